Context: an optimization exercise on an open-source flow, tuned for small area, a short achievable clock period and few clock cycles per item. The choices shown serve that exercise and are no tape-out recipe.
Where RTL was checked, it was by simulation tests only, not by an equivalence proof against the original.
The runs stand in the order in which they began. Some may have run side by side, so a run need not build on the results above it, and the first need not be the original design.
The series may have gaps, and a smaller design here may also do less where the tests do not look.
The RTL of runs 2 to 7 was laid out without a check of its function.

### flow/run.sh
#!/bin/bash
# synth_recipe.tcl (not shown) runs the flow's synth.tcl, then flattens the netlist and writes it again
# the make line also repeats each setting of config.mk as NAME=value (left out here)
make -C /OpenROAD-flow-scripts/flow DESIGN_CONFIG=/design/flow/config.mk WORK_HOME=/design/flow/orfs CLKGATE_MAP_FILE= SYNTH_SCRIPT=/design/flow/synth_recipe.tcl finish
### flow/constraint.sdc
create_clock -name core_clock -period 10.0 [get_ports {clk}]
set_input_delay 2.0000 -clock core_clock [delete_from_list [all_inputs] [get_ports {clk}]]
set_output_delay 2.0000 -clock core_clock [all_outputs]
set_load 0.01 [all_outputs]
### flow/design.v
`timescale 1ns / 1ps
`default_nettype none
module calibrated_field_angle (
	input  wire        clk,
	input  wire        arst_n,
	input  wire        sample_valid,
	output wire        sample_ready,
	input  wire [15:0] sample_field_x,
	input  wire [15:0] sample_field_y,
	input  wire        sample_read_failed,
	output wire        result_valid,
	input  wire        result_ready,
	output wire [15:0] result_angle,
	output wire        result_failed,
	input  wire        cfg_valid,
	output wire        cfg_ready,
	input  wire [2:0]  cfg_index,
	input  wire [15:0] cfg_data
);
	reg  [15:0] x_offset_q, y_offset_q, x_scale_q, y_scale_q, zero_angle_q;
	reg         reverse_dir_q;
	wire        adv;
	assign cfg_ready = 1'b1;
	always @(posedge clk or negedge arst_n) begin
		if (!arst_n) begin
			x_offset_q    <= 16'd0;
			y_offset_q    <= 16'd0;
			x_scale_q     <= 16'd4096;
			y_scale_q     <= 16'd4096;
			zero_angle_q  <= 16'd0;
			reverse_dir_q <= 1'b0;
		end else if (cfg_valid) begin
			case (cfg_index)
				3'd0: x_offset_q    <= cfg_data;
				3'd1: y_offset_q    <= cfg_data;
				3'd2: x_scale_q     <= cfg_data;
				3'd3: y_scale_q     <= cfg_data;
				3'd4: zero_angle_q  <= cfg_data;
				3'd5: reverse_dir_q <= cfg_data[0];
				default: ;
			endcase
		end
	end
	assign sample_ready = adv;
	wire signed [16:0] dx = $signed({sample_field_x[15], sample_field_x}) - $signed({x_offset_q[15], x_offset_q});
	wire signed [16:0] dy = $signed({sample_field_y[15], sample_field_y}) - $signed({y_offset_q[15], y_offset_q});
	wire signed [16:0] ndx = $signed({x_offset_q[15], x_offset_q}) - $signed({sample_field_x[15], sample_field_x});
	wire signed [16:0] ndy = $signed({y_offset_q[15], y_offset_q}) - $signed({sample_field_y[15], sample_field_y});
	reg         va;
	reg  [15:0] ax_a, ay_a;
	reg         sx_a, sy_a, f_a;
	always @(posedge clk or negedge arst_n)
		if (!arst_n) va <= 1'b0;
		else if (adv) va <= sample_valid;
	always @(posedge clk)
		if (adv) begin
			ax_a <= dx[16] ? ndx[15:0] : dx[15:0];
			ay_a <= dy[16] ? ndy[15:0] : dy[15:0];
			sx_a <= dx[16];
			sy_a <= dy[16];
			f_a  <= sample_read_failed;
		end
	reg         vb;
	reg  [31:0] a_b, b_b;
	reg         npx_b, npy_b, bz_b, z_b, f_b;
	wire        xz = (ax_a == 16'd0) || (x_scale_q == 16'd0);
	wire        yz = (ay_a == 16'd0) || (y_scale_q == 16'd0);
	always @(posedge clk or negedge arst_n)
		if (!arst_n) vb <= 1'b0;
		else if (adv) vb <= va;
	always @(posedge clk)
		if (adv) begin
			a_b   <= ax_a * x_scale_q;
			b_b   <= ay_a * y_scale_q;
			npx_b <= sx_a && !xz;
			npy_b <= sy_a && !yz;
			bz_b  <= yz;
			z_b   <= xz && yz;
			f_b   <= f_a;
		end
	wire d0_c0 = npx_b ? (npy_b || bz_b) : !npy_b;
	wire [32:0] x1_c0 = {1'b0, a_b} + {1'b0, b_b};
	wire signed [32:0] y1_c0 = d0_c0 ? ($signed({1'b0, b_b}) - $signed({1'b0, a_b})) : ($signed({1'b0, a_b}) - $signed({1'b0, b_b}));
	wire d1_c0 = !y1_c0[32];
	wire signed [35:0] xe1_c0 = $signed({3'd0, x1_c0});
	wire signed [35:0] ye1_c0 = y1_c0;
	wire signed [35:0] xs1_c0 = xe1_c0 >>> 1;
	wire signed [35:0] ys1_c0 = ye1_c0 >>> 1;
	wire signed [35:0] yn1_c0 = ye1_c0 + (xs1_c0 ^ {36{d1_c0}}) + {35'd0, d1_c0};
	wire signed [32:0] y2_c0 = yn1_c0[32:0];
	wire signed [35:0] xn1_c0 = xe1_c0 + (ys1_c0 ^ {36{!d1_c0}}) + {35'd0, !d1_c0};
	wire [32:0] x2_c0 = xn1_c0[32:0];
	reg v_c0, f_c0, z_c0;
	always @(posedge clk or negedge arst_n)
		if (!arst_n) v_c0 <= 1'b0;
		else if (adv) v_c0 <= vb;
	reg [2:0] dec_c0;
	reg [32:0] xr_c0;
	reg signed [32:0] yr_c0;
	always @(posedge clk)
		if (adv) begin
			dec_c0 <= {d1_c0, d0_c0, npx_b};
			f_c0 <= f_b;
			z_c0 <= z_b;
			xr_c0 <= x2_c0;
			yr_c0 <= y2_c0;
		end
	wire d2_c1 = !yr_c0[32];
	wire signed [35:0] xe2_c1 = $signed({3'd0, xr_c0});
	wire signed [35:0] ye2_c1 = yr_c0;
	wire signed [35:0] xs2_c1 = xe2_c1 >>> 2;
	wire signed [35:0] ys2_c1 = ye2_c1 >>> 2;
	wire signed [35:0] yn2_c1 = ye2_c1 + (xs2_c1 ^ {36{d2_c1}}) + {35'd0, d2_c1};
	wire signed [32:0] y3_c1 = yn2_c1[32:0];
	wire signed [35:0] xn2_c1 = xe2_c1 + (ys2_c1 ^ {36{!d2_c1}}) + {35'd0, !d2_c1};
	wire [33:0] x3_c1 = xn2_c1[33:0];
	wire d3_c1 = !y3_c1[32];
	wire signed [35:0] xe3_c1 = $signed({2'd0, x3_c1});
	wire signed [35:0] ye3_c1 = y3_c1;
	wire signed [35:0] xs3_c1 = xe3_c1 >>> 3;
	wire signed [35:0] ys3_c1 = ye3_c1 >>> 3;
	wire signed [35:0] yn3_c1 = ye3_c1 + (xs3_c1 ^ {36{d3_c1}}) + {35'd0, d3_c1};
	wire signed [31:0] y4_c1 = yn3_c1[31:0];
	wire signed [35:0] xn3_c1 = xe3_c1 + (ys3_c1 ^ {36{!d3_c1}}) + {35'd0, !d3_c1};
	wire [33:0] x4_c1 = xn3_c1[33:0];
	reg v_c1, f_c1, z_c1;
	always @(posedge clk or negedge arst_n)
		if (!arst_n) v_c1 <= 1'b0;
		else if (adv) v_c1 <= v_c0;
	reg [4:0] dec_c1;
	reg [33:0] xr_c1;
	reg signed [31:0] yr_c1;
	always @(posedge clk)
		if (adv) begin
			dec_c1 <= {d3_c1, d2_c1, dec_c0[2], dec_c0[1], dec_c0[0]};
			f_c1 <= f_c0;
			z_c1 <= z_c0;
			xr_c1 <= x4_c1;
			yr_c1 <= y4_c1;
		end
	wire d4_c2 = !yr_c1[31];
	wire signed [35:0] xe4_c2 = $signed({2'd0, xr_c1});
	wire signed [35:0] ye4_c2 = yr_c1;
	wire signed [35:0] xs4_c2 = xe4_c2 >>> 4;
	wire signed [35:0] ys4_c2 = ye4_c2 >>> 4;
	wire signed [35:0] yn4_c2 = ye4_c2 + (xs4_c2 ^ {36{d4_c2}}) + {35'd0, d4_c2};
	wire signed [30:0] y5_c2 = yn4_c2[30:0];
	wire signed [35:0] xn4_c2 = xe4_c2 + (ys4_c2 ^ {36{!d4_c2}}) + {35'd0, !d4_c2};
	wire [33:0] x5_c2 = xn4_c2[33:0];
	wire d5_c2 = !y5_c2[30];
	wire signed [35:0] xe5_c2 = $signed({2'd0, x5_c2});
	wire signed [35:0] ye5_c2 = y5_c2;
	wire signed [35:0] xs5_c2 = xe5_c2 >>> 5;
	wire signed [35:0] ys5_c2 = ye5_c2 >>> 5;
	wire signed [35:0] yn5_c2 = ye5_c2 + (xs5_c2 ^ {36{d5_c2}}) + {35'd0, d5_c2};
	wire signed [29:0] y6_c2 = yn5_c2[29:0];
	wire signed [35:0] xn5_c2 = xe5_c2 + (ys5_c2 ^ {36{!d5_c2}}) + {35'd0, !d5_c2};
	wire [33:0] x6_c2 = xn5_c2[33:0];
	reg v_c2, f_c2, z_c2;
	always @(posedge clk or negedge arst_n)
		if (!arst_n) v_c2 <= 1'b0;
		else if (adv) v_c2 <= v_c1;
	reg [6:0] dec_c2;
	reg [33:0] xr_c2;
	reg signed [29:0] yr_c2;
	always @(posedge clk)
		if (adv) begin
			dec_c2 <= {d5_c2, d4_c2, dec_c1[4], dec_c1[3], dec_c1[2], dec_c1[1], dec_c1[0]};
			f_c2 <= f_c1;
			z_c2 <= z_c1;
			xr_c2 <= x6_c2;
			yr_c2 <= y6_c2;
		end
	wire d6_c3 = !yr_c2[29];
	wire signed [35:0] xe6_c3 = $signed({2'd0, xr_c2});
	wire signed [35:0] ye6_c3 = yr_c2;
	wire signed [35:0] xs6_c3 = xe6_c3 >>> 6;
	wire signed [35:0] ys6_c3 = ye6_c3 >>> 6;
	wire signed [35:0] yn6_c3 = ye6_c3 + (xs6_c3 ^ {36{d6_c3}}) + {35'd0, d6_c3};
	wire signed [28:0] y7_c3 = yn6_c3[28:0];
	wire signed [35:0] xn6_c3 = xe6_c3 + (ys6_c3 ^ {36{!d6_c3}}) + {35'd0, !d6_c3};
	wire [33:0] x7_c3 = xn6_c3[33:0];
	wire d7_c3 = !y7_c3[28];
	wire signed [35:0] xe7_c3 = $signed({2'd0, x7_c3});
	wire signed [35:0] ye7_c3 = y7_c3;
	wire signed [35:0] xs7_c3 = xe7_c3 >>> 7;
	wire signed [35:0] ys7_c3 = ye7_c3 >>> 7;
	wire signed [35:0] yn7_c3 = ye7_c3 + (xs7_c3 ^ {36{d7_c3}}) + {35'd0, d7_c3};
	wire signed [27:0] y8_c3 = yn7_c3[27:0];
	wire signed [35:0] xn7_c3 = xe7_c3 + (ys7_c3 ^ {36{!d7_c3}}) + {35'd0, !d7_c3};
	wire [33:0] x8_c3 = xn7_c3[33:0];
	reg v_c3, f_c3, z_c3;
	always @(posedge clk or negedge arst_n)
		if (!arst_n) v_c3 <= 1'b0;
		else if (adv) v_c3 <= v_c2;
	reg [8:0] dec_c3;
	reg [33:0] xr_c3;
	reg signed [27:0] yr_c3;
	always @(posedge clk)
		if (adv) begin
			dec_c3 <= {d7_c3, d6_c3, dec_c2[6], dec_c2[5], dec_c2[4], dec_c2[3], dec_c2[2], dec_c2[1], dec_c2[0]};
			f_c3 <= f_c2;
			z_c3 <= z_c2;
			xr_c3 <= x8_c3;
			yr_c3 <= y8_c3;
		end
	wire d8_c4 = !yr_c3[27];
	wire signed [35:0] xe8_c4 = $signed({2'd0, xr_c3});
	wire signed [35:0] ye8_c4 = yr_c3;
	wire signed [35:0] xs8_c4 = xe8_c4 >>> 8;
	wire signed [35:0] ys8_c4 = ye8_c4 >>> 8;
	wire signed [35:0] yn8_c4 = ye8_c4 + (xs8_c4 ^ {36{d8_c4}}) + {35'd0, d8_c4};
	wire signed [26:0] y9_c4 = yn8_c4[26:0];
	wire signed [35:0] xn8_c4 = xe8_c4 + (ys8_c4 ^ {36{!d8_c4}}) + {35'd0, !d8_c4};
	wire [33:0] x9_c4 = xn8_c4[33:0];
	wire d9_c4 = !y9_c4[26];
	wire signed [35:0] xe9_c4 = $signed({2'd0, x9_c4});
	wire signed [35:0] ye9_c4 = y9_c4;
	wire signed [35:0] xs9_c4 = xe9_c4 >>> 9;
	wire signed [35:0] ys9_c4 = ye9_c4 >>> 9;
	wire signed [35:0] yn9_c4 = ye9_c4 + (xs9_c4 ^ {36{d9_c4}}) + {35'd0, d9_c4};
	wire signed [25:0] y10_c4 = yn9_c4[25:0];
	wire signed [35:0] xn9_c4 = xe9_c4 + (ys9_c4 ^ {36{!d9_c4}}) + {35'd0, !d9_c4};
	wire [33:0] x10_c4 = xn9_c4[33:0];
	reg v_c4, f_c4, z_c4;
	always @(posedge clk or negedge arst_n)
		if (!arst_n) v_c4 <= 1'b0;
		else if (adv) v_c4 <= v_c3;
	reg [10:0] dec_c4;
	reg [33:0] xr_c4;
	reg signed [25:0] yr_c4;
	always @(posedge clk)
		if (adv) begin
			dec_c4 <= {d9_c4, d8_c4, dec_c3[8], dec_c3[7], dec_c3[6], dec_c3[5], dec_c3[4], dec_c3[3], dec_c3[2], dec_c3[1], dec_c3[0]};
			f_c4 <= f_c3;
			z_c4 <= z_c3;
			xr_c4 <= x10_c4;
			yr_c4 <= y10_c4;
		end
	wire d10_c5 = !yr_c4[25];
	wire signed [35:0] xe10_c5 = $signed({2'd0, xr_c4});
	wire signed [35:0] ye10_c5 = yr_c4;
	wire signed [35:0] xs10_c5 = xe10_c5 >>> 10;
	wire signed [35:0] ys10_c5 = ye10_c5 >>> 10;
	wire signed [35:0] yn10_c5 = ye10_c5 + (xs10_c5 ^ {36{d10_c5}}) + {35'd0, d10_c5};
	wire signed [24:0] y11_c5 = yn10_c5[24:0];
	wire signed [35:0] xn10_c5 = xe10_c5 + (ys10_c5 ^ {36{!d10_c5}}) + {35'd0, !d10_c5};
	wire [33:0] x11_c5 = xn10_c5[33:0];
	wire d11_c5 = !y11_c5[24];
	wire signed [35:0] xe11_c5 = $signed({2'd0, x11_c5});
	wire signed [35:0] ye11_c5 = y11_c5;
	wire signed [35:0] xs11_c5 = xe11_c5 >>> 11;
	wire signed [35:0] ys11_c5 = ye11_c5 >>> 11;
	wire signed [35:0] yn11_c5 = ye11_c5 + (xs11_c5 ^ {36{d11_c5}}) + {35'd0, d11_c5};
	wire signed [23:0] y12_c5 = yn11_c5[23:0];
	wire signed [35:0] xn11_c5 = xe11_c5 + (ys11_c5 ^ {36{!d11_c5}}) + {35'd0, !d11_c5};
	wire [33:0] x12_c5 = xn11_c5[33:0];
	reg v_c5, f_c5, z_c5;
	always @(posedge clk or negedge arst_n)
		if (!arst_n) v_c5 <= 1'b0;
		else if (adv) v_c5 <= v_c4;
	reg [12:0] dec_c5;
	reg [33:0] xr_c5;
	reg signed [23:0] yr_c5;
	always @(posedge clk)
		if (adv) begin
			dec_c5 <= {d11_c5, d10_c5, dec_c4[10], dec_c4[9], dec_c4[8], dec_c4[7], dec_c4[6], dec_c4[5], dec_c4[4], dec_c4[3], dec_c4[2], dec_c4[1], dec_c4[0]};
			f_c5 <= f_c4;
			z_c5 <= z_c4;
			xr_c5 <= x12_c5;
			yr_c5 <= y12_c5;
		end
	wire d12_c6 = !yr_c5[23];
	wire signed [35:0] xe12_c6 = $signed({2'd0, xr_c5});
	wire signed [35:0] ye12_c6 = yr_c5;
	wire signed [35:0] xs12_c6 = xe12_c6 >>> 12;
	wire signed [35:0] ys12_c6 = ye12_c6 >>> 12;
	wire signed [35:0] yn12_c6 = ye12_c6 + (xs12_c6 ^ {36{d12_c6}}) + {35'd0, d12_c6};
	wire signed [22:0] y13_c6 = yn12_c6[22:0];
	wire signed [35:0] xn12_c6 = xe12_c6 + (ys12_c6 ^ {36{!d12_c6}}) + {35'd0, !d12_c6};
	wire [33:0] x13_c6 = xn12_c6[33:0];
	wire d13_c6 = !y13_c6[22];
	wire signed [35:0] xe13_c6 = $signed({2'd0, x13_c6});
	wire signed [35:0] ye13_c6 = y13_c6;
	wire signed [35:0] xs13_c6 = xe13_c6 >>> 13;
	wire signed [35:0] ys13_c6 = ye13_c6 >>> 13;
	wire signed [35:0] yn13_c6 = ye13_c6 + (xs13_c6 ^ {36{d13_c6}}) + {35'd0, d13_c6};
	wire signed [21:0] y14_c6 = yn13_c6[21:0];
	wire signed [35:0] xn13_c6 = xe13_c6 + (ys13_c6 ^ {36{!d13_c6}}) + {35'd0, !d13_c6};
	wire [33:0] x14_c6 = xn13_c6[33:0];
	reg v_c6, f_c6, z_c6;
	always @(posedge clk or negedge arst_n)
		if (!arst_n) v_c6 <= 1'b0;
		else if (adv) v_c6 <= v_c5;
	reg [14:0] dec_c6;
	reg [33:0] xr_c6;
	reg signed [21:0] yr_c6;
	always @(posedge clk)
		if (adv) begin
			dec_c6 <= {d13_c6, d12_c6, dec_c5[12], dec_c5[11], dec_c5[10], dec_c5[9], dec_c5[8], dec_c5[7], dec_c5[6], dec_c5[5], dec_c5[4], dec_c5[3], dec_c5[2], dec_c5[1], dec_c5[0]};
			f_c6 <= f_c5;
			z_c6 <= z_c5;
			xr_c6 <= x14_c6;
			yr_c6 <= y14_c6;
		end
	wire d14_c7 = !yr_c6[21];
	wire signed [35:0] xe14_c7 = $signed({2'd0, xr_c6});
	wire signed [35:0] ye14_c7 = yr_c6;
	wire signed [35:0] xs14_c7 = xe14_c7 >>> 14;
	wire signed [35:0] ys14_c7 = ye14_c7 >>> 14;
	wire signed [35:0] yn14_c7 = ye14_c7 + (xs14_c7 ^ {36{d14_c7}}) + {35'd0, d14_c7};
	wire signed [20:0] y15_c7 = yn14_c7[20:0];
	wire d15_c7 = !y15_c7[20];
	reg v_c7, f_c7, z_c7;
	always @(posedge clk or negedge arst_n)
		if (!arst_n) v_c7 <= 1'b0;
		else if (adv) v_c7 <= v_c6;
	reg [16:0] dec_c7;
	always @(posedge clk)
		if (adv) begin
			dec_c7 <= {d15_c7, d14_c7, dec_c6[14], dec_c6[13], dec_c6[12], dec_c6[11], dec_c6[10], dec_c6[9], dec_c6[8], dec_c6[7], dec_c6[6], dec_c6[5], dec_c6[4], dec_c6[3], dec_c6[2], dec_c6[1], dec_c6[0]};
			f_c7 <= f_c6;
			z_c7 <= z_c6;
		end
	wire [31:0] acc = 32'hB8F9ADE9
		+ {dec_c7[0], 31'd0}
		+ (dec_c7[1] ? 32'h40000000 : 32'd0)
		+ (dec_c7[2] ? 32'h25C80A3A : 32'd0)
		+ (dec_c7[3] ? 32'h13F670B6 : 32'd0)
		+ (dec_c7[4] ? 32'h0A2223A8 : 32'd0)
		+ (dec_c7[5] ? 32'h05161A86 : 32'd0)
		+ (dec_c7[6] ? 32'h028BAFC2 : 32'd0)
		+ (dec_c7[7] ? 32'h0145EC3C : 32'd0)
		+ (dec_c7[8] ? 32'h00A2F8AA : 32'd0)
		+ (dec_c7[9] ? 32'h00517CA6 : 32'd0)
		+ (dec_c7[10] ? 32'h0028BE5E : 32'd0)
		+ (dec_c7[11] ? 32'h00145F30 : 32'd0)
		+ (dec_c7[12] ? 32'h000A2F98 : 32'd0)
		+ (dec_c7[13] ? 32'h000517CC : 32'd0)
		+ (dec_c7[14] ? 32'h00028BE6 : 32'd0)
		+ (dec_c7[15] ? 32'h000145F2 : 32'd0)
		+ (dec_c7[16] ? 32'h0000A2F8 : 32'd0);
	reg         vp, fp;
	reg  [15:0] theta_p;
	always @(posedge clk or negedge arst_n)
		if (!arst_n) vp <= 1'b0;
		else if (adv) vp <= v_c7;
	always @(posedge clk)
		if (adv) begin
			fp      <= f_c7;
			theta_p <= z_c7 ? 16'd0 : acc[31:16];
		end
	wire [15:0] diff = theta_p - zero_angle_q;
	wire [15:0] ndiff = zero_angle_q - theta_p;
	wire [15:0] ang = fp ? 16'd0 : (reverse_dir_q ? ndiff : diff);
	reg         out_v_q, skid_v_q;
	reg  [15:0] out_ang_q, skid_ang_q;
	reg         out_fail_q, skid_fail_q;
	assign adv = !skid_v_q;
	always @(posedge clk or negedge arst_n) begin
		if (!arst_n) begin
			out_v_q  <= 1'b0;
			skid_v_q <= 1'b0;
		end else if (skid_v_q) begin
			if (result_ready) skid_v_q <= 1'b0;
		end else if (!out_v_q || result_ready) begin
			out_v_q <= vp;
		end else if (vp) begin
			skid_v_q <= 1'b1;
		end
	end
	always @(posedge clk) begin
		if (skid_v_q) begin
			if (result_ready) begin
				out_ang_q  <= skid_ang_q;
				out_fail_q <= skid_fail_q;
			end
		end else if (!out_v_q || result_ready) begin
			out_ang_q  <= ang;
			out_fail_q <= fp;
		end else begin
			skid_ang_q  <= ang;
			skid_fail_q <= fp;
		end
	end
	assign result_valid  = out_v_q;
	assign result_angle  = out_ang_q;
	assign result_failed = out_fail_q;
endmodule
`default_nettype wire
### flow/config.mk
export PLATFORM = sky130hd
export DESIGN_NAME = calibrated_field_angle
export DESIGN_NICKNAME = calibrated_field_angle
export VERILOG_FILES = /design/flow/design.v
export SDC_FILE = /design/flow/constraint.sdc
export NUM_CORES = 4
export LEC_CHECK = 0
export CAP_MARGIN = 20
export CORE_MARGIN = 2
export CORE_UTILIZATION = 40
export SLEW_MARGIN = 20
==> summary.txt, run 1 <==
* # IOs at just under 80
* Worst hold path type: flop to flop
* Least-Margin Pin Slew at around 1.1 ns
* Syn Nets at roughly 12k
* Clock Tree Root: clkbuf_16
* Post-Synthesis Cell Area at just over 90000 µm²
* Clock latency (worst-skew pair) at 0.74 ns
* Rel. slew slack at between 20 and 30%
* Via count at ~71k
* Routed length on met3 at approximately 9900 µm
* Routability cong. at around 0.94
* CTS tree: built
* Max_cap viols at 0
* Outcome: no timing/DRC/antenna violations
* Die height at a little under 500 µm
* Count leader, synth: ha_1
* Antenna-violating nets left at 0
* Setup Buffers After CTS at 0
* Number of global-route vias before repair at 71.8k
* Met2 Wirelength at about 130000 µm
* EDFF count, synth at roughly 670
* Clock transition at path regs at approximately 0.06 ns
* Core ar. at around 230000 µm²
* Top sig layer: met5
* Avg WL per Cell at around 20 µm
* Top cells by area, synth: edfxtp_1, ha_1, fa_1
* Seq cells post-synth at about 760
* Depth of the CTS H-tree at 3
* Synth top area share at a little over a fifth
* CTS resizes at 0
* Critical path's most frequent cell: a21oi_1
* Layout area overhead at 7.67%
* Vias/cell at 5.46
* GRT Total Usage at a little over a fifth
* Critical path's largest stage delay at between 0.6 and 0.7 ns
* Hold buffers post-CTS at 0
* Routed WL at between 200000 and 300000 µm
* Setup violations, final at 0
* Multi-input gate area at around 65000 µm²
* Worst r2r path cells at 29
* Max clock buf depth at 3
* Final Hold Viols at 0
* Final nets at approximately 12k
* Number of port buffers at between 70 and 80
* Yosys warns at 1
* Initial DRC count at about 4.3k
* Hpwl dp at around 210000 µm
* Setup TNS at 0 ns
* WL met1 at between 100000 and 150000 µm
* RSZ-0062 raised after global routing: no
* Kind of critical path: flop to flop
* Residual DRC at 0
* GR Overflow Total at 0
* Initial antenna violation count at 6
* CP Data Required Time at between 10 and 15 ns
* Kind of start point of the critical path: flop
* Pre-CTS setup slack at 2.31 ns
* Final Max Slew Viols at 0
* Share of cells above drive strength 1 at around 3.8%
* CP max-delay cell: or4_1
* Max Freq at 129 MHz
* Clock sink count at approximately 760
* Initial Utilization at roughly two fifths
* Fill cells at between 20k and 25k
* Crit path DAT at 8.20 ns
* Mean Syn Cell Area at 9.29 µm²
* CP endpoint kind: flop
* Synth async-reset ratio at roughly 12%
* Drt pass-1 iters at 6
* Die X-Extent at about 480 µm
* Leading area contributor after synthesis: edfxtp_1
* Largest net degree at the start of global routing at 103
* Hold depth at 0
* Cells after Synth at approximately 10k
* Die area at ~240000 µm²
* Top FF cell, synth: edfxtp_1
* Final WS setup at 2.24 ns
* Cell Rows at ~180
* Commonest cells in the netlist: ha_1, inv_1, xnor2_1
* CTS buffer count at 91
* Tmin final at 7.76 ns
* First-pass GRT wire length at between 400000 and 500000 µm
* Library cells used by synthesis at 113
* Skew final at about 0.044 ns
* Post-synthesis sequential area ratio at 24.3%
* Final critical-path share of the clock period at 77.6%
* Register area at between 20000 and 25000 µm²
* Crit-path max FO at 25
==> worst paths after layout <==
path	start	endpoint	slack (ns)
worst max-delay path	yr_c4[25]	xr_c5[30]	2.24
worst min-delay path	f_c2	f_c3	0.39
worst max register to register	yr_c4[25]	xr_c5[30]	2.24
worst min register to register	f_c2	f_c3	0.39
max in group asynchronous	arst_n	zero_angle_q[5]	7.56
min in group asynchronous	arst_n	x_offset_q[12]	1.27
==> cell usage in the layout, fill, tap and decap left out, types with 25 or more instances in the layout <==
cell type	count
ha_1	1120
inv_1	1031
xnor2_1	1029
nand2_1	723
a21oi_1	716
edfxtp_1	669
fa_1	529
nor2_1	497
xor2_1	451
o21ai_0	388
a21o_1	351
and2_1	301
nand3_1	164
o21bai_1	147
nor3_1	138
nand2b_1	114
o21a_1	113
clkbuf_16	95
dfrtp_1	92
nor2b_1	89
clkdlybuf4s50_1	74
nand4_1	72
and3_1	72
mux2_2	67
a31oi_1	61
a211oi_1	59
buf_4	56
o211ai_1	55
o31ai_1	43
mux2i_1	43
or3_1	40
nor4_1	36
a21boi_0	35
a31o_2	25
==> stage by stage <==
| step | cell area (µm²) | util [%] | cells | hold WS, ns |
|---|---|---|---|---|
| floorplan | 92500 | - | 9958 | 0.400 |
| global placement | 96500 | 42.0 | 12800 | 0.400 |
| detailed placement | 96500 | 42.0 | 12800 | 0.405 |
| CTS | 99500 | 43.3 | 13000 | 0.390 |
| global route | 99600 | 43.3 | 13000 | 0.420 |
| finish | 99600 | 43.3 | 13000 | 0.389 |
==> sequential cells by signal, indices dropped and copies added (netlist names), 22 cells and up <==
signal	count
xr_c1	34
xr_c2	34
xr_c3	34
xr_c4	34
xr_c5	34
xr_c0	33
yr_c0	33
a_b	32
b_b	32
yr_c1	32
yr_c2	30
yr_c3	28
yr_c4	26
yr_c5	24
yr_c6	22
==> final cells by class <==
cell class,count,area share [%]
Sequential cell,763,22.5
Timing Repair Buffer,134,1.26
Tap cell,3026,3.80
Clock buffer,115,2.49
Clock inverter,52,0.501
Multi-Input combinational cell,7887,65.5
Antenna cell,4,0.0100
Inverter,1037,3.92
==> worst max-delay path: cells and delay by family, from the launching register on <==
family | cells | cell delay, ns
AOI/OAI and AO/OA | 13 | 2.63
and+or+nand+nor | 7 | 1.77
buffers and inverters | 4 | 1.50
adders and majority gates | 2 | 0.76
xor gates and xnor gates | 3 | 0.46
DFF | 1 | 0.35
==> kinds of logic (layout without fill, tap and decap cells) <==
family	Yosys count	after routing	synth area share, %
simple gates	2378	2378	12.7
compound gates	2264	2264	15.8
fa+ha+maj	1649	1649	26.6
xor+xnor	1484	1484	14.1
buf+inv	1308	1338	5.34
flops	763	763	24.3
mux	111	111	1.29
other cells	1	5	0.00405
==> per-layer routing <==
layer / vias to the layer above / track usage [%]
met5: - / 0
met4: 6 / 7.14
met3: 417 / 2.31
met2: 1642 / 39.4
met1: 34700 / 26.8
li1: 34300 / -
Testbench counts, summed over its fixed seeds: cycles 32,096, items 32,000.
Power of run 1 is left out: the tool's default activity adds up to more than one toggle a clock period on the data nets, which glitch-free logic cannot reach.
==> inputs of run 2 (changes only) <==
==> flow/design.v (replaced) <==
`timescale 1ns / 1ps
`default_nettype none
module calibrated_field_angle (
	input  wire        clk,
	input  wire        arst_n,
	input  wire        sample_valid,
	output wire        sample_ready,
	input  wire [15:0] sample_field_x,
	input  wire [15:0] sample_field_y,
	input  wire        sample_read_failed,
	output wire        result_valid,
	input  wire        result_ready,
	output wire [15:0] result_angle,
	output wire        result_failed,
	input  wire        cfg_valid,
	output wire        cfg_ready,
	input  wire [2:0]  cfg_index,
	input  wire [15:0] cfg_data
);
	reg  [15:0] x_offset_q, y_offset_q, x_scale_q, y_scale_q, zero_angle_q;
	reg         reverse_dir_q;
	wire        adv;
	assign cfg_ready = 1'b1;
	always @(posedge clk or negedge arst_n) begin
		if (!arst_n) begin
			x_offset_q    <= 16'd0;
			y_offset_q    <= 16'd0;
			x_scale_q     <= 16'd4096;
			y_scale_q     <= 16'd4096;
			zero_angle_q  <= 16'd0;
			reverse_dir_q <= 1'b0;
		end else if (cfg_valid) begin
			case (cfg_index)
				3'd0: x_offset_q    <= cfg_data;
				3'd1: y_offset_q    <= cfg_data;
				3'd2: x_scale_q     <= cfg_data;
				3'd3: y_scale_q     <= cfg_data;
				3'd4: zero_angle_q  <= cfg_data;
				3'd5: reverse_dir_q <= cfg_data[0];
				default: ;
			endcase
		end
	end
	assign sample_ready = adv;
	wire signed [16:0] dx = $signed({sample_field_x[15], sample_field_x}) - $signed({x_offset_q[15], x_offset_q});
	wire signed [16:0] dy = $signed({sample_field_y[15], sample_field_y}) - $signed({y_offset_q[15], y_offset_q});
	wire signed [16:0] ndx = $signed({x_offset_q[15], x_offset_q}) - $signed({sample_field_x[15], sample_field_x});
	wire signed [16:0] ndy = $signed({y_offset_q[15], y_offset_q}) - $signed({sample_field_y[15], sample_field_y});
	reg         va;
	reg  [15:0] ax_a, ay_a;
	reg         sx_a, sy_a, f_a;
	always @(posedge clk or negedge arst_n)
		if (!arst_n) va <= 1'b0;
		else if (adv) va <= sample_valid;
	always @(posedge clk)
		if (adv) begin
			ax_a <= dx[16] ? ndx[15:0] : dx[15:0];
			ay_a <= dy[16] ? ndy[15:0] : dy[15:0];
			sx_a <= dx[16];
			sy_a <= dy[16];
			f_a  <= sample_read_failed;
		end
	wire        xz = (ax_a == 16'd0) || (x_scale_q == 16'd0);
	wire        yz = (ay_a == 16'd0) || (y_scale_q == 16'd0);
	reg         vm, npx_m, npy_m, bz_m, z_m, f_m;
	reg  [23:0] al_m, ah_m, bl_m, bh_m;
	always @(posedge clk or negedge arst_n)
		if (!arst_n) vm <= 1'b0;
		else if (adv) vm <= va;
	always @(posedge clk)
		if (adv) begin
			al_m  <= ax_a[7:0] * x_scale_q;
			ah_m  <= ax_a[15:8] * x_scale_q;
			bl_m  <= ay_a[7:0] * y_scale_q;
			bh_m  <= ay_a[15:8] * y_scale_q;
			npx_m <= sx_a && !xz;
			npy_m <= sy_a && !yz;
			bz_m  <= yz;
			z_m   <= xz && yz;
			f_m   <= f_a;
		end
	reg         vb;
	reg  [31:0] a_b, b_b;
	reg         npx_b, npy_b, bz_b, z_b, f_b;
	always @(posedge clk or negedge arst_n)
		if (!arst_n) vb <= 1'b0;
		else if (adv) vb <= vm;
	always @(posedge clk)
		if (adv) begin
			a_b   <= {ah_m, 8'd0} + {8'd0, al_m};
			b_b   <= {bh_m, 8'd0} + {8'd0, bl_m};
			npx_b <= npx_m;
			npy_b <= npy_m;
			bz_b  <= bz_m;
			z_b   <= z_m;
			f_b   <= f_m;
		end
	wire d0_c0 = npx_b ? (npy_b || bz_b) : !npy_b;
	wire [32:0] x1_c0 = {1'b0, a_b} + {1'b0, b_b};
	wire signed [32:0] y1_c0 = d0_c0 ? ($signed({1'b0, b_b}) - $signed({1'b0, a_b})) : ($signed({1'b0, a_b}) - $signed({1'b0, b_b}));
	reg v_c0, f_c0, z_c0;
	always @(posedge clk or negedge arst_n)
		if (!arst_n) v_c0 <= 1'b0;
		else if (adv) v_c0 <= vb;
	reg [1:0] dec_c0;
	reg [32:0] xr_c0;
	reg signed [32:0] yr_c0;
	always @(posedge clk)
		if (adv) begin
			dec_c0 <= {d0_c0, npx_b};
			f_c0 <= f_b;
			z_c0 <= z_b;
			xr_c0 <= x1_c0;
			yr_c0 <= y1_c0;
		end
	wire d1_c1 = !yr_c0[32];
	wire signed [35:0] xe1_c1 = $signed({3'd0, xr_c0});
	wire signed [35:0] ye1_c1 = yr_c0;
	wire signed [35:0] xs1_c1 = xe1_c1 >>> 1;
	wire signed [35:0] ys1_c1 = ye1_c1 >>> 1;
	wire signed [35:0] yn1_c1 = ye1_c1 + (xs1_c1 ^ {36{d1_c1}}) + {35'd0, d1_c1};
	wire signed [32:0] y2_c1 = yn1_c1[32:0];
	wire signed [35:0] xn1_c1 = xe1_c1 + (ys1_c1 ^ {36{!d1_c1}}) + {35'd0, !d1_c1};
	wire [32:0] x2_c1 = xn1_c1[32:0];
	reg v_c1, f_c1, z_c1;
	always @(posedge clk or negedge arst_n)
		if (!arst_n) v_c1 <= 1'b0;
		else if (adv) v_c1 <= v_c0;
	reg [2:0] dec_c1;
	reg [32:0] xr_c1;
	reg signed [32:0] yr_c1;
	always @(posedge clk)
		if (adv) begin
			dec_c1 <= {d1_c1, dec_c0[1], dec_c0[0]};
			f_c1 <= f_c0;
			z_c1 <= z_c0;
			xr_c1 <= x2_c1;
			yr_c1 <= y2_c1;
		end
	wire d2_c2 = !yr_c1[32];
	wire signed [35:0] xe2_c2 = $signed({3'd0, xr_c1});
	wire signed [35:0] ye2_c2 = yr_c1;
	wire signed [35:0] xs2_c2 = xe2_c2 >>> 2;
	wire signed [35:0] ys2_c2 = ye2_c2 >>> 2;
	wire signed [35:0] yn2_c2 = ye2_c2 + (xs2_c2 ^ {36{d2_c2}}) + {35'd0, d2_c2};
	wire signed [32:0] y3_c2 = yn2_c2[32:0];
	wire signed [35:0] xn2_c2 = xe2_c2 + (ys2_c2 ^ {36{!d2_c2}}) + {35'd0, !d2_c2};
	wire [33:0] x3_c2 = xn2_c2[33:0];
	reg v_c2, f_c2, z_c2;
	always @(posedge clk or negedge arst_n)
		if (!arst_n) v_c2 <= 1'b0;
		else if (adv) v_c2 <= v_c1;
	reg [3:0] dec_c2;
	reg [33:0] xr_c2;
	reg signed [32:0] yr_c2;
	always @(posedge clk)
		if (adv) begin
			dec_c2 <= {d2_c2, dec_c1[2], dec_c1[1], dec_c1[0]};
			f_c2 <= f_c1;
			z_c2 <= z_c1;
			xr_c2 <= x3_c2;
			yr_c2 <= y3_c2;
		end
	wire d3_c3 = !yr_c2[32];
	wire signed [35:0] xe3_c3 = $signed({2'd0, xr_c2});
	wire signed [35:0] ye3_c3 = yr_c2;
	wire signed [35:0] xs3_c3 = xe3_c3 >>> 3;
	wire signed [35:0] ys3_c3 = ye3_c3 >>> 3;
	wire signed [35:0] yn3_c3 = ye3_c3 + (xs3_c3 ^ {36{d3_c3}}) + {35'd0, d3_c3};
	wire signed [31:0] y4_c3 = yn3_c3[31:0];
	wire signed [35:0] xn3_c3 = xe3_c3 + (ys3_c3 ^ {36{!d3_c3}}) + {35'd0, !d3_c3};
	wire [33:0] x4_c3 = xn3_c3[33:0];
	reg v_c3, f_c3, z_c3;
	always @(posedge clk or negedge arst_n)
		if (!arst_n) v_c3 <= 1'b0;
		else if (adv) v_c3 <= v_c2;
	reg [4:0] dec_c3;
	reg [33:0] xr_c3;
	reg signed [31:0] yr_c3;
	always @(posedge clk)
		if (adv) begin
			dec_c3 <= {d3_c3, dec_c2[3], dec_c2[2], dec_c2[1], dec_c2[0]};
			f_c3 <= f_c2;
			z_c3 <= z_c2;
			xr_c3 <= x4_c3;
			yr_c3 <= y4_c3;
		end
	wire d4_c4 = !yr_c3[31];
	wire signed [35:0] xe4_c4 = $signed({2'd0, xr_c3});
	wire signed [35:0] ye4_c4 = yr_c3;
	wire signed [35:0] xs4_c4 = xe4_c4 >>> 4;
	wire signed [35:0] ys4_c4 = ye4_c4 >>> 4;
	wire signed [35:0] yn4_c4 = ye4_c4 + (xs4_c4 ^ {36{d4_c4}}) + {35'd0, d4_c4};
	wire signed [30:0] y5_c4 = yn4_c4[30:0];
	wire signed [35:0] xn4_c4 = xe4_c4 + (ys4_c4 ^ {36{!d4_c4}}) + {35'd0, !d4_c4};
	wire [33:0] x5_c4 = xn4_c4[33:0];
	reg v_c4, f_c4, z_c4;
	always @(posedge clk or negedge arst_n)
		if (!arst_n) v_c4 <= 1'b0;
		else if (adv) v_c4 <= v_c3;
	reg [5:0] dec_c4;
	reg [33:0] xr_c4;
	reg signed [30:0] yr_c4;
	always @(posedge clk)
		if (adv) begin
			dec_c4 <= {d4_c4, dec_c3[4], dec_c3[3], dec_c3[2], dec_c3[1], dec_c3[0]};
			f_c4 <= f_c3;
			z_c4 <= z_c3;
			xr_c4 <= x5_c4;
			yr_c4 <= y5_c4;
		end
	wire d5_c5 = !yr_c4[30];
	wire signed [35:0] xe5_c5 = $signed({2'd0, xr_c4});
	wire signed [35:0] ye5_c5 = yr_c4;
	wire signed [35:0] xs5_c5 = xe5_c5 >>> 5;
	wire signed [35:0] ys5_c5 = ye5_c5 >>> 5;
	wire signed [35:0] yn5_c5 = ye5_c5 + (xs5_c5 ^ {36{d5_c5}}) + {35'd0, d5_c5};
	wire signed [29:0] y6_c5 = yn5_c5[29:0];
	wire signed [35:0] xn5_c5 = xe5_c5 + (ys5_c5 ^ {36{!d5_c5}}) + {35'd0, !d5_c5};
	wire [33:0] x6_c5 = xn5_c5[33:0];
	reg v_c5, f_c5, z_c5;
	always @(posedge clk or negedge arst_n)
		if (!arst_n) v_c5 <= 1'b0;
		else if (adv) v_c5 <= v_c4;
	reg [6:0] dec_c5;
	reg [33:0] xr_c5;
	reg signed [29:0] yr_c5;
	always @(posedge clk)
		if (adv) begin
			dec_c5 <= {d5_c5, dec_c4[5], dec_c4[4], dec_c4[3], dec_c4[2], dec_c4[1], dec_c4[0]};
			f_c5 <= f_c4;
			z_c5 <= z_c4;
			xr_c5 <= x6_c5;
			yr_c5 <= y6_c5;
		end
	wire d6_c6 = !yr_c5[29];
	wire signed [35:0] xe6_c6 = $signed({2'd0, xr_c5});
	wire signed [35:0] ye6_c6 = yr_c5;
	wire signed [35:0] xs6_c6 = xe6_c6 >>> 6;
	wire signed [35:0] ys6_c6 = ye6_c6 >>> 6;
	wire signed [35:0] yn6_c6 = ye6_c6 + (xs6_c6 ^ {36{d6_c6}}) + {35'd0, d6_c6};
	wire signed [28:0] y7_c6 = yn6_c6[28:0];
	wire signed [35:0] xn6_c6 = xe6_c6 + (ys6_c6 ^ {36{!d6_c6}}) + {35'd0, !d6_c6};
	wire [33:0] x7_c6 = xn6_c6[33:0];
	reg v_c6, f_c6, z_c6;
	always @(posedge clk or negedge arst_n)
		if (!arst_n) v_c6 <= 1'b0;
		else if (adv) v_c6 <= v_c5;
	reg [7:0] dec_c6;
	reg [33:0] xr_c6;
	reg signed [28:0] yr_c6;
	always @(posedge clk)
		if (adv) begin
			dec_c6 <= {d6_c6, dec_c5[6], dec_c5[5], dec_c5[4], dec_c5[3], dec_c5[2], dec_c5[1], dec_c5[0]};
			f_c6 <= f_c5;
			z_c6 <= z_c5;
			xr_c6 <= x7_c6;
			yr_c6 <= y7_c6;
		end
	wire d7_c7 = !yr_c6[28];
	wire signed [35:0] xe7_c7 = $signed({2'd0, xr_c6});
	wire signed [35:0] ye7_c7 = yr_c6;
	wire signed [35:0] xs7_c7 = xe7_c7 >>> 7;
	wire signed [35:0] ys7_c7 = ye7_c7 >>> 7;
	wire signed [35:0] yn7_c7 = ye7_c7 + (xs7_c7 ^ {36{d7_c7}}) + {35'd0, d7_c7};
	wire signed [27:0] y8_c7 = yn7_c7[27:0];
	wire signed [35:0] xn7_c7 = xe7_c7 + (ys7_c7 ^ {36{!d7_c7}}) + {35'd0, !d7_c7};
	wire [33:0] x8_c7 = xn7_c7[33:0];
	reg v_c7, f_c7, z_c7;
	always @(posedge clk or negedge arst_n)
		if (!arst_n) v_c7 <= 1'b0;
		else if (adv) v_c7 <= v_c6;
	reg [8:0] dec_c7;
	reg [33:0] xr_c7;
	reg signed [27:0] yr_c7;
	always @(posedge clk)
		if (adv) begin
			dec_c7 <= {d7_c7, dec_c6[7], dec_c6[6], dec_c6[5], dec_c6[4], dec_c6[3], dec_c6[2], dec_c6[1], dec_c6[0]};
			f_c7 <= f_c6;
			z_c7 <= z_c6;
			xr_c7 <= x8_c7;
			yr_c7 <= y8_c7;
		end
	wire d8_c8 = !yr_c7[27];
	wire signed [35:0] xe8_c8 = $signed({2'd0, xr_c7});
	wire signed [35:0] ye8_c8 = yr_c7;
	wire signed [35:0] xs8_c8 = xe8_c8 >>> 8;
	wire signed [35:0] ys8_c8 = ye8_c8 >>> 8;
	wire signed [35:0] yn8_c8 = ye8_c8 + (xs8_c8 ^ {36{d8_c8}}) + {35'd0, d8_c8};
	wire signed [26:0] y9_c8 = yn8_c8[26:0];
	wire signed [35:0] xn8_c8 = xe8_c8 + (ys8_c8 ^ {36{!d8_c8}}) + {35'd0, !d8_c8};
	wire [33:0] x9_c8 = xn8_c8[33:0];
	reg v_c8, f_c8, z_c8;
	always @(posedge clk or negedge arst_n)
		if (!arst_n) v_c8 <= 1'b0;
		else if (adv) v_c8 <= v_c7;
	reg [9:0] dec_c8;
	reg [33:0] xr_c8;
	reg signed [26:0] yr_c8;
	always @(posedge clk)
		if (adv) begin
			dec_c8 <= {d8_c8, dec_c7[8], dec_c7[7], dec_c7[6], dec_c7[5], dec_c7[4], dec_c7[3], dec_c7[2], dec_c7[1], dec_c7[0]};
			f_c8 <= f_c7;
			z_c8 <= z_c7;
			xr_c8 <= x9_c8;
			yr_c8 <= y9_c8;
		end
	wire d9_c9 = !yr_c8[26];
	wire signed [35:0] xe9_c9 = $signed({2'd0, xr_c8});
	wire signed [35:0] ye9_c9 = yr_c8;
	wire signed [35:0] xs9_c9 = xe9_c9 >>> 9;
	wire signed [35:0] ys9_c9 = ye9_c9 >>> 9;
	wire signed [35:0] yn9_c9 = ye9_c9 + (xs9_c9 ^ {36{d9_c9}}) + {35'd0, d9_c9};
	wire signed [25:0] y10_c9 = yn9_c9[25:0];
	wire signed [35:0] xn9_c9 = xe9_c9 + (ys9_c9 ^ {36{!d9_c9}}) + {35'd0, !d9_c9};
	wire [33:0] x10_c9 = xn9_c9[33:0];
	reg v_c9, f_c9, z_c9;
	always @(posedge clk or negedge arst_n)
		if (!arst_n) v_c9 <= 1'b0;
		else if (adv) v_c9 <= v_c8;
	reg [10:0] dec_c9;
	reg [33:0] xr_c9;
	reg signed [25:0] yr_c9;
	always @(posedge clk)
		if (adv) begin
			dec_c9 <= {d9_c9, dec_c8[9], dec_c8[8], dec_c8[7], dec_c8[6], dec_c8[5], dec_c8[4], dec_c8[3], dec_c8[2], dec_c8[1], dec_c8[0]};
			f_c9 <= f_c8;
			z_c9 <= z_c8;
			xr_c9 <= x10_c9;
			yr_c9 <= y10_c9;
		end
	wire d10_c10 = !yr_c9[25];
	wire signed [35:0] xe10_c10 = $signed({2'd0, xr_c9});
	wire signed [35:0] ye10_c10 = yr_c9;
	wire signed [35:0] xs10_c10 = xe10_c10 >>> 10;
	wire signed [35:0] ys10_c10 = ye10_c10 >>> 10;
	wire signed [35:0] yn10_c10 = ye10_c10 + (xs10_c10 ^ {36{d10_c10}}) + {35'd0, d10_c10};
	wire signed [24:0] y11_c10 = yn10_c10[24:0];
	wire signed [35:0] xn10_c10 = xe10_c10 + (ys10_c10 ^ {36{!d10_c10}}) + {35'd0, !d10_c10};
	wire [33:0] x11_c10 = xn10_c10[33:0];
	reg v_c10, f_c10, z_c10;
	always @(posedge clk or negedge arst_n)
		if (!arst_n) v_c10 <= 1'b0;
		else if (adv) v_c10 <= v_c9;
	reg [11:0] dec_c10;
	reg [33:0] xr_c10;
	reg signed [24:0] yr_c10;
	always @(posedge clk)
		if (adv) begin
			dec_c10 <= {d10_c10, dec_c9[10], dec_c9[9], dec_c9[8], dec_c9[7], dec_c9[6], dec_c9[5], dec_c9[4], dec_c9[3], dec_c9[2], dec_c9[1], dec_c9[0]};
			f_c10 <= f_c9;
			z_c10 <= z_c9;
			xr_c10 <= x11_c10;
			yr_c10 <= y11_c10;
		end
	wire d11_c11 = !yr_c10[24];
	wire signed [35:0] xe11_c11 = $signed({2'd0, xr_c10});
	wire signed [35:0] ye11_c11 = yr_c10;
	wire signed [35:0] xs11_c11 = xe11_c11 >>> 11;
	wire signed [35:0] ys11_c11 = ye11_c11 >>> 11;
	wire signed [35:0] yn11_c11 = ye11_c11 + (xs11_c11 ^ {36{d11_c11}}) + {35'd0, d11_c11};
	wire signed [23:0] y12_c11 = yn11_c11[23:0];
	wire signed [35:0] xn11_c11 = xe11_c11 + (ys11_c11 ^ {36{!d11_c11}}) + {35'd0, !d11_c11};
	wire [33:0] x12_c11 = xn11_c11[33:0];
	reg v_c11, f_c11, z_c11;
	always @(posedge clk or negedge arst_n)
		if (!arst_n) v_c11 <= 1'b0;
		else if (adv) v_c11 <= v_c10;
	reg [12:0] dec_c11;
	reg [33:0] xr_c11;
	reg signed [23:0] yr_c11;
	always @(posedge clk)
		if (adv) begin
			dec_c11 <= {d11_c11, dec_c10[11], dec_c10[10], dec_c10[9], dec_c10[8], dec_c10[7], dec_c10[6], dec_c10[5], dec_c10[4], dec_c10[3], dec_c10[2], dec_c10[1], dec_c10[0]};
			f_c11 <= f_c10;
			z_c11 <= z_c10;
			xr_c11 <= x12_c11;
			yr_c11 <= y12_c11;
		end
	wire d12_c12 = !yr_c11[23];
	wire signed [35:0] xe12_c12 = $signed({2'd0, xr_c11});
	wire signed [35:0] ye12_c12 = yr_c11;
	wire signed [35:0] xs12_c12 = xe12_c12 >>> 12;
	wire signed [35:0] ys12_c12 = ye12_c12 >>> 12;
	wire signed [35:0] yn12_c12 = ye12_c12 + (xs12_c12 ^ {36{d12_c12}}) + {35'd0, d12_c12};
	wire signed [22:0] y13_c12 = yn12_c12[22:0];
	wire signed [35:0] xn12_c12 = xe12_c12 + (ys12_c12 ^ {36{!d12_c12}}) + {35'd0, !d12_c12};
	wire [33:0] x13_c12 = xn12_c12[33:0];
	reg v_c12, f_c12, z_c12;
	always @(posedge clk or negedge arst_n)
		if (!arst_n) v_c12 <= 1'b0;
		else if (adv) v_c12 <= v_c11;
	reg [13:0] dec_c12;
	reg [33:0] xr_c12;
	reg signed [22:0] yr_c12;
	always @(posedge clk)
		if (adv) begin
			dec_c12 <= {d12_c12, dec_c11[12], dec_c11[11], dec_c11[10], dec_c11[9], dec_c11[8], dec_c11[7], dec_c11[6], dec_c11[5], dec_c11[4], dec_c11[3], dec_c11[2], dec_c11[1], dec_c11[0]};
			f_c12 <= f_c11;
			z_c12 <= z_c11;
			xr_c12 <= x13_c12;
			yr_c12 <= y13_c12;
		end
	wire d13_c13 = !yr_c12[22];
	wire signed [35:0] xe13_c13 = $signed({2'd0, xr_c12});
	wire signed [35:0] ye13_c13 = yr_c12;
	wire signed [35:0] xs13_c13 = xe13_c13 >>> 13;
	wire signed [35:0] ys13_c13 = ye13_c13 >>> 13;
	wire signed [35:0] yn13_c13 = ye13_c13 + (xs13_c13 ^ {36{d13_c13}}) + {35'd0, d13_c13};
	wire signed [21:0] y14_c13 = yn13_c13[21:0];
	wire signed [35:0] xn13_c13 = xe13_c13 + (ys13_c13 ^ {36{!d13_c13}}) + {35'd0, !d13_c13};
	wire [33:0] x14_c13 = xn13_c13[33:0];
	reg v_c13, f_c13, z_c13;
	always @(posedge clk or negedge arst_n)
		if (!arst_n) v_c13 <= 1'b0;
		else if (adv) v_c13 <= v_c12;
	reg [14:0] dec_c13;
	reg [33:0] xr_c13;
	reg signed [21:0] yr_c13;
	always @(posedge clk)
		if (adv) begin
			dec_c13 <= {d13_c13, dec_c12[13], dec_c12[12], dec_c12[11], dec_c12[10], dec_c12[9], dec_c12[8], dec_c12[7], dec_c12[6], dec_c12[5], dec_c12[4], dec_c12[3], dec_c12[2], dec_c12[1], dec_c12[0]};
			f_c13 <= f_c12;
			z_c13 <= z_c12;
			xr_c13 <= x14_c13;
			yr_c13 <= y14_c13;
		end
	wire d14_c14 = !yr_c13[21];
	wire signed [35:0] xe14_c14 = $signed({2'd0, xr_c13});
	wire signed [35:0] ye14_c14 = yr_c13;
	wire signed [35:0] xs14_c14 = xe14_c14 >>> 14;
	wire signed [35:0] ys14_c14 = ye14_c14 >>> 14;
	wire signed [35:0] yn14_c14 = ye14_c14 + (xs14_c14 ^ {36{d14_c14}}) + {35'd0, d14_c14};
	wire signed [20:0] y15_c14 = yn14_c14[20:0];
	reg v_c14, f_c14, z_c14;
	always @(posedge clk or negedge arst_n)
		if (!arst_n) v_c14 <= 1'b0;
		else if (adv) v_c14 <= v_c13;
	reg [15:0] dec_c14;
	reg [33:0] xr_c14;
	reg signed [20:0] yr_c14;
	always @(posedge clk)
		if (adv) begin
			dec_c14 <= {d14_c14, dec_c13[14], dec_c13[13], dec_c13[12], dec_c13[11], dec_c13[10], dec_c13[9], dec_c13[8], dec_c13[7], dec_c13[6], dec_c13[5], dec_c13[4], dec_c13[3], dec_c13[2], dec_c13[1], dec_c13[0]};
			f_c14 <= f_c13;
			z_c14 <= z_c13;
			xr_c14 <= xr_c13;
			yr_c14 <= y15_c14;
		end
	wire d15_c15 = !yr_c14[20];
	reg v_c15, f_c15, z_c15;
	always @(posedge clk or negedge arst_n)
		if (!arst_n) v_c15 <= 1'b0;
		else if (adv) v_c15 <= v_c14;
	reg [16:0] dec_c15;
	always @(posedge clk)
		if (adv) begin
			dec_c15 <= {d15_c15, dec_c14[15], dec_c14[14], dec_c14[13], dec_c14[12], dec_c14[11], dec_c14[10], dec_c14[9], dec_c14[8], dec_c14[7], dec_c14[6], dec_c14[5], dec_c14[4], dec_c14[3], dec_c14[2], dec_c14[1], dec_c14[0]};
			f_c15 <= f_c14;
			z_c15 <= z_c14;
		end
	wire [31:0] acc = 32'hB8F9ADE9
		+ {dec_c15[0], 31'd0}
		+ (dec_c15[1] ? 32'h40000000 : 32'd0)
		+ (dec_c15[2] ? 32'h25C80A3A : 32'd0)
		+ (dec_c15[3] ? 32'h13F670B6 : 32'd0)
		+ (dec_c15[4] ? 32'h0A2223A8 : 32'd0)
		+ (dec_c15[5] ? 32'h05161A86 : 32'd0)
		+ (dec_c15[6] ? 32'h028BAFC2 : 32'd0)
		+ (dec_c15[7] ? 32'h0145EC3C : 32'd0)
		+ (dec_c15[8] ? 32'h00A2F8AA : 32'd0)
		+ (dec_c15[9] ? 32'h00517CA6 : 32'd0)
		+ (dec_c15[10] ? 32'h0028BE5E : 32'd0)
		+ (dec_c15[11] ? 32'h00145F30 : 32'd0)
		+ (dec_c15[12] ? 32'h000A2F98 : 32'd0)
		+ (dec_c15[13] ? 32'h000517CC : 32'd0)
		+ (dec_c15[14] ? 32'h00028BE6 : 32'd0)
		+ (dec_c15[15] ? 32'h000145F2 : 32'd0)
		+ (dec_c15[16] ? 32'h0000A2F8 : 32'd0);
	reg         vp, fp;
	reg  [15:0] theta_p;
	always @(posedge clk or negedge arst_n)
		if (!arst_n) vp <= 1'b0;
		else if (adv) vp <= v_c15;
	always @(posedge clk)
		if (adv) begin
			fp      <= f_c15;
			theta_p <= z_c15 ? 16'd0 : acc[31:16];
		end
	wire [15:0] diff = theta_p - zero_angle_q;
	wire [15:0] ndiff = zero_angle_q - theta_p;
	wire [15:0] ang = fp ? 16'd0 : (reverse_dir_q ? ndiff : diff);
	reg         out_v_q, skid_v_q;
	reg  [15:0] out_ang_q, skid_ang_q;
	reg         out_fail_q, skid_fail_q;
	assign adv = !skid_v_q;
	always @(posedge clk or negedge arst_n) begin
		if (!arst_n) begin
			out_v_q  <= 1'b0;
			skid_v_q <= 1'b0;
		end else if (skid_v_q) begin
			if (result_ready) skid_v_q <= 1'b0;
		end else if (!out_v_q || result_ready) begin
			out_v_q <= vp;
		end else if (vp) begin
			skid_v_q <= 1'b1;
		end
	end
	always @(posedge clk) begin
		if (skid_v_q) begin
			if (result_ready) begin
				out_ang_q  <= skid_ang_q;
				out_fail_q <= skid_fail_q;
			end
		end else if (!out_v_q || result_ready) begin
			out_ang_q  <= ang;
			out_fail_q <= fp;
		end else begin
			skid_ang_q  <= ang;
			skid_fail_q <= fp;
		end
	end
	assign result_valid  = out_v_q;
	assign result_angle  = out_ang_q;
	assign result_failed = out_fail_q;
endmodule
`default_nettype wire
==> summary.txt, run 2 <==
* Max Freq at about 140 MHz
* WHS Endpoint: a_b[3]
* Kind of start point of the critical path: flop
* Max clock buf depth at 4
* Top cells by area, synth: edfxtp_1, ha_1, fa_1
* CP Data Required Time at 10.58 ns
* Commonest cells in the netlist: edfxtp_1, ha_1, inv_1
* Worst hold path type: flop to flop
* RSZ-0062 raised after global routing: no
* Avg WL per Cell at 18.7 µm
* EDFF count, synth at between 1k and 1.5k
* Die height at between 500 and 600 µm
* Die X-Extent at between 500 and 600 µm
* Depth of the CTS H-tree at 4
* Tmin final at 7.34 ns
* Worst r2r path cells at 19
* Clock latency (worst-skew pair) at 0.85 ns
* R2r endpoint: theta_p[15]
* Setup violations, final at 0
* Antenna-violating nets left at 0
* Crit path DAT at 7.92 ns
* HP Start: al_m[3]
* Residual DRC at 0
* Seq cells post-synth at 1399
* Max_cap viols at 0
* First-pass GRT wire length at 427000 µm
* Post-synthesis sequential area ratio at a little under two fifths
* Cell Rows at 193
* Crit-path max FO at 7
* Initial DRC count at 4425
* Final critical-path share of the clock period at between 70 and 80%
* Least-Margin Pin Slew at 1.61 ns
* Initial antenna violation count at 3
* RR Startpoint: dec_c15[13]
* Mean Syn Cell Area at between 10 and 15 µm²
* Leading area contributor after synthesis: edfxtp_1
* Core ar. at approximately 280000 µm²
* Via count at between 70k and 80k
* Setup TNS at 0 ns
* CTS tree: built
* Hold buffers post-CTS at 0
* Post-Synthesis Cell Area at around 110000 µm²
* Final nets at around 12k
* GRT Total Usage at about a fifth
* Hpwl dp at 211000 µm
* Clock Tree Root: clkbuf_16
* Layout check faults: slew limit
* Routed WL at between 200000 and 300000 µm
* Most frequent cells in the layout: edfxtp_1, ha_1, inv_1
* Final Hold Viols at 0
* Syn Nets at about 12k
* Number of global-route vias before repair at between 70k and 80k
* Worst Setup SP: dec_c15[13]
* CTS resizes at 0
* Synth top area share at around a third
* Clock transition at path regs at 0.06 ns
* Yosys warns at 1
* Outcome: finished with violations
* Library cells used by synthesis at 97
* Share of cells above drive strength 1 at 4.34%
* Kind of critical path: flop to flop
* GR Overflow Total at 0
* Final Max Slew Viols at 61
* # IOs at 77
* Rel. slew slack at -7.28%
* Cells after Synth at approximately 11k
* CP endpoint kind: flop
* Number of port buffers at 75
* Hold depth at 0
* Worst R2R Setup Slack at 2.66 ns
* CTS buffer count at between 150 and 200
* Count leader, synth: edfxtp_1
* Setup Buffers After CTS at 0
* Top FF cell, synth: edfxtp_1
* Most common cell after layout, fill and taps aside: edfxtp_1
* Largest net degree at the start of global routing at between 200 and 250
* Layout area overhead at 9.53%
* Synth async-reset ratio at 7.36%
* Vias/cell at roughly 5.3
* Skew final at 0.0820 ns
* Drt pass-1 iters at 5
* Initial Utilization at around 40%
* Clock sink count at between 1k and 1.5k
* Fill cells at about 26k
* Routability cong. at 0.889
* Die area at 281000 µm²
[run 2: changes by cell type in the layout (fill, tap and decap cells not counted), sizes merged, moves of 52 or more]
cell	previous run	this run
edfxtp	669	1296
xor2	452	552
clkbuf	115	212
nor2	498	567
inv	1045	990
xnor2	1032	978
fa	529	477
[run 2: worst max-delay path, cell delays in order (launching register included)]
cell	delay [ns]
edfxtp_1	0.72
inv_1	0.34
fa_1	0.57
fa_1	0.55
inv_1	0.05
fa_1	0.47
fa_1	0.53
fa_1	0.45
ha_1	0.33
nand2_1	0.06
o41ai_1	0.62
a31oi_1	0.26
o21ai_0	0.77
o41ai_1	0.19
o21ai_1	0.42
a21oi_1	0.16
a21oi_1	0.26
a21oi_1	0.12
xnor2_1	0.16
nor2_1	0.06
[run 2: per-stage QoR]
step	std cells	setup WS (ns)	cell area, µm²	hold WS [ns]	util [%]
3_5_place_dp	14200	2.60	116000	0.405	41.9
2_1_floorplan	10600	1.37	111000	0.400	-
3_3_place_gp	14200	2.53	116000	0.402	41.9
6_report	14500	2.66	121000	0.370	43.9
5_1_grt	14500	2.07	121000	0.371	43.9
4_1_cts	14500	2.53	121000	0.357	43.9
[run 2: worst max path at each step]
| stage | end | slack, ns | cells past startpoint |
|---|---|---|---|
| after detailed placement | theta_p[15] | 2.60 | 19 |
| after global routing | theta_p[15] | 2.07 | 19 |
| after floorplan | out_ang_q[0] | 1.37 | 2 |
| after CTS | theta_p[15] | 2.53 | 19 |
| after global placement | theta_p[15] | 2.53 | 19 |
| final | theta_p[15] | 2.66 | 19 |
[run 2: layout make-up]
| cell class | count | area (µm²) | area share [%] |
|---|---|---|---|
| inverters | 988 | 3730 | 3.08 |
| repair buffers | 127 | 1170 | 0.963 |
| multi-input cells | 7939 | 64500 | 53.2 |
| clock inverters | 93 | 1010 | 0.833 |
| well taps | 3705 | 4640 | 3.82 |
| diodes | 3 | 7.51 | 0.00619 |
| flip-flops and latches | 1399 | 41500 | 34.2 |
| clock buffers | 212 | 4660 | 3.85 |
[run 2: cell families after synthesis]
logic type / count (synthesis) / synth area share (%)
mux: 111 / 1.08
flops: 1399 / 37.5
xor+xnor: 1530 / 12.1
buf+inv: 1241 / 4.23
fa+ha+maj: 1598 / 21.3
compound gates: 2201 / 12.8
simple gates: 2498 / 11.0
other cells: 1 / 0.00339
[run 2: per-layer routing]
layer / track usage, % / up-vias / wire, µm
met1: 24.7 / 37200 / 119000
li1: - / 37100 / -
met5: 0 / - / 0
met4: 4.95 / 0 / 6960
met2: 33.8 / 1292 / 135000
met3: 1.88 / 426 / 8990
Power of run 2 is left out for the same reason.
## Run 3: large edit since run 2, in outline
flow/design.v: 527 -> 1255 lines; modules unchanged: 0
  calibrated_field_angle: edited, 524 -> 1252 lines, shown in part
==> module calibrated_field_angle, changes in run 3, first 43 of 1603 lines <==
@@ -19,2 +19,3 @@
 	reg         reverse_dir_q;
+	reg  [17:0] x_scale3_q, y_scale3_q;      
 	wire        adv;
@@ -41,10 +42,14 @@
 	end
+	always @(posedge clk or negedge arst_n) begin
+		if (!arst_n) begin
+			x_scale3_q <= 18'd12288;
+			y_scale3_q <= 18'd12288;
+		end else begin
+			x_scale3_q <= {2'b00, x_scale_q} + {1'b0, x_scale_q, 1'b0};
+			y_scale3_q <= {2'b00, y_scale_q} + {1'b0, y_scale_q, 1'b0};
+		end
+	end
 	assign sample_ready = adv;
-	wire signed [16:0] dx = $signed({sample_field_x[15], sample_field_x}) - $signed({x_offset_q[15], x_offset_q});
-	wire signed [16:0] dy = $signed({sample_field_y[15], sample_field_y}) - $signed({y_offset_q[15], y_offset_q});
-	wire signed [16:0] ndx = $signed({x_offset_q[15], x_offset_q}) - $signed({sample_field_x[15], sample_field_x});
-	wire signed [16:0] ndy = $signed({y_offset_q[15], y_offset_q}) - $signed({sample_field_y[15], sample_field_y});
-	reg         va;
-	reg  [15:0] ax_a, ay_a;
-	reg         sx_a, sy_a, f_a;
+	reg         va, f_a;
+	reg  [15:0] fx_a, fy_a;
 	always @(posedge clk or negedge arst_n)
@@ -54,425 +59,1148 @@
 		if (adv) begin
-			ax_a <= dx[16] ? ndx[15:0] : dx[15:0];
-			ay_a <= dy[16] ? ndy[15:0] : dy[15:0];
-			sx_a <= dx[16];
-			sy_a <= dy[16];
+			fx_a <= sample_field_x;
+			fy_a <= sample_field_y;
 			f_a  <= sample_read_failed;
 		end
-	wire        xz = (ax_a == 16'd0) || (x_scale_q == 16'd0);
-	wire        yz = (ay_a == 16'd0) || (y_scale_q == 16'd0);
-	reg         vm, npx_m, npy_m, bz_m, z_m, f_m;
-	reg  [23:0] al_m, ah_m, bl_m, bh_m;
+	wire [16:0] dxp = {fx_a[15], fx_a} - {x_offset_q[15], x_offset_q};
+	wire [16:0] dxn = {x_offset_q[15], x_offset_q} - {fx_a[15], fx_a};
+	wire [16:0] dyp = {fy_a[15], fy_a} - {y_offset_q[15], y_offset_q};
==> summary.txt, run 3 <==
* Outcome: no timing/DRC/antenna violations
* Library cells used by synthesis at 93
* Worst R2R Setup Slack at about 4.9 ns
* Setup violations, final at 0
* Top FF cell, synth: edfxtp_1
* Largest family of logic cells by synthesized area: adder cells
* Tmin final at approximately 5.1 ns
* Most frequent cells in the layout: edfxtp_1, xnor2_1, ha_1
* Cells after Synth at roughly 10k
* Mean Syn Cell Area at around 11 µm²
* Final critical-path share of the clock period at 50.6%
* Setup Buffers After CTS at 0
* Die height at 522 µm
* Syn Nets at roughly 11k
* WHS Endpoint: f_s14
* Hold depth at 0
* Crit path DAT at around 5.7 ns
* Max Freq at 197 MHz
* Via count at 74.4k
* Skew final at about 0.096 ns
* GR Overflow Total at 0
* Worst hold path type: flop to flop
* Leading area contributor after synthesis: edfxtp_1
* Adder-Cell Fraction of Synth Area at between 10% and 20%
* Vias/cell at roughly 5.4
* Fin Hold WS at 0.377 ns
* Least-Margin Pin Slew at 1.05 ns
* Clock latency (worst-skew pair) at 0.87 ns
* Cell Chain, Critical Path: inv_1 > fa_1 > fa_1 > fa_1 > inv_1 > fa_1 > inv_1 > fa_1 > inv_1 > fa_1 > fa_1 > fa_1 > fa_1
* EDFF count, synth at 1372
* Avg WL per Cell at 20.8 µm
* R2r endpoint: ts_t1[23]
* Hpwl dp at 218000 µm
* Drt pass-1 iters at 8
* Initial DRC count at a little over 5k
* Seq cells post-synth at roughly 1.5k
* Layout area overhead at 9.71%
* Commonest cells in the netlist: edfxtp_1, xnor2_1, ha_1
* Count leader, synth: edfxtp_1
* Die area at approximately 270000 µm²
* Die X-Extent at between 500 and 600 µm
* CP max-delay cell: edfxtp_1
* Largest net degree at the start of global routing at 179
* Final Max Slew Viols at 0
* CP endpoint kind: flop
* Max_cap viols at 0
* Initial antenna violation count at 5
* Antenna-violating nets left at 0
* Depth of the CTS H-tree at 4
* CTS tree: built
* Post-Synthesis Cell Area at roughly 110000 µm²
* CP Data Required Time at ~11 ns
* Rel. slew slack at approximately 30%
* Critical path's most frequent cell: fa_1
* Proportion of synthesized area in mux cells at around 1.0%
* Number of global-route vias before repair at ~75k
* Kind of critical path: flop to flop
* Post-synthesis sequential area ratio at roughly two fifths
* Routability cong. at 0.910
* XOR/XNOR share of the synthesized area at 12.7%
* Worst r2r path cells at 13
* Kind of start point of the critical path: flop
* Synth top area share at 38.4%
* Clock Tree Root: clkbuf_16
* Residual DRC at 0
* Core ar. at roughly 270000 µm²
* First-pass GRT wire length at 440000 µm
* Critical path's largest stage delay at roughly 0.77 ns
* Hold buffers post-CTS at 0
* Clock transition at path regs at approximately 0.06 ns
* Setup TNS at 0 ns
* Final Hold Viols at 0
* Post-synthesis compound-gate area fraction at roughly 15%
* RR Startpoint: dec_s14[7]
* Routed WL at approximately 290000 µm
* Synth async-reset ratio at 9.32%
* Number of port buffers at 75
* Final nets at approximately 11k
* RSZ-0062 raised after global routing: no
* Top cells by area, synth: edfxtp_1, ha_1, xnor2_1
* Clock sink count at 1513
* Initial Utilization at 40.1%
* CTS resizes at 0
* Crit-path max FO at 11
* Yosys warns at 1
* CTS buffer count at around 180
* GRT Total Usage at roughly a fifth
* Most common cell after layout, fill and taps aside: edfxtp_1
* Share of cells above drive strength 1 at under 10%
* # IOs at 77
* Cell Rows at 190
* HP Start: f_s13
* Max clock buf depth at 4
* Post-synthesis simple-gate area fraction at under 10%
==> run 3: layout make-up <==
cell class,count,area (µm²)
Sequential cell,1513,44700
Multi-Input combinational cell,7497,58700
Timing Repair Buffer,170,1520
Antenna cell,3,7.51
Clock inverter,94,1050
Fill cell,24800,150000
Inverter,659,2480
Tap cell,3552,4440
Clock buffer,225,4810
==> run 3: critical path, delay by kind of cell, from the launching register on <==
kind	cells	cell delay, ns
flip-flops	1	0.77
buffers and inverters	4	0.44
adder cells (fa/ha/maj)	9	3.65
==> run 3: worst max path at each step <==
stage	start	end	slack [ns]	cells past startpoint
5_1_grt	y_s0[32]	y_s1[32]	4.60	16
3_5_place_dp	dec_s14[7]	ts_t1[23]	4.82	13
2_1_floorplan	skid_v_q	a_m2[0]	-11.10	2
3_3_place_gp	dec_s14[7]	ts_t1[23]	4.87	13
4_1_cts	dec_s14[7]	ts_t1[23]	4.86	13
6_report	dec_s14[7]	ts_t1[23]	4.94	13
==> run 3: logic make-up after synthesis <==
logic type	after synthesis
flip-flops	1513
buffers and inverters	1034
XOR/XNOR	1558
AND/OR/NAND/NOR	2136
other	1
AO/OA/AOI/OAI	2494
multiplexers	103
adder cells (fa/ha/maj)	1205
==> run 3: routing by layer <==
metal	vias up	wire length [µm]	global-route usage [%]	share of wire, %
met5	-	0	0	0
met4	0	10500	7.02	3.7
met3	464	10600	2.07	3.7
met2	1672	145000	37.2	51
met1	36400	119000	25.8	42
li1	35900	-	-	-
==> run 3: stage by stage <==
stage          setup WS (ns)  util (%)  area (µm²)  std cells
2_1_floorplan         -11.10         -      107000      10000
3_3_place_gp            4.87      41.8      112000      13400
3_5_place_dp            4.82      41.8      112000      13400
4_1_cts                 4.86      44.0      118000      13700
5_1_grt                 4.60      44.0      118000      13700
6_report                4.94      44.0      118000      13700
Power of run 3 is left out for the same reason.
==> inputs of run 4 (changes only) <==
--- a/flow/design.v
+++ b/flow/design.v
@@ -53,3 +53,3 @@
 	end
-	assign sample_ready = adv;
+	assign sample_ready = rdy_q;
 	reg         va, f_a;
@@ -58,5 +58,5 @@
 		if (!arst_n) va <= 1'b0;
-		else if (adv) va <= sample_valid;
+		else if (adv_0) va <= sample_valid;
 	always @(posedge clk)
-		if (adv) begin
+		if (adv_0) begin
 			fx_a <= sample_field_x;
@@ -73,5 +73,5 @@
 		if (!arst_n) vb <= 1'b0;
-		else if (adv) vb <= va;
+		else if (adv_0) vb <= va;
 	always @(posedge clk)
-		if (adv) begin
+		if (adv_0) begin
 			ax_b <= dxp[16] ? dxn[15:0] : dxp[15:0];
@@ -504,5 +504,5 @@
 		if (!arst_n) vm <= 1'b0;
-		else if (adv) vm <= vb;
+		else if (adv_0) vm <= vb;
 	always @(posedge clk)
-		if (adv) begin
+		if (adv_0) begin
 			as_m  <= {rx7[17], mx_c156, mx_s155, mx_c178, mx_s177, mx_c188, mx_s187, mx_c186, mx_s185, mx_c192, mx_s191, mx_c190, mx_s189, mx_s181, mx_c166, mx_c164, mx_c180, mx_s179, mx_c160, mx_s159, mx_c158, mx_s157, mx_c124, mx_s123, mx_c74, mx_s73, mx_c2, mx_s1, rx0[3], rx0[2], rx0[1], rx0[0]};
@@ -521,5 +521,5 @@
 		if (!arst_n) v_m2 <= 1'b0;
-		else if (adv) v_m2 <= vm;
+		else if (adv_1) v_m2 <= vm;
 	always @(posedge clk)
-		if (adv) begin
+		if (adv_1) begin
 			a_m2   <= as_m + ac_m;
@@ -543,5 +543,5 @@
 		if (!arst_n) v_c <= 1'b0;
-		else if (adv) v_c <= v_m2;
+		else if (adv_1) v_c <= v_m2;
 	always @(posedge clk)
-		if (adv) begin
+		if (adv_1) begin
 			dec_c <= {d0, npx_m2};
@@ -557,6 +557,8 @@
 	wire signed [35:0] ysh1 = ye1 >>> 1;
-	wire [36:0] yt1 = {ye1, 1'b1} + {xs1 ^ {36{d1}}, d1};
-	wire [32:0] y2 = yt1[33:1];
-	wire [36:0] xt1 = {xe1, 1'b1} + {ysh1 ^ {36{!d1}}, !d1};
-	wire [32:0] x2 = xt1[33:1];
+	wire [35:0] ya1 = ye1 + xs1;
+	wire [35:0] yb1 = ye1 - xs1;
+	wire [32:0] y2 = d1 ? yb1[32:0] : ya1[32:0];
+	wire [35:0] xa1 = xe1 - ysh1;
+	wire [35:0] xb1 = xe1 + ysh1;
+	wire [32:0] x2 = d1 ? xb1[32:0] : xa1[32:0];
 	reg v_s0, f_s0, z_s0;
@@ -567,5 +569,5 @@
 		if (!arst_n) v_s0 <= 1'b0;
-		else if (adv) v_s0 <= v_c;
+		else if (adv_1) v_s0 <= v_c;
 	always @(posedge clk)
-		if (adv) begin
+		if (adv_1) begin
 			dec_s0 <= {d1, dec_c};
@@ -581,6 +583,8 @@
 	wire signed [35:0] ysh2 = ye2 >>> 2;
-	wire [36:0] yt2 = {ye2, 1'b1} + {xs2 ^ {36{d2}}, d2};
-	wire [32:0] y3 = yt2[33:1];
-	wire [36:0] xt2 = {xe2, 1'b1} + {ysh2 ^ {36{!d2}}, !d2};
-	wire [33:0] x3 = xt2[34:1];
+	wire [35:0] ya2 = ye2 + xs2;
+	wire [35:0] yb2 = ye2 - xs2;
+	wire [32:0] y3 = d2 ? yb2[32:0] : ya2[32:0];
+	wire [35:0] xa2 = xe2 - ysh2;
+	wire [35:0] xb2 = xe2 + ysh2;
+	wire [33:0] x3 = d2 ? xb2[33:0] : xa2[33:0];
 	reg v_s1, f_s1, z_s1;
@@ -591,5 +595,5 @@
 		if (!arst_n) v_s1 <= 1'b0;
-		else if (adv) v_s1 <= v_s0;
+		else if (adv_2) v_s1 <= v_s0;
 	always @(posedge clk)
-		if (adv) begin
+		if (adv_2) begin
 			dec_s1 <= {d2, dec_s0};
@@ -605,6 +609,8 @@
 	wire signed [35:0] ysh3 = ye3 >>> 3;
-	wire [36:0] yt3 = {ye3, 1'b1} + {xs3 ^ {36{d3}}, d3};
-	wire [31:0] y4 = yt3[32:1];
-	wire [36:0] xt3 = {xe3, 1'b1} + {ysh3 ^ {36{!d3}}, !d3};
-	wire [33:0] x4 = xt3[34:1];
+	wire [35:0] ya3 = ye3 + xs3;
+	wire [35:0] yb3 = ye3 - xs3;
+	wire [31:0] y4 = d3 ? yb3[31:0] : ya3[31:0];
+	wire [35:0] xa3 = xe3 - ysh3;
+	wire [35:0] xb3 = xe3 + ysh3;
+	wire [33:0] x4 = d3 ? xb3[33:0] : xa3[33:0];
 	reg v_s2, f_s2, z_s2;
@@ -615,5 +621,5 @@
 		if (!arst_n) v_s2 <= 1'b0;
-		else if (adv) v_s2 <= v_s1;
+		else if (adv_2) v_s2 <= v_s1;
 	always @(posedge clk)
-		if (adv) begin
+		if (adv_2) begin
 			dec_s2 <= {d3, dec_s1};
@@ -629,6 +635,8 @@
 	wire signed [35:0] ysh4 = ye4 >>> 4;
-	wire [36:0] yt4 = {ye4, 1'b1} + {xs4 ^ {36{d4}}, d4};
-	wire [30:0] y5 = yt4[31:1];
-	wire [36:0] xt4 = {xe4, 1'b1} + {ysh4 ^ {36{!d4}}, !d4};
-	wire [33:0] x5 = xt4[34:1];
+	wire [35:0] ya4 = ye4 + xs4;
+	wire [35:0] yb4 = ye4 - xs4;
+	wire [30:0] y5 = d4 ? yb4[30:0] : ya4[30:0];
+	wire [35:0] xa4 = xe4 - ysh4;
+	wire [35:0] xb4 = xe4 + ysh4;
+	wire [33:0] x5 = d4 ? xb4[33:0] : xa4[33:0];
 	reg v_s3, f_s3, z_s3;
@@ -639,5 +647,5 @@
 		if (!arst_n) v_s3 <= 1'b0;
-		else if (adv) v_s3 <= v_s2;
+		else if (adv_3) v_s3 <= v_s2;
 	always @(posedge clk)
-		if (adv) begin
+		if (adv_3) begin
 			dec_s3 <= {d4, dec_s2};
@@ -653,6 +661,8 @@
 	wire signed [35:0] ysh5 = ye5 >>> 5;
-	wire [36:0] yt5 = {ye5, 1'b1} + {xs5 ^ {36{d5}}, d5};
-	wire [29:0] y6 = yt5[30:1];
-	wire [36:0] xt5 = {xe5, 1'b1} + {ysh5 ^ {36{!d5}}, !d5};
-	wire [33:0] x6 = xt5[34:1];
+	wire [35:0] ya5 = ye5 + xs5;
+	wire [35:0] yb5 = ye5 - xs5;
+	wire [29:0] y6 = d5 ? yb5[29:0] : ya5[29:0];
+	wire [35:0] xa5 = xe5 - ysh5;
+	wire [35:0] xb5 = xe5 + ysh5;
+	wire [33:0] x6 = d5 ? xb5[33:0] : xa5[33:0];
 	reg v_s4, f_s4, z_s4;
@@ -663,5 +673,5 @@
 		if (!arst_n) v_s4 <= 1'b0;
-		else if (adv) v_s4 <= v_s3;
+		else if (adv_3) v_s4 <= v_s3;
 	always @(posedge clk)
-		if (adv) begin
+		if (adv_3) begin
 			dec_s4 <= {d5, dec_s3};
@@ -677,6 +687,8 @@
 	wire signed [35:0] ysh6 = ye6 >>> 6;
-	wire [36:0] yt6 = {ye6, 1'b1} + {xs6 ^ {36{d6}}, d6};
-	wire [28:0] y7 = yt6[29:1];
-	wire [36:0] xt6 = {xe6, 1'b1} + {ysh6 ^ {36{!d6}}, !d6};
-	wire [33:0] x7 = xt6[34:1];
+	wire [35:0] ya6 = ye6 + xs6;
+	wire [35:0] yb6 = ye6 - xs6;
+	wire [28:0] y7 = d6 ? yb6[28:0] : ya6[28:0];
+	wire [35:0] xa6 = xe6 - ysh6;
+	wire [35:0] xb6 = xe6 + ysh6;
+	wire [33:0] x7 = d6 ? xb6[33:0] : xa6[33:0];
 	reg v_s5, f_s5, z_s5;
@@ -687,5 +699,5 @@
 		if (!arst_n) v_s5 <= 1'b0;
-		else if (adv) v_s5 <= v_s4;
+		else if (adv_3) v_s5 <= v_s4;
 	always @(posedge clk)
-		if (adv) begin
+		if (adv_3) begin
 			dec_s5 <= {d6, dec_s4};
@@ -701,6 +713,8 @@
 	wire signed [35:0] ysh7 = ye7 >>> 7;
-	wire [36:0] yt7 = {ye7, 1'b1} + {xs7 ^ {36{d7}}, d7};
-	wire [27:0] y8 = yt7[28:1];
-	wire [36:0] xt7 = {xe7, 1'b1} + {ysh7 ^ {36{!d7}}, !d7};
-	wire [33:0] x8 = xt7[34:1];
+	wire [35:0] ya7 = ye7 + xs7;
+	wire [35:0] yb7 = ye7 - xs7;
+	wire [27:0] y8 = d7 ? yb7[27:0] : ya7[27:0];
+	wire [35:0] xa7 = xe7 - ysh7;
+	wire [35:0] xb7 = xe7 + ysh7;
+	wire [33:0] x8 = d7 ? xb7[33:0] : xa7[33:0];
 	reg v_s6, f_s6, z_s6;
@@ -711,5 +725,5 @@
 		if (!arst_n) v_s6 <= 1'b0;
-		else if (adv) v_s6 <= v_s5;
+		else if (adv_4) v_s6 <= v_s5;
 	always @(posedge clk)
-		if (adv) begin
+		if (adv_4) begin
 			dec_s6 <= {d7, dec_s5};
@@ -725,6 +739,8 @@
 	wire signed [35:0] ysh8 = ye8 >>> 8;
-	wire [36:0] yt8 = {ye8, 1'b1} + {xs8 ^ {36{d8}}, d8};
-	wire [26:0] y9 = yt8[27:1];
-	wire [36:0] xt8 = {xe8, 1'b1} + {ysh8 ^ {36{!d8}}, !d8};
-	wire [33:0] x9 = xt8[34:1];
+	wire [35:0] ya8 = ye8 + xs8;
+	wire [35:0] yb8 = ye8 - xs8;
+	wire [26:0] y9 = d8 ? yb8[26:0] : ya8[26:0];
+	wire [35:0] xa8 = xe8 - ysh8;
+	wire [35:0] xb8 = xe8 + ysh8;
+	wire [33:0] x9 = d8 ? xb8[33:0] : xa8[33:0];
 	reg v_s7, f_s7, z_s7;
@@ -735,5 +751,5 @@
 		if (!arst_n) v_s7 <= 1'b0;
-		else if (adv) v_s7 <= v_s6;
+		else if (adv_4) v_s7 <= v_s6;
 	always @(posedge clk)
-		if (adv) begin
+		if (adv_4) begin
 			dec_s7 <= {d8, dec_s6};
@@ -749,6 +765,8 @@
 	wire signed [35:0] ysh9 = ye9 >>> 9;
-	wire [36:0] yt9 = {ye9, 1'b1} + {xs9 ^ {36{d9}}, d9};
-	wire [25:0] y10 = yt9[26:1];
-	wire [36:0] xt9 = {xe9, 1'b1} + {ysh9 ^ {36{!d9}}, !d9};
-	wire [33:0] x10 = xt9[34:1];
+	wire [35:0] ya9 = ye9 + xs9;
+	wire [35:0] yb9 = ye9 - xs9;
+	wire [25:0] y10 = d9 ? yb9[25:0] : ya9[25:0];
+	wire [35:0] xa9 = xe9 - ysh9;
+	wire [35:0] xb9 = xe9 + ysh9;
+	wire [33:0] x10 = d9 ? xb9[33:0] : xa9[33:0];
 	reg v_s8, f_s8, z_s8;
@@ -759,5 +777,5 @@
 		if (!arst_n) v_s8 <= 1'b0;
-		else if (adv) v_s8 <= v_s7;
+		else if (adv_4) v_s8 <= v_s7;
 	always @(posedge clk)
-		if (adv) begin
+		if (adv_4) begin
 			dec_s8 <= {d9, dec_s7};
@@ -773,6 +791,8 @@
 	wire signed [35:0] ysh10 = ye10 >>> 10;
-	wire [36:0] yt10 = {ye10, 1'b1} + {xs10 ^ {36{d10}}, d10};
-	wire [24:0] y11 = yt10[25:1];
-	wire [36:0] xt10 = {xe10, 1'b1} + {ysh10 ^ {36{!d10}}, !d10};
-	wire [33:0] x11 = xt10[34:1];
+	wire [35:0] ya10 = ye10 + xs10;
+	wire [35:0] yb10 = ye10 - xs10;
+	wire [24:0] y11 = d10 ? yb10[24:0] : ya10[24:0];
+	wire [35:0] xa10 = xe10 - ysh10;
+	wire [35:0] xb10 = xe10 + ysh10;
+	wire [33:0] x11 = d10 ? xb10[33:0] : xa10[33:0];
 	reg v_s9, f_s9, z_s9;
@@ -783,5 +803,5 @@
 		if (!arst_n) v_s9 <= 1'b0;
-		else if (adv) v_s9 <= v_s8;
+		else if (adv_5) v_s9 <= v_s8;
 	always @(posedge clk)
-		if (adv) begin
+		if (adv_5) begin
 			dec_s9 <= {d10, dec_s8};
@@ -797,6 +817,8 @@
 	wire signed [35:0] ysh11 = ye11 >>> 11;
-	wire [36:0] yt11 = {ye11, 1'b1} + {xs11 ^ {36{d11}}, d11};
-	wire [23:0] y12 = yt11[24:1];
-	wire [36:0] xt11 = {xe11, 1'b1} + {ysh11 ^ {36{!d11}}, !d11};
-	wire [33:0] x12 = xt11[34:1];
+	wire [35:0] ya11 = ye11 + xs11;
+	wire [35:0] yb11 = ye11 - xs11;
+	wire [23:0] y12 = d11 ? yb11[23:0] : ya11[23:0];
+	wire [35:0] xa11 = xe11 - ysh11;
+	wire [35:0] xb11 = xe11 + ysh11;
+	wire [33:0] x12 = d11 ? xb11[33:0] : xa11[33:0];
 	reg v_s10, f_s10, z_s10;
@@ -807,5 +829,5 @@
 		if (!arst_n) v_s10 <= 1'b0;
-		else if (adv) v_s10 <= v_s9;
+		else if (adv_5) v_s10 <= v_s9;
 	always @(posedge clk)
-		if (adv) begin
+		if (adv_5) begin
 			dec_s10 <= {d11, dec_s9};
@@ -821,6 +843,8 @@
 	wire signed [35:0] ysh12 = ye12 >>> 12;
-	wire [36:0] yt12 = {ye12, 1'b1} + {xs12 ^ {36{d12}}, d12};
-	wire [22:0] y13 = yt12[23:1];
-	wire [36:0] xt12 = {xe12, 1'b1} + {ysh12 ^ {36{!d12}}, !d12};
-	wire [33:0] x13 = xt12[34:1];
+	wire [35:0] ya12 = ye12 + xs12;
+	wire [35:0] yb12 = ye12 - xs12;
+	wire [22:0] y13 = d12 ? yb12[22:0] : ya12[22:0];
+	wire [35:0] xa12 = xe12 - ysh12;
+	wire [35:0] xb12 = xe12 + ysh12;
+	wire [33:0] x13 = d12 ? xb12[33:0] : xa12[33:0];
 	reg v_s11, f_s11, z_s11;
@@ -831,5 +855,5 @@
 		if (!arst_n) v_s11 <= 1'b0;
-		else if (adv) v_s11 <= v_s10;
+		else if (adv_6) v_s11 <= v_s10;
 	always @(posedge clk)
-		if (adv) begin
+		if (adv_6) begin
 			dec_s11 <= {d12, dec_s10};
@@ -845,6 +869,8 @@
 	wire signed [35:0] ysh13 = ye13 >>> 13;
-	wire [36:0] yt13 = {ye13, 1'b1} + {xs13 ^ {36{d13}}, d13};
-	wire [21:0] y14 = yt13[22:1];
-	wire [36:0] xt13 = {xe13, 1'b1} + {ysh13 ^ {36{!d13}}, !d13};
-	wire [33:0] x14 = xt13[34:1];
+	wire [35:0] ya13 = ye13 + xs13;
+	wire [35:0] yb13 = ye13 - xs13;
+	wire [21:0] y14 = d13 ? yb13[21:0] : ya13[21:0];
+	wire [35:0] xa13 = xe13 - ysh13;
+	wire [35:0] xb13 = xe13 + ysh13;
+	wire [33:0] x14 = d13 ? xb13[33:0] : xa13[33:0];
 	reg v_s12, f_s12, z_s12;
@@ -855,5 +881,5 @@
 		if (!arst_n) v_s12 <= 1'b0;
-		else if (adv) v_s12 <= v_s11;
+		else if (adv_6) v_s12 <= v_s11;
 	always @(posedge clk)
-		if (adv) begin
+		if (adv_6) begin
 			dec_s12 <= {d13, dec_s11};
@@ -869,4 +895,5 @@
 	wire signed [35:0] ysh14 = ye14 >>> 14;
-	wire [36:0] yt14 = {ye14, 1'b1} + {xs14 ^ {36{d14}}, d14};
-	wire [20:0] y15 = yt14[21:1];
+	wire [35:0] ya14 = ye14 + xs14;
+	wire [35:0] yb14 = ye14 - xs14;
+	wire [20:0] y15 = d14 ? yb14[20:0] : ya14[20:0];
 	reg v_s13, f_s13, z_s13;
@@ -877,5 +904,5 @@
 		if (!arst_n) v_s13 <= 1'b0;
-		else if (adv) v_s13 <= v_s12;
+		else if (adv_6) v_s13 <= v_s12;
 	always @(posedge clk)
-		if (adv) begin
+		if (adv_6) begin
 			dec_s13 <= {d14, dec_s12};
@@ -891,5 +918,5 @@
 		if (!arst_n) v_s14 <= 1'b0;
-		else if (adv) v_s14 <= v_s13;
+		else if (adv_7) v_s14 <= v_s13;
 	always @(posedge clk)
-		if (adv) begin
+		if (adv_7) begin
 			dec_s14 <= {d15, dec_s13};
@@ -1198,5 +1225,5 @@
 		if (!arst_n) v_t1 <= 1'b0;
-		else if (adv) v_t1 <= v_s14;
+		else if (adv_7) v_t1 <= v_s14;
 	always @(posedge clk)
-		if (adv) begin
+		if (adv_7) begin
 			ts_t1 <= {1'b1, t_c658, t_s657, t_s643, t_s609, t_c608, t_c642, t_c680, t_s679, t_s677, t_s673, t_s667, t_s655, t_c638, t_c654, t_c666, t_s665, t_c664, t_s663, t_c672, t_s671, t_s661, t_c676, t_s675, t_s669, t_s659, t_s645, t_c612, t_s611, t_s559, t_s487, 1'b1};
@@ -1223,3 +1250,48 @@
 	reg         out_fail_q, skid_fail_q;
+	wire        skid_set = out_v_q && !result_ready && vp;
+	reg         rdy_q;
+	always @(posedge clk or negedge arst_n)
+		if (!arst_n) rdy_q <= 1'b1;
+		else rdy_q <= rdy_q ? !skid_set : result_ready;
 	assign adv = !skid_v_q;
+	reg         skid0_q;
+	always @(posedge clk or negedge arst_n)
+		if (!arst_n) skid0_q <= 1'b0;
+		else skid0_q <= skid0_q ? !result_ready : skid_set;
+	wire        adv_0 = !skid0_q;
+	reg         skid1_q;
+	always @(posedge clk or negedge arst_n)
+		if (!arst_n) skid1_q <= 1'b0;
+		else skid1_q <= skid1_q ? !result_ready : skid_set;
+	wire        adv_1 = !skid1_q;
+	reg         skid2_q;
+	always @(posedge clk or negedge arst_n)
+		if (!arst_n) skid2_q <= 1'b0;
+		else skid2_q <= skid2_q ? !result_ready : skid_set;
+	wire        adv_2 = !skid2_q;
+	reg         skid3_q;
+	always @(posedge clk or negedge arst_n)
+		if (!arst_n) skid3_q <= 1'b0;
+		else skid3_q <= skid3_q ? !result_ready : skid_set;
+	wire        adv_3 = !skid3_q;
+	reg         skid4_q;
+	always @(posedge clk or negedge arst_n)
+		if (!arst_n) skid4_q <= 1'b0;
+		else skid4_q <= skid4_q ? !result_ready : skid_set;
+	wire        adv_4 = !skid4_q;
+	reg         skid5_q;
+	always @(posedge clk or negedge arst_n)
+		if (!arst_n) skid5_q <= 1'b0;
+		else skid5_q <= skid5_q ? !result_ready : skid_set;
+	wire        adv_5 = !skid5_q;
+	reg         skid6_q;
+	always @(posedge clk or negedge arst_n)
+		if (!arst_n) skid6_q <= 1'b0;
+		else skid6_q <= skid6_q ? !result_ready : skid_set;
+	wire        adv_6 = !skid6_q;
+	reg         skid7_q;
+	always @(posedge clk or negedge arst_n)
+		if (!arst_n) skid7_q <= 1'b0;
+		else skid7_q <= skid7_q ? !result_ready : skid_set;
+	wire        adv_7 = !skid7_q;
 	always @(posedge clk or negedge arst_n) begin
==> summary.txt, run 4 <==
* Top FF cell, synth: edfxtp_1
* Leading area contributor after synthesis: edfxtp_1
* Max_cap viols at 0
* CTS tree: built
* Clock transition at path regs at around 0.060 ns
* Post-synthesis sequential area ratio at a little under two fifths
* Largest net degree at the start of global routing at 90
* Most common cell after layout, fill and taps aside: edfxtp_1
* Fill cells at around 29k
* Final critical-path share of the clock period at a little over half
* Max clock buf depth at 4
* Via count at approximately 89k
* Kind of critical path: flop to flop
* EDFF count, synth at 1372
* Worst hold path type: flop to flop
* Syn Nets at 13.6k
* Initial Utilization at between 40% and 50%
* CTS resizes at 0
* Vias/cell at between 5 and 6
* Synth async-reset ratio at 9.86%
* Antenna-violating nets left at 0
* Tmin final at approximately 5.3 ns
* Number of port buffers at 75
* Cells after Synth at ~12k
* Share of cells above drive strength 1 at about 4.5%
* Seq cells post-synth at ~1.5k
* Routability cong. at slightly above 0.9
* Crit-path max FO at 6
* Core ar. at just under 300000 µm²
* Commonest cells in the netlist: edfxtp_1, ha_1, nor2_1
* Die area at 303000 µm²
* Top cells by area, synth: edfxtp_1, ha_1, xnor2_1
* Clock Tree Root: clkbuf_16
* Hold buffers post-CTS at 0
* Die X-Extent at between 500 and 600 µm
* GRT Total Usage at 20.9%
* CTS buffer count at between 150 and 200
* Avg WL per Cell at 19.9 µm
* Setup TNS at 0 ns
* Final nets at about 14k
* Pre-CTS setup slack at 4.45 ns
* Clock latency (worst-skew pair) at a little under 0.9 ns
* Depth of the CTS H-tree at 4
* Least-Margin Pin Slew at ~1.1 ns
* Layout area overhead at 8.94%
* Kind of start point of the critical path: flop
* Yosys warns at 1
* Residual DRC at 0
* Die height at 551 µm
* Final Hold Viols at 0
* Routed WL at 321000 µm
* Rel. slew slack at between 20% and 30%
* Worst R2R Setup Slack at between 4 and 5 ns
* # IOs at between 70 and 80
* GR Overflow Total at 0
* Cell Rows at 200
* CP Data Required Time at 10.55 ns
* Library cells used by synthesis at roughly 120
* Skew final at between 0.09 and 0.1 ns
* Final Max Slew Viols at 0
* Crit path DAT at 5.85 ns
* First-pass GRT wire length at 501000 µm
* Number of global-route vias before repair at around 86k
* Synth top area share at between 30% and 40%
* Setup violations, final at 0
* Clock sink count at 1522
* Drt pass-1 iters at 8
* Initial DRC count at ~7.2k
* Outcome: no timing/DRC/antenna violations
* Hpwl dp at 247000 µm
* Initial antenna violation count at 15
* Max Freq at 189 MHz
* Most frequent cells in the layout: edfxtp_1, ha_1, nor2_1
* CP endpoint kind: flop
* Post-Synthesis Cell Area at roughly 120000 µm²
* Setup Buffers After CTS at 0
* RSZ-0062 raised after global routing: no
* Count leader, synth: edfxtp_1
* Final WS setup at roughly 4.7 ns
* Mean Syn Cell Area at roughly 10 µm²
## run 4: layout make-up
| type | instances | area (µm²) | share of cell area (%) |
|---|---|---|---|
| Multi-Input combinational cell | 9345 | 70000 | 53.7 |
| Sequential cell | 1522 | 45000 | 34.5 |
| Tap cell | 3939 | 4930 | 3.78 |
| Clock buffer | 212 | 4580 | 3.52 |
| Inverter | 869 | 3300 | 2.54 |
| Timing Repair Buffer | 163 | 1440 | 1.11 |
| Clock inverter | 104 | 1100 | 0.845 |
| Antenna cell | 1 | 2.50 | 0.00192 |
## run 4: path summary, 6_finish.rpt
| kind | start | to | cells past startpoint |
|---|---|---|---|
| min in group asynchronous | arst_n | x_scale3_q[17] | 1 |
| max reg2reg | y_s1[7] | x_s2[33] | 18 |
| min reg2reg | dec_s4[2] | dec_s5[2] | 0 |
| max | y_s1[7] | x_s2[33] | 18 |
| min | dec_s4[2] | dec_s5[2] | 0 |
| max in group asynchronous | arst_n | zero_angle_q[12] | 2 |
## run 4: kinds of logic (layout without fill, tap and decap cells)
logic type                 after synthesis  after routing  share of synthesized area [%]
xor gates and xnor gates              1451           1451                           10.6
muxes                                  127            127                           1.13
other                                    1              2                        0.00314
DFF                                   1522           1522                           37.6
and+or+nand+nor                       3081           3081                           12.2
AOI/OAI and AO/OA                     3272           3272                           17.5
adders and majority gates             1413           1413                           17.0
buffers and inverters                 1242           1348                           3.95
## run 4: routing by layer
metal / track usage, % / vias up / share of wire [%]
li1: - / 43500 / -
met1: 28.2 / 42700 / 45
met2: 35.3 / 2026 / 47
met3: 2.33 / 481 / 5.0
met4: 5.82 / 0 / 2.9
met5: 0 / - / 0
## run 4: per-stage QoR
step	instances	utilization (%)	area, µm²	hold slack (ns)
2_1_floorplan	12100	-	120000	0.378
3_3_place_gp	15800	41.9	125000	0.401
3_5_place_dp	15800	41.9	125000	0.405
4_1_cts	16200	43.8	130000	0.376
5_1_grt	16200	43.8	130000	0.385
6_report	16200	43.8	130000	0.381
## run 4: worst max-delay path, cell delays in order, from the launching register on
cell and delay (ns):
edfxtp_1 0.47, or4_1 0.54, nor3_1 0.39, nand2_1 0.29
nor3_1 0.37, a21oi_1 0.15, xnor2_1 0.16, ha_1 0.38
nand3_1 0.17, nor2_1 0.21, nand4_1 0.13, or2_2 0.30
o31ai_1 0.42, a221o_1 0.28, nand2_1 0.11, o21ai_0 0.18
a21oi_1 0.14, o21ai_0 0.22, xnor2_1 0.11
Power of run 4 is left out for the same reason.
==> inputs of run 5 (changes only) <==
--- a/flow/design.v
+++ b/flow/design.v
@@ -557,8 +557,6 @@
 	wire signed [35:0] ysh1 = ye1 >>> 1;
-	wire [35:0] ya1 = ye1 + xs1;
-	wire [35:0] yb1 = ye1 - xs1;
-	wire [32:0] y2 = d1 ? yb1[32:0] : ya1[32:0];
-	wire [35:0] xa1 = xe1 - ysh1;
-	wire [35:0] xb1 = xe1 + ysh1;
-	wire [32:0] x2 = d1 ? xb1[32:0] : xa1[32:0];
+	wire [36:0] yt1 = {ye1, 1'b1} + {xs1 ^ {36{d1}}, d1};
+	wire [32:0] y2 = yt1[33:1];
+	wire [36:0] xt1 = {xe1, 1'b1} + {ysh1 ^ {36{!d1}}, !d1};
+	wire [32:0] x2 = xt1[33:1];
 	reg v_s0, f_s0, z_s0;
@@ -583,8 +581,6 @@
 	wire signed [35:0] ysh2 = ye2 >>> 2;
-	wire [35:0] ya2 = ye2 + xs2;
-	wire [35:0] yb2 = ye2 - xs2;
-	wire [32:0] y3 = d2 ? yb2[32:0] : ya2[32:0];
-	wire [35:0] xa2 = xe2 - ysh2;
-	wire [35:0] xb2 = xe2 + ysh2;
-	wire [33:0] x3 = d2 ? xb2[33:0] : xa2[33:0];
+	wire [36:0] yt2 = {ye2, 1'b1} + {xs2 ^ {36{d2}}, d2};
+	wire [32:0] y3 = yt2[33:1];
+	wire [36:0] xt2 = {xe2, 1'b1} + {ysh2 ^ {36{!d2}}, !d2};
+	wire [33:0] x3 = xt2[34:1];
 	reg v_s1, f_s1, z_s1;
@@ -609,8 +605,6 @@
 	wire signed [35:0] ysh3 = ye3 >>> 3;
-	wire [35:0] ya3 = ye3 + xs3;
-	wire [35:0] yb3 = ye3 - xs3;
-	wire [31:0] y4 = d3 ? yb3[31:0] : ya3[31:0];
-	wire [35:0] xa3 = xe3 - ysh3;
-	wire [35:0] xb3 = xe3 + ysh3;
-	wire [33:0] x4 = d3 ? xb3[33:0] : xa3[33:0];
+	wire [36:0] yt3 = {ye3, 1'b1} + {xs3 ^ {36{d3}}, d3};
+	wire [31:0] y4 = yt3[32:1];
+	wire [36:0] xt3 = {xe3, 1'b1} + {ysh3 ^ {36{!d3}}, !d3};
+	wire [33:0] x4 = xt3[34:1];
 	reg v_s2, f_s2, z_s2;
@@ -635,8 +629,6 @@
 	wire signed [35:0] ysh4 = ye4 >>> 4;
-	wire [35:0] ya4 = ye4 + xs4;
-	wire [35:0] yb4 = ye4 - xs4;
-	wire [30:0] y5 = d4 ? yb4[30:0] : ya4[30:0];
-	wire [35:0] xa4 = xe4 - ysh4;
-	wire [35:0] xb4 = xe4 + ysh4;
-	wire [33:0] x5 = d4 ? xb4[33:0] : xa4[33:0];
+	wire [36:0] yt4 = {ye4, 1'b1} + {xs4 ^ {36{d4}}, d4};
+	wire [30:0] y5 = yt4[31:1];
+	wire [36:0] xt4 = {xe4, 1'b1} + {ysh4 ^ {36{!d4}}, !d4};
+	wire [33:0] x5 = xt4[34:1];
 	reg v_s3, f_s3, z_s3;
@@ -661,8 +653,6 @@
 	wire signed [35:0] ysh5 = ye5 >>> 5;
-	wire [35:0] ya5 = ye5 + xs5;
-	wire [35:0] yb5 = ye5 - xs5;
-	wire [29:0] y6 = d5 ? yb5[29:0] : ya5[29:0];
-	wire [35:0] xa5 = xe5 - ysh5;
-	wire [35:0] xb5 = xe5 + ysh5;
-	wire [33:0] x6 = d5 ? xb5[33:0] : xa5[33:0];
+	wire [36:0] yt5 = {ye5, 1'b1} + {xs5 ^ {36{d5}}, d5};
+	wire [29:0] y6 = yt5[30:1];
+	wire [36:0] xt5 = {xe5, 1'b1} + {ysh5 ^ {36{!d5}}, !d5};
+	wire [33:0] x6 = xt5[34:1];
 	reg v_s4, f_s4, z_s4;
@@ -687,8 +677,6 @@
 	wire signed [35:0] ysh6 = ye6 >>> 6;
-	wire [35:0] ya6 = ye6 + xs6;
-	wire [35:0] yb6 = ye6 - xs6;
-	wire [28:0] y7 = d6 ? yb6[28:0] : ya6[28:0];
-	wire [35:0] xa6 = xe6 - ysh6;
-	wire [35:0] xb6 = xe6 + ysh6;
-	wire [33:0] x7 = d6 ? xb6[33:0] : xa6[33:0];
+	wire [36:0] yt6 = {ye6, 1'b1} + {xs6 ^ {36{d6}}, d6};
+	wire [28:0] y7 = yt6[29:1];
+	wire [36:0] xt6 = {xe6, 1'b1} + {ysh6 ^ {36{!d6}}, !d6};
+	wire [33:0] x7 = xt6[34:1];
 	reg v_s5, f_s5, z_s5;
@@ -713,8 +701,6 @@
 	wire signed [35:0] ysh7 = ye7 >>> 7;
-	wire [35:0] ya7 = ye7 + xs7;
-	wire [35:0] yb7 = ye7 - xs7;
-	wire [27:0] y8 = d7 ? yb7[27:0] : ya7[27:0];
-	wire [35:0] xa7 = xe7 - ysh7;
-	wire [35:0] xb7 = xe7 + ysh7;
-	wire [33:0] x8 = d7 ? xb7[33:0] : xa7[33:0];
+	wire [36:0] yt7 = {ye7, 1'b1} + {xs7 ^ {36{d7}}, d7};
+	wire [27:0] y8 = yt7[28:1];
+	wire [36:0] xt7 = {xe7, 1'b1} + {ysh7 ^ {36{!d7}}, !d7};
+	wire [33:0] x8 = xt7[34:1];
 	reg v_s6, f_s6, z_s6;
@@ -739,8 +725,6 @@
 	wire signed [35:0] ysh8 = ye8 >>> 8;
-	wire [35:0] ya8 = ye8 + xs8;
-	wire [35:0] yb8 = ye8 - xs8;
-	wire [26:0] y9 = d8 ? yb8[26:0] : ya8[26:0];
-	wire [35:0] xa8 = xe8 - ysh8;
-	wire [35:0] xb8 = xe8 + ysh8;
-	wire [33:0] x9 = d8 ? xb8[33:0] : xa8[33:0];
+	wire [36:0] yt8 = {ye8, 1'b1} + {xs8 ^ {36{d8}}, d8};
+	wire [26:0] y9 = yt8[27:1];
+	wire [36:0] xt8 = {xe8, 1'b1} + {ysh8 ^ {36{!d8}}, !d8};
+	wire [33:0] x9 = xt8[34:1];
 	reg v_s7, f_s7, z_s7;
@@ -765,8 +749,6 @@
 	wire signed [35:0] ysh9 = ye9 >>> 9;
-	wire [35:0] ya9 = ye9 + xs9;
-	wire [35:0] yb9 = ye9 - xs9;
-	wire [25:0] y10 = d9 ? yb9[25:0] : ya9[25:0];
-	wire [35:0] xa9 = xe9 - ysh9;
-	wire [35:0] xb9 = xe9 + ysh9;
-	wire [33:0] x10 = d9 ? xb9[33:0] : xa9[33:0];
+	wire [36:0] yt9 = {ye9, 1'b1} + {xs9 ^ {36{d9}}, d9};
+	wire [25:0] y10 = yt9[26:1];
+	wire [36:0] xt9 = {xe9, 1'b1} + {ysh9 ^ {36{!d9}}, !d9};
+	wire [33:0] x10 = xt9[34:1];
 	reg v_s8, f_s8, z_s8;
@@ -791,8 +773,6 @@
 	wire signed [35:0] ysh10 = ye10 >>> 10;
-	wire [35:0] ya10 = ye10 + xs10;
-	wire [35:0] yb10 = ye10 - xs10;
-	wire [24:0] y11 = d10 ? yb10[24:0] : ya10[24:0];
-	wire [35:0] xa10 = xe10 - ysh10;
-	wire [35:0] xb10 = xe10 + ysh10;
-	wire [33:0] x11 = d10 ? xb10[33:0] : xa10[33:0];
+	wire [36:0] yt10 = {ye10, 1'b1} + {xs10 ^ {36{d10}}, d10};
+	wire [24:0] y11 = yt10[25:1];
+	wire [36:0] xt10 = {xe10, 1'b1} + {ysh10 ^ {36{!d10}}, !d10};
+	wire [33:0] x11 = xt10[34:1];
 	reg v_s9, f_s9, z_s9;
@@ -817,8 +797,6 @@
 	wire signed [35:0] ysh11 = ye11 >>> 11;
-	wire [35:0] ya11 = ye11 + xs11;
-	wire [35:0] yb11 = ye11 - xs11;
-	wire [23:0] y12 = d11 ? yb11[23:0] : ya11[23:0];
-	wire [35:0] xa11 = xe11 - ysh11;
-	wire [35:0] xb11 = xe11 + ysh11;
-	wire [33:0] x12 = d11 ? xb11[33:0] : xa11[33:0];
+	wire [36:0] yt11 = {ye11, 1'b1} + {xs11 ^ {36{d11}}, d11};
+	wire [23:0] y12 = yt11[24:1];
+	wire [36:0] xt11 = {xe11, 1'b1} + {ysh11 ^ {36{!d11}}, !d11};
+	wire [33:0] x12 = xt11[34:1];
 	reg v_s10, f_s10, z_s10;
@@ -843,8 +821,6 @@
 	wire signed [35:0] ysh12 = ye12 >>> 12;
-	wire [35:0] ya12 = ye12 + xs12;
-	wire [35:0] yb12 = ye12 - xs12;
-	wire [22:0] y13 = d12 ? yb12[22:0] : ya12[22:0];
-	wire [35:0] xa12 = xe12 - ysh12;
-	wire [35:0] xb12 = xe12 + ysh12;
-	wire [33:0] x13 = d12 ? xb12[33:0] : xa12[33:0];
+	wire [36:0] yt12 = {ye12, 1'b1} + {xs12 ^ {36{d12}}, d12};
+	wire [22:0] y13 = yt12[23:1];
+	wire [36:0] xt12 = {xe12, 1'b1} + {ysh12 ^ {36{!d12}}, !d12};
+	wire [33:0] x13 = xt12[34:1];
 	reg v_s11, f_s11, z_s11;
@@ -869,8 +845,6 @@
 	wire signed [35:0] ysh13 = ye13 >>> 13;
-	wire [35:0] ya13 = ye13 + xs13;
-	wire [35:0] yb13 = ye13 - xs13;
-	wire [21:0] y14 = d13 ? yb13[21:0] : ya13[21:0];
-	wire [35:0] xa13 = xe13 - ysh13;
-	wire [35:0] xb13 = xe13 + ysh13;
-	wire [33:0] x14 = d13 ? xb13[33:0] : xa13[33:0];
+	wire [36:0] yt13 = {ye13, 1'b1} + {xs13 ^ {36{d13}}, d13};
+	wire [21:0] y14 = yt13[22:1];
+	wire [36:0] xt13 = {xe13, 1'b1} + {ysh13 ^ {36{!d13}}, !d13};
+	wire [33:0] x14 = xt13[34:1];
 	reg v_s12, f_s12, z_s12;
@@ -895,5 +869,4 @@
 	wire signed [35:0] ysh14 = ye14 >>> 14;
-	wire [35:0] ya14 = ye14 + xs14;
-	wire [35:0] yb14 = ye14 - xs14;
-	wire [20:0] y15 = d14 ? yb14[20:0] : ya14[20:0];
+	wire [36:0] yt14 = {ye14, 1'b1} + {xs14 ^ {36{d14}}, d14};
+	wire [20:0] y15 = yt14[21:1];
 	reg v_s13, f_s13, z_s13;
==> flow/flow/run.sh (new file) <==
#!/bin/bash
set -uo pipefail
bash standard.sh SETUP_SLACK_MARGIN=6.3 finish > standard_flow.log 2>&1
rc=$?
tail -5 standard_flow.log
exit $rc
==> flow/standard.sh (new file) <==
#!/bin/bash
# synth_recipe.tcl (not shown) runs the flow's synth.tcl, then flattens the netlist and writes it again
# the make line also repeats each setting of config.mk as NAME=value (left out here)
make -C /OpenROAD-flow-scripts/flow DESIGN_CONFIG=/design/flow/config.mk WORK_HOME=/design/flow/orfs CLKGATE_MAP_FILE= SYNTH_SCRIPT=/design/flow/synth_recipe.tcl "${@:-finish}"
removed: flow/run.sh
==> summary.txt, run 5 <==
* CP Data Required Time at roughly 11 ns
* Kind of start point of the critical path: flop
* CP max-delay cell: fa_1
* Avg WL per Cell at around 21 µm
* Clock transition at path regs at ~0.060 ns
* Adder-Cell Fraction of Synth Area at 16.1%
* XOR/XNOR share of the synthesized area at approximately an eighth
* Drt pass-1 iters at 6
* CTS buffer count at approximately 180
* Antenna-violating nets left at 0
* Largest family of logic cells by synthesized area: adder cells
* Residual DRC at 0
* Vias/cell at between 5 and 6
* Syn Nets at between 10k and 15k
* Core ar. at approximately 270000 µm²
* EDFF count, synth at between 1k and 1.5k
* Proportion of synthesized area in mux cells at ~1.2%
* Routability cong. at 0.894
* Crit path DAT at 4.93 ns
* Post-synthesis sequential area ratio at approximately 41%
* CTS tree: built
* Worst hold path type: flop to flop
* Count leader, synth: edfxtp_1
* Skew final at 0.105 ns
* Final nets at between 10k and 15k
* Max Freq at about 230 MHz
* Max_cap viols at 0
* Die height at between 500 and 600 µm
* Depth of the CTS H-tree at 4
* Setup violations, final at 0
* Hpwl dp at approximately 220000 µm
* First-pass GRT wire length at roughly 470000 µm
* Tmin final at about 4.4 ns
* Synth top area share at roughly 38%
* Cell Chain, Critical Path: buf_6 > fa_1 > inv_2 > fa_1 > inv_1 > fa_1 > fa_1 > fa_2 > fa_2 > fa_2 > fa_2
* GRT Total Usage at between 20% and 30%
* Leading area contributor after synthesis: edfxtp_1
* Clock Tree Root: clkbuf_16
* # IOs at between 70 and 80
* Cell Rows at approximately 190
* Clock sink count at 1522
* Post-synthesis compound-gate area fraction at between 15 and 20%
* Most frequent cells in the layout: edfxtp_1, xnor2_1, ha_1
* Clock latency (worst-skew pair) at around 0.90 ns
* Hold buffers post-CTS at 0
* Seq cells post-synth at approximately 1.5k
* Most common cell after layout, fill and taps aside: edfxtp_1
* Max clock buf depth at 3
* Mean Syn Cell Area at ~11 µm²
* Worst Setup SP: dec_s14[11]
* Initial antenna violation count at 6
* RR Startpoint: dec_s14[11]
* Top cells by area, synth: edfxtp_1, ha_1, xnor2_1
* CP endpoint kind: flop
* Critical path's largest stage delay at 0.55 ns
* Hold depth at 0
* Cells after Synth at 10.3k
* Layout area overhead at 17.8%
* Final WS setup at 5.62 ns
* Final critical-path share of the clock period at around 44%
* HP Start: dec_s10[8]
* Top FF cell, synth: edfxtp_1
* Die X-Extent at roughly 530 µm
* Crit-path max FO at 2
* Rel. slew slack at 24.4%
* Synth async-reset ratio at about 9.9%
* Yosys warns at 1
* GR Overflow Total at 0
* Final Max Slew Viols at 0
* Share of cells above drive strength 1 at approximately 15%
* Number of port buffers at 75
* Post-synthesis simple-gate area fraction at 9.89%
* Pre-CTS setup slack at about 5.0 ns
* Via count at 79.7k
* Routed WL at between 300000 and 400000 µm
* Outcome: no timing/DRC/antenna violations
* Setup TNS at 0 ns
* Commonest cells in the netlist: edfxtp_1, xnor2_1, ha_1
* Kind of critical path: flop to flop
* Post-Synthesis Cell Area at ~110000 µm²
* Largest net degree at the start of global routing at roughly 160
* Die area at around 280000 µm²
* Final Hold Viols at 0
* Worst r2r path cells at 11
* Number of global-route vias before repair at roughly 79k
* Initial DRC count at between 5k and 6k
* RSZ-0062 raised after global routing: yes
* Library cells used by synthesis at 97
* Least-Margin Pin Slew at 1.13 ns
* Initial Utilization at a little over 40%
[run 5: changes by cell type after synthesis, moves of 32 or more]
| cell | change |
|---|---|
| nor3_1 | -160 |
| nor4_1 | -82 |
| o21bai_1 | -32 |
| ha_1 | -183 |
| a21oi_1 | -381 |
| nor2_1 | -453 |
| nor2b_1 | -32 |
| o21ai_0 | -87 |
| a31oi_1 | -52 |
| xor2_1 | +46 |
| inv_1 | -199 |
[run 5: metrics by stage]
stage          instance area [µm²]  std cells  hold slack [ns]  util (%)
6_report                    128000      14500            0.361      47.4
5_1_grt                     128000      14500            0.381      47.4
4_1_cts                     124000      14300            0.365      45.9
3_5_place_dp                114000      13600            0.405      42.0
3_3_place_gp                114000      13600            0.401      42.0
2_1_floorplan               110000      10300            0.378         -
[run 5: worst max-delay path, delay by kind of cell, from the launching register on]
kind	cells	cell delay (ns)
fa+ha+maj	8	3.46
buf+inv	3	0.24
flops	1	0.41
[run 5: path summary, 6_finish.rpt]
check | end | slack [ns]
max | ts_t1[8] | 5.62
min | dec_s11[8] | 0.36
max reg2reg | ts_t1[8] | 5.62
min reg2reg | dec_s11[8] | 0.36
max in group asynchronous | v_t1 | 7.01
min in group asynchronous | x_offset_q[13] | 1.15
[run 5: metal layers]
layer  track usage (%)  up-vias  routed length, µm
met5                 0        -                  0
met4              6.79        0              10300
met3              2.63      502              14400
met2              37.7     2078             154000
met1              27.7    39200             133000
li1                  -    37900                  -
[run 5: kinds of logic (layout without fill, tap and decap cells)]
family | after synthesis | count (layout)
DFF | 1522 | 1522
AOI/OAI and AO/OA | 2621 | 2622
other | 1 | 4
buffers and inverters | 1024 | 1663
adders and majority gates | 1205 | 1205
muxes | 124 | 124
xor gates and xnor gates | 1527 | 1527
and+or+nand+nor | 2256 | 2258
[run 5: cell type report]
cell class	instances	area [µm²]
Antenna cell	3	7.51
Clock buffer	207	4510
Clock inverter	119	1390
Fill cell	24600	142000
Inverter	669	2630
Multi-Input combinational cell	7737	63200
Sequential cell	1522	45000
Tap cell	3570	4470
Timing Repair Buffer	668	6930
[run 5: timing repair]
| item | CTS | global route |
|---|---|---|
| endpoints found under the setup margin | 440 | 298 |
| pin swaps | 175 | 337 |
| gates resized for setup | 484 | 477 |
| setup buffers | 262 | 206 |
| cloned | 31 | 18 |
Power of run 5 is left out for the same reason.
==> inputs of run 6 (changes only) <==
==> flow/design.v (replaced) <==
`timescale 1ns / 1ps
`default_nettype none
module calibrated_field_angle (
	input  wire        clk,
	input  wire        arst_n,
	input  wire        sample_valid,
	output wire        sample_ready,
	input  wire [15:0] sample_field_x,
	input  wire [15:0] sample_field_y,
	input  wire        sample_read_failed,
	output wire        result_valid,
	input  wire        result_ready,
	output wire [15:0] result_angle,
	output wire        result_failed,
	input  wire        cfg_valid,
	output wire        cfg_ready,
	input  wire [2:0]  cfg_index,
	input  wire [15:0] cfg_data
);
	reg  [15:0] x_offset_q, y_offset_q, x_scale_q, y_scale_q, zero_angle_q;
	reg         reverse_dir_q;
	reg  [17:0] x_scale3_q, y_scale3_q;      
	wire        adv;
	assign cfg_ready = 1'b1;
	always @(posedge clk or negedge arst_n) begin
		if (!arst_n) begin
			x_offset_q    <= 16'd0;
			y_offset_q    <= 16'd0;
			x_scale_q     <= 16'd4096;
			y_scale_q     <= 16'd4096;
			zero_angle_q  <= 16'd0;
			reverse_dir_q <= 1'b0;
		end else if (cfg_valid) begin
			case (cfg_index)
				3'd0: x_offset_q    <= cfg_data;
				3'd1: y_offset_q    <= cfg_data;
				3'd2: x_scale_q     <= cfg_data;
				3'd3: y_scale_q     <= cfg_data;
				3'd4: zero_angle_q  <= cfg_data;
				3'd5: reverse_dir_q <= cfg_data[0];
				default: ;
			endcase
		end
	end
	always @(posedge clk or negedge arst_n) begin
		if (!arst_n) begin
			x_scale3_q <= 18'd12288;
			y_scale3_q <= 18'd12288;
		end else begin
			x_scale3_q <= {2'b00, x_scale_q} + {1'b0, x_scale_q, 1'b0};
			y_scale3_q <= {2'b00, y_scale_q} + {1'b0, y_scale_q, 1'b0};
		end
	end
	assign sample_ready = rdy_q;
	reg         va, f_a;
	reg  [15:0] fx_a, fy_a;
	always @(posedge clk or negedge arst_n)
		if (!arst_n) va <= 1'b0;
		else if (adv_0) va <= sample_valid;
	always @(posedge clk)
		if (adv_0) begin
			fx_a <= sample_field_x;
			fy_a <= sample_field_y;
			f_a  <= sample_read_failed;
		end
	wire [16:0] dxp = {fx_a[15], fx_a} - {x_offset_q[15], x_offset_q};
	wire [16:0] dxn = {x_offset_q[15], x_offset_q} - {fx_a[15], fx_a};
	wire [16:0] dyp = {fy_a[15], fy_a} - {y_offset_q[15], y_offset_q};
	wire [16:0] dyn = {y_offset_q[15], y_offset_q} - {fy_a[15], fy_a};
	reg         vb, f_b, sx_b, sy_b;
	reg  [15:0] ax_b, ay_b;
	always @(posedge clk or negedge arst_n)
		if (!arst_n) vb <= 1'b0;
		else if (adv_0) vb <= va;
	always @(posedge clk)
		if (adv_0) begin
			ax_b <= dxp[16] ? dxn[15:0] : dxp[15:0];
			ay_b <= dyp[16] ? dyn[15:0] : dyp[15:0];
			sx_b <= dxp[16];
			sy_b <= dyp[16];
			f_b  <= f_a;
		end
	wire        xz = (ax_b == 16'd0) || (x_scale_q == 16'd0);
	wire        yz = (ay_b == 16'd0) || (y_scale_q == 16'd0);
	wire [17:0] rx0 = ax_b[1:0] == 2'd0 ? 18'd0 : ax_b[1:0] == 2'd1 ? {2'b00, x_scale_q} :
		ax_b[1:0] == 2'd2 ? {1'b0, x_scale_q, 1'b0} : x_scale3_q;
	wire [17:0] rx1 = ax_b[3:2] == 2'd0 ? 18'd0 : ax_b[3:2] == 2'd1 ? {2'b00, x_scale_q} :
		ax_b[3:2] == 2'd2 ? {1'b0, x_scale_q, 1'b0} : x_scale3_q;
	wire [17:0] rx2 = ax_b[5:4] == 2'd0 ? 18'd0 : ax_b[5:4] == 2'd1 ? {2'b00, x_scale_q} :
		ax_b[5:4] == 2'd2 ? {1'b0, x_scale_q, 1'b0} : x_scale3_q;
	wire [17:0] rx3 = ax_b[7:6] == 2'd0 ? 18'd0 : ax_b[7:6] == 2'd1 ? {2'b00, x_scale_q} :
		ax_b[7:6] == 2'd2 ? {1'b0, x_scale_q, 1'b0} : x_scale3_q;
	wire [17:0] rx4 = ax_b[9:8] == 2'd0 ? 18'd0 : ax_b[9:8] == 2'd1 ? {2'b00, x_scale_q} :
		ax_b[9:8] == 2'd2 ? {1'b0, x_scale_q, 1'b0} : x_scale3_q;
	wire [17:0] rx5 = ax_b[11:10] == 2'd0 ? 18'd0 : ax_b[11:10] == 2'd1 ? {2'b00, x_scale_q} :
		ax_b[11:10] == 2'd2 ? {1'b0, x_scale_q, 1'b0} : x_scale3_q;
	wire [17:0] rx6 = ax_b[13:12] == 2'd0 ? 18'd0 : ax_b[13:12] == 2'd1 ? {2'b00, x_scale_q} :
		ax_b[13:12] == 2'd2 ? {1'b0, x_scale_q, 1'b0} : x_scale3_q;
	wire [17:0] rx7 = ax_b[15:14] == 2'd0 ? 18'd0 : ax_b[15:14] == 2'd1 ? {2'b00, x_scale_q} :
		ax_b[15:14] == 2'd2 ? {1'b0, x_scale_q, 1'b0} : x_scale3_q;
	wire mx_s1 = rx0[12] ^ rx1[10];
	wire mx_c2 = rx0[12] & rx1[10];
	wire mx_s3 = rx0[13] ^ rx1[11] ^ rx2[9];
	wire mx_c4 = (rx0[13] & rx1[11]) | (rx0[13] & rx2[9]) | (rx1[11] & rx2[9]);
	wire mx_s5 = rx0[14] ^ rx1[12] ^ rx2[10];
	wire mx_c6 = (rx0[14] & rx1[12]) | (rx0[14] & rx2[10]) | (rx1[12] & rx2[10]);
	wire mx_s7 = rx3[8] ^ rx4[6];
	wire mx_c8 = rx3[8] & rx4[6];
	wire mx_s9 = rx0[15] ^ rx1[13] ^ rx2[11];
	wire mx_c10 = (rx0[15] & rx1[13]) | (rx0[15] & rx2[11]) | (rx1[13] & rx2[11]);
	wire mx_s11 = rx3[9] ^ rx4[7] ^ rx5[5];
	wire mx_c12 = (rx3[9] & rx4[7]) | (rx3[9] & rx5[5]) | (rx4[7] & rx5[5]);
	wire mx_s13 = rx0[16] ^ rx1[14] ^ rx2[12];
	wire mx_c14 = (rx0[16] & rx1[14]) | (rx0[16] & rx2[12]) | (rx1[14] & rx2[12]);
	wire mx_s15 = rx3[10] ^ rx4[8] ^ rx5[6];
	wire mx_c16 = (rx3[10] & rx4[8]) | (rx3[10] & rx5[6]) | (rx4[8] & rx5[6]);
	wire mx_s17 = rx0[17] ^ rx1[15] ^ rx2[13];
	wire mx_c18 = (rx0[17] & rx1[15]) | (rx0[17] & rx2[13]) | (rx1[15] & rx2[13]);
	wire mx_s19 = rx3[11] ^ rx4[9] ^ rx5[7];
	wire mx_c20 = (rx3[11] & rx4[9]) | (rx3[11] & rx5[7]) | (rx4[9] & rx5[7]);
	wire mx_s21 = rx1[16] ^ rx2[14] ^ rx3[12];
	wire mx_c22 = (rx1[16] & rx2[14]) | (rx1[16] & rx3[12]) | (rx2[14] & rx3[12]);
	wire mx_s23 = rx4[10] ^ rx5[8];
	wire mx_c24 = rx4[10] & rx5[8];
	wire mx_s25 = rx1[17] ^ rx2[15] ^ rx3[13];
	wire mx_c26 = (rx1[17] & rx2[15]) | (rx1[17] & rx3[13]) | (rx2[15] & rx3[13]);
	wire mx_s27 = rx4[11] ^ rx5[9];
	wire mx_c28 = rx4[11] & rx5[9];
	wire mx_s29 = rx2[16] ^ rx3[14] ^ rx4[12];
	wire mx_c30 = (rx2[16] & rx3[14]) | (rx2[16] & rx4[12]) | (rx3[14] & rx4[12]);
	wire mx_s31 = rx2[17] ^ rx3[15];
	wire mx_c32 = rx2[17] & rx3[15];
	wire mx_s33 = rx0[8] ^ rx1[6];
	wire mx_c34 = rx0[8] & rx1[6];
	wire mx_s35 = rx0[9] ^ rx1[7] ^ rx2[5];
	wire mx_c36 = (rx0[9] & rx1[7]) | (rx0[9] & rx2[5]) | (rx1[7] & rx2[5]);
	wire mx_s37 = rx0[10] ^ rx1[8] ^ rx2[6];
	wire mx_c38 = (rx0[10] & rx1[8]) | (rx0[10] & rx2[6]) | (rx1[8] & rx2[6]);
	wire mx_s39 = rx3[4] ^ rx4[2];
	wire mx_c40 = rx3[4] & rx4[2];
	wire mx_s41 = rx0[11] ^ rx1[9] ^ rx2[7];
	wire mx_c42 = (rx0[11] & rx1[9]) | (rx0[11] & rx2[7]) | (rx1[9] & rx2[7]);
	wire mx_s43 = rx3[5] ^ rx4[3] ^ rx5[1];
	wire mx_c44 = (rx3[5] & rx4[3]) | (rx3[5] & rx5[1]) | (rx4[3] & rx5[1]);
	wire mx_s45 = rx2[8] ^ rx3[6] ^ rx4[4];
	wire mx_c46 = (rx2[8] & rx3[6]) | (rx2[8] & rx4[4]) | (rx3[6] & rx4[4]);
	wire mx_s47 = rx5[2] ^ rx6[0] ^ mx_s1;
	wire mx_c48 = (rx5[2] & rx6[0]) | (rx5[2] & mx_s1) | (rx6[0] & mx_s1);
	wire mx_s49 = rx3[7] ^ rx4[5] ^ rx5[3];
	wire mx_c50 = (rx3[7] & rx4[5]) | (rx3[7] & rx5[3]) | (rx4[5] & rx5[3]);
	wire mx_s51 = rx6[1] ^ mx_c2 ^ mx_s3;
	wire mx_c52 = (rx6[1] & mx_c2) | (rx6[1] & mx_s3) | (mx_c2 & mx_s3);
	wire mx_s53 = rx5[4] ^ rx6[2] ^ rx7[0];
	wire mx_c54 = (rx5[4] & rx6[2]) | (rx5[4] & rx7[0]) | (rx6[2] & rx7[0]);
	wire mx_s55 = mx_c4 ^ mx_s5 ^ mx_s7;
	wire mx_c56 = (mx_c4 & mx_s5) | (mx_c4 & mx_s7) | (mx_s5 & mx_s7);
	wire mx_s57 = rx6[3] ^ rx7[1] ^ mx_c6;
	wire mx_c58 = (rx6[3] & rx7[1]) | (rx6[3] & mx_c6) | (rx7[1] & mx_c6);
	wire mx_s59 = mx_c8 ^ mx_s9 ^ mx_s11;
	wire mx_c60 = (mx_c8 & mx_s9) | (mx_c8 & mx_s11) | (mx_s9 & mx_s11);
	wire mx_s61 = rx6[4] ^ rx7[2] ^ mx_c10;
	wire mx_c62 = (rx6[4] & rx7[2]) | (rx6[4] & mx_c10) | (rx7[2] & mx_c10);
	wire mx_s63 = mx_c12 ^ mx_s13 ^ mx_s15;
	wire mx_c64 = (mx_c12 & mx_s13) | (mx_c12 & mx_s15) | (mx_s13 & mx_s15);
	wire mx_s65 = rx6[5] ^ rx7[3] ^ mx_c14;
	wire mx_c66 = (rx6[5] & rx7[3]) | (rx6[5] & mx_c14) | (rx7[3] & mx_c14);
	wire mx_s67 = mx_c16 ^ mx_s17 ^ mx_s19;
	wire mx_c68 = (mx_c16 & mx_s17) | (mx_c16 & mx_s19) | (mx_s17 & mx_s19);
	wire mx_s69 = rx6[6] ^ rx7[4] ^ mx_c18;
	wire mx_c70 = (rx6[6] & rx7[4]) | (rx6[6] & mx_c18) | (rx7[4] & mx_c18);
	wire mx_s71 = mx_c20 ^ mx_s21 ^ mx_s23;
	wire mx_c72 = (mx_c20 & mx_s21) | (mx_c20 & mx_s23) | (mx_s21 & mx_s23);
	wire mx_s73 = rx6[7] ^ rx7[5] ^ mx_c22;
	wire mx_c74 = (rx6[7] & rx7[5]) | (rx6[7] & mx_c22) | (rx7[5] & mx_c22);
	wire mx_s75 = mx_c24 ^ mx_s25 ^ mx_s27;
	wire mx_c76 = (mx_c24 & mx_s25) | (mx_c24 & mx_s27) | (mx_s25 & mx_s27);
	wire mx_s77 = rx5[10] ^ rx6[8] ^ rx7[6];
	wire mx_c78 = (rx5[10] & rx6[8]) | (rx5[10] & rx7[6]) | (rx6[8] & rx7[6]);
	wire mx_s79 = mx_c26 ^ mx_c28 ^ mx_s29;
	wire mx_c80 = (mx_c26 & mx_c28) | (mx_c26 & mx_s29) | (mx_c28 & mx_s29);
	wire mx_s81 = rx4[13] ^ rx5[11] ^ rx6[9];
	wire mx_c82 = (rx4[13] & rx5[11]) | (rx4[13] & rx6[9]) | (rx5[11] & rx6[9]);
	wire mx_s83 = rx7[7] ^ mx_c30 ^ mx_s31;
	wire mx_c84 = (rx7[7] & mx_c30) | (rx7[7] & mx_s31) | (mx_c30 & mx_s31);
	wire mx_s85 = rx3[16] ^ rx4[14] ^ rx5[12];
	wire mx_c86 = (rx3[16] & rx4[14]) | (rx3[16] & rx5[12]) | (rx4[14] & rx5[12]);
	wire mx_s87 = rx6[10] ^ rx7[8] ^ mx_c32;
	wire mx_c88 = (rx6[10] & rx7[8]) | (rx6[10] & mx_c32) | (rx7[8] & mx_c32);
	wire mx_s89 = rx3[17] ^ rx4[15] ^ rx5[13];
	wire mx_c90 = (rx3[17] & rx4[15]) | (rx3[17] & rx5[13]) | (rx4[15] & rx5[13]);
	wire mx_s91 = rx6[11] ^ rx7[9];
	wire mx_c92 = rx6[11] & rx7[9];
	wire mx_s93 = rx4[16] ^ rx5[14] ^ rx6[12];
	wire mx_c94 = (rx4[16] & rx5[14]) | (rx4[16] & rx6[12]) | (rx5[14] & rx6[12]);
	wire mx_s95 = rx4[17] ^ rx5[15];
	wire mx_c96 = rx4[17] & rx5[15];
	wire mx_s97 = rx0[6] ^ rx1[4];
	wire mx_c98 = rx0[6] & rx1[4];
	wire mx_s99 = rx0[7] ^ rx1[5] ^ rx2[3];
	wire mx_c100 = (rx0[7] & rx1[5]) | (rx0[7] & rx2[3]) | (rx1[5] & rx2[3]);
	wire mx_s101 = rx2[4] ^ rx3[2] ^ rx4[0];
	wire mx_c102 = (rx2[4] & rx3[2]) | (rx2[4] & rx4[0]) | (rx3[2] & rx4[0]);
	wire mx_s103 = rx3[3] ^ rx4[1] ^ mx_c34;
	wire mx_c104 = (rx3[3] & rx4[1]) | (rx3[3] & mx_c34) | (rx4[1] & mx_c34);
	wire mx_s105 = rx5[0] ^ mx_c36 ^ mx_s37;
	wire mx_c106 = (rx5[0] & mx_c36) | (rx5[0] & mx_s37) | (mx_c36 & mx_s37);
	wire mx_s107 = mx_c38 ^ mx_c40 ^ mx_s41;
	wire mx_c108 = (mx_c38 & mx_c40) | (mx_c38 & mx_s41) | (mx_c40 & mx_s41);
	wire mx_s109 = mx_c42 ^ mx_c44 ^ mx_s45;
	wire mx_c110 = (mx_c42 & mx_c44) | (mx_c42 & mx_s45) | (mx_c44 & mx_s45);
	wire mx_s111 = mx_c46 ^ mx_c48 ^ mx_s49;
	wire mx_c112 = (mx_c46 & mx_c48) | (mx_c46 & mx_s49) | (mx_c48 & mx_s49);
	wire mx_s113 = mx_c50 ^ mx_c52 ^ mx_s53;
	wire mx_c114 = (mx_c50 & mx_c52) | (mx_c50 & mx_s53) | (mx_c52 & mx_s53);
	wire mx_s115 = mx_c54 ^ mx_c56 ^ mx_s57;
	wire mx_c116 = (mx_c54 & mx_c56) | (mx_c54 & mx_s57) | (mx_c56 & mx_s57);
	wire mx_s117 = mx_c58 ^ mx_c60 ^ mx_s61;
	wire mx_c118 = (mx_c58 & mx_c60) | (mx_c58 & mx_s61) | (mx_c60 & mx_s61);
	wire mx_s119 = mx_c62 ^ mx_c64 ^ mx_s65;
	wire mx_c120 = (mx_c62 & mx_c64) | (mx_c62 & mx_s65) | (mx_c64 & mx_s65);
	wire mx_s121 = mx_c66 ^ mx_c68 ^ mx_s69;
	wire mx_c122 = (mx_c66 & mx_c68) | (mx_c66 & mx_s69) | (mx_c68 & mx_s69);
	wire mx_s123 = mx_c70 ^ mx_c72 ^ mx_s73;
	wire mx_c124 = (mx_c70 & mx_c72) | (mx_c70 & mx_s73) | (mx_c72 & mx_s73);
	wire mx_s125 = mx_c74 ^ mx_c76 ^ mx_s77;
	wire mx_c126 = (mx_c74 & mx_c76) | (mx_c74 & mx_s77) | (mx_c76 & mx_s77);
	wire mx_s127 = mx_c78 ^ mx_c80 ^ mx_s81;
	wire mx_c128 = (mx_c78 & mx_c80) | (mx_c78 & mx_s81) | (mx_c80 & mx_s81);
	wire mx_s129 = mx_c82 ^ mx_c84 ^ mx_s85;
	wire mx_c130 = (mx_c82 & mx_c84) | (mx_c82 & mx_s85) | (mx_c84 & mx_s85);
	wire mx_s131 = mx_c86 ^ mx_c88 ^ mx_s89;
	wire mx_c132 = (mx_c86 & mx_c88) | (mx_c86 & mx_s89) | (mx_c88 & mx_s89);
	wire mx_s133 = rx7[10] ^ mx_c90 ^ mx_c92;
	wire mx_c134 = (rx7[10] & mx_c90) | (rx7[10] & mx_c92) | (mx_c90 & mx_c92);
	wire mx_s135 = rx6[13] ^ rx7[11] ^ mx_c94;
	wire mx_c136 = (rx6[13] & rx7[11]) | (rx6[13] & mx_c94) | (rx7[11] & mx_c94);
	wire mx_s137 = rx5[16] ^ rx6[14] ^ rx7[12];
	wire mx_c138 = (rx5[16] & rx6[14]) | (rx5[16] & rx7[12]) | (rx6[14] & rx7[12]);
	wire mx_s139 = rx5[17] ^ rx6[15];
	wire mx_c140 = rx5[17] & rx6[15];
	wire mx_s141 = rx0[4] ^ rx1[2];
	wire mx_c142 = rx0[4] & rx1[2];
	wire mx_s143 = rx0[5] ^ rx1[3] ^ rx2[1];
	wire mx_c144 = (rx0[5] & rx1[3]) | (rx0[5] & rx2[1]) | (rx1[3] & rx2[1]);
	wire mx_s145 = rx2[2] ^ rx3[0] ^ mx_s97;
	wire mx_c146 = (rx2[2] & rx3[0]) | (rx2[2] & mx_s97) | (rx3[0] & mx_s97);
	wire mx_s147 = rx3[1] ^ mx_c98 ^ mx_s99;
	wire mx_c148 = (rx3[1] & mx_c98) | (rx3[1] & mx_s99) | (mx_c98 & mx_s99);
	wire mx_s149 = mx_s33 ^ mx_c100 ^ mx_s101;
	wire mx_c150 = (mx_s33 & mx_c100) | (mx_s33 & mx_s101) | (mx_c100 & mx_s101);
	wire mx_s151 = mx_s35 ^ mx_c102 ^ mx_s103;
	wire mx_c152 = (mx_s35 & mx_c102) | (mx_s35 & mx_s103) | (mx_c102 & mx_s103);
	wire mx_s153 = mx_s39 ^ mx_c104 ^ mx_s105;
	wire mx_c154 = (mx_s39 & mx_c104) | (mx_s39 & mx_s105) | (mx_c104 & mx_s105);
	wire mx_s155 = mx_s43 ^ mx_c106 ^ mx_s107;
	wire mx_c156 = (mx_s43 & mx_c106) | (mx_s43 & mx_s107) | (mx_c106 & mx_s107);
	wire mx_s157 = mx_s47 ^ mx_c108 ^ mx_s109;
	wire mx_c158 = (mx_s47 & mx_c108) | (mx_s47 & mx_s109) | (mx_c108 & mx_s109);
	wire mx_s159 = mx_s51 ^ mx_c110 ^ mx_s111;
	wire mx_c160 = (mx_s51 & mx_c110) | (mx_s51 & mx_s111) | (mx_c110 & mx_s111);
	wire mx_s161 = mx_s55 ^ mx_c112 ^ mx_s113;
	wire mx_c162 = (mx_s55 & mx_c112) | (mx_s55 & mx_s113) | (mx_c112 & mx_s113);
	wire mx_s163 = mx_s59 ^ mx_c114 ^ mx_s115;
	wire mx_c164 = (mx_s59 & mx_c114) | (mx_s59 & mx_s115) | (mx_c114 & mx_s115);
	wire mx_s165 = mx_s63 ^ mx_c116 ^ mx_s117;
	wire mx_c166 = (mx_s63 & mx_c116) | (mx_s63 & mx_s117) | (mx_c116 & mx_s117);
	wire mx_s167 = mx_s67 ^ mx_c118 ^ mx_s119;
	wire mx_c168 = (mx_s67 & mx_c118) | (mx_s67 & mx_s119) | (mx_c118 & mx_s119);
	wire mx_s169 = mx_s71 ^ mx_c120 ^ mx_s121;
	wire mx_c170 = (mx_s71 & mx_c120) | (mx_s71 & mx_s121) | (mx_c120 & mx_s121);
	wire mx_s171 = mx_s75 ^ mx_c122 ^ mx_s123;
	wire mx_c172 = (mx_s75 & mx_c122) | (mx_s75 & mx_s123) | (mx_c122 & mx_s123);
	wire mx_s173 = mx_s79 ^ mx_c124 ^ mx_s125;
	wire mx_c174 = (mx_s79 & mx_c124) | (mx_s79 & mx_s125) | (mx_c124 & mx_s125);
	wire mx_s175 = mx_s83 ^ mx_c126 ^ mx_s127;
	wire mx_c176 = (mx_s83 & mx_c126) | (mx_s83 & mx_s127) | (mx_c126 & mx_s127);
	wire mx_s177 = mx_s87 ^ mx_c128 ^ mx_s129;
	wire mx_c178 = (mx_s87 & mx_c128) | (mx_s87 & mx_s129) | (mx_c128 & mx_s129);
	wire mx_s179 = mx_s91 ^ mx_c130 ^ mx_s131;
	wire mx_c180 = (mx_s91 & mx_c130) | (mx_s91 & mx_s131) | (mx_c130 & mx_s131);
	wire mx_s181 = mx_s93 ^ mx_c132 ^ mx_s133;
	wire mx_c182 = (mx_s93 & mx_c132) | (mx_s93 & mx_s133) | (mx_c132 & mx_s133);
	wire mx_s183 = mx_s95 ^ mx_c134 ^ mx_s135;
	wire mx_c184 = (mx_s95 & mx_c134) | (mx_s95 & mx_s135) | (mx_c134 & mx_s135);
	wire mx_s185 = mx_c96 ^ mx_c136 ^ mx_s137;
	wire mx_c186 = (mx_c96 & mx_c136) | (mx_c96 & mx_s137) | (mx_c136 & mx_s137);
	wire mx_s187 = rx7[13] ^ mx_c138 ^ mx_s139;
	wire mx_c188 = (rx7[13] & mx_c138) | (rx7[13] & mx_s139) | (mx_c138 & mx_s139);
	wire mx_s189 = rx6[16] ^ rx7[14] ^ mx_c140;
	wire mx_c190 = (rx6[16] & rx7[14]) | (rx6[16] & mx_c140) | (rx7[14] & mx_c140);
	wire mx_s191 = rx6[17] ^ rx7[15];
	wire mx_c192 = rx6[17] & rx7[15];
	wire [17:0] ry0 = ay_b[1:0] == 2'd0 ? 18'd0 : ay_b[1:0] == 2'd1 ? {2'b00, y_scale_q} :
		ay_b[1:0] == 2'd2 ? {1'b0, y_scale_q, 1'b0} : y_scale3_q;
	wire [17:0] ry1 = ay_b[3:2] == 2'd0 ? 18'd0 : ay_b[3:2] == 2'd1 ? {2'b00, y_scale_q} :
		ay_b[3:2] == 2'd2 ? {1'b0, y_scale_q, 1'b0} : y_scale3_q;
	wire [17:0] ry2 = ay_b[5:4] == 2'd0 ? 18'd0 : ay_b[5:4] == 2'd1 ? {2'b00, y_scale_q} :
		ay_b[5:4] == 2'd2 ? {1'b0, y_scale_q, 1'b0} : y_scale3_q;
	wire [17:0] ry3 = ay_b[7:6] == 2'd0 ? 18'd0 : ay_b[7:6] == 2'd1 ? {2'b00, y_scale_q} :
		ay_b[7:6] == 2'd2 ? {1'b0, y_scale_q, 1'b0} : y_scale3_q;
	wire [17:0] ry4 = ay_b[9:8] == 2'd0 ? 18'd0 : ay_b[9:8] == 2'd1 ? {2'b00, y_scale_q} :
		ay_b[9:8] == 2'd2 ? {1'b0, y_scale_q, 1'b0} : y_scale3_q;
	wire [17:0] ry5 = ay_b[11:10] == 2'd0 ? 18'd0 : ay_b[11:10] == 2'd1 ? {2'b00, y_scale_q} :
		ay_b[11:10] == 2'd2 ? {1'b0, y_scale_q, 1'b0} : y_scale3_q;
	wire [17:0] ry6 = ay_b[13:12] == 2'd0 ? 18'd0 : ay_b[13:12] == 2'd1 ? {2'b00, y_scale_q} :
		ay_b[13:12] == 2'd2 ? {1'b0, y_scale_q, 1'b0} : y_scale3_q;
	wire [17:0] ry7 = ay_b[15:14] == 2'd0 ? 18'd0 : ay_b[15:14] == 2'd1 ? {2'b00, y_scale_q} :
		ay_b[15:14] == 2'd2 ? {1'b0, y_scale_q, 1'b0} : y_scale3_q;
	wire my_s193 = ry0[12] ^ ry1[10];
	wire my_c194 = ry0[12] & ry1[10];
	wire my_s195 = ry0[13] ^ ry1[11] ^ ry2[9];
	wire my_c196 = (ry0[13] & ry1[11]) | (ry0[13] & ry2[9]) | (ry1[11] & ry2[9]);
	wire my_s197 = ry0[14] ^ ry1[12] ^ ry2[10];
	wire my_c198 = (ry0[14] & ry1[12]) | (ry0[14] & ry2[10]) | (ry1[12] & ry2[10]);
	wire my_s199 = ry3[8] ^ ry4[6];
	wire my_c200 = ry3[8] & ry4[6];
	wire my_s201 = ry0[15] ^ ry1[13] ^ ry2[11];
	wire my_c202 = (ry0[15] & ry1[13]) | (ry0[15] & ry2[11]) | (ry1[13] & ry2[11]);
	wire my_s203 = ry3[9] ^ ry4[7] ^ ry5[5];
	wire my_c204 = (ry3[9] & ry4[7]) | (ry3[9] & ry5[5]) | (ry4[7] & ry5[5]);
	wire my_s205 = ry0[16] ^ ry1[14] ^ ry2[12];
	wire my_c206 = (ry0[16] & ry1[14]) | (ry0[16] & ry2[12]) | (ry1[14] & ry2[12]);
	wire my_s207 = ry3[10] ^ ry4[8] ^ ry5[6];
	wire my_c208 = (ry3[10] & ry4[8]) | (ry3[10] & ry5[6]) | (ry4[8] & ry5[6]);
	wire my_s209 = ry0[17] ^ ry1[15] ^ ry2[13];
	wire my_c210 = (ry0[17] & ry1[15]) | (ry0[17] & ry2[13]) | (ry1[15] & ry2[13]);
	wire my_s211 = ry3[11] ^ ry4[9] ^ ry5[7];
	wire my_c212 = (ry3[11] & ry4[9]) | (ry3[11] & ry5[7]) | (ry4[9] & ry5[7]);
	wire my_s213 = ry1[16] ^ ry2[14] ^ ry3[12];
	wire my_c214 = (ry1[16] & ry2[14]) | (ry1[16] & ry3[12]) | (ry2[14] & ry3[12]);
	wire my_s215 = ry4[10] ^ ry5[8];
	wire my_c216 = ry4[10] & ry5[8];
	wire my_s217 = ry1[17] ^ ry2[15] ^ ry3[13];
	wire my_c218 = (ry1[17] & ry2[15]) | (ry1[17] & ry3[13]) | (ry2[15] & ry3[13]);
	wire my_s219 = ry4[11] ^ ry5[9];
	wire my_c220 = ry4[11] & ry5[9];
	wire my_s221 = ry2[16] ^ ry3[14] ^ ry4[12];
	wire my_c222 = (ry2[16] & ry3[14]) | (ry2[16] & ry4[12]) | (ry3[14] & ry4[12]);
	wire my_s223 = ry2[17] ^ ry3[15];
	wire my_c224 = ry2[17] & ry3[15];
	wire my_s225 = ry0[8] ^ ry1[6];
	wire my_c226 = ry0[8] & ry1[6];
	wire my_s227 = ry0[9] ^ ry1[7] ^ ry2[5];
	wire my_c228 = (ry0[9] & ry1[7]) | (ry0[9] & ry2[5]) | (ry1[7] & ry2[5]);
	wire my_s229 = ry0[10] ^ ry1[8] ^ ry2[6];
	wire my_c230 = (ry0[10] & ry1[8]) | (ry0[10] & ry2[6]) | (ry1[8] & ry2[6]);
	wire my_s231 = ry3[4] ^ ry4[2];
	wire my_c232 = ry3[4] & ry4[2];
	wire my_s233 = ry0[11] ^ ry1[9] ^ ry2[7];
	wire my_c234 = (ry0[11] & ry1[9]) | (ry0[11] & ry2[7]) | (ry1[9] & ry2[7]);
	wire my_s235 = ry3[5] ^ ry4[3] ^ ry5[1];
	wire my_c236 = (ry3[5] & ry4[3]) | (ry3[5] & ry5[1]) | (ry4[3] & ry5[1]);
	wire my_s237 = ry2[8] ^ ry3[6] ^ ry4[4];
	wire my_c238 = (ry2[8] & ry3[6]) | (ry2[8] & ry4[4]) | (ry3[6] & ry4[4]);
	wire my_s239 = ry5[2] ^ ry6[0] ^ my_s193;
	wire my_c240 = (ry5[2] & ry6[0]) | (ry5[2] & my_s193) | (ry6[0] & my_s193);
	wire my_s241 = ry3[7] ^ ry4[5] ^ ry5[3];
	wire my_c242 = (ry3[7] & ry4[5]) | (ry3[7] & ry5[3]) | (ry4[5] & ry5[3]);
	wire my_s243 = ry6[1] ^ my_c194 ^ my_s195;
	wire my_c244 = (ry6[1] & my_c194) | (ry6[1] & my_s195) | (my_c194 & my_s195);
	wire my_s245 = ry5[4] ^ ry6[2] ^ ry7[0];
	wire my_c246 = (ry5[4] & ry6[2]) | (ry5[4] & ry7[0]) | (ry6[2] & ry7[0]);
	wire my_s247 = my_c196 ^ my_s197 ^ my_s199;
	wire my_c248 = (my_c196 & my_s197) | (my_c196 & my_s199) | (my_s197 & my_s199);
	wire my_s249 = ry6[3] ^ ry7[1] ^ my_c198;
	wire my_c250 = (ry6[3] & ry7[1]) | (ry6[3] & my_c198) | (ry7[1] & my_c198);
	wire my_s251 = my_c200 ^ my_s201 ^ my_s203;
	wire my_c252 = (my_c200 & my_s201) | (my_c200 & my_s203) | (my_s201 & my_s203);
	wire my_s253 = ry6[4] ^ ry7[2] ^ my_c202;
	wire my_c254 = (ry6[4] & ry7[2]) | (ry6[4] & my_c202) | (ry7[2] & my_c202);
	wire my_s255 = my_c204 ^ my_s205 ^ my_s207;
	wire my_c256 = (my_c204 & my_s205) | (my_c204 & my_s207) | (my_s205 & my_s207);
	wire my_s257 = ry6[5] ^ ry7[3] ^ my_c206;
	wire my_c258 = (ry6[5] & ry7[3]) | (ry6[5] & my_c206) | (ry7[3] & my_c206);
	wire my_s259 = my_c208 ^ my_s209 ^ my_s211;
	wire my_c260 = (my_c208 & my_s209) | (my_c208 & my_s211) | (my_s209 & my_s211);
	wire my_s261 = ry6[6] ^ ry7[4] ^ my_c210;
	wire my_c262 = (ry6[6] & ry7[4]) | (ry6[6] & my_c210) | (ry7[4] & my_c210);
	wire my_s263 = my_c212 ^ my_s213 ^ my_s215;
	wire my_c264 = (my_c212 & my_s213) | (my_c212 & my_s215) | (my_s213 & my_s215);
	wire my_s265 = ry6[7] ^ ry7[5] ^ my_c214;
	wire my_c266 = (ry6[7] & ry7[5]) | (ry6[7] & my_c214) | (ry7[5] & my_c214);
	wire my_s267 = my_c216 ^ my_s217 ^ my_s219;
	wire my_c268 = (my_c216 & my_s217) | (my_c216 & my_s219) | (my_s217 & my_s219);
	wire my_s269 = ry5[10] ^ ry6[8] ^ ry7[6];
	wire my_c270 = (ry5[10] & ry6[8]) | (ry5[10] & ry7[6]) | (ry6[8] & ry7[6]);
	wire my_s271 = my_c218 ^ my_c220 ^ my_s221;
	wire my_c272 = (my_c218 & my_c220) | (my_c218 & my_s221) | (my_c220 & my_s221);
	wire my_s273 = ry4[13] ^ ry5[11] ^ ry6[9];
	wire my_c274 = (ry4[13] & ry5[11]) | (ry4[13] & ry6[9]) | (ry5[11] & ry6[9]);
	wire my_s275 = ry7[7] ^ my_c222 ^ my_s223;
	wire my_c276 = (ry7[7] & my_c222) | (ry7[7] & my_s223) | (my_c222 & my_s223);
	wire my_s277 = ry3[16] ^ ry4[14] ^ ry5[12];
	wire my_c278 = (ry3[16] & ry4[14]) | (ry3[16] & ry5[12]) | (ry4[14] & ry5[12]);
	wire my_s279 = ry6[10] ^ ry7[8] ^ my_c224;
	wire my_c280 = (ry6[10] & ry7[8]) | (ry6[10] & my_c224) | (ry7[8] & my_c224);
	wire my_s281 = ry3[17] ^ ry4[15] ^ ry5[13];
	wire my_c282 = (ry3[17] & ry4[15]) | (ry3[17] & ry5[13]) | (ry4[15] & ry5[13]);
	wire my_s283 = ry6[11] ^ ry7[9];
	wire my_c284 = ry6[11] & ry7[9];
	wire my_s285 = ry4[16] ^ ry5[14] ^ ry6[12];
	wire my_c286 = (ry4[16] & ry5[14]) | (ry4[16] & ry6[12]) | (ry5[14] & ry6[12]);
	wire my_s287 = ry4[17] ^ ry5[15];
	wire my_c288 = ry4[17] & ry5[15];
	wire my_s289 = ry0[6] ^ ry1[4];
	wire my_c290 = ry0[6] & ry1[4];
	wire my_s291 = ry0[7] ^ ry1[5] ^ ry2[3];
	wire my_c292 = (ry0[7] & ry1[5]) | (ry0[7] & ry2[3]) | (ry1[5] & ry2[3]);
	wire my_s293 = ry2[4] ^ ry3[2] ^ ry4[0];
	wire my_c294 = (ry2[4] & ry3[2]) | (ry2[4] & ry4[0]) | (ry3[2] & ry4[0]);
	wire my_s295 = ry3[3] ^ ry4[1] ^ my_c226;
	wire my_c296 = (ry3[3] & ry4[1]) | (ry3[3] & my_c226) | (ry4[1] & my_c226);
	wire my_s297 = ry5[0] ^ my_c228 ^ my_s229;
	wire my_c298 = (ry5[0] & my_c228) | (ry5[0] & my_s229) | (my_c228 & my_s229);
	wire my_s299 = my_c230 ^ my_c232 ^ my_s233;
	wire my_c300 = (my_c230 & my_c232) | (my_c230 & my_s233) | (my_c232 & my_s233);
	wire my_s301 = my_c234 ^ my_c236 ^ my_s237;
	wire my_c302 = (my_c234 & my_c236) | (my_c234 & my_s237) | (my_c236 & my_s237);
	wire my_s303 = my_c238 ^ my_c240 ^ my_s241;
	wire my_c304 = (my_c238 & my_c240) | (my_c238 & my_s241) | (my_c240 & my_s241);
	wire my_s305 = my_c242 ^ my_c244 ^ my_s245;
	wire my_c306 = (my_c242 & my_c244) | (my_c242 & my_s245) | (my_c244 & my_s245);
	wire my_s307 = my_c246 ^ my_c248 ^ my_s249;
	wire my_c308 = (my_c246 & my_c248) | (my_c246 & my_s249) | (my_c248 & my_s249);
	wire my_s309 = my_c250 ^ my_c252 ^ my_s253;
	wire my_c310 = (my_c250 & my_c252) | (my_c250 & my_s253) | (my_c252 & my_s253);
	wire my_s311 = my_c254 ^ my_c256 ^ my_s257;
	wire my_c312 = (my_c254 & my_c256) | (my_c254 & my_s257) | (my_c256 & my_s257);
	wire my_s313 = my_c258 ^ my_c260 ^ my_s261;
	wire my_c314 = (my_c258 & my_c260) | (my_c258 & my_s261) | (my_c260 & my_s261);
	wire my_s315 = my_c262 ^ my_c264 ^ my_s265;
	wire my_c316 = (my_c262 & my_c264) | (my_c262 & my_s265) | (my_c264 & my_s265);
	wire my_s317 = my_c266 ^ my_c268 ^ my_s269;
	wire my_c318 = (my_c266 & my_c268) | (my_c266 & my_s269) | (my_c268 & my_s269);
	wire my_s319 = my_c270 ^ my_c272 ^ my_s273;
	wire my_c320 = (my_c270 & my_c272) | (my_c270 & my_s273) | (my_c272 & my_s273);
	wire my_s321 = my_c274 ^ my_c276 ^ my_s277;
	wire my_c322 = (my_c274 & my_c276) | (my_c274 & my_s277) | (my_c276 & my_s277);
	wire my_s323 = my_c278 ^ my_c280 ^ my_s281;
	wire my_c324 = (my_c278 & my_c280) | (my_c278 & my_s281) | (my_c280 & my_s281);
	wire my_s325 = ry7[10] ^ my_c282 ^ my_c284;
	wire my_c326 = (ry7[10] & my_c282) | (ry7[10] & my_c284) | (my_c282 & my_c284);
	wire my_s327 = ry6[13] ^ ry7[11] ^ my_c286;
	wire my_c328 = (ry6[13] & ry7[11]) | (ry6[13] & my_c286) | (ry7[11] & my_c286);
	wire my_s329 = ry5[16] ^ ry6[14] ^ ry7[12];
	wire my_c330 = (ry5[16] & ry6[14]) | (ry5[16] & ry7[12]) | (ry6[14] & ry7[12]);
	wire my_s331 = ry5[17] ^ ry6[15];
	wire my_c332 = ry5[17] & ry6[15];
	wire my_s333 = ry0[4] ^ ry1[2];
	wire my_c334 = ry0[4] & ry1[2];
	wire my_s335 = ry0[5] ^ ry1[3] ^ ry2[1];
	wire my_c336 = (ry0[5] & ry1[3]) | (ry0[5] & ry2[1]) | (ry1[3] & ry2[1]);
	wire my_s337 = ry2[2] ^ ry3[0] ^ my_s289;
	wire my_c338 = (ry2[2] & ry3[0]) | (ry2[2] & my_s289) | (ry3[0] & my_s289);
	wire my_s339 = ry3[1] ^ my_c290 ^ my_s291;
	wire my_c340 = (ry3[1] & my_c290) | (ry3[1] & my_s291) | (my_c290 & my_s291);
	wire my_s341 = my_s225 ^ my_c292 ^ my_s293;
	wire my_c342 = (my_s225 & my_c292) | (my_s225 & my_s293) | (my_c292 & my_s293);
	wire my_s343 = my_s227 ^ my_c294 ^ my_s295;
	wire my_c344 = (my_s227 & my_c294) | (my_s227 & my_s295) | (my_c294 & my_s295);
	wire my_s345 = my_s231 ^ my_c296 ^ my_s297;
	wire my_c346 = (my_s231 & my_c296) | (my_s231 & my_s297) | (my_c296 & my_s297);
	wire my_s347 = my_s235 ^ my_c298 ^ my_s299;
	wire my_c348 = (my_s235 & my_c298) | (my_s235 & my_s299) | (my_c298 & my_s299);
	wire my_s349 = my_s239 ^ my_c300 ^ my_s301;
	wire my_c350 = (my_s239 & my_c300) | (my_s239 & my_s301) | (my_c300 & my_s301);
	wire my_s351 = my_s243 ^ my_c302 ^ my_s303;
	wire my_c352 = (my_s243 & my_c302) | (my_s243 & my_s303) | (my_c302 & my_s303);
	wire my_s353 = my_s247 ^ my_c304 ^ my_s305;
	wire my_c354 = (my_s247 & my_c304) | (my_s247 & my_s305) | (my_c304 & my_s305);
	wire my_s355 = my_s251 ^ my_c306 ^ my_s307;
	wire my_c356 = (my_s251 & my_c306) | (my_s251 & my_s307) | (my_c306 & my_s307);
	wire my_s357 = my_s255 ^ my_c308 ^ my_s309;
	wire my_c358 = (my_s255 & my_c308) | (my_s255 & my_s309) | (my_c308 & my_s309);
	wire my_s359 = my_s259 ^ my_c310 ^ my_s311;
	wire my_c360 = (my_s259 & my_c310) | (my_s259 & my_s311) | (my_c310 & my_s311);
	wire my_s361 = my_s263 ^ my_c312 ^ my_s313;
	wire my_c362 = (my_s263 & my_c312) | (my_s263 & my_s313) | (my_c312 & my_s313);
	wire my_s363 = my_s267 ^ my_c314 ^ my_s315;
	wire my_c364 = (my_s267 & my_c314) | (my_s267 & my_s315) | (my_c314 & my_s315);
	wire my_s365 = my_s271 ^ my_c316 ^ my_s317;
	wire my_c366 = (my_s271 & my_c316) | (my_s271 & my_s317) | (my_c316 & my_s317);
	wire my_s367 = my_s275 ^ my_c318 ^ my_s319;
	wire my_c368 = (my_s275 & my_c318) | (my_s275 & my_s319) | (my_c318 & my_s319);
	wire my_s369 = my_s279 ^ my_c320 ^ my_s321;
	wire my_c370 = (my_s279 & my_c320) | (my_s279 & my_s321) | (my_c320 & my_s321);
	wire my_s371 = my_s283 ^ my_c322 ^ my_s323;
	wire my_c372 = (my_s283 & my_c322) | (my_s283 & my_s323) | (my_c322 & my_s323);
	wire my_s373 = my_s285 ^ my_c324 ^ my_s325;
	wire my_c374 = (my_s285 & my_c324) | (my_s285 & my_s325) | (my_c324 & my_s325);
	wire my_s375 = my_s287 ^ my_c326 ^ my_s327;
	wire my_c376 = (my_s287 & my_c326) | (my_s287 & my_s327) | (my_c326 & my_s327);
	wire my_s377 = my_c288 ^ my_c328 ^ my_s329;
	wire my_c378 = (my_c288 & my_c328) | (my_c288 & my_s329) | (my_c328 & my_s329);
	wire my_s379 = ry7[13] ^ my_c330 ^ my_s331;
	wire my_c380 = (ry7[13] & my_c330) | (ry7[13] & my_s331) | (my_c330 & my_s331);
	wire my_s381 = ry6[16] ^ ry7[14] ^ my_c332;
	wire my_c382 = (ry6[16] & ry7[14]) | (ry6[16] & my_c332) | (ry7[14] & my_c332);
	wire my_s383 = ry6[17] ^ ry7[15];
	wire my_c384 = ry6[17] & ry7[15];
	reg         vm, f_m, npx_m, npy_m, bz_m, z_m;
	reg  [31:0] as_m, ac_m, bs_m, bc_m;
	always @(posedge clk or negedge arst_n)
		if (!arst_n) vm <= 1'b0;
		else if (adv_0) vm <= vb;
	always @(posedge clk)
		if (adv_0) begin
			as_m  <= {rx7[17], rx7[16], mx_c190, mx_c188, mx_c186, mx_c184, mx_c182, mx_c180, mx_c178, mx_c176, mx_c174, mx_c172, mx_c170, mx_c168, mx_c166, mx_c164, mx_c162, mx_c160, mx_c158, mx_c156, mx_c154, mx_c152, mx_c150, mx_c148, mx_c146, mx_c144, mx_c142, rx2[0], rx0[3], rx0[2], rx0[1], rx0[0]};
			ac_m  <= {1'b0, mx_c192, mx_s191, mx_s189, mx_s187, mx_s185, mx_s183, mx_s181, mx_s179, mx_s177, mx_s175, mx_s173, mx_s171, mx_s169, mx_s167, mx_s165, mx_s163, mx_s161, mx_s159, mx_s157, mx_s155, mx_s153, mx_s151, mx_s149, mx_s147, mx_s145, mx_s143, mx_s141, rx1[1], rx1[0], 1'b0, 1'b0};
			bs_m  <= {ry7[17], ry7[16], my_c382, my_c380, my_c378, my_c376, my_c374, my_c372, my_c370, my_c368, my_c366, my_c364, my_c362, my_c360, my_c358, my_c356, my_c354, my_c352, my_c350, my_c348, my_c346, my_c344, my_c342, my_c340, my_c338, my_c336, my_c334, ry2[0], ry0[3], ry0[2], ry0[1], ry0[0]};
			bc_m  <= {1'b0, my_c384, my_s383, my_s381, my_s379, my_s377, my_s375, my_s373, my_s371, my_s369, my_s367, my_s365, my_s363, my_s361, my_s359, my_s357, my_s355, my_s353, my_s351, my_s349, my_s347, my_s345, my_s343, my_s341, my_s339, my_s337, my_s335, my_s333, ry1[1], ry1[0], 1'b0, 1'b0};
			npx_m <= sx_b && !xz;
			npy_m <= sy_b && !yz;
			bz_m  <= yz;
			z_m   <= xz && yz;
			f_m   <= f_b;
		end
	reg         v_m2, f_m2, npx_m2, npy_m2, bz_m2, z_m2;
	reg  [31:0] a_m2, b_m2;
	always @(posedge clk or negedge arst_n)
		if (!arst_n) v_m2 <= 1'b0;
		else if (adv_1) v_m2 <= vm;
	always @(posedge clk)
		if (adv_1) begin
			a_m2   <= as_m + ac_m;
			b_m2   <= bs_m + bc_m;
			npx_m2 <= npx_m;
			npy_m2 <= npy_m;
			bz_m2  <= bz_m;
			z_m2   <= z_m;
			f_m2   <= f_m;
		end
	wire        d0 = npx_m2 ? (npy_m2 || bz_m2) : !npy_m2;
	wire [31:0] ym = d0 ? b_m2 : a_m2;
	wire [31:0] ys = d0 ? a_m2 : b_m2;
	wire [32:0] x1_c = {1'b0, a_m2} + {1'b0, b_m2};
	wire [32:0] y1_c = {1'b0, ym} - {1'b0, ys};
	reg         v_c, f_c, z_c;
	reg  [1:0]  dec_c;
	reg  [32:0] x_c;
	reg  [32:0] y_c;
	always @(posedge clk or negedge arst_n)
		if (!arst_n) v_c <= 1'b0;
		else if (adv_1) v_c <= v_m2;
	always @(posedge clk)
		if (adv_1) begin
			dec_c <= {d0, npx_m2};
			x_c   <= x1_c;
			y_c   <= y1_c;
			z_c   <= z_m2;
			f_c   <= f_m2;
		end
	wire d1 = !y_c[32];
	wire signed [35:0] xe1 = $signed({3'd0, x_c});
	wire signed [35:0] ye1 = $signed(y_c);
	wire signed [35:0] xs1 = xe1 >>> 1;
	wire signed [35:0] ysh1 = ye1 >>> 1;
	wire [36:0] yt1 = {ye1, 1'b1} + {xs1 ^ {36{d1}}, d1};
	wire [32:0] y2 = yt1[33:1];
	wire [36:0] xt1 = {xe1, 1'b1} + {ysh1 ^ {36{!d1}}, !d1};
	wire [32:0] x2 = xt1[33:1];
	reg v_s0, f_s0, z_s0;
	reg [2:0] dec_s0;
	reg [32:0] x_s0;
	reg [32:0] y_s0;
	always @(posedge clk or negedge arst_n)
		if (!arst_n) v_s0 <= 1'b0;
		else if (adv_1) v_s0 <= v_c;
	always @(posedge clk)
		if (adv_1) begin
			dec_s0 <= {d1, dec_c};
			f_s0 <= f_c;
			z_s0 <= z_c;
			x_s0 <= x2;
			y_s0 <= y2;
		end
	wire d2 = !y_s0[32];
	wire signed [35:0] xe2 = $signed({3'd0, x_s0});
	wire signed [35:0] ye2 = $signed(y_s0);
	wire signed [35:0] xs2 = xe2 >>> 2;
	wire signed [35:0] ysh2 = ye2 >>> 2;
	wire [36:0] yt2 = {ye2, 1'b1} + {xs2 ^ {36{d2}}, d2};
	wire [32:0] y3 = yt2[33:1];
	wire [36:0] xt2 = {xe2, 1'b1} + {ysh2 ^ {36{!d2}}, !d2};
	wire [33:0] x3 = xt2[34:1];
	reg v_s1, f_s1, z_s1;
	reg [3:0] dec_s1;
	reg [33:0] x_s1;
	reg [32:0] y_s1;
	always @(posedge clk or negedge arst_n)
		if (!arst_n) v_s1 <= 1'b0;
		else if (adv_2) v_s1 <= v_s0;
	always @(posedge clk)
		if (adv_2) begin
			dec_s1 <= {d2, dec_s0};
			f_s1 <= f_s0;
			z_s1 <= z_s0;
			x_s1 <= x3;
			y_s1 <= y3;
		end
	wire d3 = !y_s1[32];
	wire signed [35:0] xe3 = $signed({2'd0, x_s1});
	wire signed [35:0] ye3 = $signed(y_s1);
	wire signed [35:0] xs3 = xe3 >>> 3;
	wire signed [35:0] ysh3 = ye3 >>> 3;
	wire [36:0] yt3 = {ye3, 1'b1} + {xs3 ^ {36{d3}}, d3};
	wire [31:0] y4 = yt3[32:1];
	wire [36:0] xt3 = {xe3, 1'b1} + {ysh3 ^ {36{!d3}}, !d3};
	wire [33:0] x4 = xt3[34:1];
	reg v_s2, f_s2, z_s2;
	reg [4:0] dec_s2;
	reg [33:0] x_s2;
	reg [31:0] y_s2;
	always @(posedge clk or negedge arst_n)
		if (!arst_n) v_s2 <= 1'b0;
		else if (adv_2) v_s2 <= v_s1;
	always @(posedge clk)
		if (adv_2) begin
			dec_s2 <= {d3, dec_s1};
			f_s2 <= f_s1;
			z_s2 <= z_s1;
			x_s2 <= x4;
			y_s2 <= y4;
		end
	wire d4 = !y_s2[31];
	wire signed [35:0] xe4 = $signed({2'd0, x_s2});
	wire signed [35:0] ye4 = $signed(y_s2);
	wire signed [35:0] xs4 = xe4 >>> 4;
	wire signed [35:0] ysh4 = ye4 >>> 4;
	wire [36:0] yt4 = {ye4, 1'b1} + {xs4 ^ {36{d4}}, d4};
	wire [30:0] y5 = yt4[31:1];
	wire [36:0] xt4 = {xe4, 1'b1} + {ysh4 ^ {36{!d4}}, !d4};
	wire [33:0] x5 = xt4[34:1];
	reg v_s3, f_s3, z_s3;
	reg [5:0] dec_s3;
	reg [33:0] x_s3;
	reg [30:0] y_s3;
	always @(posedge clk or negedge arst_n)
		if (!arst_n) v_s3 <= 1'b0;
		else if (adv_3) v_s3 <= v_s2;
	always @(posedge clk)
		if (adv_3) begin
			dec_s3 <= {d4, dec_s2};
			f_s3 <= f_s2;
			z_s3 <= z_s2;
			x_s3 <= x5;
			y_s3 <= y5;
		end
	wire d5 = !y_s3[30];
	wire signed [35:0] xe5 = $signed({2'd0, x_s3});
	wire signed [35:0] ye5 = $signed(y_s3);
	wire signed [35:0] xs5 = xe5 >>> 5;
	wire signed [35:0] ysh5 = ye5 >>> 5;
	wire [36:0] yt5 = {ye5, 1'b1} + {xs5 ^ {36{d5}}, d5};
	wire [29:0] y6 = yt5[30:1];
	wire [36:0] xt5 = {xe5, 1'b1} + {ysh5 ^ {36{!d5}}, !d5};
	wire [33:0] x6 = xt5[34:1];
	reg v_s4, f_s4, z_s4;
	reg [6:0] dec_s4;
	reg [33:0] x_s4;
	reg [29:0] y_s4;
	always @(posedge clk or negedge arst_n)
		if (!arst_n) v_s4 <= 1'b0;
		else if (adv_3) v_s4 <= v_s3;
	always @(posedge clk)
		if (adv_3) begin
			dec_s4 <= {d5, dec_s3};
			f_s4 <= f_s3;
			z_s4 <= z_s3;
			x_s4 <= x6;
			y_s4 <= y6;
		end
	wire d6 = !y_s4[29];
	wire signed [35:0] xe6 = $signed({2'd0, x_s4});
	wire signed [35:0] ye6 = $signed(y_s4);
	wire signed [35:0] xs6 = xe6 >>> 6;
	wire signed [35:0] ysh6 = ye6 >>> 6;
	wire [36:0] yt6 = {ye6, 1'b1} + {xs6 ^ {36{d6}}, d6};
	wire [28:0] y7 = yt6[29:1];
	wire [36:0] xt6 = {xe6, 1'b1} + {ysh6 ^ {36{!d6}}, !d6};
	wire [33:0] x7 = xt6[34:1];
	reg v_s5, f_s5, z_s5;
	reg [7:0] dec_s5;
	reg [33:0] x_s5;
	reg [28:0] y_s5;
	always @(posedge clk or negedge arst_n)
		if (!arst_n) v_s5 <= 1'b0;
		else if (adv_3) v_s5 <= v_s4;
	always @(posedge clk)
		if (adv_3) begin
			dec_s5 <= {d6, dec_s4};
			f_s5 <= f_s4;
			z_s5 <= z_s4;
			x_s5 <= x7;
			y_s5 <= y7;
		end
	wire d7 = !y_s5[28];
	wire signed [35:0] xe7 = $signed({2'd0, x_s5});
	wire signed [35:0] ye7 = $signed(y_s5);
	wire signed [35:0] xs7 = xe7 >>> 7;
	wire signed [35:0] ysh7 = ye7 >>> 7;
	wire [36:0] yt7 = {ye7, 1'b1} + {xs7 ^ {36{d7}}, d7};
	wire [27:0] y8 = yt7[28:1];
	wire [36:0] xt7 = {xe7, 1'b1} + {ysh7 ^ {36{!d7}}, !d7};
	wire [33:0] x8 = xt7[34:1];
	reg v_s6, f_s6, z_s6;
	reg [8:0] dec_s6;
	reg [33:0] x_s6;
	reg [27:0] y_s6;
	always @(posedge clk or negedge arst_n)
		if (!arst_n) v_s6 <= 1'b0;
		else if (adv_4) v_s6 <= v_s5;
	always @(posedge clk)
		if (adv_4) begin
			dec_s6 <= {d7, dec_s5};
			f_s6 <= f_s5;
			z_s6 <= z_s5;
			x_s6 <= x8;
			y_s6 <= y8;
		end
	wire d8 = !y_s6[27];
	wire signed [35:0] xe8 = $signed({2'd0, x_s6});
	wire signed [35:0] ye8 = $signed(y_s6);
	wire signed [35:0] xs8 = xe8 >>> 8;
	wire signed [35:0] ysh8 = ye8 >>> 8;
	wire [36:0] yt8 = {ye8, 1'b1} + {xs8 ^ {36{d8}}, d8};
	wire [26:0] y9 = yt8[27:1];
	wire [36:0] xt8 = {xe8, 1'b1} + {ysh8 ^ {36{!d8}}, !d8};
	wire [33:0] x9 = xt8[34:1];
	reg v_s7, f_s7, z_s7;
	reg [9:0] dec_s7;
	reg [33:0] x_s7;
	reg [26:0] y_s7;
	always @(posedge clk or negedge arst_n)
		if (!arst_n) v_s7 <= 1'b0;
		else if (adv_4) v_s7 <= v_s6;
	always @(posedge clk)
		if (adv_4) begin
			dec_s7 <= {d8, dec_s6};
			f_s7 <= f_s6;
			z_s7 <= z_s6;
			x_s7 <= x9;
			y_s7 <= y9;
		end
	wire d9 = !y_s7[26];
	wire signed [35:0] xe9 = $signed({2'd0, x_s7});
	wire signed [35:0] ye9 = $signed(y_s7);
	wire signed [35:0] xs9 = xe9 >>> 9;
	wire signed [35:0] ysh9 = ye9 >>> 9;
	wire [36:0] yt9 = {ye9, 1'b1} + {xs9 ^ {36{d9}}, d9};
	wire [25:0] y10 = yt9[26:1];
	wire [36:0] xt9 = {xe9, 1'b1} + {ysh9 ^ {36{!d9}}, !d9};
	wire [33:0] x10 = xt9[34:1];
	reg v_s8, f_s8, z_s8;
	reg [10:0] dec_s8;
	reg [33:0] x_s8;
	reg [25:0] y_s8;
	always @(posedge clk or negedge arst_n)
		if (!arst_n) v_s8 <= 1'b0;
		else if (adv_4) v_s8 <= v_s7;
	always @(posedge clk)
		if (adv_4) begin
			dec_s8 <= {d9, dec_s7};
			f_s8 <= f_s7;
			z_s8 <= z_s7;
			x_s8 <= x10;
			y_s8 <= y10;
		end
	wire d10 = !y_s8[25];
	wire signed [35:0] xe10 = $signed({2'd0, x_s8});
	wire signed [35:0] ye10 = $signed(y_s8);
	wire signed [35:0] xs10 = xe10 >>> 10;
	wire signed [35:0] ysh10 = ye10 >>> 10;
	wire [36:0] yt10 = {ye10, 1'b1} + {xs10 ^ {36{d10}}, d10};
	wire [24:0] y11 = yt10[25:1];
	wire [36:0] xt10 = {xe10, 1'b1} + {ysh10 ^ {36{!d10}}, !d10};
	wire [33:0] x11 = xt10[34:1];
	reg v_s9, f_s9, z_s9;
	reg [11:0] dec_s9;
	reg [33:0] x_s9;
	reg [24:0] y_s9;
	always @(posedge clk or negedge arst_n)
		if (!arst_n) v_s9 <= 1'b0;
		else if (adv_5) v_s9 <= v_s8;
	always @(posedge clk)
		if (adv_5) begin
			dec_s9 <= {d10, dec_s8};
			f_s9 <= f_s8;
			z_s9 <= z_s8;
			x_s9 <= x11;
			y_s9 <= y11;
		end
	wire d11 = !y_s9[24];
	wire signed [35:0] xe11 = $signed({2'd0, x_s9});
	wire signed [35:0] ye11 = $signed(y_s9);
	wire signed [35:0] xs11 = xe11 >>> 11;
	wire signed [35:0] ysh11 = ye11 >>> 11;
	wire [36:0] yt11 = {ye11, 1'b1} + {xs11 ^ {36{d11}}, d11};
	wire [23:0] y12 = yt11[24:1];
	wire [36:0] xt11 = {xe11, 1'b1} + {ysh11 ^ {36{!d11}}, !d11};
	wire [33:0] x12 = xt11[34:1];
	reg v_s10, f_s10, z_s10;
	reg [12:0] dec_s10;
	reg [33:0] x_s10;
	reg [23:0] y_s10;
	always @(posedge clk or negedge arst_n)
		if (!arst_n) v_s10 <= 1'b0;
		else if (adv_5) v_s10 <= v_s9;
	always @(posedge clk)
		if (adv_5) begin
			dec_s10 <= {d11, dec_s9};
			f_s10 <= f_s9;
			z_s10 <= z_s9;
			x_s10 <= x12;
			y_s10 <= y12;
		end
	wire d12 = !y_s10[23];
	wire signed [35:0] xe12 = $signed({2'd0, x_s10});
	wire signed [35:0] ye12 = $signed(y_s10);
	wire signed [35:0] xs12 = xe12 >>> 12;
	wire signed [35:0] ysh12 = ye12 >>> 12;
	wire [36:0] yt12 = {ye12, 1'b1} + {xs12 ^ {36{d12}}, d12};
	wire [22:0] y13 = yt12[23:1];
	wire [36:0] xt12 = {xe12, 1'b1} + {ysh12 ^ {36{!d12}}, !d12};
	wire [33:0] x13 = xt12[34:1];
	reg v_s11, f_s11, z_s11;
	reg [13:0] dec_s11;
	reg [33:0] x_s11;
	reg [22:0] y_s11;
	always @(posedge clk or negedge arst_n)
		if (!arst_n) v_s11 <= 1'b0;
		else if (adv_6) v_s11 <= v_s10;
	always @(posedge clk)
		if (adv_6) begin
			dec_s11 <= {d12, dec_s10};
			f_s11 <= f_s10;
			z_s11 <= z_s10;
			x_s11 <= x13;
			y_s11 <= y13;
		end
	wire d13 = !y_s11[22];
	wire signed [35:0] xe13 = $signed({2'd0, x_s11});
	wire signed [35:0] ye13 = $signed(y_s11);
	wire signed [35:0] xs13 = xe13 >>> 13;
	wire signed [35:0] ysh13 = ye13 >>> 13;
	wire [36:0] yt13 = {ye13, 1'b1} + {xs13 ^ {36{d13}}, d13};
	wire [21:0] y14 = yt13[22:1];
	wire [36:0] xt13 = {xe13, 1'b1} + {ysh13 ^ {36{!d13}}, !d13};
	wire [33:0] x14 = xt13[34:1];
	reg v_s12, f_s12, z_s12;
	reg [14:0] dec_s12;
	reg [33:0] x_s12;
	reg [21:0] y_s12;
	always @(posedge clk or negedge arst_n)
		if (!arst_n) v_s12 <= 1'b0;
		else if (adv_6) v_s12 <= v_s11;
	always @(posedge clk)
		if (adv_6) begin
			dec_s12 <= {d13, dec_s11};
			f_s12 <= f_s11;
			z_s12 <= z_s11;
			x_s12 <= x14;
			y_s12 <= y14;
		end
	wire d14 = !y_s12[21];
	wire signed [35:0] xe14 = $signed({2'd0, x_s12});
	wire signed [35:0] ye14 = $signed(y_s12);
	wire signed [35:0] xs14 = xe14 >>> 14;
	wire signed [35:0] ysh14 = ye14 >>> 14;
	wire [36:0] yt14 = {ye14, 1'b1} + {xs14 ^ {36{d14}}, d14};
	wire [20:0] y15 = yt14[21:1];
	reg v_s13, f_s13, z_s13;
	reg [15:0] dec_s13;
	reg [33:0] x_s13;
	reg [20:0] y_s13;
	always @(posedge clk or negedge arst_n)
		if (!arst_n) v_s13 <= 1'b0;
		else if (adv_6) v_s13 <= v_s12;
	always @(posedge clk)
		if (adv_6) begin
			dec_s13 <= {d14, dec_s12};
			f_s13 <= f_s12;
			z_s13 <= z_s12;
			x_s13 <= x_s12;
			y_s13 <= y15;
		end
	wire d15 = !y_s13[20];
	reg v_s14, f_s14, z_s14;
	reg [16:0] dec_s14;
	always @(posedge clk or negedge arst_n)
		if (!arst_n) v_s14 <= 1'b0;
		else if (adv_7) v_s14 <= v_s13;
	always @(posedge clk)
		if (adv_7) begin
			dec_s14 <= {d15, dec_s13};
			f_s14 <= f_s13;
			z_s14 <= z_s13;
		end
	reg [31:0] g0_t;
	always @* begin
		case ({dec_s14[3], dec_s14[2], dec_s14[1], dec_s14[0]})
			4'd0: g0_t = 32'hB8F9ADE9;
			4'd1: g0_t = 32'h38F9ADE9;
			4'd2: g0_t = 32'hF8F9ADE9;
			4'd3: g0_t = 32'h78F9ADE9;
			4'd4: g0_t = 32'hDEC1B823;
			4'd5: g0_t = 32'h5EC1B823;
			4'd6: g0_t = 32'h1EC1B823;
			4'd7: g0_t = 32'h9EC1B823;
			4'd8: g0_t = 32'hCCF01E9F;
			4'd9: g0_t = 32'h4CF01E9F;
			4'd10: g0_t = 32'h0CF01E9F;
			4'd11: g0_t = 32'h8CF01E9F;
			4'd12: g0_t = 32'hF2B828D9;
			4'd13: g0_t = 32'h72B828D9;
			4'd14: g0_t = 32'h32B828D9;
			4'd15: g0_t = 32'hB2B828D9;
			default: g0_t = 32'h0;
		endcase
	end
	reg [31:0] g1_t;
	always @* begin
		case ({dec_s14[7], dec_s14[6], dec_s14[5], dec_s14[4]})
			4'd0: g1_t = 32'h00000000;
			4'd1: g1_t = 32'h0A2223A8;
			4'd2: g1_t = 32'h05161A86;
			4'd3: g1_t = 32'h0F383E2E;
			4'd4: g1_t = 32'h028BAFC2;
			4'd5: g1_t = 32'h0CADD36A;
			4'd6: g1_t = 32'h07A1CA48;
			4'd7: g1_t = 32'h11C3EDF0;
			4'd8: g1_t = 32'h0145EC3C;
			4'd9: g1_t = 32'h0B680FE4;
			4'd10: g1_t = 32'h065C06C2;
			4'd11: g1_t = 32'h107E2A6A;
			4'd12: g1_t = 32'h03D19BFE;
			4'd13: g1_t = 32'h0DF3BFA6;
			4'd14: g1_t = 32'h08E7B684;
			4'd15: g1_t = 32'h1309DA2C;
			default: g1_t = 32'h0;
		endcase
	end
	reg [31:0] g2_t;
	always @* begin
		case ({dec_s14[11], dec_s14[10], dec_s14[9], dec_s14[8]})
			4'd0: g2_t = 32'h00000000;
			4'd1: g2_t = 32'h00A2F8AA;
			4'd2: g2_t = 32'h00517CA6;
			4'd3: g2_t = 32'h00F47550;
			4'd4: g2_t = 32'h0028BE5E;
			4'd5: g2_t = 32'h00CBB708;
			4'd6: g2_t = 32'h007A3B04;
			4'd7: g2_t = 32'h011D33AE;
			4'd8: g2_t = 32'h00145F30;
			4'd9: g2_t = 32'h00B757DA;
			4'd10: g2_t = 32'h0065DBD6;
			4'd11: g2_t = 32'h0108D480;
			4'd12: g2_t = 32'h003D1D8E;
			4'd13: g2_t = 32'h00E01638;
			4'd14: g2_t = 32'h008E9A34;
			4'd15: g2_t = 32'h013192DE;
			default: g2_t = 32'h0;
		endcase
	end
	reg [31:0] g3_t;
	always @* begin
		case ({dec_s14[16], dec_s14[15], dec_s14[14], dec_s14[13], dec_s14[12]})
			5'd0: g3_t = 32'h00000000;
			5'd1: g3_t = 32'h000A2F98;
			5'd2: g3_t = 32'h000517CC;
			5'd3: g3_t = 32'h000F4764;
			5'd4: g3_t = 32'h00028BE6;
			5'd5: g3_t = 32'h000CBB7E;
			5'd6: g3_t = 32'h0007A3B2;
			5'd7: g3_t = 32'h0011D34A;
			5'd8: g3_t = 32'h000145F2;
			5'd9: g3_t = 32'h000B758A;
			5'd10: g3_t = 32'h00065DBE;
			5'd11: g3_t = 32'h00108D56;
			5'd12: g3_t = 32'h0003D1D8;
			5'd13: g3_t = 32'h000E0170;
			5'd14: g3_t = 32'h0008E9A4;
			5'd15: g3_t = 32'h0013193C;
			5'd16: g3_t = 32'h0000A2F8;
			5'd17: g3_t = 32'h000AD290;
			5'd18: g3_t = 32'h0005BAC4;
			5'd19: g3_t = 32'h000FEA5C;
			5'd20: g3_t = 32'h00032EDE;
			5'd21: g3_t = 32'h000D5E76;
			5'd22: g3_t = 32'h000846AA;
			5'd23: g3_t = 32'h00127642;
			5'd24: g3_t = 32'h0001E8EA;
			5'd25: g3_t = 32'h000C1882;
			5'd26: g3_t = 32'h000700B6;
			5'd27: g3_t = 32'h0011304E;
			5'd28: g3_t = 32'h000474D0;
			5'd29: g3_t = 32'h000EA468;
			5'd30: g3_t = 32'h00098C9C;
			5'd31: g3_t = 32'h0013BC34;
			default: g3_t = 32'h0;
		endcase
	end
	wire t_s385 = g0_t[1] ^ g1_t[1];
	wire t_c386 = g0_t[1] & g1_t[1];
	wire t_s387 = g0_t[2] ^ g1_t[2] ^ g2_t[2];
	wire t_c388 = (g0_t[2] & g1_t[2]) | (g0_t[2] & g2_t[2]) | (g1_t[2] & g2_t[2]);
	wire t_s389 = g0_t[3] ^ g1_t[3] ^ g2_t[3];
	wire t_c390 = (g0_t[3] & g1_t[3]) | (g0_t[3] & g2_t[3]) | (g1_t[3] & g2_t[3]);
	wire t_s391 = g0_t[4] ^ g1_t[4] ^ g2_t[4];
	wire t_c392 = (g0_t[4] & g1_t[4]) | (g0_t[4] & g2_t[4]) | (g1_t[4] & g2_t[4]);
	wire t_s393 = g0_t[5] ^ g1_t[5] ^ g2_t[5];
	wire t_c394 = (g0_t[5] & g1_t[5]) | (g0_t[5] & g2_t[5]) | (g1_t[5] & g2_t[5]);
	wire t_s395 = g0_t[6] ^ g1_t[6] ^ g2_t[6];
	wire t_c396 = (g0_t[6] & g1_t[6]) | (g0_t[6] & g2_t[6]) | (g1_t[6] & g2_t[6]);
	wire t_s397 = g0_t[7] ^ g1_t[7] ^ g2_t[7];
	wire t_c398 = (g0_t[7] & g1_t[7]) | (g0_t[7] & g2_t[7]) | (g1_t[7] & g2_t[7]);
	wire t_s399 = g0_t[8] ^ g1_t[8] ^ g2_t[8];
	wire t_c400 = (g0_t[8] & g1_t[8]) | (g0_t[8] & g2_t[8]) | (g1_t[8] & g2_t[8]);
	wire t_s401 = g0_t[9] ^ g1_t[9] ^ g2_t[9];
	wire t_c402 = (g0_t[9] & g1_t[9]) | (g0_t[9] & g2_t[9]) | (g1_t[9] & g2_t[9]);
	wire t_s403 = g0_t[10] ^ g1_t[10] ^ g2_t[10];
	wire t_c404 = (g0_t[10] & g1_t[10]) | (g0_t[10] & g2_t[10]) | (g1_t[10] & g2_t[10]);
	wire t_s405 = g0_t[11] ^ g1_t[11] ^ g2_t[11];
	wire t_c406 = (g0_t[11] & g1_t[11]) | (g0_t[11] & g2_t[11]) | (g1_t[11] & g2_t[11]);
	wire t_s407 = g0_t[12] ^ g1_t[12] ^ g2_t[12];
	wire t_c408 = (g0_t[12] & g1_t[12]) | (g0_t[12] & g2_t[12]) | (g1_t[12] & g2_t[12]);
	wire t_s409 = g0_t[13] ^ g1_t[13] ^ g2_t[13];
	wire t_c410 = (g0_t[13] & g1_t[13]) | (g0_t[13] & g2_t[13]) | (g1_t[13] & g2_t[13]);
	wire t_s411 = g1_t[14] ^ g2_t[14];
	wire t_c412 = g1_t[14] & g2_t[14];
	wire t_s413 = g0_t[15] ^ g1_t[15] ^ g2_t[15];
	wire t_c414 = (g0_t[15] & g1_t[15]) | (g0_t[15] & g2_t[15]) | (g1_t[15] & g2_t[15]);
	wire t_s415 = g0_t[16] ^ g1_t[16] ^ g2_t[16];
	wire t_c416 = (g0_t[16] & g1_t[16]) | (g0_t[16] & g2_t[16]) | (g1_t[16] & g2_t[16]);
	wire t_s417 = g1_t[17] ^ g2_t[17];
	wire t_c418 = g1_t[17] & g2_t[17];
	wire t_s419 = g1_t[18] ^ g2_t[18];
	wire t_c420 = g1_t[18] & g2_t[18];
	wire t_s421 = g0_t[19] ^ g1_t[19] ^ g2_t[19];
	wire t_c422 = (g0_t[19] & g1_t[19]) | (g0_t[19] & g2_t[19]) | (g1_t[19] & g2_t[19]);
	wire t_s423 = g0_t[20] ^ g1_t[20] ^ g2_t[20];
	wire t_c424 = (g0_t[20] & g1_t[20]) | (g0_t[20] & g2_t[20]) | (g1_t[20] & g2_t[20]);
	wire t_s425 = g0_t[21] ^ g1_t[21];
	wire t_c426 = g0_t[21] & g1_t[21];
	wire t_s427 = g0_t[22] ^ g1_t[22];
	wire t_c428 = g0_t[22] & g1_t[22];
	wire t_s429 = g0_t[23] ^ g1_t[23];
	wire t_c430 = g0_t[23] & g1_t[23];
	wire t_s431 = g2_t[1] ^ g3_t[1];
	wire t_c432 = g2_t[1] & g3_t[1];
	wire t_s433 = g3_t[2] ^ t_c386 ^ t_s387;
	wire t_c434 = (g3_t[2] & t_c386) | (g3_t[2] & t_s387) | (t_c386 & t_s387);
	wire t_s435 = g3_t[3] ^ t_c388 ^ t_s389;
	wire t_c436 = (g3_t[3] & t_c388) | (g3_t[3] & t_s389) | (t_c388 & t_s389);
	wire t_s437 = g3_t[4] ^ t_c390 ^ t_s391;
	wire t_c438 = (g3_t[4] & t_c390) | (g3_t[4] & t_s391) | (t_c390 & t_s391);
	wire t_s439 = g3_t[5] ^ t_c392 ^ t_s393;
	wire t_c440 = (g3_t[5] & t_c392) | (g3_t[5] & t_s393) | (t_c392 & t_s393);
	wire t_s441 = g3_t[6] ^ t_c394 ^ t_s395;
	wire t_c442 = (g3_t[6] & t_c394) | (g3_t[6] & t_s395) | (t_c394 & t_s395);
	wire t_s443 = g3_t[7] ^ t_c396 ^ t_s397;
	wire t_c444 = (g3_t[7] & t_c396) | (g3_t[7] & t_s397) | (t_c396 & t_s397);
	wire t_s445 = g3_t[8] ^ t_c398 ^ t_s399;
	wire t_c446 = (g3_t[8] & t_c398) | (g3_t[8] & t_s399) | (t_c398 & t_s399);
	wire t_s447 = g3_t[9] ^ t_c400 ^ t_s401;
	wire t_c448 = (g3_t[9] & t_c400) | (g3_t[9] & t_s401) | (t_c400 & t_s401);
	wire t_s449 = g3_t[10] ^ t_c402 ^ t_s403;
	wire t_c450 = (g3_t[10] & t_c402) | (g3_t[10] & t_s403) | (t_c402 & t_s403);
	wire t_s451 = g3_t[11] ^ t_c404 ^ t_s405;
	wire t_c452 = (g3_t[11] & t_c404) | (g3_t[11] & t_s405) | (t_c404 & t_s405);
	wire t_s453 = g3_t[12] ^ t_c406 ^ t_s407;
	wire t_c454 = (g3_t[12] & t_c406) | (g3_t[12] & t_s407) | (t_c406 & t_s407);
	wire t_s455 = g3_t[13] ^ t_c408 ^ t_s409;
	wire t_c456 = (g3_t[13] & t_c408) | (g3_t[13] & t_s409) | (t_c408 & t_s409);
	wire t_s457 = g3_t[14] ^ t_c410 ^ t_s411;
	wire t_c458 = (g3_t[14] & t_c410) | (g3_t[14] & t_s411) | (t_c410 & t_s411);
	wire t_s459 = g3_t[15] ^ t_c412 ^ t_s413;
	wire t_c460 = (g3_t[15] & t_c412) | (g3_t[15] & t_s413) | (t_c412 & t_s413);
	wire t_s461 = g3_t[16] ^ t_c414 ^ t_s415;
	wire t_c462 = (g3_t[16] & t_c414) | (g3_t[16] & t_s415) | (t_c414 & t_s415);
	wire t_s463 = g3_t[17] ^ t_c416 ^ t_s417;
	wire t_c464 = (g3_t[17] & t_c416) | (g3_t[17] & t_s417) | (t_c416 & t_s417);
	wire t_s465 = g3_t[18] ^ t_c418 ^ t_s419;
	wire t_c466 = (g3_t[18] & t_c418) | (g3_t[18] & t_s419) | (t_c418 & t_s419);
	wire t_s467 = g3_t[19] ^ t_c420 ^ t_s421;
	wire t_c468 = (g3_t[19] & t_c420) | (g3_t[19] & t_s421) | (t_c420 & t_s421);
	wire t_s469 = g3_t[20] ^ t_c422 ^ t_s423;
	wire t_c470 = (g3_t[20] & t_c422) | (g3_t[20] & t_s423) | (t_c422 & t_s423);
	wire t_s471 = g2_t[21] ^ t_c424 ^ t_s425;
	wire t_c472 = (g2_t[21] & t_c424) | (g2_t[21] & t_s425) | (t_c424 & t_s425);
	wire t_s473 = g2_t[22] ^ t_c426 ^ t_s427;
	wire t_c474 = (g2_t[22] & t_c426) | (g2_t[22] & t_s427) | (t_c426 & t_s427);
	wire t_s475 = g2_t[23] ^ t_c428 ^ t_s429;
	wire t_c476 = (g2_t[23] & t_c428) | (g2_t[23] & t_s429) | (t_c428 & t_s429);
	wire t_s477 = g1_t[24] ^ g2_t[24] ^ t_c430;
	wire t_c478 = (g1_t[24] & g2_t[24]) | (g1_t[24] & t_c430) | (g2_t[24] & t_c430);
	wire t_s479 = g0_t[25] ^ g1_t[25];
	wire t_c480 = g0_t[25] & g1_t[25];
	wire t_s481 = g0_t[26] ^ g1_t[26];
	wire t_c482 = g0_t[26] & g1_t[26];
	wire t_s483 = g0_t[27] ^ g1_t[27];
	wire t_c484 = g0_t[27] & g1_t[27];
	wire t_s485 = g0_t[28] ^ g1_t[28];
	wire t_c486 = g0_t[28] & g1_t[28];
	reg         v_t1, f_t1, z_t1;
	reg  [31:0] ts_t1, tc_t1;
	always @(posedge clk or negedge arst_n)
		if (!arst_n) v_t1 <= 1'b0;
		else if (adv_7) v_t1 <= v_s14;
	always @(posedge clk)
		if (adv_7) begin
			ts_t1 <= {g0_t[31], g0_t[30], g0_t[29], t_c484, t_c482, t_c480, t_c478, t_c476, t_c474, t_c472, t_c470, t_c468, t_c466, t_c464, t_c462, t_c460, t_c458, t_c456, t_c454, t_c452, t_c450, t_c448, t_c446, t_c444, t_c442, t_c440, t_c438, t_c436, t_c434, t_c432, t_s385, g0_t[0]};
			tc_t1 <= {1'b0, 1'b0, t_c486, t_s485, t_s483, t_s481, t_s479, t_s477, t_s475, t_s473, t_s471, t_s469, t_s467, t_s465, t_s463, t_s461, t_s459, t_s457, t_s455, t_s453, t_s451, t_s449, t_s447, t_s445, t_s443, t_s441, t_s439, t_s437, t_s435, t_s433, t_s431, 1'b0};
			f_t1  <= f_s14;
			z_t1  <= z_s14;
		end
	wire [31:0] acc_t = ts_t1 + tc_t1;
	reg         vp, fp;
	reg  [15:0] theta_p;
	always @(posedge clk or negedge arst_n)
		if (!arst_n) vp <= 1'b0;
		else if (adv) vp <= v_t1;
	always @(posedge clk)
		if (adv) begin
			fp      <= f_t1;
			theta_p <= z_t1 ? 16'd0 : acc_t[31:16];
		end
	wire [15:0] diff  = theta_p - zero_angle_q;
	wire [15:0] ndiff = zero_angle_q - theta_p;
	wire [15:0] ang   = fp ? 16'd0 : (reverse_dir_q ? ndiff : diff);
	reg         out_v_q, skid_v_q;
	reg  [15:0] out_ang_q, skid_ang_q;
	reg         out_fail_q, skid_fail_q;
	wire        skid_set = out_v_q && !result_ready && vp;
	reg         rdy_q;
	always @(posedge clk or negedge arst_n)
		if (!arst_n) rdy_q <= 1'b1;
		else rdy_q <= rdy_q ? !skid_set : result_ready;
	assign adv = !skid_v_q;
	reg         skid0_q;
	always @(posedge clk or negedge arst_n)
		if (!arst_n) skid0_q <= 1'b0;
		else skid0_q <= skid0_q ? !result_ready : skid_set;
	wire        adv_0 = !skid0_q;
	reg         skid1_q;
	always @(posedge clk or negedge arst_n)
		if (!arst_n) skid1_q <= 1'b0;
		else skid1_q <= skid1_q ? !result_ready : skid_set;
	wire        adv_1 = !skid1_q;
	reg         skid2_q;
	always @(posedge clk or negedge arst_n)
		if (!arst_n) skid2_q <= 1'b0;
		else skid2_q <= skid2_q ? !result_ready : skid_set;
	wire        adv_2 = !skid2_q;
	reg         skid3_q;
	always @(posedge clk or negedge arst_n)
		if (!arst_n) skid3_q <= 1'b0;
		else skid3_q <= skid3_q ? !result_ready : skid_set;
	wire        adv_3 = !skid3_q;
	reg         skid4_q;
	always @(posedge clk or negedge arst_n)
		if (!arst_n) skid4_q <= 1'b0;
		else skid4_q <= skid4_q ? !result_ready : skid_set;
	wire        adv_4 = !skid4_q;
	reg         skid5_q;
	always @(posedge clk or negedge arst_n)
		if (!arst_n) skid5_q <= 1'b0;
		else skid5_q <= skid5_q ? !result_ready : skid_set;
	wire        adv_5 = !skid5_q;
	reg         skid6_q;
	always @(posedge clk or negedge arst_n)
		if (!arst_n) skid6_q <= 1'b0;
		else skid6_q <= skid6_q ? !result_ready : skid_set;
	wire        adv_6 = !skid6_q;
	reg         skid7_q;
	always @(posedge clk or negedge arst_n)
		if (!arst_n) skid7_q <= 1'b0;
		else skid7_q <= skid7_q ? !result_ready : skid_set;
	wire        adv_7 = !skid7_q;
	always @(posedge clk or negedge arst_n) begin
		if (!arst_n) begin
			out_v_q  <= 1'b0;
			skid_v_q <= 1'b0;
		end else if (skid_v_q) begin
			if (result_ready) skid_v_q <= 1'b0;
		end else if (!out_v_q || result_ready) begin
			out_v_q <= vp;
		end else if (vp) begin
			skid_v_q <= 1'b1;
		end
	end
	always @(posedge clk) begin
		if (skid_v_q) begin
			if (result_ready) begin
				out_ang_q  <= skid_ang_q;
				out_fail_q <= skid_fail_q;
			end
		end else if (!out_v_q || result_ready) begin
			out_ang_q  <= ang;
			out_fail_q <= fp;
		end else begin
			skid_ang_q  <= ang;
			skid_fail_q <= fp;
		end
	end
	assign result_valid  = out_v_q;
	assign result_angle  = out_ang_q;
	assign result_failed = out_fail_q;
endmodule
`default_nettype wire
==> summary.txt, run 6 <==
* Share of cells above drive strength 1 at between 10% and 20%
* Tmin final at 3.92 ns
* Clock transition at path regs at ~0.07 ns
* Most common cell after layout, fill and taps aside: edfxtp_1
* Least-Margin Pin Slew at 1.09 ns
* Setup TNS at 0 ns
* Pre-CTS setup slack at between 5 and 6 ns
* Setup violations, final at 0
* Synth async-reset ratio at 9.09%
* Top FF cell, synth: edfxtp_1
* Outcome: no timing/DRC/antenna violations
* Die X-Extent at ~530 µm
* Initial antenna violation count at 4
* Core ar. at between 200000 and 300000 µm²
* Top cells by area, synth: edfxtp_1, ha_1, xnor2_1
* GRT Total Usage at around 21%
* Commonest cells in the netlist: edfxtp_1, xnor2_1, ha_1
* Initial DRC count at approximately 7k
* Initial Utilization at slightly above 40%
* Post-synthesis sequential area ratio at between 40 and 50%
* GR Overflow Total at 0
* Final Hold Viols at 0
* Clock Tree Root: clkbuf_16
* Antenna-violating nets left at 0
* Synth top area share at between 30% and 40%
* First-pass GRT wire length at approximately 470000 µm
* Residual DRC at 0
* # IOs at 77
* Avg WL per Cell at approximately 21 µm
* Die area at 285000 µm²
* Clock latency (worst-skew pair) at roughly 0.88 ns
* Post-Synthesis Cell Area at between 100000 and 150000 µm²
* Worst hold path type: flop to flop
* Number of port buffers at 75
* CP Data Required Time at 10.62 ns
* Max_cap viols at 0
* Cell Rows at 194
* CTS tree: built
* Skew final at around 0.064 ns
* Routability cong. at approximately 0.9
* Hold buffers post-CTS at 0
* Syn Nets at 11.9k
* EDFF count, synth at 1417
* Count leader, synth: edfxtp_1
* Crit path DAT at 4.54 ns
* Final WS setup at a little over 6 ns
* Rel. slew slack at roughly a quarter
* Kind of start point of the critical path: flop
* Leading area contributor after synthesis: edfxtp_1
* CP endpoint kind: flop
* Crit-path max FO at 6
* Seq cells post-synth at between 1.5k and 2k
* RSZ-0062 raised after global routing: yes
* Depth of the CTS H-tree at 4
* Final critical-path share of the clock period at 39.2%
* Yosys warns at 1
* Largest net degree at the start of global routing at 86
* Layout area overhead at 15.2%
* Most frequent cells in the layout: edfxtp_1, xnor2_1, ha_1
* Hpwl dp at 221000 µm
* Via count at 81.9k
* Max clock buf depth at 4
* Library cells used by synthesis at 100
* CTS buffer count at approximately 200
* Number of global-route vias before repair at 79.8k
* Final nets at 12.2k
* Vias/cell at roughly 5.5
* Fill cells at ~26k
* Cells after Synth at about 11k
* Final Max Slew Viols at 0
* Mean Syn Cell Area at around 11 µm²
* Max Freq at around 260 MHz
* Die height at 534 µm
* Routed WL at about 310000 µm
* Worst R2R Setup Slack at between 6 and 7 ns
* Kind of critical path: flop to flop
* Clock sink count at ~1.7k
* Drt pass-1 iters at 6
[run 6: kinds of logic after synthesis]
group                      synth area share (%)
AOI/OAI and AO/OA                          16.2
xor gates and xnor gates                   12.0
adders and majority gates                  14.6
buffers and inverters                      3.22
DFF                                        42.7
muxes                                      1.24
other                                   0.00333
and+or+nand+nor                            10.1
[run 6: routing by layer]
| layer | vias to the layer above | GRT usage (%) | share of wire (%) |
|---|---|---|---|
| met4 | 0 | 5.77 | 2.9 |
| met5 | - | 0 | 0 |
| met2 | 2176 | 33.8 | 46 |
| met1 | 40100 | 28.9 | 46 |
| met3 | 474 | 2.41 | 4.8 |
| li1 | 39200 | - | - |
[run 6: what timing repair did]
item | in CTS | in global routing
setup buffers | 87 | 156
gates resized for setup | 306 | 409
setup endpoints to repair | 441 | 265
pin swaps | 77 | 224
gates cloned | 12 | 14
[run 6: critical path, cell delays in order, from the launching register on]
cell	delay, ns
edfxtp_1	0.40
buf_6	0.17
xnor2_2	0.13
ha_1	0.30
nor2b_4	0.14
o31a_1	0.26
o41a_1	0.42
a211o_1	0.38
a2111oi_4	0.37
nor2_2	0.09
o221a_4	0.23
or4_4	0.43
a31oi_4	0.17
o21ai_2	0.09
xnor2_1	0.12
[run 6: worst paths after layout]
path | from | endpoint | cells after the start
max in group asynchronous | arst_n | x_scale_q[3] | 2
min in group asynchronous | arst_n | x_offset_q[11] | 1
worst min register to register | z_s3 | z_s4 | 0
worst min-delay path | z_s3 | z_s4 | 0
worst max register to register | y_s3[30] | y_s4[28] | 14
worst max-delay path | y_s3[30] | y_s4[28] | 14
[run 6: per-stage QoR]
step	instance area, µm²	cells	hold slack (ns)	util, %
after CTS	126000	14700	0.375	45.1
after global routing	130000	14800	0.390	46.4
after detailed placement	117000	14200	0.394	42.0
final	130000	14800	0.383	46.4
after global placement	117000	14200	0.394	41.9
after floorplan	113000	10700	0.386	-
[run 6: final cells by class]
type | instances | area (µm²) | share of cell area, %
Inverter | 573 | 2230 | 1.72
Multi-Input combinational cell | 8082 | 63600 | 49.1
Clock buffer | 243 | 5280 | 4.07
Antenna cell | 5 | 12.5 | 0.00965
Sequential cell | 1651 | 48000 | 37.1
Tap cell | 3724 | 4660 | 3.59
Timing Repair Buffer | 446 | 4430 | 3.42
Clock inverter | 115 | 1350 | 1.04
Power of run 6 is left out for the same reason.
==> inputs of run 7 (changes only) <==
--- a/flow/design.v
+++ b/flow/design.v
@@ -54,17 +54,6 @@
 	assign sample_ready = rdy_q;
-	reg         va, f_a;
-	reg  [15:0] fx_a, fy_a;
-	always @(posedge clk or negedge arst_n)
-		if (!arst_n) va <= 1'b0;
-		else if (adv_0) va <= sample_valid;
-	always @(posedge clk)
-		if (adv_0) begin
-			fx_a <= sample_field_x;
-			fy_a <= sample_field_y;
-			f_a  <= sample_read_failed;
-		end
-	wire [16:0] dxp = {fx_a[15], fx_a} - {x_offset_q[15], x_offset_q};
-	wire [16:0] dxn = {x_offset_q[15], x_offset_q} - {fx_a[15], fx_a};
-	wire [16:0] dyp = {fy_a[15], fy_a} - {y_offset_q[15], y_offset_q};
-	wire [16:0] dyn = {y_offset_q[15], y_offset_q} - {fy_a[15], fy_a};
+	wire [16:0] dxp = {sample_field_x[15], sample_field_x} - {x_offset_q[15], x_offset_q};
+	wire [16:0] dxn = {x_offset_q[15], x_offset_q} - {sample_field_x[15], sample_field_x};
+	wire [16:0] dyp = {sample_field_y[15], sample_field_y} - {y_offset_q[15], y_offset_q};
+	wire [16:0] dyn = {y_offset_q[15], y_offset_q} - {sample_field_y[15], sample_field_y};
 	reg         vb, f_b, sx_b, sy_b;
@@ -73,3 +62,3 @@
 		if (!arst_n) vb <= 1'b0;
-		else if (adv_0) vb <= va;
+		else if (adv_0) vb <= sample_valid;
 	always @(posedge clk)
@@ -80,3 +69,3 @@
 			sy_b <= dyp[16];
-			f_b  <= f_a;
+			f_b  <= sample_read_failed;
 		end
@@ -500,3 +489,3 @@
 	wire my_c384 = ry6[17] & ry7[15];
-	reg         vm, f_m, npx_m, npy_m, bz_m, z_m;
+	reg         vm, npx_m, npy_m, bz_m, z_m;
 	reg  [31:0] as_m, ac_m, bs_m, bc_m;
@@ -511,9 +500,8 @@
 			bc_m  <= {1'b0, my_c384, my_s383, my_s381, my_s379, my_s377, my_s375, my_s373, my_s371, my_s369, my_s367, my_s365, my_s363, my_s361, my_s359, my_s357, my_s355, my_s353, my_s351, my_s349, my_s347, my_s345, my_s343, my_s341, my_s339, my_s337, my_s335, my_s333, ry1[1], ry1[0], 1'b0, 1'b0};
-			npx_m <= sx_b && !xz;
+			npx_m <= f_b || (sx_b && !xz);
 			npy_m <= sy_b && !yz;
 			bz_m  <= yz;
-			z_m   <= xz && yz;
-			f_m   <= f_b;
+			z_m   <= f_b || (xz && yz);
 		end
-	reg         v_m2, f_m2, npx_m2, npy_m2, bz_m2, z_m2;
+	reg         v_m2, npx_m2, npy_m2, bz_m2, z_m2;
 	reg  [31:0] a_m2, b_m2;
@@ -521,5 +509,5 @@
 		if (!arst_n) v_m2 <= 1'b0;
-		else if (adv_1) v_m2 <= vm;
+		else if (adv_0) v_m2 <= vm;
 	always @(posedge clk)
-		if (adv_1) begin
+		if (adv_0) begin
 			a_m2   <= as_m + ac_m;
@@ -530,3 +518,2 @@
 			z_m2   <= z_m;
-			f_m2   <= f_m;
 		end
@@ -537,3 +524,3 @@
 	wire [32:0] y1_c = {1'b0, ym} - {1'b0, ys};
-	reg         v_c, f_c, z_c;
+	reg         v_c, z_c;
 	reg  [1:0]  dec_c;
@@ -550,3 +537,2 @@
 			z_c   <= z_m2;
-			f_c   <= f_m2;
 		end
@@ -561,3 +547,3 @@
 	wire [32:0] x2 = xt1[33:1];
-	reg v_s0, f_s0, z_s0;
+	reg v_s0, z_s0;
 	reg [2:0] dec_s0;
@@ -571,3 +557,2 @@
 			dec_s0 <= {d1, dec_c};
-			f_s0 <= f_c;
 			z_s0 <= z_c;
@@ -585,3 +570,3 @@
 	wire [33:0] x3 = xt2[34:1];
-	reg v_s1, f_s1, z_s1;
+	reg v_s1, z_s1;
 	reg [3:0] dec_s1;
@@ -595,3 +580,2 @@
 			dec_s1 <= {d2, dec_s0};
-			f_s1 <= f_s0;
 			z_s1 <= z_s0;
@@ -609,3 +593,3 @@
 	wire [33:0] x4 = xt3[34:1];
-	reg v_s2, f_s2, z_s2;
+	reg v_s2, z_s2;
 	reg [4:0] dec_s2;
@@ -619,3 +603,2 @@
 			dec_s2 <= {d3, dec_s1};
-			f_s2 <= f_s1;
 			z_s2 <= z_s1;
@@ -633,3 +616,3 @@
 	wire [33:0] x5 = xt4[34:1];
-	reg v_s3, f_s3, z_s3;
+	reg v_s3, z_s3;
 	reg [5:0] dec_s3;
@@ -639,7 +622,6 @@
 		if (!arst_n) v_s3 <= 1'b0;
-		else if (adv_3) v_s3 <= v_s2;
+		else if (adv_2) v_s3 <= v_s2;
 	always @(posedge clk)
-		if (adv_3) begin
+		if (adv_2) begin
 			dec_s3 <= {d4, dec_s2};
-			f_s3 <= f_s2;
 			z_s3 <= z_s2;
@@ -657,3 +639,3 @@
 	wire [33:0] x6 = xt5[34:1];
-	reg v_s4, f_s4, z_s4;
+	reg v_s4, z_s4;
 	reg [6:0] dec_s4;
@@ -667,3 +649,2 @@
 			dec_s4 <= {d5, dec_s3};
-			f_s4 <= f_s3;
 			z_s4 <= z_s3;
@@ -681,3 +662,3 @@
 	wire [33:0] x7 = xt6[34:1];
-	reg v_s5, f_s5, z_s5;
+	reg v_s5, z_s5;
 	reg [7:0] dec_s5;
@@ -691,3 +672,2 @@
 			dec_s5 <= {d6, dec_s4};
-			f_s5 <= f_s4;
 			z_s5 <= z_s4;
@@ -705,3 +685,3 @@
 	wire [33:0] x8 = xt7[34:1];
-	reg v_s6, f_s6, z_s6;
+	reg v_s6, z_s6;
 	reg [8:0] dec_s6;
@@ -715,3 +695,2 @@
 			dec_s6 <= {d7, dec_s5};
-			f_s6 <= f_s5;
 			z_s6 <= z_s5;
@@ -729,3 +708,3 @@
 	wire [33:0] x9 = xt8[34:1];
-	reg v_s7, f_s7, z_s7;
+	reg v_s7, z_s7;
 	reg [9:0] dec_s7;
@@ -739,3 +718,2 @@
 			dec_s7 <= {d8, dec_s6};
-			f_s7 <= f_s6;
 			z_s7 <= z_s6;
@@ -753,3 +731,3 @@
 	wire [33:0] x10 = xt9[34:1];
-	reg v_s8, f_s8, z_s8;
+	reg v_s8, z_s8;
 	reg [10:0] dec_s8;
@@ -759,7 +737,6 @@
 		if (!arst_n) v_s8 <= 1'b0;
-		else if (adv_4) v_s8 <= v_s7;
+		else if (adv_5) v_s8 <= v_s7;
 	always @(posedge clk)
-		if (adv_4) begin
+		if (adv_5) begin
 			dec_s8 <= {d9, dec_s7};
-			f_s8 <= f_s7;
 			z_s8 <= z_s7;
@@ -777,3 +754,3 @@
 	wire [33:0] x11 = xt10[34:1];
-	reg v_s9, f_s9, z_s9;
+	reg v_s9, z_s9;
 	reg [11:0] dec_s9;
@@ -787,3 +764,2 @@
 			dec_s9 <= {d10, dec_s8};
-			f_s9 <= f_s8;
 			z_s9 <= z_s8;
@@ -801,3 +777,3 @@
 	wire [33:0] x12 = xt11[34:1];
-	reg v_s10, f_s10, z_s10;
+	reg v_s10, z_s10;
 	reg [12:0] dec_s10;
@@ -811,3 +787,2 @@
 			dec_s10 <= {d11, dec_s9};
-			f_s10 <= f_s9;
 			z_s10 <= z_s9;
@@ -825,3 +800,3 @@
 	wire [33:0] x13 = xt12[34:1];
-	reg v_s11, f_s11, z_s11;
+	reg v_s11, z_s11;
 	reg [13:0] dec_s11;
@@ -835,3 +810,2 @@
 			dec_s11 <= {d12, dec_s10};
-			f_s11 <= f_s10;
 			z_s11 <= z_s10;
@@ -849,3 +823,3 @@
 	wire [33:0] x14 = xt13[34:1];
-	reg v_s12, f_s12, z_s12;
+	reg v_s12, z_s12;
 	reg [14:0] dec_s12;
@@ -859,3 +833,2 @@
 			dec_s12 <= {d13, dec_s11};
-			f_s12 <= f_s11;
 			z_s12 <= z_s11;
@@ -871,3 +844,3 @@
 	wire [20:0] y15 = yt14[21:1];
-	reg v_s13, f_s13, z_s13;
+	reg v_s13, z_s13;
 	reg [15:0] dec_s13;
@@ -877,7 +850,6 @@
 		if (!arst_n) v_s13 <= 1'b0;
-		else if (adv_6) v_s13 <= v_s12;
+		else if (adv_7) v_s13 <= v_s12;
 	always @(posedge clk)
-		if (adv_6) begin
+		if (adv_7) begin
 			dec_s13 <= {d14, dec_s12};
-			f_s13 <= f_s12;
 			z_s13 <= z_s12;
@@ -887,3 +859,3 @@
 	wire d15 = !y_s13[20];
-	reg v_s14, f_s14, z_s14;
+	reg v_s14, z_s14;
 	reg [16:0] dec_s14;
@@ -895,25 +867,25 @@
 			dec_s14 <= {d15, dec_s13};
-			f_s14 <= f_s13;
 			z_s14 <= z_s13;
 		end
+	wire fz_t = z_s14;
 	reg [31:0] g0_t;
 	always @* begin
-		case ({dec_s14[3], dec_s14[2], dec_s14[1], dec_s14[0]})
-			4'd0: g0_t = 32'hB8F9ADE9;
-			4'd1: g0_t = 32'h38F9ADE9;
-			4'd2: g0_t = 32'hF8F9ADE9;
-			4'd3: g0_t = 32'h78F9ADE9;
-			4'd4: g0_t = 32'hDEC1B823;
-			4'd5: g0_t = 32'h5EC1B823;
-			4'd6: g0_t = 32'h1EC1B823;
-			4'd7: g0_t = 32'h9EC1B823;
-			4'd8: g0_t = 32'hCCF01E9F;
-			4'd9: g0_t = 32'h4CF01E9F;
-			4'd10: g0_t = 32'h0CF01E9F;
-			4'd11: g0_t = 32'h8CF01E9F;
-			4'd12: g0_t = 32'hF2B828D9;
-			4'd13: g0_t = 32'h72B828D9;
-			4'd14: g0_t = 32'h32B828D9;
-			4'd15: g0_t = 32'hB2B828D9;
-			default: g0_t = 32'h0;
+		case ({fz_t, dec_s14[3], dec_s14[2], dec_s14[1], dec_s14[0]})
+			5'd0: g0_t = 32'hB8FAADE9;
+			5'd1: g0_t = 32'h38FAADE9;
+			5'd2: g0_t = 32'hF8FAADE9;
+			5'd3: g0_t = 32'h78FAADE9;
+			5'd4: g0_t = 32'hDEC2B823;
+			5'd5: g0_t = 32'h5EC2B823;
+			5'd6: g0_t = 32'h1EC2B823;
+			5'd7: g0_t = 32'h9EC2B823;
+			5'd8: g0_t = 32'hCCF11E9F;
+			5'd9: g0_t = 32'h4CF11E9F;
+			5'd10: g0_t = 32'h0CF11E9F;
+			5'd11: g0_t = 32'h8CF11E9F;
+			5'd12: g0_t = 32'hF2B928D9;
+			5'd13: g0_t = 32'h72B928D9;
+			5'd14: g0_t = 32'h32B928D9;
+			5'd15: g0_t = 32'hB2B928D9;
+			default: g0_t = 32'h00010000;
 		endcase
@@ -922,20 +894,20 @@
 	always @* begin
-		case ({dec_s14[7], dec_s14[6], dec_s14[5], dec_s14[4]})
-			4'd0: g1_t = 32'h00000000;
-			4'd1: g1_t = 32'h0A2223A8;
-			4'd2: g1_t = 32'h05161A86;
-			4'd3: g1_t = 32'h0F383E2E;
-			4'd4: g1_t = 32'h028BAFC2;
-			4'd5: g1_t = 32'h0CADD36A;
-			4'd6: g1_t = 32'h07A1CA48;
-			4'd7: g1_t = 32'h11C3EDF0;
-			4'd8: g1_t = 32'h0145EC3C;
-			4'd9: g1_t = 32'h0B680FE4;
-			4'd10: g1_t = 32'h065C06C2;
-			4'd11: g1_t = 32'h107E2A6A;
-			4'd12: g1_t = 32'h03D19BFE;
-			4'd13: g1_t = 32'h0DF3BFA6;
-			4'd14: g1_t = 32'h08E7B684;
-			4'd15: g1_t = 32'h1309DA2C;
-			default: g1_t = 32'h0;
+		case ({fz_t, dec_s14[7], dec_s14[6], dec_s14[5], dec_s14[4]})
+			5'd0: g1_t = 32'h00000000;
+			5'd1: g1_t = 32'h0A2223A8;
+			5'd2: g1_t = 32'h05161A86;
+			5'd3: g1_t = 32'h0F383E2E;
+			5'd4: g1_t = 32'h028BAFC2;
+			5'd5: g1_t = 32'h0CADD36A;
+			5'd6: g1_t = 32'h07A1CA48;
+			5'd7: g1_t = 32'h11C3EDF0;
+			5'd8: g1_t = 32'h0145EC3C;
+			5'd9: g1_t = 32'h0B680FE4;
+			5'd10: g1_t = 32'h065C06C2;
+			5'd11: g1_t = 32'h107E2A6A;
+			5'd12: g1_t = 32'h03D19BFE;
+			5'd13: g1_t = 32'h0DF3BFA6;
+			5'd14: g1_t = 32'h08E7B684;
+			5'd15: g1_t = 32'h1309DA2C;
+			default: g1_t = 32'h00000000;
 		endcase
@@ -944,20 +916,20 @@
 	always @* begin
-		case ({dec_s14[11], dec_s14[10], dec_s14[9], dec_s14[8]})
-			4'd0: g2_t = 32'h00000000;
-			4'd1: g2_t = 32'h00A2F8AA;
-			4'd2: g2_t = 32'h00517CA6;
-			4'd3: g2_t = 32'h00F47550;
-			4'd4: g2_t = 32'h0028BE5E;
-			4'd5: g2_t = 32'h00CBB708;
-			4'd6: g2_t = 32'h007A3B04;
-			4'd7: g2_t = 32'h011D33AE;
-			4'd8: g2_t = 32'h00145F30;
-			4'd9: g2_t = 32'h00B757DA;
-			4'd10: g2_t = 32'h0065DBD6;
-			4'd11: g2_t = 32'h0108D480;
-			4'd12: g2_t = 32'h003D1D8E;
-			4'd13: g2_t = 32'h00E01638;
-			4'd14: g2_t = 32'h008E9A34;
-			4'd15: g2_t = 32'h013192DE;
-			default: g2_t = 32'h0;
+		case ({fz_t, dec_s14[11], dec_s14[10], dec_s14[9], dec_s14[8]})
+			5'd0: g2_t = 32'h00000000;
+			5'd1: g2_t = 32'h00A2F8AA;
+			5'd2: g2_t = 32'h00517CA6;
+			5'd3: g2_t = 32'h00F47550;
+			5'd4: g2_t = 32'h0028BE5E;
+			5'd5: g2_t = 32'h00CBB708;
+			5'd6: g2_t = 32'h007A3B04;
+			5'd7: g2_t = 32'h011D33AE;
+			5'd8: g2_t = 32'h00145F30;
+			5'd9: g2_t = 32'h00B757DA;
+			5'd10: g2_t = 32'h0065DBD6;
+			5'd11: g2_t = 32'h0108D480;
+			5'd12: g2_t = 32'h003D1D8E;
+			5'd13: g2_t = 32'h00E01638;
+			5'd14: g2_t = 32'h008E9A34;
+			5'd15: g2_t = 32'h013192DE;
+			default: g2_t = 32'h00000000;
 		endcase
@@ -966,166 +938,192 @@
 	always @* begin
-		case ({dec_s14[16], dec_s14[15], dec_s14[14], dec_s14[13], dec_s14[12]})
-			5'd0: g3_t = 32'h00000000;
-			5'd1: g3_t = 32'h000A2F98;
-			5'd2: g3_t = 32'h000517CC;
-			5'd3: g3_t = 32'h000F4764;
-			5'd4: g3_t = 32'h00028BE6;
-			5'd5: g3_t = 32'h000CBB7E;
-			5'd6: g3_t = 32'h0007A3B2;
-			5'd7: g3_t = 32'h0011D34A;
-			5'd8: g3_t = 32'h000145F2;
-			5'd9: g3_t = 32'h000B758A;
-			5'd10: g3_t = 32'h00065DBE;
-			5'd11: g3_t = 32'h00108D56;
-			5'd12: g3_t = 32'h0003D1D8;
-			5'd13: g3_t = 32'h000E0170;
-			5'd14: g3_t = 32'h0008E9A4;
-			5'd15: g3_t = 32'h0013193C;
-			5'd16: g3_t = 32'h0000A2F8;
-			5'd17: g3_t = 32'h000AD290;
-			5'd18: g3_t = 32'h0005BAC4;
-			5'd19: g3_t = 32'h000FEA5C;
-			5'd20: g3_t = 32'h00032EDE;
-			5'd21: g3_t = 32'h000D5E76;
-			5'd22: g3_t = 32'h000846AA;
-			5'd23: g3_t = 32'h00127642;
-			5'd24: g3_t = 32'h0001E8EA;
-			5'd25: g3_t = 32'h000C1882;
-			5'd26: g3_t = 32'h000700B6;
-			5'd27: g3_t = 32'h0011304E;
-			5'd28: g3_t = 32'h000474D0;
-			5'd29: g3_t = 32'h000EA468;
-			5'd30: g3_t = 32'h00098C9C;
-			5'd31: g3_t = 32'h0013BC34;
-			default: g3_t = 32'h0;
+		case ({fz_t, dec_s14[16], dec_s14[15], dec_s14[14], dec_s14[13], dec_s14[12]})
+			6'd0: g3_t = 32'h00000000;
+			6'd1: g3_t = 32'h000A2F98;
+			6'd2: g3_t = 32'h000517CC;
+			6'd3: g3_t = 32'h000F4764;
+			6'd4: g3_t = 32'h00028BE6;
+			6'd5: g3_t = 32'h000CBB7E;
+			6'd6: g3_t = 32'h0007A3B2;
+			6'd7: g3_t = 32'h0011D34A;
+			6'd8: g3_t = 32'h000145F2;
+			6'd9: g3_t = 32'h000B758A;
+			6'd10: g3_t = 32'h00065DBE;
+			6'd11: g3_t = 32'h00108D56;
+			6'd12: g3_t = 32'h0003D1D8;
+			6'd13: g3_t = 32'h000E0170;
+			6'd14: g3_t = 32'h0008E9A4;
+			6'd15: g3_t = 32'h0013193C;
+			6'd16: g3_t = 32'h0000A2F8;
+			6'd17: g3_t = 32'h000AD290;
+			6'd18: g3_t = 32'h0005BAC4;
+			6'd19: g3_t = 32'h000FEA5C;
+			6'd20: g3_t = 32'h00032EDE;
+			6'd21: g3_t = 32'h000D5E76;
+			6'd22: g3_t = 32'h000846AA;
+			6'd23: g3_t = 32'h00127642;
+			6'd24: g3_t = 32'h0001E8EA;
+			6'd25: g3_t = 32'h000C1882;
+			6'd26: g3_t = 32'h000700B6;
+			6'd27: g3_t = 32'h0011304E;
+			6'd28: g3_t = 32'h000474D0;
+			6'd29: g3_t = 32'h000EA468;
+			6'd30: g3_t = 32'h00098C9C;
+			6'd31: g3_t = 32'h0013BC34;
+			default: g3_t = 32'h00000000;
 		endcase
 	end
-	wire t_s385 = g0_t[1] ^ g1_t[1];
-	wire t_c386 = g0_t[1] & g1_t[1];
-	wire t_s387 = g0_t[2] ^ g1_t[2] ^ g2_t[2];
-	wire t_c388 = (g0_t[2] & g1_t[2]) | (g0_t[2] & g2_t[2]) | (g1_t[2] & g2_t[2]);
-	wire t_s389 = g0_t[3] ^ g1_t[3] ^ g2_t[3];
-	wire t_c390 = (g0_t[3] & g1_t[3]) | (g0_t[3] & g2_t[3]) | (g1_t[3] & g2_t[3]);
-	wire t_s391 = g0_t[4] ^ g1_t[4] ^ g2_t[4];
-	wire t_c392 = (g0_t[4] & g1_t[4]) | (g0_t[4] & g2_t[4]) | (g1_t[4] & g2_t[4]);
-	wire t_s393 = g0_t[5] ^ g1_t[5] ^ g2_t[5];
-	wire t_c394 = (g0_t[5] & g1_t[5]) | (g0_t[5] & g2_t[5]) | (g1_t[5] & g2_t[5]);
-	wire t_s395 = g0_t[6] ^ g1_t[6] ^ g2_t[6];
-	wire t_c396 = (g0_t[6] & g1_t[6]) | (g0_t[6] & g2_t[6]) | (g1_t[6] & g2_t[6]);
-	wire t_s397 = g0_t[7] ^ g1_t[7] ^ g2_t[7];
-	wire t_c398 = (g0_t[7] & g1_t[7]) | (g0_t[7] & g2_t[7]) | (g1_t[7] & g2_t[7]);
-	wire t_s399 = g0_t[8] ^ g1_t[8] ^ g2_t[8];
-	wire t_c400 = (g0_t[8] & g1_t[8]) | (g0_t[8] & g2_t[8]) | (g1_t[8] & g2_t[8]);
-	wire t_s401 = g0_t[9] ^ g1_t[9] ^ g2_t[9];
-	wire t_c402 = (g0_t[9] & g1_t[9]) | (g0_t[9] & g2_t[9]) | (g1_t[9] & g2_t[9]);
-	wire t_s403 = g0_t[10] ^ g1_t[10] ^ g2_t[10];
-	wire t_c404 = (g0_t[10] & g1_t[10]) | (g0_t[10] & g2_t[10]) | (g1_t[10] & g2_t[10]);
-	wire t_s405 = g0_t[11] ^ g1_t[11] ^ g2_t[11];
-	wire t_c406 = (g0_t[11] & g1_t[11]) | (g0_t[11] & g2_t[11]) | (g1_t[11] & g2_t[11]);
-	wire t_s407 = g0_t[12] ^ g1_t[12] ^ g2_t[12];
-	wire t_c408 = (g0_t[12] & g1_t[12]) | (g0_t[12] & g2_t[12]) | (g1_t[12] & g2_t[12]);
-	wire t_s409 = g0_t[13] ^ g1_t[13] ^ g2_t[13];
-	wire t_c410 = (g0_t[13] & g1_t[13]) | (g0_t[13] & g2_t[13]) | (g1_t[13] & g2_t[13]);
-	wire t_s411 = g1_t[14] ^ g2_t[14];
-	wire t_c412 = g1_t[14] & g2_t[14];
-	wire t_s413 = g0_t[15] ^ g1_t[15] ^ g2_t[15];
-	wire t_c414 = (g0_t[15] & g1_t[15]) | (g0_t[15] & g2_t[15]) | (g1_t[15] & g2_t[15]);
-	wire t_s415 = g0_t[16] ^ g1_t[16] ^ g2_t[16];
-	wire t_c416 = (g0_t[16] & g1_t[16]) | (g0_t[16] & g2_t[16]) | (g1_t[16] & g2_t[16]);
-	wire t_s417 = g1_t[17] ^ g2_t[17];
-	wire t_c418 = g1_t[17] & g2_t[17];
-	wire t_s419 = g1_t[18] ^ g2_t[18];
-	wire t_c420 = g1_t[18] & g2_t[18];
-	wire t_s421 = g0_t[19] ^ g1_t[19] ^ g2_t[19];
-	wire t_c422 = (g0_t[19] & g1_t[19]) | (g0_t[19] & g2_t[19]) | (g1_t[19] & g2_t[19]);
-	wire t_s423 = g0_t[20] ^ g1_t[20] ^ g2_t[20];
-	wire t_c424 = (g0_t[20] & g1_t[20]) | (g0_t[20] & g2_t[20]) | (g1_t[20] & g2_t[20]);
-	wire t_s425 = g0_t[21] ^ g1_t[21];
-	wire t_c426 = g0_t[21] & g1_t[21];
-	wire t_s427 = g0_t[22] ^ g1_t[22];
-	wire t_c428 = g0_t[22] & g1_t[22];
-	wire t_s429 = g0_t[23] ^ g1_t[23];
-	wire t_c430 = g0_t[23] & g1_t[23];
-	wire t_s431 = g2_t[1] ^ g3_t[1];
-	wire t_c432 = g2_t[1] & g3_t[1];
-	wire t_s433 = g3_t[2] ^ t_c386 ^ t_s387;
-	wire t_c434 = (g3_t[2] & t_c386) | (g3_t[2] & t_s387) | (t_c386 & t_s387);
-	wire t_s435 = g3_t[3] ^ t_c388 ^ t_s389;
-	wire t_c436 = (g3_t[3] & t_c388) | (g3_t[3] & t_s389) | (t_c388 & t_s389);
-	wire t_s437 = g3_t[4] ^ t_c390 ^ t_s391;
-	wire t_c438 = (g3_t[4] & t_c390) | (g3_t[4] & t_s391) | (t_c390 & t_s391);
-	wire t_s439 = g3_t[5] ^ t_c392 ^ t_s393;
-	wire t_c440 = (g3_t[5] & t_c392) | (g3_t[5] & t_s393) | (t_c392 & t_s393);
-	wire t_s441 = g3_t[6] ^ t_c394 ^ t_s395;
-	wire t_c442 = (g3_t[6] & t_c394) | (g3_t[6] & t_s395) | (t_c394 & t_s395);
-	wire t_s443 = g3_t[7] ^ t_c396 ^ t_s397;
-	wire t_c444 = (g3_t[7] & t_c396) | (g3_t[7] & t_s397) | (t_c396 & t_s397);
-	wire t_s445 = g3_t[8] ^ t_c398 ^ t_s399;
-	wire t_c446 = (g3_t[8] & t_c398) | (g3_t[8] & t_s399) | (t_c398 & t_s399);
-	wire t_s447 = g3_t[9] ^ t_c400 ^ t_s401;
-	wire t_c448 = (g3_t[9] & t_c400) | (g3_t[9] & t_s401) | (t_c400 & t_s401);
-	wire t_s449 = g3_t[10] ^ t_c402 ^ t_s403;
-	wire t_c450 = (g3_t[10] & t_c402) | (g3_t[10] & t_s403) | (t_c402 & t_s403);
-	wire t_s451 = g3_t[11] ^ t_c404 ^ t_s405;
-	wire t_c452 = (g3_t[11] & t_c404) | (g3_t[11] & t_s405) | (t_c404 & t_s405);
-	wire t_s453 = g3_t[12] ^ t_c406 ^ t_s407;
-	wire t_c454 = (g3_t[12] & t_c406) | (g3_t[12] & t_s407) | (t_c406 & t_s407);
-	wire t_s455 = g3_t[13] ^ t_c408 ^ t_s409;
-	wire t_c456 = (g3_t[13] & t_c408) | (g3_t[13] & t_s409) | (t_c408 & t_s409);
-	wire t_s457 = g3_t[14] ^ t_c410 ^ t_s411;
-	wire t_c458 = (g3_t[14] & t_c410) | (g3_t[14] & t_s411) | (t_c410 & t_s411);
-	wire t_s459 = g3_t[15] ^ t_c412 ^ t_s413;
-	wire t_c460 = (g3_t[15] & t_c412) | (g3_t[15] & t_s413) | (t_c412 & t_s413);
-	wire t_s461 = g3_t[16] ^ t_c414 ^ t_s415;
-	wire t_c462 = (g3_t[16] & t_c414) | (g3_t[16] & t_s415) | (t_c414 & t_s415);
-	wire t_s463 = g3_t[17] ^ t_c416 ^ t_s417;
-	wire t_c464 = (g3_t[17] & t_c416) | (g3_t[17] & t_s417) | (t_c416 & t_s417);
-	wire t_s465 = g3_t[18] ^ t_c418 ^ t_s419;
-	wire t_c466 = (g3_t[18] & t_c418) | (g3_t[18] & t_s419) | (t_c418 & t_s419);
-	wire t_s467 = g3_t[19] ^ t_c420 ^ t_s421;
-	wire t_c468 = (g3_t[19] & t_c420) | (g3_t[19] & t_s421) | (t_c420 & t_s421);
-	wire t_s469 = g3_t[20] ^ t_c422 ^ t_s423;
-	wire t_c470 = (g3_t[20] & t_c422) | (g3_t[20] & t_s423) | (t_c422 & t_s423);
-	wire t_s471 = g2_t[21] ^ t_c424 ^ t_s425;
-	wire t_c472 = (g2_t[21] & t_c424) | (g2_t[21] & t_s425) | (t_c424 & t_s425);
-	wire t_s473 = g2_t[22] ^ t_c426 ^ t_s427;
-	wire t_c474 = (g2_t[22] & t_c426) | (g2_t[22] & t_s427) | (t_c426 & t_s427);
-	wire t_s475 = g2_t[23] ^ t_c428 ^ t_s429;
-	wire t_c476 = (g2_t[23] & t_c428) | (g2_t[23] & t_s429) | (t_c428 & t_s429);
-	wire t_s477 = g1_t[24] ^ g2_t[24] ^ t_c430;
-	wire t_c478 = (g1_t[24] & g2_t[24]) | (g1_t[24] & t_c430) | (g2_t[24] & t_c430);
-	wire t_s479 = g0_t[25] ^ g1_t[25];
-	wire t_c480 = g0_t[25] & g1_t[25];
-	wire t_s481 = g0_t[26] ^ g1_t[26];
-	wire t_c482 = g0_t[26] & g1_t[26];
-	wire t_s483 = g0_t[27] ^ g1_t[27];
-	wire t_c484 = g0_t[27] & g1_t[27];
-	wire t_s485 = g0_t[28] ^ g1_t[28];
-	wire t_c486 = g0_t[28] & g1_t[28];
-	reg         v_t1, f_t1, z_t1;
-	reg  [31:0] ts_t1, tc_t1;
+	wire t_s385 = g0_t[16] ^ g1_t[16];
+	wire t_c386 = g0_t[16] & g1_t[16];
+	wire t_s387 = g0_t[17] ^ g1_t[17] ^ g2_t[17];
+	wire t_c388 = (g0_t[17] & g1_t[17]) | (g0_t[17] & g2_t[17]) | (g1_t[17] & g2_t[17]);
+	wire t_s389 = g1_t[18] ^ g2_t[18];
+	wire t_c390 = g1_t[18] & g2_t[18];
+	wire t_s391 = g0_t[19] ^ g1_t[19] ^ g2_t[19];
+	wire t_c392 = (g0_t[19] & g1_t[19]) | (g0_t[19] & g2_t[19]) | (g1_t[19] & g2_t[19]);
+	wire t_s393 = g0_t[20] ^ g1_t[20] ^ g2_t[20];
+	wire t_c394 = (g0_t[20] & g1_t[20]) | (g0_t[20] & g2_t[20]) | (g1_t[20] & g2_t[20]);
+	wire t_s395 = g0_t[21] ^ g1_t[21];
+	wire t_c396 = g0_t[21] & g1_t[21];
+	wire t_s397 = g0_t[22] ^ g1_t[22];
+	wire t_c398 = g0_t[22] & g1_t[22];
+	wire t_s399 = g0_t[23] ^ g1_t[23];
+	wire t_c400 = g0_t[23] & g1_t[23];
+	wire t_s401 = g0_t[1] ^ g1_t[1];
+	wire t_c402 = g0_t[1] & g1_t[1];
+	wire t_s403 = g0_t[2] ^ g1_t[2] ^ g2_t[2];
+	wire t_c404 = (g0_t[2] & g1_t[2]) | (g0_t[2] & g2_t[2]) | (g1_t[2] & g2_t[2]);
+	wire t_s405 = g0_t[3] ^ g1_t[3] ^ g2_t[3];
+	wire t_c406 = (g0_t[3] & g1_t[3]) | (g0_t[3] & g2_t[3]) | (g1_t[3] & g2_t[3]);
+	wire t_s407 = g0_t[4] ^ g1_t[4] ^ g2_t[4];
+	wire t_c408 = (g0_t[4] & g1_t[4]) | (g0_t[4] & g2_t[4]) | (g1_t[4] & g2_t[4]);
+	wire t_s409 = g0_t[5] ^ g1_t[5] ^ g2_t[5];
+	wire t_c410 = (g0_t[5] & g1_t[5]) | (g0_t[5] & g2_t[5]) | (g1_t[5] & g2_t[5]);
+	wire t_s411 = g0_t[6] ^ g1_t[6] ^ g2_t[6];
+	wire t_c412 = (g0_t[6] & g1_t[6]) | (g0_t[6] & g2_t[6]) | (g1_t[6] & g2_t[6]);
+	wire t_s413 = g0_t[7] ^ g1_t[7] ^ g2_t[7];
+	wire t_c414 = (g0_t[7] & g1_t[7]) | (g0_t[7] & g2_t[7]) | (g1_t[7] & g2_t[7]);
+	wire t_s415 = g0_t[8] ^ g1_t[8] ^ g2_t[8];
+	wire t_c416 = (g0_t[8] & g1_t[8]) | (g0_t[8] & g2_t[8]) | (g1_t[8] & g2_t[8]);
+	wire t_s417 = g0_t[9] ^ g1_t[9] ^ g2_t[9];
+	wire t_c418 = (g0_t[9] & g1_t[9]) | (g0_t[9] & g2_t[9]) | (g1_t[9] & g2_t[9]);
+	wire t_s419 = g0_t[10] ^ g1_t[10] ^ g2_t[10];
+	wire t_c420 = (g0_t[10] & g1_t[10]) | (g0_t[10] & g2_t[10]) | (g1_t[10] & g2_t[10]);
+	wire t_s421 = g0_t[11] ^ g1_t[11] ^ g2_t[11];
+	wire t_c422 = (g0_t[11] & g1_t[11]) | (g0_t[11] & g2_t[11]) | (g1_t[11] & g2_t[11]);
+	wire t_s423 = g0_t[12] ^ g1_t[12] ^ g2_t[12];
+	wire t_c424 = (g0_t[12] & g1_t[12]) | (g0_t[12] & g2_t[12]) | (g1_t[12] & g2_t[12]);
+	wire t_s425 = g0_t[13] ^ g1_t[13] ^ g2_t[13];
+	wire t_c426 = (g0_t[13] & g1_t[13]) | (g0_t[13] & g2_t[13]) | (g1_t[13] & g2_t[13]);
+	wire t_s427 = g1_t[14] ^ g2_t[14];
+	wire t_c428 = g1_t[14] & g2_t[14];
+	wire t_s429 = g0_t[15] ^ g1_t[15] ^ g2_t[15];
+	wire t_c430 = (g0_t[15] & g1_t[15]) | (g0_t[15] & g2_t[15]) | (g1_t[15] & g2_t[15]);
+	wire t_s431 = g2_t[16] ^ g3_t[16] ^ !zero_angle_q[0];
+	wire t_c432 = (g2_t[16] & g3_t[16]) | (g2_t[16] & !zero_angle_q[0]) | (g3_t[16] & !zero_angle_q[0]);
+	wire t_s433 = g3_t[17] ^ !zero_angle_q[1] ^ t_c386;
+	wire t_c434 = (g3_t[17] & !zero_angle_q[1]) | (g3_t[17] & t_c386) | (!zero_angle_q[1] & t_c386);
+	wire t_s435 = g3_t[18] ^ !zero_angle_q[2] ^ t_c388;
+	wire t_c436 = (g3_t[18] & !zero_angle_q[2]) | (g3_t[18] & t_c388) | (!zero_angle_q[2] & t_c388);
+	wire t_s437 = g3_t[19] ^ !zero_angle_q[3] ^ t_c390;
+	wire t_c438 = (g3_t[19] & !zero_angle_q[3]) | (g3_t[19] & t_c390) | (!zero_angle_q[3] & t_c390);
+	wire t_s439 = g3_t[20] ^ !zero_angle_q[4] ^ t_c392;
+	wire t_c440 = (g3_t[20] & !zero_angle_q[4]) | (g3_t[20] & t_c392) | (!zero_angle_q[4] & t_c392);
+	wire t_s441 = g2_t[21] ^ !zero_angle_q[5] ^ t_c394;
+	wire t_c442 = (g2_t[21] & !zero_angle_q[5]) | (g2_t[21] & t_c394) | (!zero_angle_q[5] & t_c394);
+	wire t_s443 = g2_t[22] ^ !zero_angle_q[6] ^ t_c396;
+	wire t_c444 = (g2_t[22] & !zero_angle_q[6]) | (g2_t[22] & t_c396) | (!zero_angle_q[6] & t_c396);
+	wire t_s445 = g2_t[23] ^ !zero_angle_q[7] ^ t_c398;
+	wire t_c446 = (g2_t[23] & !zero_angle_q[7]) | (g2_t[23] & t_c398) | (!zero_angle_q[7] & t_c398);
+	wire t_s447 = g1_t[24] ^ g2_t[24] ^ !zero_angle_q[8];
+	wire t_c448 = (g1_t[24] & g2_t[24]) | (g1_t[24] & !zero_angle_q[8]) | (g2_t[24] & !zero_angle_q[8]);
+	wire t_s449 = g0_t[25] ^ g1_t[25];
+	wire t_c450 = g0_t[25] & g1_t[25];
+	wire t_s451 = g0_t[26] ^ g1_t[26];
+	wire t_c452 = g0_t[26] & g1_t[26];
+	wire t_s453 = g0_t[27] ^ g1_t[27];
+	wire t_c454 = g0_t[27] & g1_t[27];
+	wire t_s455 = g0_t[28] ^ g1_t[28];
+	wire t_c456 = g0_t[28] & g1_t[28];
+	wire t_s457 = g2_t[1] ^ g3_t[1];
+	wire t_c458 = g2_t[1] & g3_t[1];
+	wire t_s459 = g3_t[2] ^ t_c402 ^ t_s403;
+	wire t_c460 = (g3_t[2] & t_c402) | (g3_t[2] & t_s403) | (t_c402 & t_s403);
+	wire t_s461 = g3_t[3] ^ t_c404 ^ t_s405;
+	wire t_c462 = (g3_t[3] & t_c404) | (g3_t[3] & t_s405) | (t_c404 & t_s405);
+	wire t_s463 = g3_t[4] ^ t_c406 ^ t_s407;
+	wire t_c464 = (g3_t[4] & t_c406) | (g3_t[4] & t_s407) | (t_c406 & t_s407);
+	wire t_s465 = g3_t[5] ^ t_c408 ^ t_s409;
+	wire t_c466 = (g3_t[5] & t_c408) | (g3_t[5] & t_s409) | (t_c408 & t_s409);
+	wire t_s467 = g3_t[6] ^ t_c410 ^ t_s411;
+	wire t_c468 = (g3_t[6] & t_c410) | (g3_t[6] & t_s411) | (t_c410 & t_s411);
+	wire t_s469 = g3_t[7] ^ t_c412 ^ t_s413;
+	wire t_c470 = (g3_t[7] & t_c412) | (g3_t[7] & t_s413) | (t_c412 & t_s413);
+	wire t_s471 = g3_t[8] ^ t_c414 ^ t_s415;
+	wire t_c472 = (g3_t[8] & t_c414) | (g3_t[8] & t_s415) | (t_c414 & t_s415);
+	wire t_s473 = g3_t[9] ^ t_c416 ^ t_s417;
+	wire t_c474 = (g3_t[9] & t_c416) | (g3_t[9] & t_s417) | (t_c416 & t_s417);
+	wire t_s475 = g3_t[10] ^ t_c418 ^ t_s419;
+	wire t_c476 = (g3_t[10] & t_c418) | (g3_t[10] & t_s419) | (t_c418 & t_s419);
+	wire t_s477 = g3_t[11] ^ t_c420 ^ t_s421;
+	wire t_c478 = (g3_t[11] & t_c420) | (g3_t[11] & t_s421) | (t_c420 & t_s421);
+	wire t_s479 = g3_t[12] ^ t_c422 ^ t_s423;
+	wire t_c480 = (g3_t[12] & t_c422) | (g3_t[12] & t_s423) | (t_c422 & t_s423);
+	wire t_s481 = g3_t[13] ^ t_c424 ^ t_s425;
+	wire t_c482 = (g3_t[13] & t_c424) | (g3_t[13] & t_s425) | (t_c424 & t_s425);
+	wire t_s483 = g3_t[14] ^ t_c426 ^ t_s427;
+	wire t_c484 = (g3_t[14] & t_c426) | (g3_t[14] & t_s427) | (t_c426 & t_s427);
+	wire t_s485 = g3_t[15] ^ t_c428 ^ t_s429;
+	wire t_c486 = (g3_t[15] & t_c428) | (g3_t[15] & t_s429) | (t_c428 & t_s429);
+	wire t_s487 = t_s385 ^ t_c430 ^ t_s431;
+	wire t_c488 = (t_s385 & t_c430) | (t_s385 & t_s431) | (t_c430 & t_s431);
+	wire t_s489 = t_s387 ^ t_c432 ^ t_s433;
+	wire t_c490 = (t_s387 & t_c432) | (t_s387 & t_s433) | (t_c432 & t_s433);
+	wire t_s491 = t_s389 ^ t_c434 ^ t_s435;
+	wire t_c492 = (t_s389 & t_c434) | (t_s389 & t_s435) | (t_c434 & t_s435);
+	wire t_s493 = t_s391 ^ t_c436 ^ t_s437;
+	wire t_c494 = (t_s391 & t_c436) | (t_s391 & t_s437) | (t_c436 & t_s437);
+	wire t_s495 = t_s393 ^ t_c438 ^ t_s439;
+	wire t_c496 = (t_s393 & t_c438) | (t_s393 & t_s439) | (t_c438 & t_s439);
+	wire t_s497 = t_s395 ^ t_c440 ^ t_s441;
+	wire t_c498 = (t_s395 & t_c440) | (t_s395 & t_s441) | (t_c440 & t_s441);
+	wire t_s499 = t_s397 ^ t_c442 ^ t_s443;
+	wire t_c500 = (t_s397 & t_c442) | (t_s397 & t_s443) | (t_c442 & t_s443);
+	wire t_s501 = t_s399 ^ t_c444 ^ t_s445;
+	wire t_c502 = (t_s399 & t_c444) | (t_s399 & t_s445) | (t_c444 & t_s445);
+	wire t_s503 = t_c400 ^ t_c446 ^ t_s447;
+	wire t_c504 = (t_c400 & t_c446) | (t_c400 & t_s447) | (t_c446 & t_s447);
+	wire t_s505 = !zero_angle_q[9] ^ t_c448 ^ t_s449;
+	wire t_c506 = (!zero_angle_q[9] & t_c448) | (!zero_angle_q[9] & t_s449) | (t_c448 & t_s449);
+	wire t_s507 = !zero_angle_q[10] ^ t_c450 ^ t_s451;
+	wire t_c508 = (!zero_angle_q[10] & t_c450) | (!zero_angle_q[10] & t_s451) | (t_c450 & t_s451);
+	wire t_s509 = !zero_angle_q[11] ^ t_c452 ^ t_s453;
+	wire t_c510 = (!zero_angle_q[11] & t_c452) | (!zero_angle_q[11] & t_s453) | (t_c452 & t_s453);
+	wire t_s511 = !zero_angle_q[12] ^ t_c454 ^ t_s455;
+	wire t_c512 = (!zero_angle_q[12] & t_c454) | (!zero_angle_q[12] & t_s455) | (t_c454 & t_s455);
+	wire t_s513 = g0_t[29] ^ !zero_angle_q[13] ^ t_c456;
+	wire t_c514 = (g0_t[29] & !zero_angle_q[13]) | (g0_t[29] & t_c456) | (!zero_angle_q[13] & t_c456);
+	wire t_s515 = g0_t[30] ^ !zero_angle_q[14];
+	wire t_c516 = g0_t[30] & !zero_angle_q[14];
+	wire t_s517 = g0_t[31] ^ !zero_angle_q[15];
+	wire t_c518 = g0_t[31] & !zero_angle_q[15];
+	wire [31:0] r0_t = {t_c516, t_c514, t_c512, t_c510, t_c508, t_c506, t_c504, t_c502, t_c500, t_c498, t_c496, t_c494, t_c492, t_c490, t_c488, t_c486, t_c484, t_c482, t_c480, t_c478, t_c476, t_c474, t_c472, t_c470, t_c468, t_c466, t_c464, t_c462, t_c460, t_c458, t_s401, g0_t[0]};
+	wire [31:0] r1_t = {t_s517, t_s515, t_s513, t_s511, t_s509, t_s507, t_s505, t_s503, t_s501, t_s499, t_s497, t_s495, t_s493, t_s491, t_s489, t_s487, t_s485, t_s483, t_s481, t_s479, t_s477, t_s475, t_s473, t_s471, t_s469, t_s467, t_s465, t_s463, t_s461, t_s459, t_s457, 1'b0};
+	wire [16:0] lo_t = {1'b0, r0_t[15:0]} + {1'b0, r1_t[15:0]};
+	reg         v_t1, f_t1, c0_t1, c1_t1;
+	reg  [15:0] ra_t1, rb_t1;
 	always @(posedge clk or negedge arst_n)
 		if (!arst_n) v_t1 <= 1'b0;
-		else if (adv_7) v_t1 <= v_s14;
-	always @(posedge clk)
-		if (adv_7) begin
-			ts_t1 <= {g0_t[31], g0_t[30], g0_t[29], t_c484, t_c482, t_c480, t_c478, t_c476, t_c474, t_c472, t_c470, t_c468, t_c466, t_c464, t_c462, t_c460, t_c458, t_c456, t_c454, t_c452, t_c450, t_c448, t_c446, t_c444, t_c442, t_c440, t_c438, t_c436, t_c434, t_c432, t_s385, g0_t[0]};
-			tc_t1 <= {1'b0, 1'b0, t_c486, t_s485, t_s483, t_s481, t_s479, t_s477, t_s475, t_s473, t_s471, t_s469, t_s467, t_s465, t_s463, t_s461, t_s459, t_s457, t_s455, t_s453, t_s451, t_s449, t_s447, t_s445, t_s443, t_s441, t_s439, t_s437, t_s435, t_s433, t_s431, 1'b0};
-			f_t1  <= f_s14;
-			z_t1  <= z_s14;
-		end
-	wire [31:0] acc_t = ts_t1 + tc_t1;
-	reg         vp, fp;
-	reg  [15:0] theta_p;
-	always @(posedge clk or negedge arst_n)
-		if (!arst_n) vp <= 1'b0;
-		else if (adv) vp <= v_t1;
+		else if (adv) v_t1 <= v_s14;
 	always @(posedge clk)
 		if (adv) begin
-			fp      <= f_t1;
-			theta_p <= z_t1 ? 16'd0 : acc_t[31:16];
-		end
-	wire [15:0] diff  = theta_p - zero_angle_q;
-	wire [15:0] ndiff = zero_angle_q - theta_p;
-	wire [15:0] ang   = fp ? 16'd0 : (reverse_dir_q ? ndiff : diff);
+			ra_t1 <= r0_t[31:16] ^ {16{reverse_dir_q}};
+			rb_t1 <= r1_t[31:16] ^ {16{reverse_dir_q}};
+			c0_t1 <= lo_t[16];
+			c1_t1 <= reverse_dir_q && !lo_t[16];
+			f_t1  <= fz_t && dec_s14[0];      
+		end
+	wire [15:0] sum = ra_t1 + rb_t1 + {14'd0, c1_t1, c0_t1};
+	wire [15:0] ang = f_t1 ? 16'd0 : sum;
+	wire        vp  = v_t1;
+	wire        fp  = f_t1;
 	reg         out_v_q, skid_v_q;
==> summary.txt, run 7 <==
* Outcome: no timing/DRC/antenna violations
* Max Freq at 244 MHz
* Max_cap viols at 0
* Final critical-path share of the clock period at 40.9%
* Max clock buf depth at 4
* Yosys warns at 1
* Share of cells above drive strength 1 at a little over an eighth
* Cell Rows at approximately 190
* Count leader, synth: edfxtp_1
* Fill cells at about 25k
* Setup TNS at 0 ns
* Skew final at 0.0696 ns
* Post-synthesis simple-gate area fraction at about a tenth
* Library cells used by synthesis at between 100 and 150
* Top cells by area, synth: edfxtp_1, ha_1, xnor2_1
* Proportion of synthesized area in mux cells at 1.23%
* Residual DRC at 0
* Vias/cell at 5.49
* Clock transition at path regs at 0.06 ns
* Kind of start point of the critical path: input pin
* Die area at about 280000 µm²
* Final nets at between 10k and 15k
* # IOs at 77
* Post-synthesis compound-gate area fraction at roughly 17%
* Via count at 80.4k
* Die height at roughly 530 µm
* Most common cell after layout, fill and taps aside: edfxtp_1
* Number of port buffers at between 70 and 80
* Most frequent cells in the layout: edfxtp_1, xnor2_1, ha_1
* Routed WL at between 300000 and 400000 µm
* Avg WL per Cell at approximately 21 µm
* CP endpoint kind: flop
* Drt pass-1 iters at 6
* Least-Margin Pin Slew at about 1.1 ns
* Worst hold path type: flop to flop
* Initial DRC count at 4953
* Depth of the CTS H-tree at 4
* CTS tree: built
* Largest net degree at the start of global routing at 181
* Final Hold Viols at 0
* Post-synthesis sequential area ratio at between 40% and 50%
* Fin Hold WS at around 0.37 ns
* RSZ-0062 raised after global routing: yes
* Largest family of logic cells by synthesized area: compound AO/OA/AOI/OAI gates
* Die X-Extent at between 500 and 600 µm
* Layout area overhead at 16.9%
* Kind of critical path: input pin to flop
* CP Data Required Time at around 11 ns
* Antenna-violating nets left at 0
* Cells after Synth at ~11k
* Crit path DAT at around 4.7 ns
* Core ar. at 273000 µm²
* Routability cong. at 0.892
* Post-Synthesis Cell Area at 110000 µm²
* Layout Cells excl Fill at approximately 15k
* EDFF count, synth at between 1k and 1.5k
* Clock sink count at between 1.5k and 2k
* Number of global-route vias before repair at 80.4k
* Hpwl dp at approximately 220000 µm
* Seq cells post-synth at between 1.5k and 2k
* First-pass GRT wire length at approximately 460000 µm
* Adder-Cell Fraction of Synth Area at 14.9%
* XOR/XNOR share of the synthesized area at about an eighth
* Initial Utilization at about two fifths
* Top FF cell, synth: edfxtp_1
* Synth top area share at a little over a third
* Leading area contributor after synthesis: edfxtp_1
* Final Max Slew Viols at 0
* Clock Tree Root: clkbuf_16
* Setup violations, final at 0
* Syn Nets at 11.8k
* Placed cell count at 13.9k
* Crit-path max FO at 5
* CTS buffer count at around 180
* Synth async-reset ratio at 9.52%
* GR Overflow Total at 0
* Rel. slew slack at between 20% and 30%
* Commonest cells in the netlist: edfxtp_1, xnor2_1, ha_1
* Initial antenna violation count at 4
* Mean Syn Cell Area at between 10 and 15 µm²
* Tmin final at roughly 4 ns
* GRT Total Usage at 20.9%
* Clock latency (worst-skew pair) at about 0.87 ns
## run 7: cell count changes after synthesis, sizes merged, moves of 18 or more
cell	previous run	this run
xor2	521	558
a21oi	680	638
nor2	566	548
edfxtp	1417	1322
nand2b	120	176
nand2	813	776
nor2b	166	205
## run 7: cell type report
class	count	area (µm²)	share of cell area, %
Clock buffer	247	5180	4.04
Timing Repair Buffer	562	5590	4.36
Tap cell	3589	4490	3.50
Multi-Input combinational cell	8048	64600	50.4
Sequential cell	1554	45100	35.2
Antenna cell	1	2.50	0.00195
Inverter	565	2230	1.74
Clock inverter	77	903	0.705
## run 7: per-stage QoR
step           area (µm²)  util (%)  setup slack (ns)
6_report           128000      46.9              5.91
4_1_cts            125000      45.6              5.77
2_1_floorplan      110000         -              5.33
3_3_place_gp       115000      41.9              4.12
3_5_place_dp       115000      41.9              4.15
5_1_grt            128000      46.9              5.80
## run 7: what timing repair did
| action | in CTS | in global routing |
|---|---|---|
| hold endpoints to repair | 0 | 0 |
| setup endpoints to repair | 429 | 283 |
| gates cloned | 23 | 7 |
| gates resized for setup | 526 | 449 |
| pin swaps | 207 | 322 |
| hold buffers | 0 | 0 |
| setup buffers | 168 | 184 |
## run 7: critical path: stages
cell and delay (ns):
buf_8 0.09, inv_8 0.03, ha_4 0.14, fa_2 0.35, nor2b_2 0.13, o21ai_2 0.07
a21boi_2 0.14, o21ai_2 0.08, a22o_4 0.28, o41ai_4 0.26, a211oi_2 0.14, a21boi_2 0.22
buf_12 0.15, mux2_4 0.30, o221ai_2 0.18, xnor2_1 0.09
## run 7: path summary, 6_finish.rpt
path                                        start             to  slack, ns  depth (start not counted)
min in group asynchronous                  arst_n  x_offset_q[5]       1.28                          1
worst max-delay path            sample_field_x[0]       ax_b[12]       5.91                         16
max in group asynchronous                  arst_n  y_scale_q[13]       7.21                          2
worst min register to register          dec_s5[3]      dec_s6[3]       0.37                          0
worst max register to register           y_s2[31]       x_s3[33]       5.99                         17
worst min-delay path                    dec_s5[3]      dec_s6[3]       0.37                          0
## run 7: kinds of logic (layout without fill, tap and decap cells)
group / after synthesis / after routing
AND/OR/NAND/NOR: 2375 / 2376
flip-flops: 1554 / 1554
other: 1 / 2
AO/OA/AOI/OAI: 2794 / 2795
XOR/XNOR: 1577 / 1577
multiplexers: 126 / 126
buffers and inverters: 940 / 1451
adder cells (fa/ha/maj): 1173 / 1173
## run 7: per-layer routing
metal,routed length [µm],global-route usage (%),up-vias
li1,-,-,38700
met1,122000,24.4,39100
met2,156000,38.5,1900
met3,10600,2.26,718
met4,15000,9.10,2
met5,13,0,-
Power of run 7 is left out for the same reason.
==> inputs of run 8 (changes only) <==
--- a/flow/design.v
+++ b/flow/design.v
@@ -23,2 +23,3 @@
 	wire        adv;
+	reg         rdy_q;
 	assign cfg_ready = 1'b1;
@@ -62,5 +63,5 @@
 		if (!arst_n) vb <= 1'b0;
-		else if (adv_0) vb <= sample_valid;
+		else vb <= sample_valid && rdy_q;
 	always @(posedge clk)
-		if (adv_0) begin
+		begin
 			ax_b <= dxp[16] ? dxn[15:0] : dxp[15:0];
@@ -493,5 +494,5 @@
 		if (!arst_n) vm <= 1'b0;
-		else if (adv_0) vm <= vb;
+		else vm <= vb;
 	always @(posedge clk)
-		if (adv_0) begin
+		begin
 			as_m  <= {rx7[17], rx7[16], mx_c190, mx_c188, mx_c186, mx_c184, mx_c182, mx_c180, mx_c178, mx_c176, mx_c174, mx_c172, mx_c170, mx_c168, mx_c166, mx_c164, mx_c162, mx_c160, mx_c158, mx_c156, mx_c154, mx_c152, mx_c150, mx_c148, mx_c146, mx_c144, mx_c142, rx2[0], rx0[3], rx0[2], rx0[1], rx0[0]};
@@ -509,5 +510,5 @@
 		if (!arst_n) v_m2 <= 1'b0;
-		else if (adv_0) v_m2 <= vm;
+		else v_m2 <= vm;
 	always @(posedge clk)
-		if (adv_0) begin
+		begin
 			a_m2   <= as_m + ac_m;
@@ -530,5 +531,5 @@
 		if (!arst_n) v_c <= 1'b0;
-		else if (adv_1) v_c <= v_m2;
+		else v_c <= v_m2;
 	always @(posedge clk)
-		if (adv_1) begin
+		begin
 			dec_c <= {d0, npx_m2};
@@ -553,5 +554,5 @@
 		if (!arst_n) v_s0 <= 1'b0;
-		else if (adv_1) v_s0 <= v_c;
+		else v_s0 <= v_c;
 	always @(posedge clk)
-		if (adv_1) begin
+		begin
 			dec_s0 <= {d1, dec_c};
@@ -576,5 +577,5 @@
 		if (!arst_n) v_s1 <= 1'b0;
-		else if (adv_2) v_s1 <= v_s0;
+		else v_s1 <= v_s0;
 	always @(posedge clk)
-		if (adv_2) begin
+		begin
 			dec_s1 <= {d2, dec_s0};
@@ -599,5 +600,5 @@
 		if (!arst_n) v_s2 <= 1'b0;
-		else if (adv_2) v_s2 <= v_s1;
+		else v_s2 <= v_s1;
 	always @(posedge clk)
-		if (adv_2) begin
+		begin
 			dec_s2 <= {d3, dec_s1};
@@ -622,5 +623,5 @@
 		if (!arst_n) v_s3 <= 1'b0;
-		else if (adv_2) v_s3 <= v_s2;
+		else v_s3 <= v_s2;
 	always @(posedge clk)
-		if (adv_2) begin
+		begin
 			dec_s3 <= {d4, dec_s2};
@@ -645,5 +646,5 @@
 		if (!arst_n) v_s4 <= 1'b0;
-		else if (adv_3) v_s4 <= v_s3;
+		else v_s4 <= v_s3;
 	always @(posedge clk)
-		if (adv_3) begin
+		begin
 			dec_s4 <= {d5, dec_s3};
@@ -668,5 +669,5 @@
 		if (!arst_n) v_s5 <= 1'b0;
-		else if (adv_3) v_s5 <= v_s4;
+		else v_s5 <= v_s4;
 	always @(posedge clk)
-		if (adv_3) begin
+		begin
 			dec_s5 <= {d6, dec_s4};
@@ -691,5 +692,5 @@
 		if (!arst_n) v_s6 <= 1'b0;
-		else if (adv_4) v_s6 <= v_s5;
+		else v_s6 <= v_s5;
 	always @(posedge clk)
-		if (adv_4) begin
+		begin
 			dec_s6 <= {d7, dec_s5};
@@ -714,5 +715,5 @@
 		if (!arst_n) v_s7 <= 1'b0;
-		else if (adv_4) v_s7 <= v_s6;
+		else v_s7 <= v_s6;
 	always @(posedge clk)
-		if (adv_4) begin
+		begin
 			dec_s7 <= {d8, dec_s6};
@@ -737,5 +738,5 @@
 		if (!arst_n) v_s8 <= 1'b0;
-		else if (adv_5) v_s8 <= v_s7;
+		else v_s8 <= v_s7;
 	always @(posedge clk)
-		if (adv_5) begin
+		begin
 			dec_s8 <= {d9, dec_s7};
@@ -760,5 +761,5 @@
 		if (!arst_n) v_s9 <= 1'b0;
-		else if (adv_5) v_s9 <= v_s8;
+		else v_s9 <= v_s8;
 	always @(posedge clk)
-		if (adv_5) begin
+		begin
 			dec_s9 <= {d10, dec_s8};
@@ -783,5 +784,5 @@
 		if (!arst_n) v_s10 <= 1'b0;
-		else if (adv_5) v_s10 <= v_s9;
+		else v_s10 <= v_s9;
 	always @(posedge clk)
-		if (adv_5) begin
+		begin
 			dec_s10 <= {d11, dec_s9};
@@ -806,5 +807,5 @@
 		if (!arst_n) v_s11 <= 1'b0;
-		else if (adv_6) v_s11 <= v_s10;
+		else v_s11 <= v_s10;
 	always @(posedge clk)
-		if (adv_6) begin
+		begin
 			dec_s11 <= {d12, dec_s10};
@@ -829,5 +830,5 @@
 		if (!arst_n) v_s12 <= 1'b0;
-		else if (adv_6) v_s12 <= v_s11;
+		else v_s12 <= v_s11;
 	always @(posedge clk)
-		if (adv_6) begin
+		begin
 			dec_s12 <= {d13, dec_s11};
@@ -844,31 +845,17 @@
 	wire [20:0] y15 = yt14[21:1];
+	wire d15 = !y15[20];
 	reg v_s13, z_s13;
-	reg [15:0] dec_s13;
-	reg [33:0] x_s13;
-	reg [20:0] y_s13;
+	reg [16:0] dec_s13;
 	always @(posedge clk or negedge arst_n)
 		if (!arst_n) v_s13 <= 1'b0;
-		else if (adv_7) v_s13 <= v_s12;
+		else v_s13 <= v_s12;
 	always @(posedge clk)
-		if (adv_7) begin
-			dec_s13 <= {d14, dec_s12};
+		begin
+			dec_s13 <= {d15, d14, dec_s12};
 			z_s13 <= z_s12;
-			x_s13 <= x_s12;
-			y_s13 <= y15;
 		end
-	wire d15 = !y_s13[20];
-	reg v_s14, z_s14;
-	reg [16:0] dec_s14;
-	always @(posedge clk or negedge arst_n)
-		if (!arst_n) v_s14 <= 1'b0;
-		else if (adv_7) v_s14 <= v_s13;
-	always @(posedge clk)
-		if (adv_7) begin
-			dec_s14 <= {d15, dec_s13};
-			z_s14 <= z_s13;
-		end
-	wire fz_t = z_s14;
+	wire fz_t = z_s13;
 	reg [31:0] g0_t;
 	always @* begin
-		case ({fz_t, dec_s14[3], dec_s14[2], dec_s14[1], dec_s14[0]})
+		case ({fz_t, dec_s13[3], dec_s13[2], dec_s13[1], dec_s13[0]})
 			5'd0: g0_t = 32'hB8FAADE9;
@@ -894,3 +881,3 @@
 	always @* begin
-		case ({fz_t, dec_s14[7], dec_s14[6], dec_s14[5], dec_s14[4]})
+		case ({fz_t, dec_s13[7], dec_s13[6], dec_s13[5], dec_s13[4]})
 			5'd0: g1_t = 32'h00000000;
@@ -916,3 +903,3 @@
 	always @* begin
-		case ({fz_t, dec_s14[11], dec_s14[10], dec_s14[9], dec_s14[8]})
+		case ({fz_t, dec_s13[11], dec_s13[10], dec_s13[9], dec_s13[8]})
 			5'd0: g2_t = 32'h00000000;
@@ -938,3 +925,3 @@
 	always @* begin
-		case ({fz_t, dec_s14[16], dec_s14[15], dec_s14[14], dec_s14[13], dec_s14[12]})
+		case ({fz_t, dec_s13[16], dec_s13[15], dec_s13[14], dec_s13[13], dec_s13[12]})
 			6'd0: g3_t = 32'h00000000;
@@ -1115,5 +1102,5 @@
 		if (!arst_n) v_t1 <= 1'b0;
-		else if (adv) v_t1 <= v_s14;
+		else v_t1 <= v_s13;
 	always @(posedge clk)
-		if (adv) begin
+		begin
 			ra_t1 <= r0_t[31:16] ^ {16{reverse_dir_q}};
@@ -1122,3 +1109,3 @@
 			c1_t1 <= reverse_dir_q && !lo_t[16];
-			f_t1  <= fz_t && dec_s14[0];      
+			f_t1  <= fz_t && dec_s13[0];      
 		end
@@ -1128,61 +1115,77 @@
 	wire        fp  = f_t1;
-	reg         out_v_q, skid_v_q;
-	reg  [15:0] out_ang_q, skid_ang_q;
-	reg         out_fail_q, skid_fail_q;
-	wire        skid_set = out_v_q && !result_ready && vp;
-	reg         rdy_q;
-	always @(posedge clk or negedge arst_n)
-		if (!arst_n) rdy_q <= 1'b1;
-		else rdy_q <= rdy_q ? !skid_set : result_ready;
-	assign adv = !skid_v_q;
-	reg         skid0_q;
-	always @(posedge clk or negedge arst_n)
-		if (!arst_n) skid0_q <= 1'b0;
-		else skid0_q <= skid0_q ? !result_ready : skid_set;
-	wire        adv_0 = !skid0_q;
-	reg         skid1_q;
-	always @(posedge clk or negedge arst_n)
-		if (!arst_n) skid1_q <= 1'b0;
-		else skid1_q <= skid1_q ? !result_ready : skid_set;
-	wire        adv_1 = !skid1_q;
-	reg         skid2_q;
-	always @(posedge clk or negedge arst_n)
-		if (!arst_n) skid2_q <= 1'b0;
-		else skid2_q <= skid2_q ? !result_ready : skid_set;
-	wire        adv_2 = !skid2_q;
-	reg         skid3_q;
-	always @(posedge clk or negedge arst_n)
-		if (!arst_n) skid3_q <= 1'b0;
-		else skid3_q <= skid3_q ? !result_ready : skid_set;
-	wire        adv_3 = !skid3_q;
-	reg         skid4_q;
-	always @(posedge clk or negedge arst_n)
-		if (!arst_n) skid4_q <= 1'b0;
-		else skid4_q <= skid4_q ? !result_ready : skid_set;
-	wire        adv_4 = !skid4_q;
-	reg         skid5_q;
-	always @(posedge clk or negedge arst_n)
-		if (!arst_n) skid5_q <= 1'b0;
-		else skid5_q <= skid5_q ? !result_ready : skid_set;
-	wire        adv_5 = !skid5_q;
-	reg         skid6_q;
-	always @(posedge clk or negedge arst_n)
-		if (!arst_n) skid6_q <= 1'b0;
-		else skid6_q <= skid6_q ? !result_ready : skid_set;
-	wire        adv_6 = !skid6_q;
-	reg         skid7_q;
-	always @(posedge clk or negedge arst_n)
-		if (!arst_n) skid7_q <= 1'b0;
-		else skid7_q <= skid7_q ? !result_ready : skid_set;
-	wire        adv_7 = !skid7_q;
+	reg         out_v_q;
+	reg  [15:0] out_ang_q;
+	reg         out_fail_q;
+	reg  [16:0] fifo0_q;
+	reg  [16:0] fifo1_q;
+	reg  [16:0] fifo2_q;
+	reg  [16:0] fifo3_q;
+	reg  [16:0] fifo4_q;
+	reg  [16:0] fifo5_q;
+	reg  [16:0] fifo6_q;
+	reg  [16:0] fifo7_q;
+	reg  [16:0] fifo8_q;
+	reg  [16:0] fifo9_q;
+	reg  [16:0] fifo10_q;
+	reg  [16:0] fifo11_q;
+	reg  [16:0] fifo12_q;
+	reg  [16:0] fifo13_q;
+	reg  [16:0] fifo14_q;
+	reg  [16:0] fifo15_q;
+	reg  [16:0] fifo16_q;
+	reg  [16:0] fifo17_q;
+	reg  [16:0] fifo18_q;
+	reg  [16:0] fifo19_q;
+	reg  [16:0] fifo_rd;
+	always @* begin
+		case (rd_q)
+			0: fifo_rd = fifo0_q;
+			1: fifo_rd = fifo1_q;
+			2: fifo_rd = fifo2_q;
+			3: fifo_rd = fifo3_q;
+			4: fifo_rd = fifo4_q;
+			5: fifo_rd = fifo5_q;
+			6: fifo_rd = fifo6_q;
+			7: fifo_rd = fifo7_q;
+			8: fifo_rd = fifo8_q;
+			9: fifo_rd = fifo9_q;
+			10: fifo_rd = fifo10_q;
+			11: fifo_rd = fifo11_q;
+			12: fifo_rd = fifo12_q;
+			13: fifo_rd = fifo13_q;
+			14: fifo_rd = fifo14_q;
+			15: fifo_rd = fifo15_q;
+			16: fifo_rd = fifo16_q;
+			17: fifo_rd = fifo17_q;
+			18: fifo_rd = fifo18_q;
+			19: fifo_rd = fifo19_q;
+			default: fifo_rd = 17'd0;
+		endcase
+	end
+	reg  [5-1:0] wr_q, rd_q;
+	reg  [5:0] cnt_q;                   
+	reg  [5-1:0] occ_q;                 
+	assign adv = 1'b1;
+	wire        take  = out_v_q && result_ready;
+	wire        acc   = sample_valid && rdy_q;
+	wire        load  = !out_v_q || take;            
+	wire        from_fifo = load && (cnt_q != 0);
+	wire        direct = load && (cnt_q == 0) && vp;
+	wire        push  = vp && !direct;
+	wire [5-1:0] occ_n = occ_q + {{(5-1){1'b0}}, acc} - {{(5-1){1'b0}}, take};
 	always @(posedge clk or negedge arst_n) begin
 		if (!arst_n) begin
-			out_v_q  <= 1'b0;
-			skid_v_q <= 1'b0;
-		end else if (skid_v_q) begin
-			if (result_ready) skid_v_q <= 1'b0;
-		end else if (!out_v_q || result_ready) begin
-			out_v_q <= vp;
-		end else if (vp) begin
-			skid_v_q <= 1'b1;
+			out_v_q <= 1'b0;
+			wr_q    <= {5{1'b0}};
+			rd_q    <= {5{1'b0}};
+			cnt_q   <= {(5+1){1'b0}};
+			occ_q   <= {5{1'b0}};
+			rdy_q   <= 1'b1;
+		end else begin
+			if (load) out_v_q <= from_fifo || vp;
+			if (push) wr_q <= (wr_q == 19) ? {5{1'b0}} : wr_q + 1'b1;
+			if (from_fifo) rd_q <= (rd_q == 19) ? {5{1'b0}} : rd_q + 1'b1;
+			cnt_q <= cnt_q + {{5{1'b0}}, push} - {{5{1'b0}}, from_fifo};
+			occ_q <= occ_n;
+			rdy_q <= occ_n < 5'd21;
 		end
@@ -1190,14 +1193,24 @@
 	always @(posedge clk) begin
-		if (skid_v_q) begin
-			if (result_ready) begin
-				out_ang_q  <= skid_ang_q;
-				out_fail_q <= skid_fail_q;
-			end
-		end else if (!out_v_q || result_ready) begin
-			out_ang_q  <= ang;
-			out_fail_q <= fp;
-		end else begin
-			skid_ang_q  <= ang;
-			skid_fail_q <= fp;
-		end
+		if (push && wr_q == 0) fifo0_q <= {fp, ang};
+		if (push && wr_q == 1) fifo1_q <= {fp, ang};
+		if (push && wr_q == 2) fifo2_q <= {fp, ang};
+		if (push && wr_q == 3) fifo3_q <= {fp, ang};
+		if (push && wr_q == 4) fifo4_q <= {fp, ang};
+		if (push && wr_q == 5) fifo5_q <= {fp, ang};
+		if (push && wr_q == 6) fifo6_q <= {fp, ang};
+		if (push && wr_q == 7) fifo7_q <= {fp, ang};
+		if (push && wr_q == 8) fifo8_q <= {fp, ang};
+		if (push && wr_q == 9) fifo9_q <= {fp, ang};
+		if (push && wr_q == 10) fifo10_q <= {fp, ang};
+		if (push && wr_q == 11) fifo11_q <= {fp, ang};
+		if (push && wr_q == 12) fifo12_q <= {fp, ang};
+		if (push && wr_q == 13) fifo13_q <= {fp, ang};
+		if (push && wr_q == 14) fifo14_q <= {fp, ang};
+		if (push && wr_q == 15) fifo15_q <= {fp, ang};
+		if (push && wr_q == 16) fifo16_q <= {fp, ang};
+		if (push && wr_q == 17) fifo17_q <= {fp, ang};
+		if (push && wr_q == 18) fifo18_q <= {fp, ang};
+		if (push && wr_q == 19) fifo19_q <= {fp, ang};
+		if (from_fifo) {out_fail_q, out_ang_q} <= fifo_rd;
+		else if (direct) {out_fail_q, out_ang_q} <= {fp, ang};
 	end
==> summary.txt, run 8 <==
* # IOs at 77
* Number of port buffers at 75
* Final nets at roughly 13k
* Routed WL at roughly 310000 µm
* Setup violations, final at 0
* CTS tree: built
* Avg WL per Cell at just over 20 µm
* Yosys warns at 1
* Most common cell after layout, fill and taps aside: dfxtp_1
* Share of cells above drive strength 1 at 9.55%
* Seq cells post-synth at ~1.9k
* Cell Rows at 190
* Top cells by area, synth: dfxtp_1, ha_1, edfxtp_1
* Residual DRC at 0
* Final Max Slew Viols at 0
* Final critical-path share of the clock period at about 40%
* Kind of start point of the critical path: input pin
* First-pass GRT wire length at approximately 470000 µm
* Initial DRC count at about 5.7k
* Cells after Synth at between 10k and 15k
* Die area at roughly 270000 µm²
* CP endpoint kind: flop
* Clock Tree Root: clkbuf_16
* EDFF count, synth at between 300 and 400
* Tmin final at around 4.0 ns
* Vias/cell at roughly 5.4
* Outcome: no timing/DRC/antenna violations
* Max_cap viols at 0
* Setup TNS at 0 ns
* RSZ-0062 raised after global routing: yes
* Syn Nets at approximately 12k
* Number of global-route vias before repair at approximately 80k
* Fill cells at between 20k and 25k
* Worst R2R Setup Slack at ~6.3 ns
* Worst hold path type: flop to flop
* Die height at around 520 µm
* Synth top area share at 24.8%
* Synth async-reset ratio at under 10%
* Final Hold Viols at 0
* Leading area contributor after synthesis: dfxtp_1
* Skew final at between 0.1 and 0.15 ns
* Top FF cell, synth: dfxtp_1
* Post-Synthesis Cell Area at about 110000 µm²
* Kind of critical path: input pin to flop
* Register area at between 40000 and 50000 µm²
* GR Overflow Total at 0
* Drt pass-1 iters at 6
* Crit-path max FO at 5
* Clock sink count at roughly 1.9k
* Antenna-violating nets left at 0
* CTS buffer count at 207
* Library cells used by synthesis at approximately 110
* Max Freq at approximately 250 MHz
* Largest net degree at the start of global routing at 87
* Initial Utilization at 40.3%
* Routability cong. at 0.931
* Hpwl dp at around 220000 µm
* Most frequent cells in the layout: dfxtp_1, xnor2_1, ha_1
* Commonest cells in the netlist: dfxtp_1, xnor2_1, ha_1
* CP Data Required Time at 10.77 ns
* Initial antenna violation count at 15
* Die X-Extent at between 500 and 600 µm
* GRT Total Usage at between 20 and 25%
* Count leader, synth: dfxtp_1
* Layout area overhead at 14.4%
* Clock transition at path regs at ~0.06 ns
* Max clock buf depth at 4
* Via count at between 80k and 90k
* Crit path DAT at between 4 and 5 ns
* Rel. slew slack at around 20%
* Least-Margin Pin Slew at 1.20 ns
* Post-synthesis sequential area ratio at a little under two fifths
* Clock latency (worst-skew pair) at 0.90 ns
* Mean Syn Cell Area at between 9 and 10 µm²
* Depth of the CTS H-tree at 4
* Multi-input gate area at 64800 µm²
* Core ar. at 268000 µm²
-- run 8: final cells by class --
type,instances,area share (%)
tap,3552,3.59
clock inverter,94,0.930
antenna,6,0.0121
sequential,1854,33.6
clock buffer,288,4.78
inverter,593,1.84
multi-input combinational,8282,52.4
timing repair buffer,334,2.82
-- run 8: kinds of logic (layout without fill, tap and decap cells) --
| family | Yosys count | after routing | share of synthesized area (%) |
|---|---|---|---|
| AO/OA/AOI/OAI | 2888 | 2888 | 17.5 |
| AND/OR/NAND/NOR | 2488 | 2492 | 11.1 |
| flip-flops | 1854 | 1854 | 38.4 |
| XOR/XNOR | 1598 | 1598 | 13.0 |
| adder cells (fa/ha/maj) | 1197 | 1197 | 15.4 |
| buffers and inverters | 1017 | 1309 | 3.58 |
| multiplexers | 103 | 106 | 1.08 |
| other | 1 | 7 | 0.00347 |
-- run 8: metrics by stage --
step           std cells  instance area, µm²  util [%]  setup slack (ns)  hold WS [ns]
2_1_floorplan      11100              108000         -              5.50         0.310
6_report           15000              124000      46.1              5.95         0.257
5_1_grt            15000              124000      46.1              5.88         0.262
3_5_place_dp       14500              113000      42.1              4.13         0.312
4_1_cts            14900              122000      45.4              5.87         0.258
3_3_place_gp       14500              113000      42.1              4.09         0.310
-- run 8: final timing paths --
path | endpoint | depth (start not counted) | startpoint
max | ax_b[10] | 16 | sample_field_x[0]
min | dec_s3[4] | 0 | dec_s2[4]
max reg2reg | y_s9[24] | 14 | y_s8[25]
min reg2reg | dec_s3[4] | 0 | dec_s2[4]
max in group asynchronous | vb | 2 | arst_n
min in group asynchronous | x_offset_q[7] | 1 | arst_n
-- run 8: layer usage --
metal | wire length, µm | vias up | part of all wire (%) | GRT usage, %
li1 | - | 39400 | - | -
met1 | 133000 | 39100 | 44 | 27.9
met2 | 146000 | 2057 | 48 | 36.7
met3 | 16500 | 517 | 5.4 | 3.30
met5 | 81 | - | 0.027 | 0
met4 | 8730 | 14 | 2.9 | 6.18
-- run 8: worst max-delay path, cell delays in order --
cell      delay, ns
buf_12         0.09
inv_12         0.03
ha_4           0.15
fa_2           0.34
nor2b_1        0.13
o21ai_1        0.09
a21bo_2        0.23
a21oi_4        0.19
a211oi_4       0.10
o41ai_4        0.27
a211oi_2       0.15
buf_4          0.16
mux2_4         0.30
or3b_1         0.37
o31ai_2        0.07
xnor2_1        0.13
-- run 8: what timing repair did --
item	in CTS	in global routing
gates resized for setup	308	225
hold buffers	0	0
setup endpoints to repair	655	383
pin swaps	66	71
cloned	14	9
setup buffers	64	67
Testbench counts for the RTL of run 8, summed over its fixed seeds: cycles 32,160, items 32,000.
Power of run 8 is left out for the same reason.
==> inputs of run 9 (changes only) <==
--- a/flow/design.v
+++ b/flow/design.v
@@ -55,6 +55,17 @@
 	assign sample_ready = rdy_q;
-	wire [16:0] dxp = {sample_field_x[15], sample_field_x} - {x_offset_q[15], x_offset_q};
-	wire [16:0] dxn = {x_offset_q[15], x_offset_q} - {sample_field_x[15], sample_field_x};
-	wire [16:0] dyp = {sample_field_y[15], sample_field_y} - {y_offset_q[15], y_offset_q};
-	wire [16:0] dyn = {y_offset_q[15], y_offset_q} - {sample_field_y[15], sample_field_y};
+	reg         va, f_a;
+	reg  [15:0] fx_a, fy_a;
+	always @(posedge clk or negedge arst_n)
+		if (!arst_n) va <= 1'b0;
+		else va <= sample_valid && rdy_q;
+	always @(posedge clk)
+		begin
+			fx_a <= sample_field_x;
+			fy_a <= sample_field_y;
+			f_a  <= sample_read_failed;
+		end
+	wire [16:0] dxp = {fx_a[15], fx_a} - {x_offset_q[15], x_offset_q};
+	wire [16:0] dxn = {x_offset_q[15], x_offset_q} - {fx_a[15], fx_a};
+	wire [16:0] dyp = {fy_a[15], fy_a} - {y_offset_q[15], y_offset_q};
+	wire [16:0] dyn = {y_offset_q[15], y_offset_q} - {fy_a[15], fy_a};
 	reg         vb, f_b, sx_b, sy_b;
@@ -63,3 +74,3 @@
 		if (!arst_n) vb <= 1'b0;
-		else vb <= sample_valid && rdy_q;
+		else vb <= va;
 	always @(posedge clk)
@@ -70,3 +81,3 @@
 			sy_b <= dyp[16];
-			f_b  <= sample_read_failed;
+			f_b  <= f_a;
 		end
@@ -1138,2 +1149,3 @@
 	reg  [16:0] fifo19_q;
+	reg  [16:0] fifo20_q;
 	reg  [16:0] fifo_rd;
@@ -1161,2 +1173,3 @@
 			19: fifo_rd = fifo19_q;
+			20: fifo_rd = fifo20_q;
 			default: fifo_rd = 17'd0;
@@ -1185,7 +1198,7 @@
 			if (load) out_v_q <= from_fifo || vp;
-			if (push) wr_q <= (wr_q == 19) ? {5{1'b0}} : wr_q + 1'b1;
-			if (from_fifo) rd_q <= (rd_q == 19) ? {5{1'b0}} : rd_q + 1'b1;
+			if (push) wr_q <= (wr_q == 20) ? {5{1'b0}} : wr_q + 1'b1;
+			if (from_fifo) rd_q <= (rd_q == 20) ? {5{1'b0}} : rd_q + 1'b1;
 			cnt_q <= cnt_q + {{5{1'b0}}, push} - {{5{1'b0}}, from_fifo};
 			occ_q <= occ_n;
-			rdy_q <= occ_n < 5'd21;
+			rdy_q <= occ_n < 5'd22;
 		end
@@ -1213,2 +1226,3 @@
 		if (push && wr_q == 19) fifo19_q <= {fp, ang};
+		if (push && wr_q == 20) fifo20_q <= {fp, ang};
 		if (from_fifo) {out_fail_q, out_ang_q} <= fifo_rd;
==> summary.txt, run 9 <==
* Die X-Extent at ~530 µm
* Commonest cells in the netlist: dfxtp_1, xnor2_1, ha_1
* Depth of the CTS H-tree at 4
* Most common cell after layout, fill and taps aside: dfxtp_1
* Cell Chain, Critical Path: buf_6
* Number of global-route vias before repair at 80.8k
* Cell Rows at roughly 190
* Seq cells post-synth at approximately 1.9k
* Clock Tree Root: clkbuf_16
* Kind of critical path: flop to output pin
* Final Hold Viols at 0
* Worst Setup SP: out_ang_q[12]
* Setup violations, final at 0
* Syn Nets at approximately 12k
* Number of port buffers at 75
* RR Startpoint: y_s6[27]
* Multi-input gate area at ~64000 µm²
* Most frequent cells in the layout: dfxtp_1, xnor2_1, ha_1
* Least-Margin Pin Slew at around 1.2 ns
* Top FF cell, synth: dfxtp_1
* Final Max Slew Viols at 0
* GR Overflow Total at 0
* Setup TNS at 0 ns
* Routed WL at a little over 300000 µm
* Fill cells at around 25k
* Post-synthesis sequential area ratio at 39.2%
* Hold buffers post-CTS at 0
* Core ar. at approximately 270000 µm²
* Via count at around 81k
* Synth async-reset ratio at 8.40%
* Max clock buf depth at 4
* CTS tree: built
* Count leader, synth: dfxtp_1
* First-pass GRT wire length at approximately 470000 µm
* Worst hold path type: flop to flop
* Clock latency (worst-skew pair) at roughly 0.91 ns
* Final core utilization at roughly 46%
* Largest net degree at the start of global routing at 87
* CP endpoint kind: output pin
* Yosys warns at 1
* Initial antenna violation count at 12
* Die height at 526 µm
* WP buf/inv at 1
* Drt pass-1 iters at 9
* Residual DRC at 0
* # IOs at 77
* Clock transition at path regs at about 0.060 ns
* Initial Utilization at 40.2%
* CP max-delay cell: edfxtp_1
* Antenna-violating nets left at 0
* Avg WL per Cell at 20.3 µm
* Clock sink count at approximately 1.9k
* Register area at ~43000 µm²
* CP Data Required Time at 8.00 ns
* Hpwl dp at roughly 220000 µm
* Worst R2R Setup Slack at between 6 and 7 ns
* Max_cap viols at 0
* Share of cells above drive strength 1 at 8.79%
* Crit path DAT at 1.67 ns
* Rel. slew slack at 20.3%
* Die area at roughly 280000 µm²
* Final critical-path share of the clock period at a little under two fifths
* Top cells by area, synth: dfxtp_1, ha_1, edfxtp_1
* Layout area overhead at 13.9%
* Cells after Synth at about 11k
* Mean Syn Cell Area at 9.77 µm²
* Max Freq at 272 MHz
* CTS buffer count at approximately 210
* Vias/cell at 5.41
* Outcome: no timing/DRC/antenna violations
* Skew final at about 0.086 ns
* RSZ-0062 raised after global routing: yes
* Crit-path max FO at 1
* GRT Total Usage at 21.2%
* HP Start: v_s5
* Kind of start point of the critical path: flop
* Routability cong. at between 0.8 and 0.9
* Worst path top cell family by delay: flip-flops
* EDFF count, synth at around 370
* Library cells used by synthesis at 99
* Initial DRC count at around 6.1k
* Leading area contributor after synthesis: dfxtp_1
* Final nets at between 10k and 15k
* Synth top area share at 25.2%
* Tmin final at 3.67 ns
* Post-Synthesis Cell Area at 109000 µm²
* Critical path's largest stage delay at around 0.56 ns
## run 9: cells by family after synthesis
group,synth area share (%)
AO/OA/AOI/OAI,17.5
XOR/XNOR,12.8
adder cells (fa/ha/maj),15.3
buffers and inverters,3.43
flip-flops,39.2
multiplexers,1.01
other,0.00344
AND/OR/NAND/NOR,10.8
## run 9: area by class of cell
cell class	count	area share, %
tap	3570	3.60
antenna	9	0.0182
clock inverter	98	0.902
multi-input combinational	8260	51.5
sequential	1905	34.5
timing repair buffer	336	2.84
inverter	575	1.78
clock buffer	295	4.86
## run 9: metal layers
metal  part of all wire [%]  vias to the layer above  GRT usage, %
li1                       -                    39400             -
met1                     44                    39000          28.2
met2                     46                     2429          34.9
met3                    5.8                      614          3.15
met4                    3.8                       12          7.67
met5                  0.031                        -             0
## run 9: path summary, 6_finish.rpt
| kind | to | depth (start not counted) |
|---|---|---|
| worst max-delay path | result_angle[12] | 1 |
| worst min-delay path | v_s6 | 0 |
| worst max register to register | x_s7[30] | 15 |
| worst min register to register | v_s6 | 0 |
| max in group asynchronous | y_scale_q[15] | 2 |
| min in group asynchronous | x_scale_q[4] | 1 |
## run 9: per-stage QoR
stage	cells	worst slack, ns	hold slack, ns	instance area, µm²
after floorplan	11100	6.18	0.310	109000
after global placement	14500	5.20	0.311	114000
after detailed placement	14500	5.25	0.312	114000
after CTS	14900	6.27	0.283	122000
after global routing	15000	6.18	0.286	124000
final	15000	6.33	0.268	124000
## run 9: timing repair
action | CTS | global route
setup buffers | 31 | 84
cloned | 12 | 12
endpoints found under the setup margin | 544 | 448
gates resized for setup | 213 | 233
pin swaps | 25 | 74
Testbench counts for the RTL of run 9, summed over its fixed seeds: cycles 32,168, items 32,000.
Power of run 9 is left out for the same reason.
==> inputs of run 10 (changes only) <==
==> flow/flow/run.sh (replaced) <==
#!/bin/bash
set -uo pipefail
bash standard.sh SETUP_SLACK_MARGIN=6.5 CTS_CLUSTER_SIZE=30 CTS_CLUSTER_DIAMETER=150 finish > standard_flow.log 2>&1
rc=$?
tail -5 standard_flow.log
exit $rc
==> summary.txt, run 10 <==
* Placed cell count at approximately 15k
* Fin Hold WS at roughly 0.3 ns
* Syn Nets at approximately 12k
* Register area at around 43000 µm²
* Crit path DAT at around 4.3 ns
* Clock transition at path regs at approximately 0.12 ns
* Cells after Synth at 11.1k
* Synth async-reset ratio at ~8.4%
* Initial antenna violation count at 21
* Die area at roughly 280000 µm²
* GR Overflow Total at 0
* Commonest cells in the netlist: dfxtp_1, xnor2_1, ha_1
* Tmin final at 3.55 ns
* Most common cell after layout, fill and taps aside: dfxtp_1
* RSZ-0062 raised after global routing: yes
* First-pass GRT wire length at 472000 µm
* Final Hold Viols at 0
* # IOs at 77
* Initial DRC count at 6196
* Die X-Extent at 526 µm
* Routability cong. at 0.902
* Hpwl dp at about 230000 µm
* Residual DRC at 0
* Avg WL per Cell at about 21 µm
* Mean Syn Cell Area at approximately 9.8 µm²
* Number of port buffers at 75
* CP endpoint kind: flop
* Seq cells post-synth at between 1.5k and 2k
* Multi-input gate area at 65200 µm²
* Kind of critical path: flop to flop
* CTS tree: built
* Largest net degree at the start of global routing at 63
* Max_cap viols at 0
* Final Max Slew Viols at 0
* Drt pass-1 iters at 7
* EDFF count, synth at between 300 and 400
* Antenna-violating nets left at 0
* CP Data Required Time at between 10 and 15 ns
* Kind of start point of the critical path: flop
* Post-synthesis sequential area ratio at around 40%
* Layout area overhead at 12.1%
* Share of cells above drive strength 1 at between 10% and 20%
* GRT Total Usage at roughly 22%
* Least-Margin Pin Slew at around 1.2 ns
* Skew final at 0.0587 ns
* Routed WL at 316000 µm
* Clock sink count at ~1.9k
* Worst hold path type: flop to flop
* Vias/cell at roughly 5.4
* Layout Cells excl Fill at approximately 15k
* Number of global-route vias before repair at a little under 80k
* Leading area contributor after synthesis: dfxtp_1
* Library cells used by synthesis at 99
* Final nets at between 10k and 15k
* Max Freq at approximately 280 MHz
* Final critical-path share of the clock period at 35.5%
* Met2 Wirelength at around 150000 µm
* Rel. slew slack at between 10% and 20%
* Routed length on met3 at 18400 µm
* Yosys warns at 1
* Outcome: no timing/DRC/antenna violations
* Top FF cell, synth: dfxtp_1
* Depth of the CTS H-tree at 3
* Synth top area share at ~25%
* Setup violations, final at 0
* Setup TNS at 0 ns
* Via count at 81.4k
* Max clock buf depth at 3
* Crit-path max FO at 7
* Clock latency (worst-skew pair) at 0.80 ns
* Post-Synthesis Cell Area at around 110000 µm²
* Top sig layer: met5
* Initial Utilization at 40.2%
* WL met1 at between 100000 and 150000 µm
* Hold buffers post-CTS at 0
* Most frequent cells in the layout: dfxtp_1, xnor2_1, ha_1
* Count leader, synth: dfxtp_1
* Final WS setup at ~6.4 ns
* CTS buffer count at 75
* Cell Rows at between 150 and 200
* Top cells by area, synth: dfxtp_1, ha_1, edfxtp_1
* Clock Tree Root: clkbuf_16
* Fill cells at approximately 26k
* Core ar. at around 270000 µm²
* Pre-CTS setup slack at slightly above 5 ns
* Die height at roughly 530 µm
==> run 10: cell count changes in the layout (fill, tap and decap cells not counted), moves of 21 or more <==
| cell | change |
|---|---|
| o21ai_0 | -32 |
| clkinv_2 | -31 |
| buf_6 | +23 |
| ha_1 | -21 |
| a21oi_1 | -46 |
| clkbuf_16 | -141 |
| a21oi_2 | +43 |
| clkbuf_8 | -31 |
| o21ai_2 | +26 |
| buf_4 | +114 |
==> run 10: cells by family (layout without fill, tap and decap cells) <==
family / count (synthesis) / count (layout) / synth area share [%]
compound gates: 2939 / 2940 / 17.5
xor+xnor: 1589 / 1589 / 12.8
fa+ha+maj: 1197 / 1197 / 15.3
buf+inv: 983 / 1191 / 3.43
flops: 1905 / 1905 / 39.2
mux: 97 / 97 / 1.01
other cells: 1 / 6 / 0.00344
simple gates: 2434 / 2440 / 10.8
==> run 10: timing repair <==
action | 4_1_cts | 5_1_grt
pin swaps | 84 | 251
gates cloned | 26 | 18
gates resized for setup | 418 | 393
setup buffers | 103 | 158
hold endpoints to repair | 0 | 0
endpoints found under the setup margin | 888 | 542
==> run 10: worst max-delay path: stages (launching register included) <==
cell and delay, ns:
dfxtp_4 0.40, buf_12 0.15, xor2_1 0.16, ha_1 0.30, a21oi_2 0.15, o21bai_2 0.08
a21oi_2 0.19, o21ai_2 0.11, a211o_1 0.29, o31a_1 0.27, a221o_1 0.37, a31o_2 0.29
a21bo_4 0.22, a21o_4 0.27, nand4_1 0.12, xnor2_1 0.11
==> run 10: layout make-up <==
type / instances / area share (%)
Multi-Input combinational cell: 8264 / 53.4
Inverter: 575 / 1.81
Sequential cell: 1905 / 35.1
Tap cell: 3570 / 3.66
Clock inverter: 14 / 0.210
Timing Repair Buffer: 496 / 4.21
Clock buffer: 106 / 1.63
Antenna cell: 5 / 0.0103
==> run 10: path summary, 6_finish.rpt <==
kind / depth (start not counted) / to / startpoint / slack (ns)
min in group asynchronous: 1 / cnt_q[3] / arst_n / 1.24
max in group asynchronous: 2 / y_scale_q[0] / arst_n / 7.40
worst max-delay path: 15 / x_s7[22] / y_s6[27] / 6.45
worst max register to register: 15 / x_s7[22] / y_s6[27] / 6.45
worst min-delay path: 0 / dec_s3[1] / dec_s2[1] / 0.30
worst min register to register: 0 / dec_s3[1] / dec_s2[1] / 0.30
==> run 10: routing by layer <==
metal  vias to the layer above  GRT usage (%)
met3                       445           3.20
met2                      2286           35.9
met5                         -              0
met1                     39300           29.0
li1                      39300              -
met4                        12           7.20
==> run 10: stage by stage <==
stage | cell area (µm²) | utilization (%)
2_1_floorplan | 109000 | -
3_3_place_gp | 114000 | 42.0
3_5_place_dp | 114000 | 42.0
4_1_cts | 119000 | 43.9
5_1_grt | 122000 | 45.1
6_report | 122000 | 45.1
Power of run 10 is left out for the same reason.
==> inputs of run 11 (changes only) <==
==> flow/flow/run.sh (replaced) <==
#!/bin/bash
set -uo pipefail
bash standard.sh SETUP_SLACK_MARGIN=6.5 CTS_CLUSTER_SIZE=22 CTS_CLUSTER_DIAMETER=120 finish > standard_flow.log 2>&1
rc=$?
tail -5 standard_flow.log
exit $rc
==> summary.txt, run 11 <==
* Number of port buffers at 75
* Share of cells above drive strength 1 at a little over a tenth
* Kind of start point of the critical path: flop
* RR Startpoint: y_s6[27]
* Yosys warns at 1
* Hpwl dp at between 200000 and 250000 µm
* Final Hold Viols at 0
* Layout area overhead at 12.9%
* CTS tree: built
* Post-synthesis sequential area ratio at between 30% and 40%
* Routability cong. at around 0.90
* Syn Nets at ~12k
* Placement Cell Area at roughly 110000 µm²
* Clock sink count at ~1.9k
* Cell Rows at 191
* Rel. slew slack at roughly 20%
* Mean Syn Cell Area at ~9.8 µm²
* Clock Tree Root: clkbuf_16
* Skew final at 0.106 ns
* Clock latency (worst-skew pair) at between 0.8 and 0.9 ns
* Via count at slightly above 80k
* Antenna-violating nets left at 0
* Depth of the CTS H-tree at 3
* Seq cells post-synth at about 1.9k
* Setup violations, final at 0
* Worst R2R Setup Slack at 6.41 ns
* Clock transition at path regs at ~0.090 ns
* Critical path's largest stage delay at 0.37 ns
* Hold buffers post-CTS at 0
* Routed WL at about 320000 µm
* Post-Synthesis Cell Area at about 110000 µm²
* Max_cap viols at 0
* Library cells used by synthesis at 99
* Crit-path max FO at 7
* Core ar. at 271000 µm²
* Most frequent cells in the layout: dfxtp_1, xnor2_1, ha_1
* Largest net degree at the start of global routing at 63
* WP buf/inv at 3
* GRT Total Usage at ~22%
* Kind of critical path: flop to flop
* Hold depth at 0
* Initial Utilization at about 40%
* Most common cell after layout, fill and taps aside: dfxtp_1
* CP max-delay cell: dfxtp_4
* Count leader, synth: dfxtp_1
* Vias/cell at about 5.4
* Die X-Extent at around 530 µm
* Fill cells at 25.5k
* Final instance area at 123000 µm²
* Worst r2r path cells at 15
* Leading area contributor after synthesis: dfxtp_1
* First-pass GRT wire length at approximately 470000 µm
* Commonest cells in the netlist: dfxtp_1, xnor2_1, ha_1
* Synth async-reset ratio at 8.40%
* WHS Endpoint: v_s8
* Max clock buf depth at 3
* R2r endpoint: x_s7[32]
* Number of global-route vias before repair at 79.2k
* Avg WL per Cell at between 20 and 25 µm
* Cells after Synth at between 10k and 15k
* Synth top area share at approximately a quarter
* Die area at between 200000 and 300000 µm²
* CP endpoint kind: flop
* CP Data Required Time at about 11 ns
* Worst hold path type: flop to flop
* Final Max Slew Viols at 0
* Cell Chain, Critical Path: buf_12 > clkbuf_16 > buf_4 > xor2_1 > ha_1 > a21oi_1 > nor2b_1 > a211o_1 > o31a_1 > a221o_1 > a31o_2 > a21bo_4 > a21o_4 > nand3_2 > xnor2_2
* RSZ-0062 raised after global routing: yes
* Die height at ~530 µm
* Initial DRC count at about 6.5k
* Outcome: no timing/DRC/antenna violations
* Worst path top cell family by delay: compound AO/OA/AOI/OAI gates
* Max Freq at roughly 280 MHz
* Setup TNS at 0 ns
* Final critical-path share of the clock period at between 30% and 40%
* Top FF cell, synth: dfxtp_1
* Drt pass-1 iters at 8
* Least-Margin Pin Slew at ~1.2 ns
* CTS buffer count at 101
* # IOs at 77
* Final nets at approximately 13k
* Top cells by area, synth: dfxtp_1, ha_1, edfxtp_1
* EDFF count, synth at around 370
* Tmin final at 3.59 ns
* Crit path DAT at 4.30 ns
* Residual DRC at 0
* HP Start: v_s7
* Initial antenna violation count at 24
* GR Overflow Total at 0
[run 11: per-stage QoR]
stage	hold slack, ns	utilization [%]	std cells	setup WS, ns
5_1_grt	0.297	45.4	15000	6.33
3_5_place_dp	0.312	42.0	14500	5.15
6_report	0.284	45.4	15000	6.41
2_1_floorplan	0.310	-	11100	6.35
3_3_place_gp	0.310	42.0	14500	5.15
4_1_cts	0.290	44.2	14800	6.41
[run 11: final cells by class]
class / count / area (µm²) / area share (%)
Inverter: 575 / 2210 / 1.80
Antenna cell: 4 / 10.0 / 0.00814
Clock buffer: 138 / 2690 / 2.19
Tap cell: 3570 / 4470 / 3.63
Multi-Input combinational cell: 8264 / 65100 / 53.0
Sequential cell: 1905 / 42800 / 34.8
Clock inverter: 22 / 362 / 0.294
Timing Repair Buffer: 503 / 5240 / 4.26
[run 11: layer usage]
layer | GRT usage (%) | wire length [µm] | vias to the layer above
met5 | 0 | 77 | -
met3 | 2.92 | 18000 | 463
li1 | - | - | 39400
met2 | 35.8 | 146000 | 2302
met1 | 29.4 | 141000 | 39300
met4 | 7.43 | 12000 | 12
[run 11: worst max-delay path by stage]
stage / slack, ns / to / depth (start not counted) / start
2_1_floorplan: 6.35 / cnt_q[4] / 13 / result_ready
3_3_place_gp: 5.15 / fifo0_q[1] / 6 / result_ready
3_5_place_dp: 5.15 / fifo1_q[1] / 7 / result_ready
4_1_cts: 6.41 / result_angle[15] / 1 / out_ang_q[15]
5_1_grt: 6.33 / y_s7[26] / 16 / y_s6[27]
6_report: 6.41 / x_s7[32] / 15 / y_s6[27]
[run 11: repair_timing]
item / CTS / global route
pin swaps: 76 / 257
gates cloned: 27 / 15
setup endpoints to repair: 875 / 513
resized for setup: 409 / 415
setup buffers: 97 / 173
[run 11: worst reg2reg max path: cells and delay by family, from the launching register on]
| kind | cells | cell delay (ns) |
|---|---|---|
| AO/OA/AOI/OAI | 7 | 1.88 |
| buffers and inverters | 3 | 0.43 |
| flip-flops | 1 | 0.37 |
| adder cells (fa/ha/maj) | 1 | 0.35 |
| XOR/XNOR | 2 | 0.26 |
| AND/OR/NAND/NOR | 2 | 0.19 |
[run 11: kinds of logic (layout without fill, tap and decap cells)]
group,count (synthesis),after routing,share of synthesized area [%]
fa+ha+maj,1197,1197,15.3
flops,1905,1905,39.2
other cells,1,5,0.00344
mux,97,97,1.01
xor+xnor,1589,1589,12.8
simple gates,2434,2440,10.8
compound gates,2939,2940,17.5
buf+inv,983,1238,3.43
Power of run 11 is left out for the same reason.
==> inputs of run 12 (changes only) <==
==> flow/flow/run.sh (replaced) <==
#!/bin/bash
set -uo pipefail
bash standard.sh SETUP_SLACK_MARGIN=6.5 finish > standard_flow.log 2>&1
rc=$?
tail -5 standard_flow.log
exit $rc
==> summary.txt, run 12 <==
* Final Hold Viols at 0
* Mean Syn Cell Area at between 9 and 10 µm²
* Hold buffers post-CTS at 0
* Share of cells above drive strength 1 at a little under an eighth
* Yosys warns at 1
* Clock latency (worst-skew pair) at between 0.8 and 0.9 ns
* Final critical-path share of the clock period at ~36%
* Most common cell after layout, fill and taps aside: dfxtp_1
* Depth of the CTS H-tree at 4
* CP endpoint kind: output pin
* Drt pass-1 iters at 6
* Vias/cell at ~5.4
* Final Max Slew Viols at 0
* Number of port buffers at 75
* Placed cell count at 14.5k
* Synth async-reset ratio at approximately 8.4%
* Count leader, synth: dfxtp_1
* Library cells used by synthesis at 99
* Top FF cell, synth: dfxtp_1
* Seq cells post-synth at roughly 1.9k
* Top cells by area, synth: dfxtp_1, ha_1, edfxtp_1
* GRT Total Usage at 22.0%
* Worst path top cell family by delay: flip-flops
* Layout area overhead at 16.5%
* CTS buffer count at 214
* Syn Nets at roughly 12k
* Most frequent cells in the layout: dfxtp_1, xnor2_1, ha_1
* Crit-path max FO at 1
* Routed WL at ~320000 µm
* Hpwl dp at 230000 µm
* Commonest cells in the netlist: dfxtp_1, xnor2_1, ha_1
* Number of global-route vias before repair at slightly above 80k
* Worst hold path type: flop to flop
* Residual DRC at 0
* Avg WL per Cell at roughly 21 µm
* Setup violations, final at 0
* Cells after Synth at about 11k
* WP buf/inv at 1
* Layout Cells excl Fill at about 15k
* Rel. slew slack at between 20% and 30%
* Post-synthesis sequential area ratio at about two fifths
* EDFF count, synth at 374
* Cell Chain, Critical Path: buf_2
* Antenna-violating nets left at 0
* First-pass GRT wire length at 480000 µm
* Die area at between 200000 and 300000 µm²
* Crit path depth at 1
* Clock transition at path regs at about 0.060 ns
* Final nets at about 13k
* Pre-CTS setup slack at 5.15 ns
* Outcome: no timing/DRC/antenna violations
* Initial DRC count at ~6.3k
* Core ar. at ~270000 µm²
* Worst r2r path cells at 18
* Die X-Extent at around 530 µm
* Crit path DAT at 1.58 ns
* Critical path's largest stage delay at 0.49 ns
* Skew final at 0.0718 ns
* Post-Synthesis Cell Area at between 100000 and 150000 µm²
* Final WS setup at 6.42 ns
* RSZ-0062 raised after global routing: yes
* Kind of start point of the critical path: flop
* GR Overflow Total at 0
* Setup TNS at 0 ns
* Kind of critical path: flop to output pin
* Initial antenna violation count at 21
* Max Freq at between 200 and 300 MHz
* Fill cells at roughly 25k
* Max clock buf depth at 4
* CP max-delay cell: edfxtp_1
* Routability cong. at approximately 0.9
* Least-Margin Pin Slew at around 1.1 ns
* Tmin final at 3.58 ns
* Hold depth at 0
* Largest net degree at the start of global routing at 63
* Cell Rows at 191
* Synth top area share at about 25%
* Via count at about 80k
* # IOs at 77
* Clock Tree Root: clkbuf_16
* Clock sink count at 1905
* CTS tree: built
* Leading area contributor after synthesis: dfxtp_1
* Initial Utilization at between 40% and 50%
* Max_cap viols at 0
* Die height at around 530 µm
* CP Data Required Time at 8.00 ns
## run 12: changes by cell type in the layout (fill, tap and decap cells not counted), sizes merged
cell      previous run  this run
clkbuf             150       298
buf                422       411
clkinv              22        70
bufbuf              19        15
clkinvlp             6        24
inv                567       566
bufinv               2        25
nor2               561       560
## run 12: area by class of cell
| class | count | area, µm² | area share (%) |
|---|---|---|---|
| antenna | 4 | 10.0 | 0.00789 |
| clock buffer | 286 | 6090 | 4.80 |
| clock inverter | 110 | 1340 | 1.06 |
| inverter | 575 | 2220 | 1.75 |
| multi-input combinational | 8263 | 64900 | 51.2 |
| sequential | 1905 | 42800 | 33.7 |
| tap | 3570 | 4470 | 3.52 |
| timing repair buffer | 488 | 4980 | 3.93 |
## run 12: logic make-up (layout without fill, tap and decap cells)
group,Yosys count,after routing,share of synthesized area [%]
adders and majority gates,1197,1197,15.3
xor gates and xnor gates,1589,1589,12.8
and+or+nand+nor,2434,2439,10.8
muxes,97,97,1.01
AOI/OAI and AO/OA,2939,2940,17.5
other,1,5,0.00344
DFF,1905,1905,39.2
buffers and inverters,983,1459,3.43
## run 12: per-layer routing
layer / vias up / part of all wire, % / GRT usage (%) / routed length (µm)
met2: 2343 / 46 / 36.0 / 147000
met5: - / 0.018 / 0 / 58
li1: 39700 / - / - / -
met3: 565 / 5.8 / 3.36 / 18600
met1: 39600 / 44 / 29.3 / 141000
met4: 8 / 4.0 / 8.35 / 12700
## run 12: repair_timing
item,4_1_cts,5_1_grt
pin swaps,75,235
setup buffers,101,155
endpoints found under the setup margin,846,508
gates resized for setup,390,383
cloned,26,14
## run 12: metrics by stage
stage	area, µm²	utilization, %	hold slack (ns)
finish	127000	46.8	0.319
detailed placement	114000	42.0	0.312
global route	127000	46.8	0.324
floorplan	109000	-	0.310
CTS	124000	45.7	0.314
global placement	114000	42.0	0.310
## run 12: final timing paths
kind	from	to	slack, ns
max	out_ang_q[15]	result_angle[15]	6.42
min	dec_s3[4]	dec_s4[4]	0.32
max reg2reg	y_s2[31]	x_s3[33]	6.45
min reg2reg	dec_s3[4]	dec_s4[4]	0.32
max in group asynchronous	arst_n	y_scale_q[3]	7.42
min in group asynchronous	arst_n	va	1.14
Power of run 12 is left out for the same reason.

afterwards: timing with drivers on the ports:
The flow's constraints put no driver on any port. The routed layouts listed below were extracted and timed again, unchanged, in two steps.
Step 1 assumes that a clkbuf_16 drives the clock port and a buf_2 every other input.
Step 2, shift: input delay + t, output delay - t, t = (earliest + latest rising clock arrival at the registers) / 2. This alone moves slack from input paths to output paths.
a / b / c = ideal ports / drivers / drivers and shift; a / b = the first two.
run | t (ns) | setup slack, ns | clock arrival spread, ns | worst data-port slew with drivers (ns) | slew violations
run 1 | 0.819 | 2.236 / 2.236 / 2.236 | 0.055 / 0.056 | 0.12 | 0 / 0
run 2 | 0.914 | 2.662 / 2.662 / 2.662 | 0.100 / 0.100 | 0.08 | 60 / 61
run 3 | 0.919 | 4.935 / 4.935 / 4.935 | 0.114 / 0.114 | 0.07 | 0 / 0
run 4 | 0.923 | 4.698 / 4.698 / 4.698 | 0.101 / 0.101 | 0.06 | 0 / 0
run 5 | 0.945 | 5.621 / 5.621 / 5.621 | 0.106 / 0.106 | 0.09 | 0 / 0
run 6 | 0.947 | 6.080 / 6.080 / 5.705 | 0.073 / 0.073 | 0.05 | 0 / 0
run 7 | 0.932 | 5.908 / 5.911 / 4.979 | 0.073 / 0.073 | 0.15 | 0 / 0
run 8 | 0.954 | 5.954 / 5.992 / 5.038 | 0.132 / 0.132 | 0.07 | 0 / 0
run 9 | 0.951 | 6.326 / 6.232 / 5.533 | 0.106 / 0.106 | 0.06 | 0 / 0
run 10 | 0.868 | 6.446 / 6.414 / 5.947 | 0.071 / 0.072 | 0.10 | 0 / 0
run 11 | 0.872 | 6.412 / 6.403 / 5.968 | 0.136 / 0.136 | 0.11 | 0 / 0
run 12 | 0.941 | 6.424 / 6.336 / 5.961 | 0.085 / 0.085 | 0.10 | 0 / 0
With drivers on, slew violations rise in run 2. For run 7, which loses most, drivers alone change the setup slack by +0.003 ns; drivers and shift together by -0.929 ns.
